This design comes from an exercise in tuning for small area and a short achievable clock period on the open sky130 flow, not from production work. Where RTL was checked, it was by simulation tests only, not by an equivalence proof against the original. The runs stand in the order in which they began. Some may have run side by side, so a run need not build on the results above it, and the first need not be the original design. Not every run is shown, and edits may drop behaviour that the tests do not exercise. Function not checked in runs 2, 3, 5, 7 to 11, 15, 16, 19 to 21 and 26: the RTL went through the layout flow alone. Power and IR drop assume default switching activity.

$ cat flow/run.sh
#!/bin/bash
# synth_recipe.tcl (not shown) runs the flow's synth.tcl, then flattens the netlist and writes it again
# the make line also repeats each setting of config.mk as NAME=value (left out here)
make -C /OpenROAD-flow-scripts/flow DESIGN_CONFIG=/design/flow/config.mk WORK_HOME=/design/flow/orfs CLKGATE_MAP_FILE= SYNTH_SCRIPT=/design/flow/synth_recipe.tcl finish
$ cat flow/config.mk
export PLATFORM = sky130hd
export DESIGN_NAME = unified_mem_pipe
export DESIGN_NICKNAME = unified_mem_pipe
export VERILOG_FILES = /design/flow/design.v
export SDC_FILE = /design/flow/constraint.sdc
export NUM_CORES = 4
export LEC_CHECK = 0
export CAP_MARGIN = 20
export CORE_MARGIN = 2
export CORE_UTILIZATION = 30
export SLEW_MARGIN = 20
$ cat flow/constraint.sdc
create_clock -name core_clock -period 5.5 [get_ports {clk}]
set_input_delay 1.1000 -clock core_clock [delete_from_list [all_inputs] [get_ports {clk}]]
set_output_delay 1.1000 -clock core_clock [all_outputs]
set_load 0.01 [all_outputs]
$ cat flow/design.v
module unified_mem_pipe #(
    parameter int ADDR_W   = 6,
    parameter int READ_LAT = 1,
    parameter int CNT_W    = 16
) (
    input  logic              clk,
    input  logic              rst_n,
    input  logic              if_req,
    input  logic [ADDR_W-1:0] if_addr,
    output logic              if_ready,
    output logic              if_valid,
    output logic [31:0]       if_rdata,
    input  logic              d_req,
    input  logic              d_we,
    input  logic [2:0]        d_funct3,
    input  logic [ADDR_W-1:0] d_addr,
    input  logic [31:0]       d_wdata,
    output logic              d_ready,
    output logic              d_valid,
    output logic [31:0]       d_rdata,
    output logic              d_err,
    output logic [CNT_W-1:0]  conflict_cnt
);
    localparam int WA    = ADDR_W - 2;
    localparam int WORDS = 2 ** WA;
    logic [31:0]       mem [WORDS];
    logic              d_acc;
    logic              if_acc;
    logic              d_err_c;
    logic              d_wr;
    logic [3:0]        be;
    logic [31:0]       wd;
    logic [WA-1:0]     ra;
    logic [31:0]       rd_word;
    logic [7:0]        rd_byte;
    logic [15:0]       rd_half;
    logic [31:0]       ld_val;
    logic [CNT_W-1:0]  cnt_q;
    logic              d_vld_p0_q;
    logic              d_err_p0_q;
    logic [31:0]       d_rdata_p0_q;
    logic              if_vld_p0_q;
    logic [31:0]       if_rdata_p0_q;
    function automatic logic acc_err(input logic we, input logic [2:0] f3, input logic [1:0] a);
        logic e;
        case (f3)
            3'b000:  e = 1'b0;
            3'b001:  e = a[0];
            3'b010:  e = (a != 2'b00);
            3'b100:  e = we;
            3'b101:  e = we | a[0];
            default: e = 1'b1;
        endcase
        acc_err = e;
    endfunction
    assign d_ready  = rst_n;
    assign if_ready = rst_n & ~d_req;
    assign d_acc    = rst_n & d_req;
    assign if_acc   = rst_n & if_req & ~d_req;
    assign d_err_c  = acc_err(d_we, d_funct3, d_addr[1:0]);
    assign d_wr     = d_acc & d_we & ~d_err_c;
    always_comb begin
        case (d_funct3[1:0])
            2'b00:   be = 4'b0001 << d_addr[1:0];
            2'b01:   be = d_addr[1] ? 4'b1100 : 4'b0011;
            default: be = 4'b1111;
        endcase
    end
    assign wd[7:0]   = d_wdata[7:0];
    assign wd[15:8]  = (d_funct3[1:0] == 2'b00) ? d_wdata[7:0] : d_wdata[15:8];
    assign wd[23:16] = d_funct3[1] ? d_wdata[23:16] : d_wdata[7:0];
    assign wd[31:24] = d_funct3[1] ? d_wdata[31:24] :
                       (d_funct3[0] ? d_wdata[15:8] : d_wdata[7:0]);
    always_ff @(posedge clk) begin
        for (int k = 0; k < 4; k++)
            if (d_wr && be[k]) mem[d_addr[ADDR_W-1:2]][8*k +: 8] <= wd[8*k +: 8];
    end
    assign ra      = d_req ? d_addr[ADDR_W-1:2] : if_addr[ADDR_W-1:2];
    assign rd_word = mem[ra];
    assign rd_byte = rd_word[8*d_addr[1:0] +: 8];
    assign rd_half = d_addr[1] ? rd_word[31:16] : rd_word[15:0];
    always_comb begin
        case (d_funct3)
            3'b000:  ld_val = {{24{rd_byte[7]}}, rd_byte};
            3'b001:  ld_val = {{16{rd_half[15]}}, rd_half};
            3'b100:  ld_val = {24'h0, rd_byte};
            3'b101:  ld_val = {16'h0, rd_half};
            default: ld_val = rd_word;
        endcase
    end
    always_ff @(posedge clk or negedge rst_n) begin
        if (!rst_n) begin
            d_vld_p0_q    <= 1'b0;
            d_err_p0_q    <= 1'b0;
            d_rdata_p0_q  <= '0;
            if_vld_p0_q   <= 1'b0;
            if_rdata_p0_q <= '0;
            cnt_q         <= '0;
        end else begin
            d_vld_p0_q    <= d_acc;
            d_err_p0_q    <= d_acc & d_err_c;
            d_rdata_p0_q  <= (d_acc && !d_we && !d_err_c) ? ld_val : '0;
            if_vld_p0_q   <= if_acc;
            if_rdata_p0_q <= if_acc ? rd_word : '0;
            if (if_req && d_req && !(&cnt_q)) cnt_q <= cnt_q + CNT_W'(1);
        end
    end
    generate
        if (READ_LAT >= 2) begin : g_lat2
            logic        d_vld_p1_q;
            logic        d_err_p1_q;
            logic [31:0] d_rdata_p1_q;
            logic        if_vld_p1_q;
            logic [31:0] if_rdata_p1_q;
            always_ff @(posedge clk or negedge rst_n) begin
                if (!rst_n) begin
                    d_vld_p1_q    <= 1'b0;
                    d_err_p1_q    <= 1'b0;
                    d_rdata_p1_q  <= '0;
                    if_vld_p1_q   <= 1'b0;
                    if_rdata_p1_q <= '0;
                end else begin
                    d_vld_p1_q    <= d_vld_p0_q;
                    d_err_p1_q    <= d_err_p0_q;
                    d_rdata_p1_q  <= d_rdata_p0_q;
                    if_vld_p1_q   <= if_vld_p0_q;
                    if_rdata_p1_q <= if_rdata_p0_q;
                end
            end
            assign d_valid  = d_vld_p1_q;
            assign d_err    = d_err_p1_q;
            assign d_rdata  = d_rdata_p1_q;
            assign if_valid = if_vld_p1_q;
            assign if_rdata = if_rdata_p1_q;
        end else begin : g_lat1
            assign d_valid  = d_vld_p0_q;
            assign d_err    = d_err_p0_q;
            assign d_rdata  = d_rdata_p0_q;
            assign if_valid = if_vld_p0_q;
            assign if_rdata = if_rdata_p0_q;
        end
    endgenerate
    assign conflict_cnt = cnt_q;
endmodule
==> impl_metrics.env, run 1 <==
export IMPL_final_hold_viol_count=0
export IMPL_drtAntennaViolNets=0
export IMPL_drive_gt1_frac=0.2015
export IMPL_synthToLayoutAreaGrowth_pct=20.29
export IMPL_synth_top_area_frac=0.6456
export IMPL_io_buffers=134
export IMPL_synth_ff_type="edfxtp_1"
export IMPL_grt_setup_unrepaired="no"
export IMPL_status="timing/DRC/antenna clean"
export IMPL_numCtsBuffers=59
export IMPL_die_h_um=285.7
export IMPL_worstReg2RegEnd="d_rdata_p0_q[15]"
export IMPL_synth_cells=1350
export IMPL_rrSetupSlack_ns=3.10
export IMPL_drt_pass1_iterations=5
export IMPL_cts_setup_buffers=0
export IMPL_p_leak_uw=0.009748
export IMPL_ff2ff_path_depth=6
export IMPL_slowest_stage="nor2_1"
export IMPL_critical_path_max_fanout=16
export IMPL_initialDrtViolationCount=1463
export IMPL_cp_start_kind="input pin"
export IMPL_ys_warn_count=1
export IMPL_stdcell_count=2644
export IMPL_p_int_uw=7565
export IMPL_setup_viol_count_final=0
export IMPL_die_w_um=285.7
export IMPL_h_tree_depth=2
export IMPL_p_seq_frac=0.511
export IMPL_crit_type="in -> reg"
export IMPL_cts_sinks=595
export IMPL_synth_cell_types=57
export IMPL_dp_cells=2533
export IMPL_use_met1=0.2128
export IMPL_synth_seq_area_share=0.7329
export IMPL_endpoint_kind="register"
export IMPL_grt_pass1_vias=13420
export IMPL_finalCritPeriodShare=0.7657
export IMPL_globalRouteMet2Util=0.2300
export IMPL_synth_top_area_cell="edfxtp_1"
export IMPL_max_stage_delay_ns=0.92
export IMPL_core_area_um2=78740
export IMPL_cap_violations=0
export IMPL_met3_usage=0.03309
export IMPL_clk_latency_ns=0.62
export IMPL_wirelength_mm=61.26
export IMPL_hp_class="in -> async"
export IMPL_path_common_cell="nor2_1"
export IMPL_nets=1597
export IMPL_cts_clk_slew_worst_paths_ns=0.06
export IMPL_power_frac_comb=0.090
export IMPL_cts_resized=0
export IMPL_synth_edf_count=512
export IMPL_grt_use_total=0.1489
export IMPL_p_per_area_nw_per_um2=342.2
export IMPL_io_pins=137
export IMPL_yosys_top_cells_area="edfxtp_1 (65%), mux4_2 (11%), dfrtp_1 (8.7%)"
export IMPL_die_area_um2=81640
export IMPL_worstReg2RegStart="mem[7][31]"
export IMPL_post_route_drc_count=0
export IMPL_path_cells="clkdlybuf4s50_1 > a221oi_1 > nor2_1 > nor3b_1 > nand2b_1 > nor2_1"
export IMPL_clkPwrFrac=0.399
export IMPL_n_fill_cell=7219
export IMPL_initial_core_util=0.3024
export IMPL_fin_tns_setup_ns=0
export IMPL_dp_final_hpwl_mm=41.21
export IMPL_slew_limit_headroom=0.3223
export IMPL_min_period_ns=4.212
export IMPL_switchingPower_uw=2239
export IMPL_routedWlPerCell_um=23.17
export IMPL_grt_overflow_total=0
export IMPL_grt_pass1_wl_mm=89.84
export IMPL_place_congestion=0.8379
export IMPL_drv_slew=0
export IMPL_synthArstFlopShare=0.1395
export IMPL_antenna_found_initial=4
export IMPL_synth_nets=1403
export IMPL_cts_tree="built"
export IMPL_tightest_slew_ns=1.013
export IMPL_num_rows=103
export IMPL_ir_drop_v=0.0002414
export IMPL_top_usage_layer="met2"
export IMPL_hold_buffers=0
export IMPL_clock_skew_ns=0.01779
export IMPL_synthesis_area_um2=23810
export IMPL_fmax_mhz=237.4
export IMPL_cp_required_ns=5.73
export IMPL_ys_ff_latch=595
export IMPL_grt_max_degree=49
export IMPL_post_drt_via_cell_ratio=4.976
export IMPL_crit_arrival_ns=4.44
export IMPL_avgSynthCellArea_um2=17.64
export IMPL_cts_root_buf="clkbuf_16"
export IMPL_cts_buffer_depth=3
export IMPL_via_count=13160
export IMPL_switching_share=0.2284
## synthesized netlist by cell type (3+ instances only)
library cell / instances
and2_1: 24
nand4_1: 7
edfxtp_1: 512
buf_4: 7
buf_1: 6
a31oi_1: 22
mux2i_1: 42
a21oi_1: 6
buf_2: 23
xor2_1: 3
o21ai_0: 19
nor2_1: 97
mux4_2: 121
nand2b_1: 4
nor3_1: 6
o211ai_1: 3
inv_1: 3
a221oi_1: 8
dfrtp_1: 83
nor2b_1: 8
o22ai_1: 7
o21a_1: 3
and3_1: 33
mux2_2: 19
nand2_1: 162
a22oi_1: 11
buf_6: 5
nand3_2: 10
clkbuf_1: 35
nand3_1: 20
xnor2_1: 11
## placed cells by master (no fill, tap or decap), drive strengths merged, types with 30 or more instances in the layout
| cell | n |
|---|---|
| edfxtp | 512 |
| nand2 | 162 |
| clkdlybuf4s50 | 132 |
| mux4 | 121 |
| nor2 | 98 |
| dfrtp | 83 |
| buf | 77 |
| clkbuf | 71 |
| mux2i | 43 |
| and3 | 33 |
| clkinv | 31 |
| nand3 | 30 |
## worst max-delay path by stage
| stage | from | endpoint | slack (ns) | cells past startpoint |
|---|---|---|---|---|
| floorplan | d_funct3[0] | mem[15][10] | 2.14 | 7 |
| global placement | d_addr[0] | mem[2][20] | 0.70 | 6 |
| detailed placement | d_addr[0] | mem[2][20] | 0.73 | 6 |
| CTS | d_addr[0] | mem[2][16] | 1.35 | 6 |
| global route | d_addr[3] | d_rdata_p0_q[15] | 1.11 | 9 |
| finish | d_addr[0] | mem[10][5] | 1.29 | 6 |
## per-stage QoR
step | utilization | hold WS, ns | worst slack, ns | area (um^2) | total power, uW
after global routing | 0.3638 | 0.4730 | 1.111 | 28640 | 10110
after global placement | 0.3397 | 0.4835 | 0.6996 | 26750 | 5968
final | 0.3638 | 0.4370 | 1.288 | 28650 | 9804
after CTS | 0.3636 | 0.4344 | 1.353 | 28630 | 9879
after detailed placement | 0.3399 | 0.4918 | 0.7258 | 26760 | 5990
after floorplan | - | 0.5187 | 2.137 | 23810 | 5562
## per-layer routing
layer,share of wire,routed length (um),vias up
met5,0.0012,72,-
met2,0.46,27910,560
met3,0.087,5326,108
li1,-,-,5660
met1,0.44,26670,6822
met4,0.021,1280,6
## registers in the layout, indices dropped and copies added (netlist names)
register	count
d_rdata_p0_q	32
d_vld_p0_q	1
if_vld_p0_q	1
mem	512
cnt_q	16
if_rdata_p0_q	32
d_err_p0_q	1
## critical path, delay by kind of cell
kind / cells / cell delay [ns]
buf+inv: 1 / 0.67
simple gates: 4 / 2.22
compound gates: 1 / 0.45
## layout make-up
type / count / area (um^2) / share of cell area
inverters: 4 / 15.01 / 0.0005242
repair buffers: 209 / 1959 / 0.06840
flip-flops and latches: 595 / 17450 / 0.6092
multi-input cells: 675 / 6036 / 0.2107
diodes: 1 / 2.502 / 0.00008736
clock buffers: 71 / 1594 / 0.05565
well taps: 1050 / 1314 / 0.04586
clock inverters: 39 / 272.8 / 0.009522
## logic make-up after synthesis
group | after synthesis | share of synthesized area
fa+ha+maj | 1 | 0.0005253
buf+inv | 80 | 0.01650
xor+xnor | 14 | 0.005149
flops | 595 | 0.7329
compound gates | 92 | 0.02727
simple gates | 383 | 0.07477
mux | 185 | 0.1429
## power by group through the flow
stage / combinational [uW] / sequential (uW) / clock (uW)
global route: 944 / 5020 / 4150
floorplan: 450 / 5110 / 0
finish: 880 / 5010 / 3910
detailed placement: 883 / 5110 / 0
global placement: 865 / 5100 / 0
CTS: 884 / 5010 / 3980
==> run 2: changes to the inputs <==
--- a/flow/design.v
+++ b/flow/design.v
@@ -77,5 +77,9 @@
     end
     assign ra      = d_req ? d_addr[ADDR_W-1:2] : if_addr[ADDR_W-1:2];
-    assign rd_word = mem[ra];
+    always_comb begin
+        rd_word = '0;
+        for (int w = 0; w < WORDS; w++)
+            rd_word = rd_word | (mem[w] & {32{ra == WA'(w)}});
+    end
     assign rd_byte = rd_word[8*d_addr[1:0] +: 8];
     assign rd_half = d_addr[1] ? rd_word[31:16] : rd_word[15:0];
==> flow/flow/run.sh (new file) <==
#!/bin/bash
# Standard synthesis, then the standard layout with two changes: ports are buffered with
# buf_2 instead of the resizer's default pick, and repair may resize a cell to any cell of the
# same function (not only the same footprint). Each make's full output goes to its own log.
set -euo pipefail
bash standard.sh synth > synth.log 2>&1
bash standard.sh MATCH_CELL_FOOTPRINT=0 "BUFFER_PORTS_ARGS=-buffer_cell sky130_fd_sc_hd__buf_2" finish > layout.log 2>&1
==> flow/standard.sh (new file) <==
#!/bin/bash
# synth_recipe.tcl (not shown) runs the flow's synth.tcl, then flattens the netlist and writes it again
# the make line also repeats each setting of config.mk as NAME=value (left out here)
make -C /OpenROAD-flow-scripts/flow DESIGN_CONFIG=/design/flow/config.mk WORK_HOME=/design/flow/orfs CLKGATE_MAP_FILE= SYNTH_SCRIPT=/design/flow/synth_recipe.tcl "${@:-finish}"
--- a/flow/config.mk
+++ b/flow/config.mk
@@ -9,3 +9,4 @@
 export CORE_MARGIN = 2
 export CORE_UTILIZATION = 30
+export SETUP_SLACK_MARGIN = 2.5
 export SLEW_MARGIN = 20
removed: flow/run.sh
==> run 2 against run 1 <==
Critical endpoint is now d_rdata_p0_q[16]. Total power rose by 0.57%. Sequential share of layout area increased by 0.38 points. Area after synthesis down 3.4%. Largest power group unchanged.
==> impl_metrics.env, run 2 <==
export IMPL_status="timing/DRC/antenna clean"
export IMPL_ir_drop_v=0.0002464
export IMPL_grt_use_total=0.1857
export IMPL_cp_top_family="compound AO/OA/AOI/OAI gates"
export IMPL_yosys_top_cells_area="edfxtp_1 (67%), dfrtp_1 (9.0%), a22oi_1 (4.1%)"
export IMPL_cts_buffer_depth=3
export IMPL_initialDrtViolationCount=1875
export IMPL_grt_pass1_vias=14450
export IMPL_synth_top_area_frac=0.6683
export IMPL_nets=1731
export IMPL_drtAntennaViolNets=0
export IMPL_h_tree_depth=2
export IMPL_io_buffers=134
export IMPL_drt_pass1_iterations=7
export IMPL_rrSetupSlack_ns=2.87
export IMPL_antenna_found_initial=4
export IMPL_synth_nets=1496
export IMPL_largest_reg_flops=512
export IMPL_place_congestion=0.9042
export IMPL_max_stage_delay_ns=0.42
export IMPL_synth_top_area_cell="edfxtp_1"
export IMPL_diodes=0
export IMPL_wirelength_mm=74.37
export IMPL_clk_latency_ns=0.63
export IMPL_critical_path_max_fanout=8
export IMPL_synthArstFlopShare=0.1395
export IMPL_grt_pass1_wl_mm=104.9
export IMPL_final_core_util=0.3748
export IMPL_setup_viol_count_final=0
export IMPL_ys_warn_count=1
export IMPL_avgSynthCellArea_um2=15.94
export IMPL_path_common_cell="o31ai_4"
export IMPL_initial_core_util=0.3029
export IMPL_synth_ff_type="edfxtp_1"
export IMPL_post_drt_via_cell_ratio=5.401
export IMPL_numCtsBuffers=58
export IMPL_grt_max_degree=68
export IMPL_die_w_um=280.9
export IMPL_cts_root_buf="clkbuf_16"
export IMPL_cts_tree="built"
export IMPL_synth_cells=1443
export IMPL_drive_gt1_frac=0.2867
export IMPL_die_area_um2=78910
export IMPL_grt_overflow_total=0
export IMPL_routedWlPerCell_um=27.01
export IMPL_synthToLayoutAreaGrowth_pct=23.75
export IMPL_p_per_area_nw_per_um2=346.3
export IMPL_synth_edf_count=512
export IMPL_drv_slew=0
export IMPL_cts_sinks=595
export IMPL_via_count=14870
export IMPL_dp_cells=2587
export IMPL_clock_skew_ns=0.01451
export IMPL_crit_buf_inv=3
export IMPL_io_pins=137
export IMPL_worstReg2RegEnd="d_rdata_p0_q[23]"
export IMPL_dp_final_hpwl_mm=48.93
export IMPL_final_hold_viol_count=0
export IMPL_path_cells="buf_12 > or3b_4 > o32ai_4 > buf_6 > a222oi_1 > o221ai_1 > or3_4 > o31ai_4 > buf_4 > o31ai_4 > o21bai_1"
export IMPL_cap_violations=0
export IMPL_post_route_drc_count=0
export IMPL_synth_top_cells_by_count="edfxtp_1 (512), nor2_1 (126), a22oi_1 (125), dfrtp_1 (83), nand2_1 (73)"
export IMPL_n_fill_cell=7028
export IMPL_endpoint_kind="register"
export IMPL_synth_seq_area_share=0.7586
export IMPL_min_period_ns=3.051
export IMPL_num_rows=101
export IMPL_slew_limit_headroom=0.2678
export IMPL_ys_ff_latch=595
export IMPL_mostFrequentLayoutCells="edfxtp_1 (512), a22oi_1 (125), buf_2 (123), buf_4 (109), dfrtp_1 (83)"
export IMPL_fmax_mhz=327.8
export IMPL_die_h_um=280.9
export IMPL_p_leak_uw=0.009723
export IMPL_crit_arrival_ns=3.55
export IMPL_cts_clk_slew_worst_paths_ns=0.06
export IMPL_core_area_um2=75950
export IMPL_synth_most_common_cell="edfxtp_1"
export IMPL_crit_type="in -> reg"
export IMPL_fin_tns_setup_ns=0
export IMPL_cp_start_kind="input pin"
export IMPL_tightest_slew_ns=1.094
export IMPL_synth_cell_types=70
export IMPL_hp_class="in -> async"
export IMPL_hold_buffers=0
export IMPL_stdcell_count=2753
export IMPL_worstReg2RegStart="mem[15][15]"
export IMPL_grt_setup_unrepaired="yes"
export IMPL_cp_required_ns=6.00
export IMPL_ff2ff_path_depth=8
export IMPL_final_common_cell="edfxtp_1"
export IMPL_finalCritPeriodShare=0.5547
export IMPL_slowest_stage="or3_4"
export IMPL_synthesis_area_um2=23000
-- run 2: changes by cell type after synthesis, sizes merged, moves of 14 or more --
| cell | change |
|---|---|
| nand2 | -88 |
| nor3 | +14 |
| a31oi | -17 |
| and2 | -17 |
| nor2 | +28 |
| a22o | +49 |
| o22ai | +15 |
| a22oi | +114 |
| and3 | -28 |
| a221oi | +29 |
| a222oi | +24 |
| mux4 | -121 |
-- run 2: logic make-up after synthesis --
group,share of synthesized area
xor gates and xnor gates,0.005711
adders and majority gates,0.0005438
muxes,0.02273
and+or+nand+nor,0.06755
AOI/OAI and AO/OA,0.1253
buffers and inverters,0.01953
DFF,0.7586
-- run 2: worst register-to-register path, stage by stage, from the launching register on --
cell	delay (ns)
edfxtp_1	0.39
and3_1	0.20
o21ai_0	0.31
o211ai_1	0.15
a211oi_1	0.41
nand4_1	0.32
a21boi_4	0.35
o31ai_4	0.16
a31o_2	0.24
-- run 2: per-layer routing --
layer  global-route usage  part of all wire
met5                    0           0.00051
met4              0.05389             0.028
met3              0.04614              0.11
met2               0.2810              0.44
met1               0.2634              0.42
-- run 2: where the power goes --
group / internal, uW / total (uW) / switching (uW)
Combinational: 267 / 848 / 581
Clock: 2350 / 4000 / 1660
Sequential: 4970 / 5010 / 34.2
-- run 2: metrics by stage --
step                worst slack [ns]  total power [uW]  cell area [um^2]  hold slack, ns
finish                         2.449              9859             28470          0.3485
global route                   2.375             10110             28470          0.3547
CTS                            2.485              9852             28150          0.3516
detailed placement            0.8592              5840             25370          0.4775
global placement              0.9375              5826             25370          0.4704
floorplan                      2.181              5474             23320          0.5159
-- run 2: layout make-up --
type / instances / area (um^2) / area share
inverter: 7 / 26.28 / 0.0009230
clock buffer: 81 / 1642 / 0.05766
timing repair buffer: 259 / 1859 / 0.06531
tap: 1030 / 1289 / 0.04527
sequential: 595 / 17450 / 0.6130
clock inverter: 24 / 264.0 / 0.009273
multi-input combinational: 757 / 5937 / 0.2085
-- run 2: worst max-delay path by stage --
stage / slack (ns) / end / depth (start not counted) / from
final: 2.45 / d_rdata_p0_q[16] / 11 / if_addr[3]
after global routing: 2.38 / d_rdata_p0_q[20] / 11 / if_addr[3]
after CTS: 2.48 / mem[1][25] / 5 / d_funct3[0]
after detailed placement: 0.86 / d_rdata_p0_q[13] / 9 / d_req
after global placement: 0.94 / d_rdata_p0_q[13] / 9 / d_req
after floorplan: 2.18 / d_rdata_p0_q[20] / 11 / d_req
-- run 2: what timing repair did --
item	4_1_cts	5_1_grt
resized for setup	108	48
endpoints found under the setup margin	320	377
pin swaps	24	15
cloned	2	1
setup buffers	48	10
==> run 3: changes to the inputs <==
==> flow/run.sh (new file) <==
#!/bin/bash
# synth_recipe.tcl (not shown) runs the flow's synth.tcl, then flattens the netlist and writes it again
# the make line also repeats each setting of config.mk as NAME=value (left out here)
make -C /OpenROAD-flow-scripts/flow DESIGN_CONFIG=/design/flow/config.mk WORK_HOME=/design/flow/orfs CLKGATE_MAP_FILE= SYNTH_SCRIPT=/design/flow/synth_recipe.tcl finish
removed: flow/flow/run.sh
removed: flow/standard.sh
==> run 3 against run 2 <==
Clock skew grew 0.0090 ns. Utilization grew 1.5 points. Area after synthesis is the same. Sequential share of layout area shrank 2.4 points. Hold slack lost 0.042 ns. Clock power shrank 2%. Critical endpoint is now mem[6][2]. Total power shrank 0.13%. Sequential power is essentially flat. Largest power group unchanged. Sequential cell count is the same. Synthesized cell count is the same. Maximum frequency shrank 0.44%. Highest routed layer is now met4. Global-route usage shrank 0.084 points.
==> impl_metrics.env, run 3 <==
export IMPL_status="timing/DRC/antenna clean"
export IMPL_clock_skew_ns=0.02352
export IMPL_path_common_cell="buf_4"
export IMPL_drv_slew=0
export IMPL_die_w_um=280.9
export IMPL_p_leak_uw=0.009833
export IMPL_place_congestion=0.8637
export IMPL_drtAntennaViolNets=0
export IMPL_crit_buf_inv=4
export IMPL_io_pins=137
export IMPL_antenna_found_initial=0
export IMPL_wirelength_mm=73.87
export IMPL_cts_sinks=595
export IMPL_worstReg2RegEnd="d_rdata_p0_q[31]"
export IMPL_diodes=0
export IMPL_tightest_slew_ns=0.9117
export IMPL_grt_overflow_total=0
export IMPL_synth_top_area_frac=0.6683
export IMPL_cp_required_ns=5.81
export IMPL_ff2ff_path_depth=9
export IMPL_mostFrequentLayoutCells="edfxtp_1 (512), buf_4 (127), a22oi_1 (124), clkdlybuf4s50_1 (121), dfrtp_1 (83)"
export IMPL_num_rows=101
export IMPL_yosys_top_cells_area="edfxtp_1 (67%), dfrtp_1 (9.0%), a22oi_1 (4.1%)"
export IMPL_hold_buffers=0
export IMPL_synth_top_area_cell="edfxtp_1"
export IMPL_cts_clk_slew_worst_paths_ns=0.06
export IMPL_max_stage_delay_ns=0.42
export IMPL_grt_pass1_vias=14690
export IMPL_slew_limit_headroom=0.3899
export IMPL_post_route_drc_count=0
export IMPL_synth_edf_count=512
export IMPL_synth_ff_type="edfxtp_1"
export IMPL_cts_buffer_depth=3
export IMPL_nets=1763
export IMPL_final_area_um2=29610
export IMPL_drive_gt1_frac=0.2330
export IMPL_ys_warn_count=1
export IMPL_h_tree_depth=2
export IMPL_via_count=14930
export IMPL_slowest_stage="clkdlybuf4s50_1"
export IMPL_cp_top_family="buffers and inverters"
export IMPL_ir_drop_v=0.0002213
export IMPL_dp_final_hpwl_mm=49.77
export IMPL_grt_setup_unrepaired="yes"
export IMPL_grt_use_total=0.1849
export IMPL_die_area_um2=78910
export IMPL_synth_top_cells_by_count="edfxtp_1 (512), nor2_1 (126), a22oi_1 (125), dfrtp_1 (83), nand2_1 (73)"
export IMPL_placed_cell_area_um2=26250
export IMPL_grt_max_degree=56
export IMPL_path_cells="clkdlybuf4s50_1 > buf_4 > a221o_1 > o41ai_4 > and3_4 > nand2_4 > buf_4 > nor2_1 > buf_4"
export IMPL_post_drt_via_cell_ratio=5.352
export IMPL_startpoint="d_funct3[0]"
export IMPL_crit_end="mem[6][2]"
export IMPL_cp_start_kind="input pin"
export IMPL_min_period_ns=3.065
export IMPL_grt_pass1_wl_mm=105.0
export IMPL_hp_class="in -> async"
export IMPL_whs_ns=0.3069
export IMPL_synth_cells=1443
export IMPL_stdcell_count=2790
export IMPL_synth_cell_types=70
export IMPL_setup_viol_count_final=0
export IMPL_crit_cells=9
export IMPL_ys_ff_latch=595
export IMPL_initial_core_util=0.3029
export IMPL_routedWlPerCell_um=26.48
export IMPL_die_h_um=280.9
export IMPL_fmax_mhz=326.3
export IMPL_cts_root_buf="clkbuf_16"
export IMPL_synthArstFlopShare=0.1395
export IMPL_avgSynthCellArea_um2=15.94
export IMPL_final_hold_viol_count=0
export IMPL_synthesis_area_um2=23000
export IMPL_final_core_util=0.3899
export IMPL_crit_arrival_ns=3.38
export IMPL_worstReg2RegStart="mem[3][15]"
export IMPL_rrSetupSlack_ns=3.16
export IMPL_finalCritPeriodShare=0.5572
export IMPL_io_buffers=134
export IMPL_numCtsBuffers=59
export IMPL_synth_most_common_cell="edfxtp_1"
export IMPL_cts_tree="built"
export IMPL_crit_type="in -> reg"
export IMPL_clk_latency_ns=0.64
export IMPL_initialDrtViolationCount=1905
export IMPL_fin_tns_setup_ns=0
export IMPL_synthToLayoutAreaGrowth_pct=28.72
export IMPL_p_per_area_nw_per_um2=332.5
export IMPL_synth_nets=1496
export IMPL_core_area_um2=75950
export IMPL_largest_reg_flops=512
export IMPL_dp_cells=2614
export IMPL_endpoint_kind="register"
export IMPL_critical_path_max_fanout=18
export IMPL_synth_seq_area_share=0.7586
export IMPL_final_common_cell="edfxtp_1"
export IMPL_drt_pass1_iterations=8
export IMPL_cap_violations=0
==> run 3: cell counts after synthesis <==
Identical to the previous run, type by type.
==> run 3: power breakdown <==
| part | switching (uW) | internal [uW] |
|---|---|---|
| clock network | 1700 | 2240 |
| logic | 576 | 328 |
| registers | 34.8 | 4970 |
| total | 2310 | 7540 |
==> run 3: per-stage QoR <==
| step | power (uW) | worst slack [ns] |
|---|---|---|
| final | 9847 | 2.435 |
| after floorplan | 5474 | 2.181 |
| after CTS | 9849 | 2.417 |
| after detailed placement | 5904 | 0.6072 |
| after global routing | 10130 | 2.376 |
| after global placement | 5889 | 0.6796 |
==> run 3: worst min path at each step <==
stage,start,endpoint,slack (ns),cells after the start
2_1_floorplan,cnt_q[14],cnt_q[14],0.52,1
3_3_place_gp,cnt_q[14],cnt_q[14],0.47,1
3_5_place_dp,cnt_q[14],cnt_q[14],0.48,1
4_1_cts,rst_n,d_rdata_p0_q[15],0.28,1
5_1_grt,rst_n,d_rdata_p0_q[15],0.30,1
6_report,rst_n,if_rdata_p0_q[28],0.31,1
==> run 3: timing repair <==
action,4_1_cts,5_1_grt
gates cloned,1,2
endpoints found under the setup margin,569,322
setup buffers,39,23
resized for setup,155,51
pin swaps,29,20
==> run 3: logic make-up after synthesis <==
family          Yosys count  share of synthesized area
compound gates          361                     0.1253
fa+ha+maj                 1                  0.0005438
xor+xnor                 15                   0.005711
buf+inv                  93                    0.01953
flops                   595                     0.7586
simple gates            330                    0.06755
mux                      48                    0.02273
==> run 3: routing by layer <==
layer	vias up	GRT usage	wire, um	share of wire
li1	6350	-	-	-
met1	7560	0.2619	31250	0.42
met2	879	0.2779	32280	0.44
met3	144	0.04572	8007	0.11
met4	0	0.05882	2333	0.032
met5	-	0	0	0
==> run 3: cell type report <==
class | instances | area (um^2)
clock inverter | 37 | 295.3
multi-input combinational | 755 | 6018
clock buffer | 74 | 1593
inverter | 7 | 26.28
tap | 1030 | 1289
sequential | 595 | 17450
timing repair buffer | 292 | 2939
fill | 6947 | 46340
==> run 3: worst register-to-register path: stages (launching register included) <==
cell and delay (ns):
edfxtp_1 0.40, nor3b_1 0.16, o21ai_0 0.27, o211ai_1 0.16, a211oi_2 0.28, nand4_1 0.20, a21boi_2 0.27, o31ai_4 0.14
buf_12 0.16, a31o_4 0.19
==> run 4: changes to the inputs <==
--- a/flow/design.v
+++ b/flow/design.v
@@ -77,9 +77,5 @@
     end
     assign ra      = d_req ? d_addr[ADDR_W-1:2] : if_addr[ADDR_W-1:2];
-    always_comb begin
-        rd_word = '0;
-        for (int w = 0; w < WORDS; w++)
-            rd_word = rd_word | (mem[w] & {32{ra == WA'(w)}});
-    end
+    assign rd_word = mem[ra];
     assign rd_byte = rd_word[8*d_addr[1:0] +: 8];
     assign rd_half = d_addr[1] ? rd_word[31:16] : rd_word[15:0];
==> flow/flow/run.sh (new file) <==
#!/bin/bash
# Standard synthesis, then the standard layout with two changes: ports are buffered with
# buf_2 instead of the resizer's default pick, and repair may resize a cell to any cell of the
# same function (not only the same footprint). Each make's full output goes to its own log.
set -euo pipefail
bash standard.sh synth > synth.log 2>&1
bash standard.sh MATCH_CELL_FOOTPRINT=0 "BUFFER_PORTS_ARGS=-buffer_cell sky130_fd_sc_hd__buf_2" finish > layout.log 2>&1
==> flow/standard.sh (new file) <==
#!/bin/bash
# synth_recipe.tcl (not shown) runs the flow's synth.tcl, then flattens the netlist and writes it again
# the make line also repeats each setting of config.mk as NAME=value (left out here)
make -C /OpenROAD-flow-scripts/flow DESIGN_CONFIG=/design/flow/config.mk WORK_HOME=/design/flow/orfs CLKGATE_MAP_FILE= SYNTH_SCRIPT=/design/flow/synth_recipe.tcl "${@:-finish}"
removed: flow/run.sh
==> run 4 against run 3 <==
Still clean. Clock skew decreased by 0.0092 ns. Sequential share of layout area is 1.3 points higher. Final area decreased by 2.2%. Synthesized cell count fell by 6.4%. Register-to-register slack improved by 0.04 ns. Total power grew 3.1%. Setup slack gained 0.056 ns. Sequential power about the same. Clock power grew 8.1%. Cell count fell by 5.7%.
==> impl_metrics.env, run 4 <==
export IMPL_fin_ws_ns=2.491
export IMPL_post_drt_via_cell_ratio=4.995
export IMPL_place_congestion=0.8724
export IMPL_worstReg2RegStart="cnt_q[0]"
export IMPL_globalRouteMet2Util=0.2378
export IMPL_grt_max_degree=44
export IMPL_yosys_top_cells_area="edfxtp_1 (65%), mux4_2 (11%), dfrtp_1 (8.7%)"
export IMPL_cts_tree="built"
export IMPL_post_route_drc_count=0
export IMPL_synth_top_cells_by_count="edfxtp_1 (512), nand2_1 (162), mux4_2 (121), nor2_1 (97), dfrtp_1 (83)"
export IMPL_via_count=13150
export IMPL_switchingPower_uw=2311
export IMPL_synth_nets=1403
export IMPL_h_tree_depth=2
export IMPL_cts_sinks=595
export IMPL_tightest_slew_ns=1.066
export IMPL_crit_arrival_ns=3.26
export IMPL_p_seq_frac=0.493
export IMPL_finalCritPeriodShare=0.5470
export IMPL_synthToLayoutAreaGrowth_pct=21.62
export IMPL_p_per_area_nw_per_um2=350.4
export IMPL_power_frac_comb=0.087
export IMPL_antenna_found_initial=6
export IMPL_grt_use_total=0.1515
export IMPL_setup_viol_count_final=0
export IMPL_p_int_uw=7838
export IMPL_cp_top_family="simple AND/OR/NAND/NOR gates"
export IMPL_max_stage_delay_ns=0.50
export IMPL_cp_required_ns=5.76
export IMPL_numCtsBuffers=60
export IMPL_switching_share=0.2277
export IMPL_path_cells="buf_2 > nor4_2 > nor2_1 > nor3b_4 > o21ai_2 > buf_4 > nor2_2"
export IMPL_synth_seq_area_share=0.7329
export IMPL_crit_buf_inv=2
export IMPL_critical_path_max_fanout=19
export IMPL_top_usage_layer="met2"
export IMPL_synthArstFlopShare=0.1395
export IMPL_final_common_cell="edfxtp_1"
export IMPL_cts_buffer_depth=3
export IMPL_wirelength_mm=62.62
export IMPL_die_w_um=285.7
export IMPL_ir_drop_v=0.0002241
export IMPL_synth_cell_types=57
export IMPL_ys_ff_latch=595
export IMPL_die_area_um2=81640
export IMPL_use_met1=0.2103
export IMPL_synth_edf_count=512
export IMPL_cp_start_kind="input pin"
export IMPL_hold_buffers=0
export IMPL_met3_usage=0.03812
export IMPL_synth_xor_area_frac=0.005149
export IMPL_p_leak_uw=0.01004
export IMPL_io_pins=137
export IMPL_initialDrtViolationCount=1334
export IMPL_crit_type="in -> reg"
export IMPL_drive_gt1_frac=0.3443
export IMPL_avgSynthCellArea_um2=17.64
export IMPL_muxShareOfSynthArea=0.1429
export IMPL_num_rows=103
export IMPL_drtAntennaViolNets=0
export IMPL_status="timing/DRC/antenna clean"
export IMPL_nets=1583
export IMPL_synth_top_area_frac=0.6456
export IMPL_fin_tns_setup_ns=0
export IMPL_cts_root_buf="clkbuf_16"
export IMPL_clk_latency_ns=0.63
export IMPL_synth_top_area_cell="edfxtp_1"
export IMPL_routedWlPerCell_um=23.79
export IMPL_synthAdderAreaFrac=0.0005254
export IMPL_slew_limit_headroom=0.2868
export IMPL_synthesis_area_um2=23810
export IMPL_hp_class="in -> async"
export IMPL_clkPwrFrac=0.419
export IMPL_die_h_um=285.7
export IMPL_io_buffers=134
export IMPL_startpoint="d_funct3[0]"
export IMPL_final_hold_viol_count=0
export IMPL_cts_clk_slew_worst_paths_ns=0.06
export IMPL_synth_cells=1350
export IMPL_drt_pass1_iterations=6
export IMPL_place_ws_ns=0.8383
export IMPL_synth_ff_type="edfxtp_1"
export IMPL_synth_compound_area_frac=0.02727
export IMPL_ys_warn_count=1
export IMPL_initial_core_util=0.3024
export IMPL_endpoint_kind="register"
export IMPL_dp_final_hpwl_mm=39.82
export IMPL_synth_most_common_cell="edfxtp_1"
export IMPL_cap_violations=0
export IMPL_core_area_um2=78740
export IMPL_clock_skew_ns=0.01437
export IMPL_synthSimpleGateAreaFrac=0.07477
export IMPL_grt_pass1_vias=13430
export IMPL_largest_reg_flops=512
export IMPL_min_period_ns=3.009
export IMPL_grt_setup_unrepaired="yes"
export IMPL_synth_comb_area_leader="multiplexers"
export IMPL_mostFrequentLayoutCells="edfxtp_1 (512), nand2_1 (162), buf_2 (130), mux4_2 (121), dfrtp_1 (83)"
export IMPL_grt_overflow_total=0
export IMPL_grt_pass1_wl_mm=91.02
export IMPL_fmax_mhz=332.4
export IMPL_slowest_stage="nor2_2"
export IMPL_drv_slew=0
## run 4: cell types whose count changed after synthesis, sizes merged, moves of 28 or more
| cell | before | now |
|---|---|---|
| a22o | 50 | 1 |
| nand2 | 74 | 162 |
| a22oi | 125 | 11 |
| nor2 | 126 | 98 |
| a221oi | 37 | 8 |
| mux4 | 0 | 121 |
| and3 | 5 | 33 |
## run 4: through the flow
| stage | power (uW) | area, um^2 | hold slack [ns] | util | std cells |
|---|---|---|---|---|---|
| CTS | 10200 | 28680 | 0.4699 | 0.3642 | 2622 |
| detailed placement | 5908 | 26090 | 0.4993 | 0.3314 | 2489 |
| global route | 10460 | 28960 | 0.4685 | 0.3678 | 2631 |
| floorplan | 5582 | 24270 | 0.5187 | - | 1350 |
| finish | 10150 | 28960 | 0.4832 | 0.3678 | 2632 |
| global placement | 5889 | 26090 | 0.4796 | 0.3314 | 2489 |
## run 4: layout make-up
cell class / instances / area [um^2]
Fill cell: 7204 / 49780
Sequential cell: 595 / 17450
Multi-Input combinational cell: 681 / 6782
Clock buffer: 86 / 1817
Tap cell: 1050 / 1314
Timing Repair Buffer: 188 / 1284
Clock inverter: 26 / 294.0
Inverter: 4 / 15.01
Antenna cell: 2 / 5.005
## run 4: per-layer routing
metal | share of wire | up-vias | wire, um
li1 | - | 5678 | -
met1 | 0.43 | 6787 | 26730
met2 | 0.46 | 582 | 28840
met3 | 0.092 | 93 | 5755
met4 | 0.020 | 8 | 1259
met5 | 0.00065 | - | 41
## run 4: timing repair
| action | 4_1_cts | 5_1_grt |
|---|---|---|
| pin swaps | 2 | 6 |
| endpoints found under the setup margin | 209 | 297 |
| setup buffers | 13 | 5 |
| gates resized for setup | 53 | 34 |
| gates cloned | 8 | 3 |
## run 4: path summary, 6_finish.rpt
path,to,slack [ns],depth (start not counted)
max in group asynchronous,cnt_q[2],4.76,2
setup / recovery,mem[0][29],2.49,7
setup reg to reg,cnt_q[15],3.20,7
hold / removal,d_rdata_p0_q[14],0.48,2
min in group core_clock,cnt_q[15],0.51,1
hold reg to reg,cnt_q[15],0.51,1
## run 4: cells by family (layout without fill, tap and decap cells)
| logic type | after synthesis | after routing |
|---|---|---|
| buf+inv | 80 | 304 |
| flops | 595 | 595 |
| mux | 185 | 189 |
| other cells | 0 | 2 |
| fa+ha+maj | 1 | 1 |
| xor+xnor | 14 | 14 |
| compound gates | 92 | 92 |
| simple gates | 383 | 385 |
## run 4: worst register-to-register path, delay by kind of cell, from the launching register on
| family | cells | cell delay, ns |
|---|---|---|
| AO/OA/AOI/OAI | 1 | 0.52 |
| flip-flops | 1 | 0.42 |
| XOR/XNOR | 1 | 0.14 |
| AND/OR/NAND/NOR | 4 | 0.84 |
| adder cells (fa/ha/maj) | 1 | 0.27 |
## run 4: power by group through the flow
stage	clock [uW]	combinational, uW	sequential (uW)
after floorplan	0	470	5110
after global placement	0	791	5100
final	4260	885	5010
after CTS	4330	868	5010
after detailed placement	0	807	5100
after global routing	4510	943	5010
==> run 5: changes to the inputs <==
--- a/flow/design.v
+++ b/flow/design.v
@@ -76,16 +76,33 @@
             if (d_wr && be[k]) mem[d_addr[ADDR_W-1:2]][8*k +: 8] <= wd[8*k +: 8];
     end
-    assign ra      = d_req ? d_addr[ADDR_W-1:2] : if_addr[ADDR_W-1:2];
-    assign rd_word = mem[ra];
-    assign rd_byte = rd_word[8*d_addr[1:0] +: 8];
+    assign ra = d_req ? d_addr[ADDR_W-1:2] : if_addr[ADDR_W-1:2];
+    logic [31:0] rd_grp [WORDS/4];
+    always_comb begin
+        for (int g = 0; g < WORDS/4; g++) begin
+            case (ra[1:0])
+                2'd0:    rd_grp[g] = mem[4*g + 0];
+                2'd1:    rd_grp[g] = mem[4*g + 1];
+                2'd2:    rd_grp[g] = mem[4*g + 2];
+                default: rd_grp[g] = mem[4*g + 3];
+            endcase
+        end
+        rd_word = rd_grp[ra[WA-1:2]];
+    end
+    logic [3:0] bsel;
+    logic       ld_ok;
+    logic       sx;
+    assign ld_ok = d_acc & ~d_we & ~d_err_c;
+    always_comb begin
+        bsel = '0;
+        bsel[d_addr[1:0]] = 1'b1;
+    end
+    assign rd_byte = ({8{bsel[0]}} & rd_word[7:0])   | ({8{bsel[1]}} & rd_word[15:8]) |
+                     ({8{bsel[2]}} & rd_word[23:16]) | ({8{bsel[3]}} & rd_word[31:24]);
     assign rd_half = d_addr[1] ? rd_word[31:16] : rd_word[15:0];
+    assign sx = ~d_funct3[2] & (d_funct3[0] ? rd_half[15] : rd_byte[7]);
     always_comb begin
-        case (d_funct3)
-            3'b000:  ld_val = {{24{rd_byte[7]}}, rd_byte};
-            3'b001:  ld_val = {{16{rd_half[15]}}, rd_half};
-            3'b100:  ld_val = {24'h0, rd_byte};
-            3'b101:  ld_val = {16'h0, rd_half};
-            default: ld_val = rd_word;
-        endcase
+        ld_val[7:0]   = (d_funct3[1:0] == 2'b00) ? rd_byte : rd_half[7:0];
+        ld_val[15:8]  = (d_funct3[1:0] == 2'b00) ? {8{sx}} : rd_half[15:8];
+        ld_val[31:16] = (d_funct3[1:0] == 2'b10) ? rd_word[31:16] : {16{sx}};
     end
     always_ff @(posedge clk or negedge rst_n) begin
@@ -100,5 +117,5 @@
             d_vld_p0_q    <= d_acc;
             d_err_p0_q    <= d_acc & d_err_c;
-            d_rdata_p0_q  <= (d_acc && !d_we && !d_err_c) ? ld_val : '0;
+            d_rdata_p0_q  <= ld_ok ? ld_val : '0;
             if_vld_p0_q   <= if_acc;
             if_rdata_p0_q <= if_acc ? rd_word : '0;
==> run 5 against run 4 <==
Still clean. Total power about the same. Synthesized cell count up 27%. Setup slack worse by 0.037 ns. First-iteration DRC count up 43%. Utilization up 1.3 points. Sequential power about the same. Sequential share of layout area down 3.5 points. Routed wire length up 29%. Clock-buffer cell count down 16. Maximum frequency down 1.2%. Area after synthesis up 3.2%. Global-route usage up 3.0 points. Critical path type unchanged. Largest power group unchanged.
==> impl_metrics.env, run 5 <==
export IMPL_status="timing/DRC/antenna clean"
export IMPL_fmax_mhz=328.4
export IMPL_place_congestion=0.9000
export IMPL_synth_top_area_frac=0.6258
export IMPL_cts_tree="built"
export IMPL_ys_ff_latch=595
export IMPL_synth_top_area_cell="edfxtp_1"
export IMPL_min_period_ns=3.045
export IMPL_synth_seq_area_share=0.7103
export IMPL_grt_overflow_total=0
export IMPL_routedWlPerCell_um=26.41
export IMPL_h_tree_depth=2
export IMPL_drive_gt1_frac=0.2965
export IMPL_drtAntennaViolNets=0
export IMPL_die_h_um=290.2
export IMPL_synth_most_common_cell="edfxtp_1"
export IMPL_met3_usage=0.04130
export IMPL_die_area_um2=84200
export IMPL_synth_edf_count=512
export IMPL_grt_pass1_wl_mm=112.9
export IMPL_cts_buffer_depth=3
export IMPL_grt_setup_unrepaired="yes"
export IMPL_via_count=16870
export IMPL_clock_skew_ns=0.02451
export IMPL_cts_clk_slew_worst_paths_ns=0.07
export IMPL_p_per_area_nw_per_um2=330.1
export IMPL_core_area_um2=80810
export IMPL_dp_final_hpwl_mm=49.12
export IMPL_top_usage_layer="met2"
export IMPL_synthArstFlopShare=0.1395
export IMPL_io_pins=137
export IMPL_cts_root_buf="clkbuf_16"
export IMPL_globalRouteMet2Util=0.2762
export IMPL_numCtsBuffers=58
export IMPL_wirelength_mm=80.65
export IMPL_die_w_um=290.2
export IMPL_synthToLayoutAreaGrowth_pct=25.11
export IMPL_endpoint_kind="register"
export IMPL_largest_reg_flops=512
export IMPL_fin_tns_setup_ns=0
export IMPL_final_common_cell="edfxtp_1"
export IMPL_use_met1=0.2544
export IMPL_ir_drop_v=0.0002580
export IMPL_finalCritPeriodShare=0.5537
export IMPL_post_route_drc_count=0
export IMPL_n_fill_cell=7478
export IMPL_mostFrequentLayoutCells="edfxtp_1 (512), a21oi_1 (144), buf_2 (128), buf_4 (123), nand2_1 (116)"
export IMPL_crit_type="in -> reg"
export IMPL_post_drt_via_cell_ratio=5.524
export IMPL_grt_max_degree=77
export IMPL_clk_latency_ns=0.63
export IMPL_initial_core_util=0.3041
export IMPL_drt_pass1_iterations=5
export IMPL_num_rows=104
export IMPL_synth_nets=1772
export IMPL_hp_class="in -> async"
export IMPL_slew_limit_headroom=0.2519
export IMPL_initialDrtViolationCount=1911
export IMPL_p_leak_uw=0.01051
export IMPL_synth_ff_type="edfxtp_1"
export IMPL_drv_slew=0
export IMPL_crit_arrival_ns=3.51
export IMPL_stdcell_count=3054
export IMPL_ys_warn_count=2
export IMPL_synthesis_area_um2=24570
export IMPL_antenna_found_initial=4
export IMPL_cp_start_kind="input pin"
export IMPL_avgSynthCellArea_um2=14.29
export IMPL_tightest_slew_ns=1.120
export IMPL_grt_pass1_vias=16200
export IMPL_grt_use_total=0.1817
export IMPL_dp_cells=2862
export IMPL_yosys_top_cells_area="edfxtp_1 (63%), dfrtp_1 (8.5%), mux2i_1 (3.3%)"
export IMPL_io_buffers=134
export IMPL_synth_top_cells_by_count="edfxtp_1 (512), a21oi_1 (152), nor2_1 (125), nand2_1 (116), dfrtp_1 (83)"
export IMPL_cap_violations=0
export IMPL_cp_required_ns=5.97
export IMPL_cts_sinks=595
export IMPL_final_hold_viol_count=0
export IMPL_critical_path_max_fanout=13
export IMPL_synth_cell_types=73
export IMPL_synth_cells=1719
export IMPL_nets=2000
export IMPL_setup_viol_count_final=0
export IMPL_hold_buffers=0
## run 5: changes by cell type after synthesis, sizes merged, moves of 23 or more
cell and delta:
buf +27, mux4 -120, nor3b +28, o221ai +36, mux2i +38, clkbuf +25
a2111oi +53, nand2 -46, a21o +23, a21oi +146, nor3 +24, nor2 +27
## run 5: area by class of cell
| type | count | area, um^2 | share of cell area |
|---|---|---|---|
| antenna | 1 | 2.502 | 0.00008141 |
| clock inverter | 36 | 371.6 | 0.01209 |
| inverter | 7 | 26.28 | 0.0008548 |
| clock buffer | 70 | 1518 | 0.04937 |
| timing repair buffer | 290 | 2331 | 0.07583 |
| multi-input combinational | 995 | 7712 | 0.2509 |
| sequential | 595 | 17450 | 0.5677 |
| tap | 1060 | 1326 | 0.04315 |
## run 5: cell families after synthesis
kind of cell / share of synthesized area
adders and majority gates: 0.0005092
DFF: 0.7103
AOI/OAI and AO/OA: 0.1275
buffers and inverters: 0.02562
xor gates and xnor gates: 0.005347
and+or+nand+nor: 0.08311
muxes: 0.04766
## run 5: report_power, final
group	total [uW]	switching [uW]	internal (uW)
combinational	1120	723	400
clock	4020	1730	2290
sequential	5000	31.7	4970
## run 5: what timing repair did
| action | 4_1_cts | 5_1_grt |
|---|---|---|
| resized for setup | 118 | 107 |
| endpoints found under the setup margin | 226 | 202 |
| pin swaps | 13 | 18 |
| setup buffers | 28 | 40 |
| gates cloned | 10 | 7 |
## run 5: path summary, 6_finish.rpt
check | to | cells past startpoint | startpoint | slack [ns]
max in group asynchronous | if_rdata_p0_q[19] | 2 | rst_n | 4.05
worst max register to register | d_rdata_p0_q[19] | 9 | mem[1][23] | 3.13
worst max-delay path | d_rdata_p0_q[19] | 12 | if_addr[2] | 2.45
min in group core_clock | cnt_q[11] | 1 | cnt_q[11] | 0.49
worst min register to register | cnt_q[11] | 1 | cnt_q[11] | 0.49
worst min-delay path | if_rdata_p0_q[5] | 1 | rst_n | 0.30
## run 5: critical path: stages
cell	delay, ns
buf_4	0.17
buf_12	0.17
buf_4	0.15
a21o_2	0.26
o22a_1	0.25
o311ai_1	0.39
and4_2	0.37
o21ai_2	0.10
nor3_4	0.19
buf_4	0.15
buf_12	0.14
a311oi_1	0.06
## run 5: stage by stage
step / hold WS (ns) / worst slack, ns / util / power [uW] / cell area [um^2]
5_1_grt: 0.2953 / 2.376 / 0.3804 / 10430 / 30740
3_3_place_gp: 0.4674 / 0.9008 / 0.3353 / 5991 / 27090
2_1_floorplan: 0.5154 / 2.344 / - / 5619 / 25230
4_1_cts: 0.2855 / 2.416 / 0.3683 / 10080 / 29760
6_report: 0.3047 / 2.455 / 0.3804 / 10150 / 30740
3_5_place_dp: 0.4795 / 0.8646 / 0.3353 / 6008 / 27090
## run 5: metal layers
layer	routed length, um	vias up
li1	-	7234
met1	33440	8505
met2	36010	960
met3	8314	169
met4	2875	2
met5	13	-
==> run 6: changes to the inputs <==
--- a/flow/design.v
+++ b/flow/design.v
@@ -76,33 +76,16 @@
             if (d_wr && be[k]) mem[d_addr[ADDR_W-1:2]][8*k +: 8] <= wd[8*k +: 8];
     end
-    assign ra = d_req ? d_addr[ADDR_W-1:2] : if_addr[ADDR_W-1:2];
-    logic [31:0] rd_grp [WORDS/4];
+    assign ra      = d_req ? d_addr[ADDR_W-1:2] : if_addr[ADDR_W-1:2];
+    assign rd_word = mem[ra];
+    assign rd_byte = rd_word[8*d_addr[1:0] +: 8];
+    assign rd_half = d_addr[1] ? rd_word[31:16] : rd_word[15:0];
     always_comb begin
-        for (int g = 0; g < WORDS/4; g++) begin
-            case (ra[1:0])
-                2'd0:    rd_grp[g] = mem[4*g + 0];
-                2'd1:    rd_grp[g] = mem[4*g + 1];
-                2'd2:    rd_grp[g] = mem[4*g + 2];
-                default: rd_grp[g] = mem[4*g + 3];
-            endcase
-        end
-        rd_word = rd_grp[ra[WA-1:2]];
-    end
-    logic [3:0] bsel;
-    logic       ld_ok;
-    logic       sx;
-    assign ld_ok = d_acc & ~d_we & ~d_err_c;
-    always_comb begin
-        bsel = '0;
-        bsel[d_addr[1:0]] = 1'b1;
-    end
-    assign rd_byte = ({8{bsel[0]}} & rd_word[7:0])   | ({8{bsel[1]}} & rd_word[15:8]) |
-                     ({8{bsel[2]}} & rd_word[23:16]) | ({8{bsel[3]}} & rd_word[31:24]);
-    assign rd_half = d_addr[1] ? rd_word[31:16] : rd_word[15:0];
-    assign sx = ~d_funct3[2] & (d_funct3[0] ? rd_half[15] : rd_byte[7]);
-    always_comb begin
-        ld_val[7:0]   = (d_funct3[1:0] == 2'b00) ? rd_byte : rd_half[7:0];
-        ld_val[15:8]  = (d_funct3[1:0] == 2'b00) ? {8{sx}} : rd_half[15:8];
-        ld_val[31:16] = (d_funct3[1:0] == 2'b10) ? rd_word[31:16] : {16{sx}};
+        case (d_funct3)
+            3'b000:  ld_val = {{24{rd_byte[7]}}, rd_byte};
+            3'b001:  ld_val = {{16{rd_half[15]}}, rd_half};
+            3'b100:  ld_val = {24'h0, rd_byte};
+            3'b101:  ld_val = {16'h0, rd_half};
+            default: ld_val = rd_word;
+        endcase
     end
     always_ff @(posedge clk or negedge rst_n) begin
@@ -117,5 +100,5 @@
             d_vld_p0_q    <= d_acc;
             d_err_p0_q    <= d_acc & d_err_c;
-            d_rdata_p0_q  <= ld_ok ? ld_val : '0;
+            d_rdata_p0_q  <= (d_acc && !d_we && !d_err_c) ? ld_val : '0;
             if_vld_p0_q   <= if_acc;
             if_rdata_p0_q <= if_acc ? rd_word : '0;
--- a/flow/config.mk
+++ b/flow/config.mk
@@ -9,4 +9,4 @@
 export CORE_MARGIN = 2
 export CORE_UTILIZATION = 30
-export SETUP_SLACK_MARGIN = 2.5
+export SETUP_SLACK_MARGIN = 3.2
 export SLEW_MARGIN = 20
==> run 6 against run 5 <==
Hold slack better by 0.054 ns. Clock skew shrank 0.0029 ns. Critical path type unchanged. Still clean. Global-route usage decreased by 1.5 points. Utilization up 2.9 points. Maximum frequency rose by 4.7%. Combinational power rose by 8%. Routed wire length is 14% lower. Area after synthesis is 3.1% lower. Clock power rose by 2%.
==> impl_metrics.env, run 6 <==
export IMPL_post_drt_via_cell_ratio=5.111
export IMPL_clock_skew_ns=0.02159
export IMPL_nets=1738
export IMPL_synth_most_common_cell="edfxtp_1"
export IMPL_min_period_ns=2.908
export IMPL_die_h_um=285.7
export IMPL_die_area_um2=81640
export IMPL_synthesis_area_um2=23810
export IMPL_h_tree_depth=2
export IMPL_ys_ff_latch=595
export IMPL_post_route_drc_count=0
export IMPL_critical_path_max_fanout=6
export IMPL_grt_pass1_wl_mm=100.2
export IMPL_initial_core_util=0.3024
export IMPL_synth_cell_types=57
export IMPL_synth_seq_area_share=0.7329
export IMPL_crit_type="in -> reg"
export IMPL_synthArstFlopShare=0.1395
export IMPL_finalCritPeriodShare=0.5288
export IMPL_largest_reg_flops=512
export IMPL_globalRouteMet2Util=0.2683
export IMPL_mostFrequentLayoutCells="edfxtp_1 (512), nand2_1 (144), mux4_2 (121), buf_2 (114), dfrtp_1 (83)"
export IMPL_synth_top_area_cell="edfxtp_1"
export IMPL_top_usage_layer="met2"
export IMPL_cap_violations=0
export IMPL_core_area_um2=78740
export IMPL_fmax_mhz=343.9
export IMPL_place_congestion=0.8225
export IMPL_synth_top_area_frac=0.6456
export IMPL_cts_root_buf="clkbuf_16"
export IMPL_clk_latency_ns=0.63
export IMPL_whs_ns=0.3589
export IMPL_p_leak_uw=0.01125
export IMPL_met3_usage=0.04354
export IMPL_cp_required_ns=6.00
export IMPL_hold_buffers=0
export IMPL_ys_warn_count=1
export IMPL_tightest_slew_ns=0.9707
export IMPL_slowest_stage="mux4_2"
export IMPL_grt_pass1_vias=14340
export IMPL_crit_arrival_ns=3.41
export IMPL_status="timing/DRC/antenna clean"
export IMPL_setup_viol_count_final=0
export IMPL_fin_tns_setup_ns=0
export IMPL_num_rows=103
export IMPL_io_buffers=134
export IMPL_dp_final_hpwl_mm=42.34
export IMPL_path_cells="buf_16 > mux2_8 > mux4_2 > mux2_4 > or3_4 > o2111a_2 > buf_6 > nand4_4 > o211ai_1"
export IMPL_via_count=14240
export IMPL_cts_buffer_depth=3
export IMPL_die_w_um=285.7
export IMPL_grt_overflow_total=0
export IMPL_p_per_area_nw_per_um2=319.7
export IMPL_wirelength_mm=69.67
export IMPL_initialDrtViolationCount=1546
export IMPL_yosys_top_cells_area="edfxtp_1 (65%), mux4_2 (11%), dfrtp_1 (8.7%)"
export IMPL_drv_slew=0
export IMPL_numCtsBuffers=60
export IMPL_final_hold_viol_count=0
export IMPL_max_stage_delay_ns=0.44
export IMPL_drive_gt1_frac=0.4467
export IMPL_io_pins=137
export IMPL_grt_setup_unrepaired="yes"
export IMPL_cts_sinks=595
export IMPL_synth_cells=1350
export IMPL_grt_max_degree=83
export IMPL_placed_cell_area_um2=26050
export IMPL_synth_top_cells_by_count="edfxtp_1 (512), nand2_1 (162), mux4_2 (121), nor2_1 (97), dfrtp_1 (83)"
export IMPL_final_common_cell="edfxtp_1"
export IMPL_hp_class="in -> async"
export IMPL_cts_tree="built"
export IMPL_synth_edf_count=512
export IMPL_grt_use_total=0.1669
export IMPL_antenna_found_initial=10
export IMPL_synth_ff_type="edfxtp_1"
export IMPL_avgSynthCellArea_um2=17.64
export IMPL_routedWlPerCell_um=25.00
export IMPL_synth_nets=1403
export IMPL_endpoint_kind="register"
export IMPL_synthToLayoutAreaGrowth_pct=35.27
export IMPL_drt_pass1_iterations=6
export IMPL_ir_drop_v=0.0002936
export IMPL_slew_limit_headroom=0.3505
export IMPL_use_met1=0.2242
export IMPL_cp_start_kind="input pin"
export IMPL_drtAntennaViolNets=0
export IMPL_final_area_um2=32210
export IMPL_cts_clk_slew_worst_paths_ns=0.06
==> run 6: cell types whose count changed after synthesis, sizes merged, moves of 28 or more <==
cell / delta
nor3b: -28
a21oi: -146
o221ai: -36
a2111oi: -53
nand2: +46
mux2i: -38
mux4: +120
==> run 6: through the flow <==
step | utilization | cells | power, uW | worst slack (ns)
finish | 0.4091 | 2787 | 10300 | 2.592
CTS | 0.3976 | 2744 | 10260 | 2.636
global placement | 0.3309 | 2477 | 5892 | 1.066
detailed placement | 0.3309 | 2477 | 5913 | 1.013
floorplan | - | 1350 | 5592 | 2.186
global route | 0.4091 | 2786 | 10590 | 2.590
==> run 6: routing by layer <==
metal / vias up / part of all wire / wire [um]
met5: - / 0.0011 / 77
met4: 12 / 0.029 / 2012
met3: 144 / 0.094 / 6538
met2: 652 / 0.47 / 33020
met1: 7444 / 0.40 / 28020
li1: 5992 / - / -
==> run 6: final timing paths <==
kind,from,endpoint,slack (ns),depth (start not counted)
min in group core_clock,cnt_q[15],cnt_q[15],0.57,2
hold / removal,rst_n,if_rdata_p0_q[19],0.36,2
hold reg to reg,cnt_q[15],cnt_q[15],0.57,2
max in group asynchronous,rst_n,if_rdata_p0_q[3],4.25,3
setup / recovery,d_req,d_rdata_p0_q[23],2.59,9
setup reg to reg,mem[3][31],d_rdata_p0_q[23],3.21,7
==> run 6: power by group <==
group          internal (uW)  switching, uW  total (uW)
logic                    528            685        1210
clock network           2400           1690        4090
registers               4970           21.5        5000
total                   7900           2400       10300
==> run 6: logic make-up (layout without fill, tap and decap cells) <==
family / Yosys count / in the layout / share of synthesized area
AO/OA/AOI/OAI: 92 / 92 / 0.02727
XOR/XNOR: 14 / 14 / 0.005149
adder cells (fa/ha/maj): 1 / 1 / 0.0005253
buffers and inverters: 80 / 453 / 0.01650
flip-flops: 595 / 595 / 0.7329
multiplexers: 185 / 193 / 0.1429
other: 0 / 2 / 0
AND/OR/NAND/NOR: 383 / 387 / 0.07477
==> run 6: repair_timing <==
item,CTS,global route
setup buffers,131,38
resized for setup,255,91
cloned,24,3
pin swaps,92,47
setup endpoints to repair,723,693
==> run 6: worst max-delay path, delay by kind of cell <==
family                 cells  cell delay (ns)
AO/OA/AOI/OAI              2             0.35
buffers and inverters      2             0.28
multiplexers               3             1.18
AND/OR/NAND/NOR            2             0.48
==> run 6: cell type report <==
| type | count | area, um^2 |
|---|---|---|
| multi-input combinational | 687 | 7632 |
| timing repair buffer | 337 | 3831 |
| inverter | 4 | 15.01 |
| antenna | 2 | 5.005 |
| sequential | 595 | 17450 |
| fill | 6813 | 46530 |
| clock buffer | 76 | 1583 |
| clock inverter | 36 | 380.4 |
| tap | 1050 | 1314 |
==> run 7: changes to the inputs <==
--- a/flow/design.v
+++ b/flow/design.v
@@ -77,5 +77,9 @@
     end
     assign ra      = d_req ? d_addr[ADDR_W-1:2] : if_addr[ADDR_W-1:2];
-    assign rd_word = mem[ra];
+    always_comb begin
+        rd_word = '0;
+        for (int w = 0; w < WORDS; w++)
+            rd_word = rd_word | (mem[w] & {32{ra == WA'(w)}});
+    end
     assign rd_byte = rd_word[8*d_addr[1:0] +: 8];
     assign rd_half = d_addr[1] ? rd_word[31:16] : rd_word[15:0];
==> run 7 against run 6 <==
Setup slack got worse by 0.055 ns. Highest routed layer is now met4. Largest cell class unchanged. Still clean on timing, DRC and antenna. Area after synthesis fell by 3.4%. Largest power group unchanged. Via count up 15%. Utilization rose by 2.0 points. Combinational power is 5% lower.
==> impl_metrics.env, run 7 <==
export IMPL_cp_start_kind="input pin"
export IMPL_clock_skew_ns=0.02267
export IMPL_ys_ff_latch=595
export IMPL_cts_sinks=595
export IMPL_drv_slew=0
export IMPL_maxUsedRoutingLayer="met4"
export IMPL_cts_root_buf="clkbuf_16"
export IMPL_initialDrtViolationCount=2236
export IMPL_finalCritPeriodShare=0.5388
export IMPL_crit_end="d_rdata_p0_q[28]"
export IMPL_synth_top_area_cell="edfxtp_1"
export IMPL_whs_ns=0.2750
export IMPL_final_area_um2=32560
export IMPL_synthesis_area_um2=23000
export IMPL_die_w_um=280.9
export IMPL_wl_met2_mm=39.11
export IMPL_synth_ff_type="edfxtp_1"
export IMPL_avgSynthCellArea_um2=15.94
export IMPL_dp_final_hpwl_mm=48.54
export IMPL_drive_gt1_frac=0.4209
export IMPL_grt_overflow_total=0
export IMPL_cap_violations=0
export IMPL_grt_pass1_wl_mm=113.7
export IMPL_io_pins=137
export IMPL_clk_latency_ns=0.64
export IMPL_p_int_uw=7785
export IMPL_worstReg2RegStart="mem[15][15]"
export IMPL_synthToLayoutAreaGrowth_pct=41.53
export IMPL_clkPwrFrac=0.396
export IMPL_synth_edf_count=512
export IMPL_ys_warn_count=1
export IMPL_critical_path_max_fanout=18
export IMPL_synth_top_cells_by_count="edfxtp_1 (512), nor2_1 (126), a22oi_1 (125), dfrtp_1 (83), nand2_1 (73)"
export IMPL_post_route_drc_count=0
export IMPL_final_common_cell="edfxtp_1"
export IMPL_status="timing/DRC/antenna clean"
export IMPL_slew_limit_headroom=0.4785
export IMPL_cts_tree="built"
export IMPL_worstReg2RegEnd="d_rdata_p0_q[28]"
export IMPL_rrSetupSlack_ns=3.07
export IMPL_ff2ff_path_depth=9
export IMPL_place_congestion=0.8831
export IMPL_mostFrequentLayoutCells="edfxtp_1 (512), buf_4 (169), buf_2 (116), a22oi_1 (113), buf_12 (95)"
export IMPL_antenna_found_initial=6
export IMPL_grt_pass1_vias=15740
export IMPL_hold_buffers=0
export IMPL_die_h_um=280.9
export IMPL_wirelength_mm=83.90
export IMPL_nets=1941
export IMPL_synth_cell_types=70
export IMPL_switching_share=0.2347
export IMPL_cts_clk_slew_worst_paths_ns=0.06
export IMPL_grt_setup_unrepaired="yes"
export IMPL_fmax_mhz=337.5
export IMPL_fin_ws_ns=2.537
export IMPL_drtAntennaViolNets=0
export IMPL_post_drt_via_cell_ratio=5.523
export IMPL_num_rows=101
export IMPL_grt_max_degree=39
export IMPL_fin_tns_setup_ns=0
export IMPL_synth_seq_area_share=0.7586
export IMPL_p_seq_frac=0.491
export IMPL_p_leak_uw=0.01145
export IMPL_crit_arrival_ns=3.46
export IMPL_ir_drop_v=0.0002200
export IMPL_endpoint_kind="register"
export IMPL_startpoint="d_addr[5]"
export IMPL_p_per_area_nw_per_um2=312.4
export IMPL_final_hold_viol_count=0
export IMPL_via_count=16380
export IMPL_hp_class="in -> async"
export IMPL_synth_most_common_cell="edfxtp_1"
export IMPL_power_frac_comb=0.113
export IMPL_io_buffers=134
export IMPL_numCtsBuffers=59
export IMPL_drt_pass1_iterations=7
export IMPL_synth_cells=1443
export IMPL_die_area_um2=78910
export IMPL_synth_top_area_frac=0.6683
export IMPL_cp_required_ns=6.00
export IMPL_cts_buffer_depth=3
export IMPL_core_area_um2=75950
export IMPL_crit_type="in -> reg"
export IMPL_switchingPower_uw=2387
export IMPL_placed_cell_area_um2=25800
export IMPL_drt_met1_wl_mm=31.94
export IMPL_routedWlPerCell_um=28.29
export IMPL_min_period_ns=2.963
export IMPL_tightest_slew_ns=0.7795
export IMPL_grt_use_total=0.2016
export IMPL_yosys_top_cells_area="edfxtp_1 (67%), dfrtp_1 (9.0%), a22oi_1 (4.1%)"
export IMPL_setup_viol_count_final=0
export IMPL_totalPowerFinal_uw=10170
export IMPL_synthArstFlopShare=0.1395
export IMPL_met3_length_mm=8.448
export IMPL_synth_nets=1496
export IMPL_largest_reg_flops=512
export IMPL_initial_core_util=0.3029
export IMPL_h_tree_depth=2
export IMPL_place_ws_ns=0.8702
export IMPL_n_fill_cell=6529
run 7: cell count changes after synthesis, moves of 24 or more:
cell	previous run	this run
a221oi_1	8	37
a222oi_1	0	24
a22o_1	1	50
a22oi_1	11	125
and3_1	33	5
mux4_2	121	0
nand2_1	162	73
nor2_1	97	126
run 7: final cells by class:
| type | instances | area (um^2) | area share |
|---|---|---|---|
| Antenna cell | 2 | 5.005 | 0.0001537 |
| Clock buffer | 77 | 1587 | 0.04873 |
| Clock inverter | 30 | 315.3 | 0.009684 |
| Inverter | 7 | 33.78 | 0.001038 |
| Multi-Input combinational cell | 760 | 6857 | 0.2106 |
| Sequential cell | 595 | 17450 | 0.5360 |
| Tap cell | 1030 | 1289 | 0.03958 |
| Timing Repair Buffer | 465 | 5020 | 0.1542 |
run 7: critical path, cell delays in order:
cell and delay, ns:
buf_6 0.15, nand3_1 0.28, o22ai_4 0.19, a222oi_1 0.35, o221ai_1 0.20, or3_4 0.45, o31ai_4 0.21, buf_6 0.16
o31ai_4 0.07, buf_6 0.14, o21bai_1 0.15
run 7: through the flow:
step | util | cells
final | 0.4287 | 2966
after global routing | 0.4287 | 2966
after CTS | 0.4069 | 2875
after detailed placement | 0.3397 | 2569
after global placement | 0.3397 | 2569
after floorplan | - | 1443
run 7: logic make-up after synthesis:
| family | after synthesis | synth area share |
|---|---|---|
| buffers and inverters | 93 | 0.01953 |
| adders and majority gates | 1 | 0.0005438 |
| AOI/OAI and AO/OA | 361 | 0.1253 |
| DFF | 595 | 0.7586 |
| muxes | 48 | 0.02273 |
| xor gates and xnor gates | 15 | 0.005711 |
| and+or+nand+nor | 330 | 0.06755 |
run 7: power groups by stage:
| stage | Clock, uW | Sequential (uW) | Combinational [uW] |
|---|---|---|---|
| after floorplan | 0 | 5110 | 406 |
| after global placement | 0 | 5100 | 745 |
| after detailed placement | 0 | 5100 | 757 |
| after CTS | 4050 | 4990 | 1010 |
| after global routing | 4250 | 5000 | 1200 |
| final | 4030 | 4990 | 1150 |
run 7: worst min-delay path by stage:
stage,start,to,slack [ns],cells past startpoint
2_1_floorplan,cnt_q[14],cnt_q[14],0.52,1
3_3_place_gp,cnt_q[14],cnt_q[14],0.48,1
3_5_place_dp,cnt_q[14],cnt_q[14],0.48,1
4_1_cts,rst_n,d_rdata_p0_q[21],0.26,1
5_1_grt,rst_n,d_rdata_p0_q[24],0.26,1
6_report,rst_n,d_rdata_p0_q[24],0.28,1
run 7: timing repair:
action	CTS	global route
setup buffers	187	84
endpoints found under the setup margin	595	589
gates resized for setup	224	128
pin swaps	107	96
gates cloned	12	5
run 7: per-layer routing:
metal	vias up	GRT usage
li1	6730	-
met1	8338	0.2661
met2	1077	0.3205
met3	237	0.03891
met4	0	0.09365
met5	-	0
==> run 8: changes to the inputs <==
==> flow/flow/run.sh (replaced) <==
#!/bin/bash
# Standard synthesis, then the standard layout with these changes: ports are buffered with
# buf_2 instead of the resizer's default pick, repair may resize a cell to any cell of the
# same function (not only the same footprint), and the clock tree uses smaller buffers and
# no dummy loads. Each make's full output goes to its own log.
set -euo pipefail
bash standard.sh synth > synth.log 2>&1
bash standard.sh MATCH_CELL_FOOTPRINT=0 \
  "BUFFER_PORTS_ARGS=-buffer_cell sky130_fd_sc_hd__buf_2" \
  "CTS_ARGS=-sink_clustering_enable -repair_clock_nets -dont_use_dummy_load -buf_list {sky130_fd_sc_hd__clkbuf_4 sky130_fd_sc_hd__clkbuf_8}" \
  finish > layout.log 2>&1
--- a/flow/config.mk
+++ b/flow/config.mk
@@ -9,4 +9,4 @@
 export CORE_MARGIN = 2
 export CORE_UTILIZATION = 30
-export SETUP_SLACK_MARGIN = 3.2
+export SETUP_SLACK_MARGIN = 2.5
 export SLEW_MARGIN = 20
==> run 8 against run 7 <==
Still clean. Synthesized cell count stayed put. Sequential power hardly changed. Total power down 13%. Clock-buffer cell count rose by 16. First-iteration DRC count fell by 14%. Sequential share of layout area grew 9.0 points. Routed wire length shrank 11%. Via count fell by 8.1%. Critical path type unchanged. Critical endpoint is now d_rdata_p0_q[31]. Largest cell class unchanged.
==> impl_metrics.env, run 8 <==
export IMPL_cts_tree="built"
export IMPL_initialDrtViolationCount=1914
export IMPL_grt_setup_unrepaired="yes"
export IMPL_avgSynthCellArea_um2=15.94
export IMPL_synthSimpleGateAreaFrac=0.06755
export IMPL_post_route_drc_count=0
export IMPL_fin_tns_setup_ns=0
export IMPL_synth_nets=1496
export IMPL_grt_pass1_vias=14610
export IMPL_clk_latency_ns=0.69
export IMPL_num_rows=101
export IMPL_fin_ws_ns=2.487
export IMPL_synth_compound_area_frac=0.1253
export IMPL_synthesis_area_um2=23000
export IMPL_p_per_area_nw_per_um2=317.6
export IMPL_io_pins=137
export IMPL_antenna_found_initial=8
export IMPL_grt_overflow_total=0
export IMPL_numCtsBuffers=93
export IMPL_yosys_top_cells_area="edfxtp_1 (67%), dfrtp_1 (9.0%), a22oi_1 (4.1%)"
export IMPL_drtAntennaViolNets=0
export IMPL_tightest_slew_ns=1.102
export IMPL_crit_arrival_ns=3.58
export IMPL_slew_limit_headroom=0.2627
export IMPL_min_period_ns=3.013
export IMPL_synthAdderAreaFrac=0.0005439
export IMPL_synth_top_cells_by_count="edfxtp_1 (512), nor2_1 (126), a22oi_1 (125), dfrtp_1 (83), nand2_1 (73)"
export IMPL_critical_path_max_fanout=8
export IMPL_status="timing/DRC/antenna clean"
export IMPL_ir_drop_v=0.0001484
export IMPL_place_congestion=0.9042
export IMPL_cap_violations=0
export IMPL_synth_cell_types=70
export IMPL_place_ws_ns=0.8592
export IMPL_final_area_um2=27890
export IMPL_max_stage_delay_ns=0.43
export IMPL_grt_pass1_wl_mm=104.6
export IMPL_synth_xor_area_frac=0.005711
export IMPL_placed_cell_area_um2=25370
export IMPL_crit_buf_inv=3
export IMPL_path_cells="buf_16 > buf_4 > mux2_4 > mux2_4 > a32oi_1 > mux2i_1 > or3_4 > o31ai_4 > buf_6 > o31ai_4 > a31o_2"
export IMPL_drive_gt1_frac=0.2969
export IMPL_worstReg2RegStart="mem[15][15]"
export IMPL_grt_max_degree=68
export IMPL_cp_top_family="compound AO/OA/AOI/OAI gates"
export IMPL_synth_comb_area_leader="compound AO/OA/AOI/OAI gates"
export IMPL_die_area_um2=78910
export IMPL_synth_cells=1443
export IMPL_final_hold_viol_count=0
export IMPL_cts_buffer_depth=3
export IMPL_crit_type="in -> reg"
export IMPL_via_count=15050
export IMPL_nets=1783
export IMPL_drv_slew=0
export IMPL_post_drt_via_cell_ratio=5.454
export IMPL_clock_skew_ns=0.06871
export IMPL_p_leak_uw=0.009536
export IMPL_wirelength_mm=74.71
export IMPL_grt_use_total=0.1858
export IMPL_endpoint_kind="register"
export IMPL_io_buffers=134
export IMPL_startpoint="d_req"
export IMPL_synth_edf_count=512
export IMPL_cts_root_buf="clkbuf_8"
export IMPL_cp_start_kind="input pin"
export IMPL_final_common_cell="edfxtp_1"
export IMPL_h_tree_depth=3
export IMPL_fmax_mhz=331.9
export IMPL_slowest_stage="or3_4"
export IMPL_cts_sinks=595
export IMPL_initial_core_util=0.3029
export IMPL_final_core_util=0.3673
export IMPL_synth_seq_area_share=0.7586
export IMPL_muxShareOfSynthArea=0.02273
export IMPL_drt_pass1_iterations=17
export IMPL_ys_ff_latch=595
export IMPL_totalPowerFinal_uw=8858
export IMPL_die_h_um=280.9
export IMPL_synthToLayoutAreaGrowth_pct=21.25
export IMPL_core_area_um2=75950
export IMPL_largest_reg_flops=512
export IMPL_ys_warn_count=1
export IMPL_synth_top_area_cell="edfxtp_1"
export IMPL_dp_final_hpwl_mm=48.93
export IMPL_routedWlPerCell_um=27.08
export IMPL_setup_viol_count_final=0
export IMPL_die_w_um=280.9
export IMPL_synthArstFlopShare=0.1395
export IMPL_synth_top_area_frac=0.6683
export IMPL_hp_class="in -> async"
export IMPL_cts_clk_slew_worst_paths_ns=0.06
export IMPL_mostFrequentLayoutCells="edfxtp_1 (512), buf_4 (126), a22oi_1 (125), buf_2 (123), clkbuf_8 (94)"
export IMPL_cp_required_ns=6.07
export IMPL_finalCritPeriodShare=0.5478
export IMPL_synth_ff_type="edfxtp_1"
export IMPL_synth_most_common_cell="edfxtp_1"
[run 8: metal layers]
layer	global-route usage	up-vias	routed length (um)
met5	0	-	68
met4	0.06239	12	2082
met3	0.04481	151	8579
met2	0.2803	897	33270
met1	0.2619	7651	30710
li1	-	6337	-
[run 8: worst paths after layout]
check                      depth (start not counted)  slack (ns)                 to
setup / recovery                                  11        2.49   d_rdata_p0_q[31]
hold / removal                                     1        0.29   d_rdata_p0_q[25]
max in group asynchronous                          2        4.02  if_rdata_p0_q[14]
min in group core_clock                            1        0.48          cnt_q[15]
setup reg to reg                                   8        2.90   d_rdata_p0_q[31]
hold reg to reg                                    1        0.48          cnt_q[15]
[run 8: layout make-up]
cell class,count,area [um^2]
sequential,595,17450
fill,7125,48060
antenna,1,2.502
multi-input combinational,757,5856
timing repair buffer,276,1988
clock buffer,93,1280
tap,1030,1289
inverter,7,26.28
[run 8: worst reg2reg max path, delay by kind of cell (launching register included)]
kind	cells	cell delay [ns]
AO/OA/AOI/OAI	6	1.59
flip-flops	1	0.39
AND/OR/NAND/NOR	2	0.50
[run 8: cell families after synthesis]
| kind of cell | Yosys count |
|---|---|
| simple gates | 330 |
| mux | 48 |
| buf+inv | 93 |
| flops | 595 |
| compound gates | 361 |
| xor+xnor | 15 |
| fa+ha+maj | 1 |
[run 8: timing repair]
action,CTS,global route
setup buffers,42,32
cloned,1,3
resized for setup,79,56
setup endpoints to repair,279,347
pin swaps,19,19
hold buffers,0,0
[run 8: stage by stage]
stage,std cells,hold slack (ns)
5_1_grt,2759,0.2808
3_3_place_gp,2587,0.4704
3_5_place_dp,2587,0.4775
2_1_floorplan,1443,0.5159
4_1_cts,2723,0.2598
6_report,2759,0.2944
[run 8: power by group]
| part | internal (uW) | switching [uW] |
|---|---|---|
| sequential | 4980 | 34.2 |
| clock | 1480 | 1510 |
| combinational | 274 | 577 |
| total | 6740 | 2120 |
==> run 9: changes to the inputs <==
--- a/flow/design.v
+++ b/flow/design.v
@@ -1,2 +1,54 @@
+module unified_mem_rsel #(
+    parameter int WA = 4
+) (
+    input  logic            d_req,
+    input  logic [WA-1:0]   d_wa,
+    input  logic [WA-1:0]   f_wa,
+    output logic [2**WA-1:0] sel
+);
+    always_comb begin
+        for (int w = 0; w < 2 ** WA; w++)
+            sel[w] = d_req ? (d_wa == WA'(w)) : (f_wa == WA'(w));
+    end
+endmodule
+module unified_mem_rbit #(
+    parameter int N = 16
+) (
+    input  logic [N-1:0] sel,
+    input  logic [N-1:0] d,
+    output logic         q
+);
+    assign q = |(sel & d);
+endmodule
+module unified_mem_ldfmt (
+    input  logic        ld_ok,
+    input  logic [2:0]  f3,
+    input  logic [1:0]  a,
+    input  logic [31:0] w,
+    output logic [31:0] r
+);
+    logic [3:0] bsel;    
+    logic [1:0] hsel;    
+    logic       lw;
+    logic       sxb;     
+    logic       sxh;     
+    logic       sb, sh;
+    assign lw      = ld_ok & (f3[1:0] == 2'b10);
+    assign hsel[0] = ld_ok & (f3[1:0] == 2'b01) & ~a[1] | lw;
+    assign hsel[1] = ld_ok & (f3[1:0] == 2'b01) & a[1];
+    always_comb begin
+        bsel = '0;
+        if (ld_ok && f3[1:0] == 2'b00) bsel[a] = 1'b1;
+    end
+    assign sb  = ~f3[2] & ~f3[0];
+    assign sh  = ~f3[2] & f3[0];
+    assign sxb = sb & ((bsel[0] & w[7])  | (bsel[1] & w[15]) |
+                       (bsel[2] & w[23]) | (bsel[3] & w[31]));
+    assign sxh = sh & ((hsel[0] & w[15]) | (hsel[1] & w[31]));
+    assign r[7:0]   = ({8{bsel[0] | hsel[0]}} & w[7:0])  | ({8{bsel[1]}} & w[15:8]) |
+                      ({8{bsel[2] | hsel[1]}} & w[23:16]) | ({8{bsel[3]}} & w[31:24]);
+    assign r[15:8]  = ({8{hsel[0]}} & w[15:8]) | ({8{hsel[1]}} & w[31:24]) | {8{sxb}};
+    assign r[31:16] = ({16{lw}} & w[31:16]) | {16{sxb | sxh}};
+endmodule
 module unified_mem_pipe #(
     parameter int ADDR_W   = 6,
@@ -29,10 +81,9 @@
     logic              d_err_c;
     logic              d_wr;
+    logic              ld_ok;
     logic [3:0]        be;
     logic [31:0]       wd;
-    logic [WA-1:0]     ra;
+    logic [WORDS-1:0]  rsel;
     logic [31:0]       rd_word;
-    logic [7:0]        rd_byte;
-    logic [15:0]       rd_half;
     logic [31:0]       ld_val;
     logic [CNT_W-1:0]  cnt_q;
@@ -60,4 +111,5 @@
     assign d_err_c  = acc_err(d_we, d_funct3, d_addr[1:0]);
     assign d_wr     = d_acc & d_we & ~d_err_c;
+    assign ld_ok    = d_acc & ~d_we & ~d_err_c;
     always_comb begin
         case (d_funct3[1:0])
@@ -76,21 +128,17 @@
             if (d_wr && be[k]) mem[d_addr[ADDR_W-1:2]][8*k +: 8] <= wd[8*k +: 8];
     end
-    assign ra      = d_req ? d_addr[ADDR_W-1:2] : if_addr[ADDR_W-1:2];
-    always_comb begin
-        rd_word = '0;
-        for (int w = 0; w < WORDS; w++)
-            rd_word = rd_word | (mem[w] & {32{ra == WA'(w)}});
+    unified_mem_rsel #(.WA(WA)) u_rsel (
+        .d_req(d_req), .d_wa(d_addr[ADDR_W-1:2]), .f_wa(if_addr[ADDR_W-1:2]), .sel(rsel)
+    );
+    for (genvar b = 0; b < 32; b++) begin : g_rbit
+        logic [WORDS-1:0] col;
+        for (genvar w = 0; w < WORDS; w++) begin : g_col
+            assign col[w] = mem[w][b];
+        end
+        unified_mem_rbit #(.N(WORDS)) u_rbit (.sel(rsel), .d(col), .q(rd_word[b]));
     end
-    assign rd_byte = rd_word[8*d_addr[1:0] +: 8];
-    assign rd_half = d_addr[1] ? rd_word[31:16] : rd_word[15:0];
-    always_comb begin
-        case (d_funct3)
-            3'b000:  ld_val = {{24{rd_byte[7]}}, rd_byte};
-            3'b001:  ld_val = {{16{rd_half[15]}}, rd_half};
-            3'b100:  ld_val = {24'h0, rd_byte};
-            3'b101:  ld_val = {16'h0, rd_half};
-            default: ld_val = rd_word;
-        endcase
-    end
+    unified_mem_ldfmt u_ldfmt (
+        .ld_ok(ld_ok), .f3(d_funct3), .a(d_addr[1:0]), .w(rd_word), .r(ld_val)
+    );
     always_ff @(posedge clk or negedge rst_n) begin
         if (!rst_n) begin
@@ -104,5 +152,5 @@
             d_vld_p0_q    <= d_acc;
             d_err_p0_q    <= d_acc & d_err_c;
-            d_rdata_p0_q  <= (d_acc && !d_we && !d_err_c) ? ld_val : '0;
+            d_rdata_p0_q  <= ld_val;
             if_vld_p0_q   <= if_acc;
             if_rdata_p0_q <= if_acc ? rd_word : '0;
==> flow/flow/run.sh (replaced) <==
#!/bin/bash
# Standard synthesis, then the standard layout with two changes: ports are buffered with
# buf_2 instead of the resizer's default pick, and repair may resize a cell to any cell of the
# same function (not only the same footprint). Each make's full output goes to its own log.
set -euo pipefail
bash standard.sh synth > synth.log 2>&1
bash standard.sh MATCH_CELL_FOOTPRINT=0 "BUFFER_PORTS_ARGS=-buffer_cell sky130_fd_sc_hd__buf_2" finish > layout.log 2>&1
--- a/flow/config.mk
+++ b/flow/config.mk
@@ -9,4 +9,5 @@
 export CORE_MARGIN = 2
 export CORE_UTILIZATION = 30
-export SETUP_SLACK_MARGIN = 2.5
+export SETUP_SLACK_MARGIN = 2.9
 export SLEW_MARGIN = 20
+export SYNTH_HIERARCHICAL = 1
==> run 9 against run 8 <==
Final area is 6.1% higher. Utilization is 2.2 points higher. Die area is 0.33% higher. Critical path type unchanged. Hold slack better by 0.19 ns. Still clean. Global-route usage is 2.0 points lower.
==> impl_metrics.env, run 9 <==
export IMPL_grt_pass1_wl_mm=95.19
export IMPL_synth_comb_area_leader="compound AO/OA/AOI/OAI gates"
export IMPL_synthesis_area_um2=23080
export IMPL_post_drt_via_cell_ratio=5.220
export IMPL_cts_buffer_depth=3
export IMPL_fin_tns_setup_ns=0
export IMPL_io_buffers=134
export IMPL_synth_cells=1259
export IMPL_largest_reg_flops=512
export IMPL_core_area_um2=76080
export IMPL_initial_core_util=0.3034
export IMPL_p_per_area_nw_per_um2=327.8
export IMPL_dp_final_hpwl_mm=43.62
export IMPL_synthSimpleGateAreaFrac=0.05719
export IMPL_hold_buffers=0
export IMPL_synth_most_common_cell="edfxtp_1"
export IMPL_ir_drop_v=0.0002258
export IMPL_routedWlPerCell_um=24.94
export IMPL_drv_slew=0
export IMPL_synth_nets=1312
export IMPL_grt_overflow_total=0
export IMPL_die_w_um=281.4
export IMPL_num_rows=101
export IMPL_initialDrtViolationCount=1289
export IMPL_clk_latency_ns=0.62
export IMPL_synth_cell_types=55
export IMPL_drtAntennaViolNets=0
export IMPL_grt_pass1_vias=13970
export IMPL_post_route_drc_count=0
export IMPL_cp_required_ns=5.98
export IMPL_synth_ff_type="edfxtp_1"
export IMPL_io_pins=137
export IMPL_min_period_ns=3.217
export IMPL_cts_tree="built"
export IMPL_ys_warn_count=9
export IMPL_die_area_um2=79170
export IMPL_synth_top_cells_by_count="edfxtp_1 (512), a221oi_2 (128), a22o_1 (128), dfrtp_1 (83), nor2_1 (77)"
export IMPL_yosys_top_cells_area="edfxtp_1 (67%), dfrtp_1 (9.0%), a221oi_2 (8.3%)"
export IMPL_wl_met2_mm=29.55
export IMPL_drt_met1_wl_mm=29.58
export IMPL_final_common_cell="edfxtp_1"
export IMPL_drive_gt1_frac=0.4028
export IMPL_antenna_found_initial=3
export IMPL_cap_violations=0
export IMPL_synth_seq_area_share=0.7561
export IMPL_place_ws_ns=0.8671
export IMPL_tightest_slew_ns=0.8088
export IMPL_cts_sinks=595
export IMPL_maxUsedRoutingLayer="met4"
export IMPL_avgSynthCellArea_um2=18.33
export IMPL_synthAdderAreaFrac=0.0005421
export IMPL_fmax_mhz=310.8
export IMPL_setup_viol_count_final=0
export IMPL_cts_root_buf="clkbuf_16"
export IMPL_diodes=0
export IMPL_grt_use_total=0.1657
export IMPL_ys_ff_latch=595
export IMPL_grt_setup_unrepaired="yes"
export IMPL_cts_clk_slew_worst_paths_ns=0.06
export IMPL_synth_xor_area_frac=0.005692
export IMPL_drt_pass1_iterations=7
export IMPL_synth_top_area_cell="edfxtp_1"
export IMPL_place_congestion=0.8812
export IMPL_numCtsBuffers=56
export IMPL_met3_length_mm=6.018
export IMPL_synthToLayoutAreaGrowth_pct=28.28
export IMPL_synth_top_area_frac=0.6661
export IMPL_slew_limit_headroom=0.4608
export IMPL_mostFrequentLayoutCells="edfxtp_1 (512), a22o_1 (128), a221oi_2 (125), buf_2 (120), buf_4 (96)"
export IMPL_endpoint_kind="register"
export IMPL_status="timing/DRC/antenna clean"
export IMPL_grt_max_degree=42
export IMPL_hp_class="reg -> reg"
export IMPL_synthArstFlopShare=0.1395
export IMPL_placed_cell_area_um2=25870
export IMPL_h_tree_depth=2
export IMPL_finalCritPeriodShare=0.5850
export IMPL_nets=1661
export IMPL_multiInputGateArea_um2=6247
export IMPL_crit_type="in -> reg"
export IMPL_synth_edf_count=512
export IMPL_crit_arrival_ns=3.70
export IMPL_final_hold_viol_count=0
export IMPL_via_count=14000
export IMPL_seq_area_um2=17450
export IMPL_p_leak_uw=0.01047
export IMPL_n_fill_cell=6983
export IMPL_cp_start_kind="input pin"
export IMPL_wirelength_mm=66.86
export IMPL_fin_ws_ns=2.283
export IMPL_clock_skew_ns=0.03064
export IMPL_die_h_um=281.4
export IMPL_muxShareOfSynthArea=0.01268
export IMPL_critical_path_max_fanout=8
export IMPL_final_area_um2=29610
export IMPL_synth_compound_area_frac=0.1600
[run 9: critical path, cell delays in order]
cell and delay [ns]:
buf_12 0.11, or3b_4 0.27, o32ai_4 0.13, buf_6 0.16, a22o_1 0.24, a221oi_2 0.23, nand4_1 0.32, mux4_2 0.55
nor3b_4 0.17, buf_6 0.14, a221o_1 0.27
[run 9: area by class of cell]
type,instances,area share
sequential,595,0.5894
multi-input combinational,635,0.2110
timing repair buffer,316,0.09487
clock buffer,73,0.05232
tap,1030,0.04353
clock inverter,28,0.008367
inverter,4,0.0005071
[run 9: cell families (layout without fill, tap and decap cells)]
| kind of cell | Yosys count | in the layout |
|---|---|---|
| adder cells (fa/ha/maj) | 1 | 1 |
| flip-flops | 595 | 595 |
| buffers and inverters | 30 | 421 |
| XOR/XNOR | 15 | 15 |
| AND/OR/NAND/NOR | 254 | 255 |
| multiplexers | 26 | 26 |
| AO/OA/AOI/OAI | 338 | 338 |
[run 9: what timing repair did]
action | 4_1_cts | 5_1_grt
resized for setup | 113 | 49
cloned | 8 | 1
setup buffers | 103 | 24
endpoints found under the setup margin | 578 | 444
pin swaps | 60 | 40
[run 9: metal layers]
layer  vias to the layer above  global-route usage
li1                       6066                   -
met1                      7232              0.2373
met2                       592              0.2531
met3                       105             0.03745
met4                         0             0.04487
met5                         -                   0
[run 9: Yosys stat by module (local to each module, per instance), a selection]
module             times used  cell area (um^2)
unified_mem_pipe            1             18940
unified_mem_ldfmt           1             625.6
[run 9: path summary, 6_finish.rpt]
path                            start                 to  slack [ns]  cells after the start
max                             d_req   d_rdata_p0_q[13]        2.28                     11
min reg2reg                 cnt_q[15]          cnt_q[15]        0.48                      1
min in group asynchronous       rst_n  if_rdata_p0_q[26]        0.56                      3
max in group asynchronous       rst_n   if_rdata_p0_q[1]        4.64                      4
min                         cnt_q[15]          cnt_q[15]        0.48                      1
max reg2reg                mem[0][15]   d_rdata_p0_q[13]        3.10                      7
[run 9: power breakdown]
group          switching, uW  total, uW  internal (uW)
clock network           1660       3820           2170
registers               33.9       5000           4970
logic                    537        880            342
[run 9: stage by stage]
stage	power, uW	utilization	hold WS [ns]	instances
2_1_floorplan	5434	-	0.5217	1259
3_5_place_dp	5780	0.3401	0.4783	2444
4_1_cts	9699	0.3833	0.3360	2656
6_report	9707	0.3892	0.4837	2681
5_1_grt	9979	0.3892	0.5383	2681
3_3_place_gp	5762	0.3397	0.4828	2443
==> run 10: changes to the inputs <==
--- a/flow/design.v
+++ b/flow/design.v
@@ -21,17 +21,47 @@
     assign q = |(sel & d);
 endmodule
-module unified_mem_ldfmt (
+module unified_mem_ao4 #(
+    parameter int W = 8
+) (
+    input  logic [3:0]   c,
+    input  logic [W-1:0] d0, d1, d2, d3,
+    output logic [W-1:0] r
+);
+    assign r = ({W{c[0]}} & d0) | ({W{c[1]}} & d1) | ({W{c[2]}} & d2) | ({W{c[3]}} & d3);
+endmodule
+module unified_mem_ao3 #(
+    parameter int W = 8
+) (
+    input  logic [2:0]   c,
+    input  logic [W-1:0] d0, d1,
+    input  logic         s,
+    output logic [W-1:0] r
+);
+    assign r = ({W{c[0]}} & d0) | ({W{c[1]}} & d1) | {W{c[2] & s}};
+endmodule
+module unified_mem_ao2 #(
+    parameter int W = 16
+) (
+    input  logic [1:0]   c,
+    input  logic [W-1:0] d0,
+    input  logic         s,
+    output logic [W-1:0] r
+);
+    assign r = ({W{c[0]}} & d0) | {W{c[1] & s}};
+endmodule
+module unified_mem_ldsel (
     input  logic        ld_ok,
     input  logic [2:0]  f3,
     input  logic [1:0]  a,
-    input  logic [31:0] w,
-    output logic [31:0] r
-);
-    logic [3:0] bsel;    
-    logic [1:0] hsel;    
-    logic       lw;
-    logic       sxb;     
-    logic       sxh;     
-    logic       sb, sh;
+    output logic [3:0]  bsel,    
+    output logic [1:0]  hsel,    
+    output logic        lw,      
+    output logic        sxb,     
+    output logic        sxw,     
+    output logic [3:0]  tx       
+);
+    logic sb, sh;
+    assign sb      = ~f3[2] & ~f3[1] & ~f3[0];
+    assign sh      = ~f3[2] & ~f3[1] & f3[0];
     assign lw      = ld_ok & (f3[1:0] == 2'b10);
     assign hsel[0] = ld_ok & (f3[1:0] == 2'b01) & ~a[1] | lw;
@@ -41,13 +71,36 @@
         if (ld_ok && f3[1:0] == 2'b00) bsel[a] = 1'b1;
     end
-    assign sb  = ~f3[2] & ~f3[0];
-    assign sh  = ~f3[2] & f3[0];
-    assign sxb = sb & ((bsel[0] & w[7])  | (bsel[1] & w[15]) |
-                       (bsel[2] & w[23]) | (bsel[3] & w[31]));
-    assign sxh = sh & ((hsel[0] & w[15]) | (hsel[1] & w[31]));
-    assign r[7:0]   = ({8{bsel[0] | hsel[0]}} & w[7:0])  | ({8{bsel[1]}} & w[15:8]) |
-                      ({8{bsel[2] | hsel[1]}} & w[23:16]) | ({8{bsel[3]}} & w[31:24]);
-    assign r[15:8]  = ({8{hsel[0]}} & w[15:8]) | ({8{hsel[1]}} & w[31:24]) | {8{sxb}};
-    assign r[31:16] = ({16{lw}} & w[31:16]) | {16{sxb | sxh}};
+    assign sxb = ld_ok & sb;
+    assign sxw = ld_ok & (sb | sh);
+    assign tx  = {(sb & a == 2'd3) | (sh & a[1]), sb & a == 2'd2,
+                  (sb & a == 2'd1) | (sh & ~a[1]), sb & a == 2'd0};
+endmodule
+module unified_mem_sgnw (
+    input  logic [3:0] tx,
+    input  logic [3:0] d,
+    output logic       s
+);
+    assign s = |(tx & d);
+endmodule
+module unified_mem_ldfmt (
+    input  logic [3:0]  bsel,
+    input  logic [1:0]  hsel,
+    input  logic        lw,
+    input  logic        sxb,
+    input  logic        sxw,
+    input  logic        sgn,
+    input  logic [31:0] w,
+    output logic [31:0] r
+);
+    unified_mem_ao4 #(.W(8)) u_b0 (
+        .c({bsel[3], bsel[2] | hsel[1], bsel[1], bsel[0] | hsel[0]}),
+        .d0(w[7:0]), .d1(w[15:8]), .d2(w[23:16]), .d3(w[31:24]), .r(r[7:0])
+    );
+    unified_mem_ao3 #(.W(8)) u_b1 (
+        .c({sxb, hsel[1], hsel[0]}), .d0(w[15:8]), .d1(w[31:24]), .s(sgn), .r(r[15:8])
+    );
+    unified_mem_ao2 #(.W(16)) u_h1 (
+        .c({sxw, lw}), .d0(w[31:16]), .s(sgn), .r(r[31:16])
+    );
 endmodule
 module unified_mem_pipe #(
@@ -138,6 +191,23 @@
         unified_mem_rbit #(.N(WORDS)) u_rbit (.sel(rsel), .d(col), .q(rd_word[b]));
     end
+    logic [3:0] ld_bsel;
+    logic [1:0] ld_hsel;
+    logic       ld_lw, ld_sxb, ld_sxw;
+    logic [3:0] ld_tx;
+    logic [WORDS-1:0] sgn_col;
+    logic       rd_sgn;
+    unified_mem_ldsel u_ldsel (
+        .ld_ok(ld_ok), .f3(d_funct3), .a(d_addr[1:0]), .bsel(ld_bsel), .hsel(ld_hsel),
+        .lw(ld_lw), .sxb(ld_sxb), .sxw(ld_sxw), .tx(ld_tx)
+    );
+    for (genvar w = 0; w < WORDS; w++) begin : g_sgn
+        unified_mem_sgnw u_sgnw (
+            .tx(ld_tx), .d({mem[w][31], mem[w][23], mem[w][15], mem[w][7]}), .s(sgn_col[w])
+        );
+    end
+    unified_mem_rbit #(.N(WORDS)) u_rsgn (.sel(rsel), .d(sgn_col), .q(rd_sgn));
     unified_mem_ldfmt u_ldfmt (
-        .ld_ok(ld_ok), .f3(d_funct3), .a(d_addr[1:0]), .w(rd_word), .r(ld_val)
+        .bsel(ld_bsel), .hsel(ld_hsel), .lw(ld_lw), .sxb(ld_sxb), .sxw(ld_sxw), .sgn(rd_sgn),
+        .w(rd_word), .r(ld_val)
     );
     always_ff @(posedge clk or negedge rst_n) begin
==> flow/flow/run.sh (replaced) <==
#!/bin/bash
# Standard synthesis, then the standard layout with these changes: ports are buffered with
# buf_2 instead of the resizer's default pick, repair may resize a cell to any cell of the
# same function (not only the same footprint), and the clock tree uses smaller buffers,
# larger sink clusters and no dummy loads. Each make's full output goes to its own log.
set -euo pipefail
bash standard.sh synth > synth.log 2>&1
bash standard.sh MATCH_CELL_FOOTPRINT=0 \
  "BUFFER_PORTS_ARGS=-buffer_cell sky130_fd_sc_hd__buf_2" \
  "CTS_ARGS=-sink_clustering_enable -repair_clock_nets -dont_use_dummy_load -sink_clustering_size 16 -sink_clustering_max_diameter 60 -buf_list {sky130_fd_sc_hd__clkbuf_4 sky130_fd_sc_hd__clkbuf_8}" \
  finish > layout.log 2>&1
==> run 10 against run 9 <==
Clock-buffer cell count down 24. Sequential cell count did not move. Combinational power shrank 5.5%. Critical endpoint is now mem[14][11]. Largest power group unchanged. Highest routed layer is now met5.
==> impl_metrics.env, run 10 <==
export IMPL_fin_tns_setup_ns=0
export IMPL_crit_buf_inv=1
export IMPL_synth_top_area_cell="edfxtp_1"
export IMPL_ir_drop_v=0.0001308
export IMPL_grt_pass1_vias=14180
export IMPL_die_h_um=284.6
export IMPL_ys_warn_count=9
export IMPL_clock_skew_ns=0.05151
export IMPL_mostFrequentLayoutCells="edfxtp_1 (512), a22o_1 (143), a221oi_2 (127), buf_2 (123), buf_4 (85)"
export IMPL_critical_path_max_fanout=8
export IMPL_routedWlPerCell_um=25.95
export IMPL_cp_top_family="simple AND/OR/NAND/NOR gates"
export IMPL_min_period_ns=2.774
export IMPL_max_stage_delay_ns=0.57
export IMPL_core_area_um2=77720
export IMPL_largest_reg_flops=512
export IMPL_synthArstFlopShare=0.1395
export IMPL_p_seq_frac=0.628
export IMPL_numCtsBuffers=49
export IMPL_drtAntennaViolNets=0
export IMPL_endpoint_kind="register"
export IMPL_cts_tree="built"
export IMPL_switchingPower_uw=1910
export IMPL_drv_slew=0
export IMPL_finalCritPeriodShare=0.5044
export IMPL_power_frac_comb=0.104
export IMPL_crit_arrival_ns=3.05
export IMPL_post_route_drc_count=0
export IMPL_cts_sinks=595
export IMPL_avgSynthCellArea_um2=17.88
export IMPL_cts_clk_slew_worst_paths_ns=0.07
export IMPL_slew_limit_headroom=0.5233
export IMPL_die_w_um=284.6
export IMPL_crit_type="in -> reg"
export IMPL_dp_cells=2507
export IMPL_dp_final_hpwl_mm=45.66
export IMPL_final_hold_viol_count=0
export IMPL_hold_buffers=0
export IMPL_cp_start_kind="input pin"
export IMPL_cp_required_ns=5.77
export IMPL_grt_pass1_wl_mm=98.37
export IMPL_grt_use_total=0.1644
export IMPL_placed_cell_area_um2=26130
export IMPL_io_buffers=134
export IMPL_yosys_top_cells_area="edfxtp_1 (65%), dfrtp_1 (8.8%), a221oi_2 (8.4%)"
export IMPL_num_rows=102
export IMPL_nets=1649
export IMPL_cap_violations=0
export IMPL_final_core_util=0.3623
export IMPL_synth_most_common_cell="edfxtp_1"
export IMPL_p_per_area_nw_per_um2=283.3
export IMPL_initial_core_util=0.3040
export IMPL_synthesis_area_um2=23620
export IMPL_path_cells="buf_2 > nand3_1 > nor3b_1 > nand3_1 > nor2_4"
export IMPL_p_int_uw=6067
export IMPL_slowest_stage="nand3_1"
export IMPL_io_pins=137
export IMPL_h_tree_depth=2
export IMPL_wirelength_mm=68.48
export IMPL_synth_ff_type="edfxtp_1"
export IMPL_final_common_cell="edfxtp_1"
export IMPL_stdcell_count=2639
export IMPL_final_area_um2=28160
export IMPL_post_drt_via_cell_ratio=5.402
export IMPL_grt_max_degree=43
export IMPL_synth_top_cells_by_count="edfxtp_1 (512), a22o_1 (143), a221oi_2 (132), dfrtp_1 (83), nor2_1 (80)"
export IMPL_drt_pass1_iterations=8
export IMPL_setup_viol_count_final=0
export IMPL_status="timing/DRC/antenna clean"
export IMPL_place_congestion=0.8859
export IMPL_initialDrtViolationCount=1349
export IMPL_switching_share=0.2394
export IMPL_synth_nets=1374
export IMPL_grt_overflow_total=0
export IMPL_path_common_cell="nand3_1"
export IMPL_ys_ff_latch=595
export IMPL_clkPwrFrac=0.268
export IMPL_tightest_slew_ns=0.7150
export IMPL_synth_cell_types=63
export IMPL_hp_class="in -> async"
export IMPL_grt_setup_unrepaired="yes"
export IMPL_synth_edf_count=512
export IMPL_fmax_mhz=360.4
export IMPL_via_count=14260
export IMPL_drive_gt1_frac=0.3789
export IMPL_synth_top_area_frac=0.6508
export IMPL_synth_cells=1321
export IMPL_p_leak_uw=0.009646
export IMPL_synthToLayoutAreaGrowth_pct=19.19
export IMPL_cts_buffer_depth=3
export IMPL_antenna_found_initial=11
export IMPL_die_area_um2=81010
export IMPL_clk_latency_ns=0.66
export IMPL_cts_root_buf="clkbuf_8"
export IMPL_synth_seq_area_share=0.7387
## run 10: modules after synthesis, one instance, submodules excluded, a selection
module / cells / times used / flops+latches
unified_mem_ldsel: 20 / 1 / 0
unified_mem_ldfmt: 2 / 1 / 0
unified_mem_sgnw: 3 / 16 / 0
unified_mem_pipe: 850 / 1 / 595
## run 10: worst paths after layout
check / from / to / slack (ns) / cells after the start
max in group asynchronous: rst_n / d_rdata_p0_q[31] / 4.62 / 4
worst max-delay path: d_we / mem[14][11] / 2.73 / 5
worst max register to register: mem[0][7] / d_rdata_p0_q[19] / 3.56 / 8
min in group core_clock: cnt_q[14] / cnt_q[14] / 0.53 / 1
worst min-delay path: rst_n / d_rdata_p0_q[11] / 0.47 / 3
worst min register to register: cnt_q[14] / cnt_q[14] / 0.53 / 1
## run 10: what timing repair did
item	4_1_cts	5_1_grt
setup endpoints to repair	498	210
setup buffers	58	10
cloned	6	4
pin swaps	35	26
resized for setup	73	58
## run 10: cell families after synthesis
kind of cell / count (synthesis) / synth area share
AOI/OAI and AO/OA: 373 / 0.1713
xor gates and xnor gates: 9 / 0.003337
adders and majority gates: 1 / 0.0005295
buffers and inverters: 31 / 0.009533
DFF: 595 / 0.7387
muxes: 26 / 0.01197
and+or+nand+nor: 286 / 0.06456
## run 10: tightest hold or removal path: stages
cell and delay [ns]:
buf_12 0.09, buf_16 0.09, buf_4 0.19
## run 10: area by class of cell
class                   count  area [um^2]
fillers                  7216        49570
flip-flops and latches    595        17450
multi-input cells         696         6684
repair buffers            252         2026
well taps                1040         1301
clock buffers              49        674.4
diodes                      5        12.51
inverters                   2        7.507
## run 10: metal layers
metal | routed length, um | global-route usage
met2 | 30850 | 0.2559
met1 | 29570 | 0.2297
met5 | 46 | 0
met3 | 6165 | 0.03900
met4 | 1850 | 0.04408
## run 10: metrics by stage
step	total power (uW)	worst slack, ns	hold WS, ns
6_report	7976	2.726	0.4720
3_5_place_dp	5795	0.9138	0.5260
4_1_cts	7997	2.844	0.4310
2_1_floorplan	5461	1.790	0.5374
5_1_grt	8256	2.749	0.4416
3_3_place_gp	5778	0.9575	0.5207
## run 10: power by group through the flow
stage	registers (uW)	clock network [uW]	logic [uW]
after global placement	5100	0	674
after global routing	5010	2360	882
after floorplan	5110	0	348
after detailed placement	5110	0	688
after CTS	5000	2200	793
final	5010	2140	832
==> run 11: changes to the inputs <==
--- a/flow/config.mk
+++ b/flow/config.mk
@@ -8,5 +8,5 @@
 export CAP_MARGIN = 20
 export CORE_MARGIN = 2
-export CORE_UTILIZATION = 30
+export CORE_UTILIZATION = 50
 export SETUP_SLACK_MARGIN = 2.9
 export SLEW_MARGIN = 20
==> run 11 against run 10 <==
Largest cell class unchanged. Register-to-register slack worse by 0.04 ns. Synthesized cell count unchanged. Sequential cell count unchanged. Sequential share of layout area down 0.080 points. Largest power group unchanged. Still clean. Critical endpoint is now if_ready. Non-clock buffer count up 16. Maximum frequency down 0.44%. Die area down 40%. Highest routed layer is now met4. Clock power down 2%. First-iteration DRC count down 4.0%. Critical path type is now in -> out. Combinational power up 6.1%. Critical path depth unchanged. Hold slack worse by 0.23 ns.
==> impl_metrics.env, run 11 <==
export IMPL_status="timing/DRC/antenna clean"
export IMPL_cts_tree="built"
export IMPL_yosys_top_cells_area="edfxtp_1 (65%), dfrtp_1 (8.8%), a221oi_2 (8.4%)"
export IMPL_synth_nets=1374
export IMPL_clk_latency_ns=0.66
export IMPL_ys_ff_latch=595
export IMPL_fin_tns_setup_ns=0
export IMPL_met3_usage=0.04647
export IMPL_ir_drop_v=0.0002386
export IMPL_diodes=0
export IMPL_tightest_slew_ns=1.008
export IMPL_dp_final_hpwl_mm=43.83
export IMPL_synth_compound_area_frac=0.1713
export IMPL_cts_clk_slew_worst_paths_ns=0.10
export IMPL_wirelength_mm=67.63
export IMPL_slew_limit_headroom=0.3233
export IMPL_grt_overflow_total=0
export IMPL_via_count=14240
export IMPL_num_rows=79
export IMPL_final_common_cell="edfxtp_1"
export IMPL_grt_pass1_vias=13780
export IMPL_synthArstFlopShare=0.1395
export IMPL_fmax_mhz=358.9
export IMPL_p_per_area_nw_per_um2=283.2
export IMPL_grt_pass1_wl_mm=96.49
export IMPL_synth_edf_count=512
export IMPL_cts_sinks=595
export IMPL_initial_core_util=0.5074
export IMPL_endpoint_kind="output port"
export IMPL_synth_cells=1321
export IMPL_die_w_um=221.4
export IMPL_grt_use_total=0.2707
export IMPL_synth_top_area_cell="edfxtp_1"
export IMPL_synth_ff_type="edfxtp_1"
export IMPL_cts_root_buf="clkbuf_8"
export IMPL_synth_seq_area_share=0.7387
export IMPL_die_area_um2=49000
export IMPL_setup_viol_count_final=0
export IMPL_n_fill_cell=3460
export IMPL_synthToLayoutAreaGrowth_pct=19.34
export IMPL_synthesis_area_um2=23620
export IMPL_nets=1662
export IMPL_cp_top_family="buffers and inverters"
export IMPL_synthSimpleGateAreaFrac=0.06456
export IMPL_use_met1=0.4013
export IMPL_synth_cell_types=63
export IMPL_core_area_um2=46560
export IMPL_post_route_drc_count=0
export IMPL_routedWlPerCell_um=30.55
export IMPL_drtAntennaViolNets=0
export IMPL_slowest_stage="nor2b_4"
export IMPL_critical_path_max_fanout=3
export IMPL_max_stage_delay_ns=0.13
export IMPL_final_core_util=0.6056
export IMPL_min_period_ns=2.787
export IMPL_path_common_cell="buf_16"
export IMPL_drt_pass1_iterations=7
export IMPL_io_buffers=134
export IMPL_die_h_um=221.4
export IMPL_ys_warn_count=9
export IMPL_place_ws_ns=1.182
export IMPL_synthAdderAreaFrac=0.0005296
export IMPL_synth_comb_area_leader="compound AO/OA/AOI/OAI gates"
export IMPL_grt_max_degree=38
export IMPL_cap_violations=0
export IMPL_muxShareOfSynthArea=0.01197
export IMPL_cp_start_kind="input pin"
export IMPL_synth_top_cells_by_count="edfxtp_1 (512), a22o_1 (143), a221oi_2 (132), dfrtp_1 (83), nor2_1 (80)"
export IMPL_cp_required_ns=4.40
export IMPL_crit_type="in -> out"
export IMPL_place_congestion=0.8762
export IMPL_final_hold_viol_count=0
export IMPL_cts_buffer_depth=3
export IMPL_io_pins=137
export IMPL_post_drt_via_cell_ratio=6.434
export IMPL_finalCritPeriodShare=0.5066
export IMPL_totalPowerFinal_uw=7983
export IMPL_top_usage_layer="met2"
export IMPL_p_leak_uw=0.009795
export IMPL_hp_class="in -> async"
export IMPL_clock_skew_ns=0.04077
export IMPL_antenna_found_initial=3
export IMPL_synth_top_area_frac=0.6508
export IMPL_largest_reg_flops=512
export IMPL_synth_most_common_cell="edfxtp_1"
export IMPL_placed_cell_area_um2=25570
export IMPL_h_tree_depth=2
export IMPL_drv_slew=0
export IMPL_fin_ws_ns=2.713
export IMPL_crit_buf_inv=4
export IMPL_avgSynthCellArea_um2=17.88
export IMPL_final_area_um2=28190
export IMPL_path_cells="buf_16 > buf_16 > nor2b_4 > buf_12 > buf_6"
export IMPL_numCtsBuffers=46
export IMPL_globalRouteMet2Util=0.4110
export IMPL_initialDrtViolationCount=1295
export IMPL_mostFrequentLayoutCells="edfxtp_1 (512), a22o_1 (142), buf_2 (120), a221oi_2 (119), dfrtp_1 (83)"
export IMPL_grt_setup_unrepaired="yes"
export IMPL_synth_xor_area_frac=0.003337
export IMPL_crit_arrival_ns=1.69
export IMPL_drive_gt1_frac=0.4045
run 11: cell counts after synthesis:
Identical to the previous run, type by type.
run 11: logic make-up (layout without fill, tap and decap cells):
family,Yosys count,in the layout
AND/OR/NAND/NOR,286,287
flip-flops,595,595
adder cells (fa/ha/maj),1,1
buffers and inverters,31,316
multiplexers,26,26
AO/OA/AOI/OAI,373,373
XOR/XNOR,9,9
run 11: per-stage QoR:
step | hold slack (ns) | cells
floorplan | 0.5374 | 1321
global placement | 0.4964 | 2074
detailed placement | 0.5075 | 2075
CTS | 0.2205 | 2188
global route | 0.2350 | 2214
finish | 0.2444 | 2214
run 11: power by group:
group	leakage, uW	switching [uW]	internal (uW)	total, uW
sequential	0.00570	38.3	4960	5000
combinational	0.00376	546	336	883
clock	0.000331	1350	750	2100
run 11: final timing paths:
path	from	end	slack, ns	depth (start not counted)
worst max-delay path	rst_n	if_ready	2.71	5
worst min-delay path	rst_n	cnt_q[12]	0.24	1
worst max register to register	mem[11][7]	d_rdata_p0_q[19]	3.52	8
worst min register to register	cnt_q[0]	cnt_q[0]	0.52	1
max in group asynchronous	rst_n	if_rdata_p0_q[30]	4.76	3
min in group core_clock	cnt_q[0]	cnt_q[0]	0.52	1
run 11: per-layer routing:
metal / up-vias / routed length, um
met5: - / 0
met4: 0 / 2058
met3: 135 / 6246
met2: 730 / 30870
met1: 7240 / 28460
li1: 6139 / -
run 11: repair_timing:
action | CTS | global route
gates resized for setup | 126 | 120
gates cloned | 8 | 5
setup buffers | 59 | 21
pin swaps | 42 | 73
setup endpoints to repair | 498 | 272
hold buffers | 0 | 0
run 11: cell type report:
| class | count | area, um^2 | area share |
|---|---|---|---|
| clock buffer | 46 | 633.1 | 0.02246 |
| inverter | 2 | 7.507 | 0.0002663 |
| multi-input combinational | 696 | 6984 | 0.2477 |
| sequential | 595 | 17450 | 0.6190 |
| tap | 607 | 759.5 | 0.02694 |
| timing repair buffer | 268 | 2357 | 0.08361 |
run 11: per-module statistics from Yosys (local to each module, per instance), a selection:
module	times used	cells inside	flops+latches
unified_mem_ldsel	1	20	0
unified_mem_sgnw	16	3	0
unified_mem_ldfmt	1	2	0
unified_mem_pipe	1	850	595
==> run 12: changes to the inputs <==
--- a/flow/design.v
+++ b/flow/design.v
@@ -12,4 +12,11 @@
     end
 endmodule
+module unified_mem_rbit8 (
+    input  logic [7:0] sel,
+    input  logic [7:0] d,
+    output logic       q
+);
+    assign q = |(sel & d);
+endmodule
 module unified_mem_rbit #(
     parameter int N = 16
@@ -19,5 +26,8 @@
     output logic         q
 );
-    assign q = |(sel & d);
+    logic q0, q1;
+    unified_mem_rbit8 u_lo (.sel(sel[7:0]),  .d(d[7:0]),  .q(q0));
+    unified_mem_rbit8 u_hi (.sel(sel[15:8]), .d(d[15:8]), .q(q1));
+    assign q = q0 | q1;
 endmodule
 module unified_mem_ao4 #(
==> run 12 against run 11 <==
Still clean. Sequential share of layout area rose by 3.9 points. Maximum frequency fell by 0.83%. Utilization fell by 2.0 points. Hold slack improved by 0.012 ns. Critical endpoint is now mem[1][1]. Largest cell class unchanged. Largest power group unchanged.
==> impl_metrics.env, run 12 <==
export IMPL_drive_gt1_frac=0.2928
export IMPL_h_tree_depth=2
export IMPL_critical_path_max_fanout=22
export IMPL_synth_nets=1440
export IMPL_cap_violations=0
export IMPL_cts_buffer_depth=3
export IMPL_synth_top_cells_by_count="edfxtp_1 (512), a22oi_1 (321), dfrtp_1 (83), nor2_1 (80), nand4_1 (71)"
export IMPL_grt_pass1_wl_mm=92.45
export IMPL_place_congestion=0.8876
export IMPL_hold_buffers=0
export IMPL_antenna_found_initial=2
export IMPL_setup_viol_count_final=0
export IMPL_cts_clk_slew_worst_paths_ns=0.10
export IMPL_synth_most_common_cell="edfxtp_1"
export IMPL_ys_warn_count=9
export IMPL_grt_overflow_total=0
export IMPL_die_area_um2=47490
export IMPL_ir_drop_v=0.0001633
export IMPL_num_rows=78
export IMPL_p_per_area_nw_per_um2=294.7
export IMPL_drt_pass1_iterations=6
export IMPL_cp_required_ns=5.79
export IMPL_core_area_um2=45280
export IMPL_avgSynthCellArea_um2=16.50
export IMPL_synth_top_area_cell="edfxtp_1"
export IMPL_grt_use_total=0.2717
export IMPL_grt_pass1_vias=13680
export IMPL_cts_tree="built"
export IMPL_hp_class="in -> async"
export IMPL_synthArstFlopShare=0.1395
export IMPL_synth_ff_type="edfxtp_1"
export IMPL_die_h_um=217.9
export IMPL_numCtsBuffers=46
export IMPL_initialDrtViolationCount=1867
export IMPL_synth_edf_count=512
export IMPL_synth_seq_area_share=0.7627
export IMPL_mostFrequentLayoutCells="edfxtp_1 (512), a22oi_1 (276), buf_2 (121), dfrtp_1 (83), nand4_1 (71)"
export IMPL_post_route_drc_count=0
export IMPL_drtAntennaViolNets=0
export IMPL_place_ws_ns=1.082
export IMPL_fmax_mhz=355.9
export IMPL_cp_start_kind="input pin"
export IMPL_slew_limit_headroom=0.5784
export IMPL_clk_latency_ns=0.66
export IMPL_tightest_slew_ns=0.6275
export IMPL_initial_core_util=0.5053
export IMPL_final_common_cell="edfxtp_1"
export IMPL_cts_root_buf="clkbuf_8"
export IMPL_fin_ws_ns=2.690
export IMPL_io_buffers=134
export IMPL_crit_type="in -> reg"
export IMPL_cts_sinks=595
export IMPL_largest_reg_flops=512
export IMPL_dp_final_hpwl_mm=42.76
export IMPL_io_pins=137
export IMPL_routedWlPerCell_um=29.26
export IMPL_crit_arrival_ns=3.10
export IMPL_via_count=14290
export IMPL_synthToLayoutAreaGrowth_pct=15.85
export IMPL_post_drt_via_cell_ratio=6.428
export IMPL_endpoint_kind="register"
export IMPL_nets=1677
export IMPL_slowest_stage="nor2_2"
export IMPL_path_cells="buf_8 > nand3_1 > nor3b_1 > nand2_1 > nor2_2"
export IMPL_status="timing/DRC/antenna clean"
export IMPL_wirelength_mm=65.04
export IMPL_drv_slew=0
export IMPL_synth_cells=1387
export IMPL_yosys_top_cells_area="edfxtp_1 (67%), a22oi_1 (11%), dfrtp_1 (9.1%)"
export IMPL_final_area_um2=26510
export IMPL_grt_max_degree=40
export IMPL_die_w_um=217.9
export IMPL_ys_ff_latch=595
export IMPL_synthesis_area_um2=22880
export IMPL_final_hold_viol_count=0
export IMPL_synth_top_area_frac=0.6720
export IMPL_grt_setup_unrepaired="yes"
export IMPL_clock_skew_ns=0.04451
export IMPL_min_period_ns=2.810
export IMPL_finalCritPeriodShare=0.5109
export IMPL_fin_tns_setup_ns=0
export IMPL_synth_cell_types=62
export IMPL_max_stage_delay_ns=0.58
export IMPL_p_leak_uw=0.009010
export IMPL_placed_cell_area_um2=24820
## run 12: cell count changes after synthesis
cell | previous run | this run
or2_1 | 3 | 36
a221oi_2 | 132 | 0
nand4_1 | 38 | 71
a22o_1 | 143 | 11
a22oi_1 | 57 | 321
## run 12: final cells by class
cell class	instances	area, um^2
tap	600	750.7
inverter	2	7.507
antenna	1	2.502
fill	3466	18780
clock buffer	46	633.1
sequential	595	17450
timing repair buffer	214	1570
multi-input combinational	765	6091
## run 12: metrics by stage
stage	util	instances	power, uW	hold WS, ns
after floorplan	-	1387	5424	0.5374
after global placement	0.5482	2136	5729	0.5007
after detailed placement	0.5482	2136	5742	0.5100
after CTS	0.5756	2210	7813	0.2139
after global routing	0.5853	2222	8066	0.2210
final	0.5854	2223	7812	0.2569
## run 12: kinds of logic after synthesis
family,count (synthesis),share of synthesized area
DFF,595,0.7627
AOI/OAI and AO/OA,373,0.1264
and+or+nand+nor,352,0.08471
buffers and inverters,31,0.009842
muxes,26,0.01236
xor gates and xnor gates,9,0.003445
adders and majority gates,1,0.0005467
## run 12: routing by layer
| metal | GRT usage | part of all wire | vias up |
|---|---|---|---|
| li1 | - | - | 6171 |
| met1 | 0.3864 | 0.42 | 7211 |
| met2 | 0.4167 | 0.45 | 769 |
| met3 | 0.06039 | 0.097 | 136 |
| met4 | 0.09229 | 0.031 | 2 |
| met5 | 0 | 0.00017 | - |
## run 12: what timing repair did
item                                    in CTS  in global routing
endpoints found under the hold margin        0                  0
setup buffers                               25                  7
endpoints found under the setup margin     455                322
cloned                                       3                  5
gates resized for setup                    104                 86
pin swaps                                   10                 16
## run 12: worst paths after layout
| kind | from | end | slack (ns) | cells after the start |
|---|---|---|---|---|
| max | d_req | mem[1][1] | 2.69 | 5 |
| min | rst_n | cnt_q[10] | 0.26 | 1 |
| max reg2reg | mem[5][7] | d_rdata_p0_q[16] | 3.49 | 6 |
| min reg2reg | cnt_q[15] | cnt_q[15] | 0.52 | 1 |
| max in group asynchronous | rst_n | d_rdata_p0_q[5] | 4.76 | 3 |
| min in group core_clock | cnt_q[15] | cnt_q[15] | 0.52 | 1 |
## run 12: report_power, final
group,switching (uW),total (uW),internal [uW]
Combinational,490,742,252
Clock,1320,2070,750
Sequential,37.8,5000,4960
## run 12: Yosys stat by module (local to each module, per instance), excerpt
module,flip-flops and latches,cells
unified_mem_ldfmt,0,2
unified_mem_ldsel,0,20
unified_mem_rbit8,0,5
unified_mem_pipe,595,850
unified_mem_sgnw,0,3
## run 12: critical path, delay by kind of cell
kind	cells	cell delay, ns
buf+inv	1	0.15
simple gates	4	1.83
==> run 13: changes to the inputs <==
--- a/flow/config.mk
+++ b/flow/config.mk
@@ -9,5 +9,5 @@
 export CORE_MARGIN = 2
 export CORE_UTILIZATION = 50
-export SETUP_SLACK_MARGIN = 2.9
+export SETUP_SLACK_MARGIN = 2.5
 export SLEW_MARGIN = 20
 export SYNTH_HIERARCHICAL = 1
==> run 13 against run 12 <==
Non-clock buffer count down 9. Utilization down 2.0 points. Still clean on timing, DRC and antenna. Setup slack worse by 0.14 ns. Clock skew up 0.0024 ns. Sequential share of layout area up 2.3 points. Critical endpoint is now d_rdata_p0_q[11].
==> impl_metrics.env, run 13 <==
export IMPL_nets=1664
export IMPL_synth_cell_types=62
export IMPL_initialDrtViolationCount=1749
export IMPL_cts_buffer_depth=3
export IMPL_setup_viol_count_final=0
export IMPL_cts_sinks=595
export IMPL_grt_pass1_wl_mm=91.40
export IMPL_endpoint_kind="register"
export IMPL_place_congestion=0.9316
export IMPL_synthArstFlopShare=0.1395
export IMPL_fmax_mhz=338.5
export IMPL_slew_limit_headroom=0.3190
export IMPL_initial_core_util=0.5053
export IMPL_hp_class="in -> async"
export IMPL_final_hold_viol_count=0
export IMPL_clk_latency_ns=0.68
export IMPL_cap_violations=0
export IMPL_drt_pass1_iterations=6
export IMPL_avgSynthCellArea_um2=16.50
export IMPL_largest_reg_flops=512
export IMPL_crit_arrival_ns=3.53
export IMPL_synth_edf_count=512
export IMPL_wirelength_mm=63.66
export IMPL_seq_area_um2=17450
export IMPL_synth_top_cells_by_count="edfxtp_1 (512), a22oi_1 (321), dfrtp_1 (83), nor2_1 (80), nand4_1 (71)"
export IMPL_clkPwrFrac=0.269
export IMPL_final_common_cell="edfxtp_1"
export IMPL_synth_seq_area_share=0.7627
export IMPL_crit_buf_inv=3
export IMPL_synth_top_area_frac=0.6720
export IMPL_path_cells="clkbuf_4 > or3b_4 > a22oi_2 > buf_4 > buf_6 > a22oi_1 > nand4_1 > or2_1 > a22oi_2 > nand2_1"
export IMPL_synthToLayoutAreaGrowth_pct=11.90
export IMPL_power_frac_comb=0.086
export IMPL_drtAntennaViolNets=0
export IMPL_globalRouteMet2Util=0.4216
export IMPL_cts_clk_slew_worst_paths_ns=0.09
export IMPL_status="timing/DRC/antenna clean"
export IMPL_io_buffers=134
export IMPL_ys_warn_count=9
export IMPL_via_count=14140
export IMPL_mostFrequentLayoutCells="edfxtp_1 (512), a22oi_1 (302), buf_2 (130), dfrtp_1 (83), nand4_1 (71)"
export IMPL_multiInputGateArea_um2=5460
export IMPL_min_period_ns=2.954
export IMPL_grt_pass1_vias=13690
export IMPL_met3_usage=0.04993
export IMPL_worstReg2RegStart="mem[13][7]"
export IMPL_die_w_um=217.9
export IMPL_cts_root_buf="clkbuf_8"
export IMPL_die_area_um2=47490
export IMPL_dp_cells=2134
export IMPL_hold_buffers=0
export IMPL_routedWlPerCell_um=28.82
export IMPL_p_int_uw=5915
export IMPL_cts_tree="built"
export IMPL_top_usage_layer="met2"
export IMPL_synthesis_area_um2=22880
export IMPL_antenna_found_initial=0
export IMPL_num_rows=78
export IMPL_grt_overflow_total=0
export IMPL_ff2ff_path_depth=7
export IMPL_switching_share=0.2372
export IMPL_dp_final_hpwl_mm=43.68
export IMPL_finalCritPeriodShare=0.5371
export IMPL_crit_end="d_rdata_p0_q[11]"
export IMPL_ir_drop_v=0.0001808
export IMPL_startpoint="d_req"
export IMPL_die_h_um=217.9
export IMPL_yosys_top_cells_area="edfxtp_1 (67%), a22oi_1 (11%), dfrtp_1 (9.1%)"
export IMPL_core_area_um2=45280
export IMPL_grt_use_total=0.2688
export IMPL_cp_top_family="simple AND/OR/NAND/NOR gates"
export IMPL_fin_tns_setup_ns=0
export IMPL_p_per_area_nw_per_um2=302.8
export IMPL_max_stage_delay_ns=0.46
export IMPL_p_leak_uw=0.008832
export IMPL_path_common_cell="a22oi_2"
export IMPL_drv_slew=0
export IMPL_post_route_drc_count=0
export IMPL_stdcell_count=2209
export IMPL_diodes=0
export IMPL_worstReg2RegEnd="d_rdata_p0_q[14]"
export IMPL_synth_ff_type="edfxtp_1"
export IMPL_crit_cells=10
export IMPL_synth_cells=1387
export IMPL_numCtsBuffers=46
export IMPL_ys_ff_latch=595
export IMPL_critical_path_max_fanout=22
export IMPL_tightest_slew_ns=1.021
export IMPL_cp_start_kind="input pin"
export IMPL_grt_max_degree=40
export IMPL_grt_setup_unrepaired="no"
export IMPL_drive_gt1_frac=0.2331
export IMPL_n_fill_cell=3634
export IMPL_rrSetupSlack_ns=3.45
export IMPL_clock_skew_ns=0.04693
export IMPL_use_met1=0.3776
export IMPL_synth_nets=1440
export IMPL_h_tree_depth=2
export IMPL_slowest_stage="or3b_4"
export IMPL_io_pins=137
export IMPL_cp_required_ns=6.07
export IMPL_p_seq_frac=0.645
export IMPL_synth_most_common_cell="edfxtp_1"
export IMPL_synth_top_area_cell="edfxtp_1"
export IMPL_switchingPower_uw=1839
export IMPL_crit_type="in -> reg"
export IMPL_post_drt_via_cell_ratio=6.401
==> run 13: area by class of cell <==
cell class | instances | area share
clock buffer | 46 | 0.02473
inverter | 2 | 0.0002932
multi-input combinational | 761 | 0.2133
sequential | 595 | 0.6816
tap | 600 | 0.02932
timing repair buffer | 205 | 0.05077
==> run 13: power by group through the flow <==
stage | sequential (uW) | combinational (uW) | clock, uW
global placement | 5100 | 620 | 0
CTS | 5000 | 649 | 2110
finish | 5000 | 669 | 2080
global route | 5010 | 706 | 2280
detailed placement | 5100 | 632 | 0
floorplan | 5110 | 297 | 0
==> run 13: worst min-delay path by stage <==
| stage | cells past startpoint | endpoint | slack (ns) |
|---|---|---|---|
| 5_1_grt | 1 | cnt_q[13] | 0.28 |
| 3_5_place_dp | 1 | cnt_q[15] | 0.52 |
| 4_1_cts | 1 | cnt_q[13] | 0.27 |
| 6_report | 1 | cnt_q[13] | 0.30 |
| 3_3_place_gp | 1 | cnt_q[15] | 0.50 |
| 2_1_floorplan | 1 | cnt_q[15] | 0.54 |
==> run 13: kinds of logic (layout without fill, tap and decap cells) <==
group,after synthesis,in the layout,synth area share
flip-flops,595,595,0.7627
AND/OR/NAND/NOR,352,352,0.08471
adder cells (fa/ha/maj),1,1,0.0005467
multiplexers,26,26,0.01236
buffers and inverters,31,253,0.009842
XOR/XNOR,9,9,0.003445
AO/OA/AOI/OAI,373,373,0.1264
==> run 13: per-stage QoR <==
stage	power (uW)	hold WS, ns	instance area (um^2)	worst slack (ns)	utilization
after floorplan	5409	0.5374	23000	2.309	-
after global placement	5721	0.5009	24540	1.239	0.5419
after detailed placement	5734	0.5173	24540	1.125	0.5419
after CTS	7764	0.2657	25440	2.439	0.5618
after global routing	7992	0.2801	25600	2.485	0.5654
final	7754	0.2980	25600	2.546	0.5654
==> run 13: what timing repair did <==
item | 4_1_cts | 5_1_grt
setup buffers | 22 | 6
pin swaps | 10 | 2
endpoints found under the setup margin | 242 | 328
gates cloned | 1 | 0
resized for setup | 24 | 38
==> run 13: per-module statistics from Yosys (local to each module, per instance), excerpt <==
module,cells inside,flops+latches,times used
unified_mem_pipe,850,595,1
unified_mem_ldfmt,2,0,1
unified_mem_sgnw,3,0,16
unified_mem_rbit8,5,0,66
unified_mem_ldsel,20,0,1
==> run 13: per-layer routing <==
layer	vias to the layer above	wire [um]
met5	-	111
met4	2	2118
met3	138	5834
met2	761	29500
met1	7119	26090
li1	6120	-
==> run 14: changes to the inputs <==
--- a/flow/config.mk
+++ b/flow/config.mk
@@ -9,5 +9,6 @@
 export CORE_MARGIN = 2
 export CORE_UTILIZATION = 50
-export SETUP_SLACK_MARGIN = 2.5
+export SETUP_SLACK_MARGIN = 3.2
 export SLEW_MARGIN = 20
 export SYNTH_HIERARCHICAL = 1
+export TNS_END_PERCENT = 0
==> run 14 against run 13 <==
Combinational power rose by 15%. Setup slack improved by 0.34 ns. Critical path depth did not move. Via count rose by 5.0%. Clock power barely moved. Sequential power barely moved. Clock skew rose by 0.00093 ns. Total power rose by 1.0%. Critical endpoint is now d_rdata_p0_q[31]. Routed wire length rose by 9.2%. Area after synthesis did not move. Non-clock buffer count rose by 91. Synthesized cell count did not move.
==> impl_metrics.env, run 14 <==
export IMPL_grt_max_degree=46
export IMPL_switchingPower_uw=1866
export IMPL_die_h_um=217.9
export IMPL_hp_class="in -> async"
export IMPL_initialDrtViolationCount=1809
export IMPL_grt_setup_unrepaired="yes"
export IMPL_power_frac_comb=0.098
export IMPL_setup_viol_count_final=0
export IMPL_via_count=14840
export IMPL_wirelength_mm=69.53
export IMPL_largest_reg_flops=512
export IMPL_synthesis_area_um2=22880
export IMPL_grt_pass1_wl_mm=95.53
export IMPL_drt_pass1_iterations=5
export IMPL_synth_ff_type="edfxtp_1"
export IMPL_core_area_um2=45280
export IMPL_antenna_found_initial=0
export IMPL_cp_required_ns=6.04
export IMPL_clkPwrFrac=0.263
export IMPL_synth_top_area_cell="edfxtp_1"
export IMPL_totalPowerFinal_uw=7831
export IMPL_grt_overflow_total=0
export IMPL_p_leak_uw=0.009526
export IMPL_cts_sinks=595
export IMPL_crit_type="in -> reg"
export IMPL_ys_warn_count=9
export IMPL_dp_cells=2122
export IMPL_avgSynthCellArea_um2=16.50
export IMPL_slew_limit_headroom=0.3895
export IMPL_synth_top_cells_by_count="edfxtp_1 (512), a22oi_1 (321), dfrtp_1 (83), nor2_1 (80), nand4_1 (71)"
export IMPL_drive_gt1_frac=0.3099
export IMPL_tightest_slew_ns=0.9156
export IMPL_initial_core_util=0.5053
export IMPL_clk_latency_ns=0.66
export IMPL_place_congestion=0.9354
export IMPL_synth_nets=1440
export IMPL_grt_use_total=0.2820
export IMPL_status="timing/DRC/antenna clean"
export IMPL_diodes=0
export IMPL_cts_root_buf="clkbuf_8"
export IMPL_min_period_ns=2.615
export IMPL_critical_path_max_fanout=9
export IMPL_p_per_area_nw_per_um2=289.0
export IMPL_numCtsBuffers=45
export IMPL_synthToLayoutAreaGrowth_pct=18.44
export IMPL_final_common_cell="edfxtp_1"
export IMPL_cts_tree="built"
export IMPL_num_rows=78
export IMPL_mostFrequentLayoutCells="edfxtp_1 (512), a22oi_1 (278), buf_4 (124), buf_2 (123), dfrtp_1 (83)"
export IMPL_placed_cell_area_um2=24420
export IMPL_h_tree_depth=2
export IMPL_post_route_drc_count=0
export IMPL_routedWlPerCell_um=30.18
export IMPL_ir_drop_v=0.0001545
export IMPL_synth_seq_area_share=0.7627
export IMPL_final_area_um2=27100
export IMPL_cts_buffer_depth=3
export IMPL_synth_top_area_frac=0.6720
export IMPL_endpoint_kind="register"
export IMPL_cp_start_kind="input pin"
export IMPL_finalCritPeriodShare=0.4754
export IMPL_stdcell_count=2304
export IMPL_ys_ff_latch=595
export IMPL_clock_skew_ns=0.04786
export IMPL_synth_edf_count=512
export IMPL_drtAntennaViolNets=0
export IMPL_post_drt_via_cell_ratio=6.441
export IMPL_p_int_uw=5965
export IMPL_fmax_mhz=382.4
export IMPL_n_fill_cell=3425
export IMPL_die_w_um=217.9
export IMPL_io_pins=137
export IMPL_p_seq_frac=0.639
export IMPL_dp_final_hpwl_mm=42.29
export IMPL_fin_tns_setup_ns=0
export IMPL_synth_most_common_cell="edfxtp_1"
export IMPL_yosys_top_cells_area="edfxtp_1 (67%), a22oi_1 (11%), dfrtp_1 (9.1%)"
export IMPL_final_hold_viol_count=0
export IMPL_multiInputGateArea_um2=5787
export IMPL_nets=1759
export IMPL_switching_share=0.2383
export IMPL_seq_area_um2=17450
export IMPL_synthArstFlopShare=0.1395
export IMPL_grt_pass1_vias=14000
export IMPL_crit_arrival_ns=3.15
export IMPL_io_buffers=134
export IMPL_drv_slew=0
export IMPL_synth_cell_types=62
export IMPL_die_area_um2=47490
export IMPL_cts_clk_slew_worst_paths_ns=0.09
export IMPL_synth_cells=1387
export IMPL_cap_violations=0
run 14: timing repair:
| action | 4_1_cts | 5_1_grt |
|---|---|---|
| pin swaps | 70 | 24 |
| gates cloned | 3 | 14 |
| hold buffers | 0 | 0 |
| endpoints found under the setup margin | 612 | 538 |
| gates resized for setup | 123 | 88 |
| setup buffers | 99 | 18 |
run 14: critical path, cell delays in order:
cell and delay [ns]:
buf_16 0.12, nor2_4 0.21, and3b_4 0.30, a22oi_2 0.24, nand2_1 0.13, a22oi_2 0.18
nand4_1 0.11, buf_4 0.18, or2_4 0.33, a22o_4 0.23
run 14: modules after synthesis (local to each module, per instance), excerpt:
module / copies in the design / flip-flops and latches / cell area, um^2
unified_mem_sgnw: 16 / 0 / 18.77
unified_mem_ldfmt: 1 / 0 / 12.51
unified_mem_rbit8: 66 / 0 / 36.28
unified_mem_ldsel: 1 / 0 / 137.6
unified_mem_pipe: 1 / 595 / 18970
run 14: area by class of cell:
cell class | count | share of cell area
inverters | 2 | 0.0002770
well taps | 600 | 0.02770
multi-input cells | 766 | 0.2135
repair buffers | 296 | 0.09169
clock buffers | 45 | 0.02285
flip-flops and latches | 595 | 0.6440
run 14: final timing paths:
path	end	start	slack, ns	cells past startpoint
setup reg to reg	d_rdata_p0_q[31]	mem[10][23]	3.52	7
setup / recovery	d_rdata_p0_q[31]	d_funct3[0]	2.89	10
max in group asynchronous	d_rdata_p0_q[11]	rst_n	4.43	3
hold / removal	if_rdata_p0_q[17]	rst_n	0.26	1
min in group core_clock	cnt_q[8]	cnt_q[8]	0.52	1
hold reg to reg	cnt_q[8]	cnt_q[8]	0.52	1
run 14: metal layers:
metal	GRT usage	vias up	wire length, um
met2	0.4322	879	31250
li1	-	6324	-
met3	0.06583	150	7481
met5	0	-	0
met4	0.09478	0	2679
met1	0.4000	7487	28120
run 14: power groups by stage:
stage | Combinational [uW] | Clock (uW) | Sequential, uW
floorplan | 297 | 0 | 5110
global placement | 614 | 0 | 5100
detailed placement | 627 | 0 | 5100
CTS | 682 | 2090 | 5000
global route | 804 | 2250 | 5010
finish | 768 | 2060 | 5000
run 14: cell families after synthesis:
logic type                 synth area share
xor gates and xnor gates           0.003445
buffers and inverters              0.009842
adders and majority gates         0.0005467
DFF                                  0.7627
AOI/OAI and AO/OA                    0.1264
muxes                               0.01236
and+or+nand+nor                     0.08471
run 14: metrics by stage:
stage	worst slack (ns)	util	hold slack, ns
CTS	2.924	0.5804	0.2166
global route	2.913	0.5985	0.2127
global placement	1.311	0.5393	0.5042
detailed placement	1.248	0.5393	0.5182
finish	2.885	0.5985	0.2593
floorplan	2.303	-	0.5374
==> run 15: changes to the inputs <==
--- a/flow/design.v
+++ b/flow/design.v
@@ -19,24 +19,14 @@
     assign q = |(sel & d);
 endmodule
-module unified_mem_rbit #(
-    parameter int N = 16
-) (
-    input  logic [N-1:0] sel,
-    input  logic [N-1:0] d,
-    output logic         q
-);
-    logic q0, q1;
-    unified_mem_rbit8 u_lo (.sel(sel[7:0]),  .d(d[7:0]),  .q(q0));
-    unified_mem_rbit8 u_hi (.sel(sel[15:8]), .d(d[15:8]), .q(q1));
-    assign q = q0 | q1;
-endmodule
 module unified_mem_ao4 #(
     parameter int W = 8
 ) (
     input  logic [3:0]   c,
-    input  logic [W-1:0] d0, d1, d2, d3,
+    input  logic [W-1:0] l0, l1, l2, l3,
+    input  logic [W-1:0] h0, h1, h2, h3,
     output logic [W-1:0] r
 );
-    assign r = ({W{c[0]}} & d0) | ({W{c[1]}} & d1) | ({W{c[2]}} & d2) | ({W{c[3]}} & d3);
+    assign r = ({W{c[0]}} & (l0 | h0)) | ({W{c[1]}} & (l1 | h1)) |
+               ({W{c[2]}} & (l2 | h2)) | ({W{c[3]}} & (l3 | h3));
 endmodule
 module unified_mem_ao3 #(
@@ -44,9 +34,9 @@
 ) (
     input  logic [2:0]   c,
-    input  logic [W-1:0] d0, d1,
-    input  logic         s,
+    input  logic [W-1:0] l0, l1, h0, h1,
+    input  logic         sl, sh,
     output logic [W-1:0] r
 );
-    assign r = ({W{c[0]}} & d0) | ({W{c[1]}} & d1) | {W{c[2] & s}};
+    assign r = ({W{c[0]}} & (l0 | h0)) | ({W{c[1]}} & (l1 | h1)) | {W{c[2] & (sl | sh)}};
 endmodule
 module unified_mem_ao2 #(
@@ -54,9 +44,9 @@
 ) (
     input  logic [1:0]   c,
-    input  logic [W-1:0] d0,
-    input  logic         s,
+    input  logic [W-1:0] l0, h0,
+    input  logic         sl, sh,
     output logic [W-1:0] r
 );
-    assign r = ({W{c[0]}} & d0) | {W{c[1] & s}};
+    assign r = ({W{c[0]}} & (l0 | h0)) | {W{c[1] & (sl | sh)}};
 endmodule
 module unified_mem_ldsel (
@@ -99,18 +89,29 @@
     input  logic        sxb,
     input  logic        sxw,
-    input  logic        sgn,
-    input  logic [31:0] w,
+    input  logic        sgn_l,
+    input  logic        sgn_h,
+    input  logic [31:0] wl,
+    input  logic [31:0] wh,
     output logic [31:0] r
 );
     unified_mem_ao4 #(.W(8)) u_b0 (
         .c({bsel[3], bsel[2] | hsel[1], bsel[1], bsel[0] | hsel[0]}),
-        .d0(w[7:0]), .d1(w[15:8]), .d2(w[23:16]), .d3(w[31:24]), .r(r[7:0])
+        .l0(wl[7:0]), .l1(wl[15:8]), .l2(wl[23:16]), .l3(wl[31:24]),
+        .h0(wh[7:0]), .h1(wh[15:8]), .h2(wh[23:16]), .h3(wh[31:24]), .r(r[7:0])
     );
     unified_mem_ao3 #(.W(8)) u_b1 (
-        .c({sxb, hsel[1], hsel[0]}), .d0(w[15:8]), .d1(w[31:24]), .s(sgn), .r(r[15:8])
+        .c({sxb, hsel[1], hsel[0]}), .l0(wl[15:8]), .l1(wl[31:24]), .h0(wh[15:8]),
+        .h1(wh[31:24]), .sl(sgn_l), .sh(sgn_h), .r(r[15:8])
     );
     unified_mem_ao2 #(.W(16)) u_h1 (
-        .c({sxw, lw}), .d0(w[31:16]), .s(sgn), .r(r[31:16])
-    );
+        .c({sxw, lw}), .l0(wl[31:16]), .h0(wh[31:16]), .sl(sgn_l), .sh(sgn_h), .r(r[31:16])
+    );
+endmodule
+module unified_mem_ifrdy (
+    input  logic rst_n,
+    input  logic d_req,
+    output logic if_ready
+);
+    assign if_ready = rst_n & ~d_req;
 endmodule
 module unified_mem_pipe #(
@@ -148,5 +149,6 @@
     logic [31:0]       wd;
     logic [WORDS-1:0]  rsel;
-    logic [31:0]       rd_word;
+    logic [31:0]       rd_lo;
+    logic [31:0]       rd_hi;
     logic [31:0]       ld_val;
     logic [CNT_W-1:0]  cnt_q;
@@ -169,5 +171,5 @@
     endfunction
     assign d_ready  = rst_n;
-    assign if_ready = rst_n & ~d_req;
+    unified_mem_ifrdy u_ifrdy (.rst_n(rst_n), .d_req(d_req), .if_ready(if_ready));
     assign d_acc    = rst_n & d_req;
     assign if_acc   = rst_n & if_req & ~d_req;
@@ -199,5 +201,6 @@
             assign col[w] = mem[w][b];
         end
-        unified_mem_rbit #(.N(WORDS)) u_rbit (.sel(rsel), .d(col), .q(rd_word[b]));
+        unified_mem_rbit8 u_lo (.sel(rsel[7:0]),  .d(col[7:0]),  .q(rd_lo[b]));
+        unified_mem_rbit8 u_hi (.sel(rsel[15:8]), .d(col[15:8]), .q(rd_hi[b]));
     end
     logic [3:0] ld_bsel;
@@ -206,5 +209,5 @@
     logic [3:0] ld_tx;
     logic [WORDS-1:0] sgn_col;
-    logic       rd_sgn;
+    logic       sgn_lo, sgn_hi;
     unified_mem_ldsel u_ldsel (
         .ld_ok(ld_ok), .f3(d_funct3), .a(d_addr[1:0]), .bsel(ld_bsel), .hsel(ld_hsel),
@@ -216,8 +219,9 @@
         );
     end
-    unified_mem_rbit #(.N(WORDS)) u_rsgn (.sel(rsel), .d(sgn_col), .q(rd_sgn));
+    unified_mem_rbit8 u_sgn_lo (.sel(rsel[7:0]),  .d(sgn_col[7:0]),  .q(sgn_lo));
+    unified_mem_rbit8 u_sgn_hi (.sel(rsel[15:8]), .d(sgn_col[15:8]), .q(sgn_hi));
     unified_mem_ldfmt u_ldfmt (
-        .bsel(ld_bsel), .hsel(ld_hsel), .lw(ld_lw), .sxb(ld_sxb), .sxw(ld_sxw), .sgn(rd_sgn),
-        .w(rd_word), .r(ld_val)
+        .bsel(ld_bsel), .hsel(ld_hsel), .lw(ld_lw), .sxb(ld_sxb), .sxw(ld_sxw),
+        .sgn_l(sgn_lo), .sgn_h(sgn_hi), .wl(rd_lo), .wh(rd_hi), .r(ld_val)
     );
     always_ff @(posedge clk or negedge rst_n) begin
@@ -234,5 +238,5 @@
             d_rdata_p0_q  <= ld_val;
             if_vld_p0_q   <= if_acc;
-            if_rdata_p0_q <= if_acc ? rd_word : '0;
+            if_rdata_p0_q <= if_acc ? (rd_lo | rd_hi) : '0;
             if (if_req && d_req && !(&cnt_q)) cnt_q <= cnt_q + CNT_W'(1);
         end
--- a/flow/config.mk
+++ b/flow/config.mk
@@ -9,5 +9,5 @@
 export CORE_MARGIN = 2
 export CORE_UTILIZATION = 50
-export SETUP_SLACK_MARGIN = 3.2
+export SETUP_SLACK_MARGIN = 2.9
 export SLEW_MARGIN = 20
 export SYNTH_HIERARCHICAL = 1
==> run 15 against run 14 <==
Hold slack improved by 0.18 ns. Still clean on timing, DRC and antenna. Highest routed layer is now met5. Via count fell by 1.5%. Cell count fell by 1.0%.
==> impl_metrics.env, run 15 <==
export IMPL_status="timing/DRC/antenna clean"
export IMPL_drive_gt1_frac=0.2618
export IMPL_cts_tree="built"
export IMPL_setup_viol_count_final=0
export IMPL_p_seq_frac=0.647
export IMPL_clkPwrFrac=0.272
export IMPL_grt_overflow_total=0
export IMPL_synthesis_area_um2=22610
export IMPL_grt_pass1_vias=14190
export IMPL_ir_drop_v=0.0002450
export IMPL_crit_type="in -> out"
export IMPL_met3_length_mm=6.578
export IMPL_p_int_uw=5919
export IMPL_ys_ff_latch=595
export IMPL_cts_clk_slew_worst_paths_ns=0.10
export IMPL_min_period_ns=2.708
export IMPL_p_leak_uw=0.008962
export IMPL_post_route_drc_count=0
export IMPL_ys_warn_count=9
export IMPL_cp_required_ns=4.40
export IMPL_cts_buffer_depth=3
export IMPL_grt_max_degree=34
export IMPL_n_fill_cell=3375
export IMPL_slowest_stage="buf_16"
export IMPL_path_common_cell="buf_16"
export IMPL_routedWlPerCell_um=29.63
export IMPL_maxUsedRoutingLayer="met5"
export IMPL_final_core_util=0.5981
export IMPL_cap_violations=0
export IMPL_numCtsBuffers=47
export IMPL_die_w_um=216.6
export IMPL_wl_met2_mm=31.74
export IMPL_avgSynthCellArea_um2=16.00
export IMPL_num_rows=77
export IMPL_tightest_slew_ns=0.9742
export IMPL_power_frac_comb=0.081
export IMPL_fmax_mhz=369.2
export IMPL_max_stage_delay_ns=0.14
export IMPL_final_area_um2=26560
export IMPL_synth_ff_type="edfxtp_1"
export IMPL_path_cells="buf_16 > buf_16 > nor2b_4 > buf_6"
export IMPL_drt_pass1_iterations=6
export IMPL_drv_slew=0
export IMPL_endpoint_kind="output port"
export IMPL_antenna_found_initial=3
export IMPL_slew_limit_headroom=0.3481
export IMPL_via_count=14610
export IMPL_grt_setup_unrepaired="yes"
export IMPL_final_common_cell="edfxtp_1"
export IMPL_synth_top_area_frac=0.6800
export IMPL_synth_edf_count=512
export IMPL_switchingPower_uw=1806
export IMPL_grt_pass1_wl_mm=95.80
export IMPL_hold_buffers=0
export IMPL_placed_cell_area_um2=24400
export IMPL_clk_latency_ns=0.66
export IMPL_crit_arrival_ns=1.61
export IMPL_synth_cell_types=55
export IMPL_synthToLayoutAreaGrowth_pct=17.49
export IMPL_synth_top_area_cell="edfxtp_1"
export IMPL_cts_sinks=595
export IMPL_die_area_um2=46940
export IMPL_fin_tns_setup_ns=0
export IMPL_stdcell_count=2281
export IMPL_synth_nets=1466
export IMPL_cp_start_kind="input pin"
export IMPL_mostFrequentLayoutCells="edfxtp_1 (512), a22oi_1 (286), buf_2 (128), dfrtp_1 (83), nand4_1 (81)"
export IMPL_post_drt_via_cell_ratio=6.406
export IMPL_synth_seq_area_share=0.7719
export IMPL_synthArstFlopShare=0.1395
export IMPL_grt_use_total=0.2869
export IMPL_drt_met1_wl_mm=26.55
export IMPL_initialDrtViolationCount=1869
export IMPL_hp_class="in -> async"
export IMPL_io_buffers=134
export IMPL_synth_top_cells_by_count="edfxtp_1 (512), a22oi_1 (311), nor2_1 (141), dfrtp_1 (83), nand4_1 (81)"
export IMPL_core_area_um2=44410
export IMPL_cts_root_buf="clkbuf_8"
export IMPL_io_pins=137
export IMPL_yosys_top_cells_area="edfxtp_1 (68%), a22oi_1 (10%), dfrtp_1 (9.2%)"
export IMPL_critical_path_max_fanout=3
export IMPL_clock_skew_ns=0.04580
export IMPL_place_congestion=1.041
export IMPL_switching_share=0.2338
export IMPL_wirelength_mm=67.58
export IMPL_dp_final_hpwl_mm=42.88
export IMPL_p_per_area_nw_per_um2=290.8
export IMPL_final_hold_viol_count=0
export IMPL_die_h_um=216.6
export IMPL_largest_reg_flops=512
export IMPL_finalCritPeriodShare=0.4924
export IMPL_dp_cells=2156
export IMPL_synth_most_common_cell="edfxtp_1"
export IMPL_drtAntennaViolNets=0
export IMPL_nets=1743
export IMPL_h_tree_depth=2
export IMPL_initial_core_util=0.5091
export IMPL_synth_cells=1413
-- run 15: kinds of logic after synthesis --
group	after synthesis	share of synthesized area
AO/OA/AOI/OAI	402	0.1269
flip-flops	595	0.7719
buffers and inverters	20	0.004538
adder cells (fa/ha/maj)	1	0.0005533
AND/OR/NAND/NOR	357	0.07881
XOR/XNOR	10	0.003874
multiplexers	28	0.01345
-- run 15: worst paths after layout --
check / start / to / slack (ns) / cells after the start
setup / recovery: rst_n / if_ready / 2.79 / 4
min in group core_clock: cnt_q[15] / cnt_q[15] / 0.50 / 1
hold / removal: rst_n / d_rdata_p0_q[0] / 0.44 / 2
hold reg to reg: cnt_q[15] / cnt_q[15] / 0.50 / 1
max in group asynchronous: rst_n / cnt_q[15] / 4.25 / 3
setup reg to reg: mem[0][23] / d_rdata_p0_q[11] / 3.51 / 7
-- run 15: final cells by class --
class / instances / area, um^2 / share of cell area
timing repair buffer: 243 / 1961 / 0.07381
tap: 592 / 740.7 / 0.02789
inverter: 4 / 15.01 / 0.0005652
sequential: 595 / 17450 / 0.6570
multi-input combinational: 799 / 5746 / 0.2163
clock buffer: 47 / 646.9 / 0.02435
antenna: 1 / 2.502 / 0.00009421
-- run 15: Yosys stat by module (local to each module, per instance), a selection --
module | area [um^2] | cells inside
unified_mem_pipe | 18960 | 878
unified_mem_ldsel | 137.6 | 20
unified_mem_rbit8 | 36.28 | 5
unified_mem_sgnw | 18.77 | 3
unified_mem_ifrdy | 13.76 | 1
unified_mem_ldfmt | 12.51 | 2
-- run 15: stage by stage --
| stage | power (uW) | setup WS, ns | hold WS, ns |
|---|---|---|---|
| 2_1_floorplan | 5373 | 2.347 | 0.5336 |
| 3_3_place_gp | 5642 | 1.366 | 0.4867 |
| 3_5_place_dp | 5658 | 1.311 | 0.5013 |
| 4_1_cts | 7741 | 2.792 | 0.4048 |
| 5_1_grt | 7955 | 2.784 | 0.4303 |
| 6_report | 7725 | 2.792 | 0.4424 |
-- run 15: per-layer routing --
layer / track usage / vias to the layer above
met3: 0.06807 / 149
met1: 0.3888 / 7456
li1: - / 6306
met2: 0.4531 / 700
met4: 0.1116 / 2
met5: 0 / -
-- run 15: critical path: cells and delay by family --
kind	cells	cell delay, ns
buffers and inverters	3	0.38
and+or+nand+nor	1	0.12
-- run 15: timing repair --
action,CTS,global route
setup buffers,66,8
cloned,2,1
hold endpoints to repair,0,0
pin swaps,58,12
gates resized for setup,165,27
setup endpoints to repair,563,499
-- run 15: power by group through the flow --
stage          Combinational [uW]  Sequential [uW]  Clock (uW)
2_1_floorplan                 266             5110           0
3_3_place_gp                  547             5100           0
3_5_place_dp                  561             5100           0
4_1_cts                       604             4990        2140
5_1_grt                       666             5000        2290
6_report                      625             5000        2100
==> run 16: changes to the inputs <==
--- a/flow/config.mk
+++ b/flow/config.mk
@@ -8,5 +8,5 @@
 export CAP_MARGIN = 20
 export CORE_MARGIN = 2
-export CORE_UTILIZATION = 50
+export CORE_UTILIZATION = 65
 export SETUP_SLACK_MARGIN = 2.9
 export SLEW_MARGIN = 20
==> run 16 against run 15 <==
Synthesized cell count is the same. Sequential cell count is the same. Still clean. Critical path depth grew 2.
==> impl_metrics.env, run 16 <==
export IMPL_status="timing/DRC/antenna clean"
export IMPL_p_leak_uw=0.009079
export IMPL_whs_ns=0.5203
export IMPL_fin_ws_ns=2.790
export IMPL_finalCritPeriodShare=0.4927
export IMPL_hp_class="reg -> reg"
export IMPL_via_count=14920
export IMPL_yosys_top_cells_area="edfxtp_1 (68%), a22oi_1 (10%), dfrtp_1 (9.2%)"
export IMPL_final_hold_viol_count=0
export IMPL_avgSynthCellArea_um2=16.00
export IMPL_worstReg2RegEnd="cnt_q[1]"
export IMPL_die_h_um=190.5
export IMPL_cts_root_buf="clkbuf_8"
export IMPL_routedWlPerCell_um=29.32
export IMPL_drv_slew=0
export IMPL_grt_pass1_vias=14440
export IMPL_min_period_ns=2.710
export IMPL_post_drt_via_cell_ratio=6.880
export IMPL_synth_top_cells_by_count="edfxtp_1 (512), a22oi_1 (311), nor2_1 (141), dfrtp_1 (83), nand4_1 (81)"
export IMPL_io_pins=137
export IMPL_globalRouteMet2Util=0.5599
export IMPL_grt_max_degree=37
export IMPL_antenna_found_initial=4
export IMPL_mostFrequentLayoutCells="edfxtp_1 (512), a22oi_1 (280), buf_2 (129), buf_4 (95), dfrtp_1 (83)"
export IMPL_cp_required_ns=5.86
export IMPL_slowest_stage="or4_4"
export IMPL_synth_edf_count=512
export IMPL_synth_ff_type="edfxtp_1"
export IMPL_core_area_um2=34370
export IMPL_grt_use_total=0.3517
export IMPL_synthArstFlopShare=0.1395
export IMPL_crit_end="mem[6][21]"
export IMPL_synth_seq_area_share=0.7719
export IMPL_drt_pass1_iterations=7
export IMPL_drive_gt1_frac=0.2798
export IMPL_synth_top_area_frac=0.6800
export IMPL_ys_ff_latch=595
export IMPL_synthesis_area_um2=22610
export IMPL_ir_drop_v=0.0002481
export IMPL_synth_nets=1466
export IMPL_ys_warn_count=9
export IMPL_synth_most_common_cell="edfxtp_1"
export IMPL_clk_latency_ns=0.64
export IMPL_wirelength_mm=63.60
export IMPL_path_cells="buf_4 > or4_4 > a21oi_4 > o21ai_4 > nor2_2 > buf_4"
export IMPL_place_congestion=0.9898
export IMPL_initial_core_util=0.6578
export IMPL_hold_buffers=0
export IMPL_cts_sinks=595
export IMPL_p_per_area_nw_per_um2=285.9
export IMPL_final_core_util=0.7748
export IMPL_grt_overflow_total=0
export IMPL_synth_cells=1413
export IMPL_fmax_mhz=369.0
export IMPL_startpoint="d_funct3[0]"
export IMPL_tightest_slew_ns=1.005
export IMPL_setup_viol_count_final=0
export IMPL_synthToLayoutAreaGrowth_pct=17.79
export IMPL_drtAntennaViolNets=0
export IMPL_grt_setup_unrepaired="yes"
export IMPL_post_route_drc_count=0
export IMPL_grt_pass1_wl_mm=90.87
export IMPL_synth_cell_types=55
export IMPL_top_usage_layer="met2"
export IMPL_use_met1=0.4649
export IMPL_cp_top_family="simple AND/OR/NAND/NOR gates"
export IMPL_ff2ff_path_depth=5
export IMPL_worstReg2RegStart="cnt_q[0]"
export IMPL_io_buffers=134
export IMPL_crit_arrival_ns=3.07
export IMPL_crit_cells=6
export IMPL_cts_tree="built"
export IMPL_cp_start_kind="input pin"
export IMPL_cts_buffer_depth=3
export IMPL_met3_usage=0.07692
export IMPL_slew_limit_headroom=0.3273
export IMPL_largest_reg_flops=512
export IMPL_die_w_um=190.5
export IMPL_path_common_cell="buf_4"
export IMPL_crit_buf_inv=2
export IMPL_max_stage_delay_ns=0.61
export IMPL_cts_clk_slew_worst_paths_ns=0.09
export IMPL_h_tree_depth=2
export IMPL_endpoint_kind="register"
export IMPL_rrSetupSlack_ns=3.52
export IMPL_num_rows=68
export IMPL_crit_type="in -> reg"
export IMPL_die_area_um2=36290
export IMPL_final_common_cell="edfxtp_1"
export IMPL_synth_top_area_cell="edfxtp_1"
export IMPL_fin_tns_setup_ns=0
export IMPL_initialDrtViolationCount=1954
export IMPL_dp_final_hpwl_mm=40.76
export IMPL_place_ws_ns=0.9711
export IMPL_nets=1767
export IMPL_numCtsBuffers=44
export IMPL_clock_skew_ns=0.04496
export IMPL_cap_violations=0
export IMPL_critical_path_max_fanout=21
export IMPL_totalPowerFinal_uw=7614
[run 16: cell counts after synthesis]
No cell type changed its count.
[run 16: cells by family after synthesis]
kind of cell | after synthesis | share of synthesized area
AOI/OAI and AO/OA | 402 | 0.1269
xor gates and xnor gates | 10 | 0.003874
adders and majority gates | 1 | 0.0005533
buffers and inverters | 20 | 0.004538
DFF | 595 | 0.7719
muxes | 28 | 0.01345
and+or+nand+nor | 357 | 0.07881
[run 16: worst min path at each step]
| stage | from | endpoint | cells after the start |
|---|---|---|---|
| finish | cnt_q[0] | cnt_q[0] | 1 |
| global route | cnt_q[15] | cnt_q[15] | 1 |
| CTS | cnt_q[15] | cnt_q[15] | 1 |
| detailed placement | cnt_q[15] | cnt_q[15] | 1 |
| global placement | cnt_q[15] | cnt_q[15] | 1 |
| floorplan | cnt_q[15] | cnt_q[15] | 1 |
[run 16: worst register-to-register path, stage by stage (launching register included)]
cell and delay, ns:
dfrtp_1 0.40, ha_1 0.25, nand3_1 0.14, or4_4 0.60
nand2_1 0.14, mux2_2 0.34
[run 16: final cells by class]
cell class	count	area (um^2)
well taps	455	569.3
inverters	4	15.01
multi-input cells	799	5771
flip-flops and latches	595	17450
diodes	2	5.005
repair buffers	270	2215
fillers	1999	7741
clock buffers	44	605.6
[run 16: metrics by stage]
stage               area (um^2)  cells
floorplan                 22720   1413
global placement          24120   2018
detailed placement        24120   2018
CTS                       25950   2124
global route              26630   2169
finish                    26630   2169
[run 16: per-module statistics from Yosys, one instance, submodules excluded, a selection]
module,cells,flip-flops and latches
unified_mem_ifrdy,1,0
unified_mem_ldfmt,2,0
unified_mem_ldsel,20,0
unified_mem_pipe,878,595
unified_mem_rbit8,5,0
unified_mem_sgnw,3,0
[run 16: per-layer routing]
| metal | routed length, um | part of all wire |
|---|---|---|
| met5 | 81 | 0.0013 |
| met4 | 3416 | 0.054 |
| met3 | 7200 | 0.11 |
| met2 | 30440 | 0.48 |
| met1 | 22460 | 0.35 |
[run 16: timing repair]
| item | in CTS | in global routing |
|---|---|---|
| setup endpoints to repair | 578 | 564 |
| resized for setup | 177 | 26 |
| setup buffers | 58 | 43 |
| gates cloned | 4 | 0 |
| pin swaps | 51 | 44 |
[run 16: power by group]
| group | switching, uW | total, uW | internal (uW) | leakage [uW] |
|---|---|---|---|---|
| logic | 425 | 619 | 195 | 0.00306 |
| clock network | 1280 | 2000 | 719 | 0.000316 |
| registers | 33.5 | 4990 | 4960 | 0.00570 |
| total | 1740 | 7610 | 5880 | 0.00908 |
==> run 17: changes to the inputs <==
--- a/flow/design.v
+++ b/flow/design.v
@@ -73,6 +73,5 @@
     assign sxb = ld_ok & sb;
     assign sxw = ld_ok & (sb | sh);
-    assign tx  = {(sb & a == 2'd3) | (sh & a[1]), sb & a == 2'd2,
-                  (sb & a == 2'd1) | (sh & ~a[1]), sb & a == 2'd0};
+    assign tx  = f3[0] ? {a[1], 1'b0, ~a[1], 1'b0} : 4'b0001 << a;
 endmodule
 module unified_mem_sgnw (
==> flow/flow/run.sh (replaced) <==
#!/bin/bash
# Standard synthesis, then the standard layout with these changes: ports are buffered with
# buf_2 instead of the resizer's default pick; repair may resize a cell to any cell of the
# same function (not only the same footprint); the clock tree uses clkbuf_4/8, sink clusters
# of up to 16 and no dummy loads; and before global routing, eco.tcl reconnects the gates of
# the input-to-output paths (if_ready, d_ready) to the input port buffers, bypassing fanout
# buffers. Each make's full output goes to its own log.
set -euo pipefail
bash standard.sh synth > synth.log 2>&1
bash standard.sh MATCH_CELL_FOOTPRINT=0 \
  "BUFFER_PORTS_ARGS=-buffer_cell sky130_fd_sc_hd__buf_2" \
  "CTS_ARGS=-sink_clustering_enable -repair_clock_nets -dont_use_dummy_load -sink_clustering_size 16 -sink_clustering_max_diameter 60 -buf_list {sky130_fd_sc_hd__clkbuf_4 sky130_fd_sc_hd__clkbuf_8}" \
  "PRE_GLOBAL_ROUTE_TCL=$PWD/flow/eco.tcl" \
  finish > layout.log 2>&1
==> flow/flow/eco.tcl (new file) <==
# Port bypass: a combinational path from an input port to an output port should pass only
# the input port's buffer, the logic, and the output port's buffer. Placement repair may
# leave fanout buffers of a big input net (rst_n) on such a path; this reconnects the gate
# pins (and output buffer inputs) on those paths to the input buffer's own output net.
proc eco_is_buf {inst} {
  set m [[$inst getMaster] getName]
  return [expr {[string match "sky130_fd_sc_hd__buf_*" $m] || [string match "sky130_fd_sc_hd__clkbuf_*" $m]}]
}
proc eco_driver {net} {
  foreach it [$net getITerms] {
    if {[$it isOutputSignal]} { return $it }
  }
  return ""
}
proc eco_root {net} {
  # Follow buffers back while the buffer is not an input port's own buffer.
  for {set i 0} {$i < 20} {incr i} {
    set d [eco_driver $net]
    if {$d eq ""} { return $net }
    set inst [$d getInst]
    if {![eco_is_buf $inst]} { return $net }
    set a [$inst findITerm A]
    set anet [$a getNet]
    if {$anet eq "NULL" || $anet eq ""} { return $net }
    if {[llength [$anet getBTerms]] > 0} { return $net }
    set net $anet
  }
  return $net
}
proc eco_reconnect {it} {
  set net [$it getNet]
  if {$net eq "NULL" || $net eq ""} { return 0 }
  set root [eco_root $net]
  if {[$root getName] ne [$net getName]} {
    puts "ECO: [[$it getInst] getName]/[[$it getMTerm] getName]: [$net getName] -> [$root getName]"
    $it disconnect
    $it connect $root
    return 1
  }
  return 0
}
proc eco_port_bypass {} {
  set blk [ord::get_db_block]
  set n 0
  foreach bt [$blk getBTerms] {
    if {[$bt getIoType] ne "OUTPUT"} { continue }
    set onet [$bt getNet]
    set d [eco_driver $onet]
    if {$d eq ""} { continue }
    set ob [$d getInst]
    if {![eco_is_buf $ob]} { continue }
    set a [$ob findITerm A]
    set anet [$a getNet]
    set g [eco_driver $anet]
    if {$g eq ""} { continue }
    set ginst [$g getInst]
    if {[eco_is_buf $ginst]} {
      incr n [eco_reconnect $a]
    } elseif {![string match "*df*" [[$ginst getMaster] getName]]} {
      foreach it [$ginst getITerms] {
        if {[$it isInputSignal]} { incr n [eco_reconnect $it] }
      }
    }
  }
  puts "ECO: port bypass reconnected $n pins"
}
eco_port_bypass
--- a/flow/config.mk
+++ b/flow/config.mk
@@ -8,5 +8,5 @@
 export CAP_MARGIN = 20
 export CORE_MARGIN = 2
-export CORE_UTILIZATION = 65
+export CORE_UTILIZATION = 50
 export SETUP_SLACK_MARGIN = 2.9
 export SLEW_MARGIN = 20
==> run 17 against run 16 <==
Still clean on timing, DRC and antenna. Die area increased by 29%. Sequential power barely moved. Setup slack better by 0.030 ns. Maximum frequency up 1.1%. Clock skew grew 0.0096 ns. Sequential share of layout area up 0.90 points. Routed wire length is 5.7% higher. Sequential cell count is the same. Final area is 1.4% lower. Combinational power rose by 3%. Critical endpoint is now d_rdata_p0_q[2].
==> impl_metrics.env, run 17 <==
export IMPL_ys_warn_count=9
export IMPL_yosys_top_cells_area="edfxtp_1 (68%), a22oi_1 (10%), dfrtp_1 (9.2%)"
export IMPL_switchingPower_uw=1790
export IMPL_synth_ff_type="edfxtp_1"
export IMPL_status="timing/DRC/antenna clean"
export IMPL_die_area_um2=46910
export IMPL_die_h_um=216.6
export IMPL_synth_compound_area_frac=0.1270
export IMPL_drt_pass1_iterations=5
export IMPL_synth_edf_count=512
export IMPL_worstReg2RegEnd="cnt_q[1]"
export IMPL_final_core_util=0.5915
export IMPL_drv_slew=0
export IMPL_mostFrequentLayoutCells="edfxtp_1 (512), a22oi_1 (282), buf_2 (128), dfrtp_1 (83), nand4_1 (81)"
export IMPL_crit_type="in -> reg"
export IMPL_clock_skew_ns=0.05455
export IMPL_clk_latency_ns=0.66
export IMPL_core_area_um2=44410
export IMPL_p_per_area_nw_per_um2=293.0
export IMPL_p_seq_frac=0.649
export IMPL_synthSimpleGateAreaFrac=0.07780
export IMPL_drive_gt1_frac=0.2613
export IMPL_p_leak_uw=0.008848
export IMPL_wirelength_mm=67.23
export IMPL_fin_tns_setup_ns=0
export IMPL_endpoint_kind="register"
export IMPL_final_hold_viol_count=0
export IMPL_cp_required_ns=6.08
export IMPL_synthesis_area_um2=22600
export IMPL_final_common_cell="edfxtp_1"
export IMPL_whs_ns=0.4555
export IMPL_grt_overflow_total=0
export IMPL_critical_path_max_fanout=23
export IMPL_post_drt_via_cell_ratio=6.332
export IMPL_n_fill_cell=3502
export IMPL_ys_ff_latch=595
export IMPL_ff2ff_path_depth=5
export IMPL_routedWlPerCell_um=29.64
export IMPL_io_buffers=134
export IMPL_h_tree_depth=2
export IMPL_max_stage_delay_ns=0.60
export IMPL_synth_cells=1412
export IMPL_grt_max_degree=34
export IMPL_antenna_found_initial=0
export IMPL_synth_nets=1465
export IMPL_diodes=0
export IMPL_grt_pass1_vias=14080
export IMPL_synthArstFlopShare=0.1395
export IMPL_tightest_slew_ns=0.8085
export IMPL_grt_pass1_wl_mm=94.75
export IMPL_initial_core_util=0.5088
export IMPL_seq_area_um2=17450
export IMPL_path_cells="buf_6 > or4_4 > a211oi_4 > nand2b_1 > buf_4 > nor4b_1 > buf_4 > o21ai_1 > nand4_1"
export IMPL_stdcell_count=2268
export IMPL_cp_top_family="simple AND/OR/NAND/NOR gates"
export IMPL_largest_reg_flops=512
export IMPL_totalPowerFinal_uw=7696
export IMPL_synth_top_area_frac=0.6804
export IMPL_startpoint="d_funct3[0]"
export IMPL_synth_cell_types=52
export IMPL_multiInputGateArea_um2=5712
export IMPL_cts_clk_slew_worst_paths_ns=0.10
export IMPL_path_common_cell="buf_4"
export IMPL_synth_top_area_cell="edfxtp_1"
export IMPL_clkPwrFrac=0.269
export IMPL_initialDrtViolationCount=1586
export IMPL_synth_top_cells_by_count="edfxtp_1 (512), a22oi_1 (311), nor2_1 (141), dfrtp_1 (83), nand4_1 (81)"
export IMPL_crit_arrival_ns=3.26
export IMPL_slowest_stage="or4_4"
export IMPL_power_frac_comb=0.082
export IMPL_synth_seq_area_share=0.7723
export IMPL_synthToLayoutAreaGrowth_pct=16.26
export IMPL_cts_root_buf="clkbuf_8"
export IMPL_slew_limit_headroom=0.4590
export IMPL_grt_use_total=0.2851
export IMPL_crit_buf_inv=3
export IMPL_num_rows=77
export IMPL_cts_sinks=595
export IMPL_avgSynthCellArea_um2=16.00
export IMPL_via_count=14360
export IMPL_synth_xor_area_frac=0.003876
export IMPL_hold_buffers=0
export IMPL_muxShareOfSynthArea=0.01346
export IMPL_numCtsBuffers=46
export IMPL_hp_class="in -> async"
export IMPL_min_period_ns=2.679
export IMPL_grt_setup_unrepaired="yes"
export IMPL_nets=1731
export IMPL_cap_violations=0
export IMPL_synth_comb_area_leader="compound AO/OA/AOI/OAI gates"
export IMPL_post_route_drc_count=0
export IMPL_cp_start_kind="input pin"
export IMPL_cts_buffer_depth=3
export IMPL_setup_viol_count_final=0
export IMPL_finalCritPeriodShare=0.4872
export IMPL_switching_share=0.2326
export IMPL_synthAdderAreaFrac=0.0005537
export IMPL_p_int_uw=5906
export IMPL_die_w_um=216.6
export IMPL_worstReg2RegStart="cnt_q[0]"
export IMPL_dp_final_hpwl_mm=43.48
export IMPL_place_congestion=0.9361
export IMPL_fmax_mhz=373.2
export IMPL_io_pins=137
export IMPL_rrSetupSlack_ns=3.54
export IMPL_cts_tree="built"
export IMPL_drtAntennaViolNets=0
export IMPL_synth_most_common_cell="edfxtp_1"
export IMPL_ir_drop_v=0.0002654
export IMPL_dp_cells=2157
[run 17: worst max path at each step]
stage | endpoint | slack, ns | cells after the start
2_1_floorplan | d_rdata_p0_q[21] | 2.35 | 8
3_3_place_gp | d_rdata_p0_q[5] | 1.30 | 8
3_5_place_dp | d_rdata_p0_q[5] | 1.25 | 8
4_1_cts | mem[15][7] | 2.77 | 5
5_1_grt | d_rdata_p0_q[2] | 2.79 | 9
6_report | d_rdata_p0_q[2] | 2.82 | 9
[run 17: layout make-up]
type	count	area share
Inverter	4	0.0005715
Tap cell	592	0.02820
Clock buffer	46	0.02410
Sequential cell	595	0.6643
Multi-Input combinational cell	796	0.2174
Timing Repair Buffer	235	0.06539
[run 17: logic make-up (layout without fill, tap and decap cells)]
| family | count (synthesis) | count (layout) |
|---|---|---|
| adders and majority gates | 1 | 1 |
| xor gates and xnor gates | 10 | 10 |
| buffers and inverters | 21 | 285 |
| DFF | 595 | 595 |
| and+or+nand+nor | 355 | 355 |
| muxes | 28 | 28 |
| AOI/OAI and AO/OA | 402 | 402 |
[run 17: metal layers]
| layer | part of all wire | vias to the layer above | GRT usage |
|---|---|---|---|
| met3 | 0.081 | 136 | 0.04716 |
| met1 | 0.40 | 7278 | 0.3848 |
| met4 | 0.039 | 0 | 0.1201 |
| li1 | - | 6273 | - |
| met2 | 0.48 | 674 | 0.4630 |
| met5 | 0 | - | 0 |
[run 17: through the flow]
| stage | cell area [um^2] | worst slack, ns |
|---|---|---|
| 2_1_floorplan | 22700 | 2.346 |
| 3_3_place_gp | 24310 | 1.303 |
| 3_5_place_dp | 24310 | 1.249 |
| 4_1_cts | 25910 | 2.775 |
| 5_1_grt | 26270 | 2.790 |
| 6_report | 26270 | 2.821 |
[run 17: worst register-to-register path, cell delays in order (launching register included)]
cell and delay, ns:
dfrtp_1 0.40, ha_1 0.24, nand3_1 0.15, or4_4 0.60, nand2_1 0.13, mux2_2 0.34
[run 17: repair_timing]
| item | CTS | global route |
|---|---|---|
| cloned | 2 | 0 |
| resized for setup | 156 | 42 |
| endpoints found under the setup margin | 578 | 391 |
| pin swaps | 42 | 12 |
| setup buffers | 50 | 9 |
[run 17: power by group through the flow]
stage	sequential [uW]	clock (uW)	combinational, uW
final	5000	2070	635
after CTS	4990	2120	607
after detailed placement	5100	0	572
after floorplan	5110	0	276
after global routing	5000	2270	679
after global placement	5090	0	561
[run 17: per-module statistics from Yosys (local to each module, per instance), a selection]
module | flops+latches | copies in the design | cells inside
unified_mem_ifrdy | 0 | 1 | 1
unified_mem_ldfmt | 0 | 1 | 2
unified_mem_rbit8 | 0 | 66 | 5
unified_mem_ldsel | 0 | 1 | 19
unified_mem_sgnw | 0 | 16 | 3
unified_mem_pipe | 595 | 1 | 878
==> run 18: changes to the inputs <==
==> flow/design.v: back to that of run 12 <==
==> flow/flow/run.sh (replaced) <==
#!/bin/bash
# Standard synthesis, then the standard layout with these changes: ports are buffered with
# buf_2 instead of the resizer's default pick, repair may resize a cell to any cell of the
# same function (not only the same footprint), and the clock tree uses smaller buffers,
# larger sink clusters and no dummy loads. Each make's full output goes to its own log.
set -euo pipefail
bash standard.sh synth > synth.log 2>&1
bash standard.sh MATCH_CELL_FOOTPRINT=0 \
  "BUFFER_PORTS_ARGS=-buffer_cell sky130_fd_sc_hd__buf_2" \
  "CTS_ARGS=-sink_clustering_enable -repair_clock_nets -dont_use_dummy_load -sink_clustering_size 16 -sink_clustering_max_diameter 60 -buf_list {sky130_fd_sc_hd__clkbuf_4 sky130_fd_sc_hd__clkbuf_8}" \
  finish > layout.log 2>&1
removed: flow/flow/eco.tcl
==> run 18 against run 17 <==
Combinational power increased by 11%. Routed wire length decreased by 3.0%. Cell count decreased by 2.9%.
==> impl_metrics.env, run 18 <==
export IMPL_path_cells="buf_2 > nor2_4 > and3b_4 > a22oi_2 > nand2_1 > a22oi_1 > nand4_1 > or2_4 > nand2_2 > nand3_1"
export IMPL_synth_nets=1440
export IMPL_synth_edf_count=512
export IMPL_switchingPower_uw=1841
export IMPL_p_leak_uw=0.008833
export IMPL_synthArstFlopShare=0.1395
export IMPL_clkPwrFrac=0.265
export IMPL_synth_cell_types=62
export IMPL_hold_buffers=0
export IMPL_cts_buffer_depth=3
export IMPL_clk_latency_ns=0.67
export IMPL_synth_xor_area_frac=0.003445
export IMPL_via_count=14140
export IMPL_ys_warn_count=9
export IMPL_crit_buf_inv=1
export IMPL_synth_seq_area_share=0.7627
export IMPL_power_frac_comb=0.091
export IMPL_die_h_um=217.9
export IMPL_critical_path_max_fanout=17
export IMPL_post_route_drc_count=0
export IMPL_avgSynthCellArea_um2=16.50
export IMPL_grt_pass1_vias=13430
export IMPL_switching_share=0.2373
export IMPL_p_seq_frac=0.644
export IMPL_cts_tree="built"
export IMPL_hp_class="in -> async"
export IMPL_synth_top_area_cell="edfxtp_1"
export IMPL_die_area_um2=47490
export IMPL_drtAntennaViolNets=0
export IMPL_cp_start_kind="input pin"
export IMPL_synth_cells=1387
export IMPL_io_pins=137
export IMPL_antenna_found_initial=0
export IMPL_fin_tns_setup_ns=0
export IMPL_synth_compound_area_frac=0.1264
export IMPL_fmax_mhz=362.5
export IMPL_numCtsBuffers=45
export IMPL_drt_pass1_iterations=6
export IMPL_h_tree_depth=2
export IMPL_cts_root_buf="clkbuf_8"
export IMPL_die_w_um=217.9
export IMPL_n_fill_cell=3542
export IMPL_grt_pass1_wl_mm=93.12
export IMPL_synth_comb_area_leader="compound AO/OA/AOI/OAI gates"
export IMPL_synth_most_common_cell="edfxtp_1"
export IMPL_synthSimpleGateAreaFrac=0.08470
export IMPL_yosys_top_cells_area="edfxtp_1 (67%), a22oi_1 (11%), dfrtp_1 (9.1%)"
export IMPL_cp_required_ns=6.01
export IMPL_synth_top_cells_by_count="edfxtp_1 (512), a22oi_1 (321), dfrtp_1 (83), nor2_1 (80), nand4_1 (71)"
export IMPL_drv_slew=0
export IMPL_synthToLayoutAreaGrowth_pct=13.49
export IMPL_max_stage_delay_ns=0.39
export IMPL_initialDrtViolationCount=1726
export IMPL_final_core_util=0.5734
export IMPL_min_period_ns=2.759
export IMPL_dp_final_hpwl_mm=42.29
export IMPL_clock_skew_ns=0.04678
export IMPL_synthesis_area_um2=22880
export IMPL_cts_clk_slew_worst_paths_ns=0.07
export IMPL_cp_top_family="simple AND/OR/NAND/NOR gates"
export IMPL_routedWlPerCell_um=29.62
export IMPL_slew_limit_headroom=0.5087
export IMPL_place_congestion=0.9354
export IMPL_final_hold_viol_count=0
export IMPL_status="timing/DRC/antenna clean"
export IMPL_muxShareOfSynthArea=0.01236
export IMPL_grt_max_degree=46
export IMPL_grt_setup_unrepaired="yes"
export IMPL_drive_gt1_frac=0.2584
export IMPL_synthAdderAreaFrac=0.0005468
export IMPL_synth_ff_type="edfxtp_1"
export IMPL_diodes=0
export IMPL_largest_reg_flops=512
export IMPL_ir_drop_v=0.0001534
export IMPL_core_area_um2=45280
export IMPL_p_int_uw=5917
export IMPL_io_buffers=134
export IMPL_slowest_stage="or2_4"
export IMPL_endpoint_kind="register"
export IMPL_finalCritPeriodShare=0.5016
export IMPL_p_per_area_nw_per_um2=298.8
export IMPL_crit_type="in -> reg"
export IMPL_multiInputGateArea_um2=5803
export IMPL_synth_top_area_frac=0.6720
export IMPL_post_drt_via_cell_ratio=6.421
export IMPL_num_rows=78
export IMPL_initial_core_util=0.5053
export IMPL_cts_sinks=595
export IMPL_cap_violations=0
export IMPL_grt_overflow_total=0
export IMPL_final_common_cell="edfxtp_1"
export IMPL_ys_ff_latch=595
export IMPL_mostFrequentLayoutCells="edfxtp_1 (512), a22oi_1 (298), buf_2 (130), dfrtp_1 (83), nand4_1 (71)"
export IMPL_crit_arrival_ns=3.27
export IMPL_grt_use_total=0.2748
export IMPL_tightest_slew_ns=0.7361
export IMPL_nets=1657
export IMPL_wirelength_mm=65.22
export IMPL_setup_viol_count_final=0
export IMPL_seq_area_um2=17450
[run 18: cell types whose count changed in the layout (fill, tap and decap cells not counted), moves of 10 or more]
| cell | change |
|---|---|
| nand4_1 | -10 |
| or2_1 | +18 |
| nand3_1 | -13 |
| o21ai_0 | -49 |
| a22o_1 | +11 |
| and3_1 | +32 |
| a22oi_1 | +16 |
| buf_4 | -33 |
| or2_4 | +15 |
| nor2_1 | -51 |
[run 18: kinds of logic (layout without fill, tap and decap cells)]
group                    after synthesis  in the layout
buffers and inverters                 31            245
adder cells (fa/ha/maj)                1              1
AND/OR/NAND/NOR                      352            353
AO/OA/AOI/OAI                        373            373
multiplexers                          26             26
flip-flops                           595            595
XOR/XNOR                               9              9
[run 18: path summary, 6_finish.rpt]
check / from / endpoint / slack [ns] / cells after the start
worst min register to register: cnt_q[8] / cnt_q[8] / 0.53 / 1
max in group asynchronous: rst_n / d_rdata_p0_q[11] / 4.45 / 2
worst max register to register: mem[10][23] / d_rdata_p0_q[14] / 3.48 / 7
min in group core_clock: cnt_q[8] / cnt_q[8] / 0.53 / 1
worst max-delay path: d_addr[0] / d_rdata_p0_q[14] / 2.74 / 10
worst min-delay path: rst_n / if_rdata_p0_q[31] / 0.25 / 1
[run 18: power by group through the flow]
stage	sequential, uW	combinational [uW]	clock (uW)
2_1_floorplan	5110	297	0
3_3_place_gp	5100	614	0
3_5_place_dp	5100	627	0
4_1_cts	5000	636	2090
5_1_grt	5010	744	2250
6_report	5000	703	2050
[run 18: layout make-up]
| type | instances | area share |
|---|---|---|
| Inverter | 2 | 0.0002891 |
| Sequential cell | 595 | 0.6721 |
| Timing Repair Buffer | 198 | 0.05137 |
| Clock buffer | 45 | 0.02385 |
| Multi-Input combinational cell | 762 | 0.2235 |
| Tap cell | 600 | 0.02891 |
[run 18: Yosys stat by module (local to each module, per instance), a selection]
module	flip-flops and latches	cells
unified_mem_ldsel	0	20
unified_mem_ldfmt	0	2
unified_mem_pipe	595	850
unified_mem_sgnw	0	3
unified_mem_rbit8	0	5
[run 18: per-layer routing]
layer  GRT usage  vias to the layer above  share of wire
li1            -                     6113              -
met1      0.3976                     7102           0.42
met2      0.4220                      813           0.45
met3     0.05955                      111           0.10
met4     0.07914                        0          0.029
met5           0                        -              0
[run 18: stage by stage]
| step | total power, uW | setup slack [ns] | instances | hold slack [ns] | cell area (um^2) |
|---|---|---|---|---|---|
| 2_1_floorplan | 5409 | 2.303 | 1387 | 0.5374 | 22990 |
| 3_3_place_gp | 5714 | 1.311 | 2122 | 0.5042 | 24420 |
| 3_5_place_dp | 5729 | 1.248 | 2122 | 0.5182 | 24420 |
| 4_1_cts | 7725 | 2.369 | 2188 | 0.3757 | 25310 |
| 5_1_grt | 8001 | 2.737 | 2202 | 0.2183 | 25970 |
| 6_report | 7758 | 2.741 | 2202 | 0.2519 | 25970 |
[run 18: worst reg2reg max path: stages (launching register included)]
cell,delay [ns]
edfxtp_1,0.43
a22oi_2,0.34
nand2_1,0.09
a22oi_1,0.20
nand4_1,0.19
or2_4,0.39
nand2_2,0.17
nand3_1,0.10
[run 18: timing repair]
action	CTS	global route
endpoints found under the setup margin	578	578
pin swaps	15	5
gates cloned	0	2
gates resized for setup	40	143
setup buffers	21	8
==> run 19: changes to the inputs <==
--- a/flow/design.v
+++ b/flow/design.v
@@ -19,24 +19,14 @@
     assign q = |(sel & d);
 endmodule
-module unified_mem_rbit #(
-    parameter int N = 16
-) (
-    input  logic [N-1:0] sel,
-    input  logic [N-1:0] d,
-    output logic         q
-);
-    logic q0, q1;
-    unified_mem_rbit8 u_lo (.sel(sel[7:0]),  .d(d[7:0]),  .q(q0));
-    unified_mem_rbit8 u_hi (.sel(sel[15:8]), .d(d[15:8]), .q(q1));
-    assign q = q0 | q1;
-endmodule
 module unified_mem_ao4 #(
     parameter int W = 8
 ) (
     input  logic [3:0]   c,
-    input  logic [W-1:0] d0, d1, d2, d3,
+    input  logic [W-1:0] l0, l1, l2, l3,
+    input  logic [W-1:0] h0, h1, h2, h3,
     output logic [W-1:0] r
 );
-    assign r = ({W{c[0]}} & d0) | ({W{c[1]}} & d1) | ({W{c[2]}} & d2) | ({W{c[3]}} & d3);
+    assign r = ({W{c[0]}} & (l0 | h0)) | ({W{c[1]}} & (l1 | h1)) |
+               ({W{c[2]}} & (l2 | h2)) | ({W{c[3]}} & (l3 | h3));
 endmodule
 module unified_mem_ao3 #(
@@ -44,9 +34,9 @@
 ) (
     input  logic [2:0]   c,
-    input  logic [W-1:0] d0, d1,
-    input  logic         s,
+    input  logic [W-1:0] l0, l1, h0, h1,
+    input  logic         sl, sh,
     output logic [W-1:0] r
 );
-    assign r = ({W{c[0]}} & d0) | ({W{c[1]}} & d1) | {W{c[2] & s}};
+    assign r = ({W{c[0]}} & (l0 | h0)) | ({W{c[1]}} & (l1 | h1)) | {W{c[2] & (sl | sh)}};
 endmodule
 module unified_mem_ao2 #(
@@ -54,12 +44,14 @@
 ) (
     input  logic [1:0]   c,
-    input  logic [W-1:0] d0,
-    input  logic         s,
+    input  logic [W-1:0] l0, h0,
+    input  logic         sl, sh,
     output logic [W-1:0] r
 );
-    assign r = ({W{c[0]}} & d0) | {W{c[1] & s}};
+    assign r = ({W{c[0]}} & (l0 | h0)) | {W{c[1] & (sl | sh)}};
 endmodule
 module unified_mem_ldsel (
-    input  logic        ld_ok,
+    input  logic        rst_n,
+    input  logic        d_req,
+    input  logic        d_we,
     input  logic [2:0]  f3,
     input  logic [1:0]  a,
@@ -71,18 +63,43 @@
     output logic [3:0]  tx       
 );
-    logic sb, sh;
-    assign sb      = ~f3[2] & ~f3[1] & ~f3[0];
-    assign sh      = ~f3[2] & ~f3[1] & f3[0];
-    assign lw      = ld_ok & (f3[1:0] == 2'b10);
-    assign hsel[0] = ld_ok & (f3[1:0] == 2'b01) & ~a[1] | lw;
-    assign hsel[1] = ld_ok & (f3[1:0] == 2'b01) & a[1];
+    logic ld;
+    assign ld      = rst_n & d_req & ~d_we;
+    assign lw      = ld & (f3 == 3'b010) & (a == 2'b00);
+    assign hsel[0] = ld & ~f3[1] & f3[0] & (a == 2'b00) | lw;
+    assign hsel[1] = ld & ~f3[1] & f3[0] & (a == 2'b10);
     always_comb begin
         bsel = '0;
-        if (ld_ok && f3[1:0] == 2'b00) bsel[a] = 1'b1;
-    end
-    assign sxb = ld_ok & sb;
-    assign sxw = ld_ok & (sb | sh);
-    assign tx  = {(sb & a == 2'd3) | (sh & a[1]), sb & a == 2'd2,
-                  (sb & a == 2'd1) | (sh & ~a[1]), sb & a == 2'd0};
+        if (ld && f3[1:0] == 2'b00) bsel[a] = 1'b1;
+    end
+    assign sxb = ld & (f3 == 3'b000);
+    assign sxw = ld & ((f3 == 3'b000) | (f3 == 3'b001) & ~a[0]);
+    assign tx  = f3[0] ? {a[1], 1'b0, ~a[1], 1'b0} : 4'b0001 << a;
+endmodule
+module unified_mem_wen #(
+    parameter int WA = 4
+) (
+    input  logic                rst_n,
+    input  logic                d_req,
+    input  logic                d_we,
+    input  logic [2:0]          f3,
+    input  logic [1:0]          a,
+    input  logic [WA-1:0]       wa,
+    output logic [4*2**WA-1:0]  en
+);
+    logic       st;
+    logic [3:0] lane;
+    assign st      = rst_n & d_req & d_we;
+    assign lane[0] = st & (a == 2'b00) & ((f3 == 3'b000) | (f3 == 3'b001) | (f3 == 3'b010));
+    assign lane[1] = st & ((f3 == 3'b000) & (a == 2'b01) | (f3 == 3'b001) & (a == 2'b00) |
+                           (f3 == 3'b010) & (a == 2'b00));
+    assign lane[2] = st & ((f3 == 3'b000) & (a == 2'b10) | (f3 == 3'b001) & (a == 2'b10) |
+                           (f3 == 3'b010) & (a == 2'b00));
+    assign lane[3] = st & ((f3 == 3'b000) & (a == 2'b11) | (f3 == 3'b001) & (a == 2'b10) |
+                           (f3 == 3'b010) & (a == 2'b00));
+    always_comb begin
+        for (int w = 0; w < 2 ** WA; w++)
+            for (int k = 0; k < 4; k++)
+                en[4*w+k] = lane[k] & (wa == WA'(w));
+    end
 endmodule
 module unified_mem_sgnw (
@@ -99,18 +116,29 @@
     input  logic        sxb,
     input  logic        sxw,
-    input  logic        sgn,
-    input  logic [31:0] w,
+    input  logic        sgn_l,
+    input  logic        sgn_h,
+    input  logic [31:0] wl,
+    input  logic [31:0] wh,
     output logic [31:0] r
 );
     unified_mem_ao4 #(.W(8)) u_b0 (
         .c({bsel[3], bsel[2] | hsel[1], bsel[1], bsel[0] | hsel[0]}),
-        .d0(w[7:0]), .d1(w[15:8]), .d2(w[23:16]), .d3(w[31:24]), .r(r[7:0])
+        .l0(wl[7:0]), .l1(wl[15:8]), .l2(wl[23:16]), .l3(wl[31:24]),
+        .h0(wh[7:0]), .h1(wh[15:8]), .h2(wh[23:16]), .h3(wh[31:24]), .r(r[7:0])
     );
     unified_mem_ao3 #(.W(8)) u_b1 (
-        .c({sxb, hsel[1], hsel[0]}), .d0(w[15:8]), .d1(w[31:24]), .s(sgn), .r(r[15:8])
+        .c({sxb, hsel[1], hsel[0]}), .l0(wl[15:8]), .l1(wl[31:24]), .h0(wh[15:8]),
+        .h1(wh[31:24]), .sl(sgn_l), .sh(sgn_h), .r(r[15:8])
     );
     unified_mem_ao2 #(.W(16)) u_h1 (
-        .c({sxw, lw}), .d0(w[31:16]), .s(sgn), .r(r[31:16])
-    );
+        .c({sxw, lw}), .l0(wl[31:16]), .h0(wh[31:16]), .sl(sgn_l), .sh(sgn_h), .r(r[31:16])
+    );
+endmodule
+module unified_mem_ifrdy (
+    input  logic rst_n,
+    input  logic d_req,
+    output logic if_ready
+);
+    assign if_ready = rst_n & ~d_req;
 endmodule
 module unified_mem_pipe #(
@@ -143,10 +171,9 @@
     logic              if_acc;
     logic              d_err_c;
-    logic              d_wr;
-    logic              ld_ok;
-    logic [3:0]        be;
+    logic [4*WORDS-1:0] wen;
     logic [31:0]       wd;
     logic [WORDS-1:0]  rsel;
-    logic [31:0]       rd_word;
+    logic [31:0]       rd_lo;
+    logic [31:0]       rd_hi;
     logic [31:0]       ld_val;
     logic [CNT_W-1:0]  cnt_q;
@@ -169,17 +196,12 @@
     endfunction
     assign d_ready  = rst_n;
-    assign if_ready = rst_n & ~d_req;
+    unified_mem_ifrdy u_ifrdy (.rst_n(rst_n), .d_req(d_req), .if_ready(if_ready));
     assign d_acc    = rst_n & d_req;
     assign if_acc   = rst_n & if_req & ~d_req;
     assign d_err_c  = acc_err(d_we, d_funct3, d_addr[1:0]);
-    assign d_wr     = d_acc & d_we & ~d_err_c;
-    assign ld_ok    = d_acc & ~d_we & ~d_err_c;
-    always_comb begin
-        case (d_funct3[1:0])
-            2'b00:   be = 4'b0001 << d_addr[1:0];
-            2'b01:   be = d_addr[1] ? 4'b1100 : 4'b0011;
-            default: be = 4'b1111;
-        endcase
-    end
+    unified_mem_wen #(.WA(WA)) u_wen (
+        .rst_n(rst_n), .d_req(d_req), .d_we(d_we), .f3(d_funct3), .a(d_addr[1:0]),
+        .wa(d_addr[ADDR_W-1:2]), .en(wen)
+    );
     assign wd[7:0]   = d_wdata[7:0];
     assign wd[15:8]  = (d_funct3[1:0] == 2'b00) ? d_wdata[7:0] : d_wdata[15:8];
@@ -188,6 +210,7 @@
                        (d_funct3[0] ? d_wdata[15:8] : d_wdata[7:0]);
     always_ff @(posedge clk) begin
-        for (int k = 0; k < 4; k++)
-            if (d_wr && be[k]) mem[d_addr[ADDR_W-1:2]][8*k +: 8] <= wd[8*k +: 8];
+        for (int w = 0; w < WORDS; w++)
+            for (int k = 0; k < 4; k++)
+                if (wen[4*w+k]) mem[w][8*k +: 8] <= wd[8*k +: 8];
     end
     unified_mem_rsel #(.WA(WA)) u_rsel (
@@ -199,5 +222,6 @@
             assign col[w] = mem[w][b];
         end
-        unified_mem_rbit #(.N(WORDS)) u_rbit (.sel(rsel), .d(col), .q(rd_word[b]));
+        unified_mem_rbit8 u_lo (.sel(rsel[7:0]),  .d(col[7:0]),  .q(rd_lo[b]));
+        unified_mem_rbit8 u_hi (.sel(rsel[15:8]), .d(col[15:8]), .q(rd_hi[b]));
     end
     logic [3:0] ld_bsel;
@@ -206,7 +230,8 @@
     logic [3:0] ld_tx;
     logic [WORDS-1:0] sgn_col;
-    logic       rd_sgn;
+    logic       sgn_lo, sgn_hi;
     unified_mem_ldsel u_ldsel (
-        .ld_ok(ld_ok), .f3(d_funct3), .a(d_addr[1:0]), .bsel(ld_bsel), .hsel(ld_hsel),
+        .rst_n(rst_n), .d_req(d_req), .d_we(d_we), .f3(d_funct3), .a(d_addr[1:0]),
+        .bsel(ld_bsel), .hsel(ld_hsel),
         .lw(ld_lw), .sxb(ld_sxb), .sxw(ld_sxw), .tx(ld_tx)
     );
@@ -216,8 +241,9 @@
         );
     end
-    unified_mem_rbit #(.N(WORDS)) u_rsgn (.sel(rsel), .d(sgn_col), .q(rd_sgn));
+    unified_mem_rbit8 u_sgn_lo (.sel(rsel[7:0]),  .d(sgn_col[7:0]),  .q(sgn_lo));
+    unified_mem_rbit8 u_sgn_hi (.sel(rsel[15:8]), .d(sgn_col[15:8]), .q(sgn_hi));
     unified_mem_ldfmt u_ldfmt (
-        .bsel(ld_bsel), .hsel(ld_hsel), .lw(ld_lw), .sxb(ld_sxb), .sxw(ld_sxw), .sgn(rd_sgn),
-        .w(rd_word), .r(ld_val)
+        .bsel(ld_bsel), .hsel(ld_hsel), .lw(ld_lw), .sxb(ld_sxb), .sxw(ld_sxw),
+        .sgn_l(sgn_lo), .sgn_h(sgn_hi), .wl(rd_lo), .wh(rd_hi), .r(ld_val)
     );
     always_ff @(posedge clk or negedge rst_n) begin
@@ -234,5 +260,5 @@
             d_rdata_p0_q  <= ld_val;
             if_vld_p0_q   <= if_acc;
-            if_rdata_p0_q <= if_acc ? rd_word : '0;
+            if_rdata_p0_q <= if_acc ? (rd_lo | rd_hi) : '0;
             if (if_req && d_req && !(&cnt_q)) cnt_q <= cnt_q + CNT_W'(1);
         end
==> flow/flow/run.sh (replaced) <==
#!/bin/bash
# Standard synthesis, then the standard layout with these changes: ports are buffered with
# buf_2 instead of the resizer's default pick; repair may resize a cell to any cell of the
# same function (not only the same footprint); the clock tree uses clkbuf_4/8, sink clusters
# of up to 16 and no dummy loads; and before global routing, eco.tcl reconnects the gates of
# the input-to-output paths (if_ready, d_ready) to the input port buffers, bypassing fanout
# buffers. Each make's full output goes to its own log.
set -euo pipefail
bash standard.sh synth > synth.log 2>&1
bash standard.sh MATCH_CELL_FOOTPRINT=0 \
  "BUFFER_PORTS_ARGS=-buffer_cell sky130_fd_sc_hd__buf_2" \
  "CTS_ARGS=-sink_clustering_enable -repair_clock_nets -dont_use_dummy_load -sink_clustering_size 16 -sink_clustering_max_diameter 60 -buf_list {sky130_fd_sc_hd__clkbuf_4 sky130_fd_sc_hd__clkbuf_8}" \
  "PRE_GLOBAL_ROUTE_TCL=$PWD/flow/eco.tcl" \
  finish > layout.log 2>&1
==> flow/flow/eco.tcl (new file) <==
# Port bypass: a combinational path from an input port to an output port should pass only
# the input port's buffer, the logic, and the output port's buffer. Placement repair may
# leave fanout buffers of a big input net (rst_n) on such a path; this reconnects the gate
# pins (and output buffer inputs) on those paths to the input buffer's own output net.
proc eco_is_buf {inst} {
  set m [[$inst getMaster] getName]
  return [expr {[string match "sky130_fd_sc_hd__buf_*" $m] || [string match "sky130_fd_sc_hd__clkbuf_*" $m]}]
}
proc eco_driver {net} {
  foreach it [$net getITerms] {
    if {[$it isOutputSignal]} { return $it }
  }
  return ""
}
proc eco_root {net} {
  # Follow buffers back while the buffer is not an input port's own buffer.
  for {set i 0} {$i < 20} {incr i} {
    set d [eco_driver $net]
    if {$d eq ""} { return $net }
    set inst [$d getInst]
    if {![eco_is_buf $inst]} { return $net }
    set a [$inst findITerm A]
    set anet [$a getNet]
    if {$anet eq "NULL" || $anet eq ""} { return $net }
    if {[llength [$anet getBTerms]] > 0} { return $net }
    set net $anet
  }
  return $net
}
proc eco_reconnect {it} {
  set net [$it getNet]
  if {$net eq "NULL" || $net eq ""} { return 0 }
  set root [eco_root $net]
  if {[$root getName] ne [$net getName]} {
    puts "ECO: [[$it getInst] getName]/[[$it getMTerm] getName]: [$net getName] -> [$root getName]"
    $it disconnect
    $it connect $root
    return 1
  }
  return 0
}
proc eco_port_bypass {} {
  set blk [ord::get_db_block]
  set n 0
  foreach bt [$blk getBTerms] {
    if {[$bt getIoType] ne "OUTPUT"} { continue }
    set onet [$bt getNet]
    set d [eco_driver $onet]
    if {$d eq ""} { continue }
    set ob [$d getInst]
    if {![eco_is_buf $ob]} { continue }
    set a [$ob findITerm A]
    set anet [$a getNet]
    set g [eco_driver $anet]
    if {$g eq ""} { continue }
    set ginst [$g getInst]
    if {[eco_is_buf $ginst]} {
      incr n [eco_reconnect $a]
    } elseif {![string match "*df*" [[$ginst getMaster] getName]]} {
      foreach it [$ginst getITerms] {
        if {[$it isInputSignal]} { incr n [eco_reconnect $it] }
      }
    }
  }
  puts "ECO: port bypass reconnected $n pins"
}
eco_port_bypass
==> run 19 against run 18 <==
Register-to-register slack better by 0.04 ns. Global-route usage decreased by 0.20 points. Synthesized cell count rose by 2.4%. Maximum frequency is 1.1% lower. Non-clock buffer count is 18 higher. Hold slack better by 0.028 ns.
==> impl_metrics.env, run 19 <==
export IMPL_status="timing/DRC/antenna clean"
export IMPL_h_tree_depth=2
export IMPL_drtAntennaViolNets=0
export IMPL_synth_top_area_cell="edfxtp_1"
export IMPL_synth_cell_types=61
export IMPL_antenna_found_initial=2
export IMPL_p_leak_uw=0.008787
export IMPL_cts_sinks=595
export IMPL_n_fill_cell=3556
export IMPL_slowest_stage="o21ai_1"
export IMPL_cts_root_buf="clkbuf_8"
export IMPL_max_stage_delay_ns=0.48
export IMPL_drv_slew=0
export IMPL_ys_warn_count=11
export IMPL_cp_required_ns=6.01
export IMPL_grt_overflow_total=0
export IMPL_synth_top_cells_by_count="edfxtp_1 (512), a22oi_1 (311), nor2_1 (106), dfrtp_1 (83)"
export IMPL_critical_path_max_fanout=33
export IMPL_clock_skew_ns=0.05995
export IMPL_grt_pass1_vias=14060
export IMPL_endpoint_kind="register"
export IMPL_grt_setup_unrepaired="yes"
export IMPL_min_period_ns=2.790
export IMPL_crit_cells=8
export IMPL_setup_viol_count_final=0
export IMPL_tightest_slew_ns=0.9925
export IMPL_synthArstFlopShare=0.1395
export IMPL_grt_use_total=0.2728
export IMPL_synthToLayoutAreaGrowth_pct=13.67
export IMPL_synth_nets=1473
export IMPL_synth_top_area_frac=0.6743
export IMPL_initial_core_util=0.5046
export IMPL_synth_cells=1420
export IMPL_core_area_um2=45190
export IMPL_yosys_top_cells_area="edfxtp_1 (67%), a22oi_1 (10%), dfrtp_1 (9.1%)"
export IMPL_crit_buf_inv=2
export IMPL_fin_tns_setup_ns=0
export IMPL_cap_violations=0
export IMPL_grt_pass1_wl_mm=92.74
export IMPL_final_common_cell="edfxtp_1"
export IMPL_final_hold_viol_count=0
export IMPL_synthesis_area_um2=22800
export IMPL_synth_edf_count=512
export IMPL_routedWlPerCell_um=28.56
export IMPL_slew_limit_headroom=0.3328
export IMPL_cts_clk_slew_worst_paths_ns=0.09
export IMPL_die_area_um2=47320
export IMPL_avgSynthCellArea_um2=16.06
export IMPL_drt_pass1_iterations=7
export IMPL_die_h_um=217.5
export IMPL_dp_final_hpwl_mm=42.24
export IMPL_p_per_area_nw_per_um2=296.9
export IMPL_largest_reg_flops=512
export IMPL_synth_most_common_cell="edfxtp_1"
export IMPL_place_congestion=1.007
export IMPL_switching_share=0.2336
export IMPL_cp_top_family="compound AO/OA/AOI/OAI gates"
export IMPL_wirelength_mm=64.45
export IMPL_synth_seq_area_share=0.7654
export IMPL_path_cells="buf_4 > nand3b_1 > a22oi_2 > buf_4 > a22oi_1 > nand4_1 > o21ai_1 > nand4_1"
export IMPL_fmax_mhz=358.4
export IMPL_power_frac_comb=0.082
export IMPL_synth_ff_type="edfxtp_1"
export IMPL_io_buffers=134
export IMPL_die_w_um=217.5
export IMPL_switchingPower_uw=1797
export IMPL_nets=1711
export IMPL_drive_gt1_frac=0.2337
export IMPL_crit_type="in -> reg"
export IMPL_post_route_drc_count=0
export IMPL_clkPwrFrac=0.269
export IMPL_cts_tree="built"
export IMPL_p_seq_frac=0.649
export IMPL_clk_latency_ns=0.67
export IMPL_via_count=14500
export IMPL_numCtsBuffers=46
export IMPL_mostFrequentLayoutCells="edfxtp_1 (512), a22oi_1 (282), buf_2 (129), nor2_1 (85), dfrtp_1 (83)"
export IMPL_final_area_um2=25920
export IMPL_post_drt_via_cell_ratio=6.426
export IMPL_initialDrtViolationCount=1736
export IMPL_hp_class="in -> async"
export IMPL_cp_start_kind="input pin"
export IMPL_num_rows=78
export IMPL_p_int_uw=5897
export IMPL_grt_max_degree=38
export IMPL_placed_cell_area_um2=24710
export IMPL_crit_arrival_ns=3.30
export IMPL_finalCritPeriodShare=0.5073
export IMPL_ff2ff_path_depth=6
export IMPL_io_pins=137
export IMPL_whs_ns=0.2797
export IMPL_seq_area_um2=17450
export IMPL_ir_drop_v=0.0002603
export IMPL_cts_buffer_depth=3
export IMPL_multiInputGateArea_um2=5627
export IMPL_ys_ff_latch=595
## run 19: power groups by stage
stage               clock [uW]  combinational, uW  sequential [uW]
finish                    2070                633             4990
global route              2270                678             5000
CTS                       2120                615             4990
detailed placement           0                587             5090
global placement             0                574             5090
floorplan                    0                287             5100
## run 19: final timing paths
path | slack, ns | start | end
hold reg to reg | 0.53 | cnt_q[15] | cnt_q[15]
setup reg to reg | 3.52 | mem[0][23] | d_rdata_p0_q[15]
max in group asynchronous | 4.59 | rst_n | d_rdata_p0_q[9]
setup / recovery | 2.71 | d_req | d_rdata_p0_q[3]
hold / removal | 0.28 | rst_n | d_rdata_p0_q[3]
min in group core_clock | 0.53 | cnt_q[15] | cnt_q[15]
## run 19: cell families after synthesis
kind of cell,after synthesis,share of synthesized area
mux,27,0.01306
compound gates,408,0.1278
buf+inv,29,0.006476
flops,595,0.7654
xor+xnor,10,0.003842
fa+ha+maj,1,0.0005487
simple gates,350,0.08287
## run 19: area by class of cell
cell class,count,share of cell area
Clock buffer,46,0.02443
Sequential cell,595,0.6734
Multi-Input combinational cell,796,0.2171
Timing Repair Buffer,216,0.05557
Tap cell,600,0.02897
Antenna cell,1,0.00009656
Inverter,3,0.0004345
## run 19: routing by layer
| metal | track usage | wire length, um |
|---|---|---|
| met1 | 0.3634 | 25060 |
| met2 | 0.4392 | 30760 |
| met3 | 0.06402 | 6307 |
| met4 | 0.1000 | 2231 |
| met5 | 0.009375 | 81 |
## run 19: worst register-to-register path, cell delays in order, from the launching register on
cell and delay [ns]:
edfxtp_1 0.43, a22oi_2 0.33, nand2_1 0.09, a22oi_1 0.20, nand4_1 0.27, o21ai_4 0.30, nand3_1 0.19
## run 19: repair_timing
item | 4_1_cts | 5_1_grt
gates resized for setup | 87 | 24
cloned | 1 | 0
hold buffers | 0 | 0
setup endpoints to repair | 368 | 319
pin swaps | 9 | 6
setup buffers | 14 | 4
## run 19: per-stage QoR
| stage | total power (uW) | util | std cells | worst slack (ns) |
|---|---|---|---|---|
| after floorplan | 5391 | - | 1420 | 2.332 |
| after global placement | 5665 | 0.5464 | 2191 | 1.432 |
| after detailed placement | 5681 | 0.5469 | 2191 | 1.379 |
| after CTS | 7726 | 0.5712 | 2252 | 2.724 |
| after global routing | 7943 | 0.5735 | 2256 | 2.683 |
| final | 7695 | 0.5735 | 2257 | 2.710 |
## run 19: per-module statistics from Yosys (local to each module, per instance), excerpt
module             cells  flip-flops and latches  copies in the design
unified_mem_pipe     776                     595                     1
unified_mem_ldsel     22                       0                     1
unified_mem_rbit8      5                       0                    66
unified_mem_sgnw       3                       0                    16
unified_mem_ifrdy      1                       0                     1
unified_mem_ldfmt      2                       0                     1
==> run 20: changes to the inputs <==
--- a/flow/config.mk
+++ b/flow/config.mk
@@ -9,5 +9,5 @@
 export CORE_MARGIN = 2
 export CORE_UTILIZATION = 50
-export SETUP_SLACK_MARGIN = 2.9
+export SETUP_SLACK_MARGIN = 3.1
 export SLEW_MARGIN = 20
 export SYNTH_HIERARCHICAL = 1
==> run 20 against run 19 <==
Sequential power about the same. Non-clock buffer count rose by 10. Via count up 0.55%. Sequential share of layout area down 0.86 points. Combinational power is 3% higher. Sequential cell count is the same. Clock power barely moved. Maximum frequency up 6.4%. Hold slack got worse by 0.028 ns. Final area up 1.3%. Synthesized cell count stayed put. Setup slack better by 0.17 ns. Largest power group unchanged. Highest routed layer unchanged.
==> impl_metrics.env, run 20 <==
export IMPL_path_cells="buf_2 > buf_6 > nor3_4 > a22oi_1 > nand2_1 > a22oi_1 > nand4_1 > o21ai_4 > nand3_1"
export IMPL_post_drt_via_cell_ratio=6.436
export IMPL_grt_setup_unrepaired="yes"
export IMPL_drtAntennaViolNets=0
export IMPL_nets=1721
export IMPL_synth_top_area_frac=0.6743
export IMPL_die_w_um=217.5
export IMPL_yosys_top_cells_area="edfxtp_1 (67%), a22oi_1 (10%), dfrtp_1 (9.1%)"
export IMPL_largest_reg_flops=512
export IMPL_cts_buffer_depth=3
export IMPL_slew_limit_headroom=0.3361
export IMPL_synthesis_area_um2=22800
export IMPL_drive_gt1_frac=0.2455
export IMPL_dp_cells=2191
export IMPL_finalCritPeriodShare=0.4767
export IMPL_synth_xor_area_frac=0.003842
export IMPL_clkPwrFrac=0.269
export IMPL_final_hold_viol_count=0
export IMPL_tightest_slew_ns=0.9876
export IMPL_core_area_um2=45190
export IMPL_synth_most_common_cell="edfxtp_1"
export IMPL_synth_cell_types=61
export IMPL_crit_type="in -> reg"
export IMPL_synthAdderAreaFrac=0.0005488
export IMPL_die_h_um=217.5
export IMPL_dp_final_hpwl_mm=42.24
export IMPL_ys_warn_count=11
export IMPL_startpoint="d_funct3[0]"
export IMPL_slowest_stage="a22oi_1"
export IMPL_via_count=14580
export IMPL_ir_drop_v=0.0002606
export IMPL_io_buffers=134
export IMPL_switching_share=0.2346
export IMPL_final_common_cell="edfxtp_1"
export IMPL_clk_latency_ns=0.67
export IMPL_synth_seq_area_share=0.7654
export IMPL_cts_sinks=595
export IMPL_grt_overflow_total=0
export IMPL_synthSimpleGateAreaFrac=0.08287
export IMPL_synth_nets=1473
export IMPL_p_per_area_nw_per_um2=294.1
export IMPL_synth_comb_area_leader="compound AO/OA/AOI/OAI gates"
export IMPL_cp_start_kind="input pin"
export IMPL_ys_ff_latch=595
export IMPL_fin_tns_setup_ns=0
export IMPL_crit_buf_inv=2
export IMPL_antenna_found_initial=1
export IMPL_drv_slew=0
export IMPL_grt_max_degree=38
export IMPL_power_frac_comb=0.084
export IMPL_cp_required_ns=5.93
export IMPL_wirelength_mm=64.93
export IMPL_synth_cells=1420
export IMPL_die_area_um2=47320
export IMPL_multiInputGateArea_um2=5759
export IMPL_seq_area_um2=17450
export IMPL_synth_edf_count=512
export IMPL_routedWlPerCell_um=28.65
export IMPL_cap_violations=0
export IMPL_final_core_util=0.5809
export IMPL_synth_ff_type="edfxtp_1"
export IMPL_post_route_drc_count=0
export IMPL_max_stage_delay_ns=0.35
export IMPL_cts_tree="built"
export IMPL_stdcell_count=2266
export IMPL_grt_use_total=0.2744
export IMPL_cts_root_buf="clkbuf_8"
export IMPL_p_leak_uw=0.008909
export IMPL_status="timing/DRC/antenna clean"
export IMPL_place_congestion=1.007
export IMPL_endpoint_kind="register"
export IMPL_hp_class="in -> async"
export IMPL_synthArstFlopShare=0.1395
export IMPL_grt_pass1_wl_mm=93.26
export IMPL_h_tree_depth=2
export IMPL_n_fill_cell=3524
export IMPL_muxShareOfSynthArea=0.01306
export IMPL_io_pins=137
export IMPL_synth_top_area_cell="edfxtp_1"
export IMPL_p_int_uw=5910
export IMPL_setup_viol_count_final=0
export IMPL_avgSynthCellArea_um2=16.06
export IMPL_fmax_mhz=381.4
export IMPL_initial_core_util=0.5046
export IMPL_path_common_cell="a22oi_1"
export IMPL_clock_skew_ns=0.06243
export IMPL_num_rows=78
export IMPL_switchingPower_uw=1811
export IMPL_synthToLayoutAreaGrowth_pct=15.14
export IMPL_diodes=0
export IMPL_synth_compound_area_frac=0.1278
export IMPL_place_ws_ns=1.379
export IMPL_initialDrtViolationCount=1600
export IMPL_cp_top_family="compound AO/OA/AOI/OAI gates"
export IMPL_synth_top_cells_by_count="edfxtp_1 (512), a22oi_1 (311), nor2_1 (106), dfrtp_1 (83)"
export IMPL_grt_pass1_vias=14060
export IMPL_drt_pass1_iterations=6
export IMPL_fin_ws_ns=2.878
export IMPL_cts_clk_slew_worst_paths_ns=0.09
export IMPL_mostFrequentLayoutCells="edfxtp_1 (512), a22oi_1 (281), buf_2 (125), dfrtp_1 (83), nor2_1 (79)"
export IMPL_worstReg2RegStart="mem[0][23]"
export IMPL_p_seq_frac=0.647
export IMPL_critical_path_max_fanout=25
export IMPL_numCtsBuffers=46
export IMPL_crit_arrival_ns=3.06
export IMPL_min_period_ns=2.622
-- run 20: cell counts after synthesis --
Identical to the previous run, type by type.
-- run 20: timing repair --
item	4_1_cts	5_1_grt
gates cloned	2	0
resized for setup	106	58
setup buffers	15	12
hold buffers	0	0
hold endpoints to repair	0	0
pin swaps	9	24
endpoints found under the setup margin	507	501
-- run 20: cells by family (layout without fill, tap and decap cells) --
| group | count (synthesis) | in the layout |
|---|---|---|
| compound gates | 408 | 408 |
| fa+ha+maj | 1 | 1 |
| flops | 595 | 595 |
| simple gates | 350 | 350 |
| xor+xnor | 10 | 10 |
| mux | 27 | 27 |
| buf+inv | 29 | 275 |
-- run 20: power groups by stage --
stage,sequential [uW],clock [uW],combinational [uW]
after floorplan,5100,0,287
after global placement,5090,0,574
final,4990,2080,652
after detailed placement,5090,0,587
after CTS,4990,2120,623
after global routing,5000,2270,699
-- run 20: layout make-up --
class                   count  share of cell area
flip-flops and latches    595              0.6648
multi-input cells         796              0.2194
repair buffers            226             0.06263
well taps                 600             0.02860
clock buffers              46             0.02412
inverters                   3           0.0004290
-- run 20: path summary, 6_finish.rpt --
check	endpoint	slack (ns)	cells past startpoint
worst max-delay path	d_rdata_p0_q[15]	2.88	9
worst min-delay path	if_rdata_p0_q[18]	0.25	1
worst max register to register	d_rdata_p0_q[15]	3.48	6
worst min register to register	cnt_q[15]	0.53	1
max in group asynchronous	d_rdata_p0_q[9]	4.70	2
min in group core_clock	cnt_q[15]	0.53	1
-- run 20: modules after synthesis, one instance, submodules excluded, excerpt --
module	flops+latches	copies in the design	cells	area (um^2)
unified_mem_ifrdy	0	1	1	13.76
unified_mem_ldfmt	0	1	2	12.51
unified_mem_ldsel	0	1	22	172.7
unified_mem_pipe	595	1	776	18530
unified_mem_rbit8	0	66	5	36.28
unified_mem_sgnw	0	16	3	18.77
-- run 20: stage by stage --
stage / instance area [um^2] / total power, uW / hold WS, ns
3_3_place_gp: 24690 / 5665 / 0.5061
3_5_place_dp: 24710 / 5681 / 0.5202
6_report: 26250 / 7721 / 0.2521
2_1_floorplan: 22910 / 5391 / 0.5398
5_1_grt: 26250 / 7963 / 0.2364
4_1_cts: 25910 / 7733 / 0.2142
-- run 20: worst reg2reg max path: cells and delay by family (launching register included) --
family / cells / cell delay (ns)
AOI/OAI and AO/OA: 3 / 0.83
and+or+nand+nor: 3 / 0.56
DFF: 1 / 0.43
-- run 20: metal layers --
layer	track usage	part of all wire	up-vias
met4	0.09795	0.030	2
met5	0.008333	0.00075	-
li1	-	-	6318
met1	0.3675	0.39	7443
met3	0.06206	0.090	121
met2	0.4429	0.49	700
==> run 21: changes to the inputs <==
--- a/flow/config.mk
+++ b/flow/config.mk
@@ -9,5 +9,5 @@
 export CORE_MARGIN = 2
 export CORE_UTILIZATION = 50
-export SETUP_SLACK_MARGIN = 3.1
+export SETUP_SLACK_MARGIN = 3.3
 export SLEW_MARGIN = 20
 export SYNTH_HIERARCHICAL = 1
==> run 21 against run 20 <==
Total power rose by 0.13%. Maximum frequency grew 1.8%. Setup slack better by 0.047 ns. Highest routed layer unchanged.
==> impl_metrics.env, run 21 <==
export IMPL_crit_type="in -> reg"
export IMPL_min_period_ns=2.575
export IMPL_grt_use_total=0.2744
export IMPL_cts_clk_slew_worst_paths_ns=0.09
export IMPL_fmax_mhz=388.4
export IMPL_io_pins=137
export IMPL_synthToLayoutAreaGrowth_pct=16.83
export IMPL_largest_reg_flops=512
export IMPL_final_hold_viol_count=0
export IMPL_switching_share=0.2341
export IMPL_n_fill_cell=3471
export IMPL_synth_cells=1420
export IMPL_startpoint="rst_n"
export IMPL_drv_slew=0
export IMPL_status="timing/DRC/antenna clean"
export IMPL_via_count=14720
export IMPL_post_drt_via_cell_ratio=6.450
export IMPL_final_core_util=0.5895
export IMPL_drive_gt1_frac=0.2612
export IMPL_final_common_cell="edfxtp_1"
export IMPL_slew_limit_headroom=0.2988
export IMPL_grt_overflow_total=0
export IMPL_initialDrtViolationCount=1627
export IMPL_synth_most_common_cell="edfxtp_1"
export IMPL_avgSynthCellArea_um2=16.06
export IMPL_cp_start_kind="input pin"
export IMPL_ys_warn_count=11
export IMPL_die_w_um=217.5
export IMPL_antenna_found_initial=1
export IMPL_h_tree_depth=2
export IMPL_p_seq_frac=0.646
export IMPL_clkPwrFrac=0.267
export IMPL_routedWlPerCell_um=28.65
export IMPL_synth_top_area_cell="edfxtp_1"
export IMPL_grt_pass1_vias=14060
export IMPL_synth_edf_count=512
export IMPL_fin_tns_setup_ns=0
export IMPL_p_leak_uw=0.009088
export IMPL_endpoint_kind="register"
export IMPL_cts_sinks=595
export IMPL_post_route_drc_count=0
export IMPL_initial_core_util=0.5046
export IMPL_nets=1736
export IMPL_die_area_um2=47320
export IMPL_numCtsBuffers=46
export IMPL_ir_drop_v=0.0002636
export IMPL_die_h_um=217.5
export IMPL_hold_buffers=0
export IMPL_clock_skew_ns=0.06193
export IMPL_cap_violations=0
export IMPL_synth_top_cells_by_count="edfxtp_1 (512), a22oi_1 (311), nor2_1 (106), dfrtp_1 (83)"
export IMPL_hp_class="in -> async"
export IMPL_crit_arrival_ns=2.86
export IMPL_synthArstFlopShare=0.1395
export IMPL_grt_setup_unrepaired="yes"
export IMPL_io_buffers=134
export IMPL_clk_latency_ns=0.67
export IMPL_p_int_uw=5921
export IMPL_synth_nets=1473
export IMPL_synthesis_area_um2=22800
export IMPL_critical_path_max_fanout=11
export IMPL_yosys_top_cells_area="edfxtp_1 (67%), a22oi_1 (10%), dfrtp_1 (9.1%)"
export IMPL_ys_ff_latch=595
export IMPL_tightest_slew_ns=1.048
export IMPL_core_area_um2=45190
export IMPL_synth_seq_area_share=0.7654
export IMPL_synth_top_area_frac=0.6743
export IMPL_synth_cell_types=61
export IMPL_drtAntennaViolNets=0
export IMPL_dp_final_hpwl_mm=42.24
export IMPL_switchingPower_uw=1810
export IMPL_grt_pass1_wl_mm=93.26
export IMPL_grt_max_degree=38
export IMPL_mostFrequentLayoutCells="edfxtp_1 (512), a22oi_1 (276), buf_2 (124), dfrtp_1 (83), nor2_1 (78)"
export IMPL_worstReg2RegStart="mem[10][23]"
export IMPL_setup_viol_count_final=0
export IMPL_cts_tree="built"
export IMPL_cp_required_ns=5.79
export IMPL_num_rows=78
export IMPL_power_frac_comb=0.087
export IMPL_synth_ff_type="edfxtp_1"
export IMPL_cts_root_buf="clkbuf_8"
export IMPL_drt_pass1_iterations=5
export IMPL_place_congestion=1.007
export IMPL_wirelength_mm=65.39
export IMPL_cts_buffer_depth=3
export IMPL_finalCritPeriodShare=0.4681
export IMPL_p_per_area_nw_per_um2=290.3
[run 21: cell counts after synthesis]
Identical to the previous run, type by type.
[run 21: logic make-up after synthesis]
group                    count (synthesis)  synth area share
flip-flops                             595            0.7654
AO/OA/AOI/OAI                          408            0.1278
AND/OR/NAND/NOR                        350           0.08287
buffers and inverters                   29          0.006476
multiplexers                            27           0.01306
XOR/XNOR                                10          0.003842
adder cells (fa/ha/maj)                  1         0.0005487
[run 21: path summary, 6_finish.rpt]
check                      cells past startpoint           endpoint  slack [ns]
max                                            5         mem[1][20]        2.93
min reg2reg                                    1          cnt_q[10]        0.53
min in group core_clock                        1          cnt_q[10]        0.53
min                                            1  if_rdata_p0_q[18]        0.25
max in group asynchronous                      2    d_rdata_p0_q[9]        4.70
max reg2reg                                    8   d_rdata_p0_q[14]        3.52
[run 21: cell type report]
cell class	count	area, um^2	area share
clock buffer	46	633.1	0.02377
sequential	595	17450	0.6552
timing repair buffer	238	1862	0.06990
antenna	1	2.502	0.00009395
multi-input combinational	799	5924	0.2224
tap	600	750.7	0.02818
inverter	3	11.26	0.0004228
[run 21: critical path: stages]
cell,delay (ns)
buf_16,0.10
buf_4,0.23
and4_1,0.30
nand2_1,0.25
nor2_1,0.87
[run 21: routing by layer]
layer / vias up / wire (um) / GRT usage
li1: 6356 / - / -
met1: 7445 / 25610 / 0.3675
met2: 772 / 31460 / 0.4429
met3: 141 / 6224 / 0.06206
met4: 4 / 2010 / 0.09795
met5: - / 77 / 0.008333
[run 21: metrics by stage]
step	instance area, um^2	power (uW)	worst slack (ns)	hold WS, ns	std cells
after floorplan	22910	5391	2.332	0.5398	1420
after global placement	24690	5665	1.432	0.5061	2191
after detailed placement	24710	5681	1.379	0.5202	2191
after CTS	25910	7733	2.815	0.2142	2254
after global routing	26630	7982	2.925	0.2364	2281
final	26640	7731	2.925	0.2543	2282
[run 21: repair_timing]
action | CTS | global route
gates cloned | 2 | 4
resized for setup | 106 | 105
setup buffers | 15 | 23
pin swaps | 9 | 35
setup endpoints to repair | 789 | 785
[run 21: per-module statistics from Yosys, one instance, submodules excluded, a selection]
module             flip-flops and latches  times used  cells inside  cell area (um^2)
unified_mem_sgnw                        0          16             3             18.77
unified_mem_ldsel                       0           1            22             172.7
unified_mem_ldfmt                       0           1             2             12.51
unified_mem_rbit8                       0          66             5             36.28
unified_mem_pipe                      595           1           776             18530
unified_mem_ifrdy                       0           1             1             13.76
[run 21: power groups by stage]
stage / clock, uW / combinational, uW / sequential [uW]
final: 2070 / 671 / 4990
after global routing: 2260 / 719 / 5000
after CTS: 2120 / 623 / 4990
after detailed placement: 0 / 587 / 5090
after global placement: 0 / 574 / 5090
after floorplan: 0 / 287 / 5100
==> run 22: changes to the inputs <==
==> flow/design.v: back to that of run 17 <==
--- a/flow/config.mk
+++ b/flow/config.mk
@@ -9,5 +9,5 @@
 export CORE_MARGIN = 2
 export CORE_UTILIZATION = 50
-export SETUP_SLACK_MARGIN = 3.3
+export SETUP_SLACK_MARGIN = 3.1
 export SLEW_MARGIN = 20
 export SYNTH_HIERARCHICAL = 1
==> run 22 against run 21 <==
Non-clock buffer count is 29 higher. Critical path type unchanged. Via count is 0.90% lower. Area after synthesis is 0.89% lower. Largest power group unchanged. Total power hardly changed. First-iteration DRC count is 3.3% lower. Setup slack better by 0.029 ns. Clock-buffer cell count stayed put. Hold slack better by 0.27 ns. Clock skew is 0.010 ns lower. Combinational power is 1% lower.
==> impl_metrics.env, run 22 <==
export IMPL_status="timing/DRC/antenna clean"
export IMPL_io_buffers=134
export IMPL_final_common_cell="edfxtp_1"
export IMPL_cts_clk_slew_worst_paths_ns=0.10
export IMPL_synthToLayoutAreaGrowth_pct=19.30
export IMPL_min_period_ns=2.546
export IMPL_cp_start_kind="input pin"
export IMPL_antenna_found_initial=0
export IMPL_path_common_cell="nand4_1"
export IMPL_clkPwrFrac=0.268
export IMPL_endpoint_kind="register"
export IMPL_synth_top_area_cell="edfxtp_1"
export IMPL_slowest_stage="o21ai_2"
export IMPL_numCtsBuffers=46
export IMPL_finalCritPeriodShare=0.4629
export IMPL_switching_share=0.2339
export IMPL_synthAdderAreaFrac=0.0005537
export IMPL_synth_most_common_cell="edfxtp_1"
export IMPL_setup_viol_count_final=0
export IMPL_cts_buffer_depth=3
export IMPL_max_stage_delay_ns=0.41
export IMPL_synthArstFlopShare=0.1395
export IMPL_io_pins=137
export IMPL_place_congestion=0.9361
export IMPL_synth_cells=1412
export IMPL_drv_slew=0
export IMPL_core_area_um2=44410
export IMPL_synth_seq_area_share=0.7723
export IMPL_synth_cell_types=52
export IMPL_grt_pass1_wl_mm=94.84
export IMPL_clk_latency_ns=0.66
export IMPL_ys_warn_count=9
export IMPL_slew_limit_headroom=0.4444
export IMPL_muxShareOfSynthArea=0.01346
export IMPL_hold_buffers=0
export IMPL_grt_use_total=0.2852
export IMPL_cts_tree="built"
export IMPL_n_fill_cell=3406
export IMPL_synth_top_area_frac=0.6804
export IMPL_mostFrequentLayoutCells="edfxtp_1 (512), a22oi_1 (278), buf_2 (124), buf_4 (84), dfrtp_1 (83)"
export IMPL_p_int_uw=5922
export IMPL_hp_class="reg -> reg"
export IMPL_grt_max_degree=34
export IMPL_h_tree_depth=2
export IMPL_cap_violations=0
export IMPL_synth_ff_type="edfxtp_1"
export IMPL_crit_arrival_ns=3.06
export IMPL_dp_final_hpwl_mm=43.48
export IMPL_synthSimpleGateAreaFrac=0.07780
export IMPL_grt_setup_unrepaired="yes"
export IMPL_avgSynthCellArea_um2=16.00
export IMPL_die_h_um=216.6
export IMPL_yosys_top_cells_area="edfxtp_1 (68%), a22oi_1 (10%), dfrtp_1 (9.2%)"
export IMPL_p_seq_frac=0.646
export IMPL_synth_nets=1465
export IMPL_synth_compound_area_frac=0.1270
export IMPL_power_frac_comb=0.085
export IMPL_p_leak_uw=0.009112
export IMPL_routedWlPerCell_um=29.61
export IMPL_clock_skew_ns=0.05155
export IMPL_post_drt_via_cell_ratio=6.341
export IMPL_die_w_um=216.6
export IMPL_synth_xor_area_frac=0.003876
export IMPL_final_core_util=0.6070
export IMPL_synth_comb_area_leader="compound AO/OA/AOI/OAI gates"
export IMPL_final_hold_viol_count=0
export IMPL_diodes=0
export IMPL_tightest_slew_ns=0.8296
export IMPL_post_route_drc_count=0
export IMPL_grt_overflow_total=0
export IMPL_crit_type="in -> reg"
export IMPL_largest_reg_flops=512
export IMPL_drtAntennaViolNets=0
export IMPL_initial_core_util=0.5088
export IMPL_ir_drop_v=0.0002643
export IMPL_path_cells="clkbuf_4 > nand3b_1 > a22oi_2 > buf_4 > a22oi_1 > nand4_1 > o21ai_2 > nand4_1"
export IMPL_drt_pass1_iterations=6
export IMPL_via_count=14590
export IMPL_ys_ff_latch=595
export IMPL_critical_path_max_fanout=17
export IMPL_nets=1763
export IMPL_initialDrtViolationCount=1573
export IMPL_fin_tns_setup_ns=0
export IMPL_p_per_area_nw_per_um2=286.7
export IMPL_wirelength_mm=68.10
export IMPL_fmax_mhz=392.8
export IMPL_die_area_um2=46910
export IMPL_grt_pass1_vias=14090
export IMPL_synth_top_cells_by_count="edfxtp_1 (512), a22oi_1 (311), nor2_1 (141), dfrtp_1 (83), nand4_1 (81)"
export IMPL_cp_required_ns=6.02
export IMPL_synth_edf_count=512
export IMPL_synthesis_area_um2=22600
export IMPL_drive_gt1_frac=0.2816
export IMPL_cts_sinks=595
export IMPL_switchingPower_uw=1808
export IMPL_num_rows=77
export IMPL_cts_root_buf="clkbuf_8"
-- run 22: cell count changes in the layout (fill, tap and decap cells not counted), sizes merged, moves of 5 or more --
cell | previous run | this run
buf | 234 | 261
nand3 | 17 | 23
nand4 | 76 | 81
nor2 | 106 | 141
nor3 | 38 | 7
nor4 | 8 | 2
xnor2 | 1 | 6
xor2 | 9 | 4
-- run 22: kinds of logic (layout without fill, tap and decap cells) --
group	count (synthesis)	count (layout)
AO/OA/AOI/OAI	402	402
XOR/XNOR	10	10
adder cells (fa/ha/maj)	1	1
buffers and inverters	21	317
flip-flops	595	595
multiplexers	28	28
AND/OR/NAND/NOR	355	355
-- run 22: final timing paths --
kind / start / endpoint / slack, ns / depth (start not counted)
setup / recovery: d_addr[3] / d_rdata_p0_q[3] / 2.95 / 8
hold / removal: cnt_q[0] / cnt_q[0] / 0.52 / 1
setup reg to reg: mem[8][7] / d_rdata_p0_q[16] / 3.53 / 8
hold reg to reg: cnt_q[0] / cnt_q[0] / 0.52 / 1
max in group asynchronous: rst_n / cnt_q[15] / 4.25 / 4
min in group asynchronous: rst_n / d_rdata_p0_q[2] / 0.53 / 3
-- run 22: layout make-up --
cell class | count | area, um^2 | area share
clock buffer | 46 | 633.1 | 0.02348
inverter | 4 | 15.01 | 0.0005569
timing repair buffer | 267 | 2315 | 0.08586
multi-input combinational | 796 | 5803 | 0.2153
sequential | 595 | 17450 | 0.6474
tap | 592 | 740.7 | 0.02748
-- run 22: timing repair --
item,4_1_cts,5_1_grt
setup endpoints to repair,581,710
pin swaps,45,51
setup buffers,54,39
gates resized for setup,162,96
cloned,2,2
-- run 22: power by group through the flow --
stage	registers [uW]	logic [uW]	clock network, uW
6_report	4990	661	2070
2_1_floorplan	5110	276	0
5_1_grt	5000	704	2270
3_3_place_gp	5090	561	0
3_5_place_dp	5100	572	0
4_1_cts	4990	610	2120
-- run 22: through the flow --
step | total power [uW] | area (um^2) | std cells | hold slack (ns) | worst slack (ns)
floorplan | 5384 | 22700 | 1412 | 0.5336 | 2.346
detailed placement | 5668 | 24310 | 2157 | 0.5112 | 1.249
finish | 7730 | 26960 | 2300 | 0.5223 | 2.954
CTS | 7722 | 26010 | 2259 | 0.3802 | 2.802
global placement | 5656 | 24310 | 2157 | 0.5115 | 1.303
global route | 7975 | 26960 | 2300 | 0.5005 | 2.932
-- run 22: critical path: cells and delay by family --
| family | cells | cell delay (ns) |
|---|---|---|
| AO/OA/AOI/OAI | 3 | 0.75 |
| AND/OR/NAND/NOR | 3 | 0.74 |
| buffers and inverters | 2 | 0.46 |
-- run 22: metal layers --
layer / GRT usage / wire (um)
met5: 0 / 0
met4: 0.1185 / 2829
met2: 0.4649 / 32990
met3: 0.04674 / 5209
met1: 0.3846 / 27070
-- run 22: Yosys stat by module (local to each module, per instance), a selection --
module	flip-flops and latches	copies in the design
unified_mem_pipe	595	1
unified_mem_ldsel	0	1
unified_mem_rbit8	0	66
unified_mem_sgnw	0	16
unified_mem_ifrdy	0	1
unified_mem_ldfmt	0	1
==> run 23: changes to the inputs <==
--- a/flow/config.mk
+++ b/flow/config.mk
@@ -9,5 +9,5 @@
 export CORE_MARGIN = 2
 export CORE_UTILIZATION = 50
-export SETUP_SLACK_MARGIN = 3.1
+export SETUP_SLACK_MARGIN = 3.3
 export SLEW_MARGIN = 20
 export SYNTH_HIERARCHICAL = 1
==> run 23 against run 22 <==
Sequential share of layout area stayed put. Highest routed layer unchanged. Still clean. Critical path depth stayed put. Synthesized cell count stayed put.
==> impl_metrics.env, run 23 <==
export IMPL_ir_drop_v=0.0002643
export IMPL_n_fill_cell=3406
export IMPL_synth_edf_count=512
export IMPL_antenna_found_initial=0
export IMPL_cts_root_buf="clkbuf_8"
export IMPL_seq_area_um2=17450
export IMPL_synth_nets=1465
export IMPL_crit_arrival_ns=3.06
export IMPL_routedWlPerCell_um=29.61
export IMPL_synth_top_area_frac=0.6804
export IMPL_final_area_um2=26960
export IMPL_p_leak_uw=0.009112
export IMPL_die_h_um=216.6
export IMPL_setup_viol_count_final=0
export IMPL_slowest_stage="o21ai_2"
export IMPL_synth_cells=1412
export IMPL_drive_gt1_frac=0.2816
export IMPL_post_drt_via_cell_ratio=6.341
export IMPL_max_stage_delay_ns=0.41
export IMPL_mostFrequentLayoutCells="edfxtp_1 (512), a22oi_1 (278), buf_2 (124), buf_4 (84), dfrtp_1 (83)"
export IMPL_tightest_slew_ns=0.8296
export IMPL_synthesis_area_um2=22600
export IMPL_synthArstFlopShare=0.1395
export IMPL_clk_latency_ns=0.66
export IMPL_io_pins=137
export IMPL_synth_ff_type="edfxtp_1"
export IMPL_cap_violations=0
export IMPL_die_w_um=216.6
export IMPL_p_per_area_nw_per_um2=286.7
export IMPL_final_hold_viol_count=0
export IMPL_cp_required_ns=6.02
export IMPL_grt_setup_unrepaired="yes"
export IMPL_yosys_top_cells_area="edfxtp_1 (68%), a22oi_1 (10%), dfrtp_1 (9.2%)"
export IMPL_post_route_drc_count=0
export IMPL_cts_tree="built"
export IMPL_synth_cell_types=52
export IMPL_synth_seq_area_share=0.7723
export IMPL_min_period_ns=2.546
export IMPL_die_area_um2=46910
export IMPL_drt_pass1_iterations=6
export IMPL_ys_ff_latch=595
export IMPL_synthToLayoutAreaGrowth_pct=19.30
export IMPL_drv_slew=0
export IMPL_critical_path_max_fanout=17
export IMPL_path_cells="clkbuf_4 > nand3b_1 > a22oi_2 > buf_4 > a22oi_1 > nand4_1 > o21ai_2 > nand4_1"
export IMPL_worstReg2RegStart="mem[8][7]"
export IMPL_status="timing/DRC/antenna clean"
export IMPL_num_rows=77
export IMPL_placed_cell_area_um2=24310
export IMPL_whs_path_depth=1
export IMPL_grt_use_total=0.2852
export IMPL_whs_ns=0.5223
export IMPL_finalCritPeriodShare=0.4629
export IMPL_ff2ff_path_depth=8
export IMPL_final_common_cell="edfxtp_1"
export IMPL_multiInputGateArea_um2=5803
export IMPL_synth_top_area_cell="edfxtp_1"
export IMPL_cts_clk_slew_worst_paths_ns=0.10
export IMPL_initialDrtViolationCount=1573
export IMPL_clock_skew_ns=0.05155
export IMPL_crit_buf_inv=2
export IMPL_ys_warn_count=9
export IMPL_synth_top_cells_by_count="edfxtp_1 (512), a22oi_1 (311), nor2_1 (141), dfrtp_1 (83), nand4_1 (81)"
export IMPL_final_core_util=0.6070
export IMPL_worstReg2RegEnd="d_rdata_p0_q[16]"
export IMPL_nets=1763
export IMPL_numCtsBuffers=46
export IMPL_synth_most_common_cell="edfxtp_1"
export IMPL_avgSynthCellArea_um2=16.00
export IMPL_initial_core_util=0.5088
export IMPL_slew_limit_headroom=0.4444
export IMPL_wirelength_mm=68.10
export IMPL_hp_start="cnt_q[0]"
export IMPL_hp_class="reg -> reg"
export IMPL_hold_buffers=0
export IMPL_fin_tns_setup_ns=0
export IMPL_core_area_um2=44410
export IMPL_place_congestion=0.9361
export IMPL_grt_overflow_total=0
export IMPL_cp_start_kind="input pin"
export IMPL_drtAntennaViolNets=0
export IMPL_io_buffers=134
export IMPL_whs_endpoint="cnt_q[0]"
export IMPL_cts_sinks=595
export IMPL_grt_pass1_wl_mm=94.84
export IMPL_fmax_mhz=392.8
export IMPL_diodes=0
export IMPL_rrSetupSlack_ns=3.53
export IMPL_largest_reg_flops=512
export IMPL_crit_type="in -> reg"
export IMPL_via_count=14590
export IMPL_dp_final_hpwl_mm=43.48
export IMPL_cts_buffer_depth=3
export IMPL_grt_pass1_vias=14090
export IMPL_h_tree_depth=2
export IMPL_path_common_cell="nand4_1"
export IMPL_endpoint_kind="register"
export IMPL_cp_top_family="compound AO/OA/AOI/OAI gates"
export IMPL_grt_max_degree=34
==> run 23: metal layers <==
layer / vias to the layer above / share of wire / wire length, um / global-route usage
met5: - / 0 / 0 / 0
met4: 0 / 0.042 / 2829 / 0.1185
met3: 132 / 0.076 / 5209 / 0.04674
met2: 683 / 0.48 / 32990 / 0.4649
met1: 7427 / 0.40 / 27070 / 0.3846
li1: 6343 / - / - / -
==> run 23: how the worst max path moves through the flow <==
stage,from,end,slack [ns],cells after the start
4_1_cts,rst_n,if_ready,2.80,4
5_1_grt,d_addr[2],d_rdata_p0_q[6],2.93,9
6_report,d_addr[3],d_rdata_p0_q[3],2.95,8
2_1_floorplan,d_req,d_rdata_p0_q[21],2.35,8
3_5_place_dp,d_funct3[0],d_rdata_p0_q[5],1.25,8
3_3_place_gp,d_funct3[0],d_rdata_p0_q[5],1.30,8
==> run 23: layout make-up <==
class,instances,share of cell area
clock buffers,46,0.02348
multi-input cells,796,0.2153
well taps,592,0.02748
repair buffers,267,0.08586
flip-flops and latches,595,0.6474
inverters,4,0.0005569
==> run 23: logic make-up after synthesis <==
group | after synthesis | synth area share
flip-flops | 595 | 0.7723
AO/OA/AOI/OAI | 402 | 0.1270
AND/OR/NAND/NOR | 355 | 0.07780
multiplexers | 28 | 0.01346
buffers and inverters | 21 | 0.005038
XOR/XNOR | 10 | 0.003876
adder cells (fa/ha/maj) | 1 | 0.0005536
==> run 23: power by group <==
| group | leakage [uW] | internal [uW] | switching (uW) |
|---|---|---|---|
| clock | 0.000331 | 751 | 1320 |
| combinational | 0.00308 | 209 | 452 |
| sequential | 0.00570 | 4960 | 32.5 |
==> run 23: timing repair <==
item                       in CTS  in global routing
pin swaps                      45                 51
gates cloned                    2                  2
gates resized for setup       162                 96
setup buffers                  54                 39
setup endpoints to repair     789                789
hold endpoints to repair        0                  0
==> run 23: per-module statistics from Yosys, one instance, submodules excluded, a selection <==
module,cells,cell area [um^2],flip-flops and latches
unified_mem_ifrdy,1,13.76,0
unified_mem_ldfmt,2,12.51,0
unified_mem_sgnw,3,18.77,0
unified_mem_rbit8,5,36.28,0
unified_mem_pipe,878,18960,595
unified_mem_ldsel,19,125.1,0
==> run 23: through the flow <==
| step | instances | setup slack, ns | total power (uW) |
|---|---|---|---|
| 5_1_grt | 2300 | 2.932 | 7975 |
| 3_5_place_dp | 2157 | 1.249 | 5668 |
| 2_1_floorplan | 1412 | 2.346 | 5384 |
| 3_3_place_gp | 2157 | 1.303 | 5656 |
| 6_report | 2300 | 2.954 | 7730 |
| 4_1_cts | 2259 | 2.802 | 7722 |
==> run 23: worst register-to-register path: cells and delay by family, from the launching register on <==
family / cells / cell delay (ns)
AOI/OAI and AO/OA: 3 / 0.75
buffers and inverters: 2 / 0.38
DFF: 1 / 0.42
and+or+nand+nor: 3 / 0.30
==> run 24: changes to the inputs <==
==> flow/flow/run.sh (replaced) <==
#!/bin/bash
# Standard synthesis, then the standard layout with these changes: ports are buffered with
# buf_1 instead of the resizer's default pick; repair may resize a cell to any cell of the
# same function (not only the same footprint); the clock tree uses clkbuf_4/8, sink clusters
# of up to 16 and no dummy loads; and before global routing, eco.tcl reconnects the gates of
# the input-to-output paths (if_ready, d_ready) to the input port buffers, bypassing fanout
# buffers. Each make's full output goes to its own log.
set -euo pipefail
bash standard.sh synth > synth.log 2>&1
bash standard.sh MATCH_CELL_FOOTPRINT=0 \
  "BUFFER_PORTS_ARGS=-buffer_cell sky130_fd_sc_hd__buf_1" \
  "CTS_ARGS=-sink_clustering_enable -repair_clock_nets -dont_use_dummy_load -sink_clustering_size 16 -sink_clustering_max_diameter 60 -buf_list {sky130_fd_sc_hd__clkbuf_4 sky130_fd_sc_hd__clkbuf_8}" \
  "PRE_GLOBAL_ROUTE_TCL=$PWD/flow/eco.tcl" \
  finish > layout.log 2>&1
--- a/flow/config.mk
+++ b/flow/config.mk
@@ -9,5 +9,5 @@
 export CORE_MARGIN = 2
 export CORE_UTILIZATION = 50
-export SETUP_SLACK_MARGIN = 3.3
+export SETUP_SLACK_MARGIN = 3.1
 export SLEW_MARGIN = 20
 export SYNTH_HIERARCHICAL = 1
==> run 24 against run 23 <==
Sequential cell count did not move. Sequential power hardly changed. Clock power about the same. Synthesized cell count stayed put.
==> impl_metrics.env, run 24 <==
export IMPL_p_seq_frac=0.644
export IMPL_die_w_um=216.6
export IMPL_post_route_drc_count=0
export IMPL_crit_arrival_ns=3.23
export IMPL_io_pins=137
export IMPL_synth_ff_type="edfxtp_1"
export IMPL_hp_class="in -> async"
export IMPL_crit_type="in -> reg"
export IMPL_synth_top_cells_by_count="edfxtp_1 (512), a22oi_1 (311), nor2_1 (141), dfrtp_1 (83), nand4_1 (81)"
export IMPL_status="timing/DRC/antenna clean"
export IMPL_drtAntennaViolNets=0
export IMPL_largest_reg_flops=512
export IMPL_fmax_mhz=370.8
export IMPL_switching_share=0.2373
export IMPL_ys_warn_count=9
export IMPL_synthesis_area_um2=22600
export IMPL_synth_nets=1465
export IMPL_diodes=0
export IMPL_tightest_slew_ns=1.137
export IMPL_cts_sinks=595
export IMPL_final_hold_viol_count=0
export IMPL_place_congestion=1.013
export IMPL_numCtsBuffers=46
export IMPL_switchingPower_uw=1841
export IMPL_die_area_um2=46910
export IMPL_core_area_um2=44410
export IMPL_slowest_stage="o21ai_0"
export IMPL_via_count=14800
export IMPL_p_per_area_nw_per_um2=288.8
export IMPL_cts_clk_slew_worst_paths_ns=0.10
export IMPL_totalPowerFinal_uw=7761
export IMPL_slew_limit_headroom=0.2419
export IMPL_grt_pass1_vias=14260
export IMPL_clock_skew_ns=0.04188
export IMPL_initial_core_util=0.5088
export IMPL_grt_pass1_wl_mm=95.19
export IMPL_drv_slew=0
export IMPL_synthArstFlopShare=0.1395
export IMPL_synth_cells=1412
export IMPL_initialDrtViolationCount=1580
export IMPL_wirelength_mm=69.06
export IMPL_grt_max_degree=48
export IMPL_grt_setup_unrepaired="yes"
export IMPL_synth_seq_area_share=0.7723
export IMPL_yosys_top_cells_area="edfxtp_1 (68%), a22oi_1 (10%), dfrtp_1 (9.2%)"
export IMPL_synth_top_area_cell="edfxtp_1"
export IMPL_cp_start_kind="input pin"
export IMPL_ff2ff_path_depth=8
export IMPL_path_common_cell="buf_4"
export IMPL_io_buffers=134
export IMPL_p_leak_uw=0.008713
export IMPL_routedWlPerCell_um=29.86
export IMPL_dp_final_hpwl_mm=42.90
export IMPL_synthToLayoutAreaGrowth_pct=18.95
export IMPL_fin_tns_setup_ns=0
export IMPL_finalCritPeriodShare=0.4903
export IMPL_h_tree_depth=2
export IMPL_grt_use_total=0.2834
export IMPL_hold_buffers=0
export IMPL_drt_pass1_iterations=5
export IMPL_antenna_found_initial=1
export IMPL_ir_drop_v=0.0002325
export IMPL_max_stage_delay_ns=0.39
export IMPL_clkPwrFrac=0.270
export IMPL_cts_root_buf="clkbuf_8"
export IMPL_critical_path_max_fanout=21
export IMPL_final_common_cell="edfxtp_1"
export IMPL_synth_top_area_frac=0.6804
export IMPL_power_frac_comb=0.086
export IMPL_mostFrequentLayoutCells="edfxtp_1 (512), a22oi_1 (275), buf_1 (123), buf_4 (96), dfrtp_1 (83)"
export IMPL_nets=1776
export IMPL_path_cells="buf_6 > buf_4 > buf_4 > nand3b_1 > buf_6 > a22oi_2 > buf_4 > clkbuf_16 > a22oi_1 > nand4_1 > o21ai_0 > nand4_1"
export IMPL_p_int_uw=5920
export IMPL_ys_ff_latch=595
export IMPL_grt_overflow_total=0
export IMPL_cts_tree="built"
export IMPL_avgSynthCellArea_um2=16.00
export IMPL_post_drt_via_cell_ratio=6.400
export IMPL_setup_viol_count_final=0
export IMPL_synth_edf_count=512
export IMPL_drive_gt1_frac=0.2214
export IMPL_cp_required_ns=6.03
export IMPL_cts_buffer_depth=3
export IMPL_n_fill_cell=3411
export IMPL_synth_most_common_cell="edfxtp_1"
export IMPL_cap_violations=0
export IMPL_endpoint_kind="register"
export IMPL_clk_latency_ns=0.66
export IMPL_die_h_um=216.6
export IMPL_synth_cell_types=52
export IMPL_num_rows=77
export IMPL_min_period_ns=2.697
==> run 24: layout make-up <==
| type | count | area [um^2] | share of cell area |
|---|---|---|---|
| tap | 592 | 740.7 | 0.02756 |
| inverter | 4 | 15.01 | 0.0005586 |
| clock buffer | 46 | 633.1 | 0.02355 |
| timing repair buffer | 277 | 2173 | 0.08086 |
| sequential | 595 | 17450 | 0.6493 |
| multi-input combinational | 799 | 5864 | 0.2182 |
==> run 24: power by group through the flow <==
| stage | registers, uW | clock network [uW] | logic (uW) |
|---|---|---|---|
| 3_3_place_gp | 5100 | 0 | 548 |
| 2_1_floorplan | 5110 | 0 | 276 |
| 6_report | 5000 | 2090 | 669 |
| 4_1_cts | 5000 | 2130 | 610 |
| 5_1_grt | 5000 | 2270 | 711 |
| 3_5_place_dp | 5100 | 0 | 560 |
==> run 24: cell families after synthesis <==
kind of cell | share of synthesized area
xor+xnor | 0.003876
mux | 0.01346
buf+inv | 0.005038
flops | 0.7723
simple gates | 0.07780
compound gates | 0.1270
fa+ha+maj | 0.0005536
==> run 24: final timing paths <==
| path | from | to | slack (ns) |
|---|---|---|---|
| hold reg to reg | cnt_q[15] | cnt_q[15] | 0.54 |
| setup reg to reg | mem[3][15] | d_rdata_p0_q[25] | 3.50 |
| hold / removal | rst_n | if_rdata_p0_q[28] | 0.45 |
| min in group core_clock | cnt_q[15] | cnt_q[15] | 0.54 |
| setup / recovery | d_req | d_rdata_p0_q[7] | 2.80 |
| max in group asynchronous | rst_n | if_rdata_p0_q[8] | 4.10 |
==> run 24: critical path: cells and delay by family <==
kind                   cells  cell delay [ns]
AND/OR/NAND/NOR            3             0.48
buffers and inverters      6             0.97
AO/OA/AOI/OAI              3             0.67
==> run 24: timing repair <==
action | CTS | global route
gates cloned | 2 | 8
setup buffers | 58 | 36
pin swaps | 52 | 56
gates resized for setup | 193 | 75
endpoints found under the setup margin | 585 | 584
==> run 24: modules after synthesis, one instance, submodules excluded, excerpt <==
module	flip-flops and latches	cell area, um^2
unified_mem_ifrdy	0	13.76
unified_mem_ldfmt	0	12.51
unified_mem_pipe	595	18960
unified_mem_ldsel	0	125.1
unified_mem_sgnw	0	18.77
unified_mem_rbit8	0	36.28
==> run 24: metrics by stage <==
step           hold WS, ns  cell area, um^2  cells  utilization  worst slack, ns
3_5_place_dp        0.5277            24180   2163       0.5444           0.9395
2_1_floorplan       0.5336            22700   1412            -            2.346
3_3_place_gp        0.5099            24170   2162       0.5442           0.9761
6_report            0.4472            26880   2313       0.6052            2.803
4_1_cts             0.4007            26000   2269       0.5854            2.832
5_1_grt             0.4383            26880   2313       0.6052            2.809
==> run 24: layer usage <==
| metal | part of all wire | vias to the layer above | GRT usage |
|---|---|---|---|
| met4 | 0.042 | 4 | 0.1121 |
| met3 | 0.087 | 170 | 0.05277 |
| met5 | 0.0012 | - | 0.01146 |
| met1 | 0.39 | 7514 | 0.3790 |
| li1 | - | 6366 | - |
| met2 | 0.48 | 750 | 0.4620 |
==> run 25: changes to the inputs <==
==> flow/flow/run.sh (replaced) <==
#!/bin/bash
# Standard synthesis, then the standard layout with these changes: ports are buffered with
# buf_2 instead of the resizer's default pick; repair may resize a cell to any cell of the
# same function (not only the same footprint); the clock tree uses clkbuf_4/8, sink clusters
# of up to 16 and no dummy loads; and before global routing, eco.tcl reconnects the gates of
# the input-to-output paths (if_ready, d_ready) to the input port buffers, bypassing fanout
# buffers, then runs a second setup repair pass. Each make's full output goes to its own log.
set -euo pipefail
bash standard.sh synth > synth.log 2>&1
bash standard.sh MATCH_CELL_FOOTPRINT=0 \
  "BUFFER_PORTS_ARGS=-buffer_cell sky130_fd_sc_hd__buf_2" \
  "CTS_ARGS=-sink_clustering_enable -repair_clock_nets -dont_use_dummy_load -sink_clustering_size 16 -sink_clustering_max_diameter 60 -buf_list {sky130_fd_sc_hd__clkbuf_4 sky130_fd_sc_hd__clkbuf_8}" \
  "PRE_GLOBAL_ROUTE_TCL=$PWD/flow/eco.tcl" \
  finish > layout.log 2>&1
--- a/flow/flow/eco.tcl
+++ b/flow/flow/eco.tcl
@@ -66,2 +66,10 @@
 }
 eco_port_bypass
+
+# A second setup repair pass on the placed, clock-tree-built design, after the bypass: the
+# first pass (in the CTS step) stops where its moves stop paying off, and the bypass changes
+# the worst paths it saw.
+estimate_parasitics -placement
+repair_timing -setup -setup_margin $::env(SETUP_SLACK_MARGIN) -repair_tns 0 -verbose
+detailed_placement
+check_placement
==> run 25 against run 24 <==
Still clean. Area after synthesis is the same. Hold slack gained 0.074 ns. Critical path depth decreased by 4. Clock power hardly changed. Final area shrank 0.92%. Routed wire length shrank 2.3%. Via count down 2.3%. Clock-buffer cell count did not move. Die area stayed put. Utilization fell by 0.55 points. Sequential power about the same. Sequential cell count did not move. Largest power group unchanged.
==> impl_metrics.env, run 25 <==
export IMPL_critical_path_max_fanout=17
export IMPL_grt_max_degree=34
export IMPL_synth_ff_type="edfxtp_1"
export IMPL_grt_pass1_wl_mm=95.51
export IMPL_slew_limit_headroom=0.3478
export IMPL_place_ws_ns=1.249
export IMPL_synth_most_common_cell="edfxtp_1"
export IMPL_io_buffers=134
export IMPL_dp_final_hpwl_mm=43.48
export IMPL_setup_viol_count_final=0
export IMPL_drv_slew=0
export IMPL_rrSetupSlack_ns=3.51
export IMPL_core_area_um2=44410
export IMPL_grt_overflow_total=0
export IMPL_worstReg2RegEnd="d_rdata_p0_q[16]"
export IMPL_num_rows=77
export IMPL_cp_start_kind="input pin"
export IMPL_antenna_found_initial=0
export IMPL_cts_buffer_depth=3
export IMPL_worstReg2RegStart="mem[8][7]"
export IMPL_initialDrtViolationCount=1444
export IMPL_fin_tns_setup_ns=0
export IMPL_routedWlPerCell_um=29.53
export IMPL_die_h_um=216.6
export IMPL_io_pins=137
export IMPL_synth_top_cells_by_count="edfxtp_1 (512), a22oi_1 (311), nor2_1 (141), dfrtp_1 (83), nand4_1 (81)"
export IMPL_tightest_slew_ns=0.9746
export IMPL_final_hold_viol_count=0
export IMPL_initial_core_util=0.5088
export IMPL_hold_buffers=0
export IMPL_largest_reg_flops=512
export IMPL_crit_arrival_ns=3.13
export IMPL_endpoint_kind="register"
export IMPL_min_period_ns=2.609
export IMPL_synth_edf_count=512
export IMPL_ir_drop_v=0.0002707
export IMPL_synthToLayoutAreaGrowth_pct=17.86
export IMPL_grt_use_total=0.2874
export IMPL_p_per_area_nw_per_um2=289.8
export IMPL_grt_pass1_vias=14220
export IMPL_synth_top_area_cell="edfxtp_1"
export IMPL_hp_class="reg -> reg"
export IMPL_hp_start="cnt_q[0]"
export IMPL_via_count=14460
export IMPL_finalCritPeriodShare=0.4744
export IMPL_ff2ff_path_depth=8
export IMPL_drive_gt1_frac=0.2711
export IMPL_synthArstFlopShare=0.1395
export IMPL_h_tree_depth=2
export IMPL_ys_warn_count=9
export IMPL_clk_latency_ns=0.66
export IMPL_fmax_mhz=383.3
export IMPL_synth_seq_area_share=0.7723
export IMPL_cts_root_buf="clkbuf_8"
export IMPL_p_leak_uw=0.008984
export IMPL_status="timing/DRC/antenna clean"
export IMPL_wirelength_mm=67.49
export IMPL_nets=1748
export IMPL_synthesis_area_um2=22600
export IMPL_die_w_um=216.6
export IMPL_whs_endpoint="cnt_q[0]"
export IMPL_synth_nets=1465
export IMPL_yosys_top_cells_area="edfxtp_1 (68%), a22oi_1 (10%), dfrtp_1 (9.2%)"
export IMPL_crit_type="in -> reg"
export IMPL_whs_path_depth=1
export IMPL_diodes=0
export IMPL_post_route_drc_count=0
export IMPL_cap_violations=0
export IMPL_numCtsBuffers=46
export IMPL_synth_top_area_frac=0.6804
export IMPL_synth_cells=1412
export IMPL_cts_sinks=595
export IMPL_die_area_um2=46910
export IMPL_fin_ws_ns=2.891
export IMPL_drt_pass1_iterations=5
export IMPL_final_common_cell="edfxtp_1"
export IMPL_post_drt_via_cell_ratio=6.327
export IMPL_place_congestion=0.9361
export IMPL_ys_ff_latch=595
export IMPL_cts_tree="built"
export IMPL_avgSynthCellArea_um2=16.00
export IMPL_synth_cell_types=52
export IMPL_drtAntennaViolNets=0
export IMPL_clock_skew_ns=0.05549
export IMPL_cts_clk_slew_worst_paths_ns=0.10
export IMPL_cp_required_ns=6.02
export IMPL_mostFrequentLayoutCells="edfxtp_1 (512), a22oi_1 (282), buf_2 (127), dfrtp_1 (83), buf_4 (83)"
export IMPL_grt_setup_unrepaired="yes"
run 25: cell counts after synthesis:
No cell type changed its count.
run 25: critical path: stages:
cell      delay [ns]
buf_2           0.24
nand3b_1        0.28
a22oi_2         0.12
buf_4           0.26
a22oi_1         0.22
nand4_1         0.36
o21ai_2         0.43
nand4_1         0.12
run 25: repair_timing:
action                                  4_1_cts  5_1_grt
resized for setup                           162       63
cloned                                        2        1
setup buffers                                54       25
pin swaps                                    45       46
endpoints found under the setup margin      581      581
run 25: routing by layer:
layer / GRT usage / routed length [um]
met1: 0.3899 / 26710
met2: 0.4684 / 32320
met3: 0.04295 / 5536
met4: 0.1203 / 2911
met5: 0 / 0
run 25: through the flow:
step             util  cell area (um^2)  cells  hold WS, ns  total power (uW)
2_1_floorplan       -             22700   1412       0.5336              5384
3_3_place_gp   0.5473             24310   2157       0.5115              5656
3_5_place_dp   0.5473             24310   2157       0.5112              5668
4_1_cts        0.5855             26010   2259       0.3802              7722
5_1_grt        0.5996             26630   2285       0.5418              7961
6_report       0.5996             26630   2285       0.5211              7717
run 25: worst max path at each step:
stage                     start          endpoint  slack, ns  cells after the start
floorplan                 d_req  d_rdata_p0_q[21]       2.35                      8
CTS                       rst_n          if_ready       2.80                      4
finish                d_addr[3]   d_rdata_p0_q[3]       2.89                      8
global route        d_funct3[0]   d_rdata_p0_q[0]       2.89                      9
detailed placement  d_funct3[0]   d_rdata_p0_q[5]       1.25                      8
global placement    d_funct3[0]   d_rdata_p0_q[5]       1.30                      8
run 25: cells by family after synthesis:
| family | count (synthesis) | synth area share |
|---|---|---|
| flops | 595 | 0.7723 |
| compound gates | 402 | 0.1270 |
| simple gates | 355 | 0.07780 |
| mux | 28 | 0.01346 |
| buf+inv | 21 | 0.005038 |
| xor+xnor | 10 | 0.003876 |
| fa+ha+maj | 1 | 0.0005536 |
run 25: cell type report:
type / instances / area [um^2]
fill: 3455 / 17780
sequential: 595 / 17450
tap: 592 / 740.7
inverter: 4 / 15.01
multi-input combinational: 796 / 5786
timing repair buffer: 252 / 2006
clock buffer: 46 / 633.1
run 25: power breakdown:
group	total, uW	switching (uW)	internal, uW	leakage (uW)
Combinational	646	448	199	0.00296
Clock	2080	1330	751	0.000331
Sequential	4990	32.5	4960	0.00570
Total	7720	1810	5910	0.00898
run 25: modules after synthesis (local to each module, per instance), excerpt:
module             cells  cell area [um^2]  times used  flops+latches
unified_mem_ifrdy      1             13.76           1              0
unified_mem_rbit8      5             36.28          66              0
unified_mem_ldsel     19             125.1           1              0
unified_mem_ldfmt      2             12.51           1              0
unified_mem_pipe     878             18960           1            595
unified_mem_sgnw       3             18.77          16              0
==> run 26: changes to the inputs <==
--- a/flow/design.v
+++ b/flow/design.v
@@ -147,5 +147,4 @@
     logic [3:0]        be;
     logic [31:0]       wd;
-    logic [WORDS-1:0]  rsel;
     logic [31:0]       rd_lo;
     logic [31:0]       rd_hi;
@@ -192,6 +191,11 @@
             if (d_wr && be[k]) mem[d_addr[ADDR_W-1:2]][8*k +: 8] <= wd[8*k +: 8];
     end
-    unified_mem_rsel #(.WA(WA)) u_rsel (
-        .d_req(d_req), .d_wa(d_addr[ADDR_W-1:2]), .f_wa(if_addr[ADDR_W-1:2]), .sel(rsel)
+    logic [WORDS-1:0] rsel_a;
+    logic [WORDS-1:0] rsel_b;
+    unified_mem_rsel #(.WA(WA)) u_rsel_a (
+        .d_req(d_req), .d_wa(d_addr[ADDR_W-1:2]), .f_wa(if_addr[ADDR_W-1:2]), .sel(rsel_a)
+    );
+    unified_mem_rsel #(.WA(WA)) u_rsel_b (
+        .d_req(d_req), .d_wa(d_addr[ADDR_W-1:2]), .f_wa(if_addr[ADDR_W-1:2]), .sel(rsel_b)
     );
     for (genvar b = 0; b < 32; b++) begin : g_rbit
@@ -200,6 +204,11 @@
             assign col[w] = mem[w][b];
         end
-        unified_mem_rbit8 u_lo (.sel(rsel[7:0]),  .d(col[7:0]),  .q(rd_lo[b]));
-        unified_mem_rbit8 u_hi (.sel(rsel[15:8]), .d(col[15:8]), .q(rd_hi[b]));
+        if (b < 16) begin : g_a
+            unified_mem_rbit8 u_lo (.sel(rsel_a[7:0]),  .d(col[7:0]),  .q(rd_lo[b]));
+            unified_mem_rbit8 u_hi (.sel(rsel_a[15:8]), .d(col[15:8]), .q(rd_hi[b]));
+        end else begin : g_b
+            unified_mem_rbit8 u_lo (.sel(rsel_b[7:0]),  .d(col[7:0]),  .q(rd_lo[b]));
+            unified_mem_rbit8 u_hi (.sel(rsel_b[15:8]), .d(col[15:8]), .q(rd_hi[b]));
+        end
     end
     logic [3:0] ld_bsel;
@@ -218,6 +227,6 @@
         );
     end
-    unified_mem_rbit8 u_sgn_lo (.sel(rsel[7:0]),  .d(sgn_col[7:0]),  .q(sgn_lo));
-    unified_mem_rbit8 u_sgn_hi (.sel(rsel[15:8]), .d(sgn_col[15:8]), .q(sgn_hi));
+    unified_mem_rbit8 u_sgn_lo (.sel(rsel_b[7:0]),  .d(sgn_col[7:0]),  .q(sgn_lo));
+    unified_mem_rbit8 u_sgn_hi (.sel(rsel_b[15:8]), .d(sgn_col[15:8]), .q(sgn_hi));
     unified_mem_ldfmt u_ldfmt (
         .bsel(ld_bsel), .hsel(ld_hsel), .lw(ld_lw), .sxb(ld_sxb), .sxw(ld_sxw),
--- a/flow/flow/run.sh
+++ b/flow/flow/run.sh
@@ -5,5 +5,5 @@
 # of up to 16 and no dummy loads; and before global routing, eco.tcl reconnects the gates of
 # the input-to-output paths (if_ready, d_ready) to the input port buffers, bypassing fanout
-# buffers, then runs a second setup repair pass. Each make's full output goes to its own log.
+# buffers. Each make's full output goes to its own log.
 set -euo pipefail
 bash standard.sh synth > synth.log 2>&1
--- a/flow/flow/eco.tcl
+++ b/flow/flow/eco.tcl
@@ -66,10 +66,2 @@
 }
 eco_port_bypass
-
-# A second setup repair pass on the placed, clock-tree-built design, after the bypass: the
-# first pass (in the CTS step) stops where its moves stop paying off, and the bypass changes
-# the worst paths it saw.
-estimate_parasitics -placement
-repair_timing -setup -setup_margin $::env(SETUP_SLACK_MARGIN) -repair_tns 0 -verbose
-detailed_placement
-check_placement
==> run 26 against run 25 <==
Routed wire length shrank 0.92%. Synthesized cell count grew 2.4%. First-iteration DRC count grew 14%. Combinational power grew 8.7%. Clock-buffer cell count is the same. Via count grew 3.8%. Clock skew shrank 0.020 ns. Cell count grew 2.0%. Setup slack lost 0.031 ns. Sequential share of layout area shrank 1.2 points. Largest power group unchanged. Die area grew 1.2%. Maximum frequency shrank 1.2%.
==> impl_metrics.env, run 26 <==
export IMPL_path_cells="buf_4 > nand3b_1 > a22oi_2 > buf_4 > buf_4 > a22oi_1 > nand4_1 > o21ai_0 > nand3_1"
export IMPL_critical_path_max_fanout=17
export IMPL_cts_root_buf="clkbuf_8"
export IMPL_synthToLayoutAreaGrowth_pct=18.57
export IMPL_slew_limit_headroom=0.3484
export IMPL_grt_max_degree=72
export IMPL_synthesis_area_um2=22870
export IMPL_cts_sinks=595
export IMPL_synth_top_cells_by_count="edfxtp_1 (512), a22oi_1 (326), nor2_1 (141), dfrtp_1 (83), nand4_1 (81)"
export IMPL_fin_ws_ns=2.860
export IMPL_synth_cells=1446
export IMPL_drive_gt1_frac=0.2779
export IMPL_place_congestion=0.9921
export IMPL_crit_arrival_ns=3.12
export IMPL_dp_cells=2198
export IMPL_fmax_mhz=378.7
export IMPL_ys_ff_latch=595
export IMPL_crit_cells=9
export IMPL_endpoint_kind="register"
export IMPL_synth_ff_type="edfxtp_1"
export IMPL_avgSynthCellArea_um2=15.82
export IMPL_initial_core_util=0.5051
export IMPL_place_ws_ns=1.320
export IMPL_die_w_um=217.9
export IMPL_ir_drop_v=0.0002016
export IMPL_synth_top_area_frac=0.6722
export IMPL_h_tree_depth=2
export IMPL_cts_tree="built"
export IMPL_p_leak_uw=0.009095
export IMPL_via_count=15010
export IMPL_final_hold_viol_count=0
export IMPL_synth_most_common_cell="edfxtp_1"
export IMPL_ff2ff_path_depth=8
export IMPL_post_drt_via_cell_ratio=6.438
export IMPL_routedWlPerCell_um=28.69
export IMPL_drv_slew=0
export IMPL_final_area_um2=27120
export IMPL_final_common_cell="edfxtp_1"
export IMPL_clock_skew_ns=0.03594
export IMPL_fin_tns_setup_ns=0
export IMPL_post_route_drc_count=0
export IMPL_synth_top_area_cell="edfxtp_1"
export IMPL_grt_setup_unrepaired="yes"
export IMPL_stdcell_count=2331
export IMPL_grt_pass1_vias=14500
export IMPL_drtAntennaViolNets=0
export IMPL_diodes=0
export IMPL_tightest_slew_ns=0.9738
export IMPL_crit_type="in -> reg"
export IMPL_ys_warn_count=9
export IMPL_synth_nets=1499
export IMPL_slowest_stage="nand4_1"
export IMPL_cp_top_family="simple AND/OR/NAND/NOR gates"
export IMPL_wirelength_mm=66.87
export IMPL_min_period_ns=2.640
export IMPL_p_per_area_nw_per_um2=286.9
export IMPL_initialDrtViolationCount=1651
export IMPL_placed_cell_area_um2=24960
export IMPL_die_area_um2=47470
export IMPL_synthArstFlopShare=0.1395
export IMPL_num_rows=78
export IMPL_max_stage_delay_ns=0.32
export IMPL_grt_use_total=0.2809
export IMPL_cts_buffer_depth=3
export IMPL_antenna_found_initial=4
export IMPL_synth_edf_count=512
export IMPL_crit_buf_inv=3
export IMPL_grt_pass1_wl_mm=95.83
export IMPL_cp_start_kind="input pin"
export IMPL_core_area_um2=45280
export IMPL_io_pins=137
export IMPL_dp_final_hpwl_mm=44.59
export IMPL_synth_cell_types=52
export IMPL_drt_pass1_iterations=5
export IMPL_cap_violations=0
export IMPL_status="timing/DRC/antenna clean"
export IMPL_grt_overflow_total=0
export IMPL_cts_clk_slew_worst_paths_ns=0.10
export IMPL_nets=1786
export IMPL_io_buffers=134
export IMPL_synth_seq_area_share=0.7631
export IMPL_finalCritPeriodShare=0.4801
export IMPL_yosys_top_cells_area="edfxtp_1 (67%), a22oi_1 (11%), dfrtp_1 (9.1%)"
export IMPL_numCtsBuffers=46
export IMPL_path_common_cell="buf_4"
export IMPL_mostFrequentLayoutCells="edfxtp_1 (512), a22oi_1 (289), buf_2 (122), buf_4 (92), dfrtp_1 (83)"
export IMPL_hp_class="in -> async"
export IMPL_largest_reg_flops=512
export IMPL_startpoint="d_addr[3]"
export IMPL_worstReg2RegStart="mem[13][7]"
export IMPL_setup_viol_count_final=0
export IMPL_cp_required_ns=5.98
export IMPL_clk_latency_ns=0.65
export IMPL_die_h_um=217.9
[run 26: area by class of cell]
class,instances,area [um^2]
Fill cell,3512,18170
Sequential cell,595,17450
Multi-Input combinational cell,829,6187
Timing Repair Buffer,257,2079
Tap cell,600,750.7
Clock buffer,46,633.1
Inverter,4,15.01
[run 26: path summary, 6_finish.rpt]
kind	to	slack, ns
setup reg to reg	d_rdata_p0_q[27]	3.46
min in group core_clock	cnt_q[15]	0.51
hold / removal	d_rdata_p0_q[15]	0.40
setup / recovery	d_rdata_p0_q[10]	2.86
max in group asynchronous	if_rdata_p0_q[4]	4.07
hold reg to reg	cnt_q[15]	0.51
[run 26: cell families (layout without fill, tap and decap cells)]
logic type / after synthesis / after routing / synth area share
multiplexers: 28 / 28 / 0.01329
buffers and inverters: 22 / 307 / 0.005470
adder cells (fa/ha/maj): 1 / 1 / 0.0005470
AO/OA/AOI/OAI: 418 / 418 / 0.1311
AND/OR/NAND/NOR: 372 / 372 / 0.08272
XOR/XNOR: 10 / 10 / 0.003829
flip-flops: 595 / 595 / 0.7631
[run 26: what timing repair did]
item                                    CTS  global route
resized for setup                       127            21
endpoints found under the setup margin  627           582
hold buffers                              0             0
pin swaps                                52            16
setup buffers                            71            12
gates cloned                              2             2
[run 26: power by group]
part | internal [uW] | switching [uW]
sequential | 4960 | 35.2
clock | 751 | 1330
combinational | 230 | 472
[run 26: modules after synthesis, one instance, submodules excluded, excerpt]
| module | flops+latches | cell area [um^2] | times used |
|---|---|---|---|
| unified_mem_rbit8 | 0 | 36.28 | 66 |
| unified_mem_ldsel | 0 | 125.1 | 1 |
| unified_mem_sgnw | 0 | 18.77 | 16 |
| unified_mem_pipe | 595 | 18960 | 1 |
| unified_mem_ifrdy | 0 | 13.76 | 1 |
| unified_mem_ldfmt | 0 | 12.51 | 1 |
[run 26: per-stage QoR]
| stage | hold slack (ns) | power, uW | util |
|---|---|---|---|
| after global routing | 0.3769 | 8018 | 0.5988 |
| after CTS | 0.3599 | 7792 | 0.5939 |
| after global placement | 0.4976 | 5686 | 0.5510 |
| after detailed placement | 0.5007 | 5697 | 0.5511 |
| after floorplan | 0.5336 | 5407 | - |
| final | 0.4032 | 7780 | 0.5988 |
[run 26: routing by layer]
metal	vias to the layer above	share of wire	global-route usage
met5	-	0.00046	0
li1	6484	-	-
met4	4	0.034	0.09433
met2	826	0.45	0.4238
met1	7581	0.42	0.4156
met3	111	0.098	0.04993
==> run 27: changes to the inputs <==
--- a/flow/design.v
+++ b/flow/design.v
@@ -147,4 +147,5 @@
     logic [3:0]        be;
     logic [31:0]       wd;
+    logic [WORDS-1:0]  rsel;
     logic [31:0]       rd_lo;
     logic [31:0]       rd_hi;
@@ -191,11 +192,6 @@
             if (d_wr && be[k]) mem[d_addr[ADDR_W-1:2]][8*k +: 8] <= wd[8*k +: 8];
     end
-    logic [WORDS-1:0] rsel_a;
-    logic [WORDS-1:0] rsel_b;
-    unified_mem_rsel #(.WA(WA)) u_rsel_a (
-        .d_req(d_req), .d_wa(d_addr[ADDR_W-1:2]), .f_wa(if_addr[ADDR_W-1:2]), .sel(rsel_a)
-    );
-    unified_mem_rsel #(.WA(WA)) u_rsel_b (
-        .d_req(d_req), .d_wa(d_addr[ADDR_W-1:2]), .f_wa(if_addr[ADDR_W-1:2]), .sel(rsel_b)
+    unified_mem_rsel #(.WA(WA)) u_rsel (
+        .d_req(d_req), .d_wa(d_addr[ADDR_W-1:2]), .f_wa(if_addr[ADDR_W-1:2]), .sel(rsel)
     );
     for (genvar b = 0; b < 32; b++) begin : g_rbit
@@ -204,11 +200,6 @@
             assign col[w] = mem[w][b];
         end
-        if (b < 16) begin : g_a
-            unified_mem_rbit8 u_lo (.sel(rsel_a[7:0]),  .d(col[7:0]),  .q(rd_lo[b]));
-            unified_mem_rbit8 u_hi (.sel(rsel_a[15:8]), .d(col[15:8]), .q(rd_hi[b]));
-        end else begin : g_b
-            unified_mem_rbit8 u_lo (.sel(rsel_b[7:0]),  .d(col[7:0]),  .q(rd_lo[b]));
-            unified_mem_rbit8 u_hi (.sel(rsel_b[15:8]), .d(col[15:8]), .q(rd_hi[b]));
-        end
+        unified_mem_rbit8 u_lo (.sel(rsel[7:0]),  .d(col[7:0]),  .q(rd_lo[b]));
+        unified_mem_rbit8 u_hi (.sel(rsel[15:8]), .d(col[15:8]), .q(rd_hi[b]));
     end
     logic [3:0] ld_bsel;
@@ -227,6 +218,6 @@
         );
     end
-    unified_mem_rbit8 u_sgn_lo (.sel(rsel_b[7:0]),  .d(sgn_col[7:0]),  .q(sgn_lo));
-    unified_mem_rbit8 u_sgn_hi (.sel(rsel_b[15:8]), .d(sgn_col[15:8]), .q(sgn_hi));
+    unified_mem_rbit8 u_sgn_lo (.sel(rsel[7:0]),  .d(sgn_col[7:0]),  .q(sgn_lo));
+    unified_mem_rbit8 u_sgn_hi (.sel(rsel[15:8]), .d(sgn_col[15:8]), .q(sgn_hi));
     unified_mem_ldfmt u_ldfmt (
         .bsel(ld_bsel), .hsel(ld_hsel), .lw(ld_lw), .sxb(ld_sxb), .sxw(ld_sxw),
--- a/flow/config.mk
+++ b/flow/config.mk
@@ -9,4 +9,5 @@
 export CORE_MARGIN = 2
 export CORE_UTILIZATION = 50
+export PLACE_DENSITY = 0.75
 export SETUP_SLACK_MARGIN = 3.1
 export SLEW_MARGIN = 20
==> run 27 against run 26 <==
Highest routed layer unchanged. Critical path type unchanged. Area after synthesis is 1.2% lower. Clock skew grew 0.032 ns. Synthesized cell count decreased by 2.4%. Largest cell class unchanged.
==> impl_metrics.env, run 27 <==
export IMPL_status="timing/DRC/antenna clean"
export IMPL_via_count=14970
export IMPL_initialDrtViolationCount=1752
export IMPL_synth_cells=1412
export IMPL_drt_pass1_iterations=6
export IMPL_clk_latency_ns=0.67
export IMPL_drive_gt1_frac=0.2785
export IMPL_cap_violations=0
export IMPL_p_leak_uw=0.009052
export IMPL_worstReg2RegEnd="d_rdata_p0_q[14]"
export IMPL_initial_core_util=0.5088
export IMPL_cts_clk_slew_worst_paths_ns=0.09
export IMPL_synth_most_common_cell="edfxtp_1"
export IMPL_synthArstFlopShare=0.1395
export IMPL_wirelength_mm=64.57
export IMPL_cts_root_buf="clkbuf_8"
export IMPL_rrSetupSlack_ns=3.52
export IMPL_cts_tree="built"
export IMPL_place_congestion=1.068
export IMPL_min_period_ns=2.732
export IMPL_ir_drop_v=0.0001839
export IMPL_die_w_um=216.6
export IMPL_synth_ff_type="edfxtp_1"
export IMPL_cts_sinks=595
export IMPL_mostFrequentLayoutCells="edfxtp_1 (512), a22oi_1 (280), buf_2 (128), buf_4 (91), dfrtp_1 (83)"
export IMPL_h_tree_depth=2
export IMPL_synth_top_area_frac=0.6804
export IMPL_ys_warn_count=9
export IMPL_crit_end="mem[11][16]"
export IMPL_grt_pass1_wl_mm=90.66
export IMPL_grt_use_total=0.2678
export IMPL_grt_max_degree=53
export IMPL_cp_required_ns=5.79
export IMPL_avgSynthCellArea_um2=16.00
export IMPL_p_per_area_nw_per_um2=286.8
export IMPL_final_hold_viol_count=0
export IMPL_routedWlPerCell_um=28.15
export IMPL_largest_reg_flops=512
export IMPL_io_pins=137
export IMPL_antenna_found_initial=4
export IMPL_hold_buffers=0
export IMPL_synth_top_area_cell="edfxtp_1"
export IMPL_synthesis_area_um2=22600
export IMPL_crit_type="in -> reg"
export IMPL_post_route_drc_count=0
export IMPL_slew_limit_headroom=0.5120
export IMPL_finalCritPeriodShare=0.4967
export IMPL_endpoint_kind="register"
export IMPL_setup_viol_count_final=0
export IMPL_nets=1757
export IMPL_grt_overflow_total=0
export IMPL_die_area_um2=46910
export IMPL_core_area_um2=44410
export IMPL_worstReg2RegStart="mem[12][7]"
export IMPL_whs_ns=0.5261
export IMPL_synth_top_cells_by_count="edfxtp_1 (512), a22oi_1 (311), nor2_1 (141), dfrtp_1 (83), nand4_1 (81)"
export IMPL_dp_final_hpwl_mm=41.68
export IMPL_num_rows=77
export IMPL_startpoint="d_funct3[0]"
export IMPL_clock_skew_ns=0.06808
export IMPL_fin_tns_setup_ns=0
export IMPL_diodes=0
export IMPL_synth_cell_types=52
export IMPL_post_drt_via_cell_ratio=6.527
export IMPL_fmax_mhz=366.1
export IMPL_tightest_slew_ns=0.7300
export IMPL_final_common_cell="edfxtp_1"
export IMPL_drtAntennaViolNets=0
export IMPL_yosys_top_cells_area="edfxtp_1 (68%), a22oi_1 (10%), dfrtp_1 (9.2%)"
export IMPL_critical_path_max_fanout=16
export IMPL_synthToLayoutAreaGrowth_pct=18.11
export IMPL_die_h_um=216.6
export IMPL_ys_ff_latch=595
export IMPL_cp_start_kind="input pin"
export IMPL_numCtsBuffers=44
export IMPL_synth_seq_area_share=0.7723
export IMPL_crit_arrival_ns=3.02
export IMPL_io_buffers=134
export IMPL_grt_pass1_vias=14500
export IMPL_synth_nets=1465
export IMPL_grt_setup_unrepaired="yes"
export IMPL_cts_buffer_depth=3
export IMPL_drv_slew=0
export IMPL_synth_edf_count=512
export IMPL_ff2ff_path_depth=9
export IMPL_hp_class="reg -> reg"
[run 27: cell count changes after synthesis, sizes merged]
cell / before / now
nand3: 25 / 23
o32ai: 2 / 1
or3b: 12 / 6
nand3b: 13 / 7
or3: 4 / 2
buf: 13 / 12
a22oi: 326 / 311
or2: 6 / 5
[run 27: per-module statistics from Yosys, one instance, submodules excluded, excerpt]
module,copies in the design,area (um^2),flip-flops and latches
unified_mem_pipe,1,18960,595
unified_mem_ldsel,1,125.1,0
unified_mem_rbit8,66,36.28,0
unified_mem_sgnw,16,18.77,0
unified_mem_ifrdy,1,13.76,0
unified_mem_ldfmt,1,12.51,0
[run 27: cell type report]
type,instances,area (um^2)
sequential,595,17450
clock buffer,44,605.6
fill,3243,17730
tap,592,740.7
inverter,4,15.01
multi-input combinational,796,5806
timing repair buffer,263,2069
[run 27: worst min path at each step]
stage	from	to	slack, ns	cells after the start
after global routing	rst_n	cnt_q[15]	0.54	4
after global placement	cnt_q[15]	cnt_q[15]	0.50	1
after floorplan	cnt_q[15]	cnt_q[15]	0.53	1
final	cnt_q[0]	cnt_q[0]	0.53	1
after CTS	rst_n	d_rdata_p0_q[4]	0.51	3
after detailed placement	cnt_q[0]	cnt_q[0]	0.51	1
[run 27: power breakdown]
group	total [uW]	switching (uW)	leakage [uW]	internal (uW)
combinational	656	447	0.00304	209
clock	2000	1280	0.000316	719
sequential	4990	32.4	0.00570	4960
total	7650	1760	0.00905	5890
[run 27: logic make-up (layout without fill, tap and decap cells)]
group / Yosys count / count (layout) / synth area share
multiplexers: 28 / 28 / 0.01346
AO/OA/AOI/OAI: 402 / 402 / 0.1270
buffers and inverters: 21 / 311 / 0.005038
flip-flops: 595 / 595 / 0.7723
AND/OR/NAND/NOR: 355 / 355 / 0.07780
XOR/XNOR: 10 / 10 / 0.003876
adder cells (fa/ha/maj): 1 / 1 / 0.0005536
[run 27: routing by layer]
metal	GRT usage	up-vias	wire, um	share of wire
li1	-	6312	-	-
met1	0.3414	7466	23120	0.36
met2	0.4349	969	30790	0.48
met3	0.05740	219	6842	0.11
met4	0.1388	6	3794	0.059
met5	0	-	26	0.00040
[run 27: critical path: stages]
cell,delay [ns]
clkbuf_4,0.17
buf_12,0.17
a221o_1,0.39
buf_4,0.18
a21oi_4,0.36
o21ai_4,0.12
buf_12,0.20
nor2_4,0.30
[run 27: stage by stage]
step                setup WS [ns]  instances  power, uW  utilization  instance area (um^2)
finish                      2.768       2294       7654       0.6009                 26690
global route                2.774       2294       7868       0.6009                 26690
CTS                         2.835       2258       7628       0.5862                 26030
detailed placement          1.298       2156       5655       0.5466                 24280
global placement            1.392       2156       5638       0.5466                 24280
floorplan                   2.346       1412       5384            -                 22700
[run 27: repair_timing]
item                       in CTS  in global routing
setup endpoints to repair     578                580
pin swaps                      37                 52
resized for setup             188                 46
setup buffers                  57                 34
cloned                          1                  2
==> run 28: changes to the inputs <==
--- a/flow/config.mk
+++ b/flow/config.mk
@@ -9,7 +9,6 @@
 export CORE_MARGIN = 2
 export CORE_UTILIZATION = 50
-export PLACE_DENSITY = 0.75
 export SETUP_SLACK_MARGIN = 3.1
 export SLEW_MARGIN = 20
 export SYNTH_HIERARCHICAL = 1
-export TNS_END_PERCENT = 0
+export TNS_END_PERCENT = 10
==> run 28 against run 27 <==
Register-to-register slack gained 0.02 ns. Setup slack improved by 0.13 ns. Cell count rose by 2.8%. Sequential share of layout area down 3.0 points. Hold slack worse by 0.27 ns. Combinational power up 9.8%.
==> impl_metrics.env, run 28 <==
export IMPL_status="timing/DRC/antenna clean"
export IMPL_n_fill_cell=3207
export IMPL_mostFrequentLayoutCells="edfxtp_1 (512), a22oi_1 (281), buf_2 (123), buf_4 (108), dfrtp_1 (83)"
export IMPL_endpoint_kind="register"
export IMPL_ff2ff_path_depth=5
export IMPL_initial_core_util=0.5088
export IMPL_final_common_cell="edfxtp_1"
export IMPL_yosys_top_cells_area="edfxtp_1 (68%), a22oi_1 (10%), dfrtp_1 (9.2%)"
export IMPL_nets=1820
export IMPL_initialDrtViolationCount=1965
export IMPL_critical_path_max_fanout=16
export IMPL_num_rows=77
export IMPL_core_area_um2=44410
export IMPL_startpoint="d_addr[0]"
export IMPL_post_drt_via_cell_ratio=6.494
export IMPL_drv_slew=0
export IMPL_grt_pass1_wl_mm=98.38
export IMPL_tightest_slew_ns=0.9518
export IMPL_finalCritPeriodShare=0.4735
export IMPL_cp_start_kind="input pin"
export IMPL_synth_edf_count=512
export IMPL_grt_pass1_vias=14720
export IMPL_p_leak_uw=0.009560
export IMPL_post_route_drc_count=0
export IMPL_drt_pass1_iterations=5
export IMPL_grt_use_total=0.2921
export IMPL_drtAntennaViolNets=0
export IMPL_final_hold_viol_count=0
export IMPL_routedWlPerCell_um=29.83
export IMPL_ys_warn_count=9
export IMPL_clock_skew_ns=0.03213
export IMPL_antenna_found_initial=4
export IMPL_worstReg2RegStart="cnt_q[1]"
export IMPL_cap_violations=0
export IMPL_synth_most_common_cell="edfxtp_1"
export IMPL_place_congestion=0.8746
export IMPL_seq_area_um2=17450
export IMPL_hp_class="in -> async"
export IMPL_io_buffers=134
export IMPL_p_per_area_nw_per_um2=278.1
export IMPL_clk_latency_ns=0.66
export IMPL_grt_max_degree=68
export IMPL_wirelength_mm=70.33
export IMPL_die_w_um=216.6
export IMPL_ir_drop_v=0.0002133
export IMPL_synth_cells=1412
export IMPL_synth_cell_types=52
export IMPL_cts_root_buf="clkbuf_8"
export IMPL_cts_tree="built"
export IMPL_grt_setup_unrepaired="yes"
export IMPL_synth_nets=1465
export IMPL_numCtsBuffers=45
export IMPL_largest_reg_flops=512
export IMPL_worstReg2RegEnd="cnt_q[1]"
export IMPL_cts_clk_slew_worst_paths_ns=0.09
export IMPL_die_area_um2=46910
export IMPL_grt_overflow_total=0
export IMPL_crit_arrival_ns=2.93
export IMPL_fmax_mhz=384.0
export IMPL_setup_viol_count_final=0
export IMPL_synth_seq_area_share=0.7723
export IMPL_slew_limit_headroom=0.3654
export IMPL_cp_required_ns=5.83
export IMPL_die_h_um=216.6
export IMPL_final_core_util=0.6300
export IMPL_synthArstFlopShare=0.1395
export IMPL_rrSetupSlack_ns=3.54
export IMPL_dp_final_hpwl_mm=43.74
export IMPL_synthToLayoutAreaGrowth_pct=23.83
export IMPL_hold_buffers=0
export IMPL_synth_top_area_cell="edfxtp_1"
export IMPL_io_pins=137
export IMPL_synthesis_area_um2=22600
export IMPL_avgSynthCellArea_um2=16.00
export IMPL_cts_buffer_depth=3
export IMPL_crit_end="mem[6][29]"
export IMPL_ys_ff_latch=595
export IMPL_synth_top_area_frac=0.6804
export IMPL_cts_sinks=595
export IMPL_synth_ff_type="edfxtp_1"
export IMPL_via_count=15310
export IMPL_fin_tns_setup_ns=0
export IMPL_synth_top_cells_by_count="edfxtp_1 (512), a22oi_1 (311), nor2_1 (141), dfrtp_1 (83), nand4_1 (81)"
export IMPL_drive_gt1_frac=0.3042
export IMPL_crit_type="in -> reg"
export IMPL_multiInputGateArea_um2=5942
export IMPL_h_tree_depth=2
export IMPL_min_period_ns=2.604
## run 28: cell counts after synthesis
No cell type changed its count.
## run 28: kinds of logic after synthesis
logic type               share of synthesized area
AND/OR/NAND/NOR                            0.07780
XOR/XNOR                                  0.003876
buffers and inverters                     0.005038
AO/OA/AOI/OAI                               0.1270
flip-flops                                  0.7723
adder cells (fa/ha/maj)                  0.0005536
multiplexers                               0.01346
## run 28: final cells by class
| cell class | instances | share of cell area |
|---|---|---|
| inverters | 4 | 0.0005366 |
| repair buffers | 325 | 0.1147 |
| diodes | 1 | 0.00008943 |
| clock buffers | 45 | 0.02213 |
| multi-input cells | 796 | 0.2124 |
| well taps | 592 | 0.02647 |
| flip-flops and latches | 595 | 0.6237 |
## run 28: stage by stage
step	worst slack [ns]	std cells	total power [uW]	cell area [um^2]	hold slack [ns]
5_1_grt	2.893	2358	8006	27980	0.2305
4_1_cts	2.973	2324	7756	27370	0.2214
6_report	2.896	2358	7782	27980	0.2557
3_5_place_dp	1.062	2157	5678	24380	0.5148
3_3_place_gp	1.133	2157	5668	24380	0.5059
2_1_floorplan	2.347	1412	5387	22780	0.5336
## run 28: worst min path at each step
stage                         start        end  cells past startpoint
after detailed placement  cnt_q[15]  cnt_q[15]                      1
after floorplan           cnt_q[15]  cnt_q[15]                      1
after global placement     cnt_q[0]   cnt_q[0]                      1
after CTS                     rst_n  cnt_q[11]                      1
final                         rst_n   cnt_q[9]                      1
after global routing          rst_n   cnt_q[1]                      1
## run 28: report_power, final
group / internal [uW] / switching, uW / leakage, uW
Sequential: 4960 / 32.5 / 0.00570
Clock: 735 / 1330 / 0.000324
Combinational: 244 / 476 / 0.00354
## run 28: worst max-delay path, cell delays in order
cell and delay [ns]:
buf_6 0.14, or4_4 0.52, buf_4 0.17, a21oi_4 0.24
o21ai_4 0.29, nor2_2 0.22, buf_4 0.24
## run 28: what timing repair did
action | CTS | global route
endpoints found under the hold margin | 0 | 0
setup buffers | 119 | 26
pin swaps | 99 | 23
gates cloned | 3 | 7
gates resized for setup | 224 | 59
setup endpoints to repair | 581 | 569
## run 28: layer usage
metal,GRT usage,wire [um],up-vias,part of all wire
met3,0.06568,7482,174,0.11
met1,0.4210,28620,7728,0.41
met5,0,18,-,0.00026
met4,0.1050,2679,2,0.038
li1,-,-,6472,-
met2,0.4402,31530,936,0.45
## run 28: per-module statistics from Yosys, one instance, submodules excluded, a selection
module,copies in the design,cells inside,flops+latches
unified_mem_rbit8,66,5,0
unified_mem_ifrdy,1,1,0
unified_mem_pipe,1,878,595
unified_mem_ldsel,1,19,0
unified_mem_ldfmt,1,2,0
unified_mem_sgnw,16,3,0
==> run 29: changes to the inputs <==
--- a/flow/config.mk
+++ b/flow/config.mk
@@ -9,6 +9,6 @@
 export CORE_MARGIN = 2
 export CORE_UTILIZATION = 50
-export SETUP_SLACK_MARGIN = 3.1
+export SETUP_SLACK_MARGIN = 3.0
 export SLEW_MARGIN = 20
 export SYNTH_HIERARCHICAL = 1
-export TNS_END_PERCENT = 10
+export TNS_END_PERCENT = 0
==> run 29 against run 28 <==
Clock power hardly changed. Largest power group unchanged. Area after synthesis unchanged. Combinational power down 11%. Critical path type unchanged. Die area did not move. Critical path depth is 2 higher. Setup slack worse by 0.043 ns. Sequential power about the same. Final area fell by 4.7%. Maximum frequency is 1.6% lower. Clock skew rose by 0.024 ns.
==> impl_metrics.env, run 29 <==
export IMPL_max_stage_delay_ns=0.59
export IMPL_p_per_area_nw_per_um2=289.0
export IMPL_cts_buffer_depth=3
export IMPL_antenna_found_initial=0
export IMPL_synth_ff_type="edfxtp_1"
export IMPL_slowest_stage="or4_4"
export IMPL_grt_setup_unrepaired="yes"
export IMPL_cts_sinks=595
export IMPL_crit_end="d_rdata_p0_q[2]"
export IMPL_place_congestion=0.9361
export IMPL_dp_final_hpwl_mm=43.48
export IMPL_via_count=14510
export IMPL_n_fill_cell=3444
export IMPL_grt_pass1_vias=14090
export IMPL_hold_buffers=0
export IMPL_path_common_cell="buf_4"
export IMPL_die_area_um2=46910
export IMPL_synth_seq_area_share=0.7723
export IMPL_critical_path_max_fanout=8
export IMPL_wirelength_mm=67.49
export IMPL_clock_skew_ns=0.05657
export IMPL_ir_drop_v=0.0002693
export IMPL_synthArstFlopShare=0.1395
export IMPL_largest_reg_flops=512
export IMPL_drtAntennaViolNets=0
export IMPL_cap_violations=0
export IMPL_cts_root_buf="clkbuf_8"
export IMPL_synthesis_area_um2=22600
export IMPL_placed_cell_area_um2=24310
export IMPL_grt_max_degree=34
export IMPL_worstReg2RegStart="cnt_q[0]"
export IMPL_initial_core_util=0.5088
export IMPL_synth_cells=1412
export IMPL_startpoint="d_funct3[2]"
export IMPL_yosys_top_cells_area="edfxtp_1 (68%), a22oi_1 (10%), dfrtp_1 (9.2%)"
export IMPL_p_int_uw=5910
export IMPL_grt_pass1_wl_mm=94.84
export IMPL_io_buffers=134
export IMPL_finalCritPeriodShare=0.4814
export IMPL_io_pins=137
export IMPL_numCtsBuffers=46
export IMPL_drive_gt1_frac=0.2733
export IMPL_crit_cells=9
export IMPL_grt_overflow_total=0
export IMPL_cp_required_ns=6.08
export IMPL_initialDrtViolationCount=1475
export IMPL_synth_nets=1465
export IMPL_ys_ff_latch=595
export IMPL_drv_slew=0
export IMPL_crit_buf_inv=3
export IMPL_fin_tns_setup_ns=0
export IMPL_synth_top_cells_by_count="edfxtp_1 (512), a22oi_1 (311), nor2_1 (141), dfrtp_1 (83), nand4_1 (81)"
export IMPL_hp_class="in -> async"
export IMPL_final_common_cell="edfxtp_1"
export IMPL_grt_use_total=0.2852
export IMPL_tightest_slew_ns=0.9635
export IMPL_path_cells="buf_2 > or4_4 > a211oi_4 > nand2b_1 > buf_4 > nor4b_1 > buf_4 > o21ai_1 > nand4_1"
export IMPL_switchingPower_uw=1796
export IMPL_synth_top_area_frac=0.6804
export IMPL_ff2ff_path_depth=5
export IMPL_fin_ws_ns=2.853
export IMPL_drt_pass1_iterations=6
export IMPL_final_area_um2=26670
export IMPL_synth_cell_types=52
export IMPL_avgSynthCellArea_um2=16.00
export IMPL_min_period_ns=2.647
export IMPL_totalPowerFinal_uw=7706
export IMPL_core_area_um2=44410
export IMPL_p_leak_uw=0.008999
export IMPL_synth_edf_count=512
export IMPL_crit_type="in -> reg"
export IMPL_clk_latency_ns=0.66
export IMPL_endpoint_kind="register"
export IMPL_synth_top_area_cell="edfxtp_1"
export IMPL_synth_most_common_cell="edfxtp_1"
export IMPL_diodes=0
export IMPL_mostFrequentLayoutCells="edfxtp_1 (512), a22oi_1 (281), buf_2 (127), buf_4 (84), dfrtp_1 (83)"
export IMPL_rrSetupSlack_ns=3.54
export IMPL_h_tree_depth=2
export IMPL_nets=1753
export IMPL_switching_share=0.2330
export IMPL_final_hold_viol_count=0
export IMPL_clkPwrFrac=0.269
export IMPL_crit_arrival_ns=3.23
export IMPL_whs_ns=0.4546
export IMPL_p_seq_frac=0.648
export IMPL_routedWlPerCell_um=29.47
export IMPL_ys_warn_count=9
export IMPL_cp_start_kind="input pin"
export IMPL_power_frac_comb=0.083
export IMPL_status="timing/DRC/antenna clean"
export IMPL_die_h_um=216.6
export IMPL_setup_viol_count_final=0
export IMPL_place_ws_ns=1.249
export IMPL_cts_clk_slew_worst_paths_ns=0.10
export IMPL_num_rows=77
export IMPL_die_w_um=216.6
export IMPL_post_drt_via_cell_ratio=6.334
export IMPL_synthToLayoutAreaGrowth_pct=18.01
export IMPL_post_route_drc_count=0
export IMPL_fmax_mhz=377.7
export IMPL_worstReg2RegEnd="cnt_q[1]"
export IMPL_cts_tree="built"
export IMPL_cp_top_family="simple AND/OR/NAND/NOR gates"
export IMPL_slew_limit_headroom=0.3552
-- run 29: per-layer routing --
layer,GRT usage,share of wire
met2,0.4649,0.49
met3,0.04674,0.080
met4,0.1185,0.039
met1,0.3846,0.39
met5,0,0
-- run 29: timing repair --
| item | 4_1_cts | 5_1_grt |
|---|---|---|
| resized for setup | 162 | 52 |
| cloned | 2 | 0 |
| endpoints found under the setup margin | 578 | 577 |
| pin swaps | 45 | 38 |
| setup buffers | 54 | 31 |
-- run 29: layout make-up --
cell class,instances,area [um^2],share of cell area
multi-input cells,796,5732,0.2149
inverters,4,15.01,0.0005631
well taps,592,740.7,0.02778
repair buffers,257,2093,0.07850
flip-flops and latches,595,17450,0.6545
clock buffers,46,633.1,0.02374
-- run 29: worst min path at each step --
stage	start	end	slack [ns]	depth (start not counted)
after floorplan	cnt_q[15]	cnt_q[15]	0.53	1
after global placement	cnt_q[15]	cnt_q[15]	0.51	1
after detailed placement	cnt_q[0]	cnt_q[0]	0.51	1
after CTS	rst_n	d_rdata_p0_q[2]	0.38	2
after global routing	rst_n	d_rdata_p0_q[4]	0.42	2
final	rst_n	d_rdata_p0_q[2]	0.45	2
-- run 29: kinds of logic (layout without fill, tap and decap cells) --
logic type / after synthesis / in the layout / synth area share
simple gates: 355 / 355 / 0.07780
flops: 595 / 595 / 0.7723
mux: 28 / 28 / 0.01346
buf+inv: 21 / 307 / 0.005038
compound gates: 402 / 402 / 0.1270
fa+ha+maj: 1 / 1 / 0.0005536
xor+xnor: 10 / 10 / 0.003876
-- run 29: power groups by stage --
stage	logic [uW]	registers, uW	clock network, uW
floorplan	276	5110	0
global placement	561	5090	0
detailed placement	572	5100	0
CTS	610	4990	2120
global route	685	5000	2270
finish	640	5000	2070
-- run 29: Yosys stat by module (local to each module, per instance), a selection --
module / flip-flops and latches / copies in the design / cell area (um^2) / cells inside
unified_mem_ifrdy: 0 / 1 / 13.76 / 1
unified_mem_pipe: 595 / 1 / 18960 / 878
unified_mem_rbit8: 0 / 66 / 36.28 / 5
unified_mem_sgnw: 0 / 16 / 18.77 / 3
unified_mem_ldfmt: 0 / 1 / 12.51 / 2
unified_mem_ldsel: 0 / 1 / 125.1 / 19
-- run 29: worst reg2reg max path: cells and delay by family, from the launching register on --
kind | cells | cell delay [ns]
flops | 1 | 0.40
mux | 1 | 0.34
simple gates | 3 | 0.88
fa+ha+maj | 1 | 0.24
-- run 29: metrics by stage --
| step | utilization | instances |
|---|---|---|
| after floorplan | - | 1412 |
| after global placement | 0.5473 | 2157 |
| after detailed placement | 0.5473 | 2157 |
| after CTS | 0.5855 | 2259 |
| after global routing | 0.6004 | 2290 |
| final | 0.6004 | 2290 |

==> re-timing with driven ports <==
In the flow no input, the clock included, has a driving cell. The finished layouts below were timed again as built, in two steps. Step 1 (the two cells are an assumption about what drives the block):
set clk [get_ports {clk}]
set_driving_cell -lib_cell sky130_fd_sc_hd__clkbuf_16 $clk
set_driving_cell -lib_cell sky130_fd_sc_hd__buf_2 [delete_from_list [all_inputs] $clk]
Step 2 times the ports against the registers' clock, not the clock port: input delays grow and output delays shrink by t, the midpoint of the rising clock arrivals with the driver on. a / b / c = ideal / step 1 / step 2; a / b = the first two.
run	shift t [ns]	slack for setup (ns)	latest minus earliest clock arrival (ns)
run 1	0.673	1.288 / 1.315 / 0.642	0.021 / 0.020
run 2	0.688	2.449 / 2.374 / 1.686	0.016 / 0.015
run 3	0.689	2.435 / 2.471 / 1.782	0.024 / 0.025
run 4	0.688	2.491 / 2.501 / 1.813	0.021 / 0.022
run 5	0.682	2.455 / 2.361 / 1.679	0.026 / 0.026
run 6	0.682	2.592 / 2.563 / 1.881	0.023 / 0.023
run 7	0.689	2.537 / 2.263 / 1.574	0.026 / 0.027
run 8	0.711	2.487 / 2.330 / 1.619	0.074 / 0.074
run 9	0.677	2.283 / 2.155 / 1.477	0.031 / 0.031
run 10	0.694	2.726 / 2.594 / 1.900	0.058 / 0.057
run 11	0.702	2.713 / 2.606 / 2.043	0.049 / 0.049
run 12	0.687	2.690 / 2.662 / 1.975	0.047 / 0.048
run 13	0.703	2.546 / 2.566 / 1.863	0.063 / 0.062
run 14	0.703	2.885 / 2.702 / 2.000	0.065 / 0.065
run 15	0.694	2.792 / 2.726 / 2.035	0.050 / 0.051
run 16	0.673	2.790 / 2.749 / 2.134	0.045 / 0.045
run 17	0.685	2.821 / 2.842 / 2.157	0.055 / 0.055
run 18	0.703	2.741 / 2.674 / 2.009	0.060 / 0.059
run 19	0.693	2.710 / 2.734 / 2.043	0.060 / 0.060
run 20	0.690	2.878 / 2.743 / 2.099	0.063 / 0.062
run 21	0.689	2.925 / 2.759 / 2.098	0.062 / 0.062
run 22	0.687	2.954 / 2.865 / 2.231	0.052 / 0.052
run 23	0.687	2.954 / 2.865 / 2.231	0.052 / 0.052
run 24	0.695	2.803 / 2.825 / 2.130	0.045 / 0.044
run 25	0.690	2.891 / 2.862 / 2.188	0.056 / 0.056
run 26	0.691	2.860 / 2.794 / 2.103	0.047 / 0.047
run 27	0.684	2.768 / 2.798 / 2.113	0.069 / 0.069
run 28	0.697	2.896 / 2.797 / 2.100	0.039 / 0.039
run 29	0.689	2.853 / 2.848 / 2.196	0.057 / 0.057
After both steps every run listed still meets setup and hold. The setup slack of run 7, which loses most, moves by -0.274 ns with the drivers and by -0.963 ns with both steps.
